What follows belongs to an exercise in optimizing a design on an open flow for a short achievable clock period; a production flow would make more cautious choices. Where RTL was checked, it was by simulation tests only, not by an equivalence proof against the original. The runs stand in the order in which they began. Some may have run side by side, so a run need not build on the results above it, and the first need not be the original design. The series may have gaps, and a smaller design here may also do less where the tests do not look. For runs 3, 4, 7 to 11, 14 to 16, 18, 22 to 24, 26, 28, 30 and 31, only the layout was checked, not whether the RTL still works. Power figures rest on the tool's default switching activity, not on a simulated workload.

==> design/flow/design.v <==
package cpu_cfg_pkg;
  localparam int data_w = 16;
  localparam int dstk_depth = 16;                 
  localparam int dstk_aw    = $clog2(dstk_depth);
  localparam int dstk_cw    = $clog2(dstk_depth + 3);
  localparam int cstk_depth = 16;
  localparam int cstk_aw    = $clog2(cstk_depth);
  localparam int cstk_cw    = cstk_aw + 1;
  localparam logic [data_w-1:0] reset_ip = '0;
endpackage
package cpu_isa_pkg;
  localparam int insn_w = 16;
  localparam logic [insn_w-1:0] insn_isr_load = 16'h7811;
  localparam logic [insn_w-1:0] imm_mask_lit  = 16'h7fff;   
  localparam logic [insn_w-1:0] imm_mask_br   = 16'h0ffe;   
  localparam logic [insn_w-1:0] imm_mask_word = 16'h03fe;   
  localparam logic [insn_w-1:0] imm_mask_byte = 16'h03ff;
  typedef enum logic [1:0] {
    src_stk0 = 2'h0,
    src_fp   = 2'h1,
    src_ip   = 2'h2,
    src_cstk = 2'h3
  } src_a_t;
  typedef enum logic [1:0] {
    src_imm  = 2'h0,
    src_stk1 = 2'h1,
    src_isr  = 2'h2
  } src_b_t;
  typedef enum logic [5:0] {
    alu_add   = 6'd0,
    alu_sub   = 6'd1,
    alu_and   = 6'd2,
    alu_or    = 6'd3,
    alu_xor   = 6'd4,
    alu_shl   = 6'd5,
    alu_shr   = 6'd6,
    alu_eq    = 6'd7,
    alu_lt    = 6'd8,
    alu_not   = 6'd9,
    alu_a     = 6'd10,
    alu_b     = 6'd11,
    alu_addz  = 6'd12,
    alu_addnz = 6'd13
  } alu_sel_t;
endpackage
`timescale 1ns/100ps
module stack_cpu
(
  input  logic        clk,
  input  logic        rst_n,
  output logic [15:0] imem_addr,
  input  logic [15:0] insn,
  output logic [15:0] dmem_addr,
  output logic [15:0] dmem_wdata,
  output logic        dmem_we,
  output logic        dmem_re,
  output logic        dmem_byte,
  input  logic [15:0] dmem_rdata
);
  logic [15:0] ip, fp, isr;
  logic [15:0] top0, top1;           
  logic [15:0] dmem_stk [16];        
  logic [4:0]  depth;                
  logic [15:0] cmem [16];            
  logic [4:0]  cptr;                 
  logic [15:0] ctop, ip2;
  assign ctop = cmem[cptr[3:0] - 4'd1];
  assign ip2  = ip + 16'd2;
  logic [3:0] op;
  logic [1:0] asel;
  logic is_lit, is_j, is_jc, is_b, is_w, is_6, is_alu, is_sys;
  assign op     = insn[15:12];
  assign asel   = insn[11:10];
  assign is_lit = insn[15];
  assign is_j   = op == 4'b0000;
  assign is_jc  = op == 4'b0001;
  assign is_b   = insn[15:13] == 3'b001 || op == 4'b0101;   
  assign is_w   = op == 4'b0100;                             
  assign is_6   = op == 4'b0110;
  assign is_alu = op == 4'b0111 && !insn[11];
  assign is_sys = op == 4'b0111 && insn[11];
  logic [15:0] tn_sum, tn_dif, tn_shl, tn_shr, t_step, alu_tn;
  logic        t_zero, tn_eq, tn_lt;
  assign tn_sum = top0 + top1;
  assign tn_dif = top0 - top1;
  assign tn_shl = top0 << top1[3:0];
  assign tn_shr = top0 >> top1[3:0];
  assign t_step = top0 + 16'd2;
  assign t_zero = top0 == 16'd0;
  assign tn_eq  = top0 == top1;
  assign tn_lt  = $signed(top0) < $signed(top1);
  always_comb
  begin
    case (insn[5:0])
      6'd0:    alu_tn = tn_sum;
      6'd1:    alu_tn = tn_dif;
      6'd2:    alu_tn = top0 & top1;
      6'd3:    alu_tn = top0 | top1;
      6'd4:    alu_tn = top0 ^ top1;
      6'd5:    alu_tn = tn_shl;
      6'd6:    alu_tn = tn_shr;
      6'd7:    alu_tn = {15'd0, tn_eq};
      6'd8:    alu_tn = {15'd0, tn_lt};
      6'd9:    alu_tn = ~top0;
      6'd10:   alu_tn = top0;
      6'd11:   alu_tn = top1;
      6'd12:   alu_tn = t_zero ? tn_sum : t_step;
      6'd13:   alu_tn = !t_zero ? tn_sum : t_step;
      default: alu_tn = 16'd0;
    endcase
  end
  logic [9:0] xb, xw;
  logic       sgn;
  assign xb  = insn[9:0];               
  assign xw  = {insn[9], insn[9:1]};    
  assign sgn = insn[9];
  logic [10:0] lo_fp_b, lo_ip_b, lo_c_b, lo_t_b, lo_fp_w, lo_ip_w, lo_c_w;
  assign lo_fp_b = {1'b0, fp[9:0]}   + {1'b0, xb};
  assign lo_ip_b = {1'b0, ip[9:0]}   + {1'b0, xb};
  assign lo_c_b  = {1'b0, ctop[9:0]} + {1'b0, xb};
  assign lo_t_b  = {1'b0, top0[9:0]} + {1'b0, xb};
  assign lo_fp_w = {1'b0, fp[9:0]}   + {1'b0, xw};
  assign lo_ip_w = {1'b0, ip[9:0]}   + {1'b0, xw};
  assign lo_c_w  = {1'b0, ctop[9:0]} + {1'b0, xw};
  logic [5:0] fp_hm, fp_hp, ip_hm, ip_hp, c_hm, c_hp, t_hp;
  assign fp_hm = fp[15:10] - 6'd1;
  assign fp_hp = fp[15:10] + 6'd1;
  assign ip_hm = ip[15:10] - 6'd1;
  assign ip_hp = ip[15:10] + 6'd1;
  assign c_hm  = ctop[15:10] - 6'd1;
  assign c_hp  = ctop[15:10] + 6'd1;
  assign t_hp  = top0[15:10] + 6'd1;
  function automatic logic [15:0] sx(input logic [10:0] lo, input logic [5:0] hm,
                                     input logic [5:0] h, input logic [5:0] hp,
                                     input logic s);
    logic [5:0] hi;
    case ({lo[10], s})
      2'b00:   hi = h;
      2'b01:   hi = hm;
      2'b10:   hi = hp;
      default: hi = h;
    endcase
    sx = {hi, lo[9:0]};
  endfunction
  logic [15:0] fp_b, ip_b, c_b, fp_w, ip_w, c_w, fp_z, t_z;
  assign fp_b = sx(lo_fp_b, fp_hm, fp[15:10], fp_hp, sgn);
  assign ip_b = sx(lo_ip_b, ip_hm, ip[15:10], ip_hp, sgn);
  assign c_b  = sx(lo_c_b,  c_hm,  ctop[15:10], c_hp, sgn);
  assign fp_w = sx(lo_fp_w, fp_hm, fp[15:10], fp_hp, sgn);
  assign ip_w = sx(lo_ip_w, ip_hm, ip[15:10], ip_hp, sgn);
  assign c_w  = sx(lo_c_w,  c_hm,  ctop[15:10], c_hp, sgn);
  assign fp_z = {lo_fp_b[10] ? fp_hp : fp[15:10], lo_fp_b[9:0]};
  assign t_z  = {lo_t_b[10]  ? t_hp  : top0[15:10], lo_t_b[9:0]};
  logic [11:0] lo_br;
  logic [4:0]  br_hm, br_hp, br_hi;
  logic [15:0] br;
  assign lo_br = {1'b0, ip[10:0]} + {1'b0, insn[11:1]};
  assign br_hm = ip[15:11] - 5'd1;
  assign br_hp = ip[15:11] + 5'd1;
  always_comb
  begin
    case ({lo_br[11], insn[11]})
      2'b00:   br_hi = ip[15:11];
      2'b01:   br_hi = br_hm;
      2'b10:   br_hi = br_hp;
      default: br_hi = ip[15:11];
    endcase
  end
  assign br = {br_hi, lo_br[10:0]};
  logic cond, s_lit, s_br, s_ip2, s_bi, s_bf, s_bp, s_bc, s_wi, s_wf, s_wp, s_wc;
  logic s_6i, s_6f, s_6t, s_alu, s_sisr, s_sc, s_sfp, s_st;
  assign cond   = insn[0] ? !t_zero : t_zero;
  assign s_lit  = is_lit;
  assign s_br   = is_j || (is_jc && cond);
  assign s_ip2  = is_jc && !cond;
  assign s_bi   = is_b && asel == 2'd0;
  assign s_bf   = is_b && asel == 2'd1;
  assign s_bp   = is_b && asel == 2'd2;
  assign s_bc   = is_b && asel == 2'd3;
  assign s_wi   = is_w && asel == 2'd0;
  assign s_wf   = is_w && asel == 2'd1;
  assign s_wp   = is_w && asel == 2'd2;
  assign s_wc   = is_w && asel == 2'd3;
  assign s_6i   = is_6 && asel == 2'd0;
  assign s_6f   = is_6 && asel == 2'd1;
  assign s_6t   = is_6 && insn[11];
  assign s_alu  = is_alu;
  assign s_sisr = is_sys && insn[4] && !insn[0];
  assign s_sc   = is_sys && !insn[4] && !insn[0] && insn[3:2] == 2'b00;
  assign s_sfp  = is_sys && insn[3:0] == 4'b0011;
  assign s_st   = is_sys && !(insn[4] && !insn[0]) && !(insn[3:2] == 2'b00 && !insn[0]) &&
                  insn[3:0] != 4'b0011;
  logic [15:0] alu_res;
  assign alu_res = ({16{s_lit}}  & {1'b0, insn[14:0]})     |
                   ({16{s_br}}   & br)                      |
                   ({16{s_ip2}}  & ip2)                     |
                   ({16{s_bi}}   & {{6{sgn}}, xb})          |
                   ({16{s_bf}}   & fp_b)                    |
                   ({16{s_bp}}   & ip_b)                    |
                   ({16{s_bc}}   & c_b)                     |
                   ({16{s_wi}}   & {{7{sgn}}, insn[9:1]})   |
                   ({16{s_wf}}   & fp_w)                    |
                   ({16{s_wp}}   & ip_w)                    |
                   ({16{s_wc}}   & c_w)                     |
                   ({16{s_6i}}   & {6'd0, xb})              |
                   ({16{s_6f}}   & fp_z)                    |
                   ({16{s_6t}}   & t_z)                     |
                   ({16{s_alu}}  & alu_tn)                  |
                   ({16{s_sisr}} & isr)                     |
                   ({16{s_sc}}   & ctop)                    |
                   ({16{s_sfp}}  & fp)                      |
                   ({16{s_st}}   & top0);
  logic push, pop, load_stk, wr1, rd, wr, byt, cpush, cpop;
  assign push     = is_lit || op == 4'b0010 || (is_w && !insn[0]) || op == 4'b0101 ||
                    (op == 4'b0111 && insn[7]);
  assign pop      = is_jc || op == 4'b0011 || (is_w && insn[0]) || (is_alu && insn[6]) ||
                    (is_sys && insn[2]) || (is_sys && insn[4] && insn[0]);
  assign load_stk = push || is_alu || (is_sys && insn[3] && !insn[1]);
  assign wr1      = op == 4'b0111 && insn[3] && !(insn[11] && insn[4]);
  assign rd       = op == 4'b0010 || (is_w && !insn[0]) || s_6i ||
                    (is_sys && insn[3:2] == 2'b10);
  assign wr       = op == 4'b0011 || (is_w && insn[0]) || (is_sys && insn[3:2] == 2'b11);
  assign byt      = insn[15:13] == 3'b001 || (op == 4'b0111 && insn[0]);
  assign cpush    = (is_j && insn[0]) || s_6i || s_sisr || s_sfp;
  assign cpop     = s_sc;
  assign imem_addr  = ip;
  assign dmem_addr  = alu_res;
  assign dmem_wdata = (op == 4'b0111 && !(insn[11] && insn[4])) ? top1 : top0;
  assign dmem_we    = rst_n && wr;
  assign dmem_re    = rst_n && rd;
  assign dmem_byte  = byt && (rd || wr);
  logic [15:0] rd_data, din, ip_nx, fp_nx;
  assign rd_data = byt ? {8'h00, dmem_rdata[7:0]} : dmem_rdata;
  assign din     = rd ? rd_data : alu_res;
  always_comb
  begin
    if (s_br)
      ip_nx = br;
    else if (s_6i)
      ip_nx = {6'd0, xb};
    else if (is_sys && insn[3:0] == 4'b0000)
      ip_nx = insn[4] ? isr : ctop;
    else
      ip_nx = ip2;
    if (s_6f)
      fp_nx = fp_z;
    else if (is_sys && insn[3:0] == 4'b0010)
      fp_nx = insn[4] ? isr : ctop;
    else
      fp_nx = fp;
  end
  always_ff @(posedge clk)
  begin
    if (!rst_n)
    begin
      ip  <= 16'd0;
      fp  <= 16'd0;
      isr <= 16'd0;
    end
    else
    begin
      ip <= ip_nx;
      fp <= fp_nx;
      if (insn == 16'h7811)
        isr <= top0;
    end
  end
  logic [3:0] sp;
  assign sp = depth[3:0] - 4'd2;
  always_ff @(posedge clk)
  begin
    if (push && !pop && depth >= 5'd2)
      dmem_stk[sp] <= top1;
    if (push && !pop)
      top1 <= top0;
    else if (pop && !push)
    begin
      top0 <= top1;
      top1 <= dmem_stk[sp - 4'd1];
    end
    if (load_stk)
    begin
      if (wr1)
        top1 <= din;
      else
        top0 <= din;
    end
  end
  always_ff @(posedge clk)
  begin
    if (!rst_n)
      depth <= 5'd0;
    else if (push && !pop)
      depth <= depth + 5'd1;
    else if (pop && !push)
      depth <= depth - 5'd1;
  end
  always_ff @(posedge clk)
  begin
    if (cpush)
      cmem[cptr[3:0]] <= s_sfp ? fp : ip2;
  end
  always_ff @(posedge clk)
  begin
    if (!rst_n)
      cptr <= 5'd0;
    else if (cpush && !cpop)
      cptr <= cptr + 5'd1;
    else if (cpop && !cpush)
      cptr <= cptr - 5'd1;
  end
endmodule
==> design/flow/run.sh <==
#!/bin/bash
# synth_recipe.tcl (not shown) runs the flow's synth.tcl, then flattens the netlist and writes it again
# the make line also repeats each setting of config.mk as NAME=value (left out here)
make -C /OpenROAD-flow-scripts/flow DESIGN_CONFIG=/design/flow/config.mk WORK_HOME=/design/flow/orfs CLKGATE_MAP_FILE= SYNTH_SCRIPT=/design/flow/synth_recipe.tcl finish
==> design/flow/config.mk <==
export PLATFORM = sky130hd
export DESIGN_NAME = stack_cpu
export DESIGN_NICKNAME = stack_cpu
export VERILOG_FILES = /design/flow/design.v
export SDC_FILE = /design/flow/constraint.sdc
export NUM_CORES = 4
export LEC_CHECK = 0
export CAP_MARGIN = 20
export CORE_MARGIN = 2
export CORE_UTILIZATION = 40
export PLACE_DENSITY = 0.6
export SLEW_MARGIN = 20
==> design/flow/constraint.sdc <==
create_clock -name core_clock -period 12.5 [get_ports {clk}]
set_input_delay 2.5000 -clock core_clock [delete_from_list [all_inputs] [get_ports {clk}]]
set_output_delay 2.5000 -clock core_clock [all_outputs]
set_load 0.01 [all_outputs]
==> metrics.md, run 1 <==
| Metric | Value |
|---|---|
| Run status | `finished clean` |
| Quantity of hold-fixing buffers added after cts | `0` |
| Maximum fanout along the worst path | `13` |
| Largest family of logic cells by synthesized area | `compound AO/OA/AOI/OAI gates` |
| Class of the tightest hold or removal check | `reg2reg` |
| Post-synthesis share of cell area spent on xor and xnor gates | `0.02721` |
| Aggregate negative setup slack | `0 ps` |
| Fraction of final layout cells sized beyond drive strength 1 | `0.1529` |
| Maximum number of pins on one net before global-route repair | `65` |
| Slew Limit Fails | `0` |
| VDD IR max | `0.1298 mV` |
| Vias in the first global route | `27180` |
| Final Net Count | `3398` |
| Critical path capture point type | `output port` |
| Fraction of the mapped netlist area in compound gates | `0.1472` |
| Post-route insts no fill | `4416` |
| Placer congestion estimate | `0.9987` |
| Synth top area share | `0.4265` |
| Deepest clock path buffer count | `3` |
| Count of routing violations after the opening detailed-route iteration | `3887` |
| Leakage power of the design | `14.29 nW` |
| Number of placed instances with taps included | `4291` |
| Multiplexer share of the synthesized area | `0.1341` |
| Data required, critical path | `10000 ps` |
| Final count of hold timing violations | `0` |
| Max-Cap Viols | `0` |
| Register area share after synthesis | `0.4759` |
| Transition time at the pin with the least slew margin | `1285 ps` |
| Clock Pin Slew Worst Setup and Hold Paths | `50 ps` |
| Gate Count Post-Synth | `3124` |
| Final Setup Violations | `0` |
| Capture endpoint of the worst hold path | `depth[4]` |
| I/O pin count | `85` |
| DRC errors left | `0` |
| Global route total overflow | `0` |
| Drt pass-1 iters | `6` |
| Clock latency at the later pin of the worst-skew pair | `650 ps` |
| Clock buffer count from CTS | `69` |
| Syn Std Cell Area | `0.03605 mm2` |
| Number of buffer cells added on primary ports | `84` |
| Core area | `0.08960 mm2` |
| Hold Path Depth | `2` |
| Power per cell area | `165.5 mW/mm2` |
| Initial Utilization | `0.4023` |
| R2r endpoint | `top0[14]` |
| Per-cell routed wire length | `28.41 um` |
| Global Route Usage Sum | `0.2660` |
| Number of enable-type register cells in the synthesized netlist | `512` |
| Routed Antenna Nets | `0` |
| Total via count in the routed design | `27980` |
| Clock tree root driver cell | `sky130_fd_sc_hd__clkbuf_16` |
| Layout Area Growth over Synthesis | `13.48%` |
| Hold_sp | `depth[4]` |
| Synthesized area per cell | `11.54 um2` |
| Basic-gate share of the synthesized area counting and, or, nand and nor cells | `0.1159` |
| Horizontal die dimension | `304.2 um` |
| Total die area | `0.09254 mm2` |
| Part of the cycle the worst path needs | `0.9218` |
| Number of setup buffers added after CTS | `0` |
| Initial antenna violation count | `0` |
| Post-cts gate resize count | `0` |
| Setup Crit Path Kind | `in2out` |
| Tightest slew margin relative to the limit | `0.1380` |
| RSZ-0062 raised after global routing | `no` |
| Number of filler cells placed in the layout | `8208` |
| Commonest cells after routing, fill and taps aside | `sky130_fd_sc_hd__edfxtp_1 (512), sky130_fd_sc_hd__nor2_1 (244), sky130_fd_sc_hd__nand2_1 (227)` |
| Total wirelength of the detailed-routed design | `125400 um` |
| CTS tree | `done` |
| Logic depth of the worst register-to-register path | `24` |
| Largest cells by area after synthesis | `sky130_fd_sc_hd__edfxtp_1 (43%), sky130_fd_sc_hd__mux4_2 (11%), sky130_fd_sc_hd__ha_1 (5.7%), sky130_fd_sc_hd__dfxtp_1 (4.9%), sky130_fd_sc_hd__nor2_1 (2.8%)` |
| Total number of H-tree levels | `3` |
| Fmax | `0.08678 GHz` |
| Num rows | `110` |
| Synth cell types | `99` |
| Most instantiated flip-flop cell in the synthesis netlist | `sky130_fd_sc_hd__edfxtp_1` |
| Post-detail-place hpwl | `87720 um` |
| Clock Sinks | `601` |
| Worst clock skew | `48.21 ps` |
| Arrival time at the worst endpoint | `9020 ps` |
| Reg-to-reg startpoint | `cptr[1]` |
| Startpoint Class | `input port` |
| Largest area contributor in the synthesized netlist | `sky130_fd_sc_hd__edfxtp_1` |
| Async set-reset flop share out of synthesis | `0` |
| Fin crit period | `11520 ps` |
| Vias per Instance | `6.336` |
| Global-route wire length before repair | `183800 um` |
| Adder-cell area share of the yosys netlist | `0.06393` |
| Warnings from Yosys | `1` |
| Net count after synthesis | `3335` |
| Most common cell after layout, fill and taps aside | `sky130_fd_sc_hd__edfxtp_1` |
| Y dimension of the die | `304.2 um` |
| Setup slack of the worst register-to-register path | `5030 ps` |
| Number of synthesized register bits | `601` |
cell families after synthesis:
kind of cell	count (synthesis)
xor gates and xnor gates	112
and+or+nand+nor	870
adders and majority gates	177
buffers and inverters	324
muxes	262
AOI/OAI and AO/OA	778
DFF	601
metal layers:
metal  vias up  wire length [um]  track usage
met2      1519             58430       0.4294
li1      12250                 -            -
met1     13900             49790       0.3496
met4         0              5044       0.1033
met5         -                 0            0
met3       319             12170      0.05871
registers in the layout (all words and copies together) (netlist names):
register	flops
depth	5
top1	16
isr	16
ip	16
cmem	256
fp	16
cptr	4
dmem_stk	256
top0	16
stage by stage:
stage | setup slack, ps | power (mW) | instance area [um2] | hold slack [ps] | util
finish | 977.0 | 6.773 | 40910 | 506.8 | 0.4566
detailed placement | 1062 | 4.723 | 38570 | 498.8 | 0.4305
global placement | 1189 | 4.711 | 38540 | 491.5 | 0.4301
CTS | 1049 | 6.774 | 40850 | 506.7 | 0.4559
global route | 500.1 | 7.038 | 40910 | 555.7 | 0.4565
floorplan | 3112 | 3.936 | 36050 | 463.9 | -
area by class of cell:
type,instances,area [um2],area share
Clock inverter,38,475.5,0.01162
Clock buffer,84,1804,0.04410
Multi-Input combinational cell,2199,17850,0.4363
Timing Repair Buffer,197,1692,0.04135
Antenna cell,2,5.005,0.0001223
Sequential cell,601,17170,0.4196
Tap cell,1176,1471,0.03597
Inverter,119,446.7,0.01092
worst max-delay path, cell delays in order:
cell and delay (ps):
sky130_fd_sc_hd__clkdlybuf4s50_1 590, sky130_fd_sc_hd__ha_1 320, sky130_fd_sc_hd__fa_1 420, sky130_fd_sc_hd__a21o_1 170, sky130_fd_sc_hd__a21oi_1 240, sky130_fd_sc_hd__o21bai_1 130
sky130_fd_sc_hd__a2111o_1 460, sky130_fd_sc_hd__a31oi_1 360, sky130_fd_sc_hd__nor2b_1 80, sky130_fd_sc_hd__or2_2 310, sky130_fd_sc_hd__ha_1 500, sky130_fd_sc_hd__nor2_1 60
sky130_fd_sc_hd__o21ai_0 90, sky130_fd_sc_hd__nand2_1 100, sky130_fd_sc_hd__a221o_1 320, sky130_fd_sc_hd__nor3_1 180, sky130_fd_sc_hd__o221ai_1 170, sky130_fd_sc_hd__a211o_1 280
sky130_fd_sc_hd__a211oi_1 650, sky130_fd_sc_hd__o21ai_0 470, sky130_fd_sc_hd__clkdlybuf4s50_1 600
Yosys cell counts (16+ instances only):
cell type                  instances
sky130_fd_sc_hd__a211oi_1         38
sky130_fd_sc_hd__a21o_1           40
sky130_fd_sc_hd__a21oi_1         192
sky130_fd_sc_hd__a221o_1          16
sky130_fd_sc_hd__a221oi_1         31
sky130_fd_sc_hd__a22oi_1          53
sky130_fd_sc_hd__a31oi_1          19
sky130_fd_sc_hd__and2_1           21
sky130_fd_sc_hd__and3_1           33
sky130_fd_sc_hd__buf_1            19
sky130_fd_sc_hd__buf_2            16
sky130_fd_sc_hd__clkbuf_1        162
sky130_fd_sc_hd__dfxtp_1          89
sky130_fd_sc_hd__edfxtp_1        512
sky130_fd_sc_hd__ha_1            165
sky130_fd_sc_hd__inv_1           110
sky130_fd_sc_hd__mux2_2           22
sky130_fd_sc_hd__mux2i_1          61
sky130_fd_sc_hd__mux4_2          174
sky130_fd_sc_hd__nand2_1         227
sky130_fd_sc_hd__nand2b_1         18
sky130_fd_sc_hd__nand3_1          72
sky130_fd_sc_hd__nand4_1          19
sky130_fd_sc_hd__nor2_1          272
sky130_fd_sc_hd__nor2b_1          28
sky130_fd_sc_hd__nor3_1           68
sky130_fd_sc_hd__nor4_1           27
sky130_fd_sc_hd__o211ai_1         32
sky130_fd_sc_hd__o21a_1           16
sky130_fd_sc_hd__o21ai_0         117
sky130_fd_sc_hd__o21ai_1          17
sky130_fd_sc_hd__o21bai_1         26
sky130_fd_sc_hd__o221ai_1         21
sky130_fd_sc_hd__o22ai_1          16
sky130_fd_sc_hd__or3_1            20
sky130_fd_sc_hd__xnor2_1          84
sky130_fd_sc_hd__xor2_1           28
how the worst max path moves through the flow:
stage | startpoint | to | slack (ps) | cells after the start
floorplan | cptr[0] | dmem_addr[14] | 3110 | 30
global placement | insn[2] | dmem_addr[15] | 1190 | 23
detailed placement | insn[2] | dmem_addr[12] | 1060 | 21
CTS | insn[2] | dmem_addr[12] | 1050 | 21
global route | insn[1] | dmem_addr[10] | 500 | 21
finish | insn[1] | dmem_addr[10] | 980 | 21
where the power goes:
part	switching, mW	leakage, nW	internal (mW)	total (mW)
logic	1.36	7.80	0.869	2.23
clock network	0.857	1.09	1.19	2.05
registers	0.139	5.39	2.36	2.50
==> run 2, diff against run 1 <==
--- a/design/flow/config.mk
+++ b/design/flow/config.mk
@@ -6,7 +6,9 @@
 export NUM_CORES = 4
 export LEC_CHECK = 0
+export ABC_CLOCK_PERIOD_IN_PS = 2000
 export CAP_MARGIN = 20
 export CORE_MARGIN = 2
 export CORE_UTILIZATION = 40
 export PLACE_DENSITY = 0.6
+export SETUP_SLACK_MARGIN = 5
 export SLEW_MARGIN = 20
==> run 2 against run 1 <==
  * Sequential power about the same
  * First-iteration DRC count decreased by 6.8%
  * Area after synthesis unchanged
  * Count of clock-buffer cells in the layout decreased by 4
  * Largest cell class unchanged
  * Still clean
==> metrics.md, run 2 <==
| Metric | Value |
|---|---|
| Run status | `finished clean` |
| Cell with the most instances after synthesis | `sky130_fd_sc_hd__edfxtp_1` |
| Setup slack after placement | `1495 ps (+433.1 ps)` |
| Total wirelength of the detailed-routed design | `129400 um (+3.1%)` |
| Delay contributed by the slowest stage of the critical path | `460 ps (-190 ps)` |
| Post-detail-place hpwl | `88330 um (+0.69%)` |
| Syn Std Cell Area | `0.03605 mm2 (unchanged)` |
| CP top delay family | `compound AO/OA/AOI/OAI gates` |
| Vias per Instance | `6.362 (+0.41%)` |
| Maximum fanout along the worst path | `6 (-7)` |
| Initial antenna violation count | `5 (+5)` |
| Number of placed instances with taps included | `4288 (-0.070%)` |
| Total number of H-tree levels | `3 (unchanged)` |
| Synth top area share | `0.4265 (unchanged)` |
| Vias in the first global route | `27870 (+2.5%)` |
| Horizontal die dimension | `304.2 um (unchanged)` |
| Sequential cell area | `0.01717 mm2 (about the same)` |
| Aggregate negative setup slack | `0 ps (unchanged)` |
| Class of the tightest hold or removal check | `reg2reg` |
| Fin crit period | `9294 ps (-2229 ps)` |
| Global-route wire length before repair | `188700 um (+2.6%)` |
| Area after DPL | `0.03872 mm2 (+0.38%)` |
| Buffering stage count on the worst path with inverters included | `4 (+2)` |
| VDD IR max | `0.1293 mV (-0.39%)` |
| Total area of multi-input combinational cells | `0.01916 mm2 (+7.4%)` |
| Worst-path cell with the longest stage delay | `sky130_fd_sc_hd__a2111o_1` |
| Routed Antenna Nets | `0 (unchanged)` |
| DRC errors left | `0 (unchanged)` |
| Metal-1 WL | `51500 um (+3.4%)` |
| Startpoint Class | `input port` |
| Number of filler cells placed in the layout | `7864 (-4.2%)` |
| Clock tree root driver cell | `sky130_fd_sc_hd__clkbuf_16` |
| Slew Limit Fails | `0 (unchanged)` |
| Total power draw | `6.887 mW (+1.7%)` |
| Post-route insts no fill | `4544 (+2.9%)` |
| Net count after synthesis | `3335 (unchanged)` |
| Initial Utilization | `0.4023 (unchanged)` |
| Final Net Count | `3526 (+3.8%)` |
| Final Setup Violations | `0 (unchanged)` |
| Tightest slew margin relative to the limit | `0.1921 (+0.05410)` |
| Final std cell area, no fill | `0.04346 mm2 (+6.2%)` |
| Final count of hold timing violations | `0 (unchanged)` |
| Synthesized area per cell | `11.54 um2 (unchanged)` |
| Worst clock skew | `28.12 ps (-20.08 ps)` |
| Met3 layer wire length in the routed design | `12750 um (+4.8%)` |
| Num rows | `110 (unchanged)` |
| I/O pin count | `85 (unchanged)` |
| RSZ-0062 raised after global routing | `yes` |
| Placer congestion estimate | `1.008 (+0.92%)` |
| Worst Slack Setup Final | `3206 ps (+2229 ps)` |
| Clock Pin Slew Worst Setup and Hold Paths | `60 ps (about the same)` |
| Deepest clock path buffer count | `3 (unchanged)` |
| Count of routing violations after the opening detailed-route iteration | `3624 (-6.8%)` |
| Largest area contributor in the synthesized netlist | `sky130_fd_sc_hd__edfxtp_1` |
| Per-cell routed wire length | `28.47 um (+0.23%)` |
| Synth cell types | `99 (unchanged)` |
| Total via count in the routed design | `28910 (+3.3%)` |
| Clock latency at the later pin of the worst-skew pair | `630 ps (-20 ps)` |
| Power per cell area | `158.5 mW/mm2 (-4.3%)` |
| Commonest cells after routing, fill and taps aside | `sky130_fd_sc_hd__edfxtp_1 (512), sky130_fd_sc_hd__nor2_1 (240), sky130_fd_sc_hd__nand2_1 (217)` |
| Uppermost layer routed | `met5` |
| Register area share after synthesis | `0.4759 (unchanged)` |
| Core area | `0.08960 mm2 (unchanged)` |
| Commonest cells in the synthesized netlist | `sky130_fd_sc_hd__edfxtp_1 (512), sky130_fd_sc_hd__nor2_1 (272), sky130_fd_sc_hd__nand2_1 (227)` |
| Maximum number of pins on one net before global-route repair | `59 (-9.2%)` |
| Total die area | `0.09254 mm2 (unchanged)` |
| Y dimension of the die | `304.2 um (unchanged)` |
| Number of enable-type register cells in the synthesized netlist | `512 (unchanged)` |
| Drt pass-1 iters | `6 (unchanged)` |
| Gate Count Post-Synth | `3124 (unchanged)` |
| Fmax | `0.1076 GHz (+24%)` |
| Data required, critical path | `10000 ps (about the same)` |
| Max-Cap Viols | `0 (unchanged)` |
| Transition time at the pin with the least slew margin | `1207 ps (-77.85 ps)` |
| Number of synthesized register bits | `601 (unchanged)` |
| CTS tree | `done` |
| Fraction of final layout cells sized beyond drive strength 1 | `0.2477 (+0.09483)` |
| Most instantiated flip-flop cell in the synthesis netlist | `sky130_fd_sc_hd__edfxtp_1` |
| Final worst hold slack | `512.3 ps (+5.515 ps)` |
| Detailed-routed wire length on met2 | `58580 um (+0.25%)` |
| Arrival time at the worst endpoint | `6790 ps (-2230 ps)` |
| Part of the cycle the worst path needs | `0.7436 (-0.1783)` |
| Share of the core filled with cells | `0.4850 (+0.02843)` |
| Global Route Usage Sum | `0.2729 (+0.006894)` |
| Global route total overflow | `0 (unchanged)` |
| Warnings from Yosys | `1 (unchanged)` |
| Clock Sinks | `601 (unchanged)` |
| Largest cells by area after synthesis | `sky130_fd_sc_hd__edfxtp_1 (43%), sky130_fd_sc_hd__mux4_2 (11%), sky130_fd_sc_hd__ha_1 (5.7%), sky130_fd_sc_hd__dfxtp_1 (4.9%), sky130_fd_sc_hd__nor2_1 (2.8%)` |
| Number of buffer cells added on primary ports | `84 (unchanged)` |
| Leakage power of the design | `15.35 nW (+7.4%)` |
| Setup Crit Path Kind | `in2out` |
| Critical path, cell by cell | `buf_8, buf_12, fa_2, a21o_1, a21oi_2, o21bai_1, a2111o_1, a31oi_4, nor2b_1, or2_4, ha_4, buf_4, nor2_1, o21ai_1, nand2_1, a221o_1, nor3_2, o221ai_2, a211o_1, a211oi_4, o21ai_2, buf_2` |
| Layout Area Growth over Synthesis | `20.55%` |
| Clock buffer count from CTS | `67 (-2.9%)` |
| Critical path capture point type | `output port` |
| Most common cell after layout, fill and taps aside | `sky130_fd_sc_hd__edfxtp_1` |
| Async set-reset flop share out of synthesis | `0 (unchanged)` |
## run 2: cell counts after synthesis
Identical to the previous run, type by type.
## run 2: what timing repair did
item	CTS	global route
pin swaps	90	82
hold buffers	0	0
endpoints found under the setup margin	37	18
cloned	4	1
resized for setup	316	120
setup buffers	93	36
## run 2: logic make-up (layout without fill, tap and decap cells)
group                    Yosys count  after routing  share of synthesized area
AND/OR/NAND/NOR                  870            870                     0.1159
AO/OA/AOI/OAI                    778            778                     0.1472
flip-flops                       601            601                     0.4759
buffers and inverters            324            567                    0.03575
multiplexers                     262            262                     0.1341
adder cells (fa/ha/maj)          177            177                    0.06393
XOR/XNOR                         112            112                    0.02721
other                              0              1                          0
## run 2: power by group
part           internal, mW  total (mW)  switching (mW)
combinational          1.00        2.48            1.48
clock                  1.09        1.93           0.840
sequential             2.36        2.48           0.117
total                  4.45        6.89            2.44
## run 2: worst reg2reg max path: stages (launching register included)
cell and delay [ps]:
sky130_fd_sc_hd__dfxtp_2 460, sky130_fd_sc_hd__inv_1 150, sky130_fd_sc_hd__ha_1 320, sky130_fd_sc_hd__xnor2_4 480, sky130_fd_sc_hd__buf_4 350, sky130_fd_sc_hd__nand2_1 90, sky130_fd_sc_hd__a31oi_1 780, sky130_fd_sc_hd__ha_1 440
sky130_fd_sc_hd__a21oi_1 180, sky130_fd_sc_hd__o21ai_2 100, sky130_fd_sc_hd__a21o_1 180, sky130_fd_sc_hd__a21o_1 250, sky130_fd_sc_hd__ha_4 200, sky130_fd_sc_hd__mux2i_4 140, sky130_fd_sc_hd__nor4_1 80, sky130_fd_sc_hd__a2111oi_1 310
sky130_fd_sc_hd__and3_1 230, sky130_fd_sc_hd__o211ai_1 100, sky130_fd_sc_hd__a221oi_2 230, sky130_fd_sc_hd__o221ai_2 200, sky130_fd_sc_hd__a21oi_2 230, sky130_fd_sc_hd__buf_4 140, sky130_fd_sc_hd__buf_4 100, sky130_fd_sc_hd__o221ai_1 100
## run 2: worst paths after layout
check / from / endpoint / depth (start not counted) / slack [ps]
max: insn[2] / dmem_addr[10] / 22 / 3210
min reg2reg: depth[4] / depth[4] / 2 / 510
min: depth[4] / depth[4] / 2 / 510
max reg2reg: cptr[1] / top0[11] / 23 / 6510
## run 2: cell type report
type	instances	area share
clock inverter	41	0.009789
clock buffer	80	0.03970
sequential	601	0.3951
inverter	119	0.01048
tap	1176	0.03386
multi-input combinational	2199	0.4410
antenna	1	0.00005758
timing repair buffer	327	0.07002
## run 2: per-layer routing
layer | global-route usage | up-vias
met5 | 0 | -
li1 | - | 12520
met2 | 0.4283 | 1633
met1 | 0.3611 | 14360
met4 | 0.1211 | 8
met3 | 0.06351 | 386
==> run 3, diff against run 2 <==
--- a/design/flow/design.v
+++ b/design/flow/design.v
@@ -45,4 +45,76 @@
 endpackage
 `timescale 1ns/100ps
+module base_mux
+(
+  input  logic [1:0]  sel,
+  input  logic [15:0] fp,
+  input  logic [15:0] ip,
+  input  logic [15:0] c,
+  input  logic [5:0]  fp_hm,
+  input  logic [5:0]  fp_hp,
+  input  logic [5:0]  ip_hm,
+  input  logic [5:0]  ip_hp,
+  input  logic [5:0]  c_hm,
+  input  logic [5:0]  c_hp,
+  output logic [15:0] a,
+  output logic [5:0]  hm,
+  output logic [5:0]  hp
+);
+  always_comb
+  begin
+    case (sel)
+      2'd0:    begin a = 16'd0; hm = 6'h3f;  hp = 6'h01;  end
+      2'd1:    begin a = fp;    hm = fp_hm;  hp = fp_hp;  end
+      2'd2:    begin a = ip;    hm = ip_hm;  hp = ip_hp;  end
+      default: begin a = c;     hm = c_hm;   hp = c_hp;   end
+    endcase
+  end
+endmodule
+module off_add_sx #(parameter int LW = 10)
+(
+  input  logic [LW-1:0]    a,
+  input  logic [LW-1:0]    x,
+  input  logic             s,
+  input  logic [15-LW:0]   h,
+  input  logic [15-LW:0]   hm,
+  input  logic [15-LW:0]   hp,
+  output logic [15:0]      y
+);
+  logic [LW:0]    lo;
+  logic [15-LW:0] hc0, hc1;
+  assign lo  = {1'b0, a} + {1'b0, x};
+  assign hc1 = s ? h  : hp;
+  assign hc0 = s ? hm : h;
+  assign y   = {lo[LW] ? hc1 : hc0, lo[LW-1:0]};
+endmodule
+module off_add_zx
+(
+  input  logic [9:0] a,
+  input  logic [9:0] x,
+  input  logic [5:0] h,
+  input  logic [5:0] hp,
+  output logic [15:0] y
+);
+  logic [10:0] lo;
+  assign lo = {1'b0, a} + {1'b0, x};
+  assign y  = {lo[10] ? hp : h, lo[9:0]};
+endmodule
+module res_mux
+(
+  input  logic        sel_b,
+  input  logic        sel_w,
+  input  logic        sel_t,
+  input  logic        sel_br,
+  input  logic [15:0] sum_b,
+  input  logic [15:0] sum_w,
+  input  logic [15:0] sum_t,
+  input  logic [15:0] sum_br,
+  input  logic [15:0] early,
+  output logic [15:0] y
+);
+  assign y = ({16{sel_b}}  & sum_b)  | ({16{sel_w}}  & sum_w) |
+             ({16{sel_t}}  & sum_t)  | ({16{sel_br}} & sum_br) | early;
+endmodule
+`timescale 1ns/100ps
 module stack_cpu
 (
@@ -111,16 +183,8 @@
   end
   logic [9:0] xb, xw;
-  logic       sgn;
-  assign xb  = insn[9:0];               
-  assign xw  = {insn[9], insn[9:1]};    
-  assign sgn = insn[9];
-  logic [10:0] lo_fp_b, lo_ip_b, lo_c_b, lo_t_b, lo_fp_w, lo_ip_w, lo_c_w;
-  assign lo_fp_b = {1'b0, fp[9:0]}   + {1'b0, xb};
-  assign lo_ip_b = {1'b0, ip[9:0]}   + {1'b0, xb};
-  assign lo_c_b  = {1'b0, ctop[9:0]} + {1'b0, xb};
-  assign lo_t_b  = {1'b0, top0[9:0]} + {1'b0, xb};
-  assign lo_fp_w = {1'b0, fp[9:0]}   + {1'b0, xw};
-  assign lo_ip_w = {1'b0, ip[9:0]}   + {1'b0, xw};
-  assign lo_c_w  = {1'b0, ctop[9:0]} + {1'b0, xw};
+  logic       sgn_b;
+  assign xb    = insn[9:0];               
+  assign xw    = {insn[9], insn[9:1]};    
+  assign sgn_b = insn[9] && !is_6;        
   logic [5:0] fp_hm, fp_hp, ip_hm, ip_hp, c_hm, c_hp, t_hp;
   assign fp_hm = fp[15:10] - 6'd1;
@@ -131,58 +195,30 @@
   assign c_hp  = ctop[15:10] + 6'd1;
   assign t_hp  = top0[15:10] + 6'd1;
-  function automatic logic [15:0] sx(input logic [10:0] lo, input logic [5:0] hm,
-                                     input logic [5:0] h, input logic [5:0] hp,
-                                     input logic s);
-    logic [5:0] hi;
-    case ({lo[10], s})
-      2'b00:   hi = h;
-      2'b01:   hi = hm;
-      2'b10:   hi = hp;
-      default: hi = h;
-    endcase
-    sx = {hi, lo[9:0]};
-  endfunction
-  logic [15:0] fp_b, ip_b, c_b, fp_w, ip_w, c_w, fp_z, t_z;
-  assign fp_b = sx(lo_fp_b, fp_hm, fp[15:10], fp_hp, sgn);
-  assign ip_b = sx(lo_ip_b, ip_hm, ip[15:10], ip_hp, sgn);
-  assign c_b  = sx(lo_c_b,  c_hm,  ctop[15:10], c_hp, sgn);
-  assign fp_w = sx(lo_fp_w, fp_hm, fp[15:10], fp_hp, sgn);
-  assign ip_w = sx(lo_ip_w, ip_hm, ip[15:10], ip_hp, sgn);
-  assign c_w  = sx(lo_c_w,  c_hm,  ctop[15:10], c_hp, sgn);
-  assign fp_z = {lo_fp_b[10] ? fp_hp : fp[15:10], lo_fp_b[9:0]};
-  assign t_z  = {lo_t_b[10]  ? t_hp  : top0[15:10], lo_t_b[9:0]};
-  logic [11:0] lo_br;
-  logic [4:0]  br_hm, br_hp, br_hi;
-  logic [15:0] br;
-  assign lo_br = {1'b0, ip[10:0]} + {1'b0, insn[11:1]};
+  logic [15:0] abase, sum_b, sum_w, sum_t, sum_br;
+  logic [5:0]  a_hm, a_hp;
+  logic [4:0]  br_hm, br_hp;
   assign br_hm = ip[15:11] - 5'd1;
   assign br_hp = ip[15:11] + 5'd1;
-  always_comb
-  begin
-    case ({lo_br[11], insn[11]})
-      2'b00:   br_hi = ip[15:11];
-      2'b01:   br_hi = br_hm;
-      2'b10:   br_hi = br_hp;
-      default: br_hi = ip[15:11];
-    endcase
-  end
-  assign br = {br_hi, lo_br[10:0]};
-  logic cond, s_lit, s_br, s_ip2, s_bi, s_bf, s_bp, s_bc, s_wi, s_wf, s_wp, s_wc;
-  logic s_6i, s_6f, s_6t, s_alu, s_sisr, s_sc, s_sfp, s_st;
+  base_mux u_base (.sel(insn[11:10]), .fp(fp), .ip(ip), .c(ctop),
+                   .fp_hm(fp_hm), .fp_hp(fp_hp), .ip_hm(ip_hm), .ip_hp(ip_hp),
+                   .c_hm(c_hm), .c_hp(c_hp), .a(abase), .hm(a_hm), .hp(a_hp));
+  off_add_sx #(.LW(10)) u_add_b (.a(abase[9:0]), .x(xb), .s(sgn_b), .h(abase[15:10]),
+                                 .hm(a_hm), .hp(a_hp), .y(sum_b));
+  off_add_sx #(.LW(10)) u_add_w (.a(abase[9:0]), .x(xw), .s(insn[9]), .h(abase[15:10]),
+                                 .hm(a_hm), .hp(a_hp), .y(sum_w));
+  off_add_zx u_add_t (.a(top0[9:0]), .x(xb), .h(top0[15:10]), .hp(t_hp), .y(sum_t));
+  off_add_sx #(.LW(11)) u_add_br (.a(ip[10:0]), .x(insn[11:1]), .s(insn[11]), .h(ip[15:11]),
+                                  .hm(br_hm), .hp(br_hp), .y(sum_br));
+  logic cond, s_lit, s_br, s_ip2, sel_b, sel_w, sel_t;
+  logic s_6i, s_6f, s_alu, s_sisr, s_sc, s_sfp, s_st;
   assign cond   = insn[0] ? !t_zero : t_zero;
   assign s_lit  = is_lit;
   assign s_br   = is_j || (is_jc && cond);
   assign s_ip2  = is_jc && !cond;
-  assign s_bi   = is_b && asel == 2'd0;
-  assign s_bf   = is_b && asel == 2'd1;
-  assign s_bp   = is_b && asel == 2'd2;
-  assign s_bc   = is_b && asel == 2'd3;
-  assign s_wi   = is_w && asel == 2'd0;
-  assign s_wf   = is_w && asel == 2'd1;
-  assign s_wp   = is_w && asel == 2'd2;
-  assign s_wc   = is_w && asel == 2'd3;
+  assign sel_b  = is_b || (is_6 && !insn[11]);
+  assign sel_w  = is_w;
+  assign sel_t  = is_6 && insn[11];
   assign s_6i   = is_6 && asel == 2'd0;
   assign s_6f   = is_6 && asel == 2'd1;
-  assign s_6t   = is_6 && insn[11];
   assign s_alu  = is_alu;
   assign s_sisr = is_sys && insn[4] && !insn[0];
@@ -191,24 +227,15 @@
   assign s_st   = is_sys && !(insn[4] && !insn[0]) && !(insn[3:2] == 2'b00 && !insn[0]) &&
                   insn[3:0] != 4'b0011;
-  logic [15:0] alu_res;
-  assign alu_res = ({16{s_lit}}  & {1'b0, insn[14:0]})     |
-                   ({16{s_br}}   & br)                      |
-                   ({16{s_ip2}}  & ip2)                     |
-                   ({16{s_bi}}   & {{6{sgn}}, xb})          |
-                   ({16{s_bf}}   & fp_b)                    |
-                   ({16{s_bp}}   & ip_b)                    |
-                   ({16{s_bc}}   & c_b)                     |
-                   ({16{s_wi}}   & {{7{sgn}}, insn[9:1]})   |
-                   ({16{s_wf}}   & fp_w)                    |
-                   ({16{s_wp}}   & ip_w)                    |
-                   ({16{s_wc}}   & c_w)                     |
-                   ({16{s_6i}}   & {6'd0, xb})              |
-                   ({16{s_6f}}   & fp_z)                    |
-                   ({16{s_6t}}   & t_z)                     |
-                   ({16{s_alu}}  & alu_tn)                  |
-                   ({16{s_sisr}} & isr)                     |
-                   ({16{s_sc}}   & ctop)                    |
-                   ({16{s_sfp}}  & fp)                      |
-                   ({16{s_st}}   & top0);
+  logic [15:0] early, alu_res;
+  assign early = ({16{s_lit}}  & {1'b0, insn[14:0]}) |
+                 ({16{s_ip2}}  & ip2)                 |
+                 ({16{s_alu}}  & alu_tn)              |
+                 ({16{s_sisr}} & isr)                 |
+                 ({16{s_sc}}   & ctop)                |
+                 ({16{s_sfp}}  & fp)                  |
+                 ({16{s_st}}   & top0);
+  res_mux u_res (.sel_b(sel_b), .sel_w(sel_w), .sel_t(sel_t), .sel_br(s_br),
+                 .sum_b(sum_b), .sum_w(sum_w), .sum_t(sum_t), .sum_br(sum_br),
+                 .early(early), .y(alu_res));
   logic push, pop, load_stk, wr1, rd, wr, byt, cpush, cpop;
   assign push     = is_lit || op == 4'b0010 || (is_w && !insn[0]) || op == 4'b0101 ||
@@ -236,5 +263,5 @@
   begin
     if (s_br)
-      ip_nx = br;
+      ip_nx = sum_br;
     else if (s_6i)
       ip_nx = {6'd0, xb};
@@ -244,5 +271,5 @@
       ip_nx = ip2;
     if (s_6f)
-      fp_nx = fp_z;
+      fp_nx = sum_b;
     else if (is_sys && insn[3:0] == 4'b0010)
       fp_nx = insn[4] ? isr : ctop;
==> run 3 against run 2 <==
  * Register-to-register slack improved by 260 ps
  * Setup slack improved by 730 ps
  * Critical path type unchanged
  * Global-route usage fell by 0.15 points
  * Sequential share of layout area up 3.5 points
  * Die area down 7.0%
  * Final cell count shrank 9.1%
  * Fmax up 8.6%
  * Sequential power about the same
  * Still clean
  * Non-clock buffer count shrank 46
  * Combinational power fell by 8.1%
==> metrics.md, run 3 <==
| Metric | Value |
|---|---|
| Aggregate negative setup slack | `0 ps (unchanged)` |
| Maximum fanout along the worst path | `7 (+1)` |
| Arrival time at the worst endpoint | `6060 ps (-730 ps)` |
| Class of the tightest hold or removal check | `reg2reg` |
| Register area share after synthesis | `0.5120 (+0.03613)` |
| Hold Path Depth | `2 (unchanged)` |
| I/O pin count | `85 (unchanged)` |
| Clock latency at the later pin of the worst-skew pair | `640 ps (about the same)` |
| CTS tree | `done` |
| Area after DPL | `0.03602 mm2 (-7.0%)` |
| Delay contributed by the slowest stage of the critical path | `510 ps (+50 ps)` |
| Leakage power of the design | `14.06 nW (-8.4%)` |
| Max-Cap Viols | `0 (unchanged)` |
| Total wirelength of the detailed-routed design | `118400 um (-8.5%)` |
| Cell with the most instances after synthesis | `sky130_fd_sc_hd__edfxtp_1` |
| R2r endpoint | `top1[14]` |
| Multiplexer share of the synthesized area | `0.1386 (+0.004540)` |
| Post-detail-place hpwl | `81870 um (-7.3%)` |
| Slew Limit Fails | `0 (unchanged)` |
| Basic-gate share of the synthesized area counting and, or, nand and nor cells | `0.1022 (-0.01368)` |
| Fmax | `0.1168 GHz (+8.6%)` |
| Routed Antenna Nets | `0 (unchanged)` |
| Total number of H-tree levels | `3 (unchanged)` |
| Fraction of the mapped netlist area in compound gates | `0.1375 (-0.009772)` |
| Synthesized area per cell | `11.84 um2 (+2.6%)` |
| Total via count in the routed design | `25590 (-11%)` |
| Final std cell area, no fill | `0.03992 mm2 (-8.2%)` |
| Setup Crit Path Kind | `in2out` |
| Synth top area share | `0.4589 (+0.03238)` |
| Drt pass-1 iters | `8 (+2)` |
| DRC errors left | `0 (unchanged)` |
| Largest area contributor in the synthesized netlist | `sky130_fd_sc_hd__edfxtp_1` |
| Critical path, cell by cell | `buf_12, inv_8, ha_4, buf_4, a221oi_1, a21oi_1, ha_1, and2_4, a221o_1, a31oi_4, buf_6, buf_4, and4_1, mux2i_1, nand4_1, or4b_4, or2_4, buf_6` |
| Run status | `finished clean` |
| Clock buffer count from CTS | `69 (+3.0%)` |
| Deepest clock path buffer count | `3 (unchanged)` |
| Horizontal die dimension | `293.4 um (-3.5%)` |
| Per-cell routed wire length | `28.65 um (+0.64%)` |
| RSZ-0062 raised after global routing | `yes` |
| Vias in the first global route | `25320 (-9.2%)` |
| Layout Area Growth over Synthesis | `19.13%` |
| Global-route wire length before repair | `172400 um (-8.6%)` |
| Commonest cells in the synthesized netlist | `sky130_fd_sc_hd__edfxtp_1 (512), sky130_fd_sc_hd__nand2_1 (254), sky130_fd_sc_hd__nor2_1 (221)` |
| Net count after synthesis | `2995 (-10%)` |
| Largest family of logic cells by synthesized area | `multiplexers` |
| Global Route Usage Sum | `0.2714 (-0.001494)` |
| Clock Sinks | `601 (unchanged)` |
| Fraction of final layout cells sized beyond drive strength 1 | `0.2254 (-0.02230)` |
| Syn Std Cell Area | `0.03351 mm2 (-7.1%)` |
| Worst-path cell with the longest stage delay | `sky130_fd_sc_hd__or4b_4` |
| Number of enable-type register cells in the synthesized netlist | `512 (unchanged)` |
| Final Setup Violations | `0 (unchanged)` |
| Gate Count Post-Synth | `2831 (-9.4%)` |
| Share of the core filled with cells | `0.4792 (-0.005791)` |
| Commonest cells after routing, fill and taps aside | `sky130_fd_sc_hd__edfxtp_1 (512), sky130_fd_sc_hd__nand2_1 (247), sky130_fd_sc_hd__nor2_1 (188)` |
| Buffering stage count on the worst path with inverters included | `6 (+2)` |
| Power per cell area | `170.6 mW/mm2 (+7.6%)` |
| Final count of hold timing violations | `0 (unchanged)` |
| VDD IR max | `0.1880 mV (+45%)` |
| Worst clock skew | `48.45 ps (+20.32 ps)` |
| Initial antenna violation count | `4 (-1)` |
| Num rows | `106 (-3.6%)` |
| Reg-to-reg startpoint | `cptr[0]` |
| Y dimension of the die | `293.4 um (-3.5%)` |
| Clock tree root driver cell | `sky130_fd_sc_hd__clkbuf_16` |
| Quantity of hold-fixing buffers added after cts | `0 (unchanged)` |
| CP top delay family | `simple AND/OR/NAND/NOR gates` |
| Capture endpoint of the worst hold path | `depth[4]` |
| Most common cell after layout, fill and taps aside | `sky130_fd_sc_hd__edfxtp_1` |
| Most instantiated flip-flop cell in the synthesis netlist | `sky130_fd_sc_hd__edfxtp_1` |
| Clock Pin Slew Worst Setup and Hold Paths | `60 ps (about the same)` |
| Part of the cycle the worst path needs | `0.6848 (-0.05874)` |
| Worst Slack Setup Final | `3940 ps (+734.3 ps)` |
| Global route total overflow | `0 (unchanged)` |
| Startpoint Class | `input port` |
| Core area | `0.08329 mm2 (-7.0%)` |
| Setup slack after placement | `1816 ps (+320.6 ps)` |
| Placer congestion estimate | `1.005 (-0.30%)` |
| Count of routing violations after the opening detailed-route iteration | `2855 (-21%)` |
| Critical path capture point type | `output port` |
| Total die area | `0.08610 mm2 (-7.0%)` |
| Async set-reset flop share out of synthesis | `0 (unchanged)` |
| Transition time at the pin with the least slew margin | `1122 ps (-85.81 ps)` |
| Vias per Instance | `6.195 (-2.6%)` |
| Initial Utilization | `0.4023 (about the same)` |
| Post-synthesis share of cell area spent on xor and xnor gates | `0.02584 (-0.001370)` |
| Logic depth of the worst register-to-register path | `23 (unchanged)` |
| Final Net Count | `3155 (-11%)` |
| Synth cell types | `84 (-15%)` |
| Largest cells by area after synthesis | `sky130_fd_sc_hd__edfxtp_1 (46%), sky130_fd_sc_hd__mux4_2 (9.6%), sky130_fd_sc_hd__dfxtp_1 (5.3%), sky130_fd_sc_hd__ha_1 (4.6%), sky130_fd_sc_hd__mux2i_1 (3.0%)` |
| Warnings from Yosys | `2 (+1)` |
| Maximum number of pins on one net before global-route repair | `59 (unchanged)` |
| Hold_sp | `depth[4]` |
| Setup slack of the worst register-to-register path | `6770 ps (+260 ps)` |
| Fin crit period | `8560 ps (-734.3 ps)` |
| Number of synthesized register bits | `601 (unchanged)` |
| Adder-cell area share of the yosys netlist | `0.05034 (-0.01359)` |
| Number of buffer cells added on primary ports | `84 (unchanged)` |
| Tightest slew margin relative to the limit | `0.2495 (+0.05742)` |
| Data required, critical path | `10000 ps (about the same)` |
run 3: changes by cell type in the layout (fill, tap and decap cells not counted), sizes merged, moves of 17 or more:
cell   previous run  this run
mux2i            61       101
inv             119        98
and3             34        17
mux4            174       147
nand3            72        52
a22oi            53        29
ha              165       122
buf             262       213
nor3             70        46
nand2           227       254
nor2            272       221
run 3: how the worst max path moves through the flow:
stage	start	to	slack, ps	depth (start not counted)
after global placement	insn[11]	dmem_addr[15]	1870	17
after global routing	insn[11]	dmem_addr[15]	3880	19
final	insn[10]	dmem_addr[15]	3940	18
after CTS	insn[10]	dmem_addr[15]	3950	18
after floorplan	insn[11]	dmem_addr[15]	4160	18
after detailed placement	insn[11]	dmem_addr[15]	1820	17
run 3: repair_timing:
action	4_1_cts	5_1_grt
setup endpoints to repair	35	18
pin swaps	62	50
setup buffers	66	23
cloned	2	0
resized for setup	251	53
run 3: cell type report:
cell class	instances	area, um2
fillers	7474	43370
well taps	1080	1351
clock inverters	42	452.9
multi-input cells	1940	16150
repair buffers	281	2535
inverters	98	396.6
flip-flops and latches	601	17170
diodes	3	7.507
clock buffers	86	1853
run 3: per-layer routing:
| layer | track usage | vias to the layer above | wire length, um |
|---|---|---|---|
| met5 | 0 | - | 42 |
| met4 | 0.09345 | 6 | 4204 |
| met3 | 0.05363 | 266 | 9941 |
| met2 | 0.4365 | 1222 | 55250 |
| met1 | 0.3671 | 12860 | 48930 |
| li1 | - | 11230 | - |
run 3: logic make-up after synthesis:
logic type,after synthesis
adders and majority gates,130
muxes,275
buffers and inverters,290
DFF,601
AOI/OAI and AO/OA,691
and+or+nand+nor,746
xor gates and xnor gates,98
run 3: power breakdown:
part           leakage, nW  switching (mW)  internal (mW)
logic                 7.54            1.40          0.881
registers             5.40           0.119           2.36
clock network         1.11           0.857           1.19
run 3: per-stage QoR:
| stage | cells | power [mW] | hold slack (ps) |
|---|---|---|---|
| floorplan | 2831 | 3.861 | 463.9 |
| global placement | 3909 | 4.621 | 503.7 |
| detailed placement | 3909 | 4.649 | 522.0 |
| CTS | 4105 | 6.771 | 531.2 |
| global route | 4128 | 7.064 | 562.8 |
| finish | 4131 | 6.808 | 540.7 |
run 3: worst register-to-register path: stages, from the launching register on:
cell                        delay (ps)
sky130_fd_sc_hd__dfxtp_4           480
sky130_fd_sc_hd__inv_1             130
sky130_fd_sc_hd__ha_2              360
sky130_fd_sc_hd__buf_6             340
sky130_fd_sc_hd__mux4_2            380
sky130_fd_sc_hd__nand2_1           100
sky130_fd_sc_hd__nand2_1            70
sky130_fd_sc_hd__a21oi_1           620
sky130_fd_sc_hd__a21oi_1           230
sky130_fd_sc_hd__ha_1              350
sky130_fd_sc_hd__o21ai_0            80
sky130_fd_sc_hd__nand2b_1          140
sky130_fd_sc_hd__a21oi_1           270
sky130_fd_sc_hd__o31ai_2           100
sky130_fd_sc_hd__buf_6             150
sky130_fd_sc_hd__buf_4             140
sky130_fd_sc_hd__buf_4             130
sky130_fd_sc_hd__xnor2_2           150
sky130_fd_sc_hd__a311o_1           420
sky130_fd_sc_hd__a2111oi_4         240
sky130_fd_sc_hd__nand2_2           190
sky130_fd_sc_hd__buf_4             170
sky130_fd_sc_hd__buf_4             130
sky130_fd_sc_hd__a221o_1           300
==> run 4, diff against run 3 <==
--- a/design/flow/config.mk
+++ b/design/flow/config.mk
@@ -13,2 +13,4 @@
 export SETUP_SLACK_MARGIN = 5
 export SLEW_MARGIN = 20
+export SYNTH_HIERARCHICAL = 1
+export SYNTH_MINIMUM_KEEP_SIZE = 0
==> run 4 against run 3 <==
  * Still clean on timing, DRC and antenna
  * Register-to-register slack lost 1700 ps
  * Clock skew shrank 22 ps
  * Die area grew 3.3%
  * Count of clock-buffer cells in the layout shrank 4
  * Setup slack gained 600 ps
  * Clock power shrank 8%
  * Non-clock buffer count grew 118
  * Design area grew 5.8%
  * Flip-flop and latch count is the same
  * Power grew 1.3%
  * Critical path type unchanged
==> metrics.md, run 4 <==
| Metric | Value |
|---|---|
| Final Net Count | `3263 (+3.4%)` |
| Final Setup Violations | `0 (unchanged)` |
| Global Route Usage Sum | `0.2877 (+0.01625)` |
| Delay contributed by the slowest stage of the critical path | `530 ps (+20 ps)` |
| Total die area | `0.08897 mm2 (+3.3%)` |
| Final count of hold timing violations | `0 (unchanged)` |
| Synthesized area per cell | `12.29 um2 (+3.8%)` |
| Uppermost layer routed | `met5` |
| Worst clock skew | `26.63 ps (-21.82 ps)` |
| Class of the tightest hold or removal check | `reg2reg` |
| Startpoint Class | `input port` |
| Fin crit period | `7962 ps (-597.8 ps)` |
| Largest area contributor in the synthesized netlist | `sky130_fd_sc_hd__edfxtp_1` |
| Total wirelength of the detailed-routed design | `130700 um (+10%)` |
| Sequential cell area | `0.01717 mm2 (about the same)` |
| Run status | `finished clean` |
| CTS tree | `done` |
| Total via count in the routed design | `26800 (+4.7%)` |
| Clock buffer count from CTS | `66 (-4.3%)` |
| Initial antenna violation count | `1 (-3)` |
| Setup Crit Path Kind | `in2out` |
| Arrival time at the worst endpoint | `5460 ps (-600 ps)` |
| Total area of multi-input combinational cells | `0.01741 mm2 (+7.8%)` |
| Horizontal die dimension | `298.3 um (+1.7%)` |
| Total number of H-tree levels | `3 (unchanged)` |
| Vias per Instance | `6.240 (+0.73%)` |
| Number of filler cells placed in the layout | `7357 (-1.6%)` |
| Post-route insts no fill | `4295 (+4.0%)` |
| Net count after synthesis | `2985 (-0.33%)` |
| Post-detail-place hpwl | `86160 um (+5.2%)` |
| Initial Utilization | `0.4049 (+0.002660)` |
| Maximum number of pins on one net before global-route repair | `65 (+10%)` |
| Critical path capture point type | `output port` |
| Number of synthesized register bits | `601 (unchanged)` |
| Gate Count Post-Synth | `2819 (-0.42%)` |
| Global route total overflow | `0 (unchanged)` |
| Worst-path cell with the longest stage delay | `sky130_fd_sc_hd__a222oi_1` |
| DRC errors left | `0 (unchanged)` |
| Slew Limit Fails | `0 (unchanged)` |
| Most common cell after layout, fill and taps aside | `sky130_fd_sc_hd__edfxtp_1` |
| Most instantiated flip-flop cell in the synthesis netlist | `sky130_fd_sc_hd__edfxtp_1` |
| Num rows | `107 (+0.94%)` |
| Number of placed instances with taps included | `3961 (+1.3%)` |
| Cell with the most instances after synthesis | `sky130_fd_sc_hd__edfxtp_1` |
| Fraction of final layout cells sized beyond drive strength 1 | `0.2843 (+0.05891)` |
| Y dimension of the die | `298.3 um (+1.7%)` |
| Tightest slew margin relative to the limit | `0.2866 (+0.03715)` |
| Commonest cells in the synthesized netlist | `sky130_fd_sc_hd__edfxtp_1 (512), sky130_fd_sc_hd__nand2_1 (260), sky130_fd_sc_hd__mux4_2 (175)` |
| Syn Std Cell Area | `0.03464 mm2 (+3.4%)` |
| CP top delay family | `compound AO/OA/AOI/OAI gates` |
| Per-cell routed wire length | `30.43 um (+6.2%)` |
| Buffering stage count on the worst path with inverters included | `6 (unchanged)` |
| Power per cell area | `163.3 mW/mm2 (-4.2%)` |
| Part of the cycle the worst path needs | `0.6370 (-0.04783)` |
| Data required, critical path | `10000 ps (about the same)` |
| Leakage power of the design | `14.92 nW (+6.1%)` |
| Synth top area share | `0.4438 (-0.01505)` |
| Metal-1 WL | `51000 um (+4.2%)` |
| Synth cell types | `107 (+27%)` |
| Core area | `0.08555 mm2 (+2.7%)` |
| Routed Antenna Nets | `0 (unchanged)` |
| Commonest cells after routing, fill and taps aside | `sky130_fd_sc_hd__edfxtp_1 (512), sky130_fd_sc_hd__buf_4 (260), sky130_fd_sc_hd__nand2_1 (246)` |
| Global-route wire length before repair | `186800 um (+8.3%)` |
| Largest cells by area after synthesis | `sky130_fd_sc_hd__edfxtp_1 (44%), sky130_fd_sc_hd__mux4_2 (11%), sky130_fd_sc_hd__dfxtp_1 (5.1%), sky130_fd_sc_hd__ha_1 (4.5%), sky130_fd_sc_hd__mux2i_1 (3.6%)` |
| Max-Cap Viols | `0 (unchanged)` |
| Drt pass-1 iters | `6 (-2)` |
| Placer congestion estimate | `0.9929 (-1.2%)` |
| Detailed-routed wire length on met2 | `61220 um (+11%)` |
| Async set-reset flop share out of synthesis | `0 (unchanged)` |
| Warnings from Yosys | `8 (+6)` |
| RSZ-0062 raised after global routing | `yes` |
| Clock latency at the later pin of the worst-skew pair | `630 ps (about the same)` |
| Number of buffer cells added on primary ports | `84 (unchanged)` |
| Number of enable-type register cells in the synthesized netlist | `512 (unchanged)` |
| Clock Sinks | `601 (unchanged)` |
| Clock tree root driver cell | `sky130_fd_sc_hd__clkbuf_16` |
| Critical path, cell by cell | `buf_12, buf_12, nor2b_4, buf_12, a22o_1, ha_2, inv_2, fa_2, nand2b_4, a21oi_4, a211oi_4, o21ai_4, buf_6, mux2i_1, a222oi_1, nand2_2, buf_6` |
| I/O pin count | `85 (unchanged)` |
| Deepest clock path buffer count | `3 (unchanged)` |
| Layout Area Growth over Synthesis | `21.88%` |
| VDD IR max | `0.1414 mV (-25%)` |
| Met3 layer wire length in the routed design | `9654 um (-2.9%)` |
| Cell mode on critical path | `sky130_fd_sc_hd__buf_12` |
| Clock Pin Slew Worst Setup and Hold Paths | `70 ps (about the same)` |
| Aggregate negative setup slack | `0 ps (unchanged)` |
| Register area share after synthesis | `0.4953 (-0.01679)` |
| Fmax | `0.1256 GHz (+7.5%)` |
| Count of routing violations after the opening detailed-route iteration | `2995 (+4.9%)` |
| Transition time at the pin with the least slew margin | `1070 ps (-51.58 ps)` |
| Maximum fanout along the worst path | `7 (unchanged)` |
| Vias in the first global route | `26350 (+4.1%)` |
-- run 4: worst paths after layout --
path	startpoint	to	slack, ps	cells past startpoint
setup reg to reg	cptr[1]	top1[5]	5060	38
hold / removal	isr[5]	isr[5]	500	2
hold reg to reg	isr[5]	isr[5]	500	2
setup / recovery	insn[10]	dmem_addr[11]	4540	17
-- run 4: final cells by class --
class	instances	share of cell area
multi-input combinational	1933	0.4124
sequential	601	0.4067
timing repair buffer	399	0.08878
clock buffer	82	0.04078
tap	1144	0.03390
inverter	96	0.009127
clock inverter	37	0.008120
antenna	3	0.0001778
-- run 4: metal layers --
layer  vias to the layer above  GRT usage
li1                      11430          -
met2                      1350     0.4677
met5                         -          0
met3                       428    0.05178
met4                         2     0.1618
met1                     13590     0.3627
-- run 4: logic make-up after synthesis --
family / synth area share
AOI/OAI and AO/OA: 0.1258
muxes: 0.1591
xor gates and xnor gates: 0.03045
adders and majority gates: 0.04941
DFF: 0.4953
buffers and inverters: 0.03767
and+or+nand+nor: 0.1023
-- run 4: repair_timing --
action,CTS,global route
setup buffers,139,63
hold buffers,0,0
cloned,9,1
gates resized for setup,369,64
pin swaps,85,47
setup endpoints to repair,33,31
endpoints found under the hold margin,0,0
-- run 4: power breakdown --
group	internal, mW	total (mW)	switching, mW
combinational	0.999	2.56	1.56
clock	1.06	1.89	0.831
sequential	2.36	2.45	0.0943
total	4.41	6.90	2.48
-- run 4: through the flow --
step | util | cell area [um2] | power (mW) | hold slack, ps | setup slack, ps
2_1_floorplan | - | 34640 | 3.929 | 452.9 | 5209
3_5_place_dp | 0.4309 | 36860 | 4.765 | 489.6 | 2887
5_1_grt | 0.4935 | 42210 | 7.145 | 519.6 | 4470
3_3_place_gp | 0.4307 | 36840 | 4.741 | 476.5 | 3012
6_report | 0.4935 | 42220 | 6.897 | 497.9 | 4538
4_1_cts | 0.4850 | 41490 | 6.835 | 499.4 | 4620
-- run 4: worst register-to-register path, delay by kind of cell, from the launching register on --
kind | cells | cell delay [ps]
xor+xnor | 1 | 150
compound gates | 3 | 880
flops | 1 | 440
simple gates | 3 | 530
buf+inv | 24 | 3210
mux | 5 | 1460
fa+ha+maj | 2 | 610
-- run 4: modules after synthesis (local to each module, per instance), excerpt --
module | area (um2) | cells inside | flip-flops and latches
base_mux | 648.1 | 67 | 0
res_mux | 337.8 | 53 | 0
stack_cpu | 30930 | 2350 | 601
off_add_zx | 721.9 | 95 | 0
==> run 5, diff against run 4 <==
--- a/design/flow/design.v
+++ b/design/flow/design.v
@@ -45,74 +45,96 @@
 endpackage
 `timescale 1ns/100ps
-module base_mux
+module add_ks #(parameter int W = 10)
 (
-  input  logic [1:0]  sel,
-  input  logic [15:0] fp,
-  input  logic [15:0] ip,
-  input  logic [15:0] c,
-  input  logic [5:0]  fp_hm,
-  input  logic [5:0]  fp_hp,
-  input  logic [5:0]  ip_hm,
-  input  logic [5:0]  ip_hp,
-  input  logic [5:0]  c_hm,
-  input  logic [5:0]  c_hp,
-  output logic [15:0] a,
-  output logic [5:0]  hm,
-  output logic [5:0]  hp
+  input  logic [W-1:0] a,
+  input  logic [W-1:0] x,
+  output logic [W-1:0] s,
+  output logic         co
 );
-  always_comb
-  begin
-    case (sel)
-      2'd0:    begin a = 16'd0; hm = 6'h3f;  hp = 6'h01;  end
-      2'd1:    begin a = fp;    hm = fp_hm;  hp = fp_hp;  end
-      2'd2:    begin a = ip;    hm = ip_hm;  hp = ip_hp;  end
-      default: begin a = c;     hm = c_hm;   hp = c_hp;   end
-    endcase
-  end
+  logic [W-1:0] g, t, p;
+  logic [W:0]   c;
+  add_gt  #(.W(W)) u_gt  (.a(a), .x(x), .g(g), .t(t));
+  add_p   #(.W(W)) u_p   (.a(a), .x(x), .p(p));
+  add_pre #(.W(W)) u_pre (.g(g), .t(t), .c(c));
+  add_sum #(.W(W)) u_sum (.p(p), .c(c[W-1:0]), .s(s));
+  assign co = c[W];
 endmodule
-module off_add_sx #(parameter int LW = 10)
+module add_gt #(parameter int W = 10)
 (
-  input  logic [LW-1:0]    a,
-  input  logic [LW-1:0]    x,
-  input  logic             s,
-  input  logic [15-LW:0]   h,
-  input  logic [15-LW:0]   hm,
-  input  logic [15-LW:0]   hp,
-  output logic [15:0]      y
+  input  logic [W-1:0] a,
+  input  logic [W-1:0] x,
+  output logic [W-1:0] g,
+  output logic [W-1:0] t
 );
-  logic [LW:0]    lo;
-  logic [15-LW:0] hc0, hc1;
-  assign lo  = {1'b0, a} + {1'b0, x};
-  assign hc1 = s ? h  : hp;
-  assign hc0 = s ? hm : h;
-  assign y   = {lo[LW] ? hc1 : hc0, lo[LW-1:0]};
+  assign g = a & x;
+  assign t = a | x;
 endmodule
-module off_add_zx
+module add_p #(parameter int W = 10)
 (
-  input  logic [9:0] a,
-  input  logic [9:0] x,
-  input  logic [5:0] h,
-  input  logic [5:0] hp,
-  output logic [15:0] y
+  input  logic [W-1:0] a,
+  input  logic [W-1:0] x,
+  output logic [W-1:0] p
+);
+  assign p = a ^ x;
+endmodule
+module add_pre #(parameter int W = 10)
+(
+  input  logic [W-1:0] g,
+  input  logic [W-1:0] t,
+  output logic [W:0]   c
+);
+  localparam int L = $clog2(W);
+  logic [W-1:0] gg [L+1];
+  logic [W-1:0] tt [L+1];
+  assign gg[0] = g;
+  assign tt[0] = t;
+  for (genvar l = 0; l < L; l++)
+  begin : g_lvl
+    for (genvar i = 0; i < W; i++)
+    begin : g_bit
+      if (i >= (1 << l))
+      begin : g_comb
+        assign gg[l+1][i] = gg[l][i] | (tt[l][i] & gg[l][i - (1 << l)]);
+        assign tt[l+1][i] = tt[l][i] & tt[l][i - (1 << l)];
+      end
+      else
+      begin : g_pass
+        assign gg[l+1][i] = gg[l][i];
+        assign tt[l+1][i] = tt[l][i];
+      end
+    end
+  end
+  assign c = {gg[L], 1'b0};
+endmodule
+module add_sum #(parameter int W = 10)
+(
+  input  logic [W-1:0] p,
+  input  logic [W-1:0] c,
+  output logic [W-1:0] s
 );
-  logic [10:0] lo;
-  assign lo = {1'b0, a} + {1'b0, x};
-  assign y  = {lo[10] ? hp : h, lo[9:0]};
+  assign s = p ^ c;
 endmodule
 module res_mux
 (
-  input  logic        sel_b,
-  input  logic        sel_w,
-  input  logic        sel_t,
-  input  logic        sel_br,
-  input  logic [15:0] sum_b,
-  input  logic [15:0] sum_w,
-  input  logic [15:0] sum_t,
-  input  logic [15:0] sum_br,
+  input  logic [8:0]  sel,      
+  input  logic [8:0][9:0] lo,
+  input  logic [8:0]  co,
+  input  logic [7:0][5:0] hc0,   
+  input  logic [7:0][5:0] hc1,
+  input  logic [4:0]  bhc0,      
+  input  logic [4:0]  bhc1,
+  input  logic        blo10,
   input  logic [15:0] early,
   output logic [15:0] y
 );
-  assign y = ({16{sel_b}}  & sum_b)  | ({16{sel_w}}  & sum_w) |
-             ({16{sel_t}}  & sum_t)  | ({16{sel_br}} & sum_br) | early;
+  always_comb
+  begin
+    y = early;
+    for (int k = 0; k < 8; k++)
+      if (sel[k])
+        y = y | {co[k] ? hc1[k] : hc0[k], lo[k]};
+    if (sel[8])
+      y = y | {co[8] ? bhc1 : bhc0, blo10, lo[8]};
+  end
 endmodule
 `timescale 1ns/100ps
@@ -136,7 +158,7 @@
   logic [15:0] cmem [16];            
   logic [4:0]  cptr;                 
-  logic [15:0] ctop, ip2;
-  assign ctop = cmem[cptr[3:0] - 4'd1];
-  assign ip2  = ip + 16'd2;
+  logic [15:0] ctop;                 
+  logic [15:0] ip2;
+  assign ip2 = ip + 16'd2;
   logic [3:0] op;
   logic [1:0] asel;
@@ -149,5 +171,5 @@
   assign is_b   = insn[15:13] == 3'b001 || op == 4'b0101;   
   assign is_w   = op == 4'b0100;                             
-  assign is_6   = op == 4'b0110;
+  assign is_6   = op == 4'b0110;                             
   assign is_alu = op == 4'b0111 && !insn[11];
   assign is_sys = op == 4'b0111 && insn[11];
@@ -183,9 +205,10 @@
   end
   logic [9:0] xb, xw;
-  logic       sgn_b;
-  assign xb    = insn[9:0];               
-  assign xw    = {insn[9], insn[9:1]};    
-  assign sgn_b = insn[9] && !is_6;        
+  logic       sgn;
+  assign xb  = insn[9:0];               
+  assign xw  = {insn[9], insn[9:1]};    
+  assign sgn = insn[9];
   logic [5:0] fp_hm, fp_hp, ip_hm, ip_hp, c_hm, c_hp, t_hp;
+  logic [4:0] br_hm, br_hp;
   assign fp_hm = fp[15:10] - 6'd1;
   assign fp_hp = fp[15:10] + 6'd1;
@@ -195,31 +218,49 @@
   assign c_hp  = ctop[15:10] + 6'd1;
   assign t_hp  = top0[15:10] + 6'd1;
-  logic [15:0] abase, sum_b, sum_w, sum_t, sum_br;
-  logic [5:0]  a_hm, a_hp;
-  logic [4:0]  br_hm, br_hp;
   assign br_hm = ip[15:11] - 5'd1;
   assign br_hp = ip[15:11] + 5'd1;
-  base_mux u_base (.sel(insn[11:10]), .fp(fp), .ip(ip), .c(ctop),
-                   .fp_hm(fp_hm), .fp_hp(fp_hp), .ip_hm(ip_hm), .ip_hp(ip_hp),
-                   .c_hm(c_hm), .c_hp(c_hp), .a(abase), .hm(a_hm), .hp(a_hp));
-  off_add_sx #(.LW(10)) u_add_b (.a(abase[9:0]), .x(xb), .s(sgn_b), .h(abase[15:10]),
-                                 .hm(a_hm), .hp(a_hp), .y(sum_b));
-  off_add_sx #(.LW(10)) u_add_w (.a(abase[9:0]), .x(xw), .s(insn[9]), .h(abase[15:10]),
-                                 .hm(a_hm), .hp(a_hp), .y(sum_w));
-  off_add_zx u_add_t (.a(top0[9:0]), .x(xb), .h(top0[15:10]), .hp(t_hp), .y(sum_t));
-  off_add_sx #(.LW(11)) u_add_br (.a(ip[10:0]), .x(insn[11:1]), .s(insn[11]), .h(ip[15:11]),
-                                  .hm(br_hm), .hp(br_hp), .y(sum_br));
-  logic cond, s_lit, s_br, s_ip2, sel_b, sel_w, sel_t;
-  logic s_6i, s_6f, s_alu, s_sisr, s_sc, s_sfp, s_st;
+  logic [8:0][9:0] lo;
+  logic [8:0]      co;
+  logic [7:0][5:0] hc0, hc1;
+  logic [4:0]      bhc0, bhc1;
+  logic            blo10;
+  logic [10:0]     br_lo;
+  add_ks #(.W(10)) u_fp_b (.a(fp[9:0]),   .x(xb), .s(lo[0]), .co(co[0]));
+  add_ks #(.W(10)) u_ip_b (.a(ip[9:0]),   .x(xb), .s(lo[1]), .co(co[1]));
+  add_ks #(.W(10)) u_c_b  (.a(ctop[9:0]), .x(xb), .s(lo[2]), .co(co[2]));
+  add_ks #(.W(10)) u_fp_w (.a(fp[9:0]),   .x(xw), .s(lo[3]), .co(co[3]));
+  add_ks #(.W(10)) u_ip_w (.a(ip[9:0]),   .x(xw), .s(lo[4]), .co(co[4]));
+  add_ks #(.W(10)) u_c_w  (.a(ctop[9:0]), .x(xw), .s(lo[5]), .co(co[5]));
+  add_ks #(.W(10)) u_t_b  (.a(top0[9:0]), .x(xb), .s(lo[7]), .co(co[7]));
+  add_ks #(.W(11)) u_br   (.a(ip[10:0]),  .x(insn[11:1]), .s(br_lo), .co(co[8]));
+  assign lo[6] = lo[0];
+  assign co[6] = co[0];
+  assign lo[8] = br_lo[9:0];
+  assign blo10 = br_lo[10];
+  assign hc1[0] = sgn ? fp[15:10]   : fp_hp;
+  assign hc0[0] = sgn ? fp_hm       : fp[15:10];
+  assign hc1[1] = sgn ? ip[15:10]   : ip_hp;
+  assign hc0[1] = sgn ? ip_hm       : ip[15:10];
+  assign hc1[2] = sgn ? ctop[15:10] : c_hp;
+  assign hc0[2] = sgn ? c_hm        : ctop[15:10];
+  assign hc1[3] = hc1[0];
+  assign hc0[3] = hc0[0];
+  assign hc1[4] = hc1[1];
+  assign hc0[4] = hc0[1];
+  assign hc1[5] = hc1[2];
+  assign hc0[5] = hc0[2];
+  assign hc1[6] = fp_hp;
+  assign hc0[6] = fp[15:10];
+  assign hc1[7] = t_hp;
+  assign hc0[7] = top0[15:10];
+  assign bhc1   = insn[11] ? ip[15:11] : br_hp;
+  assign bhc0   = insn[11] ? br_hm     : ip[15:11];
+  logic cond, s_br, s_ip2, s_6i, s_6f, s_sisr, s_sc, s_sfp, s_st;
+  logic [8:0] sel;
   assign cond   = insn[0] ? !t_zero : t_zero;
-  assign s_lit  = is_lit;
   assign s_br   = is_j || (is_jc && cond);
   assign s_ip2  = is_jc && !cond;
-  assign sel_b  = is_b || (is_6 && !insn[11]);
-  assign sel_w  = is_w;
-  assign sel_t  = is_6 && insn[11];
   assign s_6i   = is_6 && asel == 2'd0;
   assign s_6f   = is_6 && asel == 2'd1;
-  assign s_alu  = is_alu;
   assign s_sisr = is_sys && insn[4] && !insn[0];
   assign s_sc   = is_sys && !insn[4] && !insn[0] && insn[3:2] == 2'b00;
@@ -227,15 +268,26 @@
   assign s_st   = is_sys && !(insn[4] && !insn[0]) && !(insn[3:2] == 2'b00 && !insn[0]) &&
                   insn[3:0] != 4'b0011;
+  assign sel[0] = is_b && asel == 2'd1;
+  assign sel[1] = is_b && asel == 2'd2;
+  assign sel[2] = is_b && asel == 2'd3;
+  assign sel[3] = is_w && asel == 2'd1;
+  assign sel[4] = is_w && asel == 2'd2;
+  assign sel[5] = is_w && asel == 2'd3;
+  assign sel[6] = s_6f;
+  assign sel[7] = is_6 && insn[11];
+  assign sel[8] = s_br;
   logic [15:0] early, alu_res;
-  assign early = ({16{s_lit}}  & {1'b0, insn[14:0]}) |
-                 ({16{s_ip2}}  & ip2)                 |
-                 ({16{s_alu}}  & alu_tn)              |
-                 ({16{s_sisr}} & isr)                 |
-                 ({16{s_sc}}   & ctop)                |
-                 ({16{s_sfp}}  & fp)                  |
-                 ({16{s_st}}   & top0);
-  res_mux u_res (.sel_b(sel_b), .sel_w(sel_w), .sel_t(sel_t), .sel_br(s_br),
-                 .sum_b(sum_b), .sum_w(sum_w), .sum_t(sum_t), .sum_br(sum_br),
-                 .early(early), .y(alu_res));
+  assign early = ({16{is_lit}}            & {1'b0, insn[14:0]})      |
+                 ({16{is_b && asel == 0}} & {{6{sgn}}, xb})          |
+                 ({16{is_w && asel == 0}} & {{7{sgn}}, insn[9:1]})   |
+                 ({16{s_6i}}              & {6'd0, xb})              |
+                 ({16{s_ip2}}             & ip2)                     |
+                 ({16{is_alu}}            & alu_tn)                  |
+                 ({16{s_sisr}}            & isr)                     |
+                 ({16{s_sc}}              & ctop)                    |
+                 ({16{s_sfp}}             & fp)                      |
+                 ({16{s_st}}              & top0);
+  res_mux u_res (.sel(sel), .lo(lo), .co(co), .hc0(hc0), .hc1(hc1), .bhc0(bhc0), .bhc1(bhc1),
+                 .blo10(blo10), .early(early), .y(alu_res));
   logic push, pop, load_stk, wr1, rd, wr, byt, cpush, cpop;
   assign push     = is_lit || op == 4'b0010 || (is_w && !insn[0]) || op == 4'b0101 ||
@@ -257,11 +309,12 @@
   assign dmem_re    = rst_n && rd;
   assign dmem_byte  = byt && (rd || wr);
-  logic [15:0] rd_data, din, ip_nx, fp_nx;
+  logic [15:0] rd_data, din, ip_nx, fp_nx, cdin;
   assign rd_data = byt ? {8'h00, dmem_rdata[7:0]} : dmem_rdata;
   assign din     = rd ? rd_data : alu_res;
+  assign cdin    = s_sfp ? fp : ip2;
   always_comb
   begin
     if (s_br)
-      ip_nx = sum_br;
+      ip_nx = alu_res;
     else if (s_6i)
       ip_nx = {6'd0, xb};
@@ -271,5 +324,5 @@
       ip_nx = ip2;
     if (s_6f)
-      fp_nx = sum_b;
+      fp_nx = alu_res;
     else if (is_sys && insn[3:0] == 4'b0010)
       fp_nx = insn[4] ? isr : ctop;
@@ -326,5 +379,12 @@
   begin
     if (cpush)
-      cmem[cptr[3:0]] <= s_sfp ? fp : ip2;
+      cmem[cptr[3:0]] <= cdin;
+  end
+  always_ff @(posedge clk)
+  begin
+    if (cpush && !cpop)
+      ctop <= cdin;
+    else if (cpop && !cpush)
+      ctop <= cmem[cptr[3:0] - 4'd2];
   end
   always_ff @(posedge clk)
==> design/flow/flow/run.sh (new file) <==
#!/bin/bash
set -euo pipefail
export SETUP_SLACK_MARGIN=8
bash standard.sh > standard.log 2>&1
==> design/flow/standard.sh (new file) <==
#!/bin/bash
# synth_recipe.tcl (not shown) runs the flow's synth.tcl, then flattens the netlist and writes it again
# the make line also repeats each setting of config.mk as NAME=value (left out here)
make -C /OpenROAD-flow-scripts/flow DESIGN_CONFIG=/design/flow/config.mk WORK_HOME=/design/flow/orfs CLKGATE_MAP_FILE= SYNTH_SCRIPT=/design/flow/synth_recipe.tcl "${@:-finish}"
--- a/design/flow/config.mk
+++ b/design/flow/config.mk
@@ -11,5 +11,4 @@
 export CORE_UTILIZATION = 40
 export PLACE_DENSITY = 0.6
-export SETUP_SLACK_MARGIN = 5
 export SLEW_MARGIN = 20
 export SYNTH_HIERARCHICAL = 1
removed: design/flow/run.sh
==> run 5 against run 4 <==
  * Die area grew 7.4%
  * Hold slack improved by 15 ps
  * Count of clock-buffer cells in the layout grew 4
  * Area after synthesis rose by 7.5%
  * Setup slack better by 360 ps
  * Synthesized cell count grew 13%
  * Clock skew rose by 11 ps
  * Power is 3.0% higher
  * Clock power is 7% higher
  * Non-clock buffer count is 125 higher
  * Largest power group is now sequential cells
==> metrics.md, run 5 <==
| Metric | Value |
|---|---|
| Run status | `finished clean` |
| Area after DPL | `0.04013 mm2 (+8.9%)` |
| Maximum number of pins on one net before global-route repair | `66 (+1.5%)` |
| Vias per Instance | `6.219 (-0.34%)` |
| Number of filler cells placed in the layout | `7675 (+4.3%)` |
| N_diodes | `0 (-3)` |
| R2r endpoint | `top1[2]` |
| Hold Path Depth | `2 (unchanged)` |
| Critical path capture point type | `output port` |
| Core area | `0.09194 mm2 (+7.5%)` |
| Initial antenna violation count | `1 (unchanged)` |
| Setup slack after placement | `3309 ps (+422.0 ps)` |
| Arrival time at the worst endpoint | `5100 ps (-360 ps)` |
| Part of the cycle the worst path needs | `0.6083 (-0.02864)` |
| Total power draw | `7.106 mW (+3.0%)` |
| Logic depth of the worst register-to-register path | `40 (+5.3%)` |
| Deepest clock path buffer count | `3 (unchanged)` |
| Final std cell area, no fill | `0.04889 mm2 (+16%)` |
| Clock tree root driver cell | `sky130_fd_sc_hd__clkbuf_16` |
| Power per cell area | `145.4 mW/mm2 (-11%)` |
| Fmax | `0.1315 GHz (+4.7%)` |
| Data required, critical path | `10000 ps (about the same)` |
| Fin crit period | `7604 ps (-358.0 ps)` |
| Clock buffer count from CTS | `67 (+1.5%)` |
| Fraction of final layout cells sized beyond drive strength 1 | `0.3843 (+0.09997)` |
| Max-Cap Viols | `0 (unchanged)` |
| Worst-path cell with the longest stage delay | `sky130_fd_sc_hd__a221o_1` |
| DRC errors left | `0 (unchanged)` |
| Per-cell routed wire length | `28.11 um (-7.6%)` |
| Delay contributed by the slowest stage of the critical path | `330 ps (-200 ps)` |
| Drt pass-1 iters | `6 (unchanged)` |
| Placer congestion estimate | `0.9792 (-1.4%)` |
| Layout Area Growth over Synthesis | `31.24%` |
| Leakage power of the design | `18.10 nW (+21%)` |
| VDD IR max | `0.09745 mV (-31%)` |
| Share of the core filled with cells | `0.5317 (+0.03819)` |
| Clock Pin Slew Worst Setup and Hold Paths | `60 ps (about the same)` |
| Y dimension of the die | `309.2 um (+3.6%)` |
| Vias in the first global route | `28530 (+8.3%)` |
| Global Route Usage Sum | `0.2767 (-0.01101)` |
| Synthesized area per cell | `11.71 um2 (-4.7%)` |
| Quantity of hold-fixing buffers added after cts | `0 (unchanged)` |
| Commonest cells after routing, fill and taps aside | `sky130_fd_sc_hd__edfxtp_1 (528), sky130_fd_sc_hd__buf_4 (245), sky130_fd_sc_hd__xor2_1 (193)` |
| Gate Count Post-Synth | `3180 (+13%)` |
| Count of routing violations after the opening detailed-route iteration | `4012 (+34%)` |
| Horizontal die dimension | `309.2 um (+3.6%)` |
| CTS tree | `done` |
| Final Net Count | `3663 (+12%)` |
| Clock latency at the later pin of the worst-skew pair | `640 ps (about the same)` |
| Worst clock skew | `38.01 ps (+11.38 ps)` |
| Clock Sinks | `617 (+2.7%)` |
| Num rows | `111 (+3.7%)` |
| Critical path, cell by cell | `buf_12, buf_12, or3_4, nor3_4, a2bb2o_4, or2_4, buf_6, buf_12, a221o_1, a211oi_4, o21ai_2, a21oi_4, nand4_1, buf_2` |
| RSZ-0062 raised after global routing | `yes` |
| I/O pin count | `85 (unchanged)` |
| Total wirelength of the detailed-routed design | `136100 um (+4.2%)` |
| Final Setup Violations | `0 (unchanged)` |
| Global-route wire length before repair | `195000 um (+4.4%)` |
| Global route total overflow | `0 (unchanged)` |
| Beginning of the critical path | `insn[5]` |
| Total via count in the routed design | `30110 (+12%)` |
| Slew Limit Fails | `0 (unchanged)` |
| Class of the tightest hold or removal check | `reg2reg` |
| Final count of hold timing violations | `0 (unchanged)` |
| Setup Crit Path Kind | `in2out` |
| Warnings from Yosys | `14 (+6)` |
| Maximum fanout along the worst path | `7 (unchanged)` |
| Transition time at the pin with the least slew margin | `1102 ps (+32.07 ps)` |
| Net count after synthesis | `3297 (+10%)` |
| Most common cell after layout, fill and taps aside | `sky130_fd_sc_hd__edfxtp_1` |
| Total number of H-tree levels | `3 (unchanged)` |
| Routed Antenna Nets | `0 (unchanged)` |
| Startpoint Class | `input port` |
| Number of buffer cells added on primary ports | `84 (unchanged)` |
| Cell mode on critical path | `sky130_fd_sc_hd__buf_12` |
| Syn Std Cell Area | `0.03725 mm2 (+7.5%)` |
| Worst Slack Setup Final | `4896 ps (+358.0 ps)` |
| Initial Utilization | `0.4052 (about the same)` |
| Tightest slew margin relative to the limit | `0.2653 (-0.02138)` |
| Reg-to-reg startpoint | `top0[11]` |
| Setup slack of the worst register-to-register path | `5650 ps (+590 ps)` |
| Total die area | `0.09558 mm2 (+7.4%)` |
| Post-detail-place hpwl | `81140 um (-5.8%)` |
| Aggregate negative setup slack | `0 ps (unchanged)` |
| Endpoint of the most critical setup path | `dmem_addr[11]` |
run 5: layout make-up:
type / count / area, um2 / share of cell area
flip-flops and latches: 617 / 17670 / 0.3615
repair buffers: 524 / 5899 / 0.1207
clock inverters: 36 / 475.5 / 0.009725
multi-input cells: 2242 / 21080 / 0.4311
inverters: 93 / 409.1 / 0.008369
clock buffers: 86 / 1789 / 0.03660
repair inverters: 1 / 8.758 / 0.0001792
well taps: 1243 / 1555 / 0.03181
run 5: how the worst min path moves through the flow:
stage                     startpoint  endpoint  slack [ps]
after global routing        depth[4]  depth[4]         550
after CTS                   depth[4]  depth[4]         520
after floorplan             depth[4]  depth[4]         460
after global placement      depth[4]  depth[4]         490
final                       depth[4]  depth[4]         510
after detailed placement    depth[4]  depth[4]         500
run 5: report_power, final:
| part | internal [mW] | switching [mW] |
|---|---|---|
| clock network | 1.18 | 0.855 |
| logic | 1.07 | 1.45 |
| registers | 2.41 | 0.140 |
| total | 4.66 | 2.45 |
run 5: what timing repair did:
item	4_1_cts	5_1_grt
setup endpoints to repair	912	335
gates resized for setup	634	172
pin swaps	183	125
setup buffers	279	69
cloned	29	4
run 5: critical path, delay by kind of cell:
| family | cells | cell delay, ps |
|---|---|---|
| AOI/OAI and AO/OA | 5 | 1140 |
| buffers and inverters | 5 | 690 |
| and+or+nand+nor | 4 | 750 |
run 5: per-stage QoR:
| stage | cells | hold WS (ps) |
|---|---|---|
| 6_report | 4842 | 513.1 |
| 5_1_grt | 4842 | 554.1 |
| 4_1_cts | 4768 | 516.0 |
| 3_5_place_dp | 4338 | 499.8 |
| 3_3_place_gp | 4334 | 492.7 |
| 2_1_floorplan | 3180 | 458.7 |
run 5: layer usage:
metal | GRT usage | up-vias | wire (um)
met5 | 0 | - | 13
met4 | 0.1238 | 2 | 7531
met3 | 0.06077 | 457 | 13810
met2 | 0.4295 | 1912 | 61220
met1 | 0.3719 | 14880 | 53540
li1 | - | 12870 | -
==> run 6, diff against run 5 <==
==> design/flow/run.sh (new file) <==
#!/bin/bash
# synth_recipe.tcl (not shown) runs the flow's synth.tcl, then flattens the netlist and writes it again
# the make line also repeats each setting of config.mk as NAME=value (left out here)
make -C /OpenROAD-flow-scripts/flow DESIGN_CONFIG=/design/flow/config.mk WORK_HOME=/design/flow/orfs CLKGATE_MAP_FILE= SYNTH_SCRIPT=/design/flow/synth_recipe.tcl finish
--- a/design/flow/config.mk
+++ b/design/flow/config.mk
@@ -11,4 +11,5 @@
 export CORE_UTILIZATION = 40
 export PLACE_DENSITY = 0.6
+export SETUP_SLACK_MARGIN = 5
 export SLEW_MARGIN = 20
 export SYNTH_HIERARCHICAL = 1
removed: design/flow/flow/run.sh
removed: design/flow/standard.sh
==> run 6 against run 5 <==
  * Still clean on timing, DRC and antenna
  * Hold slack got worse by 6.6 ps
  * Setup slack got worse by 55 ps
  * Design area decreased by 10%
  * Critical path depth decreased by 1
  * Die area unchanged
  * Register-to-register slack improved by 1300 ps
  * Largest power group unchanged
  * Highest routed layer unchanged
==> metrics.md, run 6 <==
| Metric | Value |
|---|---|
| Synthesized area per cell | `11.71 um2 (unchanged)` |
| Post-detail-place hpwl | `84390 um (+4.0%)` |
| Quantity of hold-fixing buffers added after cts | `0 (unchanged)` |
| Transition time at the pin with the least slew margin | `1096 ps (-6.290 ps)` |
| Gate Count Post-Synth | `3180 (unchanged)` |
| Worst Slack Setup Final | `4840 ps (-55.33 ps)` |
| Setup slack after placement | `2952 ps (-356.7 ps)` |
| Core area | `0.09194 mm2 (unchanged)` |
| Combinational cell fraction of total power | `0.325 (-0.029)` |
| Run status | `finished clean` |
| I/O pin count | `85 (unchanged)` |
| Aggregate negative setup slack | `0 ps (unchanged)` |
| Syn Std Cell Area | `0.03725 mm2 (unchanged)` |
| Clk network pwr share | `0.306 (+0.020)` |
| Commonest cells after routing, fill and taps aside | `sky130_fd_sc_hd__edfxtp_1 (528), sky130_fd_sc_hd__nor2_1 (202), sky130_fd_sc_hd__nand2_1 (199)` |
| Net switching share of the total power | `0.3402 (-0.004006)` |
| Per-cell routed wire length | `28.23 um (+0.42%)` |
| Warnings from Yosys | `14 (unchanged)` |
| Final worst hold slack | `506.5 ps (-6.602 ps)` |
| RSZ-0062 raised after global routing | `yes` |
| Horizontal die dimension | `309.2 um (unchanged)` |
| Total wirelength of the detailed-routed design | `129800 um (-4.7%)` |
| CTS tree | `done` |
| Drt pass-1 iters | `7 (+1)` |
| VDD IR max | `0.1232 mV (+26%)` |
| Total number of H-tree levels | `3 (unchanged)` |
| Clock Pin Slew Worst Setup and Hold Paths | `60 ps (about the same)` |
| Clock tree root driver cell | `sky130_fd_sc_hd__clkbuf_16` |
| DRC errors left | `0 (unchanged)` |
| Maximum fanout along the worst path | `7 (unchanged)` |
| Vias in the first global route | `27210 (-4.6%)` |
| Max-Cap Viols | `0 (unchanged)` |
| Power Internal | `4.522 mW (-3.0%)` |
| Num rows | `111 (unchanged)` |
| Clock latency at the later pin of the worst-skew pair | `640 ps (about the same)` |
| Number of filler cells placed in the layout | `8196 (+6.8%)` |
| Share of the core filled with cells | `0.4780 (-0.05371)` |
| Final Net Count | `3415 (-6.8%)` |
| Count of routing violations after the opening detailed-route iteration | `3507 (-13%)` |
| Leakage power of the design | `16.09 nW (-11%)` |
| Sw power | `2.331 mW (-4.7%)` |
| Class of the tightest hold or removal check | `reg2reg` |
| Critical path capture point type | `output port` |
| Data required, critical path | `10000 ps (about the same)` |
| Number of buffer cells added on primary ports | `84 (unchanged)` |
| Deepest clock path buffer count | `3 (unchanged)` |
| Setup Crit Path Kind | `in2out` |
| Initial antenna violation count | `6 (+5)` |
| Fin crit period | `7660 ps (+55.33 ps)` |
| Final Setup Violations | `0 (unchanged)` |
| Most common cell after layout, fill and taps aside | `sky130_fd_sc_hd__edfxtp_1` |
| Total die area | `0.09558 mm2 (unchanged)` |
| Vias per Instance | `6.185 (-0.55%)` |
| Initial Utilization | `0.4052 (unchanged)` |
| Startpoint Class | `input port` |
| Global Route Usage Sum | `0.2687 (-0.007979)` |
| Fraction of final layout cells sized beyond drive strength 1 | `0.2694 (-0.1149)` |
| Net count after synthesis | `3297 (unchanged)` |
| Maximum number of pins on one net before global-route repair | `71 (+7.6%)` |
| Total via count in the routed design | `28430 (-5.6%)` |
| Slew Limit Fails | `0 (unchanged)` |
| Setup slack of the worst register-to-register path | `6960 ps (+1310 ps)` |
| Fmax | `0.1306 GHz (-0.72%)` |
| Y dimension of the die | `309.2 um (unchanged)` |
| Power share of the sequential group | `0.369 (+0.010)` |
| Layout Area Growth over Synthesis | `17.98%` |
| Worst clock skew | `34.10 ps (-3.908 ps)` |
| Global route total overflow | `0 (unchanged)` |
| Part of the cycle the worst path needs | `0.6128 (+0.004426)` |
| Final count of hold timing violations | `0 (unchanged)` |
| Clock buffer count from CTS | `67 (unchanged)` |
| Clock Sinks | `617 (unchanged)` |
| Power per cell area | `155.9 mW/mm2 (+7.3%)` |
| Global-route wire length before repair | `189000 um (-3.1%)` |
| Arrival time at the worst endpoint | `5160 ps (+60 ps)` |
| Placer congestion estimate | `1.039 (+6.1%)` |
| Routed Antenna Nets | `0 (unchanged)` |
| Tightest slew margin relative to the limit | `0.2695 (+0.004193)` |
## run 6: what timing repair did
item,4_1_cts,5_1_grt
gates resized for setup,330,39
pin swaps,64,37
cloned,15,1
endpoints found under the setup margin,35,19
setup buffers,68,10
endpoints found under the hold margin,0,0
## run 6: per-layer routing
layer	track usage	share of wire	vias to the layer above	wire, um
met3	0.05515	0.091	304	11830
met5	0	0.00052	-	68
met2	0.4123	0.45	1494	58120
met4	0.1051	0.041	10	5316
li1	-	-	12350	-
met1	0.3737	0.42	14270	54440
## run 6: worst paths after layout
check	start	to	cells after the start
setup / recovery	insn[5]	dmem_addr[13]	13
hold / removal	depth[4]	depth[4]	2
setup reg to reg	top0[3]	top1[13]	16
hold reg to reg	depth[4]	depth[4]	2
## run 6: layout make-up
cell class | count | area, um2 | share of cell area
Clock inverter | 45 | 603.1 | 0.01372
Tap cell | 1243 | 1555 | 0.03539
Sequential cell | 617 | 17660 | 0.4018
Timing Repair Buffer | 282 | 2750 | 0.06257
Antenna cell | 2 | 5.005 | 0.0001139
Inverter | 93 | 372.9 | 0.008484
Clock buffer | 78 | 1749 | 0.03980
Multi-Input combinational cell | 2237 | 19260 | 0.4381
## run 6: metrics by stage
stage                     instance area, um2  total power [mW]  std cells
after floorplan                        37250             3.876       3180
after detailed placement               39570             4.605       4377
after global placement                 39560             4.611       4377
final                                  43950             6.853       4597
after CTS                              43670             6.812       4583
after global routing                   43940             7.101       4595
## run 6: critical path: stages
cell and delay (ps):
sky130_fd_sc_hd__buf_12 90, sky130_fd_sc_hd__buf_12 150, sky130_fd_sc_hd__buf_12 150, sky130_fd_sc_hd__and2_4 170, sky130_fd_sc_hd__nor2_4 40, sky130_fd_sc_hd__or3_4 380, sky130_fd_sc_hd__a2bb2oi_4 230, sky130_fd_sc_hd__a31o_4 280
sky130_fd_sc_hd__mux2_4 310, sky130_fd_sc_hd__a22o_1 210, sky130_fd_sc_hd__a221oi_2 190, sky130_fd_sc_hd__nand4_1 220, sky130_fd_sc_hd__buf_2 210
## run 6: power by group through the flow
stage                     Sequential, mW  Combinational [mW]  Clock, mW
final                               2.53                2.23       2.10
after global routing                2.54                2.35       2.21
after CTS                           2.53                2.15       2.13
after detailed placement            2.57                2.03          0
after global placement              2.57                2.04          0
after floorplan                     2.54                1.33          0
==> run 7, diff against run 6 <==
==> design/flow/design.v (replaced) <==
package cpu_cfg_pkg;
  localparam int data_w = 16;
  localparam int dstk_depth = 16;                 
  localparam int dstk_aw    = $clog2(dstk_depth);
  localparam int dstk_cw    = $clog2(dstk_depth + 3);
  localparam int cstk_depth = 16;
  localparam int cstk_aw    = $clog2(cstk_depth);
  localparam int cstk_cw    = cstk_aw + 1;
  localparam logic [data_w-1:0] reset_ip = '0;
endpackage
package cpu_isa_pkg;
  localparam int insn_w = 16;
  localparam logic [insn_w-1:0] insn_isr_load = 16'h7811;
  localparam logic [insn_w-1:0] imm_mask_lit  = 16'h7fff;   
  localparam logic [insn_w-1:0] imm_mask_br   = 16'h0ffe;   
  localparam logic [insn_w-1:0] imm_mask_word = 16'h03fe;   
  localparam logic [insn_w-1:0] imm_mask_byte = 16'h03ff;
  typedef enum logic [1:0] {
    src_stk0 = 2'h0,
    src_fp   = 2'h1,
    src_ip   = 2'h2,
    src_cstk = 2'h3
  } src_a_t;
  typedef enum logic [1:0] {
    src_imm  = 2'h0,
    src_stk1 = 2'h1,
    src_isr  = 2'h2
  } src_b_t;
  typedef enum logic [5:0] {
    alu_add   = 6'd0,
    alu_sub   = 6'd1,
    alu_and   = 6'd2,
    alu_or    = 6'd3,
    alu_xor   = 6'd4,
    alu_shl   = 6'd5,
    alu_shr   = 6'd6,
    alu_eq    = 6'd7,
    alu_lt    = 6'd8,
    alu_not   = 6'd9,
    alu_a     = 6'd10,
    alu_b     = 6'd11,
    alu_addz  = 6'd12,
    alu_addnz = 6'd13
  } alu_sel_t;
endpackage
`timescale 1ns/100ps
module g_inv   (input logic a, output logic y);                   assign y = ~a;                     endmodule
module g_nand2 (input logic a, b, output logic y);                assign y = ~(a & b);               endmodule
module g_nor2  (input logic a, b, output logic y);                assign y = ~(a | b);               endmodule
module g_xor2  (input logic a, b, output logic y);                assign y = a ^ b;                  endmodule
module g_xnor2 (input logic a, b, output logic y);                assign y = ~(a ^ b);               endmodule
module g_aoi21 (input logic a1, a2, b, output logic y);           assign y = ~((a1 & a2) | b);       endmodule
module g_oai21 (input logic a1, a2, b, output logic y);           assign y = ~((a1 | a2) & b);       endmodule
module g_aoi22 (input logic a1, a2, b1, b2, output logic y);      assign y = ~((a1 & a2) | (b1 & b2)); endmodule
module g_aoi221 (input logic a1, a2, b1, b2, c, output logic y);  assign y = ~((a1 & a2) | (b1 & b2) | c); endmodule
module g_nand3 (input logic a, b, c, output logic y);             assign y = ~(a & b & c);           endmodule
module g_nand4 (input logic a, b, c, d, output logic y);          assign y = ~(a & b & c & d);       endmodule
module g_mux2i (input logic s, a0, a1, output logic y);           assign y = ~(s ? a1 : a0);         endmodule
`timescale 1ns/100ps
module add_ks10
(
  input  logic [9:0] a,
  input  logic [9:0] x,
  output logic [9:0] s,
  output logic        con
);
  logic g0_0, t0_0, g0_1, t0_1, g0_2, t0_2, g0_3, t0_3, g0_4, t0_4, g0_5, t0_5, g0_6, t0_6, g0_7, t0_7, g0_8, t0_8, g0_9, t0_9, g1_1, g1_2, t1_2, g1_3, t1_3, g1_4, t1_4, g1_5, t1_5, g1_6, t1_6, g1_7, t1_7, g1_8, t1_8, g1_9, t1_9, g0_0_i, g2_2, g2_3, g2_4, t2_4, g2_5, t2_5, g2_6, t2_6, g2_7, t2_7, g2_8, t2_8, g2_9, t2_9, g3_4, g1_1_i, g3_5, g3_6, g3_7, g3_8, t3_8, g3_9, t3_9, g4_8, g4_9, p_0, p_1, p_2, p_3, p_4, p_5, p_6, p_7, p_8, p_9;
  g_nand2 u_g0_0 (.a(a[0]), .b(x[0]), .y(g0_0));
  g_nor2  u_t0_0 (.a(a[0]), .b(x[0]), .y(t0_0));
  g_nand2 u_g0_1 (.a(a[1]), .b(x[1]), .y(g0_1));
  g_nor2  u_t0_1 (.a(a[1]), .b(x[1]), .y(t0_1));
  g_nand2 u_g0_2 (.a(a[2]), .b(x[2]), .y(g0_2));
  g_nor2  u_t0_2 (.a(a[2]), .b(x[2]), .y(t0_2));
  g_nand2 u_g0_3 (.a(a[3]), .b(x[3]), .y(g0_3));
  g_nor2  u_t0_3 (.a(a[3]), .b(x[3]), .y(t0_3));
  g_nand2 u_g0_4 (.a(a[4]), .b(x[4]), .y(g0_4));
  g_nor2  u_t0_4 (.a(a[4]), .b(x[4]), .y(t0_4));
  g_nand2 u_g0_5 (.a(a[5]), .b(x[5]), .y(g0_5));
  g_nor2  u_t0_5 (.a(a[5]), .b(x[5]), .y(t0_5));
  g_nand2 u_g0_6 (.a(a[6]), .b(x[6]), .y(g0_6));
  g_nor2  u_t0_6 (.a(a[6]), .b(x[6]), .y(t0_6));
  g_nand2 u_g0_7 (.a(a[7]), .b(x[7]), .y(g0_7));
  g_nor2  u_t0_7 (.a(a[7]), .b(x[7]), .y(t0_7));
  g_nand2 u_g0_8 (.a(a[8]), .b(x[8]), .y(g0_8));
  g_nor2  u_t0_8 (.a(a[8]), .b(x[8]), .y(t0_8));
  g_nand2 u_g0_9 (.a(a[9]), .b(x[9]), .y(g0_9));
  g_nor2  u_t0_9 (.a(a[9]), .b(x[9]), .y(t0_9));
  g_oai21 u_g1_1 (.a1(t0_1), .a2(g0_0), .b(g0_1), .y(g1_1));
  g_oai21 u_g1_2 (.a1(t0_2), .a2(g0_1), .b(g0_2), .y(g1_2));
  g_nor2  u_t1_2 (.a(t0_2), .b(t0_1), .y(t1_2));
  g_oai21 u_g1_3 (.a1(t0_3), .a2(g0_2), .b(g0_3), .y(g1_3));
  g_nor2  u_t1_3 (.a(t0_3), .b(t0_2), .y(t1_3));
  g_oai21 u_g1_4 (.a1(t0_4), .a2(g0_3), .b(g0_4), .y(g1_4));
  g_nor2  u_t1_4 (.a(t0_4), .b(t0_3), .y(t1_4));
  g_oai21 u_g1_5 (.a1(t0_5), .a2(g0_4), .b(g0_5), .y(g1_5));
  g_nor2  u_t1_5 (.a(t0_5), .b(t0_4), .y(t1_5));
  g_oai21 u_g1_6 (.a1(t0_6), .a2(g0_5), .b(g0_6), .y(g1_6));
  g_nor2  u_t1_6 (.a(t0_6), .b(t0_5), .y(t1_6));
  g_oai21 u_g1_7 (.a1(t0_7), .a2(g0_6), .b(g0_7), .y(g1_7));
  g_nor2  u_t1_7 (.a(t0_7), .b(t0_6), .y(t1_7));
  g_oai21 u_g1_8 (.a1(t0_8), .a2(g0_7), .b(g0_8), .y(g1_8));
  g_nor2  u_t1_8 (.a(t0_8), .b(t0_7), .y(t1_8));
  g_oai21 u_g1_9 (.a1(t0_9), .a2(g0_8), .b(g0_9), .y(g1_9));
  g_nor2  u_t1_9 (.a(t0_9), .b(t0_8), .y(t1_9));
  g_inv   u_g0_0_i (.a(g0_0), .y(g0_0_i));
  g_aoi21 u_g2_2 (.a1(t1_2), .a2(g0_0_i), .b(g1_2), .y(g2_2));
  g_aoi21 u_g2_3 (.a1(t1_3), .a2(g1_1), .b(g1_3), .y(g2_3));
  g_aoi21 u_g2_4 (.a1(t1_4), .a2(g1_2), .b(g1_4), .y(g2_4));
  g_nand2 u_t2_4 (.a(t1_4), .b(t1_2), .y(t2_4));
  g_aoi21 u_g2_5 (.a1(t1_5), .a2(g1_3), .b(g1_5), .y(g2_5));
  g_nand2 u_t2_5 (.a(t1_5), .b(t1_3), .y(t2_5));
  g_aoi21 u_g2_6 (.a1(t1_6), .a2(g1_4), .b(g1_6), .y(g2_6));
  g_nand2 u_t2_6 (.a(t1_6), .b(t1_4), .y(t2_6));
  g_aoi21 u_g2_7 (.a1(t1_7), .a2(g1_5), .b(g1_7), .y(g2_7));
  g_nand2 u_t2_7 (.a(t1_7), .b(t1_5), .y(t2_7));
  g_aoi21 u_g2_8 (.a1(t1_8), .a2(g1_6), .b(g1_8), .y(g2_8));
  g_nand2 u_t2_8 (.a(t1_8), .b(t1_6), .y(t2_8));
  g_aoi21 u_g2_9 (.a1(t1_9), .a2(g1_7), .b(g1_9), .y(g2_9));
  g_nand2 u_t2_9 (.a(t1_9), .b(t1_7), .y(t2_9));
  g_oai21 u_g3_4 (.a1(t2_4), .a2(g0_0), .b(g2_4), .y(g3_4));
  g_inv   u_g1_1_i (.a(g1_1), .y(g1_1_i));
  g_oai21 u_g3_5 (.a1(t2_5), .a2(g1_1_i), .b(g2_5), .y(g3_5));
  g_oai21 u_g3_6 (.a1(t2_6), .a2(g2_2), .b(g2_6), .y(g3_6));
  g_oai21 u_g3_7 (.a1(t2_7), .a2(g2_3), .b(g2_7), .y(g3_7));
  g_oai21 u_g3_8 (.a1(t2_8), .a2(g2_4), .b(g2_8), .y(g3_8));
  g_nor2  u_t3_8 (.a(t2_8), .b(t2_4), .y(t3_8));
  g_oai21 u_g3_9 (.a1(t2_9), .a2(g2_5), .b(g2_9), .y(g3_9));
  g_nor2  u_t3_9 (.a(t2_9), .b(t2_5), .y(t3_9));
  g_aoi21 u_g4_8 (.a1(t3_8), .a2(g0_0_i), .b(g3_8), .y(g4_8));
  g_aoi21 u_g4_9 (.a1(t3_9), .a2(g1_1), .b(g3_9), .y(g4_9));
  g_xor2  u_p_0 (.a(a[0]), .b(x[0]), .y(p_0));
  assign s[0] = p_0;
  g_xor2  u_p_1 (.a(a[1]), .b(x[1]), .y(p_1));
  g_xnor2 u_s_1 (.a(p_1), .b(g0_0), .y(s[1]));
  g_xor2  u_p_2 (.a(a[2]), .b(x[2]), .y(p_2));
  g_xor2  u_s_2 (.a(p_2), .b(g1_1), .y(s[2]));
  g_xor2  u_p_3 (.a(a[3]), .b(x[3]), .y(p_3));
  g_xnor2 u_s_3 (.a(p_3), .b(g2_2), .y(s[3]));
  g_xor2  u_p_4 (.a(a[4]), .b(x[4]), .y(p_4));
  g_xnor2 u_s_4 (.a(p_4), .b(g2_3), .y(s[4]));
  g_xor2  u_p_5 (.a(a[5]), .b(x[5]), .y(p_5));
  g_xor2  u_s_5 (.a(p_5), .b(g3_4), .y(s[5]));
  g_xor2  u_p_6 (.a(a[6]), .b(x[6]), .y(p_6));
  g_xor2  u_s_6 (.a(p_6), .b(g3_5), .y(s[6]));
  g_xor2  u_p_7 (.a(a[7]), .b(x[7]), .y(p_7));
  g_xor2  u_s_7 (.a(p_7), .b(g3_6), .y(s[7]));
  g_xor2  u_p_8 (.a(a[8]), .b(x[8]), .y(p_8));
  g_xor2  u_s_8 (.a(p_8), .b(g3_7), .y(s[8]));
  g_xor2  u_p_9 (.a(a[9]), .b(x[9]), .y(p_9));
  g_xnor2 u_s_9 (.a(p_9), .b(g4_8), .y(s[9]));
  assign con = g4_9;
endmodule
module add_ks11
(
  input  logic [10:0] a,
  input  logic [10:0] x,
  output logic [10:0] s,
  output logic        con
);
  logic g0_0, t0_0, g0_1, t0_1, g0_2, t0_2, g0_3, t0_3, g0_4, t0_4, g0_5, t0_5, g0_6, t0_6, g0_7, t0_7, g0_8, t0_8, g0_9, t0_9, g0_10, t0_10, g1_1, g1_2, t1_2, g1_3, t1_3, g1_4, t1_4, g1_5, t1_5, g1_6, t1_6, g1_7, t1_7, g1_8, t1_8, g1_9, t1_9, g1_10, t1_10, g0_0_i, g2_2, g2_3, g2_4, t2_4, g2_5, t2_5, g2_6, t2_6, g2_7, t2_7, g2_8, t2_8, g2_9, t2_9, g2_10, t2_10, g3_4, g1_1_i, g3_5, g3_6, g3_7, g3_8, t3_8, g3_9, t3_9, g3_10, t3_10, g4_8, g4_9, g2_2_i, g4_10, p_0, p_1, p_2, p_3, p_4, p_5, p_6, p_7, p_8, p_9, p_10;
  g_nand2 u_g0_0 (.a(a[0]), .b(x[0]), .y(g0_0));
  g_nor2  u_t0_0 (.a(a[0]), .b(x[0]), .y(t0_0));
  g_nand2 u_g0_1 (.a(a[1]), .b(x[1]), .y(g0_1));
  g_nor2  u_t0_1 (.a(a[1]), .b(x[1]), .y(t0_1));
  g_nand2 u_g0_2 (.a(a[2]), .b(x[2]), .y(g0_2));
  g_nor2  u_t0_2 (.a(a[2]), .b(x[2]), .y(t0_2));
  g_nand2 u_g0_3 (.a(a[3]), .b(x[3]), .y(g0_3));
  g_nor2  u_t0_3 (.a(a[3]), .b(x[3]), .y(t0_3));
  g_nand2 u_g0_4 (.a(a[4]), .b(x[4]), .y(g0_4));
  g_nor2  u_t0_4 (.a(a[4]), .b(x[4]), .y(t0_4));
  g_nand2 u_g0_5 (.a(a[5]), .b(x[5]), .y(g0_5));
  g_nor2  u_t0_5 (.a(a[5]), .b(x[5]), .y(t0_5));
  g_nand2 u_g0_6 (.a(a[6]), .b(x[6]), .y(g0_6));
  g_nor2  u_t0_6 (.a(a[6]), .b(x[6]), .y(t0_6));
  g_nand2 u_g0_7 (.a(a[7]), .b(x[7]), .y(g0_7));
  g_nor2  u_t0_7 (.a(a[7]), .b(x[7]), .y(t0_7));
  g_nand2 u_g0_8 (.a(a[8]), .b(x[8]), .y(g0_8));
  g_nor2  u_t0_8 (.a(a[8]), .b(x[8]), .y(t0_8));
  g_nand2 u_g0_9 (.a(a[9]), .b(x[9]), .y(g0_9));
  g_nor2  u_t0_9 (.a(a[9]), .b(x[9]), .y(t0_9));
  g_nand2 u_g0_10 (.a(a[10]), .b(x[10]), .y(g0_10));
  g_nor2  u_t0_10 (.a(a[10]), .b(x[10]), .y(t0_10));
  g_oai21 u_g1_1 (.a1(t0_1), .a2(g0_0), .b(g0_1), .y(g1_1));
  g_oai21 u_g1_2 (.a1(t0_2), .a2(g0_1), .b(g0_2), .y(g1_2));
  g_nor2  u_t1_2 (.a(t0_2), .b(t0_1), .y(t1_2));
  g_oai21 u_g1_3 (.a1(t0_3), .a2(g0_2), .b(g0_3), .y(g1_3));
  g_nor2  u_t1_3 (.a(t0_3), .b(t0_2), .y(t1_3));
  g_oai21 u_g1_4 (.a1(t0_4), .a2(g0_3), .b(g0_4), .y(g1_4));
  g_nor2  u_t1_4 (.a(t0_4), .b(t0_3), .y(t1_4));
  g_oai21 u_g1_5 (.a1(t0_5), .a2(g0_4), .b(g0_5), .y(g1_5));
  g_nor2  u_t1_5 (.a(t0_5), .b(t0_4), .y(t1_5));
  g_oai21 u_g1_6 (.a1(t0_6), .a2(g0_5), .b(g0_6), .y(g1_6));
  g_nor2  u_t1_6 (.a(t0_6), .b(t0_5), .y(t1_6));
  g_oai21 u_g1_7 (.a1(t0_7), .a2(g0_6), .b(g0_7), .y(g1_7));
  g_nor2  u_t1_7 (.a(t0_7), .b(t0_6), .y(t1_7));
  g_oai21 u_g1_8 (.a1(t0_8), .a2(g0_7), .b(g0_8), .y(g1_8));
  g_nor2  u_t1_8 (.a(t0_8), .b(t0_7), .y(t1_8));
  g_oai21 u_g1_9 (.a1(t0_9), .a2(g0_8), .b(g0_9), .y(g1_9));
  g_nor2  u_t1_9 (.a(t0_9), .b(t0_8), .y(t1_9));
  g_oai21 u_g1_10 (.a1(t0_10), .a2(g0_9), .b(g0_10), .y(g1_10));
  g_nor2  u_t1_10 (.a(t0_10), .b(t0_9), .y(t1_10));
  g_inv   u_g0_0_i (.a(g0_0), .y(g0_0_i));
  g_aoi21 u_g2_2 (.a1(t1_2), .a2(g0_0_i), .b(g1_2), .y(g2_2));
  g_aoi21 u_g2_3 (.a1(t1_3), .a2(g1_1), .b(g1_3), .y(g2_3));
  g_aoi21 u_g2_4 (.a1(t1_4), .a2(g1_2), .b(g1_4), .y(g2_4));
  g_nand2 u_t2_4 (.a(t1_4), .b(t1_2), .y(t2_4));
  g_aoi21 u_g2_5 (.a1(t1_5), .a2(g1_3), .b(g1_5), .y(g2_5));
  g_nand2 u_t2_5 (.a(t1_5), .b(t1_3), .y(t2_5));
  g_aoi21 u_g2_6 (.a1(t1_6), .a2(g1_4), .b(g1_6), .y(g2_6));
  g_nand2 u_t2_6 (.a(t1_6), .b(t1_4), .y(t2_6));
  g_aoi21 u_g2_7 (.a1(t1_7), .a2(g1_5), .b(g1_7), .y(g2_7));
  g_nand2 u_t2_7 (.a(t1_7), .b(t1_5), .y(t2_7));
  g_aoi21 u_g2_8 (.a1(t1_8), .a2(g1_6), .b(g1_8), .y(g2_8));
  g_nand2 u_t2_8 (.a(t1_8), .b(t1_6), .y(t2_8));
  g_aoi21 u_g2_9 (.a1(t1_9), .a2(g1_7), .b(g1_9), .y(g2_9));
  g_nand2 u_t2_9 (.a(t1_9), .b(t1_7), .y(t2_9));
  g_aoi21 u_g2_10 (.a1(t1_10), .a2(g1_8), .b(g1_10), .y(g2_10));
  g_nand2 u_t2_10 (.a(t1_10), .b(t1_8), .y(t2_10));
  g_oai21 u_g3_4 (.a1(t2_4), .a2(g0_0), .b(g2_4), .y(g3_4));
  g_inv   u_g1_1_i (.a(g1_1), .y(g1_1_i));
  g_oai21 u_g3_5 (.a1(t2_5), .a2(g1_1_i), .b(g2_5), .y(g3_5));
  g_oai21 u_g3_6 (.a1(t2_6), .a2(g2_2), .b(g2_6), .y(g3_6));
  g_oai21 u_g3_7 (.a1(t2_7), .a2(g2_3), .b(g2_7), .y(g3_7));
  g_oai21 u_g3_8 (.a1(t2_8), .a2(g2_4), .b(g2_8), .y(g3_8));
  g_nor2  u_t3_8 (.a(t2_8), .b(t2_4), .y(t3_8));
  g_oai21 u_g3_9 (.a1(t2_9), .a2(g2_5), .b(g2_9), .y(g3_9));
  g_nor2  u_t3_9 (.a(t2_9), .b(t2_5), .y(t3_9));
  g_oai21 u_g3_10 (.a1(t2_10), .a2(g2_6), .b(g2_10), .y(g3_10));
  g_nor2  u_t3_10 (.a(t2_10), .b(t2_6), .y(t3_10));
  g_aoi21 u_g4_8 (.a1(t3_8), .a2(g0_0_i), .b(g3_8), .y(g4_8));
  g_aoi21 u_g4_9 (.a1(t3_9), .a2(g1_1), .b(g3_9), .y(g4_9));
  g_inv   u_g2_2_i (.a(g2_2), .y(g2_2_i));
  g_aoi21 u_g4_10 (.a1(t3_10), .a2(g2_2_i), .b(g3_10), .y(g4_10));
  g_xor2  u_p_0 (.a(a[0]), .b(x[0]), .y(p_0));
  assign s[0] = p_0;
  g_xor2  u_p_1 (.a(a[1]), .b(x[1]), .y(p_1));
  g_xnor2 u_s_1 (.a(p_1), .b(g0_0), .y(s[1]));
  g_xor2  u_p_2 (.a(a[2]), .b(x[2]), .y(p_2));
  g_xor2  u_s_2 (.a(p_2), .b(g1_1), .y(s[2]));
  g_xor2  u_p_3 (.a(a[3]), .b(x[3]), .y(p_3));
  g_xnor2 u_s_3 (.a(p_3), .b(g2_2), .y(s[3]));
  g_xor2  u_p_4 (.a(a[4]), .b(x[4]), .y(p_4));
  g_xnor2 u_s_4 (.a(p_4), .b(g2_3), .y(s[4]));
  g_xor2  u_p_5 (.a(a[5]), .b(x[5]), .y(p_5));
  g_xor2  u_s_5 (.a(p_5), .b(g3_4), .y(s[5]));
  g_xor2  u_p_6 (.a(a[6]), .b(x[6]), .y(p_6));
  g_xor2  u_s_6 (.a(p_6), .b(g3_5), .y(s[6]));
  g_xor2  u_p_7 (.a(a[7]), .b(x[7]), .y(p_7));
  g_xor2  u_s_7 (.a(p_7), .b(g3_6), .y(s[7]));
  g_xor2  u_p_8 (.a(a[8]), .b(x[8]), .y(p_8));
  g_xor2  u_s_8 (.a(p_8), .b(g3_7), .y(s[8]));
  g_xor2  u_p_9 (.a(a[9]), .b(x[9]), .y(p_9));
  g_xnor2 u_s_9 (.a(p_9), .b(g4_8), .y(s[9]));
  g_xor2  u_p_10 (.a(a[10]), .b(x[10]), .y(p_10));
  g_xnor2 u_s_10 (.a(p_10), .b(g4_9), .y(s[10]));
  assign con = g4_10;
endmodule
module res_mux
(
  input  logic [8:0]       sel,     
  input  logic [8:0][9:0]  lo,
  input  logic [8:0]       con,     
  input  logic [7:0][5:0]  hc0,     
  input  logic [7:0][5:0]  hc1,
  input  logic [4:0]       bhc0,    
  input  logic [4:0]       bhc1,
  input  logic             blo10,
  input  logic [15:0]      v_op7,   
  input  logic [15:0]      v_imm,   
  input  logic [15:0]      v_ip2,   
  output logic [15:0]      y
);
  always_comb
  begin
    y = v_op7 | v_imm | v_ip2;
    for (int k = 0; k < 8; k++)
      if (sel[k])
        y = y | {con[k] ? hc0[k] : hc1[k], lo[k]};
    if (sel[8])
      y = y | {con[8] ? bhc0 : bhc1, blo10, lo[8]};
  end
endmodule
module op7_pick
(
  input  logic        en,
  input  logic [11:0] insn,     
  input  logic [15:0] tn_sum,
  input  logic [15:0] tn_dif,
  input  logic [15:0] tn_and,
  input  logic [15:0] tn_or,
  input  logic [15:0] tn_xor,
  input  logic [15:0] tn_shl,
  input  logic [15:0] tn_shr,
  input  logic        tn_eq,
  input  logic        tn_lt,
  input  logic [15:0] t,
  input  logic [15:0] n,
  input  logic [15:0] t_addz,
  input  logic [15:0] t_addnz,
  input  logic [15:0] isr,
  input  logic [15:0] c,
  input  logic [15:0] fp,
  output logic [15:0] y
);
  logic [15:0] alu, sys;
  always_comb
  begin
    case (insn[5:0])
      6'd0:    alu = tn_sum;
      6'd1:    alu = tn_dif;
      6'd2:    alu = tn_and;
      6'd3:    alu = tn_or;
      6'd4:    alu = tn_xor;
      6'd5:    alu = tn_shl;
      6'd6:    alu = tn_shr;
      6'd7:    alu = {15'd0, tn_eq};
      6'd8:    alu = {15'd0, tn_lt};
      6'd9:    alu = ~t;
      6'd10:   alu = t;
      6'd11:   alu = n;
      6'd12:   alu = t_addz;
      6'd13:   alu = t_addnz;
      default: alu = 16'd0;
    endcase
    if (insn[4] && !insn[0])
      sys = isr;                                    
    else if (insn[3:2] == 2'b00 && !insn[0])
      sys = c;                                      
    else if (insn[3:0] == 4'b0011)
      sys = fp;                                     
    else
      sys = t;
    y = !en ? 16'd0 : insn[11] ? sys : alu;
  end
endmodule
module imm_pick
(
  input  logic [15:0] insn,
  output logic [15:0] y
);
  always_comb
  begin
    y = 16'd0;
    if (insn[15])
      y = {1'b0, insn[14:0]};
    else if (insn[11:10] == 2'b00)
      case (insn[14:12])
        3'b010, 3'b011, 3'b101: y = {{6{insn[9]}}, insn[9:0]};
        3'b100:                 y = {{7{insn[9]}}, insn[9:1]};
        3'b110:                 y = {6'd0, insn[9:0]};
        default:                y = 16'd0;
      endcase
  end
endmodule
module alu_pre
(
  input  logic [15:0] t,
  input  logic [15:0] n,
  output logic [15:0] tn_sum,
  output logic [15:0] tn_dif,
  output logic [15:0] tn_and,
  output logic [15:0] tn_or,
  output logic [15:0] tn_xor,
  output logic [15:0] tn_shl,
  output logic [15:0] tn_shr,
  output logic        tn_eq,
  output logic        tn_lt,
  output logic [15:0] t_addz,
  output logic [15:0] t_addnz,
  output logic        t_zero,
  output logic [5:0]  t_hp
);
  logic [15:0] t_step;
  assign tn_sum  = t + n;
  assign tn_dif  = t - n;
  assign tn_and  = t & n;
  assign tn_or   = t | n;
  assign tn_xor  = t ^ n;
  assign tn_shl  = t << n[3:0];
  assign tn_shr  = t >> n[3:0];
  assign tn_eq   = t == n;
  assign tn_lt   = $signed(t) < $signed(n);
  assign t_step  = t + 16'd2;
  assign t_zero  = t == 16'd0;
  assign t_addz  = t_zero ? tn_sum : t_step;
  assign t_addnz = !t_zero ? tn_sum : t_step;
  assign t_hp    = t[15:10] + 6'd1;
endmodule
module hi_pre
(
  input  logic [15:0] fp,
  input  logic [15:0] ip,
  input  logic [15:0] c,
  output logic [5:0]  fp_hm,
  output logic [5:0]  fp_hp,
  output logic [5:0]  ip_hm,
  output logic [5:0]  ip_hp,
  output logic [5:0]  c_hm,
  output logic [5:0]  c_hp,
  output logic [4:0]  br_hm,
  output logic [4:0]  br_hp,
  output logic [15:0] ip2
);
  assign fp_hm = fp[15:10] - 6'd1;
  assign fp_hp = fp[15:10] + 6'd1;
  assign ip_hm = ip[15:10] - 6'd1;
  assign ip_hp = ip[15:10] + 6'd1;
  assign c_hm  = c[15:10] - 6'd1;
  assign c_hp  = c[15:10] + 6'd1;
  assign br_hm = ip[15:11] - 5'd1;
  assign br_hp = ip[15:11] + 5'd1;
  assign ip2   = ip + 16'd2;
endmodule
module hc_sel #(parameter int W = 6)
(
  input  logic         s,
  input  logic [W-1:0] h,
  input  logic [W-1:0] hm,
  input  logic [W-1:0] hp,
  output logic [W-1:0] hc0,
  output logic [W-1:0] hc1
);
  assign hc1 = s ? h  : hp;
  assign hc0 = s ? hm : h;
endmodule
`timescale 1ns/100ps
module stack_cpu
(
  input  logic        clk,
  input  logic        rst_n,
  output logic [15:0] imem_addr,
  input  logic [15:0] insn,
  output logic [15:0] dmem_addr,
  output logic [15:0] dmem_wdata,
  output logic        dmem_we,
  output logic        dmem_re,
  output logic        dmem_byte,
  input  logic [15:0] dmem_rdata
);
  logic [15:0] ip, fp, isr;
  logic [15:0] top0, top1;           
  logic [15:0] dmem_stk [16];        
  logic [4:0]  depth;                
  logic [15:0] cmem [16];            
  logic [4:0]  cptr;                 
  logic [15:0] ctop;                 
  logic [15:0] ip2;
  logic [3:0] op;
  logic [1:0] asel;
  logic is_lit, is_j, is_jc, is_b, is_w, is_6, is_alu, is_sys;
  assign op     = insn[15:12];
  assign asel   = insn[11:10];
  assign is_lit = insn[15];
  assign is_j   = op == 4'b0000;
  assign is_jc  = op == 4'b0001;
  assign is_b   = insn[15:13] == 3'b001 || op == 4'b0101;   
  assign is_w   = op == 4'b0100;                             
  assign is_6   = op == 4'b0110;                             
  assign is_alu = op == 4'b0111 && !insn[11];
  assign is_sys = op == 4'b0111 && insn[11];
  logic [15:0] tn_sum, tn_dif, tn_and, tn_or, tn_xor, tn_shl, tn_shr, t_addz, t_addnz;
  logic        t_zero, tn_eq, tn_lt;
  logic [5:0]  t_hp;
  alu_pre u_alu_pre (.t(top0), .n(top1), .tn_sum(tn_sum), .tn_dif(tn_dif), .tn_and(tn_and),
                     .tn_or(tn_or), .tn_xor(tn_xor), .tn_shl(tn_shl), .tn_shr(tn_shr),
                     .tn_eq(tn_eq), .tn_lt(tn_lt), .t_addz(t_addz), .t_addnz(t_addnz),
                     .t_zero(t_zero), .t_hp(t_hp));
  logic [9:0] xb, xw;
  logic       sgn;
  assign xb  = insn[9:0];               
  assign xw  = {insn[9], insn[9:1]};    
  assign sgn = insn[9];
  logic [5:0] fp_hm, fp_hp, ip_hm, ip_hp, c_hm, c_hp;
  logic [4:0] br_hm, br_hp;
  hi_pre u_hi_pre (.fp(fp), .ip(ip), .c(ctop), .fp_hm(fp_hm), .fp_hp(fp_hp), .ip_hm(ip_hm),
                   .ip_hp(ip_hp), .c_hm(c_hm), .c_hp(c_hp), .br_hm(br_hm), .br_hp(br_hp),
                   .ip2(ip2));
  logic [8:0][9:0] lo;
  logic [8:0]      con;
  logic [7:0][5:0] hc0, hc1;
  logic [4:0]      bhc0, bhc1;
  logic            blo10;
  logic [10:0]     br_lo;
  add_ks10 u_fp_b (.a(fp[9:0]),   .x(xb), .s(lo[0]), .con(con[0]));
  add_ks10 u_ip_b (.a(ip[9:0]),   .x(xb), .s(lo[1]), .con(con[1]));
  add_ks10 u_c_b  (.a(ctop[9:0]), .x(xb), .s(lo[2]), .con(con[2]));
  add_ks10 u_fp_w (.a(fp[9:0]),   .x(xw), .s(lo[3]), .con(con[3]));
  add_ks10 u_ip_w (.a(ip[9:0]),   .x(xw), .s(lo[4]), .con(con[4]));
  add_ks10 u_c_w  (.a(ctop[9:0]), .x(xw), .s(lo[5]), .con(con[5]));
  add_ks10 u_t_b  (.a(top0[9:0]), .x(xb), .s(lo[7]), .con(con[7]));
  add_ks11 u_br   (.a(ip[10:0]),  .x(insn[11:1]), .s(br_lo), .con(con[8]));
  assign lo[6] = lo[0];
  assign con[6] = con[0];
  assign lo[8] = br_lo[9:0];
  assign blo10 = br_lo[10];
  hc_sel #(.W(6)) u_hc_fp (.s(sgn), .h(fp[15:10]),   .hm(fp_hm), .hp(fp_hp), .hc0(hc0[0]), .hc1(hc1[0]));
  hc_sel #(.W(6)) u_hc_ip (.s(sgn), .h(ip[15:10]),   .hm(ip_hm), .hp(ip_hp), .hc0(hc0[1]), .hc1(hc1[1]));
  hc_sel #(.W(6)) u_hc_c  (.s(sgn), .h(ctop[15:10]), .hm(c_hm),  .hp(c_hp),  .hc0(hc0[2]), .hc1(hc1[2]));
  assign hc1[3] = hc1[0];
  assign hc0[3] = hc0[0];
  assign hc1[4] = hc1[1];
  assign hc0[4] = hc0[1];
  assign hc1[5] = hc1[2];
  assign hc0[5] = hc0[2];
  assign hc1[6] = fp_hp;
  assign hc0[6] = fp[15:10];
  assign hc1[7] = t_hp;
  assign hc0[7] = top0[15:10];
  hc_sel #(.W(5)) u_hc_br (.s(insn[11]), .h(ip[15:11]), .hm(br_hm), .hp(br_hp), .hc0(bhc0), .hc1(bhc1));
  logic cond, s_br, s_ip2, s_6i, s_6f, s_sisr, s_sc, s_sfp;
  logic [8:0] sel;
  assign cond   = insn[0] ? !t_zero : t_zero;
  assign s_br   = is_j || (is_jc && cond);
  assign s_ip2  = is_jc && !cond;
  assign s_6i   = is_6 && asel == 2'd0;
  assign s_6f   = is_6 && asel == 2'd1;
  assign s_sisr = is_sys && insn[4] && !insn[0];
  assign s_sc   = is_sys && !insn[4] && !insn[0] && insn[3:2] == 2'b00;
  assign s_sfp  = is_sys && insn[3:0] == 4'b0011;
  assign sel[0] = is_b && asel == 2'd1;
  assign sel[1] = is_b && asel == 2'd2;
  assign sel[2] = is_b && asel == 2'd3;
  assign sel[3] = is_w && asel == 2'd1;
  assign sel[4] = is_w && asel == 2'd2;
  assign sel[5] = is_w && asel == 2'd3;
  assign sel[6] = s_6f;
  assign sel[7] = is_6 && insn[11];
  assign sel[8] = s_br;
  logic [15:0] v_op7, v_imm, v_ip2, alu_res;
  assign v_ip2 = {16{s_ip2}} & ip2;
  op7_pick u_op7 (.en(op == 4'b0111), .insn(insn[11:0]), .tn_sum(tn_sum), .tn_dif(tn_dif),
                  .tn_and(tn_and), .tn_or(tn_or), .tn_xor(tn_xor),
                  .tn_shl(tn_shl), .tn_shr(tn_shr), .tn_eq(tn_eq), .tn_lt(tn_lt),
                  .t(top0), .n(top1), .t_addz(t_addz),
                  .t_addnz(t_addnz), .isr(isr), .c(ctop), .fp(fp),
                  .y(v_op7));
  imm_pick u_imm (.insn(insn), .y(v_imm));
  res_mux u_res (.sel(sel), .lo(lo), .con(con), .hc0(hc0), .hc1(hc1), .bhc0(bhc0), .bhc1(bhc1),
                 .blo10(blo10), .v_op7(v_op7), .v_imm(v_imm), .v_ip2(v_ip2), .y(alu_res));
  logic push, pop, load_stk, wr1, rd, wr, byt, cpush, cpop;
  assign push     = is_lit || op == 4'b0010 || (is_w && !insn[0]) || op == 4'b0101 ||
                    (op == 4'b0111 && insn[7]);
  assign pop      = is_jc || op == 4'b0011 || (is_w && insn[0]) || (is_alu && insn[6]) ||
                    (is_sys && insn[2]) || (is_sys && insn[4] && insn[0]);
  assign load_stk = push || is_alu || (is_sys && insn[3] && !insn[1]);
  assign wr1      = op == 4'b0111 && insn[3] && !(insn[11] && insn[4]);
  assign rd       = op == 4'b0010 || (is_w && !insn[0]) || s_6i ||
                    (is_sys && insn[3:2] == 2'b10);
  assign wr       = op == 4'b0011 || (is_w && insn[0]) || (is_sys && insn[3:2] == 2'b11);
  assign byt      = insn[15:13] == 3'b001 || (op == 4'b0111 && insn[0]);
  assign cpush    = (is_j && insn[0]) || s_6i || s_sisr || s_sfp;
  assign cpop     = s_sc;
  assign imem_addr  = ip;
  assign dmem_addr  = alu_res;
  assign dmem_wdata = (op == 4'b0111 && !(insn[11] && insn[4])) ? top1 : top0;
  assign dmem_we    = rst_n && wr;
  assign dmem_re    = rst_n && rd;
  assign dmem_byte  = byt && (rd || wr);
  logic [15:0] rd_data, din, ip_nx, fp_nx, cdin;
  assign rd_data = byt ? {8'h00, dmem_rdata[7:0]} : dmem_rdata;
  assign din     = rd ? rd_data : alu_res;
  assign cdin    = s_sfp ? fp : ip2;
  always_comb
  begin
    if (s_br)
      ip_nx = alu_res;
    else if (s_6i)
      ip_nx = {6'd0, xb};
    else if (is_sys && insn[3:0] == 4'b0000)
      ip_nx = insn[4] ? isr : ctop;
    else
      ip_nx = ip2;
    if (s_6f)
      fp_nx = alu_res;
    else if (is_sys && insn[3:0] == 4'b0010)
      fp_nx = insn[4] ? isr : ctop;
    else
      fp_nx = fp;
  end
  always_ff @(posedge clk)
  begin
    if (!rst_n)
    begin
      ip  <= 16'd0;
      fp  <= 16'd0;
      isr <= 16'd0;
    end
    else
    begin
      ip <= ip_nx;
      fp <= fp_nx;
      if (insn == 16'h7811)
        isr <= top0;
    end
  end
  logic [3:0] sp;
  assign sp = depth[3:0] - 4'd2;
  always_ff @(posedge clk)
  begin
    if (push && !pop && depth >= 5'd2)
      dmem_stk[sp] <= top1;
    if (push && !pop)
      top1 <= top0;
    else if (pop && !push)
    begin
      top0 <= top1;
      top1 <= dmem_stk[sp - 4'd1];
    end
    if (load_stk)
    begin
      if (wr1)
        top1 <= din;
      else
        top0 <= din;
    end
  end
  always_ff @(posedge clk)
  begin
    if (!rst_n)
      depth <= 5'd0;
    else if (push && !pop)
      depth <= depth + 5'd1;
    else if (pop && !push)
      depth <= depth - 5'd1;
  end
  always_ff @(posedge clk)
  begin
    if (cpush)
      cmem[cptr[3:0]] <= cdin;
  end
  always_ff @(posedge clk)
  begin
    if (cpush && !cpop)
      ctop <= cdin;
    else if (cpop && !cpush)
      ctop <= cmem[cptr[3:0] - 4'd2];
  end
  always_ff @(posedge clk)
  begin
    if (!rst_n)
      cptr <= 5'd0;
    else if (cpush && !cpop)
      cptr <= cptr + 5'd1;
    else if (cpop && !cpush)
      cptr <= cptr - 5'd1;
  end
endmodule
==> run 7 against run 6 <==
  * Die area rose by 5.8%
  * Routed wire length rose by 10%
  * Hold slack got worse by 8.9 ps
  * Sequential share of layout area fell by 2.1 points
  * Still clean
  * First-iteration DRC count rose by 22%
  * Global-route usage rose by 0.16 points
  * Critical endpoint is now dmem_addr[9]
  * Area after synthesis rose by 5.9%
  * Count of clock-buffer cells in the layout rose by 14
  * Final cell count rose by 8.4%
  * Highest routed layer unchanged
  * Power rose by 7.6%
==> metrics.md, run 7 <==
| Metric | Value |
|---|---|
| Run status | `finished clean` |
| Sequential cell area | `0.01766 mm2 (about the same)` |
| RSZ-0062 raised after global routing | `yes` |
| Commonest cells after routing, fill and taps aside | `sky130_fd_sc_hd__edfxtp_1 (528), sky130_fd_sc_hd__nand2_1 (329), sky130_fd_sc_hd__nor2_1 (278)` |
| Maximum fanout along the worst path | `9 (+2)` |
| Delay contributed by the slowest stage of the critical path | `440 ps (+60 ps)` |
| Power Internal | `4.644 mW (+2.7%)` |
| I/O pin count | `85 (unchanged)` |
| Fmax | `0.1322 GHz (+1.2%)` |
| Number of synthesized register bits | `617` |
| Register area share after synthesis | `0.4470` |
| Clock Pin Slew Worst Setup and Hold Paths | `60 ps (about the same)` |
| Fin crit period | `7566 ps (-93.72 ps)` |
| Commonest cells in the synthesized netlist | `sky130_fd_sc_hd__edfxtp_1 (528), sky130_fd_sc_hd__nor2_1 (344), sky130_fd_sc_hd__nand2_1 (333)` |
| Maximum number of pins on one net before global-route repair | `60 (-15%)` |
| Part of the cycle the worst path needs | `0.6053 (-0.007498)` |
| Final count of hold timing violations | `0 (unchanged)` |
| Initial Utilization | `0.4021 (-0.003082)` |
| Number of filler cells placed in the layout | `8858 (+8.1%)` |
| Startpoint Class | `input port` |
| Cell with the most instances after synthesis | `sky130_fd_sc_hd__edfxtp_1` |
| Setup Crit Path Kind | `in2out` |
| Most instantiated flip-flop cell in the synthesis netlist | `sky130_fd_sc_hd__edfxtp_1` |
| Total area of multi-input combinational cells | `0.02108 mm2 (+9.5%)` |
| Y dimension of the die | `318.1 um (+2.9%)` |
| Buffering stage count on the worst path with inverters included | `5 (+1)` |
| Synth top area share | `0.4018` |
| Reg-to-reg startpoint | `top0[0]` |
| Data required, critical path | `10000 ps (about the same)` |
| Routed Antenna Nets | `0 (unchanged)` |
| Arrival time at the worst endpoint | `5070 ps (-90 ps)` |
| Setup slack after placement | `3697 ps (+744.5 ps)` |
| Net switching share of the total power | `0.3705 (+0.03035)` |
| Aggregate negative setup slack | `0 ps (unchanged)` |
| Fraction of final layout cells sized beyond drive strength 1 | `0.2580 (-0.01134)` |
| Max-Cap Viols | `0 (unchanged)` |
| Quantity of hold-fixing buffers added after cts | `0 (unchanged)` |
| Area after DPL | `0.04162 mm2 (+5.2%)` |
| Async set-reset flop share out of synthesis | `0` |
| Core area | `0.09813 mm2 (+6.7%)` |
| DRC errors left | `0 (unchanged)` |
| Final Setup Violations | `0 (unchanged)` |
| Clock buffer count from CTS | `68 (+1.5%)` |
| Largest cells by area after synthesis | `sky130_fd_sc_hd__edfxtp_1 (40%), sky130_fd_sc_hd__mux4_2 (8.4%), sky130_fd_sc_hd__dfxtp_1 (4.5%), sky130_fd_sc_hd__mux2i_1 (3.8%), sky130_fd_sc_hd__xor2_1 (3.5%)` |
| Sw power | `2.734 mW (+17%)` |
| Power share of the sequential group | `0.341 (-0.028)` |
| Worst Slack Setup Final | `4934 ps (+93.72 ps)` |
| Layout Area Growth over Synthesis | `17.57%` |
| Class of the tightest hold or removal check | `reg2reg` |
| Leakage power of the design | `16.61 nW (+3.2%)` |
| Deepest clock path buffer count | `3 (unchanged)` |
| Initial antenna violation count | `4 (-2)` |
| Transition time at the pin with the least slew margin | `1074 ps (-21.85 ps)` |
| Clock Sinks | `617 (unchanged)` |
| Most common cell after layout, fill and taps aside | `sky130_fd_sc_hd__edfxtp_1` |
| Syn Std Cell Area | `0.03946 mm2 (+5.9%)` |
| Synthesized area per cell | `11.26 um2 (-3.8%)` |
| Largest area contributor in the synthesized netlist | `sky130_fd_sc_hd__edfxtp_1` |
| Final std cell area, no fill | `0.04639 mm2 (+5.6%)` |
| Vias per Instance | `6.244 (+0.96%)` |
| Clk network pwr share | `0.275 (-0.031)` |
| Power per cell area | `159.0 mW/mm2 (+2.0%)` |
| Global route total overflow | `0 (unchanged)` |
| Total number of H-tree levels | `3 (unchanged)` |
| Drt pass-1 iters | `6 (-1)` |
| Gate Count Post-Synth | `3503 (+10%)` |
| Final Net Count | `3766 (+10%)` |
| Clock latency at the later pin of the worst-skew pair | `670 ps (+30 ps)` |
| Placer congestion estimate | `1.000 (-3.7%)` |
| Post-detail-place hpwl | `92440 um (+9.5%)` |
| Vias in the first global route | `29350 (+7.9%)` |
| Global-route wire length before repair | `202800 um (+7.3%)` |
| Synth cell types | `107` |
| Worst-path cell with the longest stage delay | `sky130_fd_sc_hd__and4bb_4` |
| Global Route Usage Sum | `0.2703 (+0.001581)` |
| Horizontal die dimension | `318.1 um (+2.9%)` |
| Critical path, cell by cell | `buf_16, buf_16, buf_4, and4bb_4, buf_4, mux2i_1, o21ai_0, o311a_1, nor4_2, nand3_1, dlygate4sd2_1` |
| Total via count in the routed design | `31130 (+9.5%)` |
| Tightest slew margin relative to the limit | `0.2830 (+0.01359)` |
| Number of enable-type register cells in the synthesized netlist | `528` |
| Per-cell routed wire length | `28.76 um (+1.9%)` |
| Num rows | `115 (+3.6%)` |
| Critical path capture point type | `output port` |
| Beginning of the critical path | `insn[3]` |
| Number of buffer cells added on primary ports | `84 (unchanged)` |
| Hold_sp | `depth[4]` |
| Total wirelength of the detailed-routed design | `143300 um (+10%)` |
| VDD IR max | `0.1239 mV (+0.51%)` |
| Slew Limit Fails | `0 (unchanged)` |
| CTS tree | `done` |
| Net count after synthesis | `3625 (+9.9%)` |
| CP top delay family | `simple AND/OR/NAND/NOR gates` |
| Total die area | `0.1012 mm2 (+5.8%)` |
| Count of routing violations after the opening detailed-route iteration | `4291 (+22%)` |
| Worst clock skew | `58.26 ps (+24.16 ps)` |
| Combinational cell fraction of total power | `0.384 (+0.059)` |
| Warnings from Yosys | `10 (-4)` |
| Clock tree root driver cell | `sky130_fd_sc_hd__clkbuf_16` |
==> run 7: changes by cell type in the layout (fill, tap and decap cells not counted), moves of 66 or more <==
cell	before	now
sky130_fd_sc_hd__nand2_1	199	329
sky130_fd_sc_hd__o21ai_1	15	111
sky130_fd_sc_hd__mux2i_1	56	148
sky130_fd_sc_hd__and2_2	82	1
sky130_fd_sc_hd__a21oi_1	161	85
sky130_fd_sc_hd__nor2_1	202	278
sky130_fd_sc_hd__or2_1	71	0
sky130_fd_sc_hd__a21oi_2	11	77
==> run 7: power groups by stage <==
stage                     clock (mW)  sequential (mW)  combinational (mW)
after floorplan                    0             2.58                1.64
after global placement             0             2.55                2.55
after detailed placement           0             2.55                2.55
after CTS                       2.06             2.51                2.66
after global routing            2.14             2.52                2.99
final                           2.03             2.51                2.83
==> run 7: routing by layer <==
layer / vias up / GRT usage / share of wire
met5: - / 0 / 0.00016
met1: 15500 / 0.3683 / 0.41
li1: 13490 / - / -
met4: 4 / 0.1229 / 0.055
met2: 1747 / 0.4192 / 0.44
met3: 387 / 0.05037 / 0.096
==> run 7: what timing repair did <==
item                                    in CTS  in global routing
gates resized for setup                    241                139
setup buffers                               41                 41
pin swaps                                   18                 34
cloned                                      12                 10
endpoints found under the setup margin      35                 18
==> run 7: modules after synthesis, one instance, submodules excluded, excerpt <==
module | times used | cells inside | area [um2] | flip-flops and latches
g_xnor2 | 33 | 1 | 8.758 | 0
g_aoi21 | 82 | 1 | 8.758 | 0
g_nand2 | 130 | 1 | 3.754 | 0
g_inv | 17 | 1 | 3.754 | 0
g_oai21 | 122 | 1 | 5.005 | 0
hi_pre | 1 | 122 | 898.4 | 0
stack_cpu | 1 | 1577 | 25890 | 617
res_mux | 1 | 172 | 1528 | 0
add_ks11 | 1 | 1 | 7.507 | 0
g_nor2 | 155 | 1 | 3.754 | 0
alu_pre | 1 | 573 | 3850 | 0
imm_pick | 1 | 48 | 337.8 | 0
add_ks10 | 7 | 1 | 7.507 | 0
op7_pick | 1 | 293 | 2365 | 0
g_xor2 | 121 | 1 | 8.758 | 0
==> run 7: layout make-up <==
class	count	area share
diodes	1	0.00005394
clock buffers	92	0.03976
clock inverters	31	0.008415
inverters	132	0.01122
multi-input cells	2525	0.4544
flip-flops and latches	617	0.3808
well taps	1287	0.03471
repair buffers	300	0.07069
==> run 7: worst paths after layout <==
kind | depth (start not counted) | slack, ps | to
max | 11 | 4930 | dmem_addr[9]
min | 2 | 500 | depth[4]
max reg2reg | 18 | 7520 | top0[0]
min reg2reg | 2 | 500 | depth[4]
==> run 7: worst min-delay path: stages (launching register included) <==
cell	delay (ps)
sky130_fd_sc_hd__dfxtp_1	320
sky130_fd_sc_hd__o21ai_0	70
sky130_fd_sc_hd__a21oi_1	60
==> run 7: per-stage QoR <==
stage / utilization / hold WS, ps / total power, mW / cells
finish: 0.4727 / 497.6 / 7.377 / 4985
global route: 0.4727 / 523.9 / 7.646 / 4984
CTS: 0.4622 / 500.9 / 7.226 / 4933
detailed placement: 0.4241 / 491.7 / 5.105 / 4757
global placement: 0.4241 / 477.1 / 5.101 / 4757
floorplan: - / 458.5 / 4.219 / 3503
==> run 7: logic make-up (layout without fill, tap and decap cells) <==
group | count (synthesis) | after routing | share of synthesized area
AO/OA/AOI/OAI | 731 | 731 | 0.1321
flip-flops | 617 | 617 | 0.4470
XOR/XNOR | 256 | 256 | 0.05702
other | 0 | 1 | 0
AND/OR/NAND/NOR | 972 | 972 | 0.1133
buffers and inverters | 361 | 555 | 0.04357
multiplexers | 478 | 478 | 0.1783
adder cells (fa/ha/maj) | 88 | 88 | 0.02867
==> run 8, diff against run 7 <==
--- a/design/flow/design.v
+++ b/design/flow/design.v
@@ -57,4 +57,5 @@
 module g_nand4 (input logic a, b, c, d, output logic y);          assign y = ~(a & b & c & d);       endmodule
 module g_mux2i (input logic s, a0, a1, output logic y);           assign y = ~(s ? a1 : a0);         endmodule
+module g_nor3  (input logic a, b, c, output logic y);             assign y = ~(a | b | c);           endmodule
 `timescale 1ns/100ps
 module add_ks10
@@ -261,28 +262,84 @@
   input  logic [8:0][9:0]  lo,
   input  logic [8:0]       con,     
-  input  logic [7:0][5:0]  hc0,     
-  input  logic [7:0][5:0]  hc1,
-  input  logic [4:0]       bhc0,    
-  input  logic [4:0]       bhc1,
-  input  logic             blo10,
-  input  logic [15:0]      v_op7,   
-  input  logic [15:0]      v_imm,   
-  input  logic [15:0]      v_ip2,   
+  input  logic [7:0][5:0]  ha,      
+  input  logic [7:0][5:0]  hb,      
+  input  logic [4:0]       bha,     
+  input  logic [4:0]       bhb,
+  input  logic             blo10,   
+  input  logic [15:0]      op7,
+  input  logic [15:0]      imm,
   output logic [15:0]      y
 );
-  always_comb
-  begin
-    y = v_op7 | v_imm | v_ip2;
-    for (int k = 0; k < 8; k++)
-      if (sel[k])
-        y = y | {con[k] ? hc0[k] : hc1[k], lo[k]};
-    if (sel[8])
-      y = y | {con[8] ? bhc0 : bhc1, blo10, lo[8]};
+  for (genvar k = 0; k < 10; k++)
+  begin : g_lo
+    logic n0, n1, n2, n3;
+    g_aoi221 u_0 (.a1(sel[0]), .a2(lo[0][k]), .b1(sel[1]), .b2(lo[1][k]), .c(op7[k]), .y(n0));
+    g_aoi221 u_1 (.a1(sel[2]), .a2(lo[2][k]), .b1(sel[3]), .b2(lo[3][k]), .c(imm[k]), .y(n1));
+    g_aoi22  u_2 (.a1(sel[4]), .a2(lo[4][k]), .b1(sel[5]), .b2(lo[5][k]), .y(n2));
+    g_aoi22  u_3 (.a1(sel[7]), .a2(lo[7][k]), .b1(sel[8]), .b2(lo[8][k]), .y(n3));
+    g_nand4  u_y (.a(n0), .b(n1), .c(n2), .d(n3), .y(y[k]));
+  end
+  for (genvar k = 10; k < 16; k++)
+  begin : g_hi
+    logic [8:0] tn;
+    logic p1, p2, p3, x1n, x2n;
+    for (genvar j = 0; j < 8; j++)
+    begin : g_t
+      g_mux2i u_t (.s(con[j]), .a0(ha[j][k-10]), .a1(hb[j][k-10]), .y(tn[j]));
+    end
+    if (k == 10)
+    begin : g_b10
+      g_nand2 u_t8 (.a(sel[8]), .b(blo10), .y(tn[8]));
+    end
+    else
+    begin : g_bhi
+      g_mux2i u_t8 (.s(con[8]), .a0(bha[k-11]), .a1(bhb[k-11]), .y(tn[8]));
+    end
+    g_nand3 u_p1 (.a(tn[0]), .b(tn[1]), .c(tn[2]), .y(p1));
+    g_nand3 u_p2 (.a(tn[3]), .b(tn[4]), .c(tn[5]), .y(p2));
+    g_nand3 u_p3 (.a(tn[6]), .b(tn[7]), .c(tn[8]), .y(p3));
+    g_nor2  u_x1 (.a(p1), .b(p2), .y(x1n));
+    g_nor3  u_x2 (.a(p3), .b(op7[k]), .c(imm[k]), .y(x2n));
+    g_nand2 u_y  (.a(x1n), .b(x2n), .y(y[k]));
+  end
+endmodule
+module hc_gate #(parameter int W = 6)
+(
+  input  logic         sel,
+  input  logic [W-1:0] hc0,
+  input  logic [W-1:0] hc1,
+  output logic [W-1:0] ha,
+  output logic [W-1:0] hb
+);
+  assign ha = {W{sel}} & hc1;
+  assign hb = {W{sel}} & hc0;
+endmodule
+module op7_sel
+(
+  input  logic [15:0] insn,
+  output logic [3:0]  d0,
+  output logic [3:0]  e,
+  output logic        es_isr,
+  output logic        es_c,
+  output logic        es_fp,
+  output logic        es_t
+);
+  logic alu, sys;
+  assign alu = insn[15:11] == 5'b01110 && insn[5:4] == 2'b00;
+  assign sys = insn[15:11] == 5'b01111;
+  for (genvar i = 0; i < 4; i++)
+  begin : g_d
+    assign d0[i] = insn[1:0] == i;
+    assign e[i]  = alu && insn[3:2] == i;
   end
+  assign es_isr = sys && insn[4] && !insn[0];
+  assign es_c   = sys && !insn[4] && !insn[0] && insn[3:2] == 2'b00;
+  assign es_fp  = sys && insn[3:0] == 4'b0011;
+  assign es_t   = sys && !(insn[4] && !insn[0]) && !(insn[3:2] == 2'b00 && !insn[0]) &&
+                  insn[3:0] != 4'b0011;
 endmodule
 module op7_pick
 (
-  input  logic        en,
-  input  logic [11:0] insn,     
+  input  logic [15:0] insn,
   input  logic [15:0] tn_sum,
   input  logic [15:0] tn_dif,
@@ -303,33 +360,43 @@
   output logic [15:0] y
 );
-  logic [15:0] alu, sys;
-  always_comb
-  begin
-    case (insn[5:0])
-      6'd0:    alu = tn_sum;
-      6'd1:    alu = tn_dif;
-      6'd2:    alu = tn_and;
-      6'd3:    alu = tn_or;
-      6'd4:    alu = tn_xor;
-      6'd5:    alu = tn_shl;
-      6'd6:    alu = tn_shr;
-      6'd7:    alu = {15'd0, tn_eq};
-      6'd8:    alu = {15'd0, tn_lt};
-      6'd9:    alu = ~t;
-      6'd10:   alu = t;
-      6'd11:   alu = n;
-      6'd12:   alu = t_addz;
-      6'd13:   alu = t_addnz;
-      default: alu = 16'd0;
-    endcase
-    if (insn[4] && !insn[0])
-      sys = isr;                                    
-    else if (insn[3:2] == 2'b00 && !insn[0])
-      sys = c;                                      
-    else if (insn[3:0] == 4'b0011)
-      sys = fp;                                     
+  logic [3:0] d0, e;
+  logic       es_isr, es_c, es_fp, es_t;
+  logic [15:0] t_n;
+  op7_sel u_sel (.insn(insn), .d0(d0), .e(e), .es_isr(es_isr), .es_c(es_c),
+                 .es_fp(es_fp), .es_t(es_t));
+  for (genvar k = 0; k < 16; k++)
+  begin : g_bit
+    logic a0, b0, a1, b1, a2, b2, a3, m0, m1, m2, m3, n0, n1, n2, n3, tn;
+    g_inv   u_tn (.a(t[k]), .y(tn));
+    g_aoi22 u_a0 (.a1(d0[0]), .a2(tn_sum[k]), .b1(d0[1]), .b2(tn_dif[k]), .y(a0));
+    g_aoi22 u_b0 (.a1(d0[2]), .a2(tn_and[k]), .b1(d0[3]), .b2(tn_or[k]),  .y(b0));
+    g_nand2 u_m0 (.a(a0), .b(b0), .y(m0));
+    g_aoi22 u_a1 (.a1(d0[0]), .a2(tn_xor[k]), .b1(d0[1]), .b2(tn_shl[k]), .y(a1));
+    if (k == 0)
+    begin : g_eq
+      g_aoi22 u_b1 (.a1(d0[2]), .a2(tn_shr[k]), .b1(d0[3]), .b2(tn_eq), .y(b1));
+    end
     else
-      sys = t;
-    y = !en ? 16'd0 : insn[11] ? sys : alu;
+    begin : g_neq
+      g_nand2 u_b1 (.a(d0[2]), .b(tn_shr[k]), .y(b1));
+    end
+    g_nand2 u_m1 (.a(a1), .b(b1), .y(m1));
+    if (k == 0)
+    begin : g_lt
+      g_aoi22 u_a2 (.a1(d0[0]), .a2(tn_lt), .b1(d0[1]), .b2(tn), .y(a2));
+    end
+    else
+    begin : g_nlt
+      g_nand2 u_a2 (.a(d0[1]), .b(tn), .y(a2));
+    end
+    g_aoi22 u_b2 (.a1(d0[2]), .a2(t[k]), .b1(d0[3]), .b2(n[k]), .y(b2));
+    g_nand2 u_m2 (.a(a2), .b(b2), .y(m2));
+    g_aoi22 u_a3 (.a1(d0[0]), .a2(t_addz[k]), .b1(d0[1]), .b2(t_addnz[k]), .y(a3));
+    g_inv   u_m3 (.a(a3), .y(m3));
+    g_aoi22 u_n0 (.a1(e[0]), .a2(m0), .b1(e[1]), .b2(m1), .y(n0));
+    g_aoi22 u_n1 (.a1(e[2]), .a2(m2), .b1(e[3]), .b2(m3), .y(n1));
+    g_aoi22 u_n2 (.a1(es_isr), .a2(isr[k]), .b1(es_c), .b2(c[k]), .y(n2));
+    g_aoi22 u_n3 (.a1(es_fp), .a2(fp[k]), .b1(es_t), .b2(t[k]), .y(n3));
+    g_nand4 u_y  (.a(n0), .b(n1), .c(n2), .d(n3), .y(y[k]));
   end
 endmodule
@@ -337,9 +404,11 @@
 (
   input  logic [15:0] insn,
+  input  logic        s_ip2,
+  input  logic [15:0] ip2,
   output logic [15:0] y
 );
   always_comb
   begin
-    y = 16'd0;
+    y = {16{s_ip2}} & ip2;
     if (insn[15])
       y = {1'b0, insn[14:0]};
@@ -349,5 +418,5 @@
         3'b100:                 y = {{7{insn[9]}}, insn[9:1]};
         3'b110:                 y = {6'd0, insn[9:0]};
-        default:                y = 16'd0;
+        default:                ;
       endcase
   end
@@ -424,4 +493,27 @@
   assign hc0 = s ? hm : h;
 endmodule
+module res_sel
+(
+  input  logic [15:0] insn,
+  input  logic        t_zero,
+  output logic [8:0]  sel,
+  output logic        s_ip2
+);
+  logic is_b, is_w, is_6, cond;
+  assign is_b  = insn[15:13] == 3'b001 || insn[15:12] == 4'b0101;
+  assign is_w  = insn[15:12] == 4'b0100;
+  assign is_6  = insn[15:12] == 4'b0110;
+  assign cond  = insn[0] ^ t_zero;    
+  assign sel[0] = is_b && insn[11:10] == 2'd1;
+  assign sel[1] = is_b && insn[11:10] == 2'd2;
+  assign sel[2] = is_b && insn[11:10] == 2'd3;
+  assign sel[3] = is_w && insn[11:10] == 2'd1;
+  assign sel[4] = is_w && insn[11:10] == 2'd2;
+  assign sel[5] = is_w && insn[11:10] == 2'd3;
+  assign sel[6] = is_6 && insn[11:10] == 2'd1;
+  assign sel[7] = is_6 && insn[11];
+  assign sel[8] = insn[15:12] == 4'b0000 || (insn[15:12] == 4'b0001 && cond);
+  assign s_ip2  = insn[15:12] == 4'b0001 && !cond;
+endmodule
 `timescale 1ns/100ps
 module stack_cpu
@@ -508,9 +600,8 @@
   assign hc0[7] = top0[15:10];
   hc_sel #(.W(5)) u_hc_br (.s(insn[11]), .h(ip[15:11]), .hm(br_hm), .hp(br_hp), .hc0(bhc0), .hc1(bhc1));
-  logic cond, s_br, s_ip2, s_6i, s_6f, s_sisr, s_sc, s_sfp;
+  logic s_br, s_ip2, s_6i, s_6f, s_sisr, s_sc, s_sfp;
   logic [8:0] sel;
-  assign cond   = insn[0] ? !t_zero : t_zero;
-  assign s_br   = is_j || (is_jc && cond);
-  assign s_ip2  = is_jc && !cond;
+  res_sel u_rsel (.insn(insn), .t_zero(t_zero), .sel(sel), .s_ip2(s_ip2));
+  assign s_br = sel[8];
   assign s_6i   = is_6 && asel == 2'd0;
   assign s_6f   = is_6 && asel == 2'd1;
@@ -518,16 +609,9 @@
   assign s_sc   = is_sys && !insn[4] && !insn[0] && insn[3:2] == 2'b00;
   assign s_sfp  = is_sys && insn[3:0] == 4'b0011;
-  assign sel[0] = is_b && asel == 2'd1;
-  assign sel[1] = is_b && asel == 2'd2;
-  assign sel[2] = is_b && asel == 2'd3;
-  assign sel[3] = is_w && asel == 2'd1;
-  assign sel[4] = is_w && asel == 2'd2;
-  assign sel[5] = is_w && asel == 2'd3;
-  assign sel[6] = s_6f;
-  assign sel[7] = is_6 && insn[11];
-  assign sel[8] = s_br;
-  logic [15:0] v_op7, v_imm, v_ip2, alu_res;
-  assign v_ip2 = {16{s_ip2}} & ip2;
-  op7_pick u_op7 (.en(op == 4'b0111), .insn(insn[11:0]), .tn_sum(tn_sum), .tn_dif(tn_dif),
+  logic [15:0] v_op7, v_imm, alu_res;
+  logic [8:0]  rsel;
+  logic [7:0][5:0] ha, hb;
+  logic [4:0]  bha, bhb;
+  op7_pick u_op7 (.insn(insn), .tn_sum(tn_sum), .tn_dif(tn_dif),
                   .tn_and(tn_and), .tn_or(tn_or), .tn_xor(tn_xor),
                   .tn_shl(tn_shl), .tn_shr(tn_shr), .tn_eq(tn_eq), .tn_lt(tn_lt),
@@ -535,7 +619,13 @@
                   .t_addnz(t_addnz), .isr(isr), .c(ctop), .fp(fp),
                   .y(v_op7));
-  imm_pick u_imm (.insn(insn), .y(v_imm));
-  res_mux u_res (.sel(sel), .lo(lo), .con(con), .hc0(hc0), .hc1(hc1), .bhc0(bhc0), .bhc1(bhc1),
-                 .blo10(blo10), .v_op7(v_op7), .v_imm(v_imm), .v_ip2(v_ip2), .y(alu_res));
+  imm_pick u_imm (.insn(insn), .s_ip2(s_ip2), .ip2(ip2), .y(v_imm));
+  assign rsel = {sel[8:1], sel[0] || sel[6]};
+  for (genvar j = 0; j < 8; j++)
+  begin : g_hg
+    hc_gate #(.W(6)) u_hg (.sel(sel[j]), .hc0(hc0[j]), .hc1(hc1[j]), .ha(ha[j]), .hb(hb[j]));
+  end
+  hc_gate #(.W(5)) u_hg_br (.sel(sel[8]), .hc0(bhc0), .hc1(bhc1), .ha(bha), .hb(bhb));
+  res_mux u_res (.sel(rsel), .lo(lo), .con(con), .ha(ha), .hb(hb), .bha(bha), .bhb(bhb),
+                 .blo10(blo10), .op7(v_op7), .imm(v_imm), .y(alu_res));
   logic push, pop, load_stk, wr1, rd, wr, byt, cpush, cpop;
   assign push     = is_lit || op == 4'b0010 || (is_w && !insn[0]) || op == 4'b0101 ||
==> run 8 against run 7 <==
  * Power is 4.1% lower
  * Flip-flop and latch count stayed put
  * Critical endpoint is now dmem_addr[8]
  * Combinational power is 12% lower
  * Sequential share of layout area hardly changed
==> metrics.md, run 8 <==
| Metric | Value |
|---|---|
| Run status | `finished clean` |
| Y dimension of the die | `321.8 um (+1.2%)` |
| Cell with the most instances after synthesis | `sky130_fd_sc_hd__edfxtp_1` |
| Power Internal | `4.511 mW (-2.9%)` |
| Transition time at the pin with the least slew margin | `1126 ps (+51.75 ps)` |
| Async set-reset flop share out of synthesis | `0 (unchanged)` |
| DRC errors left | `0 (unchanged)` |
| Clock tree root driver cell | `sky130_fd_sc_hd__clkbuf_16` |
| Worst Slack Setup Final | `5045 ps (+110.6 ps)` |
| Clock buffer count from CTS | `69 (+1.5%)` |
| Number of enable-type register cells in the synthesized netlist | `528 (unchanged)` |
| Gate Count Post-Synth | `3637 (+3.8%)` |
| Final Net Count | `3900 (+3.6%)` |
| RSZ-0062 raised after global routing | `yes` |
| Aggregate negative setup slack | `0 ps (unchanged)` |
| VDD IR max | `0.1216 mV (-1.8%)` |
| Setup Crit Path Kind | `in2out` |
| I/O pin count | `85 (unchanged)` |
| Commonest cells in the synthesized netlist | `sky130_fd_sc_hd__edfxtp_1 (528), sky130_fd_sc_hd__nand2_1 (485), sky130_fd_sc_hd__nor2_1 (326)` |
| Tightest slew margin relative to the limit | `0.2441 (-0.03892)` |
| Layout Area Growth over Synthesis | `14.79%` |
| Horizontal die dimension | `321.8 um (+1.2%)` |
| Routed Antenna Nets | `0 (unchanged)` |
| Setup slack of the worst register-to-register path | `7450 ps (-70 ps)` |
| Area after DPL | `0.04287 mm2 (+3.0%)` |
| Quantity of hold-fixing buffers added after cts | `0 (unchanged)` |
| Total wirelength of the detailed-routed design | `130900 um (-8.7%)` |
| Per-cell routed wire length | `25.53 um (-11%)` |
| Global-route wire length before repair | `193000 um (-4.8%)` |
| Most common cell after layout, fill and taps aside | `sky130_fd_sc_hd__edfxtp_1` |
| Deepest clock path buffer count | `3 (unchanged)` |
| Capture endpoint of the worst hold path | `isr[15]` |
| Number of buffer cells added on primary ports | `84 (unchanged)` |
| Warnings from Yosys | `8 (-2)` |
| Clock latency at the later pin of the worst-skew pair | `650 ps (-20 ps)` |
| Fmax | `0.1341 GHz (+1.5%)` |
| Clock Pin Slew Worst Setup and Hold Paths | `60 ps (about the same)` |
| Setup slack after placement | `3390 ps (-306.6 ps)` |
| Initial antenna violation count | `2 (-2)` |
| Placer congestion estimate | `0.9794 (-2.1%)` |
| Data required, critical path | `10000 ps (about the same)` |
| Number of synthesized register bits | `617 (unchanged)` |
| Startpoint Class | `input port` |
| Max-Cap Viols | `0 (unchanged)` |
| Net count after synthesis | `3759 (+3.7%)` |
| Count of routing violations after the opening detailed-route iteration | `3264 (-24%)` |
| Fin crit period | `7455 ps (-110.6 ps)` |
| Critical path capture point type | `output port` |
| Part of the cycle the worst path needs | `0.5964 (-0.008849)` |
| Largest cells by area after synthesis | `sky130_fd_sc_hd__edfxtp_1 (39%), sky130_fd_sc_hd__mux4_2 (7.9%), sky130_fd_sc_hd__a22oi_2 (5.1%), sky130_fd_sc_hd__nand2_1 (4.5%), sky130_fd_sc_hd__dfxtp_1 (4.4%)` |
| Global route total overflow | `0 (unchanged)` |
| Num rows | `116 (+0.87%)` |
| Core area | `0.1001 mm2 (+2.1%)` |
| Synth top area share | `0.3924 (-0.009469)` |
| Synthesized area per cell | `11.11 um2 (-1.4%)` |
| Net switching share of the total power | `0.3625 (-0.008064)` |
| Sw power | `2.564 mW (-6.2%)` |
| Total die area | `0.1036 mm2 (+2.4%)` |
| Commonest cells after routing, fill and taps aside | `sky130_fd_sc_hd__edfxtp_1 (528), sky130_fd_sc_hd__nand2_1 (479), sky130_fd_sc_hd__nor2_1 (285)` |
| Register area share after synthesis | `0.4365 (-0.01053)` |
| Power per cell area | `152.5 mW/mm2 (-4.1%)` |
| CTS tree | `done` |
| Syn Std Cell Area | `0.04041 mm2 (+2.4%)` |
| Hold_sp | `isr[15]` |
| Post-detail-place hpwl | `88500 um (-4.3%)` |
| Maximum number of pins on one net before global-route repair | `65 (+8.3%)` |
| Worst-path cell with the longest stage delay | `sky130_fd_sc_hd__dlygate4sd2_1` |
| Final count of hold timing violations | `0 (unchanged)` |
| Final std cell area, no fill | `0.04639 mm2 (about the same)` |
| Total number of H-tree levels | `3 (unchanged)` |
| Leakage power of the design | `16.72 nW (+0.69%)` |
| Total power draw | `7.075 mW (-4.1%)` |
| Buffering stage count on the worst path with inverters included | `5 (unchanged)` |
| Clock Sinks | `617 (unchanged)` |
| Final Setup Violations | `0 (unchanged)` |
| Fraction of final layout cells sized beyond drive strength 1 | `0.2712 (+0.01318)` |
| Drt pass-1 iters | `6 (unchanged)` |
| Vias in the first global route | `28910 (-1.5%)` |
| R2r endpoint | `top1[6]` |
| Number of filler cells placed in the layout | `9167 (+3.5%)` |
| Global Route Usage Sum | `0.2489 (-0.02138)` |
| Class of the tightest hold or removal check | `reg2reg` |
| Critical path, cell by cell | `buf_2, clkbuf_8, inv_1, nor2_4, buf_6, a22oi_2, nand2_1, a22oi_2, nand4_1, a221oi_2, nand4_1, dlygate4sd2_1` |
| Initial Utilization | `0.4035 (+0.001420)` |
| Slew Limit Fails | `0 (unchanged)` |
| Vias per Instance | `5.946 (-4.8%)` |
| Hold Path Depth | `2 (unchanged)` |
| CP top delay family | `buffers and inverters` |
| Combinational cell fraction of total power | `0.351 (-0.033)` |
| Reg-to-reg startpoint | `top0[10]` |
| Synth cell types | `98 (-8.4%)` |
| Most instantiated flip-flop cell in the synthesis netlist | `sky130_fd_sc_hd__edfxtp_1` |
| Power share of the sequential group | `0.362 (+0.021)` |
| Largest area contributor in the synthesized netlist | `sky130_fd_sc_hd__edfxtp_1` |
| Delay contributed by the slowest stage of the critical path | `370 ps (-70 ps)` |
| Maximum fanout along the worst path | `48 (+39)` |
| Total via count in the routed design | `30480 (-2.1%)` |
| Clk network pwr share | `0.287 (+0.012)` |
| Worst clock skew | `45.90 ps (-12.37 ps)` |
| Arrival time at the worst endpoint | `4960 ps (-110 ps)` |
| Logic depth of the worst register-to-register path | `17 (-1)` |
run 8: cell count changes after synthesis, sizes merged, moves of 17 or more:
cell    previous run  this run
a211oi            11        30
a221oi            40        23
a22o              38         2
a22oi             22       171
and2              39       112
buf              128        89
inv              129       165
mux2             182        96
nand2            333       495
nor2             348       328
o21ai            228       207
run 8: kinds of logic (layout without fill, tap and decap cells):
logic type | count (synthesis) | count (layout) | synth area share
AO/OA/AOI/OAI | 750 | 750 | 0.1540
XOR/XNOR | 254 | 254 | 0.05505
adder cells (fa/ha/maj) | 88 | 88 | 0.02799
buffers and inverters | 345 | 533 | 0.03966
flip-flops | 617 | 617 | 0.4365
multiplexers | 395 | 395 | 0.1482
other | 0 | 1 | 0
AND/OR/NAND/NOR | 1188 | 1190 | 0.1387
run 8: final cells by class:
cell class / count / area (um2) / area share
clock buffers: 87 / 1847 / 0.03981
inverters: 167 / 631.9 / 0.01362
well taps: 1298 / 1624 / 0.03501
diodes: 1 / 2.502 / 0.00005395
clock inverters: 33 / 402.9 / 0.008685
multi-input cells: 2677 / 21780 / 0.4696
repair buffers: 246 / 2434 / 0.05246
flip-flops and latches: 617 / 17660 / 0.3808
run 8: worst max path at each step:
stage / to / start / cells after the start / slack, ps
4_1_cts: dmem_addr[14] / insn[7] / 13 / 5000
3_5_place_dp: dmem_addr[4] / insn[14] / 7 / 3390
3_3_place_gp: dmem_addr[0] / insn[14] / 7 / 3500
6_report: dmem_addr[8] / insn[1] / 12 / 5040
2_1_floorplan: dmem_addr[8] / insn[1] / 8 / 5210
5_1_grt: dmem_addr[13] / insn[1] / 13 / 4980
run 8: worst min-delay path, cell delays in order, from the launching register on:
cell and delay (ps):
sky130_fd_sc_hd__dfxtp_1 330, sky130_fd_sc_hd__nand2_1 60, sky130_fd_sc_hd__a21oi_1 50
run 8: what timing repair did:
| action | in CTS | in global routing |
|---|---|---|
| pin swaps | 15 | 8 |
| gates resized for setup | 167 | 79 |
| setup buffers | 41 | 7 |
| gates cloned | 10 | 1 |
| endpoints found under the setup margin | 35 | 17 |
run 8: per-layer routing:
metal | vias to the layer above | global-route usage | part of all wire
met3 | 246 | 0.04162 | 0.076
met5 | - | 0 | 0.000099
li1 | 13790 | - | -
met1 | 15100 | 0.3474 | 0.43
met2 | 1340 | 0.3858 | 0.45
met4 | 2 | 0.09782 | 0.044
run 8: metrics by stage:
step | util | cells | hold slack [ps]
global route | 0.4632 | 5125 | 506.9
detailed placement | 0.4280 | 4946 | 478.2
floorplan | - | 3637 | 455.7
CTS | 0.4599 | 5117 | 485.2
global placement | 0.4280 | 4946 | 471.2
finish | 0.4632 | 5126 | 486.9
run 8: power groups by stage:
stage | Combinational, mW | Sequential [mW] | Clock [mW]
floorplan | 1.65 | 2.58 | 0
global placement | 2.37 | 2.59 | 0
detailed placement | 2.38 | 2.60 | 0
CTS | 2.42 | 2.56 | 2.07
global route | 2.67 | 2.57 | 2.15
finish | 2.48 | 2.56 | 2.03
run 8: Yosys stat by module, one instance, submodules excluded, excerpt:
module,times used,cells,flops+latches
g_nor2,161,1,0
res_sel,1,21,0
g_aoi22,166,1,0
g_xor2,121,1,0
hi_pre,1,122,0
imm_pick,1,71,0
g_inv,49,1,0
alu_pre,1,558,0
g_nand3,18,1,0
g_aoi221,20,1,0
add_ks11,1,1,0
op7_sel,1,22,0
stack_cpu,1,1599,617
g_nor3,6,1,0
add_ks10,7,1,0
==> run 9, diff against run 8 <==
==> design/flow/flow/run.sh (new file) <==
#!/bin/bash
set -euo pipefail
export SETUP_SLACK_MARGIN=7.5
export BUFFER_PORTS_ARGS="-buffer_cell sky130_fd_sc_hd__buf_6"
bash standard.sh > standard.log 2>&1
==> design/flow/standard.sh (new file) <==
#!/bin/bash
# synth_recipe.tcl (not shown) runs the flow's synth.tcl, then flattens the netlist and writes it again
# the make line also repeats each setting of config.mk as NAME=value (left out here)
make -C /OpenROAD-flow-scripts/flow DESIGN_CONFIG=/design/flow/config.mk WORK_HOME=/design/flow/orfs CLKGATE_MAP_FILE= SYNTH_SCRIPT=/design/flow/synth_recipe.tcl "${@:-finish}"
--- a/design/flow/config.mk
+++ b/design/flow/config.mk
@@ -11,6 +11,6 @@
 export CORE_UTILIZATION = 40
 export PLACE_DENSITY = 0.6
-export SETUP_SLACK_MARGIN = 5
 export SLEW_MARGIN = 20
 export SYNTH_HIERARCHICAL = 1
 export SYNTH_MINIMUM_KEEP_SIZE = 0
+export TNS_END_PERCENT = 10
removed: design/flow/run.sh
==> run 9 against run 8 <==
  * Die area is the same
  * Routed wire length rose by 8.5%
  * Register-to-register slack improved by 450 ps
  * Non-clock buffer count rose by 73
  * Combinational power is 13% higher
  * Design area grew 4.9%
  * Area after synthesis unchanged
  * Sequential power down 2%
  * Fmax is 6.0% higher
  * Global-route usage grew 1.5 points
  * Hold slack improved by 6.4 ps
  * Setup slack better by 420 ps
  * Largest cell class unchanged
  * Highest routed layer unchanged
==> metrics.md, run 9 <==
| Metric | Value |
|---|---|
| Count of routing violations after the opening detailed-route iteration | `3722 (+14%)` |
| R2r endpoint | `top0[4]` |
| Data required, critical path | `10000 ps (about the same)` |
| Commonest cells after routing, fill and taps aside | `sky130_fd_sc_hd__edfxtp_1 (528), sky130_fd_sc_hd__nand2_1 (433), sky130_fd_sc_hd__nor2_1 (256)` |
| Initial antenna violation count | `7 (+5)` |
| Part of the cycle the worst path needs | `0.5628 (-0.03367)` |
| Clock Sinks | `617 (unchanged)` |
| Final Setup Violations | `0 (unchanged)` |
| Most common cell after layout, fill and taps aside | `sky130_fd_sc_hd__edfxtp_1` |
| Worst-path cell with the longest stage delay | `sky130_fd_sc_hd__nor4b_4` |
| Async set-reset flop share out of synthesis | `0 (unchanged)` |
| Maximum number of pins on one net before global-route repair | `65 (unchanged)` |
| Final Net Count | `3976 (+1.9%)` |
| Routed Antenna Nets | `0 (unchanged)` |
| Setup Crit Path Kind | `in2out` |
| Per-cell routed wire length | `27.27 um (+6.8%)` |
| Clock Pin Slew Worst Setup and Hold Paths | `70 ps (about the same)` |
| Total number of H-tree levels | `3 (unchanged)` |
| Deepest clock path buffer count | `3 (unchanged)` |
| Startpoint Class | `input port` |
| Vias in the first global route | `29770 (+3.0%)` |
| Initial Utilization | `0.4035 (unchanged)` |
| Global-route wire length before repair | `202500 um (+4.9%)` |
| Gate Count Post-Synth | `3637 (unchanged)` |
| Cell with the most instances after synthesis | `sky130_fd_sc_hd__edfxtp_1` |
| I/O pin count | `85 (unchanged)` |
| Total wirelength of the detailed-routed design | `141900 um (+8.5%)` |
| Synthesized area per cell | `11.11 um2 (unchanged)` |
| Vias per Instance | `6.108 (+2.7%)` |
| Total die area | `0.1036 mm2 (unchanged)` |
| Global route total overflow | `0 (unchanged)` |
| Critical path, cell by cell | `buf_16, nand4b_1, buf_4, or2_4, nor4b_4, buf_6, a22oi_2, nand4_1, a221oi_2, nand4_1, buf_6` |
| Clock tree root driver cell | `sky130_fd_sc_hd__clkbuf_16` |
| Aggregate negative setup slack | `0 ps (unchanged)` |
| Run status | `finished clean` |
| Slew Limit Fails | `0 (unchanged)` |
| Number of filler cells placed in the layout | `8922 (-2.7%)` |
| Fraction of final layout cells sized beyond drive strength 1 | `0.3311 (+0.05988)` |
| Drt pass-1 iters | `6 (unchanged)` |
| Final count of hold timing violations | `0 (unchanged)` |
| Maximum fanout along the worst path | `8 (-83%)` |
| Post-detail-place hpwl | `91140 um (+3.0%)` |
| VDD IR max | `0.1166 mV (-4.1%)` |
| Critical path capture point type | `output port` |
| Placer congestion estimate | `0.9809 (+0.15%)` |
| Hold Path Depth | `2 (unchanged)` |
| Capture endpoint of the worst hold path | `isr[15]` |
| Delay contributed by the slowest stage of the critical path | `310 ps (-60 ps)` |
| Max-Cap Viols | `0 (unchanged)` |
| Horizontal die dimension | `321.8 um (unchanged)` |
| Arrival time at the worst endpoint | `4530 ps (-430 ps)` |
| Fmax | `0.1422 GHz (+6.0%)` |
| Leakage power of the design | `17.68 nW (+5.7%)` |
| Number of enable-type register cells in the synthesized netlist | `528 (unchanged)` |
| Most instantiated flip-flop cell in the synthesis netlist | `sky130_fd_sc_hd__edfxtp_1` |
| Num rows | `116 (unchanged)` |
| Transition time at the pin with the least slew margin | `1115 ps (-10.97 ps)` |
| Class of the tightest hold or removal check | `reg2reg` |
| Largest cells by area after synthesis | `sky130_fd_sc_hd__edfxtp_1 (39%), sky130_fd_sc_hd__mux4_2 (7.9%), sky130_fd_sc_hd__a22oi_2 (5.1%), sky130_fd_sc_hd__nand2_1 (4.5%), sky130_fd_sc_hd__dfxtp_1 (4.4%)` |
| Synth cell types | `98 (unchanged)` |
| Reg-to-reg startpoint | `top0[11]` |
| Number of synthesized register bits | `617 (unchanged)` |
| Fin crit period | `7034 ps (-420.8 ps)` |
| Worst clock skew | `46.52 ps (+0.6210 ps)` |
| CTS tree | `done` |
| Largest area contributor in the synthesized netlist | `sky130_fd_sc_hd__edfxtp_1` |
| Logic depth of the worst register-to-register path | `19 (+2)` |
| Syn Std Cell Area | `0.04041 mm2 (unchanged)` |
| Hold_sp | `isr[15]` |
| Core area | `0.1001 mm2 (unchanged)` |
| Layout Area Growth over Synthesis | `20.46%` |
| Share of the core filled with cells | `0.4861 (+0.02286)` |
| Setup slack of the worst register-to-register path | `7900 ps (+450 ps)` |
| Tightest slew margin relative to the limit | `0.2515 (+0.007366)` |
| Y dimension of the die | `321.8 um (unchanged)` |
| RSZ-0062 raised after global routing | `yes` |
| DRC errors left | `0 (unchanged)` |
| Synth top area share | `0.3924 (unchanged)` |
| Register area share after synthesis | `0.4365 (unchanged)` |
| Number of buffer cells added on primary ports | `84 (unchanged)` |
| Global Route Usage Sum | `0.2637 (+0.01485)` |
| Net count after synthesis | `3759 (unchanged)` |
| Power per cell area | `150.5 mW/mm2 (-1.3%)` |
| Quantity of hold-fixing buffers added after cts | `0 (unchanged)` |
| Clock buffer count from CTS | `68 (-1.4%)` |
| Total via count in the routed design | `31790 (+4.3%)` |
| Clock latency at the later pin of the worst-skew pair | `670 ps (+20 ps)` |
| Commonest cells in the synthesized netlist | `sky130_fd_sc_hd__edfxtp_1 (528), sky130_fd_sc_hd__nand2_1 (485), sky130_fd_sc_hd__nor2_1 (326)` |
| Warnings from Yosys | `8 (unchanged)` |
-- run 9: cell counts after synthesis --
No cell type changed its count.
-- run 9: cell families (layout without fill, tap and decap cells) --
group / Yosys count / count (layout) / synth area share
other cells: 0 / 2 / 0
flops: 617 / 617 / 0.4365
xor+xnor: 254 / 254 / 0.05505
fa+ha+maj: 88 / 88 / 0.02799
compound gates: 750 / 750 / 0.1540
simple gates: 1188 / 1193 / 0.1387
buf+inv: 345 / 608 / 0.03966
mux: 395 / 395 / 0.1482
-- run 9: how the worst max path moves through the flow --
| stage | start | endpoint | cells after the start |
|---|---|---|---|
| floorplan | insn[0] | dmem_addr[8] | 7 |
| global placement | insn[15] | dmem_addr[1] | 9 |
| detailed placement | insn[15] | dmem_addr[2] | 9 |
| CTS | insn[0] | dmem_addr[6] | 9 |
| global route | insn[15] | dmem_addr[6] | 11 |
| finish | insn[15] | dmem_addr[6] | 11 |
-- run 9: per-module statistics from Yosys (local to each module, per instance), excerpt --
module / flip-flops and latches / cells inside / cell area [um2]
g_xnor2: 0 / 1 / 8.758
res_sel: 0 / 21 / 153.9
g_inv: 0 / 1 / 3.754
hi_pre: 0 / 122 / 898.4
add_ks11: 0 / 1 / 7.507
g_aoi21: 0 / 1 / 8.758
g_xor2: 0 / 1 / 8.758
op7_sel: 0 / 22 / 135.1
stack_cpu: 617 / 1599 / 25810
-- run 9: metal layers --
| layer | routed length (um) | global-route usage | part of all wire |
|---|---|---|---|
| met5 | 105 | 0 | 0.00074 |
| met2 | 63560 | 0.4056 | 0.45 |
| met3 | 13810 | 0.05181 | 0.097 |
| met1 | 57290 | 0.3599 | 0.40 |
| met4 | 7180 | 0.1192 | 0.051 |
-- run 9: area by class of cell --
type                            count  area, um2  share of cell area
Clock buffer                       82       1795             0.03689
Multi-Input combinational cell   2680      22670              0.4657
Tap cell                         1298       1624             0.03336
Timing Repair Buffer              319       3860             0.07930
Clock inverter                     39      410.4            0.008431
Sequential cell                   617      17660              0.3629
Timing Repair inverter              1      5.005           0.0001028
Antenna cell                        2      5.005           0.0001028
Inverter                          167      644.4             0.01324
-- run 9: critical path: cells and delay by family --
| family | cells | cell delay (ps) |
|---|---|---|
| and+or+nand+nor | 5 | 1240 |
| buffers and inverters | 4 | 650 |
| AOI/OAI and AO/OA | 2 | 140 |
-- run 9: report_power, final --
group          internal (mW)  switching, mW  leakage (nW)
Sequential              2.42         0.0980          5.64
Clock                   1.14          0.868          1.06
Combinational           1.04           1.76          11.0
-- run 9: per-stage QoR --
step	hold slack, ps	power (mW)	area [um2]	setup WS (ps)	instances
floorplan	455.7	4.235	40590	5676	3637
global placement	471.1	5.043	43000	4884	4936
detailed placement	478.5	5.048	43010	4848	4936
CTS	488.8	7.193	47590	5484	5162
global route	509.6	7.617	48670	5476	5203
finish	493.2	7.325	48680	5466	5205
-- run 9: what timing repair did --
action,CTS,global route
gates cloned,18,11
setup buffers,87,29
gates resized for setup,258,148
endpoints found under the setup margin,202,343
pin swaps,55,59
==> run 10, diff against run 9 <==
--- a/design/flow/design.v
+++ b/design/flow/design.v
@@ -58,4 +58,6 @@
 module g_mux2i (input logic s, a0, a1, output logic y);           assign y = ~(s ? a1 : a0);         endmodule
 module g_nor3  (input logic a, b, c, output logic y);             assign y = ~(a | b | c);           endmodule
+module g_aoi222 (input logic a1, a2, b1, b2, c1, c2, output logic y); assign y = ~((a1 & a2) | (b1 & b2) | (c1 & c2)); endmodule
+module g_aoi211 (input logic a1, a2, b, c, output logic y);        assign y = ~((a1 & a2) | b | c);   endmodule
 `timescale 1ns/100ps
 module add_ks10
@@ -267,5 +269,6 @@
   input  logic [4:0]       bhb,
   input  logic             blo10,   
-  input  logic [15:0]      op7,
+  input  logic             is7,     
+  input  logic [15:0]      op7,     
   input  logic [15:0]      imm,
   output logic [15:0]      y
@@ -274,5 +277,6 @@
   begin : g_lo
     logic n0, n1, n2, n3;
-    g_aoi221 u_0 (.a1(sel[0]), .a2(lo[0][k]), .b1(sel[1]), .b2(lo[1][k]), .c(op7[k]), .y(n0));
+    g_aoi222 u_0 (.a1(sel[0]), .a2(lo[0][k]), .b1(sel[1]), .b2(lo[1][k]), .c1(is7), .c2(op7[k]),
+                  .y(n0));
     g_aoi221 u_1 (.a1(sel[2]), .a2(lo[2][k]), .b1(sel[3]), .b2(lo[3][k]), .c(imm[k]), .y(n1));
     g_aoi22  u_2 (.a1(sel[4]), .a2(lo[4][k]), .b1(sel[5]), .b2(lo[5][k]), .y(n2));
@@ -300,5 +304,5 @@
     g_nand3 u_p3 (.a(tn[6]), .b(tn[7]), .c(tn[8]), .y(p3));
     g_nor2  u_x1 (.a(p1), .b(p2), .y(x1n));
-    g_nor3  u_x2 (.a(p3), .b(op7[k]), .c(imm[k]), .y(x2n));
+    g_aoi211 u_x2 (.a1(is7), .a2(op7[k]), .b(p3), .c(imm[k]), .y(x2n));
     g_nand2 u_y  (.a(x1n), .b(x2n), .y(y[k]));
   end
@@ -315,8 +319,17 @@
   assign hb = {W{sel}} & hc0;
 endmodule
+module dec2
+(
+  input  logic [1:0] s,
+  output logic [3:0] d
+);
+  for (genvar i = 0; i < 4; i++)
+  begin : g_d
+    assign d[i] = s == i;
+  end
+endmodule
 module op7_sel
 (
   input  logic [15:0] insn,
-  output logic [3:0]  d0,
   output logic [3:0]  e,
   output logic        es_isr,
@@ -326,10 +339,9 @@
 );
   logic alu, sys;
-  assign alu = insn[15:11] == 5'b01110 && insn[5:4] == 2'b00;
-  assign sys = insn[15:11] == 5'b01111;
+  assign alu = !insn[11] && insn[5:4] == 2'b00;
+  assign sys = insn[11];
   for (genvar i = 0; i < 4; i++)
   begin : g_d
-    assign d0[i] = insn[1:0] == i;
-    assign e[i]  = alu && insn[3:2] == i;
+    assign e[i] = alu && insn[3:2] == i;
   end
   assign es_isr = sys && insn[4] && !insn[0];
@@ -360,9 +372,16 @@
   output logic [15:0] y
 );
-  logic [3:0] d0, e;
-  logic       es_isr, es_c, es_fp, es_t;
-  logic [15:0] t_n;
-  op7_sel u_sel (.insn(insn), .d0(d0), .e(e), .es_isr(es_isr), .es_c(es_c),
-                 .es_fp(es_fp), .es_t(es_t));
+  logic [3:0] d0, d1, d2, d3;
+  logic [1:0][3:0] e;
+  logic [1:0] es_isr, es_c, es_fp, es_t;
+  dec2 u_d0 (.s(insn[1:0]), .d(d0));
+  dec2 u_d1 (.s(insn[1:0]), .d(d1));
+  dec2 u_d2 (.s(insn[1:0]), .d(d2));
+  dec2 u_d3 (.s(insn[1:0]), .d(d3));
+  for (genvar h = 0; h < 2; h++)
+  begin : g_sel
+    op7_sel u_sel (.insn(insn), .e(e[h]), .es_isr(es_isr[h]), .es_c(es_c[h]),
+                   .es_fp(es_fp[h]), .es_t(es_t[h]));
+  end
   for (genvar k = 0; k < 16; k++)
   begin : g_bit
@@ -372,30 +391,30 @@
     g_aoi22 u_b0 (.a1(d0[2]), .a2(tn_and[k]), .b1(d0[3]), .b2(tn_or[k]),  .y(b0));
     g_nand2 u_m0 (.a(a0), .b(b0), .y(m0));
-    g_aoi22 u_a1 (.a1(d0[0]), .a2(tn_xor[k]), .b1(d0[1]), .b2(tn_shl[k]), .y(a1));
+    g_aoi22 u_a1 (.a1(d1[0]), .a2(tn_xor[k]), .b1(d1[1]), .b2(tn_shl[k]), .y(a1));
     if (k == 0)
     begin : g_eq
-      g_aoi22 u_b1 (.a1(d0[2]), .a2(tn_shr[k]), .b1(d0[3]), .b2(tn_eq), .y(b1));
+      g_aoi22 u_b1 (.a1(d1[2]), .a2(tn_shr[k]), .b1(d1[3]), .b2(tn_eq), .y(b1));
     end
     else
     begin : g_neq
-      g_nand2 u_b1 (.a(d0[2]), .b(tn_shr[k]), .y(b1));
+      g_nand2 u_b1 (.a(d1[2]), .b(tn_shr[k]), .y(b1));
     end
     g_nand2 u_m1 (.a(a1), .b(b1), .y(m1));
     if (k == 0)
     begin : g_lt
-      g_aoi22 u_a2 (.a1(d0[0]), .a2(tn_lt), .b1(d0[1]), .b2(tn), .y(a2));
+      g_aoi22 u_a2 (.a1(d2[0]), .a2(tn_lt), .b1(d2[1]), .b2(tn), .y(a2));
     end
     else
     begin : g_nlt
-      g_nand2 u_a2 (.a(d0[1]), .b(tn), .y(a2));
+      g_nand2 u_a2 (.a(d2[1]), .b(tn), .y(a2));
     end
-    g_aoi22 u_b2 (.a1(d0[2]), .a2(t[k]), .b1(d0[3]), .b2(n[k]), .y(b2));
+    g_aoi22 u_b2 (.a1(d2[2]), .a2(t[k]), .b1(d2[3]), .b2(n[k]), .y(b2));
     g_nand2 u_m2 (.a(a2), .b(b2), .y(m2));
-    g_aoi22 u_a3 (.a1(d0[0]), .a2(t_addz[k]), .b1(d0[1]), .b2(t_addnz[k]), .y(a3));
+    g_aoi22 u_a3 (.a1(d3[0]), .a2(t_addz[k]), .b1(d3[1]), .b2(t_addnz[k]), .y(a3));
     g_inv   u_m3 (.a(a3), .y(m3));
-    g_aoi22 u_n0 (.a1(e[0]), .a2(m0), .b1(e[1]), .b2(m1), .y(n0));
-    g_aoi22 u_n1 (.a1(e[2]), .a2(m2), .b1(e[3]), .b2(m3), .y(n1));
-    g_aoi22 u_n2 (.a1(es_isr), .a2(isr[k]), .b1(es_c), .b2(c[k]), .y(n2));
-    g_aoi22 u_n3 (.a1(es_fp), .a2(fp[k]), .b1(es_t), .b2(t[k]), .y(n3));
+    g_aoi22 u_n0 (.a1(e[k/8][0]), .a2(m0), .b1(e[k/8][1]), .b2(m1), .y(n0));
+    g_aoi22 u_n1 (.a1(e[k/8][2]), .a2(m2), .b1(e[k/8][3]), .b2(m3), .y(n1));
+    g_aoi22 u_n2 (.a1(es_isr[k/8]), .a2(isr[k]), .b1(es_c[k/8]), .b2(c[k]), .y(n2));
+    g_aoi22 u_n3 (.a1(es_fp[k/8]), .a2(fp[k]), .b1(es_t[k/8]), .b2(t[k]), .y(n3));
     g_nand4 u_y  (.a(n0), .b(n1), .c(n2), .d(n3), .y(y[k]));
   end
@@ -440,19 +459,65 @@
   output logic [5:0]  t_hp
 );
-  logic [15:0] t_step;
-  assign tn_sum  = t + n;
-  assign tn_dif  = t - n;
-  assign tn_and  = t & n;
-  assign tn_or   = t | n;
-  assign tn_xor  = t ^ n;
-  assign tn_shl  = t << n[3:0];
-  assign tn_shr  = t >> n[3:0];
+  logic [15:0] t_step, t_inv, dif_n;
+  logic [14:0] t_step_hi;
+  logic        sum_con, dif_con;
+  assign t_inv = ~t;
+  add_ks16 u_sum (.a(t), .x(n), .s(tn_sum), .con(sum_con));
+  add_ks16 u_dif (.a(t_inv), .x(n), .s(dif_n), .con(dif_con));   
+  assign tn_dif  = ~dif_n;
+  and16 u_and (.a(t), .b(n), .y(tn_and));
+  or16  u_or  (.a(t), .b(n), .y(tn_or));
+  xor16 u_xor (.a(t), .b(n), .y(tn_xor));
+  shl16 u_shl (.a(t), .s(n[3:0]), .y(tn_shl));
+  shr16 u_shr (.a(t), .s(n[3:0]), .y(tn_shr));
   assign tn_eq   = t == n;
-  assign tn_lt   = $signed(t) < $signed(n);
-  assign t_step  = t + 16'd2;
+  assign tn_lt   = (t[15] ^ n[15]) ? t[15] : tn_dif[15];
+  inc #(.W(15)) u_step (.a(t[15:1]), .y(t_step_hi));    
+  assign t_step  = {t_step_hi, t[0]};
   assign t_zero  = t == 16'd0;
   assign t_addz  = t_zero ? tn_sum : t_step;
   assign t_addnz = !t_zero ? tn_sum : t_step;
-  assign t_hp    = t[15:10] + 6'd1;
+  inc #(.W(6)) u_thp (.a(t[15:10]), .y(t_hp));
+endmodule
+module and16 (input logic [15:0] a, b, output logic [15:0] y); assign y = a & b; endmodule
+module or16  (input logic [15:0] a, b, output logic [15:0] y); assign y = a | b; endmodule
+module xor16 (input logic [15:0] a, b, output logic [15:0] y); assign y = a ^ b; endmodule
+module shl16
+(
+  input  logic [15:0] a,
+  input  logic [3:0]  s,
+  output logic [15:0] y
+);
+  assign y = a << s;
+endmodule
+module shr16
+(
+  input  logic [15:0] a,
+  input  logic [3:0]  s,
+  output logic [15:0] y
+);
+  assign y = a >> s;
+endmodule
+module inc #(parameter int W = 6)
+(
+  input  logic [W-1:0] a,
+  output logic [W-1:0] y
+);
+  assign y[0] = ~a[0];
+  for (genvar k = 1; k < W; k++)
+  begin : g_bit
+    assign y[k] = a[k] ^ (&a[k-1:0]);
+  end
+endmodule
+module dec #(parameter int W = 6)
+(
+  input  logic [W-1:0] a,
+  output logic [W-1:0] y
+);
+  assign y[0] = ~a[0];
+  for (genvar k = 1; k < W; k++)
+  begin : g_bit
+    assign y[k] = a[k] ^ (&(~a[k-1:0]));
+  end
 endmodule
 module hi_pre
@@ -471,13 +536,190 @@
   output logic [15:0] ip2
 );
-  assign fp_hm = fp[15:10] - 6'd1;
-  assign fp_hp = fp[15:10] + 6'd1;
-  assign ip_hm = ip[15:10] - 6'd1;
-  assign ip_hp = ip[15:10] + 6'd1;
-  assign c_hm  = c[15:10] - 6'd1;
-  assign c_hp  = c[15:10] + 6'd1;
-  assign br_hm = ip[15:11] - 5'd1;
-  assign br_hp = ip[15:11] + 5'd1;
-  assign ip2   = ip + 16'd2;
+  logic [14:0] ip2_hi;
+  dec #(.W(6)) u_fpm (.a(fp[15:10]), .y(fp_hm));
+  inc #(.W(6)) u_fpp (.a(fp[15:10]), .y(fp_hp));
+  dec #(.W(6)) u_ipm (.a(ip[15:10]), .y(ip_hm));
+  inc #(.W(6)) u_ipp (.a(ip[15:10]), .y(ip_hp));
+  dec #(.W(6)) u_cm  (.a(c[15:10]),  .y(c_hm));
+  inc #(.W(6)) u_cp  (.a(c[15:10]),  .y(c_hp));
+  dec #(.W(5)) u_brm (.a(ip[15:11]), .y(br_hm));
+  inc #(.W(5)) u_brp (.a(ip[15:11]), .y(br_hp));
+  inc #(.W(15)) u_ip2 (.a(ip[15:1]), .y(ip2_hi));
+  assign ip2 = {ip2_hi, ip[0]};
+endmodule
+module cnt_pre
+(
+  input  logic [4:0] cptr,
+  input  logic [4:0] depth,
+  output logic [4:0] cptr_p,
+  output logic [4:0] cptr_m,
+  output logic [4:0] depth_p,
+  output logic [4:0] depth_m
+);
+  inc #(.W(5)) u_cp (.a(cptr),  .y(cptr_p));
+  dec #(.W(5)) u_cm (.a(cptr),  .y(cptr_m));
+  inc #(.W(5)) u_dp (.a(depth), .y(depth_p));
+  dec #(.W(5)) u_dm (.a(depth), .y(depth_m));
+endmodule
+module add_ks16
+(
+  input  logic [15:0] a,
+  input  logic [15:0] x,
+  output logic [15:0] s,
+  output logic        con
+);
+  logic g0_0, t0_0, g0_1, t0_1, g0_2, t0_2, g0_3, t0_3, g0_4, t0_4, g0_5, t0_5, g0_6, t0_6, g0_7, t0_7, g0_8, t0_8, g0_9, t0_9, g0_10, t0_10, g0_11, t0_11, g0_12, t0_12, g0_13, t0_13, g0_14, t0_14, g0_15, t0_15, g1_1, g1_2, t1_2, g1_3, t1_3, g1_4, t1_4, g1_5, t1_5, g1_6, t1_6, g1_7, t1_7, g1_8, t1_8, g1_9, t1_9, g1_10, t1_10, g1_11, t1_11, g1_12, t1_12, g1_13, t1_13, g1_14, t1_14, g1_15, t1_15, g0_0_i, g2_2, g2_3, g2_4, t2_4, g2_5, t2_5, g2_6, t2_6, g2_7, t2_7, g2_8, t2_8, g2_9, t2_9, g2_10, t2_10, g2_11, t2_11, g2_12, t2_12, g2_13, t2_13, g2_14, t2_14, g2_15, t2_15, g3_4, g1_1_i, g3_5, g3_6, g3_7, g3_8, t3_8, g3_9, t3_9, g3_10, t3_10, g3_11, t3_11, g3_12, t3_12, g3_13, t3_13, g3_14, t3_14, g3_15, t3_15, g4_8, g4_9, g2_2_i, g4_10, g2_3_i, g4_11, g4_12, g4_13, g4_14, g4_15, p_0, p_1, p_2, p_3, p_4, p_5, p_6, p_7, p_8, p_9, p_10, p_11, p_12, p_13, p_14, p_15;
+  g_nand2 u_g0_0 (.a(a[0]), .b(x[0]), .y(g0_0));
+  g_nor2  u_t0_0 (.a(a[0]), .b(x[0]), .y(t0_0));
+  g_nand2 u_g0_1 (.a(a[1]), .b(x[1]), .y(g0_1));
+  g_nor2  u_t0_1 (.a(a[1]), .b(x[1]), .y(t0_1));
+  g_nand2 u_g0_2 (.a(a[2]), .b(x[2]), .y(g0_2));
+  g_nor2  u_t0_2 (.a(a[2]), .b(x[2]), .y(t0_2));
+  g_nand2 u_g0_3 (.a(a[3]), .b(x[3]), .y(g0_3));
+  g_nor2  u_t0_3 (.a(a[3]), .b(x[3]), .y(t0_3));
+  g_nand2 u_g0_4 (.a(a[4]), .b(x[4]), .y(g0_4));
+  g_nor2  u_t0_4 (.a(a[4]), .b(x[4]), .y(t0_4));
+  g_nand2 u_g0_5 (.a(a[5]), .b(x[5]), .y(g0_5));
+  g_nor2  u_t0_5 (.a(a[5]), .b(x[5]), .y(t0_5));
+  g_nand2 u_g0_6 (.a(a[6]), .b(x[6]), .y(g0_6));
+  g_nor2  u_t0_6 (.a(a[6]), .b(x[6]), .y(t0_6));
+  g_nand2 u_g0_7 (.a(a[7]), .b(x[7]), .y(g0_7));
+  g_nor2  u_t0_7 (.a(a[7]), .b(x[7]), .y(t0_7));
+  g_nand2 u_g0_8 (.a(a[8]), .b(x[8]), .y(g0_8));
+  g_nor2  u_t0_8 (.a(a[8]), .b(x[8]), .y(t0_8));
+  g_nand2 u_g0_9 (.a(a[9]), .b(x[9]), .y(g0_9));
+  g_nor2  u_t0_9 (.a(a[9]), .b(x[9]), .y(t0_9));
+  g_nand2 u_g0_10 (.a(a[10]), .b(x[10]), .y(g0_10));
+  g_nor2  u_t0_10 (.a(a[10]), .b(x[10]), .y(t0_10));
+  g_nand2 u_g0_11 (.a(a[11]), .b(x[11]), .y(g0_11));
+  g_nor2  u_t0_11 (.a(a[11]), .b(x[11]), .y(t0_11));
+  g_nand2 u_g0_12 (.a(a[12]), .b(x[12]), .y(g0_12));
+  g_nor2  u_t0_12 (.a(a[12]), .b(x[12]), .y(t0_12));
+  g_nand2 u_g0_13 (.a(a[13]), .b(x[13]), .y(g0_13));
+  g_nor2  u_t0_13 (.a(a[13]), .b(x[13]), .y(t0_13));
+  g_nand2 u_g0_14 (.a(a[14]), .b(x[14]), .y(g0_14));
+  g_nor2  u_t0_14 (.a(a[14]), .b(x[14]), .y(t0_14));
+  g_nand2 u_g0_15 (.a(a[15]), .b(x[15]), .y(g0_15));
+  g_nor2  u_t0_15 (.a(a[15]), .b(x[15]), .y(t0_15));
+  g_oai21 u_g1_1 (.a1(t0_1), .a2(g0_0), .b(g0_1), .y(g1_1));
+  g_oai21 u_g1_2 (.a1(t0_2), .a2(g0_1), .b(g0_2), .y(g1_2));
+  g_nor2  u_t1_2 (.a(t0_2), .b(t0_1), .y(t1_2));
+  g_oai21 u_g1_3 (.a1(t0_3), .a2(g0_2), .b(g0_3), .y(g1_3));
+  g_nor2  u_t1_3 (.a(t0_3), .b(t0_2), .y(t1_3));
+  g_oai21 u_g1_4 (.a1(t0_4), .a2(g0_3), .b(g0_4), .y(g1_4));
+  g_nor2  u_t1_4 (.a(t0_4), .b(t0_3), .y(t1_4));
+  g_oai21 u_g1_5 (.a1(t0_5), .a2(g0_4), .b(g0_5), .y(g1_5));
+  g_nor2  u_t1_5 (.a(t0_5), .b(t0_4), .y(t1_5));
+  g_oai21 u_g1_6 (.a1(t0_6), .a2(g0_5), .b(g0_6), .y(g1_6));
+  g_nor2  u_t1_6 (.a(t0_6), .b(t0_5), .y(t1_6));
+  g_oai21 u_g1_7 (.a1(t0_7), .a2(g0_6), .b(g0_7), .y(g1_7));
+  g_nor2  u_t1_7 (.a(t0_7), .b(t0_6), .y(t1_7));
+  g_oai21 u_g1_8 (.a1(t0_8), .a2(g0_7), .b(g0_8), .y(g1_8));
+  g_nor2  u_t1_8 (.a(t0_8), .b(t0_7), .y(t1_8));
+  g_oai21 u_g1_9 (.a1(t0_9), .a2(g0_8), .b(g0_9), .y(g1_9));
+  g_nor2  u_t1_9 (.a(t0_9), .b(t0_8), .y(t1_9));
+  g_oai21 u_g1_10 (.a1(t0_10), .a2(g0_9), .b(g0_10), .y(g1_10));
+  g_nor2  u_t1_10 (.a(t0_10), .b(t0_9), .y(t1_10));
+  g_oai21 u_g1_11 (.a1(t0_11), .a2(g0_10), .b(g0_11), .y(g1_11));
+  g_nor2  u_t1_11 (.a(t0_11), .b(t0_10), .y(t1_11));
+  g_oai21 u_g1_12 (.a1(t0_12), .a2(g0_11), .b(g0_12), .y(g1_12));
+  g_nor2  u_t1_12 (.a(t0_12), .b(t0_11), .y(t1_12));
+  g_oai21 u_g1_13 (.a1(t0_13), .a2(g0_12), .b(g0_13), .y(g1_13));
+  g_nor2  u_t1_13 (.a(t0_13), .b(t0_12), .y(t1_13));
+  g_oai21 u_g1_14 (.a1(t0_14), .a2(g0_13), .b(g0_14), .y(g1_14));
+  g_nor2  u_t1_14 (.a(t0_14), .b(t0_13), .y(t1_14));
+  g_oai21 u_g1_15 (.a1(t0_15), .a2(g0_14), .b(g0_15), .y(g1_15));
+  g_nor2  u_t1_15 (.a(t0_15), .b(t0_14), .y(t1_15));
+  g_inv   u_g0_0_i (.a(g0_0), .y(g0_0_i));
+  g_aoi21 u_g2_2 (.a1(t1_2), .a2(g0_0_i), .b(g1_2), .y(g2_2));
+  g_aoi21 u_g2_3 (.a1(t1_3), .a2(g1_1), .b(g1_3), .y(g2_3));
+  g_aoi21 u_g2_4 (.a1(t1_4), .a2(g1_2), .b(g1_4), .y(g2_4));
+  g_nand2 u_t2_4 (.a(t1_4), .b(t1_2), .y(t2_4));
+  g_aoi21 u_g2_5 (.a1(t1_5), .a2(g1_3), .b(g1_5), .y(g2_5));
+  g_nand2 u_t2_5 (.a(t1_5), .b(t1_3), .y(t2_5));
+  g_aoi21 u_g2_6 (.a1(t1_6), .a2(g1_4), .b(g1_6), .y(g2_6));
+  g_nand2 u_t2_6 (.a(t1_6), .b(t1_4), .y(t2_6));
+  g_aoi21 u_g2_7 (.a1(t1_7), .a2(g1_5), .b(g1_7), .y(g2_7));
+  g_nand2 u_t2_7 (.a(t1_7), .b(t1_5), .y(t2_7));
+  g_aoi21 u_g2_8 (.a1(t1_8), .a2(g1_6), .b(g1_8), .y(g2_8));
+  g_nand2 u_t2_8 (.a(t1_8), .b(t1_6), .y(t2_8));
+  g_aoi21 u_g2_9 (.a1(t1_9), .a2(g1_7), .b(g1_9), .y(g2_9));
+  g_nand2 u_t2_9 (.a(t1_9), .b(t1_7), .y(t2_9));
+  g_aoi21 u_g2_10 (.a1(t1_10), .a2(g1_8), .b(g1_10), .y(g2_10));
+  g_nand2 u_t2_10 (.a(t1_10), .b(t1_8), .y(t2_10));
+  g_aoi21 u_g2_11 (.a1(t1_11), .a2(g1_9), .b(g1_11), .y(g2_11));
+  g_nand2 u_t2_11 (.a(t1_11), .b(t1_9), .y(t2_11));
+  g_aoi21 u_g2_12 (.a1(t1_12), .a2(g1_10), .b(g1_12), .y(g2_12));
+  g_nand2 u_t2_12 (.a(t1_12), .b(t1_10), .y(t2_12));
+  g_aoi21 u_g2_13 (.a1(t1_13), .a2(g1_11), .b(g1_13), .y(g2_13));
+  g_nand2 u_t2_13 (.a(t1_13), .b(t1_11), .y(t2_13));
+  g_aoi21 u_g2_14 (.a1(t1_14), .a2(g1_12), .b(g1_14), .y(g2_14));
+  g_nand2 u_t2_14 (.a(t1_14), .b(t1_12), .y(t2_14));
+  g_aoi21 u_g2_15 (.a1(t1_15), .a2(g1_13), .b(g1_15), .y(g2_15));
+  g_nand2 u_t2_15 (.a(t1_15), .b(t1_13), .y(t2_15));
+  g_oai21 u_g3_4 (.a1(t2_4), .a2(g0_0), .b(g2_4), .y(g3_4));
+  g_inv   u_g1_1_i (.a(g1_1), .y(g1_1_i));
+  g_oai21 u_g3_5 (.a1(t2_5), .a2(g1_1_i), .b(g2_5), .y(g3_5));
+  g_oai21 u_g3_6 (.a1(t2_6), .a2(g2_2), .b(g2_6), .y(g3_6));
+  g_oai21 u_g3_7 (.a1(t2_7), .a2(g2_3), .b(g2_7), .y(g3_7));
+  g_oai21 u_g3_8 (.a1(t2_8), .a2(g2_4), .b(g2_8), .y(g3_8));
+  g_nor2  u_t3_8 (.a(t2_8), .b(t2_4), .y(t3_8));
+  g_oai21 u_g3_9 (.a1(t2_9), .a2(g2_5), .b(g2_9), .y(g3_9));
+  g_nor2  u_t3_9 (.a(t2_9), .b(t2_5), .y(t3_9));
+  g_oai21 u_g3_10 (.a1(t2_10), .a2(g2_6), .b(g2_10), .y(g3_10));
+  g_nor2  u_t3_10 (.a(t2_10), .b(t2_6), .y(t3_10));
+  g_oai21 u_g3_11 (.a1(t2_11), .a2(g2_7), .b(g2_11), .y(g3_11));
+  g_nor2  u_t3_11 (.a(t2_11), .b(t2_7), .y(t3_11));
+  g_oai21 u_g3_12 (.a1(t2_12), .a2(g2_8), .b(g2_12), .y(g3_12));
+  g_nor2  u_t3_12 (.a(t2_12), .b(t2_8), .y(t3_12));
+  g_oai21 u_g3_13 (.a1(t2_13), .a2(g2_9), .b(g2_13), .y(g3_13));
+  g_nor2  u_t3_13 (.a(t2_13), .b(t2_9), .y(t3_13));
+  g_oai21 u_g3_14 (.a1(t2_14), .a2(g2_10), .b(g2_14), .y(g3_14));
+  g_nor2  u_t3_14 (.a(t2_14), .b(t2_10), .y(t3_14));
+  g_oai21 u_g3_15 (.a1(t2_15), .a2(g2_11), .b(g2_15), .y(g3_15));
+  g_nor2  u_t3_15 (.a(t2_15), .b(t2_11), .y(t3_15));
+  g_aoi21 u_g4_8 (.a1(t3_8), .a2(g0_0_i), .b(g3_8), .y(g4_8));
+  g_aoi21 u_g4_9 (.a1(t3_9), .a2(g1_1), .b(g3_9), .y(g4_9));
+  g_inv   u_g2_2_i (.a(g2_2), .y(g2_2_i));
+  g_aoi21 u_g4_10 (.a1(t3_10), .a2(g2_2_i), .b(g3_10), .y(g4_10));
+  g_inv   u_g2_3_i (.a(g2_3), .y(g2_3_i));
+  g_aoi21 u_g4_11 (.a1(t3_11), .a2(g2_3_i), .b(g3_11), .y(g4_11));
+  g_aoi21 u_g4_12 (.a1(t3_12), .a2(g3_4), .b(g3_12), .y(g4_12));
+  g_aoi21 u_g4_13 (.a1(t3_13), .a2(g3_5), .b(g3_13), .y(g4_13));
+  g_aoi21 u_g4_14 (.a1(t3_14), .a2(g3_6), .b(g3_14), .y(g4_14));
+  g_aoi21 u_g4_15 (.a1(t3_15), .a2(g3_7), .b(g3_15), .y(g4_15));
+  g_xor2  u_p_0 (.a(a[0]), .b(x[0]), .y(p_0));
+  assign s[0] = p_0;
+  g_xor2  u_p_1 (.a(a[1]), .b(x[1]), .y(p_1));
+  g_xnor2 u_s_1 (.a(p_1), .b(g0_0), .y(s[1]));
+  g_xor2  u_p_2 (.a(a[2]), .b(x[2]), .y(p_2));
+  g_xor2  u_s_2 (.a(p_2), .b(g1_1), .y(s[2]));
+  g_xor2  u_p_3 (.a(a[3]), .b(x[3]), .y(p_3));
+  g_xnor2 u_s_3 (.a(p_3), .b(g2_2), .y(s[3]));
+  g_xor2  u_p_4 (.a(a[4]), .b(x[4]), .y(p_4));
+  g_xnor2 u_s_4 (.a(p_4), .b(g2_3), .y(s[4]));
+  g_xor2  u_p_5 (.a(a[5]), .b(x[5]), .y(p_5));
+  g_xor2  u_s_5 (.a(p_5), .b(g3_4), .y(s[5]));
+  g_xor2  u_p_6 (.a(a[6]), .b(x[6]), .y(p_6));
+  g_xor2  u_s_6 (.a(p_6), .b(g3_5), .y(s[6]));
+  g_xor2  u_p_7 (.a(a[7]), .b(x[7]), .y(p_7));
+  g_xor2  u_s_7 (.a(p_7), .b(g3_6), .y(s[7]));
+  g_xor2  u_p_8 (.a(a[8]), .b(x[8]), .y(p_8));
+  g_xor2  u_s_8 (.a(p_8), .b(g3_7), .y(s[8]));
+  g_xor2  u_p_9 (.a(a[9]), .b(x[9]), .y(p_9));
+  g_xnor2 u_s_9 (.a(p_9), .b(g4_8), .y(s[9]));
+  g_xor2  u_p_10 (.a(a[10]), .b(x[10]), .y(p_10));
+  g_xnor2 u_s_10 (.a(p_10), .b(g4_9), .y(s[10]));
+  g_xor2  u_p_11 (.a(a[11]), .b(x[11]), .y(p_11));
+  g_xnor2 u_s_11 (.a(p_11), .b(g4_10), .y(s[11]));
+  g_xor2  u_p_12 (.a(a[12]), .b(x[12]), .y(p_12));
+  g_xnor2 u_s_12 (.a(p_12), .b(g4_11), .y(s[12]));
+  g_xor2  u_p_13 (.a(a[13]), .b(x[13]), .y(p_13));
+  g_xnor2 u_s_13 (.a(p_13), .b(g4_12), .y(s[13]));
+  g_xor2  u_p_14 (.a(a[14]), .b(x[14]), .y(p_14));
+  g_xnor2 u_s_14 (.a(p_14), .b(g4_13), .y(s[14]));
+  g_xor2  u_p_15 (.a(a[15]), .b(x[15]), .y(p_15));
+  g_xnor2 u_s_15 (.a(p_15), .b(g4_14), .y(s[15]));
+  assign con = g4_15;
 endmodule
 module hc_sel #(parameter int W = 6)
@@ -627,5 +869,5 @@
   hc_gate #(.W(5)) u_hg_br (.sel(sel[8]), .hc0(bhc0), .hc1(bhc1), .ha(bha), .hb(bhb));
   res_mux u_res (.sel(rsel), .lo(lo), .con(con), .ha(ha), .hb(hb), .bha(bha), .bhb(bhb),
-                 .blo10(blo10), .op7(v_op7), .imm(v_imm), .y(alu_res));
+                 .blo10(blo10), .is7(op == 4'b0111), .op7(v_op7), .imm(v_imm), .y(alu_res));
   logic push, pop, load_stk, wr1, rd, wr, byt, cpush, cpop;
   assign push     = is_lit || op == 4'b0010 || (is_w && !insn[0]) || op == 4'b0101 ||
@@ -705,4 +947,7 @@
     end
   end
+  logic [4:0] cptr_p, cptr_m, depth_p, depth_m;
+  cnt_pre u_cnt (.cptr(cptr), .depth(depth), .cptr_p(cptr_p), .cptr_m(cptr_m),
+                 .depth_p(depth_p), .depth_m(depth_m));
   always_ff @(posedge clk)
   begin
@@ -710,7 +955,7 @@
       depth <= 5'd0;
     else if (push && !pop)
-      depth <= depth + 5'd1;
+      depth <= depth_p;
     else if (pop && !push)
-      depth <= depth - 5'd1;
+      depth <= depth_m;
   end
   always_ff @(posedge clk)
@@ -731,7 +976,7 @@
       cptr <= 5'd0;
     else if (cpush && !cpop)
-      cptr <= cptr + 5'd1;
+      cptr <= cptr_p;
     else if (cpop && !cpush)
-      cptr <= cptr - 5'd1;
+      cptr <= cptr_m;
   end
 endmodule
==> run 10 against run 9 <==
  * Non-clock buffer count rose by 24
  * Sequential power barely moved
  * Critical path depth did not move
  * Clock power rose by 3%
  * Fmax fell by 1.2%
  * Largest cell class unchanged
  * Highest routed layer is now met4
  * Design area rose by 2.4%
  * Global-route usage fell by 0.56 points
  * Sequential share of layout area fell by 0.84 points
  * Still clean on timing, DRC and antenna
==> metrics.md, run 10 <==
| Metric | Value |
|---|---|
| Combinational cell fraction of total power | `0.374 (-0.008)` |
| Slew Limit Fails | `0 (unchanged)` |
| Global Route Usage Sum | `0.2582 (-0.005573)` |
| VDD IR max | `0.1182 mV (+1.3%)` |
| Fin crit period | `7122 ps (+87.71 ps)` |
| Syn Std Cell Area | `0.04166 mm2 (+3.1%)` |
| Beginning of the critical path | `insn[0]` |
| Routed Antenna Nets | `0 (unchanged)` |
| Gate Count Post-Synth | `3724 (+2.4%)` |
| Sequential cell area | `0.01767 mm2 (about the same)` |
| Tightest slew margin relative to the limit | `0.2141 (-0.03743)` |
| I/O pin count | `85 (unchanged)` |
| Initial antenna violation count | `2 (-5)` |
| Total number of H-tree levels | `3 (unchanged)` |
| Run status | `finished clean` |
| Post-detail-place hpwl | `89670 um (-1.6%)` |
| Total wirelength of the detailed-routed design | `144400 um (+1.8%)` |
| Layout Area Growth over Synthesis | `19.64%` |
| Aggregate negative setup slack | `0 ps (unchanged)` |
| Hold Path Depth | `2 (unchanged)` |
| Total via count in the routed design | `32700 (+2.9%)` |
| Fraction of final layout cells sized beyond drive strength 1 | `0.3248 (-0.006275)` |
| Drt pass-1 iters | `7 (+1)` |
| Part of the cycle the worst path needs | `0.5698 (+0.007017)` |
| Vias in the first global route | `30570 (+2.7%)` |
| Placer congestion estimate | `0.9648 (-1.6%)` |
| Synthesized area per cell | `11.19 um2 (+0.68%)` |
| Power Internal | `4.606 mW (+0.26%)` |
| Global route total overflow | `0 (unchanged)` |
| Sw power | `2.715 mW (-0.55%)` |
| Arrival time at the worst endpoint | `4620 ps (+90 ps)` |
| Transition time at the pin with the least slew margin | `1174 ps (+58.85 ps)` |
| Count of routing violations after the opening detailed-route iteration | `4067 (+9.3%)` |
| Number of buffer cells added on primary ports | `84 (unchanged)` |
| Clock latency at the later pin of the worst-skew pair | `640 ps (-30 ps)` |
| Leakage power of the design | `18.16 nW (+2.7%)` |
| Initial Utilization | `0.4031 (-0.0004353)` |
| Final Net Count | `4072 (+2.4%)` |
| Data required, critical path | `10000 ps (about the same)` |
| Setup slack of the worst register-to-register path | `7700 ps (-200 ps)` |
| Class of the tightest hold or removal check | `reg2reg` |
| Maximum number of pins on one net before global-route repair | `70 (+7.7%)` |
| Global-route wire length before repair | `206900 um (+2.2%)` |
| Hold_sp | `isr[7]` |
| Final count of hold timing violations | `0 (unchanged)` |
| Capture endpoint of the worst hold path | `isr[7]` |
| Clock tree root driver cell | `sky130_fd_sc_hd__clkbuf_16` |
| Worst clock skew | `47.67 ps (+1.152 ps)` |
| Deepest clock path buffer count | `3 (unchanged)` |
| Y dimension of the die | `326.7 um (+1.5%)` |
| Startpoint Class | `input port` |
| Fmax | `0.1404 GHz (-1.2%)` |
| CTS tree | `done` |
| Final Setup Violations | `0 (unchanged)` |
| Power share of the sequential group | `0.343 (about the same)` |
| Clk network pwr share | `0.283 (+0.009)` |
| Commonest cells after routing, fill and taps aside | `sky130_fd_sc_hd__edfxtp_1 (528), sky130_fd_sc_hd__nand2_1 (426), sky130_fd_sc_hd__nor2_1 (246)` |
| Per-cell routed wire length | `26.63 um (-2.3%)` |
| Horizontal die dimension | `326.7 um (+1.5%)` |
| Net count after synthesis | `3811 (+1.4%)` |
| Number of filler cells placed in the layout | `9319 (+4.4%)` |
| R2r endpoint | `top1[1]` |
| Setup Crit Path Kind | `in2out` |
| Max-Cap Viols | `0 (unchanged)` |
| Num rows | `118 (+1.7%)` |
| Logic depth of the worst register-to-register path | `15 (-4)` |
| Total area of multi-input combinational cells | `0.02357 mm2 (+4.0%)` |
| Clock Pin Slew Worst Setup and Hold Paths | `60 ps (about the same)` |
| Clock Sinks | `617 (unchanged)` |
| Core area | `0.1033 mm2 (+3.2%)` |
| Warnings from Yosys | `8 (unchanged)` |
| Vias per Instance | `6.030 (-1.3%)` |
| Final worst hold slack | `555.9 ps (+62.64 ps)` |
| Reg-to-reg startpoint | `top1[0]` |
| DRC errors left | `0 (unchanged)` |
| Power per cell area | `146.9 mW/mm2 (-2.4%)` |
| Critical path capture point type | `output port` |
| Total die area | `0.1067 mm2 (+3.0%)` |
| RSZ-0062 raised after global routing | `yes` |
| Net switching share of the total power | `0.3709 (-0.001891)` |
| Most common cell after layout, fill and taps aside | `sky130_fd_sc_hd__edfxtp_1` |
| Maximum fanout along the worst path | `16 (+8)` |
| Clock buffer count from CTS | `69 (+1.5%)` |
## run 10: worst max-delay path by stage
stage	to	slack, ps
floorplan	dmem_addr[15]	5860
global placement	dmem_addr[2]	4660
detailed placement	dmem_addr[2]	4620
CTS	dmem_addr[9]	5530
global route	dmem_addr[1]	5390
finish	dmem_addr[0]	5380
## run 10: power by group through the flow
| stage | Combinational, mW | Sequential (mW) | Clock, mW |
|---|---|---|---|
| after floorplan | 1.64 | 2.62 | 0 |
| after global placement | 2.53 | 2.55 | 0 |
| after detailed placement | 2.54 | 2.55 | 0 |
| after CTS | 2.64 | 2.51 | 2.11 |
| after global routing | 2.91 | 2.52 | 2.18 |
| final | 2.74 | 2.51 | 2.07 |
## run 10: layout make-up
| class | instances | area share |
|---|---|---|
| antenna | 1 | 0.00005021 |
| clock buffer | 87 | 0.03713 |
| clock inverter | 41 | 0.008862 |
| inverter | 167 | 0.01268 |
| multi-input combinational | 2787 | 0.4730 |
| sequential | 617 | 0.3545 |
| tap | 1380 | 0.03465 |
| timing repair buffer | 343 | 0.07908 |
## run 10: metrics by stage
stage               cell area (um2)  worst slack, ps  instances  power, mW    util
global route                  49830             5395       5422      7.607  0.4822
floorplan                     41930             5862       3724      4.255       -
finish                        49840             5378       5423      7.322  0.4822
detailed placement            44430             4622       5119      5.092  0.4299
global placement              44420             4660       5119      5.075  0.4298
CTS                           48670             5535       5350      7.255  0.4709
## run 10: routing by layer
layer  up-vias  routed length [um]  GRT usage
met1     16260               61710     0.3668
met3       341               12420    0.04184
met5         -                   0          0
met4         0                6343    0.09942
met2      1647               63960     0.3951
li1      14450                   -          -
## run 10: what timing repair did
item / 4_1_cts / 5_1_grt
endpoints found under the setup margin: 109 / 204
gates resized for setup: 166 / 118
setup buffers: 84 / 59
hold buffers: 0 / 0
pin swaps: 54 / 77
gates cloned: 19 / 13
## run 10: critical path, stage by stage
cell                       delay (ps)
sky130_fd_sc_hd__buf_16           110
sky130_fd_sc_hd__buf_4            110
sky130_fd_sc_hd__and2b_4          240
sky130_fd_sc_hd__a22oi_2          230
sky130_fd_sc_hd__nand2_1          150
sky130_fd_sc_hd__a22oi_2          220
sky130_fd_sc_hd__nand4_1          220
sky130_fd_sc_hd__a222oi_1         370
sky130_fd_sc_hd__nand4_1          150
sky130_fd_sc_hd__buf_4            190
sky130_fd_sc_hd__buf_6            120
==> run 11, diff against run 10 <==
--- a/design/flow/design.v
+++ b/design/flow/design.v
@@ -66,5 +66,6 @@
   input  logic [9:0] x,
   output logic [9:0] s,
-  output logic        con
+  output logic        con,
+  output logic        co
 );
   logic g0_0, t0_0, g0_1, t0_1, g0_2, t0_2, g0_3, t0_3, g0_4, t0_4, g0_5, t0_5, g0_6, t0_6, g0_7, t0_7, g0_8, t0_8, g0_9, t0_9, g1_1, g1_2, t1_2, g1_3, t1_3, g1_4, t1_4, g1_5, t1_5, g1_6, t1_6, g1_7, t1_7, g1_8, t1_8, g1_9, t1_9, g0_0_i, g2_2, g2_3, g2_4, t2_4, g2_5, t2_5, g2_6, t2_6, g2_7, t2_7, g2_8, t2_8, g2_9, t2_9, g3_4, g1_1_i, g3_5, g3_6, g3_7, g3_8, t3_8, g3_9, t3_9, g4_8, g4_9, p_0, p_1, p_2, p_3, p_4, p_5, p_6, p_7, p_8, p_9;
@@ -153,4 +154,5 @@
   g_xnor2 u_s_9 (.a(p_9), .b(g4_8), .y(s[9]));
   assign con = g4_9;
+  g_inv   u_co (.a(g4_9), .y(co));
 endmodule
 module add_ks11
@@ -159,5 +161,6 @@
   input  logic [10:0] x,
   output logic [10:0] s,
-  output logic        con
+  output logic        con,
+  output logic        co
 );
   logic g0_0, t0_0, g0_1, t0_1, g0_2, t0_2, g0_3, t0_3, g0_4, t0_4, g0_5, t0_5, g0_6, t0_6, g0_7, t0_7, g0_8, t0_8, g0_9, t0_9, g0_10, t0_10, g1_1, g1_2, t1_2, g1_3, t1_3, g1_4, t1_4, g1_5, t1_5, g1_6, t1_6, g1_7, t1_7, g1_8, t1_8, g1_9, t1_9, g1_10, t1_10, g0_0_i, g2_2, g2_3, g2_4, t2_4, g2_5, t2_5, g2_6, t2_6, g2_7, t2_7, g2_8, t2_8, g2_9, t2_9, g2_10, t2_10, g3_4, g1_1_i, g3_5, g3_6, g3_7, g3_8, t3_8, g3_9, t3_9, g3_10, t3_10, g4_8, g4_9, g2_2_i, g4_10, p_0, p_1, p_2, p_3, p_4, p_5, p_6, p_7, p_8, p_9, p_10;
@@ -258,4 +261,5 @@
   g_xnor2 u_s_10 (.a(p_10), .b(g4_9), .y(s[10]));
   assign con = g4_10;
+  g_inv   u_co (.a(g4_10), .y(co));
 endmodule
 module res_mux
@@ -263,4 +267,5 @@
   input  logic [8:0]       sel,     
   input  logic [8:0][9:0]  lo,
+  input  logic [8:0]       co,      
   input  logic [8:0]       con,     
   input  logic [7:0][5:0]  ha,      
@@ -290,5 +295,5 @@
     for (genvar j = 0; j < 8; j++)
     begin : g_t
-      g_mux2i u_t (.s(con[j]), .a0(ha[j][k-10]), .a1(hb[j][k-10]), .y(tn[j]));
+      g_aoi22 u_t (.a1(co[j]), .a2(ha[j][k-10]), .b1(con[j]), .b2(hb[j][k-10]), .y(tn[j]));
     end
     if (k == 10)
@@ -298,5 +303,5 @@
     else
     begin : g_bhi
-      g_mux2i u_t8 (.s(con[8]), .a0(bha[k-11]), .a1(bhb[k-11]), .y(tn[8]));
+      g_aoi22 u_t8 (.a1(co[8]), .a2(bha[k-11]), .b1(con[8]), .b2(bhb[k-11]), .y(tn[8]));
     end
     g_nand3 u_p1 (.a(tn[0]), .b(tn[1]), .c(tn[2]), .y(p1));
@@ -463,6 +468,6 @@
   logic        sum_con, dif_con;
   assign t_inv = ~t;
-  add_ks16 u_sum (.a(t), .x(n), .s(tn_sum), .con(sum_con));
-  add_ks16 u_dif (.a(t_inv), .x(n), .s(dif_n), .con(dif_con));   
+  add_ks16 u_sum (.a(t), .x(n), .s(tn_sum), .con(sum_con), .co());
+  add_ks16 u_dif (.a(t_inv), .x(n), .s(dif_n), .con(dif_con), .co());   
   assign tn_dif  = ~dif_n;
   and16 u_and (.a(t), .b(n), .y(tn_and));
@@ -567,5 +572,6 @@
   input  logic [15:0] x,
   output logic [15:0] s,
-  output logic        con
+  output logic        con,
+  output logic        co
 );
   logic g0_0, t0_0, g0_1, t0_1, g0_2, t0_2, g0_3, t0_3, g0_4, t0_4, g0_5, t0_5, g0_6, t0_6, g0_7, t0_7, g0_8, t0_8, g0_9, t0_9, g0_10, t0_10, g0_11, t0_11, g0_12, t0_12, g0_13, t0_13, g0_14, t0_14, g0_15, t0_15, g1_1, g1_2, t1_2, g1_3, t1_3, g1_4, t1_4, g1_5, t1_5, g1_6, t1_6, g1_7, t1_7, g1_8, t1_8, g1_9, t1_9, g1_10, t1_10, g1_11, t1_11, g1_12, t1_12, g1_13, t1_13, g1_14, t1_14, g1_15, t1_15, g0_0_i, g2_2, g2_3, g2_4, t2_4, g2_5, t2_5, g2_6, t2_6, g2_7, t2_7, g2_8, t2_8, g2_9, t2_9, g2_10, t2_10, g2_11, t2_11, g2_12, t2_12, g2_13, t2_13, g2_14, t2_14, g2_15, t2_15, g3_4, g1_1_i, g3_5, g3_6, g3_7, g3_8, t3_8, g3_9, t3_9, g3_10, t3_10, g3_11, t3_11, g3_12, t3_12, g3_13, t3_13, g3_14, t3_14, g3_15, t3_15, g4_8, g4_9, g2_2_i, g4_10, g2_3_i, g4_11, g4_12, g4_13, g4_14, g4_15, p_0, p_1, p_2, p_3, p_4, p_5, p_6, p_7, p_8, p_9, p_10, p_11, p_12, p_13, p_14, p_15;
@@ -722,4 +728,5 @@
   g_xnor2 u_s_15 (.a(p_15), .b(g4_14), .y(s[15]));
   assign con = g4_15;
+  g_inv   u_co (.a(g4_15), .y(co));
 endmodule
 module hc_sel #(parameter int W = 6)
@@ -811,19 +818,20 @@
                    .ip2(ip2));
   logic [8:0][9:0] lo;
-  logic [8:0]      con;
+  logic [8:0]      con, co;
   logic [7:0][5:0] hc0, hc1;
   logic [4:0]      bhc0, bhc1;
   logic            blo10;
   logic [10:0]     br_lo;
-  add_ks10 u_fp_b (.a(fp[9:0]),   .x(xb), .s(lo[0]), .con(con[0]));
-  add_ks10 u_ip_b (.a(ip[9:0]),   .x(xb), .s(lo[1]), .con(con[1]));
-  add_ks10 u_c_b  (.a(ctop[9:0]), .x(xb), .s(lo[2]), .con(con[2]));
-  add_ks10 u_fp_w (.a(fp[9:0]),   .x(xw), .s(lo[3]), .con(con[3]));
-  add_ks10 u_ip_w (.a(ip[9:0]),   .x(xw), .s(lo[4]), .con(con[4]));
-  add_ks10 u_c_w  (.a(ctop[9:0]), .x(xw), .s(lo[5]), .con(con[5]));
-  add_ks10 u_t_b  (.a(top0[9:0]), .x(xb), .s(lo[7]), .con(con[7]));
-  add_ks11 u_br   (.a(ip[10:0]),  .x(insn[11:1]), .s(br_lo), .con(con[8]));
+  add_ks10 u_fp_b (.a(fp[9:0]),   .x(xb), .s(lo[0]), .con(con[0]), .co(co[0]));
+  add_ks10 u_ip_b (.a(ip[9:0]),   .x(xb), .s(lo[1]), .con(con[1]), .co(co[1]));
+  add_ks10 u_c_b  (.a(ctop[9:0]), .x(xb), .s(lo[2]), .con(con[2]), .co(co[2]));
+  add_ks10 u_fp_w (.a(fp[9:0]),   .x(xw), .s(lo[3]), .con(con[3]), .co(co[3]));
+  add_ks10 u_ip_w (.a(ip[9:0]),   .x(xw), .s(lo[4]), .con(con[4]), .co(co[4]));
+  add_ks10 u_c_w  (.a(ctop[9:0]), .x(xw), .s(lo[5]), .con(con[5]), .co(co[5]));
+  add_ks10 u_t_b  (.a(top0[9:0]), .x(xb), .s(lo[7]), .con(con[7]), .co(co[7]));
+  add_ks11 u_br   (.a(ip[10:0]),  .x(insn[11:1]), .s(br_lo), .con(con[8]), .co(co[8]));
   assign lo[6] = lo[0];
   assign con[6] = con[0];
+  assign co[6]  = co[0];
   assign lo[8] = br_lo[9:0];
   assign blo10 = br_lo[10];
@@ -868,5 +876,5 @@
   end
   hc_gate #(.W(5)) u_hg_br (.sel(sel[8]), .hc0(bhc0), .hc1(bhc1), .ha(bha), .hb(bhb));
-  res_mux u_res (.sel(rsel), .lo(lo), .con(con), .ha(ha), .hb(hb), .bha(bha), .bhb(bhb),
+  res_mux u_res (.sel(rsel), .lo(lo), .co(co), .con(con), .ha(ha), .hb(hb), .bha(bha), .bhb(bhb),
                  .blo10(blo10), .is7(op == 4'b0111), .op7(v_op7), .imm(v_imm), .y(alu_res));
   logic push, pop, load_stk, wr1, rd, wr, byt, cpush, cpop;
==> run 11 against run 10 <==
  * Still clean on timing, DRC and antenna
  * Setup slack lost 96 ps
  * Critical path depth shrank 1
  * Combinational power grew 2%
  * Flip-flop and latch count is the same
  * Power shrank 0.85%
  * Clock skew shrank 11 ps
  * Hold slack lost 8.4 ps
  * Via count grew 1.3%
  * Count of clock-buffer cells in the layout shrank 1
  * Clock power shrank 4%
  * Critical path type unchanged
  * Highest routed layer is now met5
==> metrics.md, run 11 <==
| Metric | Value |
|---|---|
| Vias per Instance | `6.129 (+1.6%)` |
| Worst clock skew | `36.92 ps (-10.75 ps)` |
| Aggregate negative setup slack | `0 ps (unchanged)` |
| Setup slack of the worst register-to-register path | `7760 ps (+60 ps)` |
| Hold_sp | `isr[2]` |
| Worst-path cell with the longest stage delay | `sky130_fd_sc_hd__a222oi_1` |
| Final count of hold timing violations | `0 (unchanged)` |
| Arrival time at the worst endpoint | `4720 ps (+100 ps)` |
| Buffering stage count on the worst path with inverters included | `3 (-1)` |
| Critical path capture point type | `output port` |
| Initial Utilization | `0.4035 (+0.0004210)` |
| Core area | `0.1036 mm2 (+0.29%)` |
| Warnings from Yosys | `8 (unchanged)` |
| Share of the core filled with cells | `0.4791 (-0.003160)` |
| Setup Crit Path Kind | `in2out` |
| Clock buffer count from CTS | `69 (unchanged)` |
| Clock Pin Slew Worst Setup and Hold Paths | `50 ps (about the same)` |
| Sequential cell area | `0.01766 mm2 (about the same)` |
| Clock tree root driver cell | `sky130_fd_sc_hd__clkbuf_16` |
| Power per cell area | `146.2 mW/mm2 (-0.49%)` |
| Fmax | `0.1385 GHz (-1.3%)` |
| Initial antenna violation count | `3 (+1)` |
| Fin crit period | `7218 ps (+96.25 ps)` |
| Slew Limit Fails | `0 (unchanged)` |
| CP top delay family | `simple AND/OR/NAND/NOR gates` |
| VDD IR max | `0.1038 mV (-12%)` |
| Syn Std Cell Area | `0.04182 mm2 (+0.39%)` |
| Reg-to-reg startpoint | `top0[13]` |
| Transition time at the pin with the least slew margin | `1095 ps (-78.96 ps)` |
| Area after DPL | `0.04458 mm2 (+0.35%)` |
| Number of buffer cells added on primary ports | `84 (unchanged)` |
| Fraction of final layout cells sized beyond drive strength 1 | `0.3289 (+0.004105)` |
| Final Net Count | `4059 (-0.32%)` |
| Number of placed instances with taps included | `5124 (+0.098%)` |
| Capture endpoint of the worst hold path | `isr[2]` |
| Total area of multi-input combinational cells | `0.02365 mm2 (+0.32%)` |
| Global-route wire length before repair | `210200 um (+1.6%)` |
| Total die area | `0.1071 mm2 (+0.38%)` |
| Deepest clock path buffer count | `3 (unchanged)` |
| Logic depth of the worst register-to-register path | `14 (-1)` |
| R2r endpoint | `top0[6]` |
| Maximum fanout along the worst path | `6 (-10)` |
| Gate Count Post-Synth | `3732 (+0.21%)` |
| Startpoint Class | `input port` |
| Maximum number of pins on one net before global-route repair | `72 (+2.9%)` |
| Tightest slew margin relative to the limit | `0.2702 (+0.05609)` |
| Quantity of hold-fixing buffers added after cts | `0 (unchanged)` |
| I/O pin count | `85 (unchanged)` |
| DRC errors left | `0 (unchanged)` |
| Part of the cycle the worst path needs | `0.5775 (+0.007700)` |
| Total power draw | `7.259 mW (-0.85%)` |
| Clock latency at the later pin of the worst-skew pair | `660 ps (+20 ps)` |
| Synthesized area per cell | `11.21 um2 (+0.18%)` |
| Leakage power of the design | `17.74 nW (-2.3%)` |
| Y dimension of the die | `327.3 um (+0.19%)` |
| Clock Sinks | `617 (unchanged)` |
| Net count after synthesis | `3819 (+0.21%)` |
| Total wirelength of the detailed-routed design | `147900 um (+2.4%)` |
| CTS tree | `done` |
| Most common cell after layout, fill and taps aside | `sky130_fd_sc_hd__edfxtp_1` |
| Data required, critical path | `10000 ps (about the same)` |
| Critical path, cell by cell | `buf_16, nor2b_4, buf_6, a22oi_2, nand2_1, a22oi_2, nand4_1, a222oi_1, nand4_1, buf_6` |
| Post-route insts no fill | `5406 (-0.31%)` |
| Horizontal die dimension | `327.3 um (+0.19%)` |
| Drt pass-1 iters | `7 (unchanged)` |
| Placer congestion estimate | `0.9564 (-0.87%)` |
| Per-cell routed wire length | `27.36 um (+2.7%)` |
| Hold Path Depth | `2 (unchanged)` |
| Post-detail-place hpwl | `89670 um (about the same)` |
| Class of the tightest hold or removal check | `reg2reg` |
| Total via count in the routed design | `33130 (+1.3%)` |
| Number of filler cells placed in the layout | `9313 (-0.064%)` |
| Max-Cap Viols | `0 (unchanged)` |
| RSZ-0062 raised after global routing | `yes` |
| Global Route Usage Sum | `0.2643 (+0.006093)` |
| Global route total overflow | `0 (unchanged)` |
| Num rows | `118 (unchanged)` |
| Run status | `finished clean` |
| Layout Area Growth over Synthesis | `18.73%` |
| Commonest cells after routing, fill and taps aside | `sky130_fd_sc_hd__edfxtp_1 (528), sky130_fd_sc_hd__nand2_1 (417), sky130_fd_sc_hd__nor2_1 (253)` |
| Routed Antenna Nets | `0 (unchanged)` |
| Delay contributed by the slowest stage of the critical path | `420 ps (+50 ps)` |
| Final std cell area, no fill | `0.04965 mm2 (-0.37%)` |
| Count of routing violations after the opening detailed-route iteration | `4054 (-0.32%)` |
| Vias in the first global route | `31210 (+2.1%)` |
| Final Setup Violations | `0 (unchanged)` |
| Total number of H-tree levels | `3 (unchanged)` |
==> run 11: worst register-to-register path, delay by kind of cell, from the launching register on <==
kind,cells,cell delay (ps)
buf+inv,4,840
simple gates,4,1590
mux,3,1000
flops,1,440
compound gates,3,730
==> run 11: metal layers <==
| metal | wire [um] | track usage |
|---|---|---|
| met1 | 61850 | 0.3673 |
| met5 | 13 | 0 |
| met3 | 13860 | 0.04965 |
| met2 | 64580 | 0.4019 |
| met4 | 7620 | 0.1168 |
==> run 11: worst max path at each step <==
stage	from	to	slack, ps	cells past startpoint
after floorplan	insn[3]	dmem_addr[15]	5690	10
after global placement	insn[1]	dmem_addr[5]	4490	9
after detailed placement	insn[1]	dmem_addr[5]	4470	9
after CTS	insn[0]	dmem_addr[2]	5500	10
after global routing	top0[2]	dmem_addr[0]	5390	19
final	insn[0]	dmem_addr[9]	5280	10
==> run 11: timing repair <==
action / in CTS / in global routing
endpoints found under the setup margin: 162 / 325
gates resized for setup: 191 / 81
pin swaps: 84 / 33
endpoints found under the hold margin: 0 / 0
setup buffers: 93 / 30
gates cloned: 25 / 9
==> run 11: final cells by class <==
type / count / share of cell area
Multi-Input combinational cell: 2788 / 0.4763
Inverter: 175 / 0.01366
Sequential cell: 617 / 0.3556
Clock inverter: 38 / 0.007459
Timing Repair Buffer: 321 / 0.07542
Clock buffer: 86 / 0.03669
Antenna cell: 1 / 0.00005040
Tap cell: 1380 / 0.03478
==> run 11: power by group <==
part	internal, mW	switching, mW
Clock	1.13	0.855
Sequential	2.39	0.102
Combinational	1.02	1.77
==> run 11: metrics by stage <==
stage	hold slack, ps	worst slack [ps]
after floorplan	519.3	5686
after global routing	583.7	5387
final	547.5	5282
after CTS	551.0	5496
after detailed placement	541.6	4474
after global placement	538.0	4494
==> run 12, diff against run 11 <==
--- a/design/flow/design.v
+++ b/design/flow/design.v
@@ -58,6 +58,4 @@
 module g_mux2i (input logic s, a0, a1, output logic y);           assign y = ~(s ? a1 : a0);         endmodule
 module g_nor3  (input logic a, b, c, output logic y);             assign y = ~(a | b | c);           endmodule
-module g_aoi222 (input logic a1, a2, b1, b2, c1, c2, output logic y); assign y = ~((a1 & a2) | (b1 & b2) | (c1 & c2)); endmodule
-module g_aoi211 (input logic a1, a2, b, c, output logic y);        assign y = ~((a1 & a2) | b | c);   endmodule
 `timescale 1ns/100ps
 module add_ks10
@@ -66,6 +64,5 @@
   input  logic [9:0] x,
   output logic [9:0] s,
-  output logic        con,
-  output logic        co
+  output logic        con
 );
   logic g0_0, t0_0, g0_1, t0_1, g0_2, t0_2, g0_3, t0_3, g0_4, t0_4, g0_5, t0_5, g0_6, t0_6, g0_7, t0_7, g0_8, t0_8, g0_9, t0_9, g1_1, g1_2, t1_2, g1_3, t1_3, g1_4, t1_4, g1_5, t1_5, g1_6, t1_6, g1_7, t1_7, g1_8, t1_8, g1_9, t1_9, g0_0_i, g2_2, g2_3, g2_4, t2_4, g2_5, t2_5, g2_6, t2_6, g2_7, t2_7, g2_8, t2_8, g2_9, t2_9, g3_4, g1_1_i, g3_5, g3_6, g3_7, g3_8, t3_8, g3_9, t3_9, g4_8, g4_9, p_0, p_1, p_2, p_3, p_4, p_5, p_6, p_7, p_8, p_9;
@@ -154,5 +151,4 @@
   g_xnor2 u_s_9 (.a(p_9), .b(g4_8), .y(s[9]));
   assign con = g4_9;
-  g_inv   u_co (.a(g4_9), .y(co));
 endmodule
 module add_ks11
@@ -161,6 +157,5 @@
   input  logic [10:0] x,
   output logic [10:0] s,
-  output logic        con,
-  output logic        co
+  output logic        con
 );
   logic g0_0, t0_0, g0_1, t0_1, g0_2, t0_2, g0_3, t0_3, g0_4, t0_4, g0_5, t0_5, g0_6, t0_6, g0_7, t0_7, g0_8, t0_8, g0_9, t0_9, g0_10, t0_10, g1_1, g1_2, t1_2, g1_3, t1_3, g1_4, t1_4, g1_5, t1_5, g1_6, t1_6, g1_7, t1_7, g1_8, t1_8, g1_9, t1_9, g1_10, t1_10, g0_0_i, g2_2, g2_3, g2_4, t2_4, g2_5, t2_5, g2_6, t2_6, g2_7, t2_7, g2_8, t2_8, g2_9, t2_9, g2_10, t2_10, g3_4, g1_1_i, g3_5, g3_6, g3_7, g3_8, t3_8, g3_9, t3_9, g3_10, t3_10, g4_8, g4_9, g2_2_i, g4_10, p_0, p_1, p_2, p_3, p_4, p_5, p_6, p_7, p_8, p_9, p_10;
@@ -261,5 +256,4 @@
   g_xnor2 u_s_10 (.a(p_10), .b(g4_9), .y(s[10]));
   assign con = g4_10;
-  g_inv   u_co (.a(g4_10), .y(co));
 endmodule
 module res_mux
@@ -267,5 +261,4 @@
   input  logic [8:0]       sel,     
   input  logic [8:0][9:0]  lo,
-  input  logic [8:0]       co,      
   input  logic [8:0]       con,     
   input  logic [7:0][5:0]  ha,      
@@ -274,6 +267,5 @@
   input  logic [4:0]       bhb,
   input  logic             blo10,   
-  input  logic             is7,     
-  input  logic [15:0]      op7,     
+  input  logic [15:0]      op7,
   input  logic [15:0]      imm,
   output logic [15:0]      y
@@ -282,6 +274,5 @@
   begin : g_lo
     logic n0, n1, n2, n3;
-    g_aoi222 u_0 (.a1(sel[0]), .a2(lo[0][k]), .b1(sel[1]), .b2(lo[1][k]), .c1(is7), .c2(op7[k]),
-                  .y(n0));
+    g_aoi221 u_0 (.a1(sel[0]), .a2(lo[0][k]), .b1(sel[1]), .b2(lo[1][k]), .c(op7[k]), .y(n0));
     g_aoi221 u_1 (.a1(sel[2]), .a2(lo[2][k]), .b1(sel[3]), .b2(lo[3][k]), .c(imm[k]), .y(n1));
     g_aoi22  u_2 (.a1(sel[4]), .a2(lo[4][k]), .b1(sel[5]), .b2(lo[5][k]), .y(n2));
@@ -295,5 +286,5 @@
     for (genvar j = 0; j < 8; j++)
     begin : g_t
-      g_aoi22 u_t (.a1(co[j]), .a2(ha[j][k-10]), .b1(con[j]), .b2(hb[j][k-10]), .y(tn[j]));
+      g_mux2i u_t (.s(con[j]), .a0(ha[j][k-10]), .a1(hb[j][k-10]), .y(tn[j]));
     end
     if (k == 10)
@@ -303,5 +294,5 @@
     else
     begin : g_bhi
-      g_aoi22 u_t8 (.a1(co[8]), .a2(bha[k-11]), .b1(con[8]), .b2(bhb[k-11]), .y(tn[8]));
+      g_mux2i u_t8 (.s(con[8]), .a0(bha[k-11]), .a1(bhb[k-11]), .y(tn[8]));
     end
     g_nand3 u_p1 (.a(tn[0]), .b(tn[1]), .c(tn[2]), .y(p1));
@@ -309,5 +300,5 @@
     g_nand3 u_p3 (.a(tn[6]), .b(tn[7]), .c(tn[8]), .y(p3));
     g_nor2  u_x1 (.a(p1), .b(p2), .y(x1n));
-    g_aoi211 u_x2 (.a1(is7), .a2(op7[k]), .b(p3), .c(imm[k]), .y(x2n));
+    g_nor3  u_x2 (.a(p3), .b(op7[k]), .c(imm[k]), .y(x2n));
     g_nand2 u_y  (.a(x1n), .b(x2n), .y(y[k]));
   end
@@ -344,6 +335,6 @@
 );
   logic alu, sys;
-  assign alu = !insn[11] && insn[5:4] == 2'b00;
-  assign sys = insn[11];
+  assign alu = insn[15:11] == 5'b01110 && insn[5:4] == 2'b00;
+  assign sys = insn[15:11] == 5'b01111;
   for (genvar i = 0; i < 4; i++)
   begin : g_d
@@ -377,16 +368,12 @@
   output logic [15:0] y
 );
-  logic [3:0] d0, d1, d2, d3;
-  logic [1:0][3:0] e;
-  logic [1:0] es_isr, es_c, es_fp, es_t;
+  logic [3:0] d0, d1, d2, d3, e;
+  logic       es_isr, es_c, es_fp, es_t;
   dec2 u_d0 (.s(insn[1:0]), .d(d0));
   dec2 u_d1 (.s(insn[1:0]), .d(d1));
   dec2 u_d2 (.s(insn[1:0]), .d(d2));
   dec2 u_d3 (.s(insn[1:0]), .d(d3));
-  for (genvar h = 0; h < 2; h++)
-  begin : g_sel
-    op7_sel u_sel (.insn(insn), .e(e[h]), .es_isr(es_isr[h]), .es_c(es_c[h]),
-                   .es_fp(es_fp[h]), .es_t(es_t[h]));
-  end
+  op7_sel u_sel (.insn(insn), .e(e), .es_isr(es_isr), .es_c(es_c),
+                 .es_fp(es_fp), .es_t(es_t));
   for (genvar k = 0; k < 16; k++)
   begin : g_bit
@@ -418,8 +405,8 @@
     g_aoi22 u_a3 (.a1(d3[0]), .a2(t_addz[k]), .b1(d3[1]), .b2(t_addnz[k]), .y(a3));
     g_inv   u_m3 (.a(a3), .y(m3));
-    g_aoi22 u_n0 (.a1(e[k/8][0]), .a2(m0), .b1(e[k/8][1]), .b2(m1), .y(n0));
-    g_aoi22 u_n1 (.a1(e[k/8][2]), .a2(m2), .b1(e[k/8][3]), .b2(m3), .y(n1));
-    g_aoi22 u_n2 (.a1(es_isr[k/8]), .a2(isr[k]), .b1(es_c[k/8]), .b2(c[k]), .y(n2));
-    g_aoi22 u_n3 (.a1(es_fp[k/8]), .a2(fp[k]), .b1(es_t[k/8]), .b2(t[k]), .y(n3));
+    g_aoi22 u_n0 (.a1(e[0]), .a2(m0), .b1(e[1]), .b2(m1), .y(n0));
+    g_aoi22 u_n1 (.a1(e[2]), .a2(m2), .b1(e[3]), .b2(m3), .y(n1));
+    g_aoi22 u_n2 (.a1(es_isr), .a2(isr[k]), .b1(es_c), .b2(c[k]), .y(n2));
+    g_aoi22 u_n3 (.a1(es_fp), .a2(fp[k]), .b1(es_t), .b2(t[k]), .y(n3));
     g_nand4 u_y  (.a(n0), .b(n1), .c(n2), .d(n3), .y(y[k]));
   end
@@ -464,65 +451,19 @@
   output logic [5:0]  t_hp
 );
-  logic [15:0] t_step, t_inv, dif_n;
-  logic [14:0] t_step_hi;
-  logic        sum_con, dif_con;
-  assign t_inv = ~t;
-  add_ks16 u_sum (.a(t), .x(n), .s(tn_sum), .con(sum_con), .co());
-  add_ks16 u_dif (.a(t_inv), .x(n), .s(dif_n), .con(dif_con), .co());   
-  assign tn_dif  = ~dif_n;
-  and16 u_and (.a(t), .b(n), .y(tn_and));
-  or16  u_or  (.a(t), .b(n), .y(tn_or));
-  xor16 u_xor (.a(t), .b(n), .y(tn_xor));
-  shl16 u_shl (.a(t), .s(n[3:0]), .y(tn_shl));
-  shr16 u_shr (.a(t), .s(n[3:0]), .y(tn_shr));
+  logic [15:0] t_step;
+  assign tn_sum  = t + n;
+  assign tn_dif  = t - n;
+  assign tn_and  = t & n;
+  assign tn_or   = t | n;
+  assign tn_xor  = t ^ n;
+  assign tn_shl  = t << n[3:0];
+  assign tn_shr  = t >> n[3:0];
   assign tn_eq   = t == n;
-  assign tn_lt   = (t[15] ^ n[15]) ? t[15] : tn_dif[15];
-  inc #(.W(15)) u_step (.a(t[15:1]), .y(t_step_hi));    
-  assign t_step  = {t_step_hi, t[0]};
+  assign tn_lt   = $signed(t) < $signed(n);
+  assign t_step  = t + 16'd2;
   assign t_zero  = t == 16'd0;
   assign t_addz  = t_zero ? tn_sum : t_step;
   assign t_addnz = !t_zero ? tn_sum : t_step;
-  inc #(.W(6)) u_thp (.a(t[15:10]), .y(t_hp));
-endmodule
-module and16 (input logic [15:0] a, b, output logic [15:0] y); assign y = a & b; endmodule
-module or16  (input logic [15:0] a, b, output logic [15:0] y); assign y = a | b; endmodule
-module xor16 (input logic [15:0] a, b, output logic [15:0] y); assign y = a ^ b; endmodule
-module shl16
-(
-  input  logic [15:0] a,
-  input  logic [3:0]  s,
-  output logic [15:0] y
-);
-  assign y = a << s;
-endmodule
-module shr16
-(
-  input  logic [15:0] a,
-  input  logic [3:0]  s,
-  output logic [15:0] y
-);
-  assign y = a >> s;
-endmodule
-module inc #(parameter int W = 6)
-(
-  input  logic [W-1:0] a,
-  output logic [W-1:0] y
-);
-  assign y[0] = ~a[0];
-  for (genvar k = 1; k < W; k++)
-  begin : g_bit
-    assign y[k] = a[k] ^ (&a[k-1:0]);
-  end
-endmodule
-module dec #(parameter int W = 6)
-(
-  input  logic [W-1:0] a,
-  output logic [W-1:0] y
-);
-  assign y[0] = ~a[0];
-  for (genvar k = 1; k < W; k++)
-  begin : g_bit
-    assign y[k] = a[k] ^ (&(~a[k-1:0]));
-  end
+  assign t_hp    = t[15:10] + 6'd1;
 endmodule
 module hi_pre
@@ -541,192 +482,13 @@
   output logic [15:0] ip2
 );
-  logic [14:0] ip2_hi;
-  dec #(.W(6)) u_fpm (.a(fp[15:10]), .y(fp_hm));
-  inc #(.W(6)) u_fpp (.a(fp[15:10]), .y(fp_hp));
-  dec #(.W(6)) u_ipm (.a(ip[15:10]), .y(ip_hm));
-  inc #(.W(6)) u_ipp (.a(ip[15:10]), .y(ip_hp));
-  dec #(.W(6)) u_cm  (.a(c[15:10]),  .y(c_hm));
-  inc #(.W(6)) u_cp  (.a(c[15:10]),  .y(c_hp));
-  dec #(.W(5)) u_brm (.a(ip[15:11]), .y(br_hm));
-  inc #(.W(5)) u_brp (.a(ip[15:11]), .y(br_hp));
-  inc #(.W(15)) u_ip2 (.a(ip[15:1]), .y(ip2_hi));
-  assign ip2 = {ip2_hi, ip[0]};
-endmodule
-module cnt_pre
-(
-  input  logic [4:0] cptr,
-  input  logic [4:0] depth,
-  output logic [4:0] cptr_p,
-  output logic [4:0] cptr_m,
-  output logic [4:0] depth_p,
-  output logic [4:0] depth_m
-);
-  inc #(.W(5)) u_cp (.a(cptr),  .y(cptr_p));
-  dec #(.W(5)) u_cm (.a(cptr),  .y(cptr_m));
-  inc #(.W(5)) u_dp (.a(depth), .y(depth_p));
-  dec #(.W(5)) u_dm (.a(depth), .y(depth_m));
-endmodule
-module add_ks16
-(
-  input  logic [15:0] a,
-  input  logic [15:0] x,
-  output logic [15:0] s,
-  output logic        con,
-  output logic        co
-);
-  logic g0_0, t0_0, g0_1, t0_1, g0_2, t0_2, g0_3, t0_3, g0_4, t0_4, g0_5, t0_5, g0_6, t0_6, g0_7, t0_7, g0_8, t0_8, g0_9, t0_9, g0_10, t0_10, g0_11, t0_11, g0_12, t0_12, g0_13, t0_13, g0_14, t0_14, g0_15, t0_15, g1_1, g1_2, t1_2, g1_3, t1_3, g1_4, t1_4, g1_5, t1_5, g1_6, t1_6, g1_7, t1_7, g1_8, t1_8, g1_9, t1_9, g1_10, t1_10, g1_11, t1_11, g1_12, t1_12, g1_13, t1_13, g1_14, t1_14, g1_15, t1_15, g0_0_i, g2_2, g2_3, g2_4, t2_4, g2_5, t2_5, g2_6, t2_6, g2_7, t2_7, g2_8, t2_8, g2_9, t2_9, g2_10, t2_10, g2_11, t2_11, g2_12, t2_12, g2_13, t2_13, g2_14, t2_14, g2_15, t2_15, g3_4, g1_1_i, g3_5, g3_6, g3_7, g3_8, t3_8, g3_9, t3_9, g3_10, t3_10, g3_11, t3_11, g3_12, t3_12, g3_13, t3_13, g3_14, t3_14, g3_15, t3_15, g4_8, g4_9, g2_2_i, g4_10, g2_3_i, g4_11, g4_12, g4_13, g4_14, g4_15, p_0, p_1, p_2, p_3, p_4, p_5, p_6, p_7, p_8, p_9, p_10, p_11, p_12, p_13, p_14, p_15;
-  g_nand2 u_g0_0 (.a(a[0]), .b(x[0]), .y(g0_0));
-  g_nor2  u_t0_0 (.a(a[0]), .b(x[0]), .y(t0_0));
-  g_nand2 u_g0_1 (.a(a[1]), .b(x[1]), .y(g0_1));
-  g_nor2  u_t0_1 (.a(a[1]), .b(x[1]), .y(t0_1));
-  g_nand2 u_g0_2 (.a(a[2]), .b(x[2]), .y(g0_2));
-  g_nor2  u_t0_2 (.a(a[2]), .b(x[2]), .y(t0_2));
-  g_nand2 u_g0_3 (.a(a[3]), .b(x[3]), .y(g0_3));
-  g_nor2  u_t0_3 (.a(a[3]), .b(x[3]), .y(t0_3));
-  g_nand2 u_g0_4 (.a(a[4]), .b(x[4]), .y(g0_4));
-  g_nor2  u_t0_4 (.a(a[4]), .b(x[4]), .y(t0_4));
-  g_nand2 u_g0_5 (.a(a[5]), .b(x[5]), .y(g0_5));
-  g_nor2  u_t0_5 (.a(a[5]), .b(x[5]), .y(t0_5));
-  g_nand2 u_g0_6 (.a(a[6]), .b(x[6]), .y(g0_6));
-  g_nor2  u_t0_6 (.a(a[6]), .b(x[6]), .y(t0_6));
-  g_nand2 u_g0_7 (.a(a[7]), .b(x[7]), .y(g0_7));
-  g_nor2  u_t0_7 (.a(a[7]), .b(x[7]), .y(t0_7));
-  g_nand2 u_g0_8 (.a(a[8]), .b(x[8]), .y(g0_8));
-  g_nor2  u_t0_8 (.a(a[8]), .b(x[8]), .y(t0_8));
-  g_nand2 u_g0_9 (.a(a[9]), .b(x[9]), .y(g0_9));
-  g_nor2  u_t0_9 (.a(a[9]), .b(x[9]), .y(t0_9));
-  g_nand2 u_g0_10 (.a(a[10]), .b(x[10]), .y(g0_10));
-  g_nor2  u_t0_10 (.a(a[10]), .b(x[10]), .y(t0_10));
-  g_nand2 u_g0_11 (.a(a[11]), .b(x[11]), .y(g0_11));
-  g_nor2  u_t0_11 (.a(a[11]), .b(x[11]), .y(t0_11));
-  g_nand2 u_g0_12 (.a(a[12]), .b(x[12]), .y(g0_12));
-  g_nor2  u_t0_12 (.a(a[12]), .b(x[12]), .y(t0_12));
-  g_nand2 u_g0_13 (.a(a[13]), .b(x[13]), .y(g0_13));
-  g_nor2  u_t0_13 (.a(a[13]), .b(x[13]), .y(t0_13));
-  g_nand2 u_g0_14 (.a(a[14]), .b(x[14]), .y(g0_14));
-  g_nor2  u_t0_14 (.a(a[14]), .b(x[14]), .y(t0_14));
-  g_nand2 u_g0_15 (.a(a[15]), .b(x[15]), .y(g0_15));
-  g_nor2  u_t0_15 (.a(a[15]), .b(x[15]), .y(t0_15));
-  g_oai21 u_g1_1 (.a1(t0_1), .a2(g0_0), .b(g0_1), .y(g1_1));
-  g_oai21 u_g1_2 (.a1(t0_2), .a2(g0_1), .b(g0_2), .y(g1_2));
-  g_nor2  u_t1_2 (.a(t0_2), .b(t0_1), .y(t1_2));
-  g_oai21 u_g1_3 (.a1(t0_3), .a2(g0_2), .b(g0_3), .y(g1_3));
-  g_nor2  u_t1_3 (.a(t0_3), .b(t0_2), .y(t1_3));
-  g_oai21 u_g1_4 (.a1(t0_4), .a2(g0_3), .b(g0_4), .y(g1_4));
-  g_nor2  u_t1_4 (.a(t0_4), .b(t0_3), .y(t1_4));
-  g_oai21 u_g1_5 (.a1(t0_5), .a2(g0_4), .b(g0_5), .y(g1_5));
-  g_nor2  u_t1_5 (.a(t0_5), .b(t0_4), .y(t1_5));
-  g_oai21 u_g1_6 (.a1(t0_6), .a2(g0_5), .b(g0_6), .y(g1_6));
-  g_nor2  u_t1_6 (.a(t0_6), .b(t0_5), .y(t1_6));
-  g_oai21 u_g1_7 (.a1(t0_7), .a2(g0_6), .b(g0_7), .y(g1_7));
-  g_nor2  u_t1_7 (.a(t0_7), .b(t0_6), .y(t1_7));
-  g_oai21 u_g1_8 (.a1(t0_8), .a2(g0_7), .b(g0_8), .y(g1_8));
-  g_nor2  u_t1_8 (.a(t0_8), .b(t0_7), .y(t1_8));
-  g_oai21 u_g1_9 (.a1(t0_9), .a2(g0_8), .b(g0_9), .y(g1_9));
-  g_nor2  u_t1_9 (.a(t0_9), .b(t0_8), .y(t1_9));
-  g_oai21 u_g1_10 (.a1(t0_10), .a2(g0_9), .b(g0_10), .y(g1_10));
-  g_nor2  u_t1_10 (.a(t0_10), .b(t0_9), .y(t1_10));
-  g_oai21 u_g1_11 (.a1(t0_11), .a2(g0_10), .b(g0_11), .y(g1_11));
-  g_nor2  u_t1_11 (.a(t0_11), .b(t0_10), .y(t1_11));
-  g_oai21 u_g1_12 (.a1(t0_12), .a2(g0_11), .b(g0_12), .y(g1_12));
-  g_nor2  u_t1_12 (.a(t0_12), .b(t0_11), .y(t1_12));
-  g_oai21 u_g1_13 (.a1(t0_13), .a2(g0_12), .b(g0_13), .y(g1_13));
-  g_nor2  u_t1_13 (.a(t0_13), .b(t0_12), .y(t1_13));
-  g_oai21 u_g1_14 (.a1(t0_14), .a2(g0_13), .b(g0_14), .y(g1_14));
-  g_nor2  u_t1_14 (.a(t0_14), .b(t0_13), .y(t1_14));
-  g_oai21 u_g1_15 (.a1(t0_15), .a2(g0_14), .b(g0_15), .y(g1_15));
-  g_nor2  u_t1_15 (.a(t0_15), .b(t0_14), .y(t1_15));
-  g_inv   u_g0_0_i (.a(g0_0), .y(g0_0_i));
-  g_aoi21 u_g2_2 (.a1(t1_2), .a2(g0_0_i), .b(g1_2), .y(g2_2));
-  g_aoi21 u_g2_3 (.a1(t1_3), .a2(g1_1), .b(g1_3), .y(g2_3));
-  g_aoi21 u_g2_4 (.a1(t1_4), .a2(g1_2), .b(g1_4), .y(g2_4));
-  g_nand2 u_t2_4 (.a(t1_4), .b(t1_2), .y(t2_4));
-  g_aoi21 u_g2_5 (.a1(t1_5), .a2(g1_3), .b(g1_5), .y(g2_5));
-  g_nand2 u_t2_5 (.a(t1_5), .b(t1_3), .y(t2_5));
-  g_aoi21 u_g2_6 (.a1(t1_6), .a2(g1_4), .b(g1_6), .y(g2_6));
-  g_nand2 u_t2_6 (.a(t1_6), .b(t1_4), .y(t2_6));
-  g_aoi21 u_g2_7 (.a1(t1_7), .a2(g1_5), .b(g1_7), .y(g2_7));
-  g_nand2 u_t2_7 (.a(t1_7), .b(t1_5), .y(t2_7));
-  g_aoi21 u_g2_8 (.a1(t1_8), .a2(g1_6), .b(g1_8), .y(g2_8));
-  g_nand2 u_t2_8 (.a(t1_8), .b(t1_6), .y(t2_8));
-  g_aoi21 u_g2_9 (.a1(t1_9), .a2(g1_7), .b(g1_9), .y(g2_9));
-  g_nand2 u_t2_9 (.a(t1_9), .b(t1_7), .y(t2_9));
-  g_aoi21 u_g2_10 (.a1(t1_10), .a2(g1_8), .b(g1_10), .y(g2_10));
-  g_nand2 u_t2_10 (.a(t1_10), .b(t1_8), .y(t2_10));
-  g_aoi21 u_g2_11 (.a1(t1_11), .a2(g1_9), .b(g1_11), .y(g2_11));
-  g_nand2 u_t2_11 (.a(t1_11), .b(t1_9), .y(t2_11));
-  g_aoi21 u_g2_12 (.a1(t1_12), .a2(g1_10), .b(g1_12), .y(g2_12));
-  g_nand2 u_t2_12 (.a(t1_12), .b(t1_10), .y(t2_12));
-  g_aoi21 u_g2_13 (.a1(t1_13), .a2(g1_11), .b(g1_13), .y(g2_13));
-  g_nand2 u_t2_13 (.a(t1_13), .b(t1_11), .y(t2_13));
-  g_aoi21 u_g2_14 (.a1(t1_14), .a2(g1_12), .b(g1_14), .y(g2_14));
-  g_nand2 u_t2_14 (.a(t1_14), .b(t1_12), .y(t2_14));
-  g_aoi21 u_g2_15 (.a1(t1_15), .a2(g1_13), .b(g1_15), .y(g2_15));
-  g_nand2 u_t2_15 (.a(t1_15), .b(t1_13), .y(t2_15));
-  g_oai21 u_g3_4 (.a1(t2_4), .a2(g0_0), .b(g2_4), .y(g3_4));
-  g_inv   u_g1_1_i (.a(g1_1), .y(g1_1_i));
-  g_oai21 u_g3_5 (.a1(t2_5), .a2(g1_1_i), .b(g2_5), .y(g3_5));
-  g_oai21 u_g3_6 (.a1(t2_6), .a2(g2_2), .b(g2_6), .y(g3_6));
-  g_oai21 u_g3_7 (.a1(t2_7), .a2(g2_3), .b(g2_7), .y(g3_7));
-  g_oai21 u_g3_8 (.a1(t2_8), .a2(g2_4), .b(g2_8), .y(g3_8));
-  g_nor2  u_t3_8 (.a(t2_8), .b(t2_4), .y(t3_8));
-  g_oai21 u_g3_9 (.a1(t2_9), .a2(g2_5), .b(g2_9), .y(g3_9));
-  g_nor2  u_t3_9 (.a(t2_9), .b(t2_5), .y(t3_9));
-  g_oai21 u_g3_10 (.a1(t2_10), .a2(g2_6), .b(g2_10), .y(g3_10));
-  g_nor2  u_t3_10 (.a(t2_10), .b(t2_6), .y(t3_10));
-  g_oai21 u_g3_11 (.a1(t2_11), .a2(g2_7), .b(g2_11), .y(g3_11));
-  g_nor2  u_t3_11 (.a(t2_11), .b(t2_7), .y(t3_11));
-  g_oai21 u_g3_12 (.a1(t2_12), .a2(g2_8), .b(g2_12), .y(g3_12));
-  g_nor2  u_t3_12 (.a(t2_12), .b(t2_8), .y(t3_12));
-  g_oai21 u_g3_13 (.a1(t2_13), .a2(g2_9), .b(g2_13), .y(g3_13));
-  g_nor2  u_t3_13 (.a(t2_13), .b(t2_9), .y(t3_13));
-  g_oai21 u_g3_14 (.a1(t2_14), .a2(g2_10), .b(g2_14), .y(g3_14));
-  g_nor2  u_t3_14 (.a(t2_14), .b(t2_10), .y(t3_14));
-  g_oai21 u_g3_15 (.a1(t2_15), .a2(g2_11), .b(g2_15), .y(g3_15));
-  g_nor2  u_t3_15 (.a(t2_15), .b(t2_11), .y(t3_15));
-  g_aoi21 u_g4_8 (.a1(t3_8), .a2(g0_0_i), .b(g3_8), .y(g4_8));
-  g_aoi21 u_g4_9 (.a1(t3_9), .a2(g1_1), .b(g3_9), .y(g4_9));
-  g_inv   u_g2_2_i (.a(g2_2), .y(g2_2_i));
-  g_aoi21 u_g4_10 (.a1(t3_10), .a2(g2_2_i), .b(g3_10), .y(g4_10));
-  g_inv   u_g2_3_i (.a(g2_3), .y(g2_3_i));
-  g_aoi21 u_g4_11 (.a1(t3_11), .a2(g2_3_i), .b(g3_11), .y(g4_11));
-  g_aoi21 u_g4_12 (.a1(t3_12), .a2(g3_4), .b(g3_12), .y(g4_12));
-  g_aoi21 u_g4_13 (.a1(t3_13), .a2(g3_5), .b(g3_13), .y(g4_13));
-  g_aoi21 u_g4_14 (.a1(t3_14), .a2(g3_6), .b(g3_14), .y(g4_14));
-  g_aoi21 u_g4_15 (.a1(t3_15), .a2(g3_7), .b(g3_15), .y(g4_15));
-  g_xor2  u_p_0 (.a(a[0]), .b(x[0]), .y(p_0));
-  assign s[0] = p_0;
-  g_xor2  u_p_1 (.a(a[1]), .b(x[1]), .y(p_1));
-  g_xnor2 u_s_1 (.a(p_1), .b(g0_0), .y(s[1]));
-  g_xor2  u_p_2 (.a(a[2]), .b(x[2]), .y(p_2));
-  g_xor2  u_s_2 (.a(p_2), .b(g1_1), .y(s[2]));
-  g_xor2  u_p_3 (.a(a[3]), .b(x[3]), .y(p_3));
-  g_xnor2 u_s_3 (.a(p_3), .b(g2_2), .y(s[3]));
-  g_xor2  u_p_4 (.a(a[4]), .b(x[4]), .y(p_4));
-  g_xnor2 u_s_4 (.a(p_4), .b(g2_3), .y(s[4]));
-  g_xor2  u_p_5 (.a(a[5]), .b(x[5]), .y(p_5));
-  g_xor2  u_s_5 (.a(p_5), .b(g3_4), .y(s[5]));
-  g_xor2  u_p_6 (.a(a[6]), .b(x[6]), .y(p_6));
-  g_xor2  u_s_6 (.a(p_6), .b(g3_5), .y(s[6]));
-  g_xor2  u_p_7 (.a(a[7]), .b(x[7]), .y(p_7));
-  g_xor2  u_s_7 (.a(p_7), .b(g3_6), .y(s[7]));
-  g_xor2  u_p_8 (.a(a[8]), .b(x[8]), .y(p_8));
-  g_xor2  u_s_8 (.a(p_8), .b(g3_7), .y(s[8]));
-  g_xor2  u_p_9 (.a(a[9]), .b(x[9]), .y(p_9));
-  g_xnor2 u_s_9 (.a(p_9), .b(g4_8), .y(s[9]));
-  g_xor2  u_p_10 (.a(a[10]), .b(x[10]), .y(p_10));
-  g_xnor2 u_s_10 (.a(p_10), .b(g4_9), .y(s[10]));
-  g_xor2  u_p_11 (.a(a[11]), .b(x[11]), .y(p_11));
-  g_xnor2 u_s_11 (.a(p_11), .b(g4_10), .y(s[11]));
-  g_xor2  u_p_12 (.a(a[12]), .b(x[12]), .y(p_12));
-  g_xnor2 u_s_12 (.a(p_12), .b(g4_11), .y(s[12]));
-  g_xor2  u_p_13 (.a(a[13]), .b(x[13]), .y(p_13));
-  g_xnor2 u_s_13 (.a(p_13), .b(g4_12), .y(s[13]));
-  g_xor2  u_p_14 (.a(a[14]), .b(x[14]), .y(p_14));
-  g_xnor2 u_s_14 (.a(p_14), .b(g4_13), .y(s[14]));
-  g_xor2  u_p_15 (.a(a[15]), .b(x[15]), .y(p_15));
-  g_xnor2 u_s_15 (.a(p_15), .b(g4_14), .y(s[15]));
-  assign con = g4_15;
-  g_inv   u_co (.a(g4_15), .y(co));
+  assign fp_hm = fp[15:10] - 6'd1;
+  assign fp_hp = fp[15:10] + 6'd1;
+  assign ip_hm = ip[15:10] - 6'd1;
+  assign ip_hp = ip[15:10] + 6'd1;
+  assign c_hm  = c[15:10] - 6'd1;
+  assign c_hp  = c[15:10] + 6'd1;
+  assign br_hm = ip[15:11] - 5'd1;
+  assign br_hp = ip[15:11] + 5'd1;
+  assign ip2   = ip + 16'd2;
 endmodule
 module hc_sel #(parameter int W = 6)
@@ -818,20 +580,19 @@
                    .ip2(ip2));
   logic [8:0][9:0] lo;
-  logic [8:0]      con, co;
+  logic [8:0]      con;
   logic [7:0][5:0] hc0, hc1;
   logic [4:0]      bhc0, bhc1;
   logic            blo10;
   logic [10:0]     br_lo;
-  add_ks10 u_fp_b (.a(fp[9:0]),   .x(xb), .s(lo[0]), .con(con[0]), .co(co[0]));
-  add_ks10 u_ip_b (.a(ip[9:0]),   .x(xb), .s(lo[1]), .con(con[1]), .co(co[1]));
-  add_ks10 u_c_b  (.a(ctop[9:0]), .x(xb), .s(lo[2]), .con(con[2]), .co(co[2]));
-  add_ks10 u_fp_w (.a(fp[9:0]),   .x(xw), .s(lo[3]), .con(con[3]), .co(co[3]));
-  add_ks10 u_ip_w (.a(ip[9:0]),   .x(xw), .s(lo[4]), .con(con[4]), .co(co[4]));
-  add_ks10 u_c_w  (.a(ctop[9:0]), .x(xw), .s(lo[5]), .con(con[5]), .co(co[5]));
-  add_ks10 u_t_b  (.a(top0[9:0]), .x(xb), .s(lo[7]), .con(con[7]), .co(co[7]));
-  add_ks11 u_br   (.a(ip[10:0]),  .x(insn[11:1]), .s(br_lo), .con(con[8]), .co(co[8]));
+  add_ks10 u_fp_b (.a(fp[9:0]),   .x(xb), .s(lo[0]), .con(con[0]));
+  add_ks10 u_ip_b (.a(ip[9:0]),   .x(xb), .s(lo[1]), .con(con[1]));
+  add_ks10 u_c_b  (.a(ctop[9:0]), .x(xb), .s(lo[2]), .con(con[2]));
+  add_ks10 u_fp_w (.a(fp[9:0]),   .x(xw), .s(lo[3]), .con(con[3]));
+  add_ks10 u_ip_w (.a(ip[9:0]),   .x(xw), .s(lo[4]), .con(con[4]));
+  add_ks10 u_c_w  (.a(ctop[9:0]), .x(xw), .s(lo[5]), .con(con[5]));
+  add_ks10 u_t_b  (.a(top0[9:0]), .x(xb), .s(lo[7]), .con(con[7]));
+  add_ks11 u_br   (.a(ip[10:0]),  .x(insn[11:1]), .s(br_lo), .con(con[8]));
   assign lo[6] = lo[0];
   assign con[6] = con[0];
-  assign co[6]  = co[0];
   assign lo[8] = br_lo[9:0];
   assign blo10 = br_lo[10];
@@ -876,6 +637,6 @@
   end
   hc_gate #(.W(5)) u_hg_br (.sel(sel[8]), .hc0(bhc0), .hc1(bhc1), .ha(bha), .hb(bhb));
-  res_mux u_res (.sel(rsel), .lo(lo), .co(co), .con(con), .ha(ha), .hb(hb), .bha(bha), .bhb(bhb),
-                 .blo10(blo10), .is7(op == 4'b0111), .op7(v_op7), .imm(v_imm), .y(alu_res));
+  res_mux u_res (.sel(rsel), .lo(lo), .con(con), .ha(ha), .hb(hb), .bha(bha), .bhb(bhb),
+                 .blo10(blo10), .op7(v_op7), .imm(v_imm), .y(alu_res));
   logic push, pop, load_stk, wr1, rd, wr, byt, cpush, cpop;
   assign push     = is_lit || op == 4'b0010 || (is_w && !insn[0]) || op == 4'b0101 ||
@@ -955,7 +716,4 @@
     end
   end
-  logic [4:0] cptr_p, cptr_m, depth_p, depth_m;
-  cnt_pre u_cnt (.cptr(cptr), .depth(depth), .cptr_p(cptr_p), .cptr_m(cptr_m),
-                 .depth_p(depth_p), .depth_m(depth_m));
   always_ff @(posedge clk)
   begin
@@ -963,7 +721,7 @@
       depth <= 5'd0;
     else if (push && !pop)
-      depth <= depth_p;
+      depth <= depth + 5'd1;
     else if (pop && !push)
-      depth <= depth_m;
+      depth <= depth - 5'd1;
   end
   always_ff @(posedge clk)
@@ -984,7 +742,7 @@
       cptr <= 5'd0;
     else if (cpush && !cpop)
-      cptr <= cptr_p;
+      cptr <= cptr + 5'd1;
     else if (cpop && !cpush)
-      cptr <= cptr_m;
+      cptr <= cptr - 5'd1;
   end
 endmodule
==> run 12 against run 11 <==
  * Still clean
  * First-iteration DRC count rose by 3.5%
  * Routed wire length down 1.7%
  * Critical path depth did not move
  * Setup slack improved by 260 ps
  * Fmax rose by 3.8%
  * Clock power hardly changed
  * Synthesized cell count shrank 2.3%
  * Critical endpoint is now dmem_addr[1]
  * Highest routed layer unchanged
==> metrics.md, run 12 <==
| Metric | Value |
|---|---|
| Most common cell after layout, fill and taps aside | `sky130_fd_sc_hd__edfxtp_1` |
| Transition time at the pin with the least slew margin | `1056 ps (-38.36 ps)` |
| Deepest clock path buffer count | `3 (unchanged)` |
| Maximum fanout along the worst path | `25 (+19)` |
| Count of routing violations after the opening detailed-route iteration | `4195 (+3.5%)` |
| Initial Utilization | `0.4042 (+0.0007639)` |
| Power per cell area | `151.3 mW/mm2 (+3.5%)` |
| Total power draw | `7.449 mW (+2.6%)` |
| Final Net Count | `4006 (-1.3%)` |
| DRC errors left | `0 (unchanged)` |
| Global Route Usage Sum | `0.2700 (+0.005737)` |
| Final worst hold slack | `498.5 ps (-49.02 ps)` |
| Share of the core filled with cells | `0.4916 (+0.01252)` |
| GR Util met1 | `0.3680 (+0.0006396)` |
| Net count after synthesis | `3769 (-1.3%)` |
| Initial antenna violation count | `1 (-2)` |
| Beginning of the critical path | `insn[0]` |
| Class of the tightest hold or removal check | `reg2reg` |
| Fraction of final layout cells sized beyond drive strength 1 | `0.3535 (+0.02453)` |
| Number of placed instances with taps included | `4948 (-3.4%)` |
| Data required, critical path | `10000 ps (about the same)` |
| Synthesized area per cell | `11.10 um2 (-0.94%)` |
| Critical path capture point type | `output port` |
| Final count of hold timing violations | `0 (unchanged)` |
| Clock buffer count from CTS | `68 (-1.4%)` |
| GR Util met3 | `0.04853 (-0.001121)` |
| RSZ-0062 raised after global routing | `yes` |
| Startpoint Class | `input port` |
| Clock tree root driver cell | `sky130_fd_sc_hd__clkbuf_16` |
| Fin crit period | `6955 ps (-263.3 ps)` |
| Clock Sinks | `617 (unchanged)` |
| Vias per Instance | `6.141 (+0.20%)` |
| Clock latency at the later pin of the worst-skew pair | `670 ps (about the same)` |
| Global route total overflow | `0 (unchanged)` |
| GR Layer Usage met2 | `0.4185 (+0.01664)` |
| Horizontal die dimension | `322.1 um (-1.6%)` |
| Syn Std Cell Area | `0.04048 mm2 (-3.2%)` |
| Worst clock skew | `59.64 ps (+22.72 ps)` |
| Reg-to-reg startpoint | `top0[10]` |
| Gate Count Post-Synth | `3647 (-2.3%)` |
| Final Setup Violations | `0 (unchanged)` |
| Maximum number of pins on one net before global-route repair | `60 (-17%)` |
| Routed Antenna Nets | `0 (unchanged)` |
| Post-route insts no fill | `5237 (-3.1%)` |
| Core area | `0.1001 mm2 (-3.4%)` |
| Quantity of hold-fixing buffers added after cts | `0 (unchanged)` |
| Warnings from Yosys | `8 (unchanged)` |
| Global-route wire length before repair | `206900 um (-1.6%)` |
| Fmax | `0.1438 GHz (+3.8%)` |
| Post-detail-place hpwl | `92700 um (+3.4%)` |
| Vias in the first global route | `30220 (-3.2%)` |
| I/O pin count | `85 (unchanged)` |
| Setup slack after placement | `4961 ps (+487.2 ps)` |
| Commonest cells after routing, fill and taps aside | `sky130_fd_sc_hd__edfxtp_1 (528), sky130_fd_sc_hd__nand2_1 (429), sky130_fd_sc_hd__nor2_1 (229)` |
| Hold_sp | `isr[9]` |
| VDD IR max | `0.09212 mV (-11%)` |
| Num rows | `116 (-1.7%)` |
| Worst Slack Setup Final | `5545 ps (+263.3 ps)` |
| Total wirelength of the detailed-routed design | `145500 um (-1.7%)` |
| Slew Limit Fails | `0 (unchanged)` |
| Total area of multi-input combinational cells | `0.02307 mm2 (-2.5%)` |
| Leakage power of the design | `17.89 nW (+0.89%)` |
| Total die area | `0.1038 mm2 (-3.2%)` |
| Drt pass-1 iters | `7 (unchanged)` |
| CTS tree | `done` |
| Clock Pin Slew Worst Setup and Hold Paths | `60 ps (about the same)` |
| Part of the cycle the worst path needs | `0.5564 (-0.02106)` |
| Per-cell routed wire length | `27.78 um (+1.5%)` |
| Layout Area Growth over Synthesis | `21.60%` |
| Number of filler cells placed in the layout | `8849 (-5.0%)` |
| Total number of H-tree levels | `3 (unchanged)` |
| Peak-usage layer in the global routing report | `met2` |
| Final std cell area, no fill | `0.04923 mm2 (-0.85%)` |
| Tightest slew margin relative to the limit | `0.2949 (+0.02470)` |
| Arrival time at the worst endpoint | `4460 ps (-260 ps)` |
| Run status | `finished clean` |
| Number of buffer cells added on primary ports | `84 (unchanged)` |
| Max-Cap Viols | `0 (unchanged)` |
| Sequential cell area | `0.01767 mm2 (about the same)` |
| Area after DPL | `0.04318 mm2 (-3.1%)` |
| Total via count in the routed design | `32160 (-2.9%)` |
| Aggregate negative setup slack | `0 ps (unchanged)` |
| Placer congestion estimate | `0.9788 (+2.3%)` |
| Setup Crit Path Kind | `in2out` |
| Y dimension of the die | `322.1 um (-1.6%)` |
==> run 12: report_power, final <==
group	switching, mW	leakage (nW)	total, mW	internal (mW)
registers	0.107	5.64	2.52	2.42
clock network	0.881	1.08	2.01	1.13
logic	1.83	11.2	2.92	1.09
==> run 12: what timing repair did <==
| item | 4_1_cts | 5_1_grt |
|---|---|---|
| endpoints found under the setup margin | 146 | 328 |
| setup buffers | 84 | 49 |
| cloned | 21 | 10 |
| pin swaps | 53 | 75 |
| gates resized for setup | 294 | 174 |
==> run 12: per-layer routing <==
metal	share of wire	up-vias
met5	0.00011	-
li1	-	14030
met1	0.41	16000
met2	0.44	1756
met4	0.056	2
met3	0.094	375
==> run 12: area by class of cell <==
class	count	area share
antenna	1	0.00005083
clock buffer	77	0.03525
clock inverter	47	0.009709
inverter	164	0.01299
multi-input combinational	2697	0.4685
sequential	617	0.3589
tap	1298	0.03299
timing repair buffer	336	0.08158
==> run 12: final timing paths <==
path | endpoint | slack (ps) | cells after the start
max | dmem_addr[1] | 5540 | 10
min | isr[9] | 500 | 2
max reg2reg | top1[1] | 8000 | 20
min reg2reg | isr[9] | 500 | 2
==> run 12: critical path, cell delays in order <==
cell and delay (ps):
sky130_fd_sc_hd__buf_16 180, sky130_fd_sc_hd__xor2_2 250, sky130_fd_sc_hd__nor3_4 60, sky130_fd_sc_hd__nor2b_4 140, sky130_fd_sc_hd__buf_12 130, sky130_fd_sc_hd__o311ai_1 90
sky130_fd_sc_hd__o211ai_1 210, sky130_fd_sc_hd__a221oi_2 340, sky130_fd_sc_hd__nand4_1 310, sky130_fd_sc_hd__buf_6 210
==> run 13, diff against run 12 <==
--- a/design/flow/config.mk
+++ b/design/flow/config.mk
@@ -9,6 +9,6 @@
 export CAP_MARGIN = 20
 export CORE_MARGIN = 2
-export CORE_UTILIZATION = 40
-export PLACE_DENSITY = 0.6
+export CORE_UTILIZATION = 55
+export PLACE_DENSITY = 0.7
 export SLEW_MARGIN = 20
 export SYNTH_HIERARCHICAL = 1
==> run 13 against run 12 <==
  * Clock power down 8%
  * Area after synthesis unchanged
  * Critical path depth down 1
  * Non-clock buffer count down 14
  * Synthesized cell count unchanged
  * Sequential share of layout area up 0.80 points
  * Die area down 27%
  * Register-to-register slack worse by 150 ps
  * Design area down 2.3%
  * Via count up 1.2%
==> metrics.md, run 13 <==
| Metric | Value |
|---|---|
| Run status | `finished clean` |
| Most common cell after layout, fill and taps aside | `sky130_fd_sc_hd__edfxtp_1` |
| Placer congestion estimate | `1.025 (+4.7%)` |
| Total die area | `0.07579 mm2 (-27%)` |
| Arrival time at the worst endpoint | `4540 ps (+80 ps)` |
| Commonest cells after routing, fill and taps aside | `sky130_fd_sc_hd__edfxtp_1 (528), sky130_fd_sc_hd__nand2_1 (432), sky130_fd_sc_hd__nor2_1 (262)` |
| Core area | `0.07296 mm2 (-27%)` |
| Initial antenna violation count | `2 (+1)` |
| Final count of hold timing violations | `0 (unchanged)` |
| Clock buffer count from CTS | `66 (-2.9%)` |
| Maximum fanout along the worst path | `11 (-56%)` |
| Clock tree root driver cell | `sky130_fd_sc_hd__clkbuf_16` |
| Syn Std Cell Area | `0.04048 mm2 (unchanged)` |
| Setup slack of the worst register-to-register path | `7850 ps (-150 ps)` |
| Layout Area Growth over Synthesis | `18.85%` |
| Beginning of the critical path | `insn[0]` |
| Number of buffer cells added on primary ports | `84 (unchanged)` |
| Count of routing violations after the opening detailed-route iteration | `4732 (+13%)` |
| Total number of H-tree levels | `3 (unchanged)` |
| Global Route Usage Sum | `0.3598 (+0.08980)` |
| Part of the cycle the worst path needs | `0.5635 (+0.007078)` |
| R2r endpoint | `top1[10]` |
| Transition time at the pin with the least slew margin | `1081 ps (+24.59 ps)` |
| Per-cell routed wire length | `28.39 um (+2.2%)` |
| Final worst hold slack | `485.7 ps (-12.75 ps)` |
| Quantity of hold-fixing buffers added after cts | `0 (unchanged)` |
| Aggregate negative setup slack | `0 ps (unchanged)` |
| Net count after synthesis | `3769 (unchanged)` |
| Reg-to-reg startpoint | `top0[0]` |
| Data required, critical path | `10000 ps (about the same)` |
| VDD IR max | `0.1515 mV (+65%)` |
| Number of placed instances with taps included | `4609 (-6.9%)` |
| Global route total overflow | `0 (unchanged)` |
| Horizontal die dimension | `275.3 um (-15%)` |
| Final Setup Violations | `0 (unchanged)` |
| Max-Cap Viols | `0 (unchanged)` |
| CTS tree | `done` |
| Maximum number of pins on one net before global-route repair | `60 (unchanged)` |
| Synthesized area per cell | `11.10 um2 (unchanged)` |
| Gate Count Post-Synth | `3647 (unchanged)` |
| Logic depth of the worst register-to-register path | `20 (unchanged)` |
| Leakage power of the design | `17.67 nW (-1.3%)` |
| Clock Pin Slew Worst Setup and Hold Paths | `60 ps (about the same)` |
| I/O pin count | `85 (unchanged)` |
| Worst clock skew | `41.21 ps (-18.43 ps)` |
| Class of the tightest hold or removal check | `reg2reg` |
| RSZ-0062 raised after global routing | `yes` |
| Deepest clock path buffer count | `3 (unchanged)` |
| Final Net Count | `3989 (-0.42%)` |
| Fin crit period | `7044 ps (+88.47 ps)` |
| Post-route insts no fill | `4876 (-6.9%)` |
| DRC errors left | `0 (unchanged)` |
| Fmax | `0.1420 GHz (-1.3%)` |
| Total wirelength of the detailed-routed design | `138500 um (-4.8%)` |
| Num rows | `99 (-15%)` |
| Setup Crit Path Kind | `in2out` |
| Power per cell area | `149.3 mW/mm2 (-1.4%)` |
| Slew Limit Fails | `0 (unchanged)` |
| Clock Sinks | `617 (unchanged)` |
| Y dimension of the die | `275.3 um (-15%)` |
| Routed Antenna Nets | `0 (unchanged)` |
| Clock latency at the later pin of the worst-skew pair | `610 ps (-60 ps)` |
| Worst Slack Setup Final | `5456 ps (-88.47 ps)` |
| Post-detail-place hpwl | `87660 um (-5.4%)` |
| Drt pass-1 iters | `9 (+2)` |
| Startpoint Class | `input port` |
| Vias in the first global route | `30480 (+0.88%)` |
| Setup slack after placement | `4602 ps (-359.0 ps)` |
| Hold_sp | `isr[8]` |
| Fraction of final layout cells sized beyond drive strength 1 | `0.3332 (-0.02023)` |
| Capture endpoint of the worst hold path | `isr[8]` |
| Initial Utilization | `0.5549 (+0.1506)` |
| Warnings from Yosys | `8 (unchanged)` |
| Hold Path Depth | `2 (unchanged)` |
| Total via count in the routed design | `32550 (+1.2%)` |
| Critical path capture point type | `output port` |
| Vias per Instance | `6.676 (+8.7%)` |
| Global-route wire length before repair | `200800 um (-3.0%)` |
| Tightest slew margin relative to the limit | `0.2755 (-0.01935)` |
-- run 13: changes by cell type in the layout (fill, tap and decap cells not counted), moves of 5 or more --
cell,before,now
sky130_fd_sc_hd__and2_2,61,66
sky130_fd_sc_hd__buf_4,178,156
sky130_fd_sc_hd__o21ai_1,94,108
sky130_fd_sc_hd__nor2_1,229,262
sky130_fd_sc_hd__buf_8,5,10
sky130_fd_sc_hd__clkinv_1,19,14
sky130_fd_sc_hd__mux2i_1,140,149
sky130_fd_sc_hd__and2_4,10,2
sky130_fd_sc_hd__o21ai_2,26,17
sky130_fd_sc_hd__mux2i_4,9,4
sky130_fd_sc_hd__dfxtp_1,76,81
sky130_fd_sc_hd__nor2_2,68,48
sky130_fd_sc_hd__nor2_4,35,23
sky130_fd_sc_hd__o21ai_4,7,2
-- run 13: layout make-up --
cell class	instances	area [um2]
fillers	5403	24840
multi-input cells	2695	22690
flip-flops and latches	617	17650
repair buffers	322	3930
clock buffers	81	1760
well taps	959	1200
inverters	164	631.9
clock inverters	36	247.7
repair inverters	1	5.005
diodes	1	2.502
-- run 13: critical path, cell delays in order --
cell,delay (ps)
sky130_fd_sc_hd__buf_16,150
sky130_fd_sc_hd__and2b_4,290
sky130_fd_sc_hd__a22oi_2,230
sky130_fd_sc_hd__nand2_1,120
sky130_fd_sc_hd__a22oi_2,210
sky130_fd_sc_hd__nand4_1,250
sky130_fd_sc_hd__a221oi_2,230
sky130_fd_sc_hd__nand4_1,300
sky130_fd_sc_hd__buf_6,230
-- run 13: layer usage --
layer / vias up / routed length [um] / GRT usage
li1: 14010 / - / -
met1: 15870 / 54170 / 0.4954
met2: 2190 / 60040 / 0.5380
met3: 482 / 16370 / 0.08560
met4: 0 / 7872 / 0.1728
met5: - / 0 / 0
-- run 13: how the worst max path moves through the flow --
stage,to,slack (ps)
after floorplan,dmem_addr[8],5710
after global placement,dmem_addr[8],4490
after detailed placement,dmem_addr[8],4600
after CTS,dmem_addr[13],5600
after global routing,dmem_addr[13],5490
final,dmem_addr[9],5460
-- run 13: timing repair --
action	in CTS	in global routing
gates resized for setup	266	104
setup endpoints to repair	240	365
gates cloned	27	5
pin swaps	94	48
setup buffers	96	21
-- run 13: per-stage QoR --
step           area, um2    util  total power [mW]
6_report           48120  0.6595             7.182
3_3_place_gp       42730  0.5856             5.016
5_1_grt            48110  0.6595             7.440
2_1_floorplan      40790       -             4.246
4_1_cts            47320  0.6485             7.012
3_5_place_dp       42740  0.5859             5.039
-- run 13: where the power goes --
group          switching [mW]  internal, mW
clock network           0.804          1.05
logic                    1.79          1.04
registers              0.0856          2.42
total                    2.68          4.50
==> run 14, diff against run 13 <==
--- a/design/flow/design.v
+++ b/design/flow/design.v
@@ -451,19 +451,65 @@
   output logic [5:0]  t_hp
 );
-  logic [15:0] t_step;
-  assign tn_sum  = t + n;
-  assign tn_dif  = t - n;
-  assign tn_and  = t & n;
-  assign tn_or   = t | n;
-  assign tn_xor  = t ^ n;
-  assign tn_shl  = t << n[3:0];
-  assign tn_shr  = t >> n[3:0];
+  logic [15:0] t_step, t_inv, dif_n;
+  logic [14:0] t_step_hi;
+  logic        sum_con, dif_con;
+  assign t_inv = ~t;
+  add_ks16 u_sum (.a(t), .x(n), .s(tn_sum), .con(sum_con));
+  add_ks16 u_dif (.a(t_inv), .x(n), .s(dif_n), .con(dif_con));   
+  assign tn_dif  = ~dif_n;
+  and16 u_and (.a(t), .b(n), .y(tn_and));
+  or16  u_or  (.a(t), .b(n), .y(tn_or));
+  xor16 u_xor (.a(t), .b(n), .y(tn_xor));
+  shl16 u_shl (.a(t), .s(n[3:0]), .y(tn_shl));
+  shr16 u_shr (.a(t), .s(n[3:0]), .y(tn_shr));
   assign tn_eq   = t == n;
-  assign tn_lt   = $signed(t) < $signed(n);
-  assign t_step  = t + 16'd2;
+  assign tn_lt   = (t[15] ^ n[15]) ? t[15] : tn_dif[15];
+  inc #(.W(15)) u_step (.a(t[15:1]), .y(t_step_hi));    
+  assign t_step  = {t_step_hi, t[0]};
   assign t_zero  = t == 16'd0;
   assign t_addz  = t_zero ? tn_sum : t_step;
   assign t_addnz = !t_zero ? tn_sum : t_step;
-  assign t_hp    = t[15:10] + 6'd1;
+  inc #(.W(6)) u_thp (.a(t[15:10]), .y(t_hp));
+endmodule
+module and16 (input logic [15:0] a, b, output logic [15:0] y); assign y = a & b; endmodule
+module or16  (input logic [15:0] a, b, output logic [15:0] y); assign y = a | b; endmodule
+module xor16 (input logic [15:0] a, b, output logic [15:0] y); assign y = a ^ b; endmodule
+module shl16
+(
+  input  logic [15:0] a,
+  input  logic [3:0]  s,
+  output logic [15:0] y
+);
+  assign y = a << s;
+endmodule
+module shr16
+(
+  input  logic [15:0] a,
+  input  logic [3:0]  s,
+  output logic [15:0] y
+);
+  assign y = a >> s;
+endmodule
+module inc #(parameter int W = 6)
+(
+  input  logic [W-1:0] a,
+  output logic [W-1:0] y
+);
+  assign y[0] = ~a[0];
+  for (genvar k = 1; k < W; k++)
+  begin : g_bit
+    assign y[k] = a[k] ^ (&a[k-1:0]);
+  end
+endmodule
+module dec #(parameter int W = 6)
+(
+  input  logic [W-1:0] a,
+  output logic [W-1:0] y
+);
+  assign y[0] = ~a[0];
+  for (genvar k = 1; k < W; k++)
+  begin : g_bit
+    assign y[k] = a[k] ^ (&(~a[k-1:0]));
+  end
 endmodule
 module hi_pre
@@ -482,13 +528,190 @@
   output logic [15:0] ip2
 );
-  assign fp_hm = fp[15:10] - 6'd1;
-  assign fp_hp = fp[15:10] + 6'd1;
-  assign ip_hm = ip[15:10] - 6'd1;
-  assign ip_hp = ip[15:10] + 6'd1;
-  assign c_hm  = c[15:10] - 6'd1;
-  assign c_hp  = c[15:10] + 6'd1;
-  assign br_hm = ip[15:11] - 5'd1;
-  assign br_hp = ip[15:11] + 5'd1;
-  assign ip2   = ip + 16'd2;
+  logic [14:0] ip2_hi;
+  dec #(.W(6)) u_fpm (.a(fp[15:10]), .y(fp_hm));
+  inc #(.W(6)) u_fpp (.a(fp[15:10]), .y(fp_hp));
+  dec #(.W(6)) u_ipm (.a(ip[15:10]), .y(ip_hm));
+  inc #(.W(6)) u_ipp (.a(ip[15:10]), .y(ip_hp));
+  dec #(.W(6)) u_cm  (.a(c[15:10]),  .y(c_hm));
+  inc #(.W(6)) u_cp  (.a(c[15:10]),  .y(c_hp));
+  dec #(.W(5)) u_brm (.a(ip[15:11]), .y(br_hm));
+  inc #(.W(5)) u_brp (.a(ip[15:11]), .y(br_hp));
+  inc #(.W(15)) u_ip2 (.a(ip[15:1]), .y(ip2_hi));
+  assign ip2 = {ip2_hi, ip[0]};
+endmodule
+module cnt_pre
+(
+  input  logic [4:0] cptr,
+  input  logic [4:0] depth,
+  output logic [4:0] cptr_p,
+  output logic [4:0] cptr_m,
+  output logic [4:0] depth_p,
+  output logic [4:0] depth_m
+);
+  inc #(.W(5)) u_cp (.a(cptr),  .y(cptr_p));
+  dec #(.W(5)) u_cm (.a(cptr),  .y(cptr_m));
+  inc #(.W(5)) u_dp (.a(depth), .y(depth_p));
+  dec #(.W(5)) u_dm (.a(depth), .y(depth_m));
+endmodule
+module add_ks16
+(
+  input  logic [15:0] a,
+  input  logic [15:0] x,
+  output logic [15:0] s,
+  output logic        con
+);
+  logic g0_0, t0_0, g0_1, t0_1, g0_2, t0_2, g0_3, t0_3, g0_4, t0_4, g0_5, t0_5, g0_6, t0_6, g0_7, t0_7, g0_8, t0_8, g0_9, t0_9, g0_10, t0_10, g0_11, t0_11, g0_12, t0_12, g0_13, t0_13, g0_14, t0_14, g0_15, t0_15, g1_1, g1_2, t1_2, g1_3, t1_3, g1_4, t1_4, g1_5, t1_5, g1_6, t1_6, g1_7, t1_7, g1_8, t1_8, g1_9, t1_9, g1_10, t1_10, g1_11, t1_11, g1_12, t1_12, g1_13, t1_13, g1_14, t1_14, g1_15, t1_15, g0_0_i, g2_2, g2_3, g2_4, t2_4, g2_5, t2_5, g2_6, t2_6, g2_7, t2_7, g2_8, t2_8, g2_9, t2_9, g2_10, t2_10, g2_11, t2_11, g2_12, t2_12, g2_13, t2_13, g2_14, t2_14, g2_15, t2_15, g3_4, g1_1_i, g3_5, g3_6, g3_7, g3_8, t3_8, g3_9, t3_9, g3_10, t3_10, g3_11, t3_11, g3_12, t3_12, g3_13, t3_13, g3_14, t3_14, g3_15, t3_15, g4_8, g4_9, g2_2_i, g4_10, g2_3_i, g4_11, g4_12, g4_13, g4_14, g4_15, p_0, p_1, p_2, p_3, p_4, p_5, p_6, p_7, p_8, p_9, p_10, p_11, p_12, p_13, p_14, p_15;
+  g_nand2 u_g0_0 (.a(a[0]), .b(x[0]), .y(g0_0));
+  g_nor2  u_t0_0 (.a(a[0]), .b(x[0]), .y(t0_0));
+  g_nand2 u_g0_1 (.a(a[1]), .b(x[1]), .y(g0_1));
+  g_nor2  u_t0_1 (.a(a[1]), .b(x[1]), .y(t0_1));
+  g_nand2 u_g0_2 (.a(a[2]), .b(x[2]), .y(g0_2));
+  g_nor2  u_t0_2 (.a(a[2]), .b(x[2]), .y(t0_2));
+  g_nand2 u_g0_3 (.a(a[3]), .b(x[3]), .y(g0_3));
+  g_nor2  u_t0_3 (.a(a[3]), .b(x[3]), .y(t0_3));
+  g_nand2 u_g0_4 (.a(a[4]), .b(x[4]), .y(g0_4));
+  g_nor2  u_t0_4 (.a(a[4]), .b(x[4]), .y(t0_4));
+  g_nand2 u_g0_5 (.a(a[5]), .b(x[5]), .y(g0_5));
+  g_nor2  u_t0_5 (.a(a[5]), .b(x[5]), .y(t0_5));
+  g_nand2 u_g0_6 (.a(a[6]), .b(x[6]), .y(g0_6));
+  g_nor2  u_t0_6 (.a(a[6]), .b(x[6]), .y(t0_6));
+  g_nand2 u_g0_7 (.a(a[7]), .b(x[7]), .y(g0_7));
+  g_nor2  u_t0_7 (.a(a[7]), .b(x[7]), .y(t0_7));
+  g_nand2 u_g0_8 (.a(a[8]), .b(x[8]), .y(g0_8));
+  g_nor2  u_t0_8 (.a(a[8]), .b(x[8]), .y(t0_8));
+  g_nand2 u_g0_9 (.a(a[9]), .b(x[9]), .y(g0_9));
+  g_nor2  u_t0_9 (.a(a[9]), .b(x[9]), .y(t0_9));
+  g_nand2 u_g0_10 (.a(a[10]), .b(x[10]), .y(g0_10));
+  g_nor2  u_t0_10 (.a(a[10]), .b(x[10]), .y(t0_10));
+  g_nand2 u_g0_11 (.a(a[11]), .b(x[11]), .y(g0_11));
+  g_nor2  u_t0_11 (.a(a[11]), .b(x[11]), .y(t0_11));
+  g_nand2 u_g0_12 (.a(a[12]), .b(x[12]), .y(g0_12));
+  g_nor2  u_t0_12 (.a(a[12]), .b(x[12]), .y(t0_12));
+  g_nand2 u_g0_13 (.a(a[13]), .b(x[13]), .y(g0_13));
+  g_nor2  u_t0_13 (.a(a[13]), .b(x[13]), .y(t0_13));
+  g_nand2 u_g0_14 (.a(a[14]), .b(x[14]), .y(g0_14));
+  g_nor2  u_t0_14 (.a(a[14]), .b(x[14]), .y(t0_14));
+  g_nand2 u_g0_15 (.a(a[15]), .b(x[15]), .y(g0_15));
+  g_nor2  u_t0_15 (.a(a[15]), .b(x[15]), .y(t0_15));
+  g_oai21 u_g1_1 (.a1(t0_1), .a2(g0_0), .b(g0_1), .y(g1_1));
+  g_oai21 u_g1_2 (.a1(t0_2), .a2(g0_1), .b(g0_2), .y(g1_2));
+  g_nor2  u_t1_2 (.a(t0_2), .b(t0_1), .y(t1_2));
+  g_oai21 u_g1_3 (.a1(t0_3), .a2(g0_2), .b(g0_3), .y(g1_3));
+  g_nor2  u_t1_3 (.a(t0_3), .b(t0_2), .y(t1_3));
+  g_oai21 u_g1_4 (.a1(t0_4), .a2(g0_3), .b(g0_4), .y(g1_4));
+  g_nor2  u_t1_4 (.a(t0_4), .b(t0_3), .y(t1_4));
+  g_oai21 u_g1_5 (.a1(t0_5), .a2(g0_4), .b(g0_5), .y(g1_5));
+  g_nor2  u_t1_5 (.a(t0_5), .b(t0_4), .y(t1_5));
+  g_oai21 u_g1_6 (.a1(t0_6), .a2(g0_5), .b(g0_6), .y(g1_6));
+  g_nor2  u_t1_6 (.a(t0_6), .b(t0_5), .y(t1_6));
+  g_oai21 u_g1_7 (.a1(t0_7), .a2(g0_6), .b(g0_7), .y(g1_7));
+  g_nor2  u_t1_7 (.a(t0_7), .b(t0_6), .y(t1_7));
+  g_oai21 u_g1_8 (.a1(t0_8), .a2(g0_7), .b(g0_8), .y(g1_8));
+  g_nor2  u_t1_8 (.a(t0_8), .b(t0_7), .y(t1_8));
+  g_oai21 u_g1_9 (.a1(t0_9), .a2(g0_8), .b(g0_9), .y(g1_9));
+  g_nor2  u_t1_9 (.a(t0_9), .b(t0_8), .y(t1_9));
+  g_oai21 u_g1_10 (.a1(t0_10), .a2(g0_9), .b(g0_10), .y(g1_10));
+  g_nor2  u_t1_10 (.a(t0_10), .b(t0_9), .y(t1_10));
+  g_oai21 u_g1_11 (.a1(t0_11), .a2(g0_10), .b(g0_11), .y(g1_11));
+  g_nor2  u_t1_11 (.a(t0_11), .b(t0_10), .y(t1_11));
+  g_oai21 u_g1_12 (.a1(t0_12), .a2(g0_11), .b(g0_12), .y(g1_12));
+  g_nor2  u_t1_12 (.a(t0_12), .b(t0_11), .y(t1_12));
+  g_oai21 u_g1_13 (.a1(t0_13), .a2(g0_12), .b(g0_13), .y(g1_13));
+  g_nor2  u_t1_13 (.a(t0_13), .b(t0_12), .y(t1_13));
+  g_oai21 u_g1_14 (.a1(t0_14), .a2(g0_13), .b(g0_14), .y(g1_14));
+  g_nor2  u_t1_14 (.a(t0_14), .b(t0_13), .y(t1_14));
+  g_oai21 u_g1_15 (.a1(t0_15), .a2(g0_14), .b(g0_15), .y(g1_15));
+  g_nor2  u_t1_15 (.a(t0_15), .b(t0_14), .y(t1_15));
+  g_inv   u_g0_0_i (.a(g0_0), .y(g0_0_i));
+  g_aoi21 u_g2_2 (.a1(t1_2), .a2(g0_0_i), .b(g1_2), .y(g2_2));
+  g_aoi21 u_g2_3 (.a1(t1_3), .a2(g1_1), .b(g1_3), .y(g2_3));
+  g_aoi21 u_g2_4 (.a1(t1_4), .a2(g1_2), .b(g1_4), .y(g2_4));
+  g_nand2 u_t2_4 (.a(t1_4), .b(t1_2), .y(t2_4));
+  g_aoi21 u_g2_5 (.a1(t1_5), .a2(g1_3), .b(g1_5), .y(g2_5));
+  g_nand2 u_t2_5 (.a(t1_5), .b(t1_3), .y(t2_5));
+  g_aoi21 u_g2_6 (.a1(t1_6), .a2(g1_4), .b(g1_6), .y(g2_6));
+  g_nand2 u_t2_6 (.a(t1_6), .b(t1_4), .y(t2_6));
+  g_aoi21 u_g2_7 (.a1(t1_7), .a2(g1_5), .b(g1_7), .y(g2_7));
+  g_nand2 u_t2_7 (.a(t1_7), .b(t1_5), .y(t2_7));
+  g_aoi21 u_g2_8 (.a1(t1_8), .a2(g1_6), .b(g1_8), .y(g2_8));
+  g_nand2 u_t2_8 (.a(t1_8), .b(t1_6), .y(t2_8));
+  g_aoi21 u_g2_9 (.a1(t1_9), .a2(g1_7), .b(g1_9), .y(g2_9));
+  g_nand2 u_t2_9 (.a(t1_9), .b(t1_7), .y(t2_9));
+  g_aoi21 u_g2_10 (.a1(t1_10), .a2(g1_8), .b(g1_10), .y(g2_10));
+  g_nand2 u_t2_10 (.a(t1_10), .b(t1_8), .y(t2_10));
+  g_aoi21 u_g2_11 (.a1(t1_11), .a2(g1_9), .b(g1_11), .y(g2_11));
+  g_nand2 u_t2_11 (.a(t1_11), .b(t1_9), .y(t2_11));
+  g_aoi21 u_g2_12 (.a1(t1_12), .a2(g1_10), .b(g1_12), .y(g2_12));
+  g_nand2 u_t2_12 (.a(t1_12), .b(t1_10), .y(t2_12));
+  g_aoi21 u_g2_13 (.a1(t1_13), .a2(g1_11), .b(g1_13), .y(g2_13));
+  g_nand2 u_t2_13 (.a(t1_13), .b(t1_11), .y(t2_13));
+  g_aoi21 u_g2_14 (.a1(t1_14), .a2(g1_12), .b(g1_14), .y(g2_14));
+  g_nand2 u_t2_14 (.a(t1_14), .b(t1_12), .y(t2_14));
+  g_aoi21 u_g2_15 (.a1(t1_15), .a2(g1_13), .b(g1_15), .y(g2_15));
+  g_nand2 u_t2_15 (.a(t1_15), .b(t1_13), .y(t2_15));
+  g_oai21 u_g3_4 (.a1(t2_4), .a2(g0_0), .b(g2_4), .y(g3_4));
+  g_inv   u_g1_1_i (.a(g1_1), .y(g1_1_i));
+  g_oai21 u_g3_5 (.a1(t2_5), .a2(g1_1_i), .b(g2_5), .y(g3_5));
+  g_oai21 u_g3_6 (.a1(t2_6), .a2(g2_2), .b(g2_6), .y(g3_6));
+  g_oai21 u_g3_7 (.a1(t2_7), .a2(g2_3), .b(g2_7), .y(g3_7));
+  g_oai21 u_g3_8 (.a1(t2_8), .a2(g2_4), .b(g2_8), .y(g3_8));
+  g_nor2  u_t3_8 (.a(t2_8), .b(t2_4), .y(t3_8));
+  g_oai21 u_g3_9 (.a1(t2_9), .a2(g2_5), .b(g2_9), .y(g3_9));
+  g_nor2  u_t3_9 (.a(t2_9), .b(t2_5), .y(t3_9));
+  g_oai21 u_g3_10 (.a1(t2_10), .a2(g2_6), .b(g2_10), .y(g3_10));
+  g_nor2  u_t3_10 (.a(t2_10), .b(t2_6), .y(t3_10));
+  g_oai21 u_g3_11 (.a1(t2_11), .a2(g2_7), .b(g2_11), .y(g3_11));
+  g_nor2  u_t3_11 (.a(t2_11), .b(t2_7), .y(t3_11));
+  g_oai21 u_g3_12 (.a1(t2_12), .a2(g2_8), .b(g2_12), .y(g3_12));
+  g_nor2  u_t3_12 (.a(t2_12), .b(t2_8), .y(t3_12));
+  g_oai21 u_g3_13 (.a1(t2_13), .a2(g2_9), .b(g2_13), .y(g3_13));
+  g_nor2  u_t3_13 (.a(t2_13), .b(t2_9), .y(t3_13));
+  g_oai21 u_g3_14 (.a1(t2_14), .a2(g2_10), .b(g2_14), .y(g3_14));
+  g_nor2  u_t3_14 (.a(t2_14), .b(t2_10), .y(t3_14));
+  g_oai21 u_g3_15 (.a1(t2_15), .a2(g2_11), .b(g2_15), .y(g3_15));
+  g_nor2  u_t3_15 (.a(t2_15), .b(t2_11), .y(t3_15));
+  g_aoi21 u_g4_8 (.a1(t3_8), .a2(g0_0_i), .b(g3_8), .y(g4_8));
+  g_aoi21 u_g4_9 (.a1(t3_9), .a2(g1_1), .b(g3_9), .y(g4_9));
+  g_inv   u_g2_2_i (.a(g2_2), .y(g2_2_i));
+  g_aoi21 u_g4_10 (.a1(t3_10), .a2(g2_2_i), .b(g3_10), .y(g4_10));
+  g_inv   u_g2_3_i (.a(g2_3), .y(g2_3_i));
+  g_aoi21 u_g4_11 (.a1(t3_11), .a2(g2_3_i), .b(g3_11), .y(g4_11));
+  g_aoi21 u_g4_12 (.a1(t3_12), .a2(g3_4), .b(g3_12), .y(g4_12));
+  g_aoi21 u_g4_13 (.a1(t3_13), .a2(g3_5), .b(g3_13), .y(g4_13));
+  g_aoi21 u_g4_14 (.a1(t3_14), .a2(g3_6), .b(g3_14), .y(g4_14));
+  g_aoi21 u_g4_15 (.a1(t3_15), .a2(g3_7), .b(g3_15), .y(g4_15));
+  g_xor2  u_p_0 (.a(a[0]), .b(x[0]), .y(p_0));
+  assign s[0] = p_0;
+  g_xor2  u_p_1 (.a(a[1]), .b(x[1]), .y(p_1));
+  g_xnor2 u_s_1 (.a(p_1), .b(g0_0), .y(s[1]));
+  g_xor2  u_p_2 (.a(a[2]), .b(x[2]), .y(p_2));
+  g_xor2  u_s_2 (.a(p_2), .b(g1_1), .y(s[2]));
+  g_xor2  u_p_3 (.a(a[3]), .b(x[3]), .y(p_3));
+  g_xnor2 u_s_3 (.a(p_3), .b(g2_2), .y(s[3]));
+  g_xor2  u_p_4 (.a(a[4]), .b(x[4]), .y(p_4));
+  g_xnor2 u_s_4 (.a(p_4), .b(g2_3), .y(s[4]));
+  g_xor2  u_p_5 (.a(a[5]), .b(x[5]), .y(p_5));
+  g_xor2  u_s_5 (.a(p_5), .b(g3_4), .y(s[5]));
+  g_xor2  u_p_6 (.a(a[6]), .b(x[6]), .y(p_6));
+  g_xor2  u_s_6 (.a(p_6), .b(g3_5), .y(s[6]));
+  g_xor2  u_p_7 (.a(a[7]), .b(x[7]), .y(p_7));
+  g_xor2  u_s_7 (.a(p_7), .b(g3_6), .y(s[7]));
+  g_xor2  u_p_8 (.a(a[8]), .b(x[8]), .y(p_8));
+  g_xor2  u_s_8 (.a(p_8), .b(g3_7), .y(s[8]));
+  g_xor2  u_p_9 (.a(a[9]), .b(x[9]), .y(p_9));
+  g_xnor2 u_s_9 (.a(p_9), .b(g4_8), .y(s[9]));
+  g_xor2  u_p_10 (.a(a[10]), .b(x[10]), .y(p_10));
+  g_xnor2 u_s_10 (.a(p_10), .b(g4_9), .y(s[10]));
+  g_xor2  u_p_11 (.a(a[11]), .b(x[11]), .y(p_11));
+  g_xnor2 u_s_11 (.a(p_11), .b(g4_10), .y(s[11]));
+  g_xor2  u_p_12 (.a(a[12]), .b(x[12]), .y(p_12));
+  g_xnor2 u_s_12 (.a(p_12), .b(g4_11), .y(s[12]));
+  g_xor2  u_p_13 (.a(a[13]), .b(x[13]), .y(p_13));
+  g_xnor2 u_s_13 (.a(p_13), .b(g4_12), .y(s[13]));
+  g_xor2  u_p_14 (.a(a[14]), .b(x[14]), .y(p_14));
+  g_xnor2 u_s_14 (.a(p_14), .b(g4_13), .y(s[14]));
+  g_xor2  u_p_15 (.a(a[15]), .b(x[15]), .y(p_15));
+  g_xnor2 u_s_15 (.a(p_15), .b(g4_14), .y(s[15]));
+  assign con = g4_15;
 endmodule
 module hc_sel #(parameter int W = 6)
@@ -716,4 +939,7 @@
     end
   end
+  logic [4:0] cptr_p, cptr_m, depth_p, depth_m;
+  cnt_pre u_cnt (.cptr(cptr), .depth(depth), .cptr_p(cptr_p), .cptr_m(cptr_m),
+                 .depth_p(depth_p), .depth_m(depth_m));
   always_ff @(posedge clk)
   begin
@@ -721,7 +947,7 @@
       depth <= 5'd0;
     else if (push && !pop)
-      depth <= depth + 5'd1;
+      depth <= depth_p;
     else if (pop && !push)
-      depth <= depth - 5'd1;
+      depth <= depth_m;
   end
   always_ff @(posedge clk)
@@ -742,7 +968,7 @@
       cptr <= 5'd0;
     else if (cpush && !cpop)
-      cptr <= cptr + 5'd1;
+      cptr <= cptr_p;
     else if (cpop && !cpush)
-      cptr <= cptr - 5'd1;
+      cptr <= cptr_m;
   end
 endmodule
--- a/design/flow/config.mk
+++ b/design/flow/config.mk
@@ -9,6 +9,6 @@
 export CAP_MARGIN = 20
 export CORE_MARGIN = 2
-export CORE_UTILIZATION = 55
-export PLACE_DENSITY = 0.7
+export CORE_UTILIZATION = 40
+export PLACE_DENSITY = 0.6
 export SLEW_MARGIN = 20
 export SYNTH_HIERARCHICAL = 1
==> run 14 against run 13 <==
  * Non-clock buffer count is 24 higher
  * Final cell count is 11% higher
  * Power is 0.87% higher
  * Hold slack better by 31 ps
  * Fmax is 0.33% higher
  * Flip-flop and latch count stayed put
  * Clock skew is 15 ps lower
  * Still clean on timing, DRC and antenna
  * Critical path type unchanged
  * Sequential power hardly changed
==> metrics.md, run 14 <==
| Metric | Value |
|---|---|
| Number of filler cells placed in the layout | `9194 (+70%)` |
| Synthesized area per cell | `11.15 um2 (+0.46%)` |
| Share of the core filled with cells | `0.4874 (-0.1721)` |
| Post-detail-place hpwl | `92170 um (+5.2%)` |
| Worst Slack Setup Final | `5480 ps (+23.45 ps)` |
| Routed Antenna Nets | `0 (unchanged)` |
| Warnings from Yosys | `8 (unchanged)` |
| Final Setup Violations | `0 (unchanged)` |
| Total die area | `0.1059 mm2 (+40%)` |
| Y dimension of the die | `325.4 um (+18%)` |
| Maximum fanout along the worst path | `23 (+12)` |
| Vias per Instance | `6.086 (-8.8%)` |
| Global route total overflow | `0 (unchanged)` |
| I/O pin count | `85 (unchanged)` |
| GR Util met3 | `0.06110 (-0.02450)` |
| Net count after synthesis | `3793 (+0.64%)` |
| Horizontal die dimension | `325.4 um (+18%)` |
| Part of the cycle the worst path needs | `0.5616 (-0.001876)` |
| Class of the tightest hold or removal check | `reg2reg` |
| DRC errors left | `0 (unchanged)` |
| VDD IR max | `0.1496 mV (-1.3%)` |
| Worst clock skew | `26.08 ps (-15.14 ps)` |
| Transition time at the pin with the least slew margin | `1221 ps (+139.7 ps)` |
| Aggregate negative setup slack | `0 ps (unchanged)` |
| Syn Std Cell Area | `0.04133 mm2 (+2.1%)` |
| Logic depth of the worst register-to-register path | `11 (-45%)` |
| Maximum number of pins on one net before global-route repair | `65 (+8.3%)` |
| Final count of hold timing violations | `0 (unchanged)` |
| Initial Utilization | `0.4045 (-0.1504)` |
| Layout Area Growth over Synthesis | `20.50%` |
| Most common cell after layout, fill and taps aside | `sky130_fd_sc_hd__edfxtp_1` |
| GR Util met1 | `0.3628 (-0.1326)` |
| Deepest clock path buffer count | `3 (unchanged)` |
| Max-Cap Viols | `0 (unchanged)` |
| Run status | `finished clean` |
| Fmax | `0.1424 GHz (+0.33%)` |
| Slew Limit Fails | `0 (unchanged)` |
| Clock Sinks | `617 (unchanged)` |
| Placer congestion estimate | `0.9856 (-3.9%)` |
| Per-cell routed wire length | `27.24 um (-4.1%)` |
| Peak-usage layer in the global routing report | `met2` |
| Count of routing violations after the opening detailed-route iteration | `3963 (-16%)` |
| Total wirelength of the detailed-routed design | `147000 um (+6.2%)` |
| Gate Count Post-Synth | `3706 (+1.6%)` |
| Final Net Count | `4065 (+1.9%)` |
| Hold Path Depth | `2 (unchanged)` |
| CTS tree | `done` |
| Total via count in the routed design | `32850 (+0.90%)` |
| Final worst hold slack | `517.2 ps (+31.45 ps)` |
| Clock latency at the later pin of the worst-skew pair | `640 ps (+30 ps)` |
| Initial antenna violation count | `3 (+1)` |
| Core area | `0.1022 mm2 (+40%)` |
| Num rows | `117 (+18%)` |
| Tightest slew margin relative to the limit | `0.1852 (-0.09029)` |
| Vias in the first global route | `31130 (+2.1%)` |
| GR Layer Usage met2 | `0.4164 (-0.1216)` |
| Startpoint Class | `input port` |
| Power per cell area | `145.5 mW/mm2 (-2.5%)` |
| Drt pass-1 iters | `7 (-2)` |
| Critical path capture point type | `output port` |
| Fraction of final layout cells sized beyond drive strength 1 | `0.3324 (-0.0008252)` |
| Setup Crit Path Kind | `in2out` |
| RSZ-0062 raised after global routing | `yes` |
| Total number of H-tree levels | `3 (unchanged)` |
| Setup slack after placement | `4712 ps (+110.1 ps)` |
| Commonest cells after routing, fill and taps aside | `sky130_fd_sc_hd__edfxtp_1 (528), sky130_fd_sc_hd__nand2_1 (413), sky130_fd_sc_hd__nor2_1 (260)` |
| Arrival time at the worst endpoint | `4520 ps (-20 ps)` |
| Clock Pin Slew Worst Setup and Hold Paths | `60 ps (about the same)` |
| Data required, critical path | `10000 ps (about the same)` |
| Global Route Usage Sum | `0.2679 (-0.09190)` |
| Clock buffer count from CTS | `68 (+3.0%)` |
| Quantity of hold-fixing buffers added after cts | `0 (unchanged)` |
| Clock tree root driver cell | `sky130_fd_sc_hd__clkbuf_16` |
| Leakage power of the design | `18.52 nW (+4.8%)` |
| Number of buffer cells added on primary ports | `84 (unchanged)` |
| Global-route wire length before repair | `211900 um (+5.5%)` |
| Fin crit period | `7020 ps (-23.45 ps)` |
## run 14: cell type report
| class | count | area, um2 | share of cell area |
|---|---|---|---|
| repair buffers | 346 | 4163 | 0.08359 |
| well taps | 1368 | 1712 | 0.03437 |
| flip-flops and latches | 617 | 17670 | 0.3547 |
| multi-input cells | 2785 | 23370 | 0.4693 |
| diodes | 1 | 2.502 | 0.00005025 |
| clock inverters | 36 | 444.2 | 0.008919 |
| clock buffers | 84 | 1834 | 0.03683 |
| inverters | 160 | 606.8 | 0.01219 |
## run 14: final timing paths
path                                      to  slack, ps    start
worst max register to register         ip[8]       7680  top0[8]
worst min-delay path                 isr[15]        520  isr[15]
worst max-delay path            dmem_addr[2]       5480  insn[0]
worst min register to register       isr[15]        520  isr[15]
## run 14: metal layers
| metal | part of all wire | vias to the layer above |
|---|---|---|
| li1 | - | 14390 |
| met1 | 0.41 | 16250 |
| met2 | 0.45 | 1779 |
| met3 | 0.098 | 423 |
| met4 | 0.047 | 4 |
| met5 | 0.00019 | - |
## run 14: through the flow
stage	instances	instance area, um2	total power [mW]
2_1_floorplan	3706	41540	4.207
3_3_place_gp	5106	44150	5.003
3_5_place_dp	5110	44200	5.020
4_1_cts	5351	49170	7.186
5_1_grt	5396	49800	7.519
6_report	5397	49800	7.245
## run 14: worst max-delay path, stage by stage
cell and delay (ps):
sky130_fd_sc_hd__buf_16 180, sky130_fd_sc_hd__nor2_1 80, sky130_fd_sc_hd__buf_4 220, sky130_fd_sc_hd__a22oi_2 200, sky130_fd_sc_hd__nand2_1 200, sky130_fd_sc_hd__a22oi_2 180
sky130_fd_sc_hd__nand4_1 200, sky130_fd_sc_hd__a221oi_2 220, sky130_fd_sc_hd__nand4_1 270, sky130_fd_sc_hd__buf_6 240
## run 14: power breakdown
part           switching, mW  internal (mW)
Clock                  0.851           1.20
Sequential             0.118           2.39
Combinational           1.69           1.00
Total                   2.66           4.59
## run 14: what timing repair did
action | 4_1_cts | 5_1_grt
pin swaps | 87 | 33
cloned | 28 | 4
endpoints found under the setup margin | 91 | 329
endpoints found under the hold margin | 0 | 0
setup buffers | 93 | 41
gates resized for setup | 267 | 47
==> run 15, diff against run 14 <==
--- a/design/flow/design.v
+++ b/design/flow/design.v
@@ -64,5 +64,6 @@
   input  logic [9:0] x,
   output logic [9:0] s,
-  output logic        con
+  output logic        con,
+  output logic        co
 );
   logic g0_0, t0_0, g0_1, t0_1, g0_2, t0_2, g0_3, t0_3, g0_4, t0_4, g0_5, t0_5, g0_6, t0_6, g0_7, t0_7, g0_8, t0_8, g0_9, t0_9, g1_1, g1_2, t1_2, g1_3, t1_3, g1_4, t1_4, g1_5, t1_5, g1_6, t1_6, g1_7, t1_7, g1_8, t1_8, g1_9, t1_9, g0_0_i, g2_2, g2_3, g2_4, t2_4, g2_5, t2_5, g2_6, t2_6, g2_7, t2_7, g2_8, t2_8, g2_9, t2_9, g3_4, g1_1_i, g3_5, g3_6, g3_7, g3_8, t3_8, g3_9, t3_9, g4_8, g4_9, p_0, p_1, p_2, p_3, p_4, p_5, p_6, p_7, p_8, p_9;
@@ -151,4 +152,5 @@
   g_xnor2 u_s_9 (.a(p_9), .b(g4_8), .y(s[9]));
   assign con = g4_9;
+  g_inv   u_co (.a(g4_9), .y(co));
 endmodule
 module add_ks11
@@ -157,5 +159,6 @@
   input  logic [10:0] x,
   output logic [10:0] s,
-  output logic        con
+  output logic        con,
+  output logic        co
 );
   logic g0_0, t0_0, g0_1, t0_1, g0_2, t0_2, g0_3, t0_3, g0_4, t0_4, g0_5, t0_5, g0_6, t0_6, g0_7, t0_7, g0_8, t0_8, g0_9, t0_9, g0_10, t0_10, g1_1, g1_2, t1_2, g1_3, t1_3, g1_4, t1_4, g1_5, t1_5, g1_6, t1_6, g1_7, t1_7, g1_8, t1_8, g1_9, t1_9, g1_10, t1_10, g0_0_i, g2_2, g2_3, g2_4, t2_4, g2_5, t2_5, g2_6, t2_6, g2_7, t2_7, g2_8, t2_8, g2_9, t2_9, g2_10, t2_10, g3_4, g1_1_i, g3_5, g3_6, g3_7, g3_8, t3_8, g3_9, t3_9, g3_10, t3_10, g4_8, g4_9, g2_2_i, g4_10, p_0, p_1, p_2, p_3, p_4, p_5, p_6, p_7, p_8, p_9, p_10;
@@ -256,4 +259,5 @@
   g_xnor2 u_s_10 (.a(p_10), .b(g4_9), .y(s[10]));
   assign con = g4_10;
+  g_inv   u_co (.a(g4_10), .y(co));
 endmodule
 module res_mux
@@ -261,4 +265,5 @@
   input  logic [8:0]       sel,     
   input  logic [8:0][9:0]  lo,
+  input  logic [8:0]       co,      
   input  logic [8:0]       con,     
   input  logic [7:0][5:0]  ha,      
@@ -286,5 +291,5 @@
     for (genvar j = 0; j < 8; j++)
     begin : g_t
-      g_mux2i u_t (.s(con[j]), .a0(ha[j][k-10]), .a1(hb[j][k-10]), .y(tn[j]));
+      g_aoi22 u_t (.a1(co[j]), .a2(ha[j][k-10]), .b1(con[j]), .b2(hb[j][k-10]), .y(tn[j]));
     end
     if (k == 10)
@@ -294,5 +299,5 @@
     else
     begin : g_bhi
-      g_mux2i u_t8 (.s(con[8]), .a0(bha[k-11]), .a1(bhb[k-11]), .y(tn[8]));
+      g_aoi22 u_t8 (.a1(co[8]), .a2(bha[k-11]), .b1(con[8]), .b2(bhb[k-11]), .y(tn[8]));
     end
     g_nand3 u_p1 (.a(tn[0]), .b(tn[1]), .c(tn[2]), .y(p1));
@@ -368,12 +373,16 @@
   output logic [15:0] y
 );
-  logic [3:0] d0, d1, d2, d3, e;
-  logic       es_isr, es_c, es_fp, es_t;
+  logic [3:0] d0, d1, d2, d3;
+  logic [1:0][3:0] e;
+  logic [1:0] es_isr, es_c, es_fp, es_t;
   dec2 u_d0 (.s(insn[1:0]), .d(d0));
   dec2 u_d1 (.s(insn[1:0]), .d(d1));
   dec2 u_d2 (.s(insn[1:0]), .d(d2));
   dec2 u_d3 (.s(insn[1:0]), .d(d3));
-  op7_sel u_sel (.insn(insn), .e(e), .es_isr(es_isr), .es_c(es_c),
-                 .es_fp(es_fp), .es_t(es_t));
+  for (genvar h = 0; h < 2; h++)
+  begin : g_sel
+    op7_sel u_sel (.insn(insn), .e(e[h]), .es_isr(es_isr[h]), .es_c(es_c[h]),
+                   .es_fp(es_fp[h]), .es_t(es_t[h]));
+  end
   for (genvar k = 0; k < 16; k++)
   begin : g_bit
@@ -405,8 +414,8 @@
     g_aoi22 u_a3 (.a1(d3[0]), .a2(t_addz[k]), .b1(d3[1]), .b2(t_addnz[k]), .y(a3));
     g_inv   u_m3 (.a(a3), .y(m3));
-    g_aoi22 u_n0 (.a1(e[0]), .a2(m0), .b1(e[1]), .b2(m1), .y(n0));
-    g_aoi22 u_n1 (.a1(e[2]), .a2(m2), .b1(e[3]), .b2(m3), .y(n1));
-    g_aoi22 u_n2 (.a1(es_isr), .a2(isr[k]), .b1(es_c), .b2(c[k]), .y(n2));
-    g_aoi22 u_n3 (.a1(es_fp), .a2(fp[k]), .b1(es_t), .b2(t[k]), .y(n3));
+    g_aoi22 u_n0 (.a1(e[k/8][0]), .a2(m0), .b1(e[k/8][1]), .b2(m1), .y(n0));
+    g_aoi22 u_n1 (.a1(e[k/8][2]), .a2(m2), .b1(e[k/8][3]), .b2(m3), .y(n1));
+    g_aoi22 u_n2 (.a1(es_isr[k/8]), .a2(isr[k]), .b1(es_c[k/8]), .b2(c[k]), .y(n2));
+    g_aoi22 u_n3 (.a1(es_fp[k/8]), .a2(fp[k]), .b1(es_t[k/8]), .b2(t[k]), .y(n3));
     g_nand4 u_y  (.a(n0), .b(n1), .c(n2), .d(n3), .y(y[k]));
   end
@@ -455,6 +464,6 @@
   logic        sum_con, dif_con;
   assign t_inv = ~t;
-  add_ks16 u_sum (.a(t), .x(n), .s(tn_sum), .con(sum_con));
-  add_ks16 u_dif (.a(t_inv), .x(n), .s(dif_n), .con(dif_con));   
+  add_ks16 u_sum (.a(t), .x(n), .s(tn_sum), .con(sum_con), .co());
+  add_ks16 u_dif (.a(t_inv), .x(n), .s(dif_n), .con(dif_con), .co());   
   assign tn_dif  = ~dif_n;
   and16 u_and (.a(t), .b(n), .y(tn_and));
@@ -559,5 +568,6 @@
   input  logic [15:0] x,
   output logic [15:0] s,
-  output logic        con
+  output logic        con,
+  output logic        co
 );
   logic g0_0, t0_0, g0_1, t0_1, g0_2, t0_2, g0_3, t0_3, g0_4, t0_4, g0_5, t0_5, g0_6, t0_6, g0_7, t0_7, g0_8, t0_8, g0_9, t0_9, g0_10, t0_10, g0_11, t0_11, g0_12, t0_12, g0_13, t0_13, g0_14, t0_14, g0_15, t0_15, g1_1, g1_2, t1_2, g1_3, t1_3, g1_4, t1_4, g1_5, t1_5, g1_6, t1_6, g1_7, t1_7, g1_8, t1_8, g1_9, t1_9, g1_10, t1_10, g1_11, t1_11, g1_12, t1_12, g1_13, t1_13, g1_14, t1_14, g1_15, t1_15, g0_0_i, g2_2, g2_3, g2_4, t2_4, g2_5, t2_5, g2_6, t2_6, g2_7, t2_7, g2_8, t2_8, g2_9, t2_9, g2_10, t2_10, g2_11, t2_11, g2_12, t2_12, g2_13, t2_13, g2_14, t2_14, g2_15, t2_15, g3_4, g1_1_i, g3_5, g3_6, g3_7, g3_8, t3_8, g3_9, t3_9, g3_10, t3_10, g3_11, t3_11, g3_12, t3_12, g3_13, t3_13, g3_14, t3_14, g3_15, t3_15, g4_8, g4_9, g2_2_i, g4_10, g2_3_i, g4_11, g4_12, g4_13, g4_14, g4_15, p_0, p_1, p_2, p_3, p_4, p_5, p_6, p_7, p_8, p_9, p_10, p_11, p_12, p_13, p_14, p_15;
@@ -714,4 +724,5 @@
   g_xnor2 u_s_15 (.a(p_15), .b(g4_14), .y(s[15]));
   assign con = g4_15;
+  g_inv   u_co (.a(g4_15), .y(co));
 endmodule
 module hc_sel #(parameter int W = 6)
@@ -803,19 +814,20 @@
                    .ip2(ip2));
   logic [8:0][9:0] lo;
-  logic [8:0]      con;
+  logic [8:0]      con, co;
   logic [7:0][5:0] hc0, hc1;
   logic [4:0]      bhc0, bhc1;
   logic            blo10;
   logic [10:0]     br_lo;
-  add_ks10 u_fp_b (.a(fp[9:0]),   .x(xb), .s(lo[0]), .con(con[0]));
-  add_ks10 u_ip_b (.a(ip[9:0]),   .x(xb), .s(lo[1]), .con(con[1]));
-  add_ks10 u_c_b  (.a(ctop[9:0]), .x(xb), .s(lo[2]), .con(con[2]));
-  add_ks10 u_fp_w (.a(fp[9:0]),   .x(xw), .s(lo[3]), .con(con[3]));
-  add_ks10 u_ip_w (.a(ip[9:0]),   .x(xw), .s(lo[4]), .con(con[4]));
-  add_ks10 u_c_w  (.a(ctop[9:0]), .x(xw), .s(lo[5]), .con(con[5]));
-  add_ks10 u_t_b  (.a(top0[9:0]), .x(xb), .s(lo[7]), .con(con[7]));
-  add_ks11 u_br   (.a(ip[10:0]),  .x(insn[11:1]), .s(br_lo), .con(con[8]));
+  add_ks10 u_fp_b (.a(fp[9:0]),   .x(xb), .s(lo[0]), .con(con[0]), .co(co[0]));
+  add_ks10 u_ip_b (.a(ip[9:0]),   .x(xb), .s(lo[1]), .con(con[1]), .co(co[1]));
+  add_ks10 u_c_b  (.a(ctop[9:0]), .x(xb), .s(lo[2]), .con(con[2]), .co(co[2]));
+  add_ks10 u_fp_w (.a(fp[9:0]),   .x(xw), .s(lo[3]), .con(con[3]), .co(co[3]));
+  add_ks10 u_ip_w (.a(ip[9:0]),   .x(xw), .s(lo[4]), .con(con[4]), .co(co[4]));
+  add_ks10 u_c_w  (.a(ctop[9:0]), .x(xw), .s(lo[5]), .con(con[5]), .co(co[5]));
+  add_ks10 u_t_b  (.a(top0[9:0]), .x(xb), .s(lo[7]), .con(con[7]), .co(co[7]));
+  add_ks11 u_br   (.a(ip[10:0]),  .x(insn[11:1]), .s(br_lo), .con(con[8]), .co(co[8]));
   assign lo[6] = lo[0];
   assign con[6] = con[0];
+  assign co[6]  = co[0];
   assign lo[8] = br_lo[9:0];
   assign blo10 = br_lo[10];
@@ -860,5 +872,5 @@
   end
   hc_gate #(.W(5)) u_hg_br (.sel(sel[8]), .hc0(bhc0), .hc1(bhc1), .ha(bha), .hb(bhb));
-  res_mux u_res (.sel(rsel), .lo(lo), .con(con), .ha(ha), .hb(hb), .bha(bha), .bhb(bhb),
+  res_mux u_res (.sel(rsel), .lo(lo), .co(co), .con(con), .ha(ha), .hb(hb), .bha(bha), .bhb(bhb),
                  .blo10(blo10), .op7(v_op7), .imm(v_imm), .y(alu_res));
   logic push, pop, load_stk, wr1, rd, wr, byt, cpush, cpop;
==> run 15 against run 14 <==
  * Highest routed layer is now met4
  * Clock skew increased by 21 ps
  * Combinational power about the same
  * Synthesized cell count increased by 0.70%
  * Sequential power about the same
  * Still clean
  * Register-to-register slack improved by 320 ps
  * Final cell count increased by 1.3%
  * Largest power group unchanged
  * Critical path type unchanged
==> metrics.md, run 15 <==
| Metric | Value |
|---|---|
| Leakage power of the design | `18.39 nW (-0.71%)` |
| Initial antenna violation count | `1 (-2)` |
| Horizontal die dimension | `326.5 um (+0.34%)` |
| Core area | `0.1033 mm2 (+1.1%)` |
| Vias in the first global route | `31010 (-0.37%)` |
| Clock Pin Slew Worst Setup and Hold Paths | `60 ps (about the same)` |
| Setup slack of the worst register-to-register path | `8000 ps (+320 ps)` |
| Critical path, cell by cell | `buf_12, nor2_4, nor2_2, a21oi_2, o21ai_2, a21oi_4, clkinvlp_4, buf_8, a22oi_2, nand3_1, nor3_2, nand2_2, buf_6` |
| Warnings from Yosys | `8 (unchanged)` |
| Detailed-routed wire length on met2 | `66440 um (+1.1%)` |
| Max-Cap Viols | `0 (unchanged)` |
| Hold Path Depth | `2 (unchanged)` |
| Global-route wire length before repair | `213000 um (+0.54%)` |
| Metal-1 WL | `61810 um (+3.2%)` |
| Initial Utilization | `0.4026 (-0.001825)` |
| Final Setup Violations | `0 (unchanged)` |
| Slew Limit Fails | `0 (unchanged)` |
| Class of the tightest hold or removal check | `reg2reg` |
| Number of buffer cells added on primary ports | `84 (unchanged)` |
| Total via count in the routed design | `33230 (+1.2%)` |
| Synthesized area per cell | `11.15 um2 (about the same)` |
| Power share of the sequential group | `0.345 (about the same)` |
| Met3 layer wire length in the routed design | `13140 um (-9.1%)` |
| Drt pass-1 iters | `6 (-1)` |
| Fmax | `0.1424 GHz (about the same)` |
| Net switching share of the total power | `0.3691 (+0.002487)` |
| Delay contributed by the slowest stage of the critical path | `240 ps (-30 ps)` |
| Fraction of final layout cells sized beyond drive strength 1 | `0.3531 (+0.02065)` |
| Most common cell after layout, fill and taps aside | `sky130_fd_sc_hd__edfxtp_1` |
| I/O pin count | `85 (unchanged)` |
| Total wirelength of the detailed-routed design | `148000 um (+0.64%)` |
| Combinational cell fraction of total power | `0.372 (about the same)` |
| Power Internal | `4.590 mW (about the same)` |
| VDD IR max | `0.1653 mV (+11%)` |
| Run status | `finished clean` |
| Maximum fanout along the worst path | `30 (+30%)` |
| Data required, critical path | `10000 ps (about the same)` |
| Worst clock skew | `46.86 ps (+20.78 ps)` |
| Worst-path cell with the longest stage delay | `sky130_fd_sc_hd__a21oi_4` |
| Fin crit period | `7020 ps (-0.1500 ps)` |
| Routed Antenna Nets | `0 (unchanged)` |
| Share of the core filled with cells | `0.4865 (-0.0008250)` |
| Net count after synthesis | `3819 (+0.69%)` |
| Clock Sinks | `617 (unchanged)` |
| Vias per Instance | `6.078 (-0.14%)` |
| Commonest cells after routing, fill and taps aside | `sky130_fd_sc_hd__edfxtp_1 (528), sky130_fd_sc_hd__nand2_1 (420), sky130_fd_sc_hd__nor2_1 (251)` |
| Syn Std Cell Area | `0.04161 mm2 (+0.69%)` |
| Clock buffer count from CTS | `69 (+1.5%)` |
| Tightest slew margin relative to the limit | `0.2414 (+0.05621)` |
| Critical path capture point type | `output port` |
| Power per cell area | `144.7 mW/mm2 (-0.55%)` |
| Maximum number of pins on one net before global-route repair | `71 (+9.2%)` |
| Total number of H-tree levels | `3 (unchanged)` |
| N_diodes | `0 (-1)` |
| Gate Count Post-Synth | `3732 (+0.70%)` |
| DRC errors left | `0 (unchanged)` |
| Deepest clock path buffer count | `3 (unchanged)` |
| Capture endpoint of the worst hold path | `isr[9]` |
| Clk network pwr share | `0.283 (about the same)` |
| Y dimension of the die | `326.5 um (+0.34%)` |
| Transition time at the pin with the least slew margin | `1133 ps (-87.77 ps)` |
| Final Net Count | `4118 (+1.3%)` |
| Layout Area Growth over Synthesis | `20.84%` |
| Aggregate negative setup slack | `0 ps (unchanged)` |
| Worst Slack Setup Final | `5480 ps (+0.1500 ps)` |
| Startpoint Class | `input port` |
| Final count of hold timing violations | `0 (unchanged)` |
| Setup slack after placement | `4646 ps (-66.33 ps)` |
| Uppermost layer routed | `met4` |
| Arrival time at the worst endpoint | `4520 ps (about the same)` |
| Global Route Usage Sum | `0.2678 (about the same)` |
| Final std cell area, no fill | `0.05028 mm2 (+0.97%)` |
| Number of filler cells placed in the layout | `9266 (+0.78%)` |
| Reg-to-reg startpoint | `top0[4]` |
| Logic depth of the worst register-to-register path | `16 (+5)` |
| RSZ-0062 raised after global routing | `yes` |
| Total die area | `0.1066 mm2 (+0.68%)` |
| Post-detail-place hpwl | `92290 um (+0.13%)` |
| Area after DPL | `0.04457 mm2 (+0.84%)` |
| Per-cell routed wire length | `27.06 um (-0.65%)` |
| Hold_sp | `isr[9]` |
| Sw power | `2.685 mW (+1.1%)` |
| CTS tree | `done` |
| Setup Crit Path Kind | `in2out` |
| Count of routing violations after the opening detailed-route iteration | `4102 (+3.5%)` |
| Clock tree root driver cell | `sky130_fd_sc_hd__clkbuf_16` |
| R2r endpoint | `top1[5]` |
| Num rows | `118 (+0.85%)` |
| Part of the cycle the worst path needs | `0.5616 (about the same)` |
| Global route total overflow | `0 (unchanged)` |
| Clock latency at the later pin of the worst-skew pair | `660 ps (+20 ps)` |
| Placer congestion estimate | `0.9315 (-5.5%)` |
[run 15: critical path, delay by kind of cell]
family          cells  cell delay [ps]
compound gates      4              660
buf+inv             4              620
simple gates        5              710
[run 15: final cells by class]
cell class,count,area [um2],area share
repair buffers,371,4212,0.08376
well taps,1380,1727,0.03434
clock buffers,84,1814,0.03608
inverters,169,658.1,0.01309
flip-flops and latches,617,17670,0.3514
multi-input cells,2803,23740,0.4722
clock inverters,43,457.9,0.009107
[run 15: worst max path at each step]
stage / to / slack (ps) / from
floorplan: dmem_addr[10] / 5770 / insn[3]
global placement: dmem_addr[7] / 4620 / insn[0]
detailed placement: dmem_addr[13] / 4650 / insn[9]
CTS: dmem_addr[3] / 5570 / insn[13]
global route: dmem_addr[11] / 5440 / insn[5]
finish: dmem_addr[13] / 5480 / insn[5]
[run 15: power groups by stage]
stage          Clock (mW)  Sequential, mW  Combinational (mW)
3_3_place_gp            0            2.55                2.47
2_1_floorplan           0            2.61                1.60
4_1_cts              2.09            2.50                2.61
5_1_grt              2.17            2.52                2.86
3_5_place_dp            0            2.55                2.48
6_report             2.06            2.51                2.70
[run 15: repair_timing]
| item | 4_1_cts | 5_1_grt |
|---|---|---|
| gates resized for setup | 231 | 108 |
| setup buffers | 102 | 69 |
| hold buffers | 0 | 0 |
| endpoints found under the setup margin | 135 | 358 |
| pin swaps | 97 | 68 |
| cloned | 23 | 6 |
| hold endpoints to repair | 0 | 0 |
[run 15: metal layers]
| metal | vias up | global-route usage |
|---|---|---|
| li1 | 14580 | - |
| met1 | 16510 | 0.3768 |
| met2 | 1754 | 0.4132 |
| met3 | 385 | 0.04500 |
| met4 | 0 | 0.1028 |
| met5 | - | 0 |
[run 15: through the flow]
step	total power, mW	hold slack, ps	cells
2_1_floorplan	4.217	477.4	3732
6_report	7.275	506.8	5467
4_1_cts	7.201	509.0	5392
3_5_place_dp	5.034	499.1	5140
5_1_grt	7.548	547.4	5467
3_3_place_gp	5.018	492.6	5140
==> run 16, diff against run 15 <==
--- a/design/flow/design.v
+++ b/design/flow/design.v
@@ -58,4 +58,6 @@
 module g_mux2i (input logic s, a0, a1, output logic y);           assign y = ~(s ? a1 : a0);         endmodule
 module g_nor3  (input logic a, b, c, output logic y);             assign y = ~(a | b | c);           endmodule
+module g_ao22  (input logic a1, a2, b1, b2, output logic y);      assign y = (a1 & a2) | (b1 & b2);  endmodule
+module g_ao221 (input logic a1, a2, b1, b2, c, output logic y);   assign y = (a1 & a2) | (b1 & b2) | c; endmodule
 `timescale 1ns/100ps
 module add_ks10
@@ -272,6 +274,5 @@
   input  logic [4:0]       bhb,
   input  logic             blo10,   
-  input  logic [15:0]      op7,
-  input  logic [15:0]      imm,
+  input  logic [3:0][15:0] op7,     
   output logic [15:0]      y
 );
@@ -279,8 +280,8 @@
   begin : g_lo
     logic n0, n1, n2, n3;
-    g_aoi221 u_0 (.a1(sel[0]), .a2(lo[0][k]), .b1(sel[1]), .b2(lo[1][k]), .c(op7[k]), .y(n0));
-    g_aoi221 u_1 (.a1(sel[2]), .a2(lo[2][k]), .b1(sel[3]), .b2(lo[3][k]), .c(imm[k]), .y(n1));
-    g_aoi22  u_2 (.a1(sel[4]), .a2(lo[4][k]), .b1(sel[5]), .b2(lo[5][k]), .y(n2));
-    g_aoi22  u_3 (.a1(sel[7]), .a2(lo[7][k]), .b1(sel[8]), .b2(lo[8][k]), .y(n3));
+    g_aoi221 u_0 (.a1(sel[0]), .a2(lo[0][k]), .b1(sel[1]), .b2(lo[1][k]), .c(op7[0][k]), .y(n0));
+    g_aoi221 u_1 (.a1(sel[2]), .a2(lo[2][k]), .b1(sel[3]), .b2(lo[3][k]), .c(op7[1][k]), .y(n1));
+    g_aoi221 u_2 (.a1(sel[4]), .a2(lo[4][k]), .b1(sel[5]), .b2(lo[5][k]), .c(op7[2][k]), .y(n2));
+    g_aoi221 u_3 (.a1(sel[7]), .a2(lo[7][k]), .b1(sel[8]), .b2(lo[8][k]), .c(op7[3][k]), .y(n3));
     g_nand4  u_y (.a(n0), .b(n1), .c(n2), .d(n3), .y(y[k]));
   end
@@ -288,5 +289,5 @@
   begin : g_hi
     logic [8:0] tn;
-    logic p1, p2, p3, x1n, x2n;
+    logic p1, p2, p3, x1n, x2n, x3n;
     for (genvar j = 0; j < 8; j++)
     begin : g_t
@@ -304,7 +305,8 @@
     g_nand3 u_p2 (.a(tn[3]), .b(tn[4]), .c(tn[5]), .y(p2));
     g_nand3 u_p3 (.a(tn[6]), .b(tn[7]), .c(tn[8]), .y(p3));
-    g_nor2  u_x1 (.a(p1), .b(p2), .y(x1n));
-    g_nor3  u_x2 (.a(p3), .b(op7[k]), .c(imm[k]), .y(x2n));
-    g_nand2 u_y  (.a(x1n), .b(x2n), .y(y[k]));
+    g_nor3  u_x1 (.a(p1), .b(p2), .c(op7[0][k]), .y(x1n));
+    g_nor3  u_x2 (.a(p3), .b(op7[1][k]), .c(op7[2][k]), .y(x2n));
+    g_inv   u_x3 (.a(op7[3][k]), .y(x3n));
+    g_nand3 u_y  (.a(x1n), .b(x2n), .c(x3n), .y(y[k]));
   end
 endmodule
@@ -371,5 +373,6 @@
   input  logic [15:0] c,
   input  logic [15:0] fp,
-  output logic [15:0] y
+  input  logic [15:0] imm,
+  output logic [3:0][15:0] y    
 );
   logic [3:0] d0, d1, d2, d3;
@@ -387,5 +390,5 @@
   for (genvar k = 0; k < 16; k++)
   begin : g_bit
-    logic a0, b0, a1, b1, a2, b2, a3, m0, m1, m2, m3, n0, n1, n2, n3, tn;
+    logic a0, b0, a1, b1, a2, b2, a3, m0, m1, m2, m3, tn;
     g_inv   u_tn (.a(t[k]), .y(tn));
     g_aoi22 u_a0 (.a1(d0[0]), .a2(tn_sum[k]), .b1(d0[1]), .b2(tn_dif[k]), .y(a0));
@@ -414,9 +417,8 @@
     g_aoi22 u_a3 (.a1(d3[0]), .a2(t_addz[k]), .b1(d3[1]), .b2(t_addnz[k]), .y(a3));
     g_inv   u_m3 (.a(a3), .y(m3));
-    g_aoi22 u_n0 (.a1(e[k/8][0]), .a2(m0), .b1(e[k/8][1]), .b2(m1), .y(n0));
-    g_aoi22 u_n1 (.a1(e[k/8][2]), .a2(m2), .b1(e[k/8][3]), .b2(m3), .y(n1));
-    g_aoi22 u_n2 (.a1(es_isr[k/8]), .a2(isr[k]), .b1(es_c[k/8]), .b2(c[k]), .y(n2));
-    g_aoi22 u_n3 (.a1(es_fp[k/8]), .a2(fp[k]), .b1(es_t[k/8]), .b2(t[k]), .y(n3));
-    g_nand4 u_y  (.a(n0), .b(n1), .c(n2), .d(n3), .y(y[k]));
+    g_ao22  u_y0 (.a1(e[k/8][0]), .a2(m0), .b1(e[k/8][1]), .b2(m1), .y(y[0][k]));
+    g_ao22  u_y1 (.a1(e[k/8][2]), .a2(m2), .b1(e[k/8][3]), .b2(m3), .y(y[1][k]));
+    g_ao22  u_y2 (.a1(es_isr[k/8]), .a2(isr[k]), .b1(es_c[k/8]), .b2(c[k]), .y(y[2][k]));
+    g_ao221 u_y3 (.a1(es_fp[k/8]), .a2(fp[k]), .b1(es_t[k/8]), .b2(t[k]), .c(imm[k]), .y(y[3][k]));
   end
 endmodule
@@ -855,5 +857,6 @@
   assign s_sc   = is_sys && !insn[4] && !insn[0] && insn[3:2] == 2'b00;
   assign s_sfp  = is_sys && insn[3:0] == 4'b0011;
-  logic [15:0] v_op7, v_imm, alu_res;
+  logic [3:0][15:0] v_op7;
+  logic [15:0] v_imm, alu_res;
   logic [8:0]  rsel;
   logic [7:0][5:0] ha, hb;
@@ -863,5 +866,5 @@
                   .tn_shl(tn_shl), .tn_shr(tn_shr), .tn_eq(tn_eq), .tn_lt(tn_lt),
                   .t(top0), .n(top1), .t_addz(t_addz),
-                  .t_addnz(t_addnz), .isr(isr), .c(ctop), .fp(fp),
+                  .t_addnz(t_addnz), .isr(isr), .c(ctop), .fp(fp), .imm(v_imm),
                   .y(v_op7));
   imm_pick u_imm (.insn(insn), .s_ip2(s_ip2), .ip2(ip2), .y(v_imm));
@@ -873,5 +876,5 @@
   hc_gate #(.W(5)) u_hg_br (.sel(sel[8]), .hc0(bhc0), .hc1(bhc1), .ha(bha), .hb(bhb));
   res_mux u_res (.sel(rsel), .lo(lo), .co(co), .con(con), .ha(ha), .hb(hb), .bha(bha), .bhb(bhb),
-                 .blo10(blo10), .op7(v_op7), .imm(v_imm), .y(alu_res));
+                 .blo10(blo10), .op7(v_op7), .y(alu_res));
   logic push, pop, load_stk, wr1, rd, wr, byt, cpush, cpop;
   assign push     = is_lit || op == 4'b0010 || (is_w && !insn[0]) || op == 4'b0101 ||
==> run 16 against run 15 <==
  * Still clean
  * Global-route usage shrank 0.38 points
  * Synthesized cell count is 0.27% lower
  * Sequential share of layout area rose by 0.38 points
  * Setup slack got worse by 21 ps
  * Fmax down 0.30%
  * Area after synthesis is 0.49% lower
  * Routed wire length is 2.0% lower
  * Clock skew shrank 10 ps
  * Largest cell class unchanged
  * Largest power group unchanged
  * Highest routed layer unchanged
==> metrics.md, run 16 <==
| Metric | Value |
|---|---|
| Clock Sinks | `617 (unchanged)` |
| Syn Std Cell Area | `0.04141 mm2 (-0.49%)` |
| Power per cell area | `146.2 mW/mm2 (+1.1%)` |
| Total wirelength of the detailed-routed design | `145000 um (-2.0%)` |
| Num rows | `118 (unchanged)` |
| Vias in the first global route | `30950 (-0.22%)` |
| Aggregate negative setup slack | `0 ps (unchanged)` |
| Commonest cells after routing, fill and taps aside | `sky130_fd_sc_hd__edfxtp_1 (528), sky130_fd_sc_hd__nand2_1 (415), sky130_fd_sc_hd__nor2_1 (252)` |
| Max-Cap Viols | `0 (unchanged)` |
| Worst Slack Setup Final | `5458 ps (-21.47 ps)` |
| Drt pass-1 iters | `6 (unchanged)` |
| N_diodes | `0 (unchanged)` |
| Run status | `finished clean` |
| Startpoint Class | `input port` |
| Clock latency at the later pin of the worst-skew pair | `630 ps (-30 ps)` |
| Arrival time at the worst endpoint | `4540 ps (+20 ps)` |
| Gate Count Post-Synth | `3722 (-0.27%)` |
| Worst-path cell with the longest stage delay | `sky130_fd_sc_hd__a221o_1` |
| Hold Path Depth | `2 (unchanged)` |
| Detailed-routed wire length on met2 | `64760 um (-2.5%)` |
| Transition time at the pin with the least slew margin | `1077 ps (-55.86 ps)` |
| VDD IR max | `0.1134 mV (-31%)` |
| Data required, critical path | `10000 ps (about the same)` |
| Count of routing violations after the opening detailed-route iteration | `3746 (-8.7%)` |
| Final count of hold timing violations | `0 (unchanged)` |
| Metal-1 WL | `59400 um (-3.9%)` |
| Final Setup Violations | `0 (unchanged)` |
| RSZ-0062 raised after global routing | `yes` |
| Slew Limit Fails | `0 (unchanged)` |
| Total power draw | `7.270 mW (about the same)` |
| Part of the cycle the worst path needs | `0.5633 (+0.001718)` |
| Net count after synthesis | `3809 (-0.26%)` |
| Final Net Count | `4049 (-1.7%)` |
| Initial Utilization | `0.4018 (-0.0008132)` |
| Number of buffer cells added on primary ports | `84 (unchanged)` |
| Share of the core filled with cells | `0.4824 (-0.004143)` |
| Uppermost layer routed | `met4` |
| Core area | `0.1031 mm2 (-0.29%)` |
| Vias per Instance | `6.040 (-0.61%)` |
| Fraction of final layout cells sized beyond drive strength 1 | `0.3362 (-0.01683)` |
| CTS tree | `done` |
| Leakage power of the design | `18.35 nW (-0.21%)` |
| Total via count in the routed design | `32610 (-1.9%)` |
| Cell mode on critical path | `sky130_fd_sc_hd__a221o_1` |
| Post-detail-place hpwl | `91080 um (-1.3%)` |
| Met3 layer wire length in the routed design | `13320 um (+1.4%)` |
| Critical path capture point type | `output port` |
| Critical path, cell by cell | `buf_16, xor2_4, nor3_4, nor2b_4, o31a_1, a221o_1, a221o_1, a221oi_2, nand4_1, buf_6` |
| Horizontal die dimension | `325.8 um (-0.24%)` |
| Y dimension of the die | `325.8 um (-0.24%)` |
| Total number of H-tree levels | `3 (unchanged)` |
| Deepest clock path buffer count | `3 (unchanged)` |
| Per-cell routed wire length | `26.87 um (-0.73%)` |
| Fmax | `0.1420 GHz (-0.30%)` |
| Maximum fanout along the worst path | `10 (-67%)` |
| Clock Pin Slew Worst Setup and Hold Paths | `60 ps (about the same)` |
| Global route total overflow | `0 (unchanged)` |
| Routed Antenna Nets | `0 (unchanged)` |
| Global-route wire length before repair | `209400 um (-1.7%)` |
| Initial antenna violation count | `0 (-1)` |
| Synthesized area per cell | `11.13 um2 (-0.22%)` |
| Maximum number of pins on one net before global-route repair | `64 (-9.9%)` |
| Delay contributed by the slowest stage of the critical path | `330 ps (+90 ps)` |
| Clock tree root driver cell | `sky130_fd_sc_hd__clkbuf_16` |
| Clock buffer count from CTS | `69 (unchanged)` |
| Fin crit period | `7042 ps (+21.47 ps)` |
| Setup slack after placement | `4607 ps (-38.56 ps)` |
| Warnings from Yosys | `8 (unchanged)` |
| Most common cell after layout, fill and taps aside | `sky130_fd_sc_hd__edfxtp_1` |
| Setup Crit Path Kind | `in2out` |
| Total die area | `0.1061 mm2 (-0.48%)` |
| Logic depth of the worst register-to-register path | `18 (+2)` |
| Worst clock skew | `36.85 ps (-10.01 ps)` |
| Layout Area Growth over Synthesis | `20.05%` |
| I/O pin count | `85 (unchanged)` |
| Global Route Usage Sum | `0.2640 (-0.003775)` |
| Tightest slew margin relative to the limit | `0.2821 (+0.04066)` |
| Class of the tightest hold or removal check | `reg2reg` |
| Placer congestion estimate | `0.9732 (+4.5%)` |
| DRC errors left | `0 (unchanged)` |
run 16: per-stage QoR:
step | std cells | hold slack [ps] | cell area (um2)
floorplan | 3722 | 466.6 | 41770
finish | 5398 | 491.4 | 49710
CTS | 5355 | 490.3 | 48870
global route | 5398 | 514.4 | 49710
detailed placement | 5131 | 481.8 | 44320
global placement | 5131 | 475.2 | 44310
run 16: timing repair:
item,4_1_cts,5_1_grt
pin swaps,79,74
endpoints found under the setup margin,110,342
setup buffers,76,39
resized for setup,223,112
gates cloned,21,4
hold buffers,0,0
run 16: final cells by class:
cell class | instances | area [um2]
Fill cell | 9291 | 53340
Multi-Input combinational cell | 2782 | 23670
Sequential cell | 617 | 17660
Timing Repair Buffer | 317 | 3595
Clock buffer | 80 | 1778
Tap cell | 1380 | 1727
Inverter | 175 | 683.2
Clock inverter | 47 | 604.3
run 16: where the power goes:
| group | switching (mW) | total, mW | internal [mW] |
|---|---|---|---|
| clock network | 0.882 | 2.13 | 1.25 |
| logic | 1.65 | 2.63 | 0.981 |
| registers | 0.124 | 2.51 | 2.38 |
| total | 2.65 | 7.27 | 4.62 |
run 16: final timing paths:
kind                               from      endpoint  slack (ps)
worst max-delay path            insn[0]  dmem_addr[8]        5460
worst min-delay path            isr[14]       isr[14]         490
worst max register to register  top0[6]       top1[3]        7990
worst min register to register  isr[14]       isr[14]         490
run 16: worst max-delay path, delay by kind of cell:
family,cells,cell delay [ps]
AO/OA/AOI/OAI,4,980
AND/OR/NAND/NOR,3,500
buffers and inverters,2,340
XOR/XNOR,1,210
run 16: metal layers:
layer  GRT usage  vias up
met5           0        -
met4      0.1235        0
met3     0.04896      360
met2      0.4073     1666
met1      0.3600    16160
li1            -    14420
==> run 17, diff against run 16 <==
==> design/flow/design.v: back to that of run 12 <==
==> design/flow/flow/run.sh (replaced) <==
#!/bin/bash
set -euo pipefail
export SETUP_SLACK_MARGIN=7.5
export BUFFER_PORTS_ARGS="-buffer_cell sky130_fd_sc_hd__buf_6"
bash standard.sh MATCH_CELL_FOOTPRINT=0 finish > standard.log 2>&1
==> run 17 against run 16 <==
  * Register-to-register slack got worse by 130 ps
  * Fmax grew 0.75%
  * Sequential share of layout area rose by 0.87 points
  * Clock skew up 0.88 ps
  * Still clean
  * Final cell count shrank 3.4%
  * Routed wire length is 0.70% lower
  * Critical path type unchanged
  * Core utilization grew 0.25 points
  * Setup slack improved by 52 ps
  * Largest cell class unchanged
  * Power up 1.7%
==> metrics.md, run 17 <==
| Metric | Value |
|---|---|
| Run status | `finished clean` |
| Initial Utilization | `0.4042 (+0.002422)` |
| Synthesized area per cell | `11.10 um2 (-0.23%)` |
| Horizontal die dimension | `322.1 um (-1.1%)` |
| Fraction of final layout cells sized beyond drive strength 1 | `0.3437 (+0.007489)` |
| DRC errors left | `0 (unchanged)` |
| Num rows | `116 (-1.7%)` |
| Post-detail-place hpwl | `92330 um (+1.4%)` |
| Setup slack after placement | `4890 ps (+283.0 ps)` |
| VDD IR max | `0.1245 mV (+9.8%)` |
| Part of the cycle the worst path needs | `0.5591 (-0.004187)` |
| Total area of multi-input combinational cells | `0.02270 mm2 (-4.1%)` |
| Number of buffer cells added on primary ports | `84 (unchanged)` |
| Vias per Instance | `6.143 (+1.7%)` |
| Combinational cell fraction of total power | `0.382 (+0.020)` |
| Tightest slew margin relative to the limit | `0.2298 (-0.05226)` |
| Total number of H-tree levels | `3 (unchanged)` |
| Fin crit period | `6989 ps (-52.34 ps)` |
| Hold Path Depth | `2 (unchanged)` |
| CTS tree | `done` |
| Startpoint Class | `input port` |
| Net count after synthesis | `3769 (-1.1%)` |
| Net switching share of the total power | `0.3736 (+0.008456)` |
| Aggregate negative setup slack | `0 ps (unchanged)` |
| Commonest cells after routing, fill and taps aside | `sky130_fd_sc_hd__edfxtp_1 (528), sky130_fd_sc_hd__nand2_1 (453), sky130_fd_sc_hd__nor2_1 (219)` |
| Clk network pwr share | `0.276 (-0.017)` |
| Setup Crit Path Kind | `in2out` |
| Maximum fanout along the worst path | `22 (+12)` |
| Routed Antenna Nets | `0 (unchanged)` |
| RSZ-0062 raised after global routing | `yes` |
| Final Setup Violations | `0 (unchanged)` |
| Data required, critical path | `10000 ps (about the same)` |
| Sw power | `2.762 mW (+4.1%)` |
| Leakage power of the design | `17.61 nW (-4.0%)` |
| Max-Cap Viols | `0 (unchanged)` |
| Final count of hold timing violations | `0 (unchanged)` |
| Delay contributed by the slowest stage of the critical path | `260 ps (-70 ps)` |
| Warnings from Yosys | `8 (unchanged)` |
| Global route total overflow | `0 (unchanged)` |
| Core area | `0.1001 mm2 (-2.8%)` |
| Class of the tightest hold or removal check | `reg2reg` |
| Clock Sinks | `617 (unchanged)` |
| Critical path capture point type | `output port` |
| Power Internal | `4.631 mW (+0.34%)` |
| Gate Count Post-Synth | `3647 (-2.0%)` |
| Deepest clock path buffer count | `3 (unchanged)` |
| Syn Std Cell Area | `0.04048 mm2 (-2.2%)` |
| Fmax | `0.1431 GHz (+0.75%)` |
| Power per cell area | `152.2 mW/mm2 (+4.1%)` |
| Clock buffer count from CTS | `69 (unchanged)` |
| Transition time at the pin with the least slew margin | `1154 ps (+76.81 ps)` |
| Logic depth of the worst register-to-register path | `20 (+2)` |
| Post-route insts no fill | `5213 (-3.4%)` |
| Most common cell after layout, fill and taps aside | `sky130_fd_sc_hd__edfxtp_1` |
| Global-route wire length before repair | `204200 um (-2.5%)` |
| Arrival time at the worst endpoint | `4490 ps (-50 ps)` |
| Clock latency at the later pin of the worst-skew pair | `660 ps (+30 ps)` |
| Total wirelength of the detailed-routed design | `144000 um (-0.70%)` |
| Worst clock skew | `37.73 ps (+0.8771 ps)` |
| Vias in the first global route | `29580 (-4.4%)` |
| Maximum number of pins on one net before global-route repair | `60 (-6.3%)` |
| Worst-path cell with the longest stage delay | `sky130_fd_sc_hd__and2_4` |
| Sequential cell area | `0.01767 mm2 (about the same)` |
| Placer congestion estimate | `0.9662 (-0.72%)` |
| Count of routing violations after the opening detailed-route iteration | `4039 (+7.8%)` |
| Power share of the sequential group | `0.342 (-0.003)` |
| Final Net Count | `3982 (-1.7%)` |
| Clock Pin Slew Worst Setup and Hold Paths | `60 ps (about the same)` |
| I/O pin count | `85 (unchanged)` |
| Drt pass-1 iters | `6 (unchanged)` |
| Total via count in the routed design | `32020 (-1.8%)` |
| Number of filler cells placed in the layout | `8974 (-3.4%)` |
| Initial antenna violation count | `1 (+1)` |
| Global Route Usage Sum | `0.2668 (+0.002797)` |
| Y dimension of the die | `322.1 um (-1.1%)` |
| Per-cell routed wire length | `27.63 um (+2.8%)` |
| Total die area | `0.1038 mm2 (-2.2%)` |
| Slew Limit Fails | `0 (unchanged)` |
| Layout Area Growth over Synthesis | `19.96% (about the same)` |
| Critical path, cell by cell | `clkbuf_16, and2_4, buf_4, a22oi_2, nand2_1, a22oi_2, nand4_1, a221oi_2, nand4_1, buf_6, buf_6` |
| Number of placed instances with taps included | `4950 (-3.5%)` |
| Clock tree root driver cell | `sky130_fd_sc_hd__clkbuf_16` |
| Worst Slack Setup Final | `5511 ps (+52.34 ps)` |
[run 17: path summary, 6_finish.rpt]
path	from	end	slack (ps)
worst max-delay path	insn[1]	dmem_addr[4]	5510
worst min-delay path	isr[8]	isr[8]	490
worst max register to register	top0[10]	top1[12]	7860
worst min register to register	isr[8]	isr[8]	490
[run 17: through the flow]
stage | total power [mW] | area [um2] | hold slack (ps) | utilization
floorplan | 4.244 | 40750 | 455.7 | -
global placement | 5.068 | 43150 | 466.6 | 0.4309
detailed placement | 5.081 | 43160 | 472.5 | 0.4310
CTS | 7.258 | 47360 | 480.2 | 0.4729
global route | 7.686 | 48560 | 504.7 | 0.4849
finish | 7.393 | 48570 | 490.6 | 0.4849
[run 17: power groups by stage]
stage	registers, mW	logic [mW]	clock network [mW]
after floorplan	2.59	1.66	0
after global placement	2.56	2.51	0
after detailed placement	2.56	2.52	0
after CTS	2.52	2.66	2.07
after global routing	2.54	2.99	2.16
final	2.53	2.82	2.04
[run 17: worst max-delay path: cells and delay by family]
kind                   cells  cell delay, ps
AND/OR/NAND/NOR            4             750
buffers and inverters      4             660
AO/OA/AOI/OAI              3             560
[run 17: cell type report]
class                      count  area share
multi-input combinational   2695      0.4674
sequential                   617      0.3639
timing repair buffer         313     0.07636
clock buffer                  87     0.03715
tap                         1298     0.03344
inverter                     164     0.01306
clock inverter                37    0.008553
antenna                        2   0.0001031
[run 17: repair_timing]
action | 4_1_cts | 5_1_grt
setup endpoints to repair | 114 | 116
resized for setup | 238 | 163
pin swaps | 42 | 67
setup buffers | 71 | 33
hold buffers | 0 | 0
cloned | 19 | 14
[run 17: metal layers]
metal	part of all wire	track usage	wire [um]	vias to the layer above
li1	-	-	-	14010
met3	0.090	0.04847	12940	387
met2	0.44	0.4078	63970	1706
met4	0.048	0.1100	6970	2
met1	0.42	0.3736	60120	15910
met5	0.000090	0	13	-
## Run 18: large edit since run 17, in outline
design/flow/design.v: 748 -> 1017 lines; modules unchanged: 18
  g_ao22: new, 1 line
  g_ao221: new, 1 line
  add_ks10: edited, 93 -> 95 lines, not shown
  add_ks11: edited, 105 -> 107 lines, not shown
  res_mux: edited, 47 -> 48 lines, not shown
  op7_pick: edited, 65 -> 69 lines, not shown
  imm_sel: new, 16 lines, not shown
  imm_pick: edited, 21 -> 33 lines, not shown
  alu_pre: edited, 34 -> 39 lines, not shown
  and16: new, 1 line
  or16: new, 1 line
  xor16: new, 1 line
  shl16: new, 8 lines
  shr16: new, 8 lines
  inc: new, 11 lines
  dec: new, 11 lines, not shown
  hi_pre: edited, 25 -> 27 lines, not shown
  cnt_pre: new, 14 lines, not shown
  add_ks16: new, 163 lines, not shown
  stack_cpu: edited, 219 -> 224 lines, not shown
==> module g_ao22 as of run 18 <==
module g_ao22  (input logic a1, a2, b1, b2, output logic y);      assign y = (a1 & a2) | (b1 & b2);  endmodule
==> module g_ao221 as of run 18 <==
module g_ao221 (input logic a1, a2, b1, b2, c, output logic y);   assign y = (a1 & a2) | (b1 & b2) | c; endmodule
==> module and16 as of run 18 <==
module and16 (input logic [15:0] a, b, output logic [15:0] y); assign y = a & b; endmodule
==> module or16 as of run 18 <==
module or16  (input logic [15:0] a, b, output logic [15:0] y); assign y = a | b; endmodule
==> module xor16 as of run 18 <==
module xor16 (input logic [15:0] a, b, output logic [15:0] y); assign y = a ^ b; endmodule
==> module shl16 as of run 18 <==
module shl16
(
  input  logic [15:0] a,
  input  logic [3:0]  s,
  output logic [15:0] y
);
  assign y = a << s;
endmodule
==> module shr16 as of run 18 <==
module shr16
(
  input  logic [15:0] a,
  input  logic [3:0]  s,
  output logic [15:0] y
);
  assign y = a >> s;
endmodule
==> module inc as of run 18 <==
module inc #(parameter int W = 6)
(
  input  logic [W-1:0] a,
  output logic [W-1:0] y
);
  assign y[0] = ~a[0];
  for (genvar k = 1; k < W; k++)
  begin : g_bit
    assign y[k] = a[k] ^ (&a[k-1:0]);
  end
endmodule
==> run 18 against run 17 <==
  * Fmax decreased by 1.9%
  * First-iteration DRC count is 1.5% higher
  * Global-route usage rose by 0.99 points
  * Critical endpoint is now dmem_addr[11]
  * Largest cell class unchanged
  * Largest power group unchanged
==> metrics.md, run 18 <==
| Metric | Value |
|---|---|
| RSZ-0062 raised after global routing | `yes` |
| Number of buffer cells added on primary ports | `84 (unchanged)` |
| Class of the tightest hold or removal check | `reg2reg` |
| Warnings from Yosys | `7 (-1)` |
| Aggregate negative setup slack | `0 ps (unchanged)` |
| Post-detail-place hpwl | `92620 um (+0.31%)` |
| Fin crit period | `7125 ps (+136.0 ps)` |
| Setup slack of the worst register-to-register path | `5550 ps (-2310 ps)` |
| Fmax | `0.1403 GHz (-1.9%)` |
| Commonest cells after routing, fill and taps aside | `sky130_fd_sc_hd__edfxtp_1 (528), sky130_fd_sc_hd__nand2_1 (456), sky130_fd_sc_hd__nor2_1 (237)` |
| Share of the core filled with cells | `0.4904 (+0.005410)` |
| Max-Cap Viols | `0 (unchanged)` |
| Y dimension of the die | `325.2 um (+0.96%)` |
| Initial antenna violation count | `5 (+4)` |
| Final Setup Violations | `0 (unchanged)` |
| Total wirelength of the detailed-routed design | `151200 um (+5.0%)` |
| Gate Count Post-Synth | `3711 (+1.8%)` |
| Horizontal die dimension | `325.2 um (+0.96%)` |
| Most common cell after layout, fill and taps aside | `sky130_fd_sc_hd__edfxtp_1` |
| Net switching share of the total power | `0.3674 (-0.006174)` |
| Synthesized area per cell | `11.12 um2 (+0.19%)` |
| Drt pass-1 iters | `6 (unchanged)` |
| Total number of H-tree levels | `3 (unchanged)` |
| Power share of the sequential group | `0.344 (+0.002)` |
| Clock latency at the later pin of the worst-skew pair | `640 ps (-20 ps)` |
| Power Internal | `4.618 mW (-0.28%)` |
| Final count of hold timing violations | `0 (unchanged)` |
| Transition time at the pin with the least slew margin | `1173 ps (+19.05 ps)` |
| Layout Area Growth over Synthesis | `21.22%` |
| Placer congestion estimate | `0.9314 (-3.6%)` |
| Deepest clock path buffer count | `3 (unchanged)` |
| Fraction of final layout cells sized beyond drive strength 1 | `0.3470 (+0.003293)` |
| Total via count in the routed design | `33060 (+3.2%)` |
| Setup Crit Path Kind | `in2out` |
| Global Route Usage Sum | `0.2768 (+0.009947)` |
| Part of the cycle the worst path needs | `0.5700 (+0.01088)` |
| VDD IR max | `0.09476 mV (-24%)` |
| Worst clock skew | `40.14 ps (+2.412 ps)` |
| Maximum fanout along the worst path | `6 (-73%)` |
| Number of placed instances with taps included | `5123 (+3.5%)` |
| Syn Std Cell Area | `0.04127 mm2 (+2.0%)` |
| Vias per Instance | `6.107 (-0.58%)` |
| Arrival time at the worst endpoint | `4630 ps (+140 ps)` |
| Vias in the first global route | `31830 (+7.6%)` |
| Clk network pwr share | `0.290 (+0.014)` |
| Clock buffer count from CTS | `68 (-1.4%)` |
| Final Net Count | `4074 (+2.3%)` |
| Count of routing violations after the opening detailed-route iteration | `4098 (+1.5%)` |
| Per-cell routed wire length | `27.94 um (+1.1%)` |
| Startpoint Class | `input port` |
| Clock Sinks | `617 (unchanged)` |
| Global route total overflow | `0 (unchanged)` |
| Maximum number of pins on one net before global-route repair | `68 (+13%)` |
| Post-route insts no fill | `5413 (+3.8%)` |
| Core area | `0.1020 mm2 (+1.9%)` |
| Setup slack after placement | `4624 ps (-266.0 ps)` |
| Slew Limit Fails | `0 (unchanged)` |
| Critical path capture point type | `output port` |
| Clock tree root driver cell | `sky130_fd_sc_hd__clkbuf_16` |
| Leakage power of the design | `18.53 nW (+5.2%)` |
| DRC errors left | `0 (unchanged)` |
| Sw power | `2.682 mW (-2.9%)` |
| Worst Slack Setup Final | `5375 ps (-136.0 ps)` |
| Combinational cell fraction of total power | `0.365 (-0.017)` |
| Net count after synthesis | `3798 (+0.77%)` |
| Global-route wire length before repair | `218100 um (+6.8%)` |
| Data required, critical path | `10000 ps (about the same)` |
| Routed Antenna Nets | `0 (unchanged)` |
| Initial Utilization | `0.4045 (about the same)` |
| Tightest slew margin relative to the limit | `0.2171 (-0.01272)` |
| Run status | `finished clean` |
| CTS tree | `done` |
| Num rows | `117 (+0.86%)` |
| Power per cell area | `145.9 mW/mm2 (-4.2%)` |
| Clock Pin Slew Worst Setup and Hold Paths | `60 ps (about the same)` |
| Total die area | `0.1058 mm2 (+1.9%)` |
| I/O pin count | `85 (unchanged)` |
run 18: through the flow:
step	area (um2)	hold WS [ps]	power (mW)
6_report	50030	502.1	7.301
5_1_grt	50030	506.3	7.574
4_1_cts	49440	495.3	7.234
3_5_place_dp	44240	488.3	4.979
3_3_place_gp	44240	479.0	4.965
2_1_floorplan	41610	466.6	4.182
run 18: critical path, stage by stage:
cell and delay [ps]:
sky130_fd_sc_hd__buf_16 140, sky130_fd_sc_hd__nor2_4 120, sky130_fd_sc_hd__o21ai_2 100, sky130_fd_sc_hd__a21oi_2 210
sky130_fd_sc_hd__o21ai_2 90, sky130_fd_sc_hd__a21oi_4 220, sky130_fd_sc_hd__clkinvlp_4 170, sky130_fd_sc_hd__buf_6 150
sky130_fd_sc_hd__a22oi_2 140, sky130_fd_sc_hd__nand3_1 100, sky130_fd_sc_hd__nor3_2 270, sky130_fd_sc_hd__nand3_2 210
sky130_fd_sc_hd__buf_6 180
run 18: layout make-up:
class / instances / area, um2
fillers: 9029 / 52000
multi-input cells: 2787 / 23850
flip-flops and latches: 617 / 17660
repair buffers: 340 / 3766
clock buffers: 77 / 1757
well taps: 1368 / 1712
inverters: 173 / 676.9
clock inverters: 49 / 606.8
diodes: 2 / 5.005
run 18: timing repair:
item,4_1_cts,5_1_grt
gates resized for setup,309,88
setup buffers,112,18
endpoints found under the setup margin,191,168
hold buffers,0,0
pin swaps,105,61
cloned,29,3
run 18: metal layers:
metal	vias to the layer above	track usage	routed length, um
met5	-	0	33
met3	488	0.05872	14630
li1	14390	-	-
met4	4	0.1438	9300
met2	1787	0.4206	66290
met1	16390	0.3716	60990
run 18: power by group through the flow:
stage                     Sequential, mW  Clock (mW)  Combinational (mW)
after floorplan                     2.61           0                1.58
after global placement              2.55           0                2.42
after detailed placement            2.55           0                2.43
after CTS                           2.51        2.15                2.57
after global routing                2.52        2.23                2.82
final                               2.51        2.12                2.67
run 18: path summary, 6_finish.rpt:
kind / from / end / cells after the start
worst max-delay path: insn[3] / dmem_addr[11] / 13
worst min-delay path: isr[10] / isr[10] / 2
worst max register to register: top0[7] / ip[7] / 40
worst min register to register: isr[10] / isr[10] / 2
==> run 19, diff against run 18 <==
==> design/flow/design.v: back to that of run 12 <==
==> design/flow/flow/run.sh (replaced) <==
#!/bin/bash
set -euo pipefail
export SETUP_SLACK_MARGIN=7.5
export BUFFER_PORTS_ARGS="-buffer_cell sky130_fd_sc_hd__buf_6"
bash standard.sh > standard.log 2>&1
--- a/design/flow/config.mk
+++ b/design/flow/config.mk
@@ -14,3 +14,3 @@
 export SYNTH_HIERARCHICAL = 1
 export SYNTH_MINIMUM_KEEP_SIZE = 0
-export TNS_END_PERCENT = 10
+export TNS_END_PERCENT = 100
==> run 19 against run 18 <==
  * First-iteration DRC count is 1.1% lower
  * Core utilization is 1.3 points higher
  * Flip-flop and latch count stayed put
  * Count of clock-buffer cells in the layout is 11 higher
  * Critical endpoint is now dmem_addr[7]
  * Setup slack better by 47 ps
  * Combinational power is 12% higher
  * Routed wire length is 2.4% lower
  * Highest routed layer is now met4
  * Design area is 0.77% higher
  * Still clean
  * Largest power group unchanged
  * Hold slack worse by 16 ps
  * Critical path type unchanged
==> metrics.md, run 19 <==
| Metric | Value |
|---|---|
| RSZ-0062 raised after global routing | `yes` |
| CP top delay family | `simple AND/OR/NAND/NOR gates` |
| Y dimension of the die | `322.1 um (-0.95%)` |
| GR Layer Usage met2 | `0.4234 (+0.002726)` |
| Syn Std Cell Area | `0.04048 mm2 (-1.9%)` |
| Beginning of the critical path | `insn[0]` |
| GR Util met3 | `0.05801 (-0.0007084)` |
| Maximum number of pins on one net before global-route repair | `56 (-18%)` |
| Delay contributed by the slowest stage of the critical path | `360 ps (+90 ps)` |
| CTS tree | `done` |
| Setup slack of the worst register-to-register path | `7980 ps (+2430 ps)` |
| Peak-usage layer in the global routing report | `met2` |
| Quantity of hold-fixing buffers added after cts | `0 (unchanged)` |
| Initial antenna violation count | `1 (-4)` |
| Count of routing violations after the opening detailed-route iteration | `4051 (-1.1%)` |
| Maximum fanout along the worst path | `5 (-1)` |
| Horizontal die dimension | `322.1 um (-0.95%)` |
| Num rows | `116 (-0.85%)` |
| Class of the tightest hold or removal check | `reg2reg` |
| Worst-path cell with the longest stage delay | `sky130_fd_sc_hd__nand4_1` |
| Final Net Count | `4044 (-0.74%)` |
| Commonest cells after routing, fill and taps aside | `sky130_fd_sc_hd__edfxtp_1 (528), sky130_fd_sc_hd__nand2_1 (416), sky130_fd_sc_hd__nor2_1 (202)` |
| Net count after synthesis | `3769 (-0.76%)` |
| Setup Crit Path Kind | `in2out` |
| Total power draw | `7.517 mW (+3.0%)` |
| Clock Pin Slew Worst Setup and Hold Paths | `50 ps (about the same)` |
| GR Util met1 | `0.3733 (+0.001737)` |
| Per-cell routed wire length | `28.00 um (+0.21%)` |
| Clock Sinks | `617 (unchanged)` |
| Placer congestion estimate | `0.9665 (+3.8%)` |
| Drt pass-1 iters | `6 (unchanged)` |
| Clock buffer count from CTS | `69 (+1.5%)` |
| Tightest slew margin relative to the limit | `0.2685 (+0.05142)` |
| Total wirelength of the detailed-routed design | `147600 um (-2.4%)` |
| Final count of hold timing violations | `0 (unchanged)` |
| Number of buffer cells added on primary ports | `84 (unchanged)` |
| Total number of H-tree levels | `3 (unchanged)` |
| Clock tree root driver cell | `sky130_fd_sc_hd__clkbuf_16` |
| Power per cell area | `149.1 mW/mm2 (+2.2%)` |
| I/O pin count | `85 (unchanged)` |
| Number of filler cells placed in the layout | `8745 (-3.1%)` |
| Run status | `finished clean` |
| Fmax | `0.1413 GHz (+0.66%)` |
| Deepest clock path buffer count | `3 (unchanged)` |
| Transition time at the pin with the least slew margin | `1096 ps (-77.02 ps)` |
| Worst clock skew | `41.59 ps (+1.449 ps)` |
| Leakage power of the design | `18.27 nW (-1.4%)` |
| Most common cell after layout, fill and taps aside | `sky130_fd_sc_hd__edfxtp_1` |
| Warnings from Yosys | `8 (+1)` |
| Final worst hold slack | `485.7 ps (-16.38 ps)` |
| DRC errors left | `0 (unchanged)` |
| Clock latency at the later pin of the worst-skew pair | `660 ps (+20 ps)` |
| Core area | `0.1001 mm2 (-1.9%)` |
| Startpoint Class | `input port` |
| Global-route wire length before repair | `209000 um (-4.2%)` |
| Data required, critical path | `10000 ps (about the same)` |
| Critical path, cell by cell | `buf_16, nor2b_4, buf_6, buf_12, a22oi_2, nand2_1, a22oi_2, nand4_1, a221oi_2, nand4_1, buf_4, buf_6` |
| Final Setup Violations | `0 (unchanged)` |
| Logic depth of the worst register-to-register path | `21 (-48%)` |
| Fin crit period | `7078 ps (-46.77 ps)` |
| Total die area | `0.1038 mm2 (-1.9%)` |
| Post-detail-place hpwl | `90990 um (-1.8%)` |
| Share of the core filled with cells | `0.5034 (+0.01309)` |
| Total via count in the routed design | `32620 (-1.3%)` |
| Routed Antenna Nets | `0 (unchanged)` |
| Arrival time at the worst endpoint | `4580 ps (-50 ps)` |
| Part of the cycle the worst path needs | `0.5663 (-0.003742)` |
| Aggregate negative setup slack | `0 ps (unchanged)` |
| Critical path capture point type | `output port` |
| Endpoint of the most critical setup path | `dmem_addr[7]` |
| Global route total overflow | `0 (unchanged)` |
| Hold Path Depth | `2 (unchanged)` |
| Gate Count Post-Synth | `3647 (-1.7%)` |
| Layout Area Growth over Synthesis | `24.54%` |
| Slew Limit Fails | `0 (unchanged)` |
| Fraction of final layout cells sized beyond drive strength 1 | `0.3733 (+0.02625)` |
| Initial Utilization | `0.4042 (about the same)` |
| Vias per Instance | `6.188 (+1.3%)` |
| Buffering stage count on the worst path with inverters included | `5 (+1)` |
| Vias in the first global route | `30580 (-3.9%)` |
| Global Route Usage Sum | `0.2726 (-0.004137)` |
| Crit path depth | `12 (-1)` |
| Max-Cap Viols | `0 (unchanged)` |
| Reg-to-reg startpoint | `top0[10]` |
| Number of placed instances with taps included | `4931 (-3.7%)` |
| VDD IR max | `0.1339 mV (+41%)` |
| Synthesized area per cell | `11.10 um2 (-0.19%)` |
| R2r endpoint | `top1[12]` |
| Post-route insts no fill | `5272 (-2.6%)` |
run 19: worst min-delay path: stages (launching register included):
cell	delay, ps
sky130_fd_sc_hd__dfxtp_1	330
sky130_fd_sc_hd__nand2_2	70
sky130_fd_sc_hd__a21oi_2	40
run 19: final cells by class:
| type | instances | area [um2] | share of cell area |
|---|---|---|---|
| multi-input combinational | 2696 | 23440 | 0.4649 |
| sequential | 617 | 17660 | 0.3504 |
| timing repair buffer | 373 | 4826 | 0.09572 |
| clock buffer | 88 | 1882 | 0.03732 |
| tap | 1298 | 1624 | 0.03221 |
| inverter | 164 | 651.9 | 0.01293 |
| clock inverter | 34 | 325.3 | 0.006452 |
| timing repair inverter | 1 | 5.005 | 0.00009927 |
| antenna | 1 | 2.502 | 0.00004963 |
run 19: worst min-delay path by stage:
stage / from / end / slack, ps
6_report: isr[10] / isr[10] / 490
5_1_grt: isr[11] / isr[11] / 510
3_3_place_gp: isr[3] / isr[3] / 470
4_1_cts: isr[3] / isr[3] / 480
2_1_floorplan: isr[0] / isr[0] / 460
3_5_place_dp: isr[0] / isr[0] / 480
run 19: what timing repair did:
item | in CTS | in global routing
endpoints found under the setup margin | 321 | 55
cloned | 29 | 12
pin swaps | 97 | 129
gates resized for setup | 317 | 220
setup buffers | 126 | 51
run 19: metrics by stage:
step	cell area [um2]	setup WS, ps
finish	50420	5422
global route	50420	5434
CTS	48730	5506
detailed placement	43230	4758
global placement	43230	4801
floorplan	40990	5707
run 19: report_power, final:
group          switching, mW  internal [mW]  total [mW]
combinational           1.86           1.13        3.00
sequential             0.106           2.42        2.52
clock                  0.845           1.15        2.00
run 19: per-layer routing:
metal / vias up / routed length, um
met5: - / 0
met4: 0 / 6860
met3: 392 / 15790
met2: 1948 / 65400
met1: 16180 / 59560
li1: 14110 / -
==> run 20, diff against run 19 <==
==> design/flow/flow/run.sh (replaced) <==
#!/bin/bash
set -euo pipefail
export SETUP_SLACK_MARGIN=6.2
export BUFFER_PORTS_ARGS="-buffer_cell sky130_fd_sc_hd__buf_6"
bash standard.sh > standard.log 2>&1
--- a/design/flow/config.mk
+++ b/design/flow/config.mk
@@ -14,3 +14,3 @@
 export SYNTH_HIERARCHICAL = 1
 export SYNTH_MINIMUM_KEEP_SIZE = 0
-export TNS_END_PERCENT = 100
+export TNS_END_PERCENT = 10
==> run 20 against run 19 <==
  * Core utilization down 2.2 points
  * Die area did not move
  * Clock power is 2% higher
  * Clock skew shrank 5.0 ps
  * Hold slack gained 2.2 ps
  * Highest routed layer is now met5
  * Via count fell by 2.5%
  * Synthesized cell count unchanged
==> metrics.md, run 20 <==
| Metric | Value |
|---|---|
| Total via count in the routed design | `31790 (-2.5%)` |
| Worst-path cell with the longest stage delay | `sky130_fd_sc_hd__or3_4` |
| Maximum number of pins on one net before global-route repair | `65 (+16%)` |
| Deepest clock path buffer count | `3 (unchanged)` |
| Initial antenna violation count | `8 (+7)` |
| Quantity of hold-fixing buffers added after cts | `0 (unchanged)` |
| Power share of the sequential group | `0.342 (+0.006)` |
| Final Setup Violations | `0 (unchanged)` |
| Share of the core filled with cells | `0.4812 (-0.02223)` |
| Clock Pin Slew Worst Setup and Hold Paths | `50 ps (about the same)` |
| N_diodes | `0 (-1)` |
| I/O pin count | `85 (unchanged)` |
| Clock latency at the later pin of the worst-skew pair | `640 ps (-20 ps)` |
| Tightest slew margin relative to the limit | `0.2504 (-0.01816)` |
| Per-cell routed wire length | `27.51 um (-1.8%)` |
| RSZ-0062 raised after global routing | `yes` |
| Delay contributed by the slowest stage of the critical path | `400 ps (+40 ps)` |
| Routed Antenna Nets | `0 (unchanged)` |
| Net switching share of the total power | `0.3710 (-0.003434)` |
| Syn Std Cell Area | `0.04048 mm2 (unchanged)` |
| Number of buffer cells added on primary ports | `84 (unchanged)` |
| Slew Limit Fails | `0 (unchanged)` |
| Setup slack after placement | `4710 ps (-48.09 ps)` |
| Global-route wire length before repair | `200400 um (-4.1%)` |
| Initial Utilization | `0.4042 (unchanged)` |
| Aggregate negative setup slack | `0 ps (unchanged)` |
| Commonest cells after routing, fill and taps aside | `sky130_fd_sc_hd__edfxtp_1 (528), sky130_fd_sc_hd__nand2_1 (470), sky130_fd_sc_hd__nor2_1 (224)` |
| Gate Count Post-Synth | `3647 (unchanged)` |
| Max-Cap Viols | `0 (unchanged)` |
| Startpoint Class | `input port` |
| Final Net Count | `3961 (-2.1%)` |
| Most common cell after layout, fill and taps aside | `sky130_fd_sc_hd__edfxtp_1` |
| Transition time at the pin with the least slew margin | `1124 ps (+28.75 ps)` |
| DRC errors left | `0 (unchanged)` |
| Setup slack of the worst register-to-register path | `7960 ps (-20 ps)` |
| Class of the tightest hold or removal check | `reg2reg` |
| Fin crit period | `6989 ps (-89.60 ps)` |
| Post-detail-place hpwl | `91470 um (+0.53%)` |
| Worst clock skew | `36.63 ps (-4.964 ps)` |
| Global Route Usage Sum | `0.2609 (-0.01174)` |
| Leakage power of the design | `17.56 nW (-3.9%)` |
| Arrival time at the worst endpoint | `4490 ps (-90 ps)` |
| Core area | `0.1001 mm2 (unchanged)` |
| Setup Crit Path Kind | `in2out` |
| Final worst hold slack | `487.9 ps (+2.178 ps)` |
| Vias in the first global route | `29650 (-3.0%)` |
| Worst Slack Setup Final | `5511 ps (+89.60 ps)` |
| Net count after synthesis | `3769 (unchanged)` |
| Clock Sinks | `617 (unchanged)` |
| Final count of hold timing violations | `0 (unchanged)` |
| Power Internal | `4.634 mW (-1.4%)` |
| Total die area | `0.1038 mm2 (unchanged)` |
| Fraction of final layout cells sized beyond drive strength 1 | `0.3282 (-0.04507)` |
| Drt pass-1 iters | `6 (unchanged)` |
| Number of filler cells placed in the layout | `9003 (+3.0%)` |
| Critical path, cell by cell | `buf_12, or3_4, nor3_4, nor2b_4, o31a_1, buf_4, a221o_1, nor3_2, nand2_2, buf_6` |
| Global route total overflow | `0 (unchanged)` |
| Count of routing violations after the opening detailed-route iteration | `4389 (+8.3%)` |
| Num rows | `116 (unchanged)` |
| Maximum fanout along the worst path | `23 (+18)` |
| Buffering stage count on the worst path with inverters included | `3 (-2)` |
| Clk network pwr share | `0.277 (+0.011)` |
| Sw power | `2.734 mW (-2.9%)` |
| CP top delay family | `simple AND/OR/NAND/NOR gates` |
| Clock tree root driver cell | `sky130_fd_sc_hd__clkbuf_16` |
| Total number of H-tree levels | `3 (unchanged)` |
| Fmax | `0.1431 GHz (+1.3%)` |
| Total wirelength of the detailed-routed design | `142800 um (-3.3%)` |
| Run status | `finished clean` |
| Vias per Instance | `6.123 (-1.0%)` |
| Part of the cycle the worst path needs | `0.5591 (-0.007168)` |
| Clock buffer count from CTS | `69 (unchanged)` |
| Power per cell area | `152.9 mW/mm2 (+2.5%)` |
| Horizontal die dimension | `322.1 um (unchanged)` |
| VDD IR max | `0.1478 mV (+10%)` |
| Combinational cell fraction of total power | `0.381 (-0.017)` |
| Placer congestion estimate | `0.9816 (+1.6%)` |
| Critical path capture point type | `output port` |
| Data required, critical path | `10000 ps (about the same)` |
| CTS tree | `done` |
| Layout Area Growth over Synthesis | `19.04%` |
| Y dimension of the die | `322.1 um (unchanged)` |
| Synthesized area per cell | `11.10 um2 (unchanged)` |
| Warnings from Yosys | `8 (unchanged)` |
run 20: power by group through the flow:
stage / registers (mW) / clock network [mW] / logic [mW]
4_1_cts: 2.51 / 2.07 / 2.62
3_5_place_dp: 2.55 / 0 / 2.52
2_1_floorplan: 2.58 / 0 / 1.65
3_3_place_gp: 2.55 / 0 / 2.51
6_report: 2.52 / 2.04 / 2.81
5_1_grt: 2.53 / 2.15 / 2.97
run 20: per-stage QoR:
| stage | instance area (um2) | cells | total power [mW] |
|---|---|---|---|
| floorplan | 40590 | 3647 | 4.236 |
| global placement | 43030 | 4947 | 5.053 |
| detailed placement | 43050 | 4948 | 5.068 |
| CTS | 46900 | 5143 | 7.209 |
| global route | 48190 | 5192 | 7.654 |
| finish | 48190 | 5192 | 7.368 |
run 20: area by class of cell:
cell class              count  area [um2]  share of cell area
multi-input cells        2691       22540              0.4678
flip-flops and latches    617       17660              0.3665
repair buffers            295        3468             0.07197
clock buffers              91        1882             0.03905
well taps                1298        1624             0.03370
inverters                 164       623.1             0.01293
clock inverters            35       381.6            0.007919
repair inverters            1       5.005           0.0001039
run 20: path summary, 6_finish.rpt:
check | start | endpoint | cells past startpoint
worst max-delay path | insn[13] | dmem_addr[13] | 10
worst min-delay path | isr[1] | isr[1] | 2
worst max register to register | top1[0] | top0[6] | 17
worst min register to register | isr[1] | isr[1] | 2
run 20: repair_timing:
item | 4_1_cts | 5_1_grt
cloned | 11 | 15
pin swaps | 30 | 66
endpoints found under the hold margin | 0 | 0
setup buffers | 58 | 34
setup endpoints to repair | 35 | 36
gates resized for setup | 204 | 159
run 20: tightest hold or removal path, cell delays in order, from the launching register on:
cell	delay, ps
sky130_fd_sc_hd__dfxtp_1	330
sky130_fd_sc_hd__nand2_1	60
sky130_fd_sc_hd__a21oi_1	50
run 20: routing by layer:
metal	GRT usage	part of all wire	up-vias
met2	0.4032	0.44	1739
li1	-	-	13930
met3	0.04866	0.096	396
met5	0	0.00024	-
met1	0.3630	0.41	15730
met4	0.1013	0.046	6
==> run 21, diff against run 20 <==
==> design/flow/flow/run.sh (replaced) <==
#!/bin/bash
set -euo pipefail
export SETUP_SLACK_MARGIN=7.5
export BUFFER_PORTS_ARGS="-buffer_cell sky130_fd_sc_hd__buf_6"
bash standard.sh > standard.log 2>&1
--- a/design/flow/config.mk
+++ b/design/flow/config.mk
@@ -10,5 +10,5 @@
 export CORE_MARGIN = 2
 export CORE_UTILIZATION = 40
-export PLACE_DENSITY = 0.6
+export PLACE_DENSITY = 0.45
 export SLEW_MARGIN = 20
 export SYNTH_HIERARCHICAL = 1
==> run 21 against run 20 <==
  * Die area stayed put
  * Register-to-register slack got worse by 370 ps
  * Count of clock-buffer cells in the layout unchanged
  * Power rose by 2.1%
  * Clock power is 5% lower
  * Critical path depth did not move
  * Still clean
==> metrics.md, run 21 <==
| Metric | Value |
|---|---|
| Run status | `finished clean` |
| Most common cell after layout, fill and taps aside | `sky130_fd_sc_hd__edfxtp_1` |
| Final Net Count | `4016 (+1.4%)` |
| Fin crit period | `7134 ps (+145.4 ps)` |
| VDD IR max | `0.09724 mV (-34%)` |
| Number of buffer cells added on primary ports | `84 (unchanged)` |
| Synthesized area per cell | `11.10 um2 (unchanged)` |
| Total wirelength of the detailed-routed design | `164000 um (+15%)` |
| CTS tree | `done` |
| Startpoint Class | `input port` |
| Net count after synthesis | `3769 (unchanged)` |
| DRC errors left | `0 (unchanged)` |
| Arrival time at the worst endpoint | `4630 ps (+140 ps)` |
| Maximum fanout along the worst path | `7 (-70%)` |
| Total power draw | `7.526 mW (+2.1%)` |
| Clock tree root driver cell | `sky130_fd_sc_hd__clkbuf_16` |
| Final Setup Violations | `0 (unchanged)` |
| Routed Antenna Nets | `0 (unchanged)` |
| Total die area | `0.1038 mm2 (unchanged)` |
| Class of the tightest hold or removal check | `reg2reg` |
| Reg-to-reg startpoint | `top0[11]` |
| Initial antenna violation count | `3 (-5)` |
| Drt pass-1 iters | `5 (-1)` |
| Per-cell routed wire length | `31.25 um (+14%)` |
| Area after DPL | `0.04322 mm2 (+0.39%)` |
| Tightest slew margin relative to the limit | `0.2228 (-0.02755)` |
| Global route total overflow | `0 (unchanged)` |
| Final worst hold slack | `496.7 ps (+8.819 ps)` |
| RSZ-0062 raised after global routing | `yes` |
| Deepest clock path buffer count | `3 (unchanged)` |
| Hold_sp | `isr[11]` |
| Final std cell area, no fill | `0.04888 mm2 (+1.4%)` |
| Clock Sinks | `617 (unchanged)` |
| Num rows | `116 (unchanged)` |
| Worst-path cell with the longest stage delay | `sky130_fd_sc_hd__nand4_1` |
| Part of the cycle the worst path needs | `0.5707 (+0.01163)` |
| Placer congestion estimate | `0.9537 (-2.8%)` |
| Critical path capture point type | `output port` |
| Total number of H-tree levels | `3 (unchanged)` |
| Clock buffer count from CTS | `68 (-1.4%)` |
| Initial Utilization | `0.4042 (unchanged)` |
| Beginning of the critical path | `insn[12]` |
| Critical path, cell by cell | `buf_16, and4b_2, nand2_4, nor2_4, buf_12, a22oi_2, nand4_1, nor3_2, nand2_2, buf_6` |
| Final count of hold timing violations | `0 (unchanged)` |
| Global Route Usage Sum | `0.3117 (+0.05085)` |
| Worst clock skew | `37.17 ps (+0.5453 ps)` |
| Fraction of final layout cells sized beyond drive strength 1 | `0.3446 (+0.01645)` |
| Layout Area Growth over Synthesis | `20.74%` |
| Delay contributed by the slowest stage of the critical path | `420 ps (+20 ps)` |
| Aggregate negative setup slack | `0 ps (unchanged)` |
| Clock latency at the later pin of the worst-skew pair | `630 ps (about the same)` |
| Share of the core filled with cells | `0.4881 (+0.006859)` |
| Power per cell area | `154.0 mW/mm2 (+0.70%)` |
| Fmax | `0.1402 GHz (-2.0%)` |
| Global-route wire length before repair | `231900 um (+16%)` |
| Data required, critical path | `10000 ps (about the same)` |
| Gate Count Post-Synth | `3647 (unchanged)` |
| Commonest cells after routing, fill and taps aside | `sky130_fd_sc_hd__edfxtp_1 (528), sky130_fd_sc_hd__nand2_1 (427), sky130_fd_sc_hd__nor2_1 (252)` |
| Vias per Instance | `6.097 (-0.44%)` |
| Horizontal die dimension | `322.1 um (unchanged)` |
| Count of routing violations after the opening detailed-route iteration | `3123 (-29%)` |
| Warnings from Yosys | `8 (unchanged)` |
| Transition time at the pin with the least slew margin | `1133 ps (+8.906 ps)` |
| Slew Limit Fails | `0 (unchanged)` |
| Leakage power of the design | `17.78 nW (+1.3%)` |
| Post-detail-place hpwl | `108100 um (+18%)` |
| Clock Pin Slew Worst Setup and Hold Paths | `60 ps (about the same)` |
| Setup Crit Path Kind | `in2out` |
| Quantity of hold-fixing buffers added after cts | `0 (unchanged)` |
| Vias in the first global route | `31200 (+5.2%)` |
| Core area | `0.1001 mm2 (unchanged)` |
| Syn Std Cell Area | `0.04048 mm2 (unchanged)` |
| I/O pin count | `85 (unchanged)` |
| Total via count in the routed design | `32000 (+0.64%)` |
| Max-Cap Viols | `0 (unchanged)` |
| Maximum number of pins on one net before global-route repair | `54 (-17%)` |
| Y dimension of the die | `322.1 um (unchanged)` |
==> run 21: cell types whose count changed in the layout (fill, tap and decap cells not counted), sizes merged <==
| cell | delta |
|---|---|
| and2 | +1 |
| buf | +58 |
| nand2 | +2 |
| clkbuf | -11 |
| bufinv | -3 |
| clkinvlp | +1 |
| diode | +1 |
| nor3 | +2 |
| bufbuf | +5 |
==> run 21: final timing paths <==
kind | end | slack, ps | cells after the start
max | dmem_addr[11] | 5370 | 10
min | isr[11] | 500 | 2
max reg2reg | top0[6] | 7590 | 19
min reg2reg | isr[11] | 500 | 2
==> run 21: worst max-delay path, delay by kind of cell <==
kind                   cells  cell delay [ps]
and+or+nand+nor            6             1360
buffers and inverters      3              400
AOI/OAI and AO/OA          1              350
==> run 21: through the flow <==
stage / instances / setup WS (ps)
floorplan: 3647 / 5707
global placement: 4949 / 4532
detailed placement: 4951 / 4715
CTS: 5207 / 5458
global route: 5247 / 5327
finish: 5248 / 5366
==> run 21: what timing repair did <==
item,4_1_cts,5_1_grt
gates resized for setup,271,102
pin swaps,95,55
setup buffers,109,35
endpoints found under the setup margin,386,330
cloned,22,5
endpoints found under the hold margin,0,0
==> run 21: layer usage <==
layer  vias to the layer above  track usage  part of all wire
li1                      14060            -                 -
met2                      1480       0.4821              0.44
met4                         4       0.1002             0.039
met1                     16130       0.4372              0.44
met3                       322      0.06473             0.082
met5                         -            0           0.00010
==> run 21: final cells by class <==
type / instances / area [um2]
inverter: 164 / 643.1
timing repair buffer: 347 / 4030
clock buffer: 91 / 1822
tap: 1298 / 1624
clock inverter: 34 / 299.0
multi-input combinational: 2696 / 22790
fill: 9078 / 51270
antenna: 1 / 2.502
sequential: 617 / 17670
==> run 21: where the power goes <==
part / internal (mW) / leakage (nW) / switching [mW]
sequential: 2.42 / 5.64 / 0.0970
combinational: 1.11 / 11.1 / 1.96
clock: 1.08 / 1.04 / 0.857
total: 4.61 / 17.8 / 2.91
==> run 22: too many edits to list; what changed since run 21 <==
design/flow/design.v: 748 -> 1031 lines; modules unchanged: 17
  g_ao22: new, 1 line
  g_ao221: new, 1 line
  g_ao21: new, 1 line
  g_o21a: new, 1 line
  add_ks10: edited, 93 -> 95 lines, not shown
  add_ks11: edited, 105 -> 107 lines, not shown
  res_mux: edited, 47 -> 48 lines, not shown
  op7_pick: edited, 65 -> 69 lines, not shown
  imm_sel: new, 20 lines, not shown
  ip2_gate: new, 10 lines, not shown
  imm_pick: edited, 21 -> 35 lines, not shown
  alu_pre: edited, 34 -> 39 lines, not shown
  and16: new, 1 line
  or16: new, 1 line
  xor16: new, 1 line
  shl16: new, 8 lines
  shr16: new, 8 lines, not shown
  inc: new, 11 lines, not shown
  dec: new, 11 lines, not shown
  hi_pre: edited, 25 -> 27 lines, not shown
  cnt_pre: new, 14 lines, not shown
  add_ks16: new, 163 lines, shown in part
  res_sel: edited, 23 -> 21 lines, not shown
  stack_cpu: edited, 219 -> 222 lines, not shown
==> module g_ao22 as of run 22 <==
module g_ao22  (input logic a1, a2, b1, b2, output logic y);      assign y = (a1 & a2) | (b1 & b2);  endmodule
==> module g_ao221 as of run 22 <==
module g_ao221 (input logic a1, a2, b1, b2, c, output logic y);   assign y = (a1 & a2) | (b1 & b2) | c; endmodule
==> module g_ao21 as of run 22 <==
module g_ao21  (input logic a1, a2, b, output logic y);           assign y = (a1 & a2) | b;          endmodule
==> module g_o21a as of run 22 <==
module g_o21a  (input logic a1, a2, b, output logic y);           assign y = (a1 | a2) & b;          endmodule
==> module and16 as of run 22 <==
module and16 (input logic [15:0] a, b, output logic [15:0] y); assign y = a & b; endmodule
==> module or16 as of run 22 <==
module or16  (input logic [15:0] a, b, output logic [15:0] y); assign y = a | b; endmodule
==> module xor16 as of run 22 <==
module xor16 (input logic [15:0] a, b, output logic [15:0] y); assign y = a ^ b; endmodule
==> module shl16 as of run 22 <==
module shl16
(
  input  logic [15:0] a,
  input  logic [3:0]  s,
  output logic [15:0] y
);
  assign y = a << s;
endmodule
==> module add_ks16 as of run 22, first 8 of 163 lines <==
module add_ks16
(
  input  logic [15:0] a,
  input  logic [15:0] x,
  output logic [15:0] s,
  output logic        con,
  output logic        co
);
--- a/design/flow/config.mk
+++ b/design/flow/config.mk
@@ -10,5 +10,5 @@
 export CORE_MARGIN = 2
 export CORE_UTILIZATION = 40
-export PLACE_DENSITY = 0.45
+export PLACE_DENSITY = 0.6
 export SLEW_MARGIN = 20
 export SYNTH_HIERARCHICAL = 1
==> run 22 against run 21 <==
  * Combinational power fell by 12%
  * Critical path depth fell by 1
  * Setup slack improved by 160 ps
  * Flip-flop and latch count did not move
  * Area after synthesis up 3.4%
  * Clock power rose by 5%
  * Synthesized cell count up 3.7%
  * Hold slack better by 1.7 ps
  * Power is 3.6% lower
  * Fmax rose by 2.2%
  * Count of clock-buffer cells in the layout down 6
  * Largest cell class unchanged
  * Largest power group unchanged
==> metrics.md, run 22 <==
| Metric | Value |
|---|---|
| Synthesized area per cell | `11.07 um2 (-0.26%)` |
| Fraction of final layout cells sized beyond drive strength 1 | `0.3515 (+0.006852)` |
| Worst-path cell with the longest stage delay | `sky130_fd_sc_hd__bufbuf_16` |
| Peak-usage layer in the global routing report | `met2` |
| Final count of hold timing violations | `0 (unchanged)` |
| Num rows | `118 (+1.7%)` |
| Number of buffer cells added on primary ports | `84 (unchanged)` |
| GR Util met3 | `0.05680 (-0.007933)` |
| Clock buffer count from CTS | `68 (unchanged)` |
| Quantity of hold-fixing buffers added after cts | `0 (unchanged)` |
| Delay contributed by the slowest stage of the critical path | `310 ps (-110 ps)` |
| Hold Path Depth | `2 (unchanged)` |
| Clock latency at the later pin of the worst-skew pair | `660 ps (+30 ps)` |
| Y dimension of the die | `327.5 um (+1.7%)` |
| Aggregate negative setup slack | `0 ps (unchanged)` |
| Power share of the sequential group | `0.347 (+0.013)` |
| Vias per Instance | `6.179 (+1.4%)` |
| Total area of multi-input combinational cells | `0.02482 mm2 (+8.9%)` |
| Drt pass-1 iters | `7 (+2)` |
| Commonest cells after routing, fill and taps aside | `sky130_fd_sc_hd__edfxtp_1 (528), sky130_fd_sc_hd__nand2_1 (445), sky130_fd_sc_hd__nor2_1 (235)` |
| Tightest slew margin relative to the limit | `0.2150 (-0.007850)` |
| Global-route wire length before repair | `222300 um (-4.1%)` |
| Global route total overflow | `0 (unchanged)` |
| Core area | `0.1036 mm2 (+3.5%)` |
| Total wirelength of the detailed-routed design | `156700 um (-4.5%)` |
| Final Setup Violations | `0 (unchanged)` |
| Final Net Count | `4144 (+3.2%)` |
| Worst clock skew | `57.35 ps (+20.18 ps)` |
| Count of routing violations after the opening detailed-route iteration | `4329 (+39%)` |
| Post-route insts no fill | `5493 (+4.7%)` |
| GR Util met1 | `0.3921 (-0.04510)` |
| Clock tree root driver cell | `sky130_fd_sc_hd__clkbuf_16` |
| Fin crit period | `6979 ps (-155.5 ps)` |
| Net count after synthesis | `3869 (+2.7%)` |
| Critical path capture point type | `output port` |
| CTS tree | `done` |
| CP top delay family | `compound AO/OA/AOI/OAI gates` |
| Max-Cap Viols | `0 (unchanged)` |
| Part of the cycle the worst path needs | `0.5583 (-0.01244)` |
| Net switching share of the total power | `0.3753 (-0.01200)` |
| Clock Pin Slew Worst Setup and Hold Paths | `60 ps (about the same)` |
| Capture endpoint of the worst hold path | `isr[1]` |
| Clock Sinks | `617 (unchanged)` |
| Hold_sp | `isr[1]` |
| Post-detail-place hpwl | `95210 um (-12%)` |
| Data required, critical path | `10000 ps (about the same)` |
| Slew Limit Fails | `0 (unchanged)` |
| Gate Count Post-Synth | `3782 (+3.7%)` |
| Number of placed instances with taps included | `5203 (+5.1%)` |
| R2r endpoint | `top1[15]` |
| Horizontal die dimension | `327.5 um (+1.7%)` |
| Maximum number of pins on one net before global-route repair | `66 (+22%)` |
| Layout Area Growth over Synthesis | `22.05%` |
| GR Layer Usage met2 | `0.4187 (-0.06344)` |
| Run status | `finished clean` |
| Placer congestion estimate | `0.9752 (+2.3%)` |
| Global Route Usage Sum | `0.2814 (-0.03037)` |
| Crit path depth | `9 (-1)` |
| Warnings from Yosys | `7 (-1)` |
| Combinational cell fraction of total power | `0.373 (-0.035)` |
| Per-cell routed wire length | `28.53 um (-8.7%)` |
| Total power draw | `7.252 mW (-3.6%)` |
| Clk network pwr share | `0.281 (+0.023)` |
| Reg-to-reg startpoint | `top0[7]` |
| Vias in the first global route | `32030 (+2.7%)` |
| Sequential cell area | `0.01766 mm2 (about the same)` |
| Syn Std Cell Area | `0.04187 mm2 (+3.4%)` |
| RSZ-0062 raised after global routing | `yes` |
| Total via count in the routed design | `33940 (+6.1%)` |
| Power per cell area | `141.9 mW/mm2 (-7.8%)` |
| Critical path, cell by cell | `bufbuf_16, and2b_1, a22oi_2, nand2_1, a22o_1, a221oi_2, nand4_1, buf_4, buf_6` |
| Sw power | `2.721 mW (-6.6%)` |
| Number of filler cells placed in the layout | `9167 (+0.98%)` |
| Power Internal | `4.531 mW (-1.7%)` |
| Total number of H-tree levels | `3 (unchanged)` |
| Initial Utilization | `0.4040 (about the same)` |
| Share of the core filled with cells | `0.4931 (+0.004990)` |
| Fmax | `0.1433 GHz (+2.2%)` |
| Deepest clock path buffer count | `3 (unchanged)` |
| Leakage power of the design | `18.94 nW (+6.5%)` |
| Setup Crit Path Kind | `in2out` |
| Total die area | `0.1073 mm2 (+3.4%)` |
| Most common cell after layout, fill and taps aside | `sky130_fd_sc_hd__edfxtp_1` |
| Setup slack of the worst register-to-register path | `7950 ps (+360 ps)` |
| Routed Antenna Nets | `0 (unchanged)` |
| Class of the tightest hold or removal check | `reg2reg` |
| VDD IR max | `0.1386 mV (+43%)` |
| Maximum fanout along the worst path | `24 (+17)` |
| Logic depth of the worst register-to-register path | `16 (-3)` |
| Transition time at the pin with the least slew margin | `1172 ps (+39.04 ps)` |
| Arrival time at the worst endpoint | `4480 ps (-150 ps)` |
| Initial antenna violation count | `1 (-2)` |
| DRC errors left | `0 (unchanged)` |
| Startpoint Class | `input port` |
| Buffering stage count on the worst path with inverters included | `3 (unchanged)` |
| I/O pin count | `85 (unchanged)` |
-- run 22: changes by cell type in the layout (fill, tap and decap cells not counted), sizes merged, moves of 29 or more --
cell  delta
a22o    +50
and2    +45
ha      -31
mux2    +43
nor2    +29
xor2    +72
-- run 22: routing by layer --
metal / wire length (um) / part of all wire / up-vias
met2: 67200 / 0.43 / 1987
met5: 18 / 0.00011 / -
met3: 16140 / 0.10 / 487
li1: - / - / 14690
met1: 64790 / 0.41 / 16780
met4: 8541 / 0.055 / 2
-- run 22: power groups by stage --
| stage | Sequential [mW] | Clock (mW) | Combinational (mW) |
|---|---|---|---|
| final | 2.51 | 2.04 | 2.70 |
| after global routing | 2.52 | 2.14 | 2.84 |
| after detailed placement | 2.55 | 0 | 2.43 |
| after global placement | 2.55 | 0 | 2.42 |
| after floorplan | 2.60 | 0 | 1.57 |
| after CTS | 2.51 | 2.07 | 2.58 |
-- run 22: worst max path at each step --
stage / startpoint / end / slack [ps]
2_1_floorplan: insn[14] / dmem_addr[12] / 5860
3_3_place_gp: insn[9] / dmem_addr[12] / 4840
3_5_place_dp: insn[9] / dmem_addr[11] / 4820
4_1_cts: insn[7] / dmem_addr[15] / 5640
5_1_grt: insn[2] / dmem_addr[10] / 5540
6_report: insn[1] / dmem_addr[7] / 5520
-- run 22: layout make-up --
| cell class | count | share of cell area |
|---|---|---|
| Antenna cell | 2 | 0.00009793 |
| Clock buffer | 85 | 0.03699 |
| Clock inverter | 39 | 0.007712 |
| Inverter | 164 | 0.01214 |
| Multi-Input combinational cell | 2867 | 0.4856 |
| Sequential cell | 617 | 0.3456 |
| Tap cell | 1380 | 0.03379 |
| Timing Repair Buffer | 339 | 0.07805 |
-- run 22: through the flow --
step	hold slack, ps	instance area, um2	setup WS, ps
2_1_floorplan	466.6	42090	5863
5_1_grt	517.4	51100	5537
3_5_place_dp	485.3	44780	4825
4_1_cts	493.8	50320	5638
6_report	498.4	51100	5521
3_3_place_gp	479.1	44770	4838
-- run 22: timing repair --
| action | in CTS | in global routing |
|---|---|---|
| resized for setup | 389 | 105 |
| hold endpoints to repair | 0 | 0 |
| setup buffers | 93 | 31 |
| endpoints found under the setup margin | 231 | 223 |
| pin swaps | 155 | 48 |
| cloned | 34 | 6 |
-- run 22: worst register-to-register path, cell delays in order, from the launching register on --
cell,delay (ps)
sky130_fd_sc_hd__dfxtp_1,480
sky130_fd_sc_hd__buf_4,590
sky130_fd_sc_hd__nor2_1,160
sky130_fd_sc_hd__nor2_1,300
sky130_fd_sc_hd__nand2_1,160
sky130_fd_sc_hd__nor2_1,160
sky130_fd_sc_hd__a21oi_2,70
sky130_fd_sc_hd__xnor2_1,240
sky130_fd_sc_hd__mux2_2,330
sky130_fd_sc_hd__a22oi_2,150
sky130_fd_sc_hd__inv_1,70
sky130_fd_sc_hd__a22o_2,310
sky130_fd_sc_hd__nor3_4,240
sky130_fd_sc_hd__nand3_4,160
sky130_fd_sc_hd__buf_4,220
sky130_fd_sc_hd__mux2i_1,500
sky130_fd_sc_hd__mux2i_1,250
==> run 23, diff against run 22 <==
--- a/design/flow/design.v
+++ b/design/flow/design.v
@@ -62,4 +62,6 @@
 module g_ao21  (input logic a1, a2, b, output logic y);           assign y = (a1 & a2) | b;          endmodule
 module g_o21a  (input logic a1, a2, b, output logic y);           assign y = (a1 | a2) & b;          endmodule
+module g_and4  (input logic a, b, c, d, output logic y);          assign y = a & b & c & d;          endmodule
+module g_nor4  (input logic a, b, c, d, output logic y);          assign y = ~(a | b | c | d);       endmodule
 `timescale 1ns/100ps
 module add_ks10
@@ -291,5 +293,5 @@
   begin : g_hi
     logic [8:0] tn;
-    logic p1, p2, p3, x1n, x2n, x3n;
+    logic q1, q2, en;
     for (genvar j = 0; j < 8; j++)
     begin : g_t
@@ -304,11 +306,8 @@
       g_aoi22 u_t8 (.a1(co[8]), .a2(bha[k-11]), .b1(con[8]), .b2(bhb[k-11]), .y(tn[8]));
     end
-    g_nand3 u_p1 (.a(tn[0]), .b(tn[1]), .c(tn[2]), .y(p1));
-    g_nand3 u_p2 (.a(tn[3]), .b(tn[4]), .c(tn[5]), .y(p2));
-    g_nand3 u_p3 (.a(tn[6]), .b(tn[7]), .c(tn[8]), .y(p3));
-    g_nor3  u_x1 (.a(p1), .b(p2), .c(op7[0][k]), .y(x1n));
-    g_nor3  u_x2 (.a(p3), .b(op7[1][k]), .c(op7[2][k]), .y(x2n));
-    g_inv   u_x3 (.a(op7[3][k]), .y(x3n));
-    g_nand3 u_y  (.a(x1n), .b(x2n), .c(x3n), .y(y[k]));
+    g_and4  u_q1 (.a(tn[0]), .b(tn[1]), .c(tn[2]), .d(tn[3]), .y(q1));
+    g_and4  u_q2 (.a(tn[4]), .b(tn[5]), .c(tn[6]), .d(tn[7]), .y(q2));
+    g_nor4  u_en (.a(op7[0][k]), .b(op7[1][k]), .c(op7[2][k]), .d(op7[3][k]), .y(en));
+    g_nand4 u_y  (.a(q1), .b(q2), .c(tn[8]), .d(en), .y(y[k]));
   end
 endmodule
==> run 23 against run 22 <==
  * Die area fell by 0.11%
  * Largest power group unchanged
  * Routed wire length down 1.9%
  * Critical endpoint unchanged
  * Area after synthesis fell by 0.11%
  * Highest routed layer unchanged
==> metrics.md, run 23 <==
| Metric | Value |
|---|---|
| Run status | `finished clean` |
| Critical path capture point type | `output port` |
| Layout Area Growth over Synthesis | `20.65%` |
| Aggregate negative setup slack | `0 ps (unchanged)` |
| DRC errors left | `0 (unchanged)` |
| Worst Slack Setup Final | `5499 ps (-21.86 ps)` |
| Post-route insts no fill | `5460 (-0.60%)` |
| Worst-path cell with the longest stage delay | `sky130_fd_sc_hd__a221oi_2` |
| Gate Count Post-Synth | `3764 (-0.48%)` |
| Data required, critical path | `10000 ps (about the same)` |
| Net count after synthesis | `3851 (-0.47%)` |
| Clock tree root driver cell | `sky130_fd_sc_hd__clkbuf_16` |
| I/O pin count | `85 (unchanged)` |
| Count of routing violations after the opening detailed-route iteration | `4352 (+0.53%)` |
| Fmax | `0.1428 GHz (-0.31%)` |
| Num rows | `118 (unchanged)` |
| Clock Pin Slew Worst Setup and Hold Paths | `60 ps (about the same)` |
| Final std cell area, no fill | `0.05046 mm2 (-1.3%)` |
| Total power draw | `7.171 mW (-1.1%)` |
| Vias per Instance | `6.168 (-0.18%)` |
| Initial antenna violation count | `6 (+5)` |
| Quantity of hold-fixing buffers added after cts | `0 (unchanged)` |
| Warnings from Yosys | `7 (unchanged)` |
| Global-route wire length before repair | `216700 um (-2.5%)` |
| Final count of hold timing violations | `0 (unchanged)` |
| Arrival time at the worst endpoint | `4500 ps (+20 ps)` |
| Drt pass-1 iters | `6 (-1)` |
| Number of filler cells placed in the layout | `9315 (+1.6%)` |
| Total via count in the routed design | `33680 (-0.78%)` |
| Final Net Count | `4110 (-0.82%)` |
| Commonest cells after routing, fill and taps aside | `sky130_fd_sc_hd__edfxtp_1 (528), sky130_fd_sc_hd__nand2_1 (458), sky130_fd_sc_hd__nor2_1 (256)` |
| Fraction of final layout cells sized beyond drive strength 1 | `0.3374 (-0.01407)` |
| RSZ-0062 raised after global routing | `yes` |
| Max-Cap Viols | `0 (unchanged)` |
| GR Layer Usage met2 | `0.4038 (-0.01489)` |
| CP top delay family | `compound AO/OA/AOI/OAI gates` |
| Vias in the first global route | `31420 (-1.9%)` |
| Global Route Usage Sum | `0.2739 (-0.007439)` |
| Critical path, cell by cell | `buf_16, nand2_1, o21ai_2, a21oi_2, o21ai_1, xor2_1, a221oi_2, nand4_1, buf_6` |
| Routed Antenna Nets | `0 (unchanged)` |
| Worst clock skew | `37.22 ps (-20.13 ps)` |
| Y dimension of the die | `327.4 um (about the same)` |
| Leakage power of the design | `18.50 nW (-2.3%)` |
| GR Util met3 | `0.05965 (+0.002846)` |
| Total number of H-tree levels | `3 (unchanged)` |
| Share of the core filled with cells | `0.4869 (-0.006193)` |
| Final worst hold slack | `500.1 ps (+1.727 ps)` |
| Setup slack after placement | `4647 ps (-177.6 ps)` |
| Class of the tightest hold or removal check | `reg2reg` |
| Delay contributed by the slowest stage of the critical path | `450 ps (+140 ps)` |
| Clock buffer count from CTS | `67 (-1.5%)` |
| Deepest clock path buffer count | `3 (unchanged)` |
| Transition time at the pin with the least slew margin | `1137 ps (-34.98 ps)` |
| Horizontal die dimension | `327.4 um (about the same)` |
| Global route total overflow | `0 (unchanged)` |
| Clock Sinks | `617 (unchanged)` |
| Core area | `0.1036 mm2 (unchanged)` |
| Total die area | `0.1072 mm2 (-0.11%)` |
| Number of buffer cells added on primary ports | `84 (unchanged)` |
| Maximum fanout along the worst path | `23 (-4.2%)` |
| Total wirelength of the detailed-routed design | `153800 um (-1.9%)` |
| Syn Std Cell Area | `0.04183 mm2 (-0.11%)` |
| Maximum number of pins on one net before global-route repair | `70 (+6.1%)` |
| VDD IR max | `0.09844 mV (-29%)` |
| Per-cell routed wire length | `28.16 um (-1.3%)` |
| Number of placed instances with taps included | `5184 (-0.37%)` |
| Tightest slew margin relative to the limit | `0.2384 (+0.02343)` |
| Power per cell area | `142.1 mW/mm2 (+0.13%)` |
| CTS tree | `done` |
| Fin crit period | `7001 ps (+21.86 ps)` |
| Setup Crit Path Kind | `in2out` |
| Most common cell after layout, fill and taps aside | `sky130_fd_sc_hd__edfxtp_1` |
| Initial Utilization | `0.4036 (-0.0004346)` |
| Peak-usage layer in the global routing report | `met2` |
| Placer congestion estimate | `0.9959 (+2.1%)` |
| Startpoint Class | `input port` |
| Synthesized area per cell | `11.11 um2 (+0.37%)` |
| Slew Limit Fails | `0 (unchanged)` |
| GR Util met1 | `0.3769 (-0.01515)` |
| Part of the cycle the worst path needs | `0.5600 (+0.001749)` |
| Buffering stage count on the worst path with inverters included | `2 (-1)` |
| Final Setup Violations | `0 (unchanged)` |
| Area after DPL | `0.04472 mm2 (-0.13%)` |
| Post-detail-place hpwl | `94540 um (-0.70%)` |
| Clock latency at the later pin of the worst-skew pair | `650 ps (about the same)` |
run 23: tightest hold or removal path, cell delays in order (launching register included):
cell	delay, ps
sky130_fd_sc_hd__dfxtp_1	320
sky130_fd_sc_hd__o21ai_0	70
sky130_fd_sc_hd__a21oi_1	60
run 23: worst paths after layout:
kind | from | end | slack (ps) | cells after the start
worst max-delay path | insn[2] | dmem_addr[7] | 5500 | 9
worst min-delay path | isr[11] | isr[11] | 500 | 2
worst max register to register | top1[8] | top1[14] | 7680 | 15
worst min register to register | isr[11] | isr[11] | 500 | 2
run 23: what timing repair did:
action                     4_1_cts  5_1_grt
setup buffers                   81       28
setup endpoints to repair      167      192
gates cloned                    33        8
pin swaps                       77       69
gates resized for setup        260      159
run 23: routing by layer:
| metal | wire length [um] | vias to the layer above |
|---|---|---|
| li1 | - | 14630 |
| met1 | 63200 | 16680 |
| met2 | 66120 | 1921 |
| met3 | 15670 | 438 |
| met4 | 8726 | 8 |
| met5 | 46 | - |
run 23: area by class of cell:
type                    count  area, um2  share of cell area
clock buffers              79       1743             0.03454
well taps                1380       1727             0.03422
inverters                 158      609.3             0.01208
clock inverters            42      474.2            0.009397
multi-input cells        2858      24390              0.4833
repair buffers            321       3840             0.07610
diodes                      5      12.51           0.0002479
flip-flops and latches    617      17670              0.3501
run 23: power breakdown:
| part | internal, mW | switching, mW | leakage, nW |
|---|---|---|---|
| clock | 1.12 | 0.869 | 1.06 |
| combinational | 0.985 | 1.71 | 11.7 |
| sequential | 2.38 | 0.105 | 5.72 |
| total | 4.49 | 2.68 | 18.5 |
==> run 24, diff against run 23 <==
--- a/design/flow/design.v
+++ b/design/flow/design.v
@@ -62,6 +62,4 @@
 module g_ao21  (input logic a1, a2, b, output logic y);           assign y = (a1 & a2) | b;          endmodule
 module g_o21a  (input logic a1, a2, b, output logic y);           assign y = (a1 | a2) & b;          endmodule
-module g_and4  (input logic a, b, c, d, output logic y);          assign y = a & b & c & d;          endmodule
-module g_nor4  (input logic a, b, c, d, output logic y);          assign y = ~(a | b | c | d);       endmodule
 `timescale 1ns/100ps
 module add_ks10
@@ -293,5 +291,5 @@
   begin : g_hi
     logic [8:0] tn;
-    logic q1, q2, en;
+    logic p1, p2, p3, x1n, x2n, x3n;
     for (genvar j = 0; j < 8; j++)
     begin : g_t
@@ -306,8 +304,11 @@
       g_aoi22 u_t8 (.a1(co[8]), .a2(bha[k-11]), .b1(con[8]), .b2(bhb[k-11]), .y(tn[8]));
     end
-    g_and4  u_q1 (.a(tn[0]), .b(tn[1]), .c(tn[2]), .d(tn[3]), .y(q1));
-    g_and4  u_q2 (.a(tn[4]), .b(tn[5]), .c(tn[6]), .d(tn[7]), .y(q2));
-    g_nor4  u_en (.a(op7[0][k]), .b(op7[1][k]), .c(op7[2][k]), .d(op7[3][k]), .y(en));
-    g_nand4 u_y  (.a(q1), .b(q2), .c(tn[8]), .d(en), .y(y[k]));
+    g_nand3 u_p1 (.a(tn[0]), .b(tn[1]), .c(tn[2]), .y(p1));
+    g_nand3 u_p2 (.a(tn[3]), .b(tn[4]), .c(tn[5]), .y(p2));
+    g_nand3 u_p3 (.a(tn[6]), .b(tn[7]), .c(tn[8]), .y(p3));
+    g_nor3  u_x1 (.a(p1), .b(p2), .c(op7[0][k]), .y(x1n));
+    g_nor3  u_x2 (.a(p3), .b(op7[1][k]), .c(op7[2][k]), .y(x2n));
+    g_inv   u_x3 (.a(op7[3][k]), .y(x3n));
+    g_nand3 u_y  (.a(x1n), .b(x2n), .c(x3n), .y(y[k]));
   end
 endmodule
--- a/design/flow/config.mk
+++ b/design/flow/config.mk
@@ -10,4 +10,5 @@
 export CORE_MARGIN = 2
 export CORE_UTILIZATION = 40
+export GPL_ROUTABILITY_DRIVEN = 0
 export PLACE_DENSITY = 0.6
 export SLEW_MARGIN = 20
==> run 24 against run 23 <==
  * Still clean on timing, DRC and antenna
  * Register-to-register slack improved by 300 ps
  * Hold slack improved by 7.8 ps
  * Via count grew 1.5%
  * Critical path depth did not move
  * First-iteration DRC count up 6.8%
  * Design area increased by 1.3%
  * Combinational power about the same
  * Core utilization grew 0.62 points
  * Clock skew increased by 3.9 ps
  * Die area up 0.11%
  * Power grew 0.15%
==> metrics.md, run 24 <==
| Metric | Value |
|---|---|
| Run status | `finished clean` |
| Fraction of final layout cells sized beyond drive strength 1 | `0.3574 (+0.01996)` |
| Max-Cap Viols | `0 (unchanged)` |
| CTS tree | `done` |
| Total die area | `0.1073 mm2 (+0.11%)` |
| Most common cell after layout, fill and taps aside | `sky130_fd_sc_hd__edfxtp_1` |
| Number of placed instances with taps included | `5206 (+0.42%)` |
| Final count of hold timing violations | `0 (unchanged)` |
| Transition time at the pin with the least slew margin | `1211 ps (+73.95 ps)` |
| Setup Crit Path Kind | `in2out` |
| Setup slack after placement | `4788 ps (+141.3 ps)` |
| Post-detail-place hpwl | `93530 um (-1.1%)` |
| Clock latency at the later pin of the worst-skew pair | `640 ps (about the same)` |
| Global Route Usage Sum | `0.2816 (+0.007672)` |
| Routed Antenna Nets | `0 (unchanged)` |
| Sw power | `2.677 mW (-0.11%)` |
| RSZ-0062 raised after global routing | `yes` |
| Commonest cells after routing, fill and taps aside | `sky130_fd_sc_hd__edfxtp_1 (528), sky130_fd_sc_hd__nand2_1 (435), sky130_fd_sc_hd__nor2_1 (227)` |
| Post-route insts no fill | `5482 (+0.40%)` |
| Final worst hold slack | `508.0 ps (+7.823 ps)` |
| Num rows | `118 (unchanged)` |
| Combinational cell fraction of total power | `0.379 (+0.004)` |
| Leakage power of the design | `18.92 nW (+2.3%)` |
| Tightest slew margin relative to the limit | `0.1902 (-0.04822)` |
| Share of the core filled with cells | `0.4930 (+0.006169)` |
| Syn Std Cell Area | `0.04187 mm2 (+0.11%)` |
| Vias in the first global route | `32340 (+2.9%)` |
| Power Internal | `4.504 mW (+0.30%)` |
| N_diodes | `0 (-5)` |
| Maximum fanout along the worst path | `12 (-48%)` |
| Final Setup Violations | `0 (unchanged)` |
| Clock Sinks | `617 (unchanged)` |
| Count of routing violations after the opening detailed-route iteration | `4649 (+6.8%)` |
| Initial Utilization | `0.4040 (+0.0004346)` |
| Total via count in the routed design | `34170 (+1.5%)` |
| Total wirelength of the detailed-routed design | `155400 um (+1.1%)` |
| Net count after synthesis | `3869 (+0.47%)` |
| Maximum number of pins on one net before global-route repair | `74 (+5.7%)` |
| Clock buffer count from CTS | `66 (-1.5%)` |
| Number of buffer cells added on primary ports | `84 (unchanged)` |
| Power share of the sequential group | `0.348 (about the same)` |
| Deepest clock path buffer count | `3 (unchanged)` |
| Per-cell routed wire length | `28.35 um (+0.68%)` |
| Synthesized area per cell | `11.07 um2 (-0.37%)` |
| Core area | `0.1036 mm2 (unchanged)` |
| Slew Limit Fails | `0 (unchanged)` |
| Total number of H-tree levels | `3 (unchanged)` |
| Vias per Instance | `6.233 (+1.1%)` |
| Arrival time at the worst endpoint | `4470 ps (-30 ps)` |
| DRC errors left | `0 (unchanged)` |
| Global route total overflow | `0 (unchanged)` |
| Drt pass-1 iters | `8 (+2)` |
| Critical path capture point type | `output port` |
| Gate Count Post-Synth | `3782 (+0.48%)` |
| Clock Pin Slew Worst Setup and Hold Paths | `60 ps (about the same)` |
| Class of the tightest hold or removal check | `reg2reg` |
| Horizontal die dimension | `327.5 um (about the same)` |
| Data required, critical path | `10000 ps (about the same)` |
| Fin crit period | `6965 ps (-35.14 ps)` |
| I/O pin count | `85 (unchanged)` |
| VDD IR max | `0.09987 mV (+1.4%)` |
| Quantity of hold-fixing buffers added after cts | `0 (unchanged)` |
| Global-route wire length before repair | `222900 um (+2.8%)` |
| Worst clock skew | `41.11 ps (+3.895 ps)` |
| Final Net Count | `4141 (+0.75%)` |
| Warnings from Yosys | `7 (unchanged)` |
| Startpoint Class | `input port` |
| Part of the cycle the worst path needs | `0.5572 (-0.002811)` |
| Clk network pwr share | `0.273 (-0.005)` |
| Worst Slack Setup Final | `5535 ps (+35.14 ps)` |
| Net switching share of the total power | `0.3728 (-0.0009634)` |
| Aggregate negative setup slack | `0 ps (unchanged)` |
| Power per cell area | `140.5 mW/mm2 (-1.1%)` |
| Clock tree root driver cell | `sky130_fd_sc_hd__clkbuf_16` |
| Initial antenna violation count | `0 (-6)` |
| Layout Area Growth over Synthesis | `22.04%` |
| Y dimension of the die | `327.5 um (about the same)` |
| Fmax | `0.1436 GHz (+0.50%)` |
## run 24: worst paths after layout
kind | from | endpoint | slack [ps] | depth (start not counted)
hold / removal | isr[12] | isr[12] | 510 | 2
setup / recovery | insn[2] | dmem_addr[3] | 5530 | 9
setup reg to reg | top1[11] | top1[15] | 7980 | 16
hold reg to reg | isr[12] | isr[12] | 510 | 2
## run 24: metrics by stage
stage / cell area [um2] / power (mW)
final: 51100 / 7.181
after global routing: 51100 / 7.440
after CTS: 50260 / 7.087
after detailed placement: 44810 / 4.986
after global placement: 44790 / 4.971
after floorplan: 42090 / 4.178
## run 24: layer usage
metal,global-route usage,part of all wire,vias up
met5,0,0,-
met4,0.1472,0.061,0
met3,0.07139,0.11,514
met2,0.4094,0.42,2078
met1,0.3863,0.41,16880
li1,-,-,14700
## run 24: critical path, cell delays in order
cell,delay [ps]
sky130_fd_sc_hd__buf_16,150
sky130_fd_sc_hd__nand2_1,130
sky130_fd_sc_hd__o21ai_1,270
sky130_fd_sc_hd__a21oi_2,70
sky130_fd_sc_hd__buf_4,180
sky130_fd_sc_hd__xnor2_1,150
sky130_fd_sc_hd__a221oi_2,420
sky130_fd_sc_hd__nand4_1,330
sky130_fd_sc_hd__buf_6,230
## run 24: area by class of cell
type	count	area (um2)
Clock buffer	81	1708
Fill cell	9100	52540
Inverter	164	631.9
Clock inverter	35	421.7
Tap cell	1380	1727
Timing Repair Buffer	338	3983
Sequential cell	617	17660
Multi-Input combinational cell	2867	24970
## run 24: what timing repair did
action,4_1_cts,5_1_grt
gates resized for setup,410,133
setup endpoints to repair,275,134
pin swaps,140,91
cloned,31,7
setup buffers,98,23
hold endpoints to repair,0,0
## run 24: power groups by stage
stage | sequential (mW) | clock [mW] | combinational [mW]
after CTS | 2.50 | 1.99 | 2.60
final | 2.50 | 1.96 | 2.72
after global routing | 2.51 | 2.07 | 2.87
after floorplan | 2.60 | 0 | 1.57
after detailed placement | 2.54 | 0 | 2.45
after global placement | 2.53 | 0 | 2.44
==> run 25, diff against run 24 <==
==> design/flow/design.v: back to that of run 12 <==
==> design/flow/flow/run.sh (replaced) <==
#!/bin/bash
set -euo pipefail
export SETUP_SLACK_MARGIN=9
export BUFFER_PORTS_ARGS="-buffer_cell sky130_fd_sc_hd__buf_6"
bash standard.sh > standard.log 2>&1
--- a/design/flow/config.mk
+++ b/design/flow/config.mk
@@ -10,5 +10,4 @@
 export CORE_MARGIN = 2
 export CORE_UTILIZATION = 40
-export GPL_ROUTABILITY_DRIVEN = 0
 export PLACE_DENSITY = 0.6
 export SLEW_MARGIN = 20
==> run 25 against run 24 <==
  * Still clean
  * Final cell count shrank 3.2%
  * Area after synthesis shrank 3.3%
  * Register-to-register slack gained 190 ps
  * Synthesized cell count shrank 3.6%
  * Global-route usage shrank 1.1 points
  * Count of clock-buffer cells in the layout grew 3
  * Setup slack lost 6.1 ps
  * Sequential power is essentially flat
  * Combinational power grew 9.2%
  * Highest routed layer is now met5
==> metrics.md, run 25 <==
| Metric | Value |
|---|---|
| Leakage power of the design | `18.46 nW (-2.4%)` |
| Crit path depth | `11 (+2)` |
| Maximum fanout along the worst path | `6 (-6)` |
| Warnings from Yosys | `8 (+1)` |
| DRC errors left | `0 (unchanged)` |
| Data required, critical path | `10000 ps (about the same)` |
| Drt pass-1 iters | `6 (-2)` |
| I/O pin count | `85 (unchanged)` |
| Setup slack of the worst register-to-register path | `8170 ps (+190 ps)` |
| Count of routing violations after the opening detailed-route iteration | `4242 (-8.8%)` |
| Y dimension of the die | `322.1 um (-1.7%)` |
| Clock buffer count from CTS | `71 (+7.6%)` |
| Critical path, cell by cell | `buf_16, and4b_2, nand2_4, nor3_4, buf_12, buf_12, a22oi_2, nand4_1, a221oi_2, nand4_1, buf_6` |
| Deepest clock path buffer count | `3 (unchanged)` |
| Total number of H-tree levels | `3 (unchanged)` |
| Net count after synthesis | `3769 (-2.6%)` |
| Initial antenna violation count | `6 (+6)` |
| Num rows | `116 (-1.7%)` |
| Clock tree root driver cell | `sky130_fd_sc_hd__clkbuf_16` |
| Slew Limit Fails | `0 (unchanged)` |
| Run status | `finished clean` |
| Per-cell routed wire length | `27.73 um (-2.2%)` |
| Syn Std Cell Area | `0.04048 mm2 (-3.3%)` |
| CTS tree | `done` |
| Routed Antenna Nets | `0 (unchanged)` |
| Fmax | `0.1434 GHz (about the same)` |
| Power per cell area | `149.4 mW/mm2 (+6.3%)` |
| Global-route wire length before repair | `207600 um (-6.9%)` |
| Most common cell after layout, fill and taps aside | `sky130_fd_sc_hd__edfxtp_1` |
| Number of buffer cells added on primary ports | `84 (unchanged)` |
| Horizontal die dimension | `322.1 um (-1.7%)` |
| RSZ-0062 raised after global routing | `yes` |
| Clock Sinks | `617 (unchanged)` |
| Delay contributed by the slowest stage of the critical path | `280 ps (-140 ps)` |
| Critical path capture point type | `output port` |
| Hold Path Depth | `2 (unchanged)` |
| Final Setup Violations | `0 (unchanged)` |
| Buffering stage count on the worst path with inverters included | `4 (+1)` |
| Total via count in the routed design | `32620 (-4.5%)` |
| Part of the cycle the worst path needs | `0.5577 (about the same)` |
| Core area | `0.1001 mm2 (-3.4%)` |
| VDD IR max | `0.1286 mV (+29%)` |
| Worst Slack Setup Final | `5529 ps (-6.060 ps)` |
| Tightest slew margin relative to the limit | `0.2612 (+0.07107)` |
| Global route total overflow | `0 (unchanged)` |
| Post-detail-place hpwl | `90600 um (-3.1%)` |
| Commonest cells after routing, fill and taps aside | `sky130_fd_sc_hd__edfxtp_1 (528), sky130_fd_sc_hd__nand2_1 (425), sky130_fd_sc_hd__nor2_1 (208)` |
| Setup slack after placement | `4782 ps (-6.420 ps)` |
| Final Net Count | `4078 (-1.5%)` |
| Arrival time at the worst endpoint | `4470 ps (about the same)` |
| Maximum number of pins on one net before global-route repair | `61 (-18%)` |
| Fin crit period | `6971 ps (+6.060 ps)` |
| Synthesized area per cell | `11.10 um2 (+0.27%)` |
| Initial Utilization | `0.4042 (about the same)` |
| Transition time at the pin with the least slew margin | `1107 ps (-104.7 ps)` |
| Fraction of final layout cells sized beyond drive strength 1 | `0.3781 (+0.02070)` |
| Aggregate negative setup slack | `0 ps (unchanged)` |
| Total die area | `0.1038 mm2 (-3.3%)` |
| Logic depth of the worst register-to-register path | `19 (+3)` |
| Worst-path cell with the longest stage delay | `sky130_fd_sc_hd__and4b_2` |
| Quantity of hold-fixing buffers added after cts | `0 (unchanged)` |
| Vias per Instance | `6.146 (-1.4%)` |
| CP top delay family | `simple AND/OR/NAND/NOR gates` |
| Layout Area Growth over Synthesis | `25.08%` |
| Gate Count Post-Synth | `3647 (-3.6%)` |
| Clock Pin Slew Worst Setup and Hold Paths | `50 ps (about the same)` |
| Total wirelength of the detailed-routed design | `147200 um (-5.3%)` |
| Final count of hold timing violations | `0 (unchanged)` |
| Worst clock skew | `59.41 ps (+18.30 ps)` |
| Setup Crit Path Kind | `in2out` |
| Startpoint Class | `input port` |
| Clock latency at the later pin of the worst-skew pair | `680 ps (+40 ps)` |
| Global Route Usage Sum | `0.2704 (-0.01123)` |
| Class of the tightest hold or removal check | `reg2reg` |
| Placer congestion estimate | `0.9587` |
| Max-Cap Viols | `0 (unchanged)` |
| Vias in the first global route | `30680 (-5.1%)` |
-- run 25: metal layers --
metal  part of all wire  GRT usage  up-vias  routed length, um
met3               0.10    0.05808      402              15280
met4              0.046     0.1104        2               6729
met2               0.44     0.4149     1827              65360
met5           0.000088          0        -                 13
met1               0.41     0.3717    16190              59810
li1                   -          -    14200                  -
-- run 25: worst reg2reg max path: cells and delay by family (launching register included) --
kind                     cells  cell delay (ps)
flip-flops                   1              400
XOR/XNOR                     1              190
AND/OR/NAND/NOR              5             1100
multiplexers                 2              390
adder cells (fa/ha/maj)      2              650
AO/OA/AOI/OAI                5              930
buffers and inverters        4              560
-- run 25: path summary, 6_finish.rpt --
| check | from | end |
|---|---|---|
| setup / recovery | insn[14] | dmem_addr[2] |
| hold / removal | isr[6] | isr[6] |
| setup reg to reg | top1[0] | top1[10] |
| hold reg to reg | isr[6] | isr[6] |
-- run 25: layout make-up --
| type | count | area (um2) |
|---|---|---|
| repair inverters | 1 | 5.005 |
| clock inverters | 40 | 449.2 |
| inverters | 164 | 664.4 |
| multi-input cells | 2694 | 23320 |
| fillers | 8774 | 49510 |
| diodes | 3 | 7.507 |
| clock buffers | 84 | 1846 |
| repair buffers | 407 | 5054 |
| well taps | 1298 | 1624 |
| flip-flops and latches | 617 | 17670 |
-- run 25: what timing repair did --
action                                 CTS  global route
setup buffers                          135            58
cloned                                  26            16
gates resized for setup                336           265
setup endpoints to repair              940           940
pin swaps                               84            88
endpoints found under the hold margin    0             0
-- run 25: report_power, final --
part           leakage, nW  switching [mW]  internal, mW
logic                 11.7            1.85          1.13
clock network         1.10           0.901          1.16
registers             5.64           0.114          2.42
total                 18.5            2.86          4.71
-- run 25: per-stage QoR --
| step | power, mW | cell area (um2) | cells | hold slack, ps | utilization |
|---|---|---|---|---|---|
| 2_1_floorplan | 4.247 | 40810 | 3647 | 455.7 | - |
| 3_3_place_gp | 5.069 | 43160 | 4946 | 467.6 | 0.4310 |
| 3_5_place_dp | 5.087 | 43180 | 4946 | 470.6 | 0.4311 |
| 4_1_cts | 7.326 | 48750 | 5231 | 478.5 | 0.4868 |
| 5_1_grt | 7.840 | 50630 | 5305 | 498.4 | 0.5056 |
| 6_report | 7.567 | 50640 | 5308 | 478.8 | 0.5056 |
--- run 26: outline of the changes from run 25 ---
design/flow/design.v: 748 -> 1032 lines; modules unchanged: 17
  g_ao22: new, 1 line
  g_ao221: new, 1 line
  g_ao21: new, 1 line
  g_o21a: new, 1 line
  add_ks10: edited, 93 -> 95 lines, not shown
  add_ks11: edited, 105 -> 107 lines, not shown
  res_mux: edited, 47 -> 48 lines, not shown
  op7_pick: edited, 65 -> 69 lines, not shown
  imm_sel: new, 20 lines, not shown
  ip2_gate: new, 10 lines, not shown
  imm_pick: edited, 21 -> 35 lines, not shown
  alu_pre: edited, 34 -> 39 lines, not shown
  and16: new, 1 line
  or16: new, 1 line
  xor16: new, 1 line
  shl16: new, 8 lines
  shr16: new, 8 lines, not shown
  inc: new, 11 lines, not shown
  dec: new, 11 lines, not shown
  hi_pre: edited, 25 -> 27 lines, not shown
  cnt_pre: new, 14 lines, not shown
  add_ks16: new, 163 lines, shown in part
  res_sel: edited, 23 -> 21 lines, not shown
  stack_cpu: edited, 219 -> 223 lines, not shown
==> module g_ao22 as of run 26 <==
module g_ao22  (input logic a1, a2, b1, b2, output logic y);      assign y = (a1 & a2) | (b1 & b2);  endmodule
==> module g_ao221 as of run 26 <==
module g_ao221 (input logic a1, a2, b1, b2, c, output logic y);   assign y = (a1 & a2) | (b1 & b2) | c; endmodule
==> module g_ao21 as of run 26 <==
module g_ao21  (input logic a1, a2, b, output logic y);           assign y = (a1 & a2) | b;          endmodule
==> module g_o21a as of run 26 <==
module g_o21a  (input logic a1, a2, b, output logic y);           assign y = (a1 | a2) & b;          endmodule
==> module and16 as of run 26 <==
module and16 (input logic [15:0] a, b, output logic [15:0] y); assign y = a & b; endmodule
==> module or16 as of run 26 <==
module or16  (input logic [15:0] a, b, output logic [15:0] y); assign y = a | b; endmodule
==> module xor16 as of run 26 <==
module xor16 (input logic [15:0] a, b, output logic [15:0] y); assign y = a ^ b; endmodule
==> module shl16 as of run 26 <==
module shl16
(
  input  logic [15:0] a,
  input  logic [3:0]  s,
  output logic [15:0] y
);
  assign y = a << s;
endmodule
==> module add_ks16 as of run 26, first 8 of 163 lines <==
module add_ks16
(
  input  logic [15:0] a,
  input  logic [15:0] x,
  output logic [15:0] s,
  output logic        con,
  output logic        co
);
==> design/flow/flow/run.sh (replaced) <==
#!/bin/bash
set -euo pipefail
export SETUP_SLACK_MARGIN=7.5
export BUFFER_PORTS_ARGS="-buffer_cell sky130_fd_sc_hd__buf_6"
bash standard.sh > standard.log 2>&1
==> run 26 against run 25 <==
  * Still clean on timing, DRC and antenna
  * First-iteration DRC count is 6.3% higher
  * Via count is 9.4% higher
  * Combinational power is 7.7% lower
  * Critical path depth is 4 lower
  * Flip-flop and latch count stayed put
  * Routed wire length is 11% higher
  * Power is 3.9% lower
  * Highest routed layer unchanged
==> metrics.md, run 26 <==
| Metric | Value |
|---|---|
| Placer congestion estimate | `0.9468 (-1.2%)` |
| Aggregate negative setup slack | `0 ps (unchanged)` |
| Number of placed instances with taps included | `5376 (+8.7%)` |
| Clock latency at the later pin of the worst-skew pair | `650 ps (-30 ps)` |
| Horizontal die dimension | `333.6 um (+3.6%)` |
| Global route total overflow | `0 (unchanged)` |
| Per-cell routed wire length | `28.72 um (+3.6%)` |
| Commonest cells after routing, fill and taps aside | `sky130_fd_sc_hd__edfxtp_1 (528), sky130_fd_sc_hd__nand2_1 (448), sky130_fd_sc_hd__nor2_1 (261)` |
| Max-Cap Viols | `0 (unchanged)` |
| Count of routing violations after the opening detailed-route iteration | `4508 (+6.3%)` |
| Number of buffer cells added on primary ports | `84 (unchanged)` |
| Arrival time at the worst endpoint | `4570 ps (+100 ps)` |
| Clock Pin Slew Worst Setup and Hold Paths | `70 ps (+20 ps)` |
| Global Route Usage Sum | `0.2853 (+0.01489)` |
| Number of filler cells placed in the layout | `9506 (+8.3%)` |
| Net count after synthesis | `4015 (+6.5%)` |
| Maximum fanout along the worst path | `11 (+5)` |
| Num rows | `120 (+3.4%)` |
| Share of the core filled with cells | `0.4925 (-0.01313)` |
| Final Net Count | `4332 (+6.2%)` |
| Part of the cycle the worst path needs | `0.5653 (+0.007534)` |
| VDD IR max | `0.09151 mV (-29%)` |
| Critical path capture point type | `output port` |
| Fraction of final layout cells sized beyond drive strength 1 | `0.3610 (-0.01707)` |
| Slew Limit Fails | `0 (unchanged)` |
| Final worst hold slack | `502.8 ps (+24.00 ps)` |
| CTS tree | `done` |
| Power per cell area | `137.5 mW/mm2 (-8.0%)` |
| Vias in the first global route | `33800 (+10%)` |
| Post-detail-place hpwl | `99880 um (+10%)` |
| Total die area | `0.1113 mm2 (+7.3%)` |
| Global-route wire length before repair | `234800 um (+13%)` |
| DRC errors left | `0 (unchanged)` |
| Total via count in the routed design | `35700 (+9.4%)` |
| Setup Crit Path Kind | `in2out` |
| Y dimension of the die | `333.6 um (+3.6%)` |
| Vias per Instance | `6.261 (+1.9%)` |
| Core area | `0.1074 mm2 (+7.2%)` |
| Layout Area Growth over Synthesis | `21.65%` |
| I/O pin count | `85 (unchanged)` |
| Syn Std Cell Area | `0.04346 mm2 (+7.4%)` |
| Worst-path cell with the longest stage delay | `sky130_fd_sc_hd__nor3_4` |
| Leakage power of the design | `19.53 nW (+5.8%)` |
| N_diodes | `0 (-3)` |
| Worst clock skew | `44.96 ps (-14.45 ps)` |
| Maximum number of pins on one net before global-route repair | `59 (-3.3%)` |
| Total wirelength of the detailed-routed design | `163700 um (+11%)` |
| Clock buffer count from CTS | `67 (-5.6%)` |
| Drt pass-1 iters | `8 (+2)` |
| Initial antenna violation count | `6 (unchanged)` |
| Delay contributed by the slowest stage of the critical path | `500 ps (+220 ps)` |
| Class of the tightest hold or removal check | `reg2reg` |
| Final Setup Violations | `0 (unchanged)` |
| Deepest clock path buffer count | `3 (unchanged)` |
| Run status | `finished clean` |
| Clock Sinks | `617 (unchanged)` |
| Data required, critical path | `10000 ps (about the same)` |
| Total number of H-tree levels | `3 (unchanged)` |
| Synthesized area per cell | `11.07 um2 (-0.32%)` |
| Fmax | `0.1415 GHz (-1.3%)` |
| Gate Count Post-Synth | `3928 (+7.7%)` |
| Tightest slew margin relative to the limit | `0.1884 (-0.07283)` |
| Routed Antenna Nets | `0 (unchanged)` |
| Critical path, cell by cell | `bufbuf_16, or3_1, nor3_4, a22o_1, a221oi_2, nand4_1, buf_6` |
| RSZ-0062 raised after global routing | `yes` |
| Clock tree root driver cell | `sky130_fd_sc_hd__clkbuf_16` |
| Final count of hold timing violations | `0 (unchanged)` |
| Most common cell after layout, fill and taps aside | `sky130_fd_sc_hd__edfxtp_1` |
| Transition time at the pin with the least slew margin | `1216 ps (+109.1 ps)` |
| Startpoint Class | `input port` |
| Warnings from Yosys | `7 (-1)` |
| Post-route insts no fill | `5702 (+7.4%)` |
| Initial Utilization | `0.4049 (+0.0006239)` |
| Fin crit period | `7066 ps (+94.18 ps)` |
## run 26: final cells by class
cell class,count,area [um2],share of cell area
Tap cell,1403,1755,0.03320
Sequential cell,617,17660,0.3339
Clock buffer,77,1767,0.03341
Multi-Input combinational cell,3012,26170,0.4949
Inverter,170,650.6,0.01231
Timing Repair Buffer,377,4404,0.08330
Clock inverter,46,471.7,0.008921
## run 26: final timing paths
path         startpoint            to  slack (ps)  depth (start not counted)
max             insn[2]  dmem_addr[2]        5430                          7
min reg2reg     isr[12]       isr[12]         500                          2
max reg2reg     top0[0]       top1[6]        7990                         14
min             isr[12]       isr[12]         500                          2
## run 26: worst max-delay path, delay by kind of cell
family / cells / cell delay [ps]
compound gates: 2 / 390
buf+inv: 2 / 440
simple gates: 3 / 1210
## run 26: per-layer routing
metal  track usage  up-vias  wire length [um]  part of all wire
met2        0.4274     2004             70760              0.43
met1        0.3884    17720             67760              0.41
met5             0        -                69           0.00042
met3       0.06611      446             16350              0.10
li1              -    15520                 -                 -
met4        0.1375       10              8805             0.054
## run 26: timing repair
item                                    4_1_cts  5_1_grt
hold buffers                                  0        0
pin swaps                                   117       50
setup buffers                               121       35
endpoints found under the setup margin      257      411
gates resized for setup                     382       76
cloned                                       41        6
## run 26: through the flow
stage	instance area, um2	power [mW]	setup WS (ps)
4_1_cts	52180	7.180	5566
3_3_place_gp	46330	5.009	4801
2_1_floorplan	43570	4.226	5305
5_1_grt	52870	7.526	5442
6_report	52870	7.269	5434
3_5_place_dp	46330	5.024	4804
## run 26: power by group
group	switching [mW]	internal (mW)
clock	0.870	1.16
sequential	0.124	2.38
combinational	1.72	1.02
total	2.71	4.56
==> run 27, diff against run 26 <==
==> design/flow/design.v: back to that of run 12 <==
--- a/design/flow/config.mk
+++ b/design/flow/config.mk
@@ -6,5 +6,5 @@
 export NUM_CORES = 4
 export LEC_CHECK = 0
-export ABC_CLOCK_PERIOD_IN_PS = 2000
+export ABC_CLOCK_PERIOD_IN_PS = 500
 export CAP_MARGIN = 20
 export CORE_MARGIN = 2
==> run 27 against run 26 <==
  * Design area down 6.9%
  * Fmax increased by 1.6%
  * Register-to-register slack barely moved
  * Core utilization down 0.094 points
  * Via count fell by 9.9%
  * Clock power is essentially flat
  * Critical path type unchanged
  * Largest cell class unchanged
==> metrics.md, run 27 <==
| Metric | Value |
|---|---|
| Area after DPL | `0.04318 mm2 (-6.8%)` |
| Crit path depth | `10 (+3)` |
| Horizontal die dimension | `322.1 um (-3.4%)` |
| Clock Sinks | `617 (unchanged)` |
| Data required, critical path | `10000 ps (about the same)` |
| I/O pin count | `85 (unchanged)` |
| Gate Count Post-Synth | `3647 (-7.2%)` |
| CP top delay family | `compound AO/OA/AOI/OAI gates` |
| Drt pass-1 iters | `7 (-1)` |
| Quantity of hold-fixing buffers added after cts | `0 (unchanged)` |
| Post-detail-place hpwl | `92700 um (-7.2%)` |
| Global route total overflow | `0 (unchanged)` |
| Clock Pin Slew Worst Setup and Hold Paths | `60 ps (about the same)` |
| Clock latency at the later pin of the worst-skew pair | `670 ps (+20 ps)` |
| Initial Utilization | `0.4042 (-0.0006239)` |
| Buffering stage count on the worst path with inverters included | `3 (+1)` |
| Global Route Usage Sum | `0.2700 (-0.01526)` |
| Y dimension of the die | `322.1 um (-3.4%)` |
| Total die area | `0.1038 mm2 (-6.8%)` |
| Placer congestion estimate | `0.9788 (+3.4%)` |
| Run status | `finished clean` |
| Tightest slew margin relative to the limit | `0.2949 (+0.1065)` |
| Deepest clock path buffer count | `3 (unchanged)` |
| Arrival time at the worst endpoint | `4460 ps (-110 ps)` |
| CTS tree | `done` |
| Maximum number of pins on one net before global-route repair | `60 (+1.7%)` |
| Critical path, cell by cell | `buf_16, xor2_2, nor3_4, nor2b_4, buf_12, o311ai_1, o211ai_1, a221oi_2, nand4_1, buf_6` |
| Maximum fanout along the worst path | `25 (+14)` |
| Warnings from Yosys | `8 (+1)` |
| Final Net Count | `4006 (-7.5%)` |
| VDD IR max | `0.09212 mV (+0.67%)` |
| Syn Std Cell Area | `0.04048 mm2 (-6.9%)` |
| Total wirelength of the detailed-routed design | `145500 um (-11%)` |
| Commonest cells after routing, fill and taps aside | `sky130_fd_sc_hd__edfxtp_1 (528), sky130_fd_sc_hd__nand2_1 (429), sky130_fd_sc_hd__nor2_1 (229)` |
| Vias per Instance | `6.141 (-1.9%)` |
| Transition time at the pin with the least slew margin | `1056 ps (-159.5 ps)` |
| Worst-path cell with the longest stage delay | `sky130_fd_sc_hd__a221oi_2` |
| Part of the cycle the worst path needs | `0.5564 (-0.008838)` |
| Fraction of final layout cells sized beyond drive strength 1 | `0.3535 (-0.007535)` |
| DRC errors left | `0 (unchanged)` |
| Initial antenna violation count | `1 (-5)` |
| Total number of H-tree levels | `3 (unchanged)` |
| Max-Cap Viols | `0 (unchanged)` |
| Total via count in the routed design | `32160 (-9.9%)` |
| Routed Antenna Nets | `0 (unchanged)` |
| Global-route wire length before repair | `206900 um (-12%)` |
| Hold Path Depth | `2 (unchanged)` |
| Worst clock skew | `59.64 ps (+14.68 ps)` |
| RSZ-0062 raised after global routing | `yes` |
| Final std cell area, no fill | `0.04923 mm2 (-6.9%)` |
| Delay contributed by the slowest stage of the critical path | `340 ps (-160 ps)` |
| Count of routing violations after the opening detailed-route iteration | `4195 (-6.9%)` |
| Aggregate negative setup slack | `0 ps (unchanged)` |
| Clock tree root driver cell | `sky130_fd_sc_hd__clkbuf_16` |
| Clock buffer count from CTS | `68 (+1.5%)` |
| Net count after synthesis | `3769 (-6.1%)` |
| Synthesized area per cell | `11.10 um2 (+0.32%)` |
| Layout Area Growth over Synthesis | `21.60% (about the same)` |
| Vias in the first global route | `30220 (-11%)` |
| Class of the tightest hold or removal check | `reg2reg` |
| Fin crit period | `6955 ps (-110.5 ps)` |
| Per-cell routed wire length | `27.78 um (-3.3%)` |
| Critical path capture point type | `output port` |
| Final count of hold timing violations | `0 (unchanged)` |
| Fmax | `0.1438 GHz (+1.6%)` |
| Setup Crit Path Kind | `in2out` |
| Number of filler cells placed in the layout | `8849 (-6.9%)` |
| Core area | `0.1001 mm2 (-6.7%)` |
| Final Setup Violations | `0 (unchanged)` |
| Number of buffer cells added on primary ports | `84 (unchanged)` |
| Power per cell area | `151.3 mW/mm2 (+10%)` |
| Logic depth of the worst register-to-register path | `20 (+6)` |
| Most common cell after layout, fill and taps aside | `sky130_fd_sc_hd__edfxtp_1` |
| Leakage power of the design | `17.89 nW (-8.4%)` |
| Startpoint Class | `input port` |
| Num rows | `116 (-3.3%)` |
| Slew Limit Fails | `0 (unchanged)` |
run 27: routing by layer:
layer,vias to the layer above,share of wire,GRT usage
met2,1756,0.44,0.4185
met4,2,0.056,0.1253
met1,16000,0.41,0.3680
met5,-,0.00011,0
met3,375,0.094,0.04853
li1,14030,-,-
run 27: through the flow:
step | util | hold WS (ps) | std cells | power, mW | worst slack [ps]
after floorplan | - | 455.7 | 3647 | 4.246 | 5707
final | 0.4916 | 498.5 | 5237 | 7.449 | 5545
after detailed placement | 0.4312 | 474.7 | 4948 | 5.097 | 4961
after global routing | 0.4916 | 512.6 | 5236 | 7.727 | 5496
after CTS | 0.4783 | 480.3 | 5177 | 7.286 | 5649
after global placement | 0.4310 | 470.8 | 4947 | 5.080 | 4936
run 27: repair_timing:
item / CTS / global route
gates resized for setup: 294 / 174
endpoints found under the setup margin: 146 / 328
pin swaps: 53 / 75
setup buffers: 84 / 49
cloned: 21 / 10
run 27: report_power, final:
part           total [mW]  internal (mW)  switching, mW
logic                2.92           1.09           1.83
registers            2.52           2.42          0.107
clock network        2.01           1.13          0.881
total                7.45           4.63           2.82
run 27: layout make-up:
class                      count  area (um2)  area share
sequential                   617       17670      0.3589
antenna                        1       2.502  0.00005083
tap                         1298        1624     0.03299
timing repair buffer         336        4016     0.08158
multi-input combinational   2697       23070      0.4685
clock buffer                  77        1735     0.03525
inverter                     164       639.4     0.01299
clock inverter                47       478.0    0.009709
run 27: worst register-to-register path: stages, from the launching register on:
cell,delay (ps)
sky130_fd_sc_hd__dfxtp_1,310
sky130_fd_sc_hd__buf_6,180
sky130_fd_sc_hd__clkinvlp_4,220
sky130_fd_sc_hd__ha_1,250
sky130_fd_sc_hd__nor4b_1,350
sky130_fd_sc_hd__nand4_1,140
sky130_fd_sc_hd__buf_4,240
sky130_fd_sc_hd__inv_1,100
sky130_fd_sc_hd__buf_6,230
sky130_fd_sc_hd__xor2_2,270
sky130_fd_sc_hd__nor3_4,60
sky130_fd_sc_hd__nor2b_4,140
sky130_fd_sc_hd__buf_12,130
sky130_fd_sc_hd__o311ai_1,90
sky130_fd_sc_hd__o211ai_1,210
sky130_fd_sc_hd__a221oi_2,340
sky130_fd_sc_hd__nand4_1,310
sky130_fd_sc_hd__buf_4,230
sky130_fd_sc_hd__buf_4,140
sky130_fd_sc_hd__mux2i_1,290
sky130_fd_sc_hd__mux2i_1,130
run 27: worst paths after layout:
check	slack, ps	endpoint	start
worst min register to register	500	isr[9]	isr[9]
worst min-delay path	500	isr[9]	isr[9]
worst max register to register	8000	top1[1]	top0[10]
worst max-delay path	5540	dmem_addr[1]	insn[0]
==> run 28, diff against run 27 <==
--- a/design/flow/design.v
+++ b/design/flow/design.v
@@ -58,4 +58,6 @@
 module g_mux2i (input logic s, a0, a1, output logic y);           assign y = ~(s ? a1 : a0);         endmodule
 module g_nor3  (input logic a, b, c, output logic y);             assign y = ~(a | b | c);           endmodule
+module g_ao22  (input logic a1, a2, b1, b2, output logic y);      assign y = (a1 & a2) | (b1 & b2);  endmodule
+module g_ao221 (input logic a1, a2, b1, b2, c, output logic y);   assign y = (a1 & a2) | (b1 & b2) | c; endmodule
 `timescale 1ns/100ps
 module add_ks10
@@ -267,6 +269,5 @@
   input  logic [4:0]       bhb,
   input  logic             blo10,   
-  input  logic [15:0]      op7,
-  input  logic [15:0]      imm,
+  input  logic [3:0][15:0] op7,     
   output logic [15:0]      y
 );
@@ -274,8 +275,8 @@
   begin : g_lo
     logic n0, n1, n2, n3;
-    g_aoi221 u_0 (.a1(sel[0]), .a2(lo[0][k]), .b1(sel[1]), .b2(lo[1][k]), .c(op7[k]), .y(n0));
-    g_aoi221 u_1 (.a1(sel[2]), .a2(lo[2][k]), .b1(sel[3]), .b2(lo[3][k]), .c(imm[k]), .y(n1));
-    g_aoi22  u_2 (.a1(sel[4]), .a2(lo[4][k]), .b1(sel[5]), .b2(lo[5][k]), .y(n2));
-    g_aoi22  u_3 (.a1(sel[7]), .a2(lo[7][k]), .b1(sel[8]), .b2(lo[8][k]), .y(n3));
+    g_aoi221 u_0 (.a1(sel[0]), .a2(lo[0][k]), .b1(sel[1]), .b2(lo[1][k]), .c(op7[0][k]), .y(n0));
+    g_aoi221 u_1 (.a1(sel[2]), .a2(lo[2][k]), .b1(sel[3]), .b2(lo[3][k]), .c(op7[1][k]), .y(n1));
+    g_aoi221 u_2 (.a1(sel[4]), .a2(lo[4][k]), .b1(sel[5]), .b2(lo[5][k]), .c(op7[2][k]), .y(n2));
+    g_aoi221 u_3 (.a1(sel[7]), .a2(lo[7][k]), .b1(sel[8]), .b2(lo[8][k]), .c(op7[3][k]), .y(n3));
     g_nand4  u_y (.a(n0), .b(n1), .c(n2), .d(n3), .y(y[k]));
   end
@@ -283,5 +284,5 @@
   begin : g_hi
     logic [8:0] tn;
-    logic p1, p2, p3, x1n, x2n;
+    logic p1, p2, p3, x1n, x2n, x3n;
     for (genvar j = 0; j < 8; j++)
     begin : g_t
@@ -299,7 +300,8 @@
     g_nand3 u_p2 (.a(tn[3]), .b(tn[4]), .c(tn[5]), .y(p2));
     g_nand3 u_p3 (.a(tn[6]), .b(tn[7]), .c(tn[8]), .y(p3));
-    g_nor2  u_x1 (.a(p1), .b(p2), .y(x1n));
-    g_nor3  u_x2 (.a(p3), .b(op7[k]), .c(imm[k]), .y(x2n));
-    g_nand2 u_y  (.a(x1n), .b(x2n), .y(y[k]));
+    g_nor3  u_x1 (.a(p1), .b(p2), .c(op7[0][k]), .y(x1n));
+    g_nor3  u_x2 (.a(p3), .b(op7[1][k]), .c(op7[2][k]), .y(x2n));
+    g_inv   u_x3 (.a(op7[3][k]), .y(x3n));
+    g_nand3 u_y  (.a(x1n), .b(x2n), .c(x3n), .y(y[k]));
   end
 endmodule
@@ -366,5 +368,6 @@
   input  logic [15:0] c,
   input  logic [15:0] fp,
-  output logic [15:0] y
+  input  logic [15:0] imm,
+  output logic [3:0][15:0] y    
 );
   logic [3:0] d0, d1, d2, d3, e;
@@ -378,5 +381,5 @@
   for (genvar k = 0; k < 16; k++)
   begin : g_bit
-    logic a0, b0, a1, b1, a2, b2, a3, m0, m1, m2, m3, n0, n1, n2, n3, tn;
+    logic a0, b0, a1, b1, a2, b2, a3, m0, m1, m2, m3, tn;
     g_inv   u_tn (.a(t[k]), .y(tn));
     g_aoi22 u_a0 (.a1(d0[0]), .a2(tn_sum[k]), .b1(d0[1]), .b2(tn_dif[k]), .y(a0));
@@ -405,30 +408,73 @@
     g_aoi22 u_a3 (.a1(d3[0]), .a2(t_addz[k]), .b1(d3[1]), .b2(t_addnz[k]), .y(a3));
     g_inv   u_m3 (.a(a3), .y(m3));
-    g_aoi22 u_n0 (.a1(e[0]), .a2(m0), .b1(e[1]), .b2(m1), .y(n0));
-    g_aoi22 u_n1 (.a1(e[2]), .a2(m2), .b1(e[3]), .b2(m3), .y(n1));
-    g_aoi22 u_n2 (.a1(es_isr), .a2(isr[k]), .b1(es_c), .b2(c[k]), .y(n2));
-    g_aoi22 u_n3 (.a1(es_fp), .a2(fp[k]), .b1(es_t), .b2(t[k]), .y(n3));
-    g_nand4 u_y  (.a(n0), .b(n1), .c(n2), .d(n3), .y(y[k]));
+    g_ao22  u_y0 (.a1(e[0]), .a2(m0), .b1(e[1]), .b2(m1), .y(y[0][k]));
+    g_ao22  u_y1 (.a1(e[2]), .a2(m2), .b1(e[3]), .b2(m3), .y(y[1][k]));
+    g_ao22  u_y2 (.a1(es_isr), .a2(isr[k]), .b1(es_c), .b2(c[k]), .y(y[2][k]));
+    g_ao221 u_y3 (.a1(es_fp), .a2(fp[k]), .b1(es_t), .b2(t[k]), .c(imm[k]), .y(y[3][k]));
   end
 endmodule
+module imm_sel
+(
+  input  logic [15:0] insn,
+  output logic        s_lbz,    
+  output logic        s_w,      
+  output logic        s_sx,     
+  output logic        jnz,      
+  output logic        jz        
+);
+  logic off, b, z, w;
+  assign off   = !insn[15] && insn[11:10] == 2'b00;
+  assign b     = off && (insn[14:12] == 3'b010 || insn[14:12] == 3'b011 || insn[14:12] == 3'b101);
+  assign z     = off && insn[14:12] == 3'b110;
+  assign w     = off && insn[14:12] == 3'b100;
+  assign s_lbz = insn[15] || b || z;
+  assign s_w   = w;
+  assign s_sx  = b || w;
+  assign jnz   = insn[15:12] == 4'b0001 && insn[0];
+  assign jz    = insn[15:12] == 4'b0001 && !insn[0];
+endmodule
+module ip2_gate
+(
+  input  logic        t_zero,
+  input  logic [15:0] ip2,
+  output logic [15:0] ip2_z,
+  output logic [15:0] ip2_nz
+);
+  assign ip2_z  = {16{t_zero}} & ip2;
+  assign ip2_nz = {16{!t_zero}} & ip2;
+endmodule
 module imm_pick
 (
   input  logic [15:0] insn,
-  input  logic        s_ip2,
+  input  logic        t_zero,
   input  logic [15:0] ip2,
   output logic [15:0] y
 );
-  always_comb
-  begin
-    y = {16{s_ip2}} & ip2;
-    if (insn[15])
-      y = {1'b0, insn[14:0]};
-    else if (insn[11:10] == 2'b00)
-      case (insn[14:12])
-        3'b010, 3'b011, 3'b101: y = {{6{insn[9]}}, insn[9:0]};
-        3'b100:                 y = {{7{insn[9]}}, insn[9:1]};
-        3'b110:                 y = {6'd0, insn[9:0]};
-        default:                ;
-      endcase
+  logic s_lbz, s_w, s_sx, s_lit, jnz, jz;
+  logic [15:0] ip2_z, ip2_nz;
+  imm_sel u_sel (.insn(insn), .s_lbz(s_lbz), .s_w(s_w), .s_sx(s_sx), .jnz(jnz), .jz(jz));
+  ip2_gate u_ip2 (.t_zero(t_zero), .ip2(ip2), .ip2_z(ip2_z), .ip2_nz(ip2_nz));
+  assign s_lit = insn[15];
+  for (genvar k = 0; k < 16; k++)
+  begin : g_bit
+    logic n0, n1;
+    g_aoi22 u_n1 (.a1(jnz), .a2(ip2_z[k]), .b1(jz), .b2(ip2_nz[k]), .y(n1));
+    if (k < 9)
+    begin : g_lo
+      g_aoi22 u_n0 (.a1(s_lbz), .a2(insn[k]), .b1(s_w), .b2(insn[k+1]), .y(n0));
+    end
+    else if (k == 9)
+    begin : g_9
+      g_aoi22 u_n0 (.a1(s_lbz), .a2(insn[9]), .b1(s_w), .b2(insn[9]), .y(n0));
+    end
+    else if (k < 15)
+    begin : g_hi
+      g_aoi22 u_n0 (.a1(s_lit), .a2(insn[k]), .b1(s_sx), .b2(insn[9]), .y(n0));
+    end
+    else
+    begin : g_15
+      g_nand2 u_n0 (.a(s_sx), .b(insn[9]), .y(n0));
+    end
+    g_nand2 u_y (.a(n0), .b(n1), .y(y[k]));
   end
 endmodule
@@ -508,6 +554,5 @@
   input  logic [15:0] insn,
   input  logic        t_zero,
-  output logic [8:0]  sel,
-  output logic        s_ip2
+  output logic [8:0]  sel
 );
   logic is_b, is_w, is_6, cond;
@@ -525,5 +570,4 @@
   assign sel[7] = is_6 && insn[11];
   assign sel[8] = insn[15:12] == 4'b0000 || (insn[15:12] == 4'b0001 && cond);
-  assign s_ip2  = insn[15:12] == 4'b0001 && !cond;
 endmodule
 `timescale 1ns/100ps
@@ -611,7 +655,7 @@
   assign hc0[7] = top0[15:10];
   hc_sel #(.W(5)) u_hc_br (.s(insn[11]), .h(ip[15:11]), .hm(br_hm), .hp(br_hp), .hc0(bhc0), .hc1(bhc1));
-  logic s_br, s_ip2, s_6i, s_6f, s_sisr, s_sc, s_sfp;
+  logic s_br, s_6i, s_6f, s_sisr, s_sc, s_sfp;
   logic [8:0] sel;
-  res_sel u_rsel (.insn(insn), .t_zero(t_zero), .sel(sel), .s_ip2(s_ip2));
+  res_sel u_rsel (.insn(insn), .t_zero(t_zero), .sel(sel));
   assign s_br = sel[8];
   assign s_6i   = is_6 && asel == 2'd0;
@@ -620,5 +664,6 @@
   assign s_sc   = is_sys && !insn[4] && !insn[0] && insn[3:2] == 2'b00;
   assign s_sfp  = is_sys && insn[3:0] == 4'b0011;
-  logic [15:0] v_op7, v_imm, alu_res;
+  logic [3:0][15:0] v_op7;
+  logic [15:0] v_imm, alu_res;
   logic [8:0]  rsel;
   logic [7:0][5:0] ha, hb;
@@ -628,7 +673,7 @@
                   .tn_shl(tn_shl), .tn_shr(tn_shr), .tn_eq(tn_eq), .tn_lt(tn_lt),
                   .t(top0), .n(top1), .t_addz(t_addz),
-                  .t_addnz(t_addnz), .isr(isr), .c(ctop), .fp(fp),
+                  .t_addnz(t_addnz), .isr(isr), .c(ctop), .fp(fp), .imm(v_imm),
                   .y(v_op7));
-  imm_pick u_imm (.insn(insn), .s_ip2(s_ip2), .ip2(ip2), .y(v_imm));
+  imm_pick u_imm (.insn(insn), .t_zero(t_zero), .ip2(ip2), .y(v_imm));
   assign rsel = {sel[8:1], sel[0] || sel[6]};
   for (genvar j = 0; j < 8; j++)
@@ -638,5 +683,5 @@
   hc_gate #(.W(5)) u_hg_br (.sel(sel[8]), .hc0(bhc0), .hc1(bhc1), .ha(bha), .hb(bhb));
   res_mux u_res (.sel(rsel), .lo(lo), .con(con), .ha(ha), .hb(hb), .bha(bha), .bhb(bhb),
-                 .blo10(blo10), .op7(v_op7), .imm(v_imm), .y(alu_res));
+                 .blo10(blo10), .op7(v_op7), .y(alu_res));
   logic push, pop, load_stk, wr1, rd, wr, byt, cpush, cpop;
   assign push     = is_lit || op == 4'b0010 || (is_w && !insn[0]) || op == 4'b0101 ||
--- a/design/flow/config.mk
+++ b/design/flow/config.mk
@@ -6,5 +6,5 @@
 export NUM_CORES = 4
 export LEC_CHECK = 0
-export ABC_CLOCK_PERIOD_IN_PS = 500
+export ABC_CLOCK_PERIOD_IN_PS = 2000
 export CAP_MARGIN = 20
 export CORE_MARGIN = 2
==> run 28 against run 27 <==
  * Hold slack got worse by 22 ps
  * Routed wire length fell by 0.21%
  * Setup slack got worse by 87 ps
  * Design area fell by 0.94%
  * Clock skew rose by 1.6 ps
  * Sequential power fell by 2%
  * Area after synthesis barely moved
  * Critical path type unchanged
==> metrics.md, run 28 <==
| Metric | Value |
|---|---|
| Leakage power of the design | `17.95 nW (+0.29%)` |
| Worst-path cell with the longest stage delay | `sky130_fd_sc_hd__nor3_4` |
| Slew Limit Fails | `0 (unchanged)` |
| Total die area | `0.1038 mm2 (about the same)` |
| Net count after synthesis | `3778 (+0.24%)` |
| R2r endpoint | `top1[6]` |
| Maximum fanout along the worst path | `28 (+12%)` |
| Count of routing violations after the opening detailed-route iteration | `3976 (-5.2%)` |
| Core area | `0.1003 mm2 (+0.14%)` |
| Class of the tightest hold or removal check | `reg2reg` |
| Aggregate negative setup slack | `0 ps (unchanged)` |
| Synthesized area per cell | `11.08 um2 (-0.17%)` |
| Number of buffer cells added on primary ports | `84 (unchanged)` |
| Setup slack of the worst register-to-register path | `8020 ps (+20 ps)` |
| Hold Path Depth | `2 (unchanged)` |
| Commonest cells after routing, fill and taps aside | `sky130_fd_sc_hd__edfxtp_1 (528), sky130_fd_sc_hd__nand2_1 (463), sky130_fd_sc_hd__nor2_1 (232)` |
| Initial Utilization | `0.4040 (about the same)` |
| Vias in the first global route | `30330 (+0.36%)` |
| RSZ-0062 raised after global routing | `yes` |
| Layout Area Growth over Synthesis | `20.37%` |
| Clock Pin Slew Worst Setup and Hold Paths | `60 ps (about the same)` |
| Y dimension of the die | `322.3 um (about the same)` |
| Startpoint Class | `input port` |
| Warnings from Yosys | `7 (-1)` |
| CTS tree | `done` |
| Global-route wire length before repair | `207800 um (+0.43%)` |
| Syn Std Cell Area | `0.04051 mm2 (about the same)` |
| Global route total overflow | `0 (unchanged)` |
| Clock buffer count from CTS | `70 (+2.9%)` |
| Critical path, cell by cell | `buf_16, nor2_4, o21ai_2, a21oi_2, o21ai_2, a21oi_4, buf_4, mux2i_1, nand3_1, nor3_4, nand3_4, buf_6` |
| Horizontal die dimension | `322.3 um (about the same)` |
| Fmax | `0.1420 GHz (-1.2%)` |
| Global Route Usage Sum | `0.2717 (+0.001715)` |
| Maximum number of pins on one net before global-route repair | `57 (-5.0%)` |
| Total number of H-tree levels | `3 (unchanged)` |
| Vias per Instance | `6.093 (-0.79%)` |
| Capture endpoint of the worst hold path | `isr[1]` |
| Worst clock skew | `61.24 ps (+1.600 ps)` |
| I/O pin count | `85 (unchanged)` |
| Part of the cycle the worst path needs | `0.5634 (+0.006938)` |
| Max-Cap Viols | `0 (unchanged)` |
| Fin crit period | `7042 ps (+86.73 ps)` |
| Hold_sp | `isr[1]` |
| Clock Sinks | `617 (unchanged)` |
| Routed Antenna Nets | `0 (unchanged)` |
| DRC errors left | `0 (unchanged)` |
| Final Setup Violations | `0 (unchanged)` |
| Delay contributed by the slowest stage of the critical path | `300 ps (-40 ps)` |
| Arrival time at the worst endpoint | `4540 ps (+80 ps)` |
| Num rows | `116 (unchanged)` |
| Number of filler cells placed in the layout | `8989 (+1.6%)` |
| Per-cell routed wire length | `27.45 um (-1.2%)` |
| Clock tree root driver cell | `sky130_fd_sc_hd__clkbuf_16` |
| Final count of hold timing violations | `0 (unchanged)` |
| Total via count in the routed design | `32220 (+0.18%)` |
| Reg-to-reg startpoint | `top1[0]` |
| Logic depth of the worst register-to-register path | `16 (-20%)` |
| Cell mode on critical path | `sky130_fd_sc_hd__o21ai_2` |
| Fraction of final layout cells sized beyond drive strength 1 | `0.3214 (-0.03211)` |
| Deepest clock path buffer count | `3 (unchanged)` |
| Tightest slew margin relative to the limit | `0.2660 (-0.02885)` |
| Worst Slack Setup Final | `5458 ps (-86.73 ps)` |
| Drt pass-1 iters | `9 (+2)` |
| Most common cell after layout, fill and taps aside | `sky130_fd_sc_hd__edfxtp_1` |
| Total wirelength of the detailed-routed design | `145200 um (-0.21%)` |
| Buffering stage count on the worst path with inverters included | `3 (unchanged)` |
| Post-detail-place hpwl | `92790 um (about the same)` |
| Data required, critical path | `10000 ps (about the same)` |
| Power per cell area | `148.5 mW/mm2 (-1.9%)` |
| Initial antenna violation count | `3 (+2)` |
| CP top delay family | `simple AND/OR/NAND/NOR gates` |
| Transition time at the pin with the least slew margin | `1101 ps (+44.73 ps)` |
| Final Net Count | `3995 (-0.27%)` |
| Run status | `finished clean` |
| Number of placed instances with taps included | `5028 (+1.6%)` |
| Setup slack after placement | `4852 ps (-108.7 ps)` |
| Critical path capture point type | `output port` |
| Quantity of hold-fixing buffers added after cts | `0 (unchanged)` |
| Placer congestion estimate | `0.9654 (-1.4%)` |
| Clock latency at the later pin of the worst-skew pair | `660 ps (about the same)` |
| VDD IR max | `0.1096 mV (+19%)` |
| Post-route insts no fill | `5288 (+0.97%)` |
| Setup Crit Path Kind | `in2out` |
| Gate Count Post-Synth | `3656 (+0.25%)` |
==> run 28: cell types whose count changed in the layout (fill, tap and decap cells not counted), moves of 15 or more <==
cell	previous run	this run
sky130_fd_sc_hd__nand4_1	69	53
sky130_fd_sc_hd__nor2b_1	17	32
sky130_fd_sc_hd__and2_1	44	62
sky130_fd_sc_hd__a22o_1	2	49
sky130_fd_sc_hd__buf_4	178	155
sky130_fd_sc_hd__nand2_1	429	463
sky130_fd_sc_hd__a22oi_2	166	113
sky130_fd_sc_hd__nand2_2	52	26
sky130_fd_sc_hd__a221oi_2	19	36
==> run 28: metrics by stage <==
stage,util,hold WS (ps),area (um2),power (mW)
2_1_floorplan,-,444.8,40710,4.217
3_3_place_gp,0.4316,459.3,43280,5.030
3_5_place_dp,0.4317,464.7,43300,5.042
4_1_cts,0.4786,473.5,48000,7.148
5_1_grt,0.4862,491.7,48760,7.522
6_report,0.4863,477.0,48770,7.240
==> run 28: final cells by class <==
| type | instances | area (um2) | share of cell area |
|---|---|---|---|
| Antenna cell | 4 | 10.01 | 0.0002053 |
| Clock buffer | 91 | 1851 | 0.03795 |
| Clock inverter | 35 | 337.8 | 0.006927 |
| Inverter | 167 | 639.4 | 0.01311 |
| Multi-Input combinational cell | 2710 | 22840 | 0.4683 |
| Sequential cell | 617 | 17660 | 0.3621 |
| Tap cell | 1357 | 1698 | 0.03482 |
| Timing Repair Buffer | 307 | 3739 | 0.07666 |
==> run 28: worst reg2reg max path, cell delays in order (launching register included) <==
cell and delay, ps:
sky130_fd_sc_hd__dfxtp_2 380, sky130_fd_sc_hd__buf_4 630, sky130_fd_sc_hd__inv_1 370, sky130_fd_sc_hd__ha_1 330, sky130_fd_sc_hd__mux2i_1 440, sky130_fd_sc_hd__nand2_1 90, sky130_fd_sc_hd__o21ai_0 140, sky130_fd_sc_hd__nor2_1 110
sky130_fd_sc_hd__a22oi_2 140, sky130_fd_sc_hd__nand2_1 140, sky130_fd_sc_hd__a22o_1 260, sky130_fd_sc_hd__a221oi_2 180, sky130_fd_sc_hd__nand4_1 110, sky130_fd_sc_hd__buf_4 190, sky130_fd_sc_hd__buf_4 160, sky130_fd_sc_hd__mux2i_1 500
sky130_fd_sc_hd__mux2i_1 160
==> run 28: worst max-delay path by stage <==
stage                     cells after the start  slack [ps]     start       endpoint
after global routing                         16        5410   top0[3]  dmem_addr[15]
after CTS                                    12        5530   insn[3]  dmem_addr[14]
after global placement                       11        4840   insn[9]  dmem_addr[14]
after floorplan                               8        5880  insn[14]  dmem_addr[15]
after detailed placement                     11        4850   insn[9]  dmem_addr[14]
final                                        12        5460   insn[8]  dmem_addr[14]
==> run 28: routing by layer <==
layer	track usage	up-vias	wire (um)
li1	-	14020	-
met1	0.3769	16050	60040
met2	0.4062	1781	63350
met3	0.05632	372	14260
met4	0.1289	0	7526
met5	0	-	0
==> run 28: what timing repair did <==
| action | in CTS | in global routing |
|---|---|---|
| gates cloned | 27 | 2 |
| endpoints found under the setup margin | 94 | 329 |
| setup buffers | 65 | 36 |
| pin swaps | 57 | 44 |
| resized for setup | 263 | 106 |
==> run 28: report_power, final <==
part | total [mW] | switching [mW] | internal (mW) | leakage (nW)
clock | 1.97 | 0.885 | 1.09 | 1.05
combinational | 2.78 | 1.77 | 1.01 | 11.3
sequential | 2.48 | 0.0690 | 2.41 | 5.62
total | 7.24 | 2.73 | 4.51 | 17.9
==> run 29, diff against run 28 <==
--- a/design/flow/design.v
+++ b/design/flow/design.v
@@ -58,6 +58,4 @@
 module g_mux2i (input logic s, a0, a1, output logic y);           assign y = ~(s ? a1 : a0);         endmodule
 module g_nor3  (input logic a, b, c, output logic y);             assign y = ~(a | b | c);           endmodule
-module g_ao22  (input logic a1, a2, b1, b2, output logic y);      assign y = (a1 & a2) | (b1 & b2);  endmodule
-module g_ao221 (input logic a1, a2, b1, b2, c, output logic y);   assign y = (a1 & a2) | (b1 & b2) | c; endmodule
 `timescale 1ns/100ps
 module add_ks10
@@ -269,5 +267,6 @@
   input  logic [4:0]       bhb,
   input  logic             blo10,   
-  input  logic [3:0][15:0] op7,     
+  input  logic [15:0]      op7,
+  input  logic [15:0]      imm,
   output logic [15:0]      y
 );
@@ -275,8 +274,8 @@
   begin : g_lo
     logic n0, n1, n2, n3;
-    g_aoi221 u_0 (.a1(sel[0]), .a2(lo[0][k]), .b1(sel[1]), .b2(lo[1][k]), .c(op7[0][k]), .y(n0));
-    g_aoi221 u_1 (.a1(sel[2]), .a2(lo[2][k]), .b1(sel[3]), .b2(lo[3][k]), .c(op7[1][k]), .y(n1));
-    g_aoi221 u_2 (.a1(sel[4]), .a2(lo[4][k]), .b1(sel[5]), .b2(lo[5][k]), .c(op7[2][k]), .y(n2));
-    g_aoi221 u_3 (.a1(sel[7]), .a2(lo[7][k]), .b1(sel[8]), .b2(lo[8][k]), .c(op7[3][k]), .y(n3));
+    g_aoi221 u_0 (.a1(sel[0]), .a2(lo[0][k]), .b1(sel[1]), .b2(lo[1][k]), .c(op7[k]), .y(n0));
+    g_aoi221 u_1 (.a1(sel[2]), .a2(lo[2][k]), .b1(sel[3]), .b2(lo[3][k]), .c(imm[k]), .y(n1));
+    g_aoi22  u_2 (.a1(sel[4]), .a2(lo[4][k]), .b1(sel[5]), .b2(lo[5][k]), .y(n2));
+    g_aoi22  u_3 (.a1(sel[7]), .a2(lo[7][k]), .b1(sel[8]), .b2(lo[8][k]), .y(n3));
     g_nand4  u_y (.a(n0), .b(n1), .c(n2), .d(n3), .y(y[k]));
   end
@@ -284,5 +283,5 @@
   begin : g_hi
     logic [8:0] tn;
-    logic p1, p2, p3, x1n, x2n, x3n;
+    logic p1, p2, p3, x1n, x2n;
     for (genvar j = 0; j < 8; j++)
     begin : g_t
@@ -300,8 +299,7 @@
     g_nand3 u_p2 (.a(tn[3]), .b(tn[4]), .c(tn[5]), .y(p2));
     g_nand3 u_p3 (.a(tn[6]), .b(tn[7]), .c(tn[8]), .y(p3));
-    g_nor3  u_x1 (.a(p1), .b(p2), .c(op7[0][k]), .y(x1n));
-    g_nor3  u_x2 (.a(p3), .b(op7[1][k]), .c(op7[2][k]), .y(x2n));
-    g_inv   u_x3 (.a(op7[3][k]), .y(x3n));
-    g_nand3 u_y  (.a(x1n), .b(x2n), .c(x3n), .y(y[k]));
+    g_nor2  u_x1 (.a(p1), .b(p2), .y(x1n));
+    g_nor3  u_x2 (.a(p3), .b(op7[k]), .c(imm[k]), .y(x2n));
+    g_nand2 u_y  (.a(x1n), .b(x2n), .y(y[k]));
   end
 endmodule
@@ -368,6 +366,5 @@
   input  logic [15:0] c,
   input  logic [15:0] fp,
-  input  logic [15:0] imm,
-  output logic [3:0][15:0] y    
+  output logic [15:0] y
 );
   logic [3:0] d0, d1, d2, d3, e;
@@ -381,5 +378,5 @@
   for (genvar k = 0; k < 16; k++)
   begin : g_bit
-    logic a0, b0, a1, b1, a2, b2, a3, m0, m1, m2, m3, tn;
+    logic a0, b0, a1, b1, a2, b2, a3, m0, m1, m2, m3, n0, n1, n2, n3, tn;
     g_inv   u_tn (.a(t[k]), .y(tn));
     g_aoi22 u_a0 (.a1(d0[0]), .a2(tn_sum[k]), .b1(d0[1]), .b2(tn_dif[k]), .y(a0));
@@ -408,8 +405,9 @@
     g_aoi22 u_a3 (.a1(d3[0]), .a2(t_addz[k]), .b1(d3[1]), .b2(t_addnz[k]), .y(a3));
     g_inv   u_m3 (.a(a3), .y(m3));
-    g_ao22  u_y0 (.a1(e[0]), .a2(m0), .b1(e[1]), .b2(m1), .y(y[0][k]));
-    g_ao22  u_y1 (.a1(e[2]), .a2(m2), .b1(e[3]), .b2(m3), .y(y[1][k]));
-    g_ao22  u_y2 (.a1(es_isr), .a2(isr[k]), .b1(es_c), .b2(c[k]), .y(y[2][k]));
-    g_ao221 u_y3 (.a1(es_fp), .a2(fp[k]), .b1(es_t), .b2(t[k]), .c(imm[k]), .y(y[3][k]));
+    g_aoi22 u_n0 (.a1(e[0]), .a2(m0), .b1(e[1]), .b2(m1), .y(n0));
+    g_aoi22 u_n1 (.a1(e[2]), .a2(m2), .b1(e[3]), .b2(m3), .y(n1));
+    g_aoi22 u_n2 (.a1(es_isr), .a2(isr[k]), .b1(es_c), .b2(c[k]), .y(n2));
+    g_aoi22 u_n3 (.a1(es_fp), .a2(fp[k]), .b1(es_t), .b2(t[k]), .y(n3));
+    g_nand4 u_y  (.a(n0), .b(n1), .c(n2), .d(n3), .y(y[k]));
   end
 endmodule
@@ -664,6 +662,5 @@
   assign s_sc   = is_sys && !insn[4] && !insn[0] && insn[3:2] == 2'b00;
   assign s_sfp  = is_sys && insn[3:0] == 4'b0011;
-  logic [3:0][15:0] v_op7;
-  logic [15:0] v_imm, alu_res;
+  logic [15:0] v_op7, v_imm, alu_res;
   logic [8:0]  rsel;
   logic [7:0][5:0] ha, hb;
@@ -673,5 +670,5 @@
                   .tn_shl(tn_shl), .tn_shr(tn_shr), .tn_eq(tn_eq), .tn_lt(tn_lt),
                   .t(top0), .n(top1), .t_addz(t_addz),
-                  .t_addnz(t_addnz), .isr(isr), .c(ctop), .fp(fp), .imm(v_imm),
+                  .t_addnz(t_addnz), .isr(isr), .c(ctop), .fp(fp),
                   .y(v_op7));
   imm_pick u_imm (.insn(insn), .t_zero(t_zero), .ip2(ip2), .y(v_imm));
@@ -683,5 +680,5 @@
   hc_gate #(.W(5)) u_hg_br (.sel(sel[8]), .hc0(bhc0), .hc1(bhc1), .ha(bha), .hb(bhb));
   res_mux u_res (.sel(rsel), .lo(lo), .con(con), .ha(ha), .hb(hb), .bha(bha), .bhb(bhb),
-                 .blo10(blo10), .op7(v_op7), .y(alu_res));
+                 .blo10(blo10), .op7(v_op7), .imm(v_imm), .y(alu_res));
   logic push, pop, load_stk, wr1, rd, wr, byt, cpush, cpop;
   assign push     = is_lit || op == 4'b0010 || (is_w && !insn[0]) || op == 4'b0101 ||
==> run 29 against run 28 <==
  * First-iteration DRC count decreased by 5.0%
  * Largest power group unchanged
  * Global-route usage decreased by 0.33 points
  * Critical path depth decreased by 2
  * Still clean on timing, DRC and antenna
  * Routed wire length increased by 0.47%
  * Setup slack improved by 82 ps
==> metrics.md, run 29 <==
| Metric | Value |
|---|---|
| Routed Antenna Nets | `0 (unchanged)` |
| Combinational cell fraction of total power | `0.391 (+0.006)` |
| VDD IR max | `0.1250 mV (+14%)` |
| Per-cell routed wire length | `27.31 um (-0.52%)` |
| Sw power | `2.789 mW (+2.3%)` |
| Aggregate negative setup slack | `0 ps (unchanged)` |
| Maximum number of pins on one net before global-route repair | `59 (+3.5%)` |
| Number of placed instances with taps included | `5044 (+0.32%)` |
| Horizontal die dimension | `323.0 um (+0.25%)` |
| Count of routing violations after the opening detailed-route iteration | `3779 (-5.0%)` |
| Total number of H-tree levels | `3 (unchanged)` |
| CTS tree | `done` |
| Max-Cap Viols | `0 (unchanged)` |
| Clock tree root driver cell | `sky130_fd_sc_hd__clkbuf_16` |
| Initial antenna violation count | `3 (unchanged)` |
| Tightest slew margin relative to the limit | `0.2492 (-0.01684)` |
| DRC errors left | `0 (unchanged)` |
| RSZ-0062 raised after global routing | `yes` |
| Run status | `finished clean` |
| Post-detail-place hpwl | `92110 um (-0.74%)` |
| Part of the cycle the worst path needs | `0.5568 (-0.006594)` |
| Worst Slack Setup Final | `5541 ps (+82.42 ps)` |
| Deepest clock path buffer count | `3 (unchanged)` |
| Clock Sinks | `617 (unchanged)` |
| Placer congestion estimate | `0.9589 (-0.67%)` |
| Setup Crit Path Kind | `in2out` |
| I/O pin count | `85 (unchanged)` |
| Final count of hold timing violations | `0 (unchanged)` |
| Clock Pin Slew Worst Setup and Hold Paths | `60 ps (about the same)` |
| Net count after synthesis | `3788 (+0.26%)` |
| Y dimension of the die | `323.0 um (+0.25%)` |
| Drt pass-1 iters | `6 (-3)` |
| Net switching share of the total power | `0.3694 (-0.007127)` |
| Vias in the first global route | `30250 (-0.24%)` |
| Clock latency at the later pin of the worst-skew pair | `680 ps (+20 ps)` |
| Warnings from Yosys | `7 (unchanged)` |
| Maximum fanout along the worst path | `29 (+3.6%)` |
| Class of the tightest hold or removal check | `reg2reg` |
| Num rows | `117 (+0.86%)` |
| Leakage power of the design | `18.03 nW (+0.48%)` |
| Worst clock skew | `63.21 ps (+1.971 ps)` |
| Global route total overflow | `0 (unchanged)` |
| Post-route insts no fill | `5341 (+1.0%)` |
| N_diodes | `0 (-4)` |
| Quantity of hold-fixing buffers added after cts | `0 (unchanged)` |
| Final Net Count | `4041 (+1.2%)` |
| Power share of the sequential group | `0.332 (-0.011)` |
| Global-route wire length before repair | `207000 um (-0.41%)` |
| Most common cell after layout, fill and taps aside | `sky130_fd_sc_hd__edfxtp_1` |
| Initial Utilization | `0.4019 (-0.002031)` |
| Clock buffer count from CTS | `69 (-1.4%)` |
| Global Route Usage Sum | `0.2685 (-0.003268)` |
| Synthesized area per cell | `11.11 um2 (+0.23%)` |
| Clk network pwr share | `0.277 (+0.005)` |
| Total via count in the routed design | `32220 (-0.019%)` |
| Commonest cells after routing, fill and taps aside | `sky130_fd_sc_hd__edfxtp_1 (528), sky130_fd_sc_hd__nand2_1 (456), sky130_fd_sc_hd__nor2_1 (238)` |
| Power per cell area | `152.6 mW/mm2 (+2.8%)` |
| Data required, critical path | `10000 ps (about the same)` |
| Arrival time at the worst endpoint | `4460 ps (-80 ps)` |
| Core area | `0.1013 mm2 (+1.0%)` |
| Slew Limit Fails | `0 (unchanged)` |
| Setup slack after placement | `4969 ps (+116.5 ps)` |
| Total die area | `0.1044 mm2 (+0.49%)` |
| Startpoint Class | `input port` |
| Total power draw | `7.551 mW (+4.3%)` |
| Gate Count Post-Synth | `3666 (+0.27%)` |
| Transition time at the pin with the least slew margin | `1121 ps (+19.75 ps)` |
| Vias per Instance | `6.032 (-1.0%)` |
| Power Internal | `4.762 mW (+5.5%)` |
| Critical path capture point type | `output port` |
| Fin crit period | `6959 ps (-82.42 ps)` |
| Fraction of final layout cells sized beyond drive strength 1 | `0.3468 (+0.02548)` |
| Fmax | `0.1437 GHz (+1.2%)` |
| Syn Std Cell Area | `0.04072 mm2 (+0.50%)` |
| Final Setup Violations | `0 (unchanged)` |
| Number of buffer cells added on primary ports | `84 (unchanged)` |
| Total wirelength of the detailed-routed design | `145900 um (+0.47%)` |
| Layout Area Growth over Synthesis | `21.52%` |
run 29: cell count changes in the layout (fill, tap and decap cells not counted), moves of 9 or more:
cell                       change
sky130_fd_sc_hd__a22o_1       -46
sky130_fd_sc_hd__nand2_2      +13
sky130_fd_sc_hd__a221o_1      -16
sky130_fd_sc_hd__a221oi_2     -15
sky130_fd_sc_hd__mux2i_1       +9
sky130_fd_sc_hd__nand4_1      +16
sky130_fd_sc_hd__mux2i_2      -10
sky130_fd_sc_hd__a22oi_2      +84
sky130_fd_sc_hd__inv_1        -10
sky130_fd_sc_hd__buf_6        +14
sky130_fd_sc_hd__buf_4        +25
run 29: per-layer routing:
metal,up-vias,track usage,part of all wire
li1,14120,-,-
met1,15930,0.3723,0.41
met2,1756,0.4154,0.44
met3,412,0.04827,0.093
met4,6,0.1074,0.051
met5,-,0.004167,0.00062
run 29: worst paths after layout:
| path | from | endpoint | slack [ps] | cells after the start |
|---|---|---|---|---|
| max | insn[7] | dmem_addr[9] | 5540 | 10 |
| min | isr[0] | isr[0] | 480 | 2 |
| max reg2reg | top1[1] | top1[13] | 8000 | 20 |
| min reg2reg | isr[0] | isr[0] | 480 | 2 |
run 29: cell type report:
type / instances / area [um2]
Inverter: 161 / 624.3
Timing Repair Buffer: 345 / 4034
Sequential cell: 617 / 17660
Tap cell: 1368 / 1712
Clock buffer: 90 / 1878
Fill cell: 8987 / 51820
Clock inverter: 35 / 455.4
Multi-Input combinational cell: 2725 / 23120
run 29: metrics by stage:
step / hold WS, ps / instance area, um2 / utilization
5_1_grt: 507.7 / 49480 / 0.4884
2_1_floorplan: 455.7 / 40870 / -
6_report: 483.9 / 49480 / 0.4884
4_1_cts: 483.1 / 48020 / 0.4741
3_3_place_gp: 469.2 / 43450 / 0.4289
3_5_place_dp: 476.4 / 43450 / 0.4289
run 29: what timing repair did:
item,CTS,global route
resized for setup,249,184
endpoints found under the setup margin,137,323
gates cloned,19,10
setup buffers,81,62
pin swaps,75,92
run 29: power by group through the flow:
| stage | logic (mW) | clock network [mW] | registers (mW) |
|---|---|---|---|
| 2_1_floorplan | 1.65 | 0 | 2.58 |
| 3_3_place_gp | 2.54 | 0 | 2.53 |
| 3_5_place_dp | 2.55 | 0 | 2.54 |
| 4_1_cts | 2.77 | 2.13 | 2.50 |
| 5_1_grt | 3.11 | 2.20 | 2.51 |
| 6_report | 2.95 | 2.09 | 2.51 |
run 29: critical path: stages:
cell	delay (ps)
sky130_fd_sc_hd__buf_12	220
sky130_fd_sc_hd__nor2_2	100
sky130_fd_sc_hd__nor2_1	190
sky130_fd_sc_hd__nand2_1	90
sky130_fd_sc_hd__o21ai_1	170
sky130_fd_sc_hd__a21oi_2	60
sky130_fd_sc_hd__xnor2_1	160
sky130_fd_sc_hd__a221oi_2	430
sky130_fd_sc_hd__nand4_1	300
sky130_fd_sc_hd__buf_6	210
==> run 30, diff against run 29 <==
--- a/design/flow/design.v
+++ b/design/flow/design.v
@@ -58,4 +58,6 @@
 module g_mux2i (input logic s, a0, a1, output logic y);           assign y = ~(s ? a1 : a0);         endmodule
 module g_nor3  (input logic a, b, c, output logic y);             assign y = ~(a | b | c);           endmodule
+module g_ao21  (input logic a1, a2, b, output logic y);           assign y = (a1 & a2) | b;          endmodule
+module g_o21a  (input logic a1, a2, b, output logic y);           assign y = (a1 | a2) & b;          endmodule
 `timescale 1ns/100ps
 module add_ks10
@@ -64,5 +66,6 @@
   input  logic [9:0] x,
   output logic [9:0] s,
-  output logic        con
+  output logic        con,
+  output logic        co
 );
   logic g0_0, t0_0, g0_1, t0_1, g0_2, t0_2, g0_3, t0_3, g0_4, t0_4, g0_5, t0_5, g0_6, t0_6, g0_7, t0_7, g0_8, t0_8, g0_9, t0_9, g1_1, g1_2, t1_2, g1_3, t1_3, g1_4, t1_4, g1_5, t1_5, g1_6, t1_6, g1_7, t1_7, g1_8, t1_8, g1_9, t1_9, g0_0_i, g2_2, g2_3, g2_4, t2_4, g2_5, t2_5, g2_6, t2_6, g2_7, t2_7, g2_8, t2_8, g2_9, t2_9, g3_4, g1_1_i, g3_5, g3_6, g3_7, g3_8, t3_8, g3_9, t3_9, g4_8, g4_9, p_0, p_1, p_2, p_3, p_4, p_5, p_6, p_7, p_8, p_9;
@@ -151,4 +154,5 @@
   g_xnor2 u_s_9 (.a(p_9), .b(g4_8), .y(s[9]));
   assign con = g4_9;
+  g_ao21  u_co (.a1(t3_9), .a2(g1_1), .b(g3_9), .y(co));
 endmodule
 module add_ks11
@@ -157,5 +161,6 @@
   input  logic [10:0] x,
   output logic [10:0] s,
-  output logic        con
+  output logic        con,
+  output logic        co
 );
   logic g0_0, t0_0, g0_1, t0_1, g0_2, t0_2, g0_3, t0_3, g0_4, t0_4, g0_5, t0_5, g0_6, t0_6, g0_7, t0_7, g0_8, t0_8, g0_9, t0_9, g0_10, t0_10, g1_1, g1_2, t1_2, g1_3, t1_3, g1_4, t1_4, g1_5, t1_5, g1_6, t1_6, g1_7, t1_7, g1_8, t1_8, g1_9, t1_9, g1_10, t1_10, g0_0_i, g2_2, g2_3, g2_4, t2_4, g2_5, t2_5, g2_6, t2_6, g2_7, t2_7, g2_8, t2_8, g2_9, t2_9, g2_10, t2_10, g3_4, g1_1_i, g3_5, g3_6, g3_7, g3_8, t3_8, g3_9, t3_9, g3_10, t3_10, g4_8, g4_9, g2_2_i, g4_10, p_0, p_1, p_2, p_3, p_4, p_5, p_6, p_7, p_8, p_9, p_10;
@@ -256,4 +261,5 @@
   g_xnor2 u_s_10 (.a(p_10), .b(g4_9), .y(s[10]));
   assign con = g4_10;
+  g_ao21  u_co (.a1(t3_10), .a2(g2_2_i), .b(g3_10), .y(co));
 endmodule
 module res_mux
@@ -261,4 +267,5 @@
   input  logic [8:0]       sel,     
   input  logic [8:0][9:0]  lo,
+  input  logic [8:0]       co,      
   input  logic [8:0]       con,     
   input  logic [7:0][5:0]  ha,      
@@ -286,5 +293,5 @@
     for (genvar j = 0; j < 8; j++)
     begin : g_t
-      g_mux2i u_t (.s(con[j]), .a0(ha[j][k-10]), .a1(hb[j][k-10]), .y(tn[j]));
+      g_aoi22 u_t (.a1(co[j]), .a2(ha[j][k-10]), .b1(con[j]), .b2(hb[j][k-10]), .y(tn[j]));
     end
     if (k == 10)
@@ -294,5 +301,5 @@
     else
     begin : g_bhi
-      g_mux2i u_t8 (.s(con[8]), .a0(bha[k-11]), .a1(bhb[k-11]), .y(tn[8]));
+      g_aoi22 u_t8 (.a1(co[8]), .a2(bha[k-11]), .b1(con[8]), .b2(bhb[k-11]), .y(tn[8]));
     end
     g_nand3 u_p1 (.a(tn[0]), .b(tn[1]), .c(tn[2]), .y(p1));
@@ -622,19 +629,18 @@
                    .ip2(ip2));
   logic [8:0][9:0] lo;
-  logic [8:0]      con;
+  logic [8:0]      con, co;
   logic [7:0][5:0] hc0, hc1;
   logic [4:0]      bhc0, bhc1;
   logic            blo10;
   logic [10:0]     br_lo;
-  add_ks10 u_fp_b (.a(fp[9:0]),   .x(xb), .s(lo[0]), .con(con[0]));
-  add_ks10 u_ip_b (.a(ip[9:0]),   .x(xb), .s(lo[1]), .con(con[1]));
-  add_ks10 u_c_b  (.a(ctop[9:0]), .x(xb), .s(lo[2]), .con(con[2]));
-  add_ks10 u_fp_w (.a(fp[9:0]),   .x(xw), .s(lo[3]), .con(con[3]));
-  add_ks10 u_ip_w (.a(ip[9:0]),   .x(xw), .s(lo[4]), .con(con[4]));
-  add_ks10 u_c_w  (.a(ctop[9:0]), .x(xw), .s(lo[5]), .con(con[5]));
-  add_ks10 u_t_b  (.a(top0[9:0]), .x(xb), .s(lo[7]), .con(con[7]));
-  add_ks11 u_br   (.a(ip[10:0]),  .x(insn[11:1]), .s(br_lo), .con(con[8]));
-  assign lo[6] = lo[0];
-  assign con[6] = con[0];
+  add_ks10 u_fp_b (.a(fp[9:0]),   .x(xb), .s(lo[0]), .con(con[0]), .co(co[0]));
+  add_ks10 u_ip_b (.a(ip[9:0]),   .x(xb), .s(lo[1]), .con(con[1]), .co(co[1]));
+  add_ks10 u_c_b  (.a(ctop[9:0]), .x(xb), .s(lo[2]), .con(con[2]), .co(co[2]));
+  add_ks10 u_fp_w (.a(fp[9:0]),   .x(xw), .s(lo[3]), .con(con[3]), .co(co[3]));
+  add_ks10 u_ip_w (.a(ip[9:0]),   .x(xw), .s(lo[4]), .con(con[4]), .co(co[4]));
+  add_ks10 u_c_w  (.a(ctop[9:0]), .x(xw), .s(lo[5]), .con(con[5]), .co(co[5]));
+  add_ks10 u_t_b  (.a(top0[9:0]), .x(xb), .s(lo[7]), .con(con[7]), .co(co[7]));
+  add_ks11 u_br   (.a(ip[10:0]),  .x(insn[11:1]), .s(br_lo), .con(con[8]), .co(co[8]));
+  add_ks10 u_fp_z (.a(fp[9:0]),   .x(xb), .s(lo[6]), .con(con[6]), .co(co[6]));   
   assign lo[8] = br_lo[9:0];
   assign blo10 = br_lo[10];
@@ -679,5 +685,5 @@
   end
   hc_gate #(.W(5)) u_hg_br (.sel(sel[8]), .hc0(bhc0), .hc1(bhc1), .ha(bha), .hb(bhb));
-  res_mux u_res (.sel(rsel), .lo(lo), .con(con), .ha(ha), .hb(hb), .bha(bha), .bhb(bhb),
+  res_mux u_res (.sel(rsel), .lo(lo), .co(co), .con(con), .ha(ha), .hb(hb), .bha(bha), .bhb(bhb),
                  .blo10(blo10), .op7(v_op7), .imm(v_imm), .y(alu_res));
   logic push, pop, load_stk, wr1, rd, wr, byt, cpush, cpop;
==> run 30 against run 29 <==
  * Register-to-register slack better by 30 ps
  * Count of clock-buffer cells in the layout fell by 9
  * Area after synthesis up 0.87%
  * Largest cell class unchanged
==> metrics.md, run 30 <==
| Metric | Value |
|---|---|
| Fraction of final layout cells sized beyond drive strength 1 | `0.3672 (+0.02040)` |
| Drt pass-1 iters | `6 (unchanged)` |
| Aggregate negative setup slack | `0 ps (unchanged)` |
| Critical path, cell by cell | `buf_16, and4b_2, nand2_4, nor4_4, buf_6, a22oi_2, nand4_1, a221oi_2, nand4_1, buf_6` |
| Post-detail-place hpwl | `92100 um (about the same)` |
| Syn Std Cell Area | `0.04107 mm2 (+0.87%)` |
| Leakage power of the design | `17.79 nW (-1.4%)` |
| Setup slack of the worst register-to-register path | `8030 ps (+30 ps)` |
| Worst clock skew | `47.47 ps (-15.75 ps)` |
| Number of filler cells placed in the layout | `9050 (+0.70%)` |
| Final Setup Violations | `0 (unchanged)` |
| Y dimension of the die | `324.4 um (+0.43%)` |
| Synthesized area per cell | `11.07 um2 (-0.33%)` |
| Delay contributed by the slowest stage of the critical path | `300 ps (-130 ps)` |
| Gate Count Post-Synth | `3710 (+1.2%)` |
| Total wirelength of the detailed-routed design | `144000 um (-1.3%)` |
| Sequential cell area | `0.01767 mm2 (about the same)` |
| Worst-path cell with the longest stage delay | `sky130_fd_sc_hd__a221oi_2` |
| CTS tree | `done` |
| Buffering stage count on the worst path with inverters included | `3 (+1)` |
| Slew Limit Fails | `0 (unchanged)` |
| Final Net Count | `4081 (+0.99%)` |
| Num rows | `117 (unchanged)` |
| Warnings from Yosys | `7 (unchanged)` |
| Clock latency at the later pin of the worst-skew pair | `660 ps (-20 ps)` |
| Final std cell area, no fill | `0.04989 mm2 (+0.83%)` |
| RSZ-0062 raised after global routing | `yes` |
| Vias in the first global route | `30890 (+2.1%)` |
| Number of placed instances with taps included | `5086 (+0.83%)` |
| Fin crit period | `7012 ps (+52.88 ps)` |
| Global-route wire length before repair | `207400 um (+0.20%)` |
| Layout Area Growth over Synthesis | `21.47% (about the same)` |
| Initial Utilization | `0.4037 (+0.001745)` |
| VDD IR max | `0.1130 mV (-9.6%)` |
| Run status | `finished clean` |
| Total power draw | `7.437 mW (-1.5%)` |
| Transition time at the pin with the least slew margin | `1093 ps (-28.00 ps)` |
| Total area of multi-input combinational cells | `0.02357 mm2 (+2.0%)` |
| Global Route Usage Sum | `0.2603 (-0.008109)` |
| Horizontal die dimension | `324.4 um (+0.43%)` |
| Vias per Instance | `6.075 (+0.72%)` |
| Total number of H-tree levels | `3 (unchanged)` |
| DRC errors left | `0 (unchanged)` |
| CP top delay family | `simple AND/OR/NAND/NOR gates` |
| Fmax | `0.1426 GHz (-0.75%)` |
| Clock Pin Slew Worst Setup and Hold Paths | `60 ps (about the same)` |
| Startpoint Class | `input port` |
| Quantity of hold-fixing buffers added after cts | `0 (unchanged)` |
| Maximum number of pins on one net before global-route repair | `60 (+1.7%)` |
| Core area | `0.1017 mm2 (+0.43%)` |
| I/O pin count | `85 (unchanged)` |
| Power per cell area | `149.1 mW/mm2 (-2.3%)` |
| Clock buffer count from CTS | `67 (-2.9%)` |
| Total die area | `0.1053 mm2 (+0.86%)` |
| Setup Crit Path Kind | `in2out` |
| Arrival time at the worst endpoint | `4510 ps (+50 ps)` |
| Class of the tightest hold or removal check | `reg2reg` |
| Post-route insts no fill | `5380 (+0.73%)` |
| Clock Sinks | `617 (unchanged)` |
| Net count after synthesis | `3832 (+1.2%)` |
| Per-cell routed wire length | `26.77 um (-2.0%)` |
| Data required, critical path | `10000 ps (about the same)` |
| Most common cell after layout, fill and taps aside | `sky130_fd_sc_hd__edfxtp_1` |
| Final count of hold timing violations | `0 (unchanged)` |
| Tightest slew margin relative to the limit | `0.2705 (+0.02135)` |
| Clock tree root driver cell | `sky130_fd_sc_hd__clkbuf_16` |
| Routed Antenna Nets | `0 (unchanged)` |
| Placer congestion estimate | `0.9784 (+2.0%)` |
| Max-Cap Viols | `0 (unchanged)` |
| Critical path capture point type | `output port` |
| Deepest clock path buffer count | `3 (unchanged)` |
| Initial antenna violation count | `3 (unchanged)` |
| Area after DPL | `0.04378 mm2 (+0.76%)` |
| Commonest cells after routing, fill and taps aside | `sky130_fd_sc_hd__edfxtp_1 (528), sky130_fd_sc_hd__nand2_1 (458), sky130_fd_sc_hd__a22oi_2 (250)` |
| Part of the cycle the worst path needs | `0.5610 (+0.004230)` |
| Count of routing violations after the opening detailed-route iteration | `3841 (+1.6%)` |
| Maximum fanout along the worst path | `11 (-62%)` |
| Total via count in the routed design | `32680 (+1.5%)` |
| Number of buffer cells added on primary ports | `84 (unchanged)` |
| Global route total overflow | `0 (unchanged)` |
-- run 30: tightest hold or removal path, stage by stage, from the launching register on --
cell,delay (ps)
sky130_fd_sc_hd__dfxtp_1,330
sky130_fd_sc_hd__nand2_2,60
sky130_fd_sc_hd__a21oi_2,40
-- run 30: metrics by stage --
| stage | hold WS [ps] | utilization | setup slack (ps) |
|---|---|---|---|
| floorplan | 455.7 | - | 5707 |
| global placement | 473.5 | 0.4302 | 4654 |
| detailed placement | 477.0 | 0.4303 | 4630 |
| CTS | 485.0 | 0.4738 | 5575 |
| global route | 504.8 | 0.4904 | 5518 |
| finish | 484.1 | 0.4904 | 5488 |
-- run 30: timing repair --
| action | 4_1_cts | 5_1_grt |
|---|---|---|
| gates resized for setup | 228 | 243 |
| setup endpoints to repair | 125 | 336 |
| pin swaps | 77 | 98 |
| cloned | 21 | 12 |
| setup buffers | 86 | 52 |
-- run 30: per-layer routing --
layer	part of all wire	global-route usage	up-vias
li1	-	-	14290
met1	0.41	0.3612	16300
met2	0.44	0.3966	1730
met3	0.097	0.05337	370
met4	0.046	0.1071	2
met5	0.000090	0	-
-- run 30: path summary, 6_finish.rpt --
kind,start,endpoint,cells past startpoint
setup reg to reg,top0[3],top1[9],20
setup / recovery,insn[13],dmem_addr[8],10
hold / removal,isr[7],isr[7],2
hold reg to reg,isr[7],isr[7],2
-- run 30: layout make-up --
class | count | area share
clock buffers | 81 | 0.03486
well taps | 1368 | 0.03431
repair inverters | 1 | 0.0001003
inverters | 161 | 0.01254
clock inverters | 40 | 0.009580
diodes | 1 | 0.00005016
repair buffers | 343 | 0.08208
multi-input cells | 2768 | 0.4724
flip-flops and latches | 617 | 0.3541
-- run 30: where the power goes --
part,internal [mW],switching (mW),leakage [nW]
combinational,1.10,1.78,11.1
clock,1.19,0.852,1.07
sequential,2.42,0.101,5.62
total,4.70,2.74,17.8
==> run 31, diff against run 30 <==
--- a/design/flow/design.v
+++ b/design/flow/design.v
@@ -642,5 +642,7 @@
   add_ks10 u_t_b  (.a(top0[9:0]), .x(xb), .s(lo[7]), .con(con[7]), .co(co[7]));
   add_ks11 u_br   (.a(ip[10:0]),  .x(insn[11:1]), .s(br_lo), .con(con[8]), .co(co[8]));
-  add_ks10 u_fp_z (.a(fp[9:0]),   .x(xb), .s(lo[6]), .con(con[6]), .co(co[6]));   
+  assign lo[6] = lo[0];
+  assign con[6] = con[0];
+  assign co[6]  = co[0];
   assign lo[8] = br_lo[9:0];
   assign blo10 = br_lo[10];
==> run 31 against run 30 <==
  * Highest routed layer unchanged
  * Clock power about the same
  * Sequential share of layout area up 0.21 points
  * Combinational power up 4%
  * Fmax up 0.27%
  * Still clean on timing, DRC and antenna
  * Power up 1.7%
==> metrics.md, run 31 <==
| Metric | Value |
|---|---|
| Run status | `finished clean` |
| Final Net Count | `4045 (-0.88%)` |
| Per-cell routed wire length | `28.25 um (+5.5%)` |
| Total power draw | `7.563 mW (+1.7%)` |
| Warnings from Yosys | `7 (unchanged)` |
| Number of filler cells placed in the layout | `9115 (+0.72%)` |
| Y dimension of the die | `323.8 um (-0.19%)` |
| Gate Count Post-Synth | `3674 (-0.97%)` |
| RSZ-0062 raised after global routing | `yes` |
| Net count after synthesis | `3796 (-0.94%)` |
| Class of the tightest hold or removal check | `reg2reg` |
| Global Route Usage Sum | `0.2735 (+0.01315)` |
| Power per cell area | `152.5 mW/mm2 (+2.3%)` |
| Hold Path Depth | `2 (unchanged)` |
| Post-detail-place hpwl | `95220 um (+3.4%)` |
| Clock latency at the later pin of the worst-skew pair | `670 ps (about the same)` |
| Fraction of final layout cells sized beyond drive strength 1 | `0.3605 (-0.006737)` |
| Logic depth of the worst register-to-register path | `17 (-15%)` |
| Delay contributed by the slowest stage of the critical path | `290 ps (about the same)` |
| Data required, critical path | `10000 ps (about the same)` |
| Clock Pin Slew Worst Setup and Hold Paths | `60 ps (about the same)` |
| Syn Std Cell Area | `0.04091 mm2 (-0.39%)` |
| Max-Cap Viols | `0 (unchanged)` |
| Total area of multi-input combinational cells | `0.02330 mm2 (-1.1%)` |
| Quantity of hold-fixing buffers added after cts | `0 (unchanged)` |
| Vias per Instance | `6.128 (+0.88%)` |
| Initial antenna violation count | `3 (unchanged)` |
| Part of the cycle the worst path needs | `0.5595 (-0.001525)` |
| Critical path, cell by cell | `buf_16, and4b_2, nand2_4, nor3_4, buf_6, buf_12, a22oi_2, nand4_1, a221oi_2, nand4_1, buf_6` |
| Core area | `0.1016 mm2 (-0.14%)` |
| Placer congestion estimate | `0.9742 (-0.43%)` |
| Fin crit period | `6993 ps (-19.06 ps)` |
| CTS tree | `done` |
| Worst-path cell with the longest stage delay | `sky130_fd_sc_hd__and4b_2` |
| Routed Antenna Nets | `0 (unchanged)` |
| Fmax | `0.1430 GHz (+0.27%)` |
| R2r endpoint | `top1[6]` |
| Deepest clock path buffer count | `3 (unchanged)` |
| Net switching share of the total power | `0.3762 (+0.008445)` |
| Peak-usage layer in the global routing report | `met2` |
| Maximum number of pins on one net before global-route repair | `59 (-1.7%)` |
| Worst clock skew | `55.91 ps (+8.442 ps)` |
| Capture endpoint of the worst hold path | `isr[1]` |
| Setup Crit Path Kind | `in2out` |
| Power share of the sequential group | `0.333 (-0.005)` |
| Total number of H-tree levels | `3 (unchanged)` |
| Sw power | `2.846 mW (+4.0%)` |
| Total die area | `0.1048 mm2 (-0.39%)` |
| Num rows | `117 (unchanged)` |
| DRC errors left | `0 (unchanged)` |
| I/O pin count | `85 (unchanged)` |
| Initial Utilization | `0.4027 (-0.001007)` |
| Final worst hold slack | `488.5 ps (+4.405 ps)` |
| Startpoint Class | `input port` |
| Maximum fanout along the worst path | `5 (-6)` |
| Count of routing violations after the opening detailed-route iteration | `3924 (+2.2%)` |
| Global-route wire length before repair | `210500 um (+1.5%)` |
| Reg-to-reg startpoint | `top0[4]` |
| Vias in the first global route | `30350 (-1.7%)` |
| Transition time at the pin with the least slew margin | `1083 ps (-9.507 ps)` |
| Aggregate negative setup slack | `0 ps (unchanged)` |
| VDD IR max | `0.1166 mV (+3.2%)` |
| Sequential cell area | `0.01767 mm2 (unchanged)` |
| Power Internal | `4.718 mW (+0.34%)` |
| Total via count in the routed design | `32760 (+0.22%)` |
| Final Setup Violations | `0 (unchanged)` |
| Total wirelength of the detailed-routed design | `151000 um (+4.8%)` |
| Clock Sinks | `617 (unchanged)` |
| Number of buffer cells added on primary ports | `84 (unchanged)` |
| Clock buffer count from CTS | `69 (+3.0%)` |
| Most common cell after layout, fill and taps aside | `sky130_fd_sc_hd__edfxtp_1` |
| Global route total overflow | `0 (unchanged)` |
| Layout Area Growth over Synthesis | `21.24%` |
| Drt pass-1 iters | `7 (+1)` |
| GR Util met3 | `0.06037 (+0.007003)` |
| Tightest slew margin relative to the limit | `0.2727 (+0.002145)` |
| Hold_sp | `isr[1]` |
| Leakage power of the design | `17.70 nW (-0.48%)` |
| Horizontal die dimension | `323.8 um (-0.19%)` |
| GR Util met1 | `0.3766 (+0.01546)` |
| Combinational cell fraction of total power | `0.396 (+0.009)` |
| Slew Limit Fails | `0 (unchanged)` |
| Arrival time at the worst endpoint | `4490 ps (-20 ps)` |
| GR Layer Usage met2 | `0.4165 (+0.01988)` |
| Clk network pwr share | `0.271 (-0.004)` |
| Final count of hold timing violations | `0 (unchanged)` |
| Critical path capture point type | `output port` |
| Clock tree root driver cell | `sky130_fd_sc_hd__clkbuf_16` |
| Synthesized area per cell | `11.13 um2 (+0.58%)` |
| Commonest cells after routing, fill and taps aside | `sky130_fd_sc_hd__edfxtp_1 (528), sky130_fd_sc_hd__nand2_1 (451), sky130_fd_sc_hd__a22oi_2 (250)` |
| Setup slack of the worst register-to-register path | `7780 ps (-250 ps)` |
==> run 31: area by class of cell <==
| cell class | count | share of cell area |
|---|---|---|
| tap | 1368 | 0.03451 |
| clock buffer | 88 | 0.03731 |
| inverter | 161 | 0.01274 |
| sequential | 617 | 0.3562 |
| multi-input combinational | 2735 | 0.4699 |
| timing repair buffer | 339 | 0.08103 |
| antenna | 2 | 0.0001009 |
| clock inverter | 35 | 0.008299 |
==> run 31: critical path: cells and delay by family <==
| kind | cells | cell delay, ps |
|---|---|---|
| simple gates | 5 | 950 |
| buf+inv | 4 | 580 |
| compound gates | 2 | 440 |
==> run 31: power by group through the flow <==
stage               sequential [mW]  clock [mW]  combinational [mW]
floorplan                      2.58           0                1.65
global placement               2.55           0                2.56
detailed placement             2.55           0                2.57
CTS                            2.51        2.08                2.81
global route                   2.53        2.16                3.15
finish                         2.52        2.05                2.99
==> run 31: timing repair <==
action,in CTS,in global routing
gates cloned,19,16
setup endpoints to repair,217,347
resized for setup,269,172
pin swaps,73,74
setup buffers,73,60
==> run 31: worst max-delay path by stage <==
stage          slack (ps)  startpoint  cells past startpoint            end
4_1_cts              5590    insn[13]                     11   dmem_addr[1]
2_1_floorplan        5710    insn[15]                      7   dmem_addr[8]
3_5_place_dp         4880     insn[9]                     11  dmem_addr[11]
6_report             5510    insn[12]                     11   dmem_addr[1]
5_1_grt              5490     top0[3]                     17   dmem_addr[9]
3_3_place_gp         4830     insn[9]                     11  dmem_addr[11]
==> run 31: routing by layer <==
layer	vias to the layer above	share of wire
li1	14200	-
met1	16280	0.41
met2	1854	0.44
met3	420	0.10
met4	2	0.053
met5	-	0.000073
==> run 31: metrics by stage <==
step           cells  cell area [um2]    util  setup WS [ps]
2_1_floorplan   3674            41060       -           5707
3_3_place_gp    5052            43650  0.4297           4829
3_5_place_dp    5052            43650  0.4297           4876
4_1_cts         5267            48080  0.4733           5590
5_1_grt         5343            49600  0.4882           5485
6_report        5345            49600  0.4882           5507

==> static timing again, ports no longer ideal <==
No port has a modelled driver above. Below, the same layouts with a new extraction and two added sets of constraints.
Step 1: set_driving_cell puts a clkbuf_16 on clk and a buf_2 on each other input, an assumption about the parent block.
Step 2 also shifts input and output timing later by t, the mid clock arrival at the registers, as if the neighbouring blocks saw the same clock.
Slacks: ideal / step 1 / step 2; pairs: ideal / step 1.
run	t, ns	setup slack, ns	latest minus earliest clock arrival (ns)	worst data-port slew with drivers (ns)
run 1	0.684	0.977 / 0.957 / 0.957	0.051 / 0.051	0.14
run 2	0.677	3.206 / 3.168 / 3.168	0.028 / 0.029	0.12
run 3	0.683	3.940 / 3.845 / 3.845	0.051 / 0.051	0.16
run 4	0.688	4.538 / 4.459 / 4.233	0.028 / 0.027	0.09
run 5	0.677	4.896 / 4.794 / 4.264	0.039 / 0.039	0.17
run 6	0.691	4.840 / 4.773 / 4.773	0.035 / 0.035	0.16
run 7	0.711	4.934 / 4.786 / 4.786	0.059 / 0.059	0.24
run 8	0.691	5.045 / 5.023 / 5.023	0.049 / 0.049	0.07
run 9	0.715	5.466 / 5.328 / 5.328	0.051 / 0.050	0.29
run 10	0.678	5.378 / 4.881 / 4.881	0.048 / 0.048	0.58
run 11	0.702	5.282 / 4.911 / 4.911	0.043 / 0.042	0.48
run 12	0.708	5.545 / 5.296 / 5.296	0.074 / 0.074	0.27
run 13	0.654	5.456 / 5.112 / 5.112	0.050 / 0.050	0.38
run 14	0.698	5.480 / 5.221 / 5.221	0.027 / 0.027	0.32
run 15	0.709	5.480 / 5.006 / 5.006	0.050 / 0.051	0.60
run 16	0.685	5.458 / 5.153 / 5.153	0.052 / 0.052	0.32
run 17	0.702	5.511 / 5.287 / 5.287	0.041 / 0.041	0.31
run 18	0.686	5.375 / 5.085 / 4.483	0.042 / 0.041	0.43
run 19	0.708	5.422 / 5.125 / 5.125	0.050 / 0.050	0.39
run 20	0.685	5.511 / 5.263 / 5.263	0.037 / 0.037	0.29
run 21	0.677	5.366 / 5.063 / 5.063	0.038 / 0.037	0.39
run 22	0.697	5.521 / 5.260 / 5.260	0.058 / 0.058	0.39
run 23	0.701	5.499 / 5.274 / 5.274	0.042 / 0.042	0.29
run 24	0.689	5.535 / 5.248 / 5.248	0.048 / 0.049	0.39
run 25	0.717	5.529 / 5.263 / 5.263	0.059 / 0.060	0.33
run 26	0.692	5.434 / 5.163 / 5.163	0.045 / 0.045	0.37
run 27	0.708	5.545 / 5.296 / 5.296	0.074 / 0.074	0.27
run 28	0.699	5.458 / 5.240 / 5.240	0.066 / 0.066	0.30
run 29	0.716	5.541 / 5.329 / 5.329	0.063 / 0.063	0.24
run 30	0.700	5.488 / 5.198 / 5.198	0.048 / 0.047	0.40
run 31	0.706	5.507 / 5.316 / 5.316	0.057 / 0.057	0.33
After both steps every run listed still meets setup and hold. For run 18, which loses most, drivers alone change the setup slack by -0.290 ns; drivers and shift together by -0.892 ns.
